What follows belongs to an exercise in optimizing a design on an open flow for small area, a short achievable clock period and few clock cycles per item; a production flow would make more cautious choices. RTL that was checked went through simulation tests only; none was proved equivalent to the original. Runs are listed by start time; runs that overlapped did not see each other's results, and the first one shown may already differ from the original design. Some runs may be left out. An edit can pass the tests and still lose a function that they never use. Function not checked in runs 2 to 6, 13 to 19, 21, 22, 24, 29 and 31: the RTL went through the layout flow alone. Power and IR drop assume default switching activity.

===== design.v =====
`default_nettype none
module compressor_42 #(
    parameter int WIDTH = 128
) (
    input  logic [WIDTH-1:0] a,
    input  logic [WIDTH-1:0] b,
    input  logic [WIDTH-1:0] c,
    input  logic [WIDTH-1:0] d,
    output logic [WIDTH-1:0] sum,
    output logic [WIDTH-1:0] carry
);
    logic [WIDTH-1:0] w_s1;
    logic [WIDTH-1:0] w_cin;
    logic [WIDTH-2:0] w_c1;
    assign carry[0] = 1'b0;
    for (genvar i = 0; i < WIDTH; i++) begin : g_bit
        assign w_s1[i] = a[i] ^ b[i] ^ c[i];
        if (i == 0) begin : g_lsb
            assign w_cin[i] = 1'b0;
        end else begin : g_chain
            assign w_cin[i] = w_c1[i-1];
        end
        assign sum[i] = w_s1[i] ^ d[i] ^ w_cin[i];
        if (i < WIDTH - 1) begin : g_carry
            assign w_c1[i]    = (a[i] & b[i]) | (a[i] & c[i]) | (b[i] & c[i]);
            assign carry[i+1] = (w_s1[i] & d[i]) | (w_s1[i] & w_cin[i]) | (d[i] & w_cin[i]);
        end
    end
endmodule
module pp_reduction_sequencer #(
    parameter int WIDTH  = 128,
    parameter int MAX_PP = 16,
    parameter int CNT_W  = 5
) (
    input  logic             clk,
    input  logic             rst,
    input  logic             start,
    input  logic [CNT_W-1:0] pp_count,
    output logic             busy,
    output logic             err,
    input  logic             in_valid,
    output logic             in_ready,
    input  logic [WIDTH-1:0] in_pp0,
    input  logic [WIDTH-1:0] in_pp1,
    output logic             out_valid,
    input  logic             out_ready,
    output logic [WIDTH-1:0] out_result
);
    localparam logic [CNT_W-1:0] c_MAX_PP = CNT_W'(MAX_PP);
    localparam logic [CNT_W-1:0] c_ONE    = CNT_W'(1);
    typedef enum logic [1:0] {
        ST_IDLE  = 2'd0,
        ST_ACCUM = 2'd1,
        ST_FINAL = 2'd2,
        ST_DONE  = 2'd3
    } state_t;
    state_t r_state;
    state_t w_next_state;
    logic [WIDTH-1:0] r_sum;
    logic [WIDTH-1:0] r_carry;
    logic [WIDTH-1:0] r_result;
    logic [CNT_W-1:0] r_beats_left;
    logic             r_odd;
    logic             r_err;
    logic             w_count_ok;
    logic [CNT_W-1:0] w_beats_init;
    logic             w_beat_fire;
    logic             w_last_beat;
    logic [WIDTH-1:0] w_lane1;
    logic [WIDTH-1:0] w_cmp_sum;
    logic [WIDTH-1:0] w_cmp_carry;
    assign w_count_ok   = (pp_count != '0) && (pp_count <= c_MAX_PP);
    assign w_beats_init = (pp_count >> 1) + {{(CNT_W-1){1'b0}}, pp_count[0]};
    assign w_beat_fire  = in_valid && in_ready;
    assign w_last_beat  = (r_beats_left == c_ONE);
    assign w_lane1      = (w_last_beat && r_odd) ? '0 : in_pp1;
    compressor_42 #(
        .WIDTH (WIDTH)
    ) u_cmp (
        .a     (r_sum),
        .b     (r_carry),
        .c     (in_pp0),
        .d     (w_lane1),
        .sum   (w_cmp_sum),
        .carry (w_cmp_carry)
    );
    always_ff @(posedge clk) begin
        if (rst) begin
            r_state <= ST_IDLE;
        end else begin
            r_state <= w_next_state;
        end
    end
    always_comb begin
        w_next_state = r_state;
        busy         = 1'b1;
        in_ready     = 1'b0;
        out_valid    = 1'b0;
        case (r_state)
            ST_IDLE: begin
                busy = 1'b0;
                if (start && w_count_ok) begin
                    w_next_state = ST_ACCUM;
                end
            end
            ST_ACCUM: begin
                in_ready = 1'b1;
                if (in_valid && w_last_beat) begin
                    w_next_state = ST_FINAL;
                end
            end
            ST_FINAL: begin
                w_next_state = ST_DONE;
            end
            ST_DONE: begin
                out_valid = 1'b1;
                if (out_ready) begin
                    w_next_state = ST_IDLE;
                end
            end
            default: begin
                w_next_state = ST_IDLE;
            end
        endcase
    end
    always_ff @(posedge clk) begin
        if (rst) begin
            r_sum        <= '0;
            r_carry      <= '0;
            r_result     <= '0;
            r_beats_left <= '0;
            r_odd        <= 1'b0;
            r_err        <= 1'b0;
        end else begin
            r_err <= 1'b0;
            case (r_state)
                ST_IDLE: begin
                    if (start) begin
                        if (w_count_ok) begin
                            r_beats_left <= w_beats_init;
                            r_odd        <= pp_count[0];
                            r_sum        <= '0;
                            r_carry      <= '0;
                        end else begin
                            r_err <= 1'b1;
                        end
                    end
                end
                ST_ACCUM: begin
                    if (w_beat_fire) begin
                        r_sum        <= w_cmp_sum;
                        r_carry      <= w_cmp_carry;
                        r_beats_left <= r_beats_left - c_ONE;
                    end
                end
                ST_FINAL: begin
                    r_result <= r_sum + r_carry;
                end
                default: begin
                end
            endcase
        end
    end
    assign err        = r_err;
    assign out_result = r_result;
endmodule
`default_nettype wire

===== config.mk =====
export PLATFORM = sky130hd
export DESIGN_NAME = pp_reduction_sequencer
export DESIGN_NICKNAME = pp_reduction_sequencer
export VERILOG_FILES = /design/flow/design.v
export SDC_FILE = /design/flow/constraint.sdc
export NUM_CORES = 4
export LEC_CHECK = 0
export CAP_MARGIN = 20
export CORE_MARGIN = 2
export CORE_UTILIZATION = 40
export SLEW_MARGIN = 20

===== run.sh =====
#!/bin/bash
# synth_recipe.tcl (not shown) runs the flow's synth.tcl, then flattens the netlist and writes it again
# the make line also repeats each setting of config.mk as NAME=value (left out here)
make -C /OpenROAD-flow-scripts/flow DESIGN_CONFIG=/design/flow/config.mk WORK_HOME=/design/flow/orfs CLKGATE_MAP_FILE= SYNTH_SCRIPT=/design/flow/synth_recipe.tcl finish

===== constraint.sdc =====
create_clock -name core_clock -period 4.0 [get_ports {clk}]
set_input_delay 0.8000 -clock core_clock [delete_from_list [all_inputs] [get_ports {clk}]]
set_output_delay 0.8000 -clock core_clock [all_outputs]
set_load 0.01 [all_outputs]

==> results.cfg, run 1 <==
[synthesis]
yosys-top-cells-area = dfxtp_1 28%, fa_1 18%, a22oi_1 6.9%
netlist_instances = 3067
synth.cell_area_um2 = 27700
ys_ff_latch = 392
syn_area_per_cell_um2 = 9.02
yosysTopAreaCellShare_pct = 28.4
ys_top_cells_by_count = 424 x nor2_1, 392 x dfxtp_1, 256 x a22oi_1
synthArstFlopShare_pct = 0
yosysTopAreaCell = dfxtp_1
yosysUniqueCellTypes = 84
yosysMostFrequentCell = nor2_1
ys_seq_area_share_pct = 28.4
synth_edf_count = 0
synthFlopType = dfxtp_1
yosysWarnings = 1

[route]
drc_errors = 0
drtIter0Drc = 1690
wl_per_cell_um = 21.3
num_vias = 24267
postRouteAntennaNets = 0
wirelength_mm = 92.2
viasPerCell = 5.60
firstDrtPassIters = 8

[place]
place_area_um2 = 32500
hpwl_mm = 71.5
io_buffers = 397
gp_congestion = 0.947

[worst_setup_path]
crit_required_ns = 4.43
cp_max_fo = 4
setup.worst_path.start = r_sum[1]
crit_end = r_result[59]
crit_path_end_kind = register
ff2ff_path_depth = 15
startpoint_type = register
rrSetupSlack_ns = 0.25
crit_type = reg2reg
worst_r2r_startpoint = r_sum[1]
timing.rr.end = r_result[59]
worst_ep_arrival_time_ns = 4.18

[floorplan]
rows = 96
num_io_pins = 398
core-area_um2 = 68600
start_util_pct = 40.3
die_area_um2 = 71300
die_w_um = 267
dieHeight_um = 267

[sta]
setup_viol_count_final = 0
tns_ns = 0
finalCritPeriodShare_pct = 93.9
skew_ns = 0.0273
slew_violations = 0
relSlewSlack_pct = 27.3
period_minus_slack_ns = 3.75
clock.fmax_mhz = 266
finalHoldViolCount = 0
rsz0062_at_grt = no
whs_ns = 0.449
worstMarginPinSlew_ns = 1.09

[clock_tree]
root_buffer = clkbuf_16
clk_pin_slew_ns = 0.06
cts.path.max_buffers = 3
cts_sinks = 392
cts_tree = built
ctsHoldBuffers = 0
htreeDepth = 2
clk_latency_ns = 0.61
cts_buffers = 48

[grt]
grt_use_total_pct = 25.7
grt_pass1_vias = 24747
antenna_found_initial = 7
globalRouteOverflowTotal = 0
grt_pass1_wl_mm = 144
grt_start_max_net_pins = 97

[final_layout]
drive_gt1_share_pct = 4.42
seq_area_um2 = 7850
syn_to_final_growth_pct = 23.3
fin_util_pct = 49.8
fin_nets = 4016
n_fill_cell = 6383
design_area_um2 = 34100
multi_input_area_um2 = 18900

[status]
status = finished clean

[hold_path]
min_path_type = reg2reg
hold_depth = 2

[power_and_ir_drop]
total_leakage_power_nw = 13.1
p_per_area_nw_per_um2 = 384
max-vdd-ir-drop_mv = 0.386

[flow_run]
drv_cap = 0
-- power breakdown --
group	switching (mW)	total (mW)	internal [mW]	leakage [nW]
registers	0.268	4.42	4.15	3.16
logic	2.50	4.06	1.56	9.15
clock network	1.85	4.61	2.75	0.805
-- routing by layer --
metal  wire (µm)  vias to the layer above  global-route usage, %
li1            -                    11411                      -
met1       39400                    11879                   33.9
met5          12                        -                      0
met3        6200                      142                   4.61
met2       43600                      833                   42.7
met4        2940                        2                   8.58
-- kinds of logic (layout without fill, tap and decap cells) --
family / after synthesis / after routing / share of synthesized area (%)
multiplexers: 69 / 69 / 2.50
AO/OA/AOI/OAI: 878 / 878 / 21.2
AND/OR/NAND/NOR: 962 / 962 / 16.0
adder cells (fa/ha/maj): 391 / 391 / 24.5
flip-flops: 392 / 392 / 28.4
XOR/XNOR: 127 / 127 / 4.02
buffers and inverters: 248 / 576 / 3.45
other: 0 / 9 / 0
-- through the flow --
step	setup WS, ns	power, mW	std cells
3_3_place_gp	0.350	8.47	4240
6_report	0.246	13.1	4335
3_5_place_dp	0.292	8.56	4240
5_1_grt	0.0227	13.8	4330
2_1_floorplan	0.941	7.11	3067
4_1_cts	0.291	13.2	4326
-- worst min-delay path by stage --
stage | from | end | slack (ns)
after floorplan | r_odd | r_odd | 0.46
after global placement | r_result[107] | r_result[107] | 0.44
after detailed placement | r_result[70] | r_result[70] | 0.44
after CTS | r_result[70] | r_result[70] | 0.46
after global routing | r_result[81] | r_result[81] | 0.49
final | r_result[70] | r_result[70] | 0.45
-- critical path, stage by stage (launching register included) --
cell	delay (ns)
dfxtp_1	0.39
ha_1	0.23
inv_1	0.06
fa_1	0.40
nor2b_1	0.17
o211a_1	0.24
o211ai_1	0.19
a21bo_2	0.31
a211oi_1	0.28
a211oi_1	0.08
buf_4	0.17
o21ai_0	0.51
a31oi_1	0.21
xnor2_1	0.16
mux2i_1	0.14
nor2_1	0.05
-- state kept, by name, indices dropped and copies added, names as in the netlist --
signal,count
r_beats_left,5
r_carry,127
r_err,1
r_odd,1
r_result,128
r_state,2
r_sum,128
-- area by class of cell --
| class | count | share of cell area, % |
|---|---|---|
| diodes | 9 | 0.0660 |
| clock buffers | 72 | 4.26 |
| clock inverters | 14 | 0.535 |
| inverters | 65 | 0.715 |
| multi-input cells | 2427 | 55.4 |
| flip-flops and latches | 392 | 23.0 |
| well taps | 931 | 3.41 |
| repair buffers | 425 | 12.6 |
-- what timing repair did --
action                     4_1_cts  5_1_grt
setup endpoints to repair        0        1
setup buffers                    0        0
gates resized for setup          0        1
-- placed cells by master, fill, tap and decap left out, types with 132 or more instances in the layout --
cell type        netlist  layout
a22oi_1              256     256
fa_1                 253     253
clkdlybuf4s50_1        0     396
a21oi_1              210     210
nand2_1              214     213
nor2_1               424     422
ha_1                 138     137
and2_1               132     132
dfxtp_1              392     392
o21ai_0              144     144
Testbench counts, summed over its fixed seeds: cycles 14,928, items 2,000.
==> inputs of run 2 (changes only) <==
==> design.v (replaced) <==
`default_nettype none
module pp_cpa_sk (
    input  logic [127:0] a,
    input  logic [127:0] b,
    output logic [127:0] y
);
    logic [127:0] g0, p0;
    assign g0 = a & b;
    assign p0 = a ^ b;
    logic g1_1;
    assign g1_1 = g0[1] | (p0[1] & g0[0]);
    logic g1_3;
    assign g1_3 = g0[3] | (p0[3] & g0[2]);
    logic p1_3;
    assign p1_3 = p0[3] & p0[2];
    logic g1_5;
    assign g1_5 = g0[5] | (p0[5] & g0[4]);
    logic p1_5;
    assign p1_5 = p0[5] & p0[4];
    logic g1_7;
    assign g1_7 = g0[7] | (p0[7] & g0[6]);
    logic p1_7;
    assign p1_7 = p0[7] & p0[6];
    logic g1_9;
    assign g1_9 = g0[9] | (p0[9] & g0[8]);
    logic p1_9;
    assign p1_9 = p0[9] & p0[8];
    logic g1_11;
    assign g1_11 = g0[11] | (p0[11] & g0[10]);
    logic p1_11;
    assign p1_11 = p0[11] & p0[10];
    logic g1_13;
    assign g1_13 = g0[13] | (p0[13] & g0[12]);
    logic p1_13;
    assign p1_13 = p0[13] & p0[12];
    logic g1_15;
    assign g1_15 = g0[15] | (p0[15] & g0[14]);
    logic p1_15;
    assign p1_15 = p0[15] & p0[14];
    logic g1_17;
    assign g1_17 = g0[17] | (p0[17] & g0[16]);
    logic p1_17;
    assign p1_17 = p0[17] & p0[16];
    logic g1_19;
    assign g1_19 = g0[19] | (p0[19] & g0[18]);
    logic p1_19;
    assign p1_19 = p0[19] & p0[18];
    logic g1_21;
    assign g1_21 = g0[21] | (p0[21] & g0[20]);
    logic p1_21;
    assign p1_21 = p0[21] & p0[20];
    logic g1_23;
    assign g1_23 = g0[23] | (p0[23] & g0[22]);
    logic p1_23;
    assign p1_23 = p0[23] & p0[22];
    logic g1_25;
    assign g1_25 = g0[25] | (p0[25] & g0[24]);
    logic p1_25;
    assign p1_25 = p0[25] & p0[24];
    logic g1_27;
    assign g1_27 = g0[27] | (p0[27] & g0[26]);
    logic p1_27;
    assign p1_27 = p0[27] & p0[26];
    logic g1_29;
    assign g1_29 = g0[29] | (p0[29] & g0[28]);
    logic p1_29;
    assign p1_29 = p0[29] & p0[28];
    logic g1_31;
    assign g1_31 = g0[31] | (p0[31] & g0[30]);
    logic p1_31;
    assign p1_31 = p0[31] & p0[30];
    logic g1_33;
    assign g1_33 = g0[33] | (p0[33] & g0[32]);
    logic p1_33;
    assign p1_33 = p0[33] & p0[32];
    logic g1_35;
    assign g1_35 = g0[35] | (p0[35] & g0[34]);
    logic p1_35;
    assign p1_35 = p0[35] & p0[34];
    logic g1_37;
    assign g1_37 = g0[37] | (p0[37] & g0[36]);
    logic p1_37;
    assign p1_37 = p0[37] & p0[36];
    logic g1_39;
    assign g1_39 = g0[39] | (p0[39] & g0[38]);
    logic p1_39;
    assign p1_39 = p0[39] & p0[38];
    logic g1_41;
    assign g1_41 = g0[41] | (p0[41] & g0[40]);
    logic p1_41;
    assign p1_41 = p0[41] & p0[40];
    logic g1_43;
    assign g1_43 = g0[43] | (p0[43] & g0[42]);
    logic p1_43;
    assign p1_43 = p0[43] & p0[42];
    logic g1_45;
    assign g1_45 = g0[45] | (p0[45] & g0[44]);
    logic p1_45;
    assign p1_45 = p0[45] & p0[44];
    logic g1_47;
    assign g1_47 = g0[47] | (p0[47] & g0[46]);
    logic p1_47;
    assign p1_47 = p0[47] & p0[46];
    logic g1_49;
    assign g1_49 = g0[49] | (p0[49] & g0[48]);
    logic p1_49;
    assign p1_49 = p0[49] & p0[48];
    logic g1_51;
    assign g1_51 = g0[51] | (p0[51] & g0[50]);
    logic p1_51;
    assign p1_51 = p0[51] & p0[50];
    logic g1_53;
    assign g1_53 = g0[53] | (p0[53] & g0[52]);
    logic p1_53;
    assign p1_53 = p0[53] & p0[52];
    logic g1_55;
    assign g1_55 = g0[55] | (p0[55] & g0[54]);
    logic p1_55;
    assign p1_55 = p0[55] & p0[54];
    logic g1_57;
    assign g1_57 = g0[57] | (p0[57] & g0[56]);
    logic p1_57;
    assign p1_57 = p0[57] & p0[56];
    logic g1_59;
    assign g1_59 = g0[59] | (p0[59] & g0[58]);
    logic p1_59;
    assign p1_59 = p0[59] & p0[58];
    logic g1_61;
    assign g1_61 = g0[61] | (p0[61] & g0[60]);
    logic p1_61;
    assign p1_61 = p0[61] & p0[60];
    logic g1_63;
    assign g1_63 = g0[63] | (p0[63] & g0[62]);
    logic p1_63;
    assign p1_63 = p0[63] & p0[62];
    logic g1_65;
    assign g1_65 = g0[65] | (p0[65] & g0[64]);
    logic p1_65;
    assign p1_65 = p0[65] & p0[64];
    logic g1_67;
    assign g1_67 = g0[67] | (p0[67] & g0[66]);
    logic p1_67;
    assign p1_67 = p0[67] & p0[66];
    logic g1_69;
    assign g1_69 = g0[69] | (p0[69] & g0[68]);
    logic p1_69;
    assign p1_69 = p0[69] & p0[68];
    logic g1_71;
    assign g1_71 = g0[71] | (p0[71] & g0[70]);
    logic p1_71;
    assign p1_71 = p0[71] & p0[70];
    logic g1_73;
    assign g1_73 = g0[73] | (p0[73] & g0[72]);
    logic p1_73;
    assign p1_73 = p0[73] & p0[72];
    logic g1_75;
    assign g1_75 = g0[75] | (p0[75] & g0[74]);
    logic p1_75;
    assign p1_75 = p0[75] & p0[74];
    logic g1_77;
    assign g1_77 = g0[77] | (p0[77] & g0[76]);
    logic p1_77;
    assign p1_77 = p0[77] & p0[76];
    logic g1_79;
    assign g1_79 = g0[79] | (p0[79] & g0[78]);
    logic p1_79;
    assign p1_79 = p0[79] & p0[78];
    logic g1_81;
    assign g1_81 = g0[81] | (p0[81] & g0[80]);
    logic p1_81;
    assign p1_81 = p0[81] & p0[80];
    logic g1_83;
    assign g1_83 = g0[83] | (p0[83] & g0[82]);
    logic p1_83;
    assign p1_83 = p0[83] & p0[82];
    logic g1_85;
    assign g1_85 = g0[85] | (p0[85] & g0[84]);
    logic p1_85;
    assign p1_85 = p0[85] & p0[84];
    logic g1_87;
    assign g1_87 = g0[87] | (p0[87] & g0[86]);
    logic p1_87;
    assign p1_87 = p0[87] & p0[86];
    logic g1_89;
    assign g1_89 = g0[89] | (p0[89] & g0[88]);
    logic p1_89;
    assign p1_89 = p0[89] & p0[88];
    logic g1_91;
    assign g1_91 = g0[91] | (p0[91] & g0[90]);
    logic p1_91;
    assign p1_91 = p0[91] & p0[90];
    logic g1_93;
    assign g1_93 = g0[93] | (p0[93] & g0[92]);
    logic p1_93;
    assign p1_93 = p0[93] & p0[92];
    logic g1_95;
    assign g1_95 = g0[95] | (p0[95] & g0[94]);
    logic p1_95;
    assign p1_95 = p0[95] & p0[94];
    logic g1_97;
    assign g1_97 = g0[97] | (p0[97] & g0[96]);
    logic p1_97;
    assign p1_97 = p0[97] & p0[96];
    logic g1_99;
    assign g1_99 = g0[99] | (p0[99] & g0[98]);
    logic p1_99;
    assign p1_99 = p0[99] & p0[98];
    logic g1_101;
    assign g1_101 = g0[101] | (p0[101] & g0[100]);
    logic p1_101;
    assign p1_101 = p0[101] & p0[100];
    logic g1_103;
    assign g1_103 = g0[103] | (p0[103] & g0[102]);
    logic p1_103;
    assign p1_103 = p0[103] & p0[102];
    logic g1_105;
    assign g1_105 = g0[105] | (p0[105] & g0[104]);
    logic p1_105;
    assign p1_105 = p0[105] & p0[104];
    logic g1_107;
    assign g1_107 = g0[107] | (p0[107] & g0[106]);
    logic p1_107;
    assign p1_107 = p0[107] & p0[106];
    logic g1_109;
    assign g1_109 = g0[109] | (p0[109] & g0[108]);
    logic p1_109;
    assign p1_109 = p0[109] & p0[108];
    logic g1_111;
    assign g1_111 = g0[111] | (p0[111] & g0[110]);
    logic p1_111;
    assign p1_111 = p0[111] & p0[110];
    logic g1_113;
    assign g1_113 = g0[113] | (p0[113] & g0[112]);
    logic p1_113;
    assign p1_113 = p0[113] & p0[112];
    logic g1_115;
    assign g1_115 = g0[115] | (p0[115] & g0[114]);
    logic p1_115;
    assign p1_115 = p0[115] & p0[114];
    logic g1_117;
    assign g1_117 = g0[117] | (p0[117] & g0[116]);
    logic p1_117;
    assign p1_117 = p0[117] & p0[116];
    logic g1_119;
    assign g1_119 = g0[119] | (p0[119] & g0[118]);
    logic p1_119;
    assign p1_119 = p0[119] & p0[118];
    logic g1_121;
    assign g1_121 = g0[121] | (p0[121] & g0[120]);
    logic p1_121;
    assign p1_121 = p0[121] & p0[120];
    logic g1_123;
    assign g1_123 = g0[123] | (p0[123] & g0[122]);
    logic p1_123;
    assign p1_123 = p0[123] & p0[122];
    logic g1_125;
    assign g1_125 = g0[125] | (p0[125] & g0[124]);
    logic p1_125;
    assign p1_125 = p0[125] & p0[124];
    logic g1_127;
    assign g1_127 = g0[127] | (p0[127] & g0[126]);
    logic p1_127;
    assign p1_127 = p0[127] & p0[126];
    logic g2_2;
    assign g2_2 = g0[2] | (p0[2] & g1_1);
    logic g2_3;
    assign g2_3 = g1_3 | (p1_3 & g1_1);
    logic g2_6;
    assign g2_6 = g0[6] | (p0[6] & g1_5);
    logic p2_6;
    assign p2_6 = p0[6] & p1_5;
    logic g2_7;
    assign g2_7 = g1_7 | (p1_7 & g1_5);
    logic p2_7;
    assign p2_7 = p1_7 & p1_5;
    logic g2_10;
    assign g2_10 = g0[10] | (p0[10] & g1_9);
    logic p2_10;
    assign p2_10 = p0[10] & p1_9;
    logic g2_11;
    assign g2_11 = g1_11 | (p1_11 & g1_9);
    logic p2_11;
    assign p2_11 = p1_11 & p1_9;
    logic g2_14;
    assign g2_14 = g0[14] | (p0[14] & g1_13);
    logic p2_14;
    assign p2_14 = p0[14] & p1_13;
    logic g2_15;
    assign g2_15 = g1_15 | (p1_15 & g1_13);
    logic p2_15;
    assign p2_15 = p1_15 & p1_13;
    logic g2_18;
    assign g2_18 = g0[18] | (p0[18] & g1_17);
    logic p2_18;
    assign p2_18 = p0[18] & p1_17;
    logic g2_19;
    assign g2_19 = g1_19 | (p1_19 & g1_17);
    logic p2_19;
    assign p2_19 = p1_19 & p1_17;
    logic g2_22;
    assign g2_22 = g0[22] | (p0[22] & g1_21);
    logic p2_22;
    assign p2_22 = p0[22] & p1_21;
    logic g2_23;
    assign g2_23 = g1_23 | (p1_23 & g1_21);
    logic p2_23;
    assign p2_23 = p1_23 & p1_21;
    logic g2_26;
    assign g2_26 = g0[26] | (p0[26] & g1_25);
    logic p2_26;
    assign p2_26 = p0[26] & p1_25;
    logic g2_27;
    assign g2_27 = g1_27 | (p1_27 & g1_25);
    logic p2_27;
    assign p2_27 = p1_27 & p1_25;
    logic g2_30;
    assign g2_30 = g0[30] | (p0[30] & g1_29);
    logic p2_30;
    assign p2_30 = p0[30] & p1_29;
    logic g2_31;
    assign g2_31 = g1_31 | (p1_31 & g1_29);
    logic p2_31;
    assign p2_31 = p1_31 & p1_29;
    logic g2_34;
    assign g2_34 = g0[34] | (p0[34] & g1_33);
    logic p2_34;
    assign p2_34 = p0[34] & p1_33;
    logic g2_35;
    assign g2_35 = g1_35 | (p1_35 & g1_33);
    logic p2_35;
    assign p2_35 = p1_35 & p1_33;
    logic g2_38;
    assign g2_38 = g0[38] | (p0[38] & g1_37);
    logic p2_38;
    assign p2_38 = p0[38] & p1_37;
    logic g2_39;
    assign g2_39 = g1_39 | (p1_39 & g1_37);
    logic p2_39;
    assign p2_39 = p1_39 & p1_37;
    logic g2_42;
    assign g2_42 = g0[42] | (p0[42] & g1_41);
    logic p2_42;
    assign p2_42 = p0[42] & p1_41;
    logic g2_43;
    assign g2_43 = g1_43 | (p1_43 & g1_41);
    logic p2_43;
    assign p2_43 = p1_43 & p1_41;
    logic g2_46;
    assign g2_46 = g0[46] | (p0[46] & g1_45);
    logic p2_46;
    assign p2_46 = p0[46] & p1_45;
    logic g2_47;
    assign g2_47 = g1_47 | (p1_47 & g1_45);
    logic p2_47;
    assign p2_47 = p1_47 & p1_45;
    logic g2_50;
    assign g2_50 = g0[50] | (p0[50] & g1_49);
    logic p2_50;
    assign p2_50 = p0[50] & p1_49;
    logic g2_51;
    assign g2_51 = g1_51 | (p1_51 & g1_49);
    logic p2_51;
    assign p2_51 = p1_51 & p1_49;
    logic g2_54;
    assign g2_54 = g0[54] | (p0[54] & g1_53);
    logic p2_54;
    assign p2_54 = p0[54] & p1_53;
    logic g2_55;
    assign g2_55 = g1_55 | (p1_55 & g1_53);
    logic p2_55;
    assign p2_55 = p1_55 & p1_53;
    logic g2_58;
    assign g2_58 = g0[58] | (p0[58] & g1_57);
    logic p2_58;
    assign p2_58 = p0[58] & p1_57;
    logic g2_59;
    assign g2_59 = g1_59 | (p1_59 & g1_57);
    logic p2_59;
    assign p2_59 = p1_59 & p1_57;
    logic g2_62;
    assign g2_62 = g0[62] | (p0[62] & g1_61);
    logic p2_62;
    assign p2_62 = p0[62] & p1_61;
    logic g2_63;
    assign g2_63 = g1_63 | (p1_63 & g1_61);
    logic p2_63;
    assign p2_63 = p1_63 & p1_61;
    logic g2_66;
    assign g2_66 = g0[66] | (p0[66] & g1_65);
    logic p2_66;
    assign p2_66 = p0[66] & p1_65;
    logic g2_67;
    assign g2_67 = g1_67 | (p1_67 & g1_65);
    logic p2_67;
    assign p2_67 = p1_67 & p1_65;
    logic g2_70;
    assign g2_70 = g0[70] | (p0[70] & g1_69);
    logic p2_70;
    assign p2_70 = p0[70] & p1_69;
    logic g2_71;
    assign g2_71 = g1_71 | (p1_71 & g1_69);
    logic p2_71;
    assign p2_71 = p1_71 & p1_69;
    logic g2_74;
    assign g2_74 = g0[74] | (p0[74] & g1_73);
    logic p2_74;
    assign p2_74 = p0[74] & p1_73;
    logic g2_75;
    assign g2_75 = g1_75 | (p1_75 & g1_73);
    logic p2_75;
    assign p2_75 = p1_75 & p1_73;
    logic g2_78;
    assign g2_78 = g0[78] | (p0[78] & g1_77);
    logic p2_78;
    assign p2_78 = p0[78] & p1_77;
    logic g2_79;
    assign g2_79 = g1_79 | (p1_79 & g1_77);
    logic p2_79;
    assign p2_79 = p1_79 & p1_77;
    logic g2_82;
    assign g2_82 = g0[82] | (p0[82] & g1_81);
    logic p2_82;
    assign p2_82 = p0[82] & p1_81;
    logic g2_83;
    assign g2_83 = g1_83 | (p1_83 & g1_81);
    logic p2_83;
    assign p2_83 = p1_83 & p1_81;
    logic g2_86;
    assign g2_86 = g0[86] | (p0[86] & g1_85);
    logic p2_86;
    assign p2_86 = p0[86] & p1_85;
    logic g2_87;
    assign g2_87 = g1_87 | (p1_87 & g1_85);
    logic p2_87;
    assign p2_87 = p1_87 & p1_85;
    logic g2_90;
    assign g2_90 = g0[90] | (p0[90] & g1_89);
    logic p2_90;
    assign p2_90 = p0[90] & p1_89;
    logic g2_91;
    assign g2_91 = g1_91 | (p1_91 & g1_89);
    logic p2_91;
    assign p2_91 = p1_91 & p1_89;
    logic g2_94;
    assign g2_94 = g0[94] | (p0[94] & g1_93);
    logic p2_94;
    assign p2_94 = p0[94] & p1_93;
    logic g2_95;
    assign g2_95 = g1_95 | (p1_95 & g1_93);
    logic p2_95;
    assign p2_95 = p1_95 & p1_93;
    logic g2_98;
    assign g2_98 = g0[98] | (p0[98] & g1_97);
    logic p2_98;
    assign p2_98 = p0[98] & p1_97;
    logic g2_99;
    assign g2_99 = g1_99 | (p1_99 & g1_97);
    logic p2_99;
    assign p2_99 = p1_99 & p1_97;
    logic g2_102;
    assign g2_102 = g0[102] | (p0[102] & g1_101);
    logic p2_102;
    assign p2_102 = p0[102] & p1_101;
    logic g2_103;
    assign g2_103 = g1_103 | (p1_103 & g1_101);
    logic p2_103;
    assign p2_103 = p1_103 & p1_101;
    logic g2_106;
    assign g2_106 = g0[106] | (p0[106] & g1_105);
    logic p2_106;
    assign p2_106 = p0[106] & p1_105;
    logic g2_107;
    assign g2_107 = g1_107 | (p1_107 & g1_105);
    logic p2_107;
    assign p2_107 = p1_107 & p1_105;
    logic g2_110;
    assign g2_110 = g0[110] | (p0[110] & g1_109);
    logic p2_110;
    assign p2_110 = p0[110] & p1_109;
    logic g2_111;
    assign g2_111 = g1_111 | (p1_111 & g1_109);
    logic p2_111;
    assign p2_111 = p1_111 & p1_109;
    logic g2_114;
    assign g2_114 = g0[114] | (p0[114] & g1_113);
    logic p2_114;
    assign p2_114 = p0[114] & p1_113;
    logic g2_115;
    assign g2_115 = g1_115 | (p1_115 & g1_113);
    logic p2_115;
    assign p2_115 = p1_115 & p1_113;
    logic g2_118;
    assign g2_118 = g0[118] | (p0[118] & g1_117);
    logic p2_118;
    assign p2_118 = p0[118] & p1_117;
    logic g2_119;
    assign g2_119 = g1_119 | (p1_119 & g1_117);
    logic p2_119;
    assign p2_119 = p1_119 & p1_117;
    logic g2_122;
    assign g2_122 = g0[122] | (p0[122] & g1_121);
    logic p2_122;
    assign p2_122 = p0[122] & p1_121;
    logic g2_123;
    assign g2_123 = g1_123 | (p1_123 & g1_121);
    logic p2_123;
    assign p2_123 = p1_123 & p1_121;
    logic g2_126;
    assign g2_126 = g0[126] | (p0[126] & g1_125);
    logic p2_126;
    assign p2_126 = p0[126] & p1_125;
    logic g2_127;
    assign g2_127 = g1_127 | (p1_127 & g1_125);
    logic p2_127;
    assign p2_127 = p1_127 & p1_125;
    logic g3_4;
    assign g3_4 = g0[4] | (p0[4] & g2_3);
    logic g3_5;
    assign g3_5 = g1_5 | (p1_5 & g2_3);
    logic g3_6;
    assign g3_6 = g2_6 | (p2_6 & g2_3);
    logic g3_7;
    assign g3_7 = g2_7 | (p2_7 & g2_3);
    logic g3_12;
    assign g3_12 = g0[12] | (p0[12] & g2_11);
    logic p3_12;
    assign p3_12 = p0[12] & p2_11;
    logic g3_13;
    assign g3_13 = g1_13 | (p1_13 & g2_11);
    logic p3_13;
    assign p3_13 = p1_13 & p2_11;
    logic g3_14;
    assign g3_14 = g2_14 | (p2_14 & g2_11);
    logic p3_14;
    assign p3_14 = p2_14 & p2_11;
    logic g3_15;
    assign g3_15 = g2_15 | (p2_15 & g2_11);
    logic p3_15;
    assign p3_15 = p2_15 & p2_11;
    logic g3_20;
    assign g3_20 = g0[20] | (p0[20] & g2_19);
    logic p3_20;
    assign p3_20 = p0[20] & p2_19;
    logic g3_21;
    assign g3_21 = g1_21 | (p1_21 & g2_19);
    logic p3_21;
    assign p3_21 = p1_21 & p2_19;
    logic g3_22;
    assign g3_22 = g2_22 | (p2_22 & g2_19);
    logic p3_22;
    assign p3_22 = p2_22 & p2_19;
    logic g3_23;
    assign g3_23 = g2_23 | (p2_23 & g2_19);
    logic p3_23;
    assign p3_23 = p2_23 & p2_19;
    logic g3_28;
    assign g3_28 = g0[28] | (p0[28] & g2_27);
    logic p3_28;
    assign p3_28 = p0[28] & p2_27;
    logic g3_29;
    assign g3_29 = g1_29 | (p1_29 & g2_27);
    logic p3_29;
    assign p3_29 = p1_29 & p2_27;
    logic g3_30;
    assign g3_30 = g2_30 | (p2_30 & g2_27);
    logic p3_30;
    assign p3_30 = p2_30 & p2_27;
    logic g3_31;
    assign g3_31 = g2_31 | (p2_31 & g2_27);
    logic p3_31;
    assign p3_31 = p2_31 & p2_27;
    logic g3_36;
    assign g3_36 = g0[36] | (p0[36] & g2_35);
    logic p3_36;
    assign p3_36 = p0[36] & p2_35;
    logic g3_37;
    assign g3_37 = g1_37 | (p1_37 & g2_35);
    logic p3_37;
    assign p3_37 = p1_37 & p2_35;
    logic g3_38;
    assign g3_38 = g2_38 | (p2_38 & g2_35);
    logic p3_38;
    assign p3_38 = p2_38 & p2_35;
    logic g3_39;
    assign g3_39 = g2_39 | (p2_39 & g2_35);
    logic p3_39;
    assign p3_39 = p2_39 & p2_35;
    logic g3_44;
    assign g3_44 = g0[44] | (p0[44] & g2_43);
    logic p3_44;
    assign p3_44 = p0[44] & p2_43;
    logic g3_45;
    assign g3_45 = g1_45 | (p1_45 & g2_43);
    logic p3_45;
    assign p3_45 = p1_45 & p2_43;
    logic g3_46;
    assign g3_46 = g2_46 | (p2_46 & g2_43);
    logic p3_46;
    assign p3_46 = p2_46 & p2_43;
    logic g3_47;
    assign g3_47 = g2_47 | (p2_47 & g2_43);
    logic p3_47;
    assign p3_47 = p2_47 & p2_43;
    logic g3_52;
    assign g3_52 = g0[52] | (p0[52] & g2_51);
    logic p3_52;
    assign p3_52 = p0[52] & p2_51;
    logic g3_53;
    assign g3_53 = g1_53 | (p1_53 & g2_51);
    logic p3_53;
    assign p3_53 = p1_53 & p2_51;
    logic g3_54;
    assign g3_54 = g2_54 | (p2_54 & g2_51);
    logic p3_54;
    assign p3_54 = p2_54 & p2_51;
    logic g3_55;
    assign g3_55 = g2_55 | (p2_55 & g2_51);
    logic p3_55;
    assign p3_55 = p2_55 & p2_51;
    logic g3_60;
    assign g3_60 = g0[60] | (p0[60] & g2_59);
    logic p3_60;
    assign p3_60 = p0[60] & p2_59;
    logic g3_61;
    assign g3_61 = g1_61 | (p1_61 & g2_59);
    logic p3_61;
    assign p3_61 = p1_61 & p2_59;
    logic g3_62;
    assign g3_62 = g2_62 | (p2_62 & g2_59);
    logic p3_62;
    assign p3_62 = p2_62 & p2_59;
    logic g3_63;
    assign g3_63 = g2_63 | (p2_63 & g2_59);
    logic p3_63;
    assign p3_63 = p2_63 & p2_59;
    logic g3_68;
    assign g3_68 = g0[68] | (p0[68] & g2_67);
    logic p3_68;
    assign p3_68 = p0[68] & p2_67;
    logic g3_69;
    assign g3_69 = g1_69 | (p1_69 & g2_67);
    logic p3_69;
    assign p3_69 = p1_69 & p2_67;
    logic g3_70;
    assign g3_70 = g2_70 | (p2_70 & g2_67);
    logic p3_70;
    assign p3_70 = p2_70 & p2_67;
    logic g3_71;
    assign g3_71 = g2_71 | (p2_71 & g2_67);
    logic p3_71;
    assign p3_71 = p2_71 & p2_67;
    logic g3_76;
    assign g3_76 = g0[76] | (p0[76] & g2_75);
    logic p3_76;
    assign p3_76 = p0[76] & p2_75;
    logic g3_77;
    assign g3_77 = g1_77 | (p1_77 & g2_75);
    logic p3_77;
    assign p3_77 = p1_77 & p2_75;
    logic g3_78;
    assign g3_78 = g2_78 | (p2_78 & g2_75);
    logic p3_78;
    assign p3_78 = p2_78 & p2_75;
    logic g3_79;
    assign g3_79 = g2_79 | (p2_79 & g2_75);
    logic p3_79;
    assign p3_79 = p2_79 & p2_75;
    logic g3_84;
    assign g3_84 = g0[84] | (p0[84] & g2_83);
    logic p3_84;
    assign p3_84 = p0[84] & p2_83;
    logic g3_85;
    assign g3_85 = g1_85 | (p1_85 & g2_83);
    logic p3_85;
    assign p3_85 = p1_85 & p2_83;
    logic g3_86;
    assign g3_86 = g2_86 | (p2_86 & g2_83);
    logic p3_86;
    assign p3_86 = p2_86 & p2_83;
    logic g3_87;
    assign g3_87 = g2_87 | (p2_87 & g2_83);
    logic p3_87;
    assign p3_87 = p2_87 & p2_83;
    logic g3_92;
    assign g3_92 = g0[92] | (p0[92] & g2_91);
    logic p3_92;
    assign p3_92 = p0[92] & p2_91;
    logic g3_93;
    assign g3_93 = g1_93 | (p1_93 & g2_91);
    logic p3_93;
    assign p3_93 = p1_93 & p2_91;
    logic g3_94;
    assign g3_94 = g2_94 | (p2_94 & g2_91);
    logic p3_94;
    assign p3_94 = p2_94 & p2_91;
    logic g3_95;
    assign g3_95 = g2_95 | (p2_95 & g2_91);
    logic p3_95;
    assign p3_95 = p2_95 & p2_91;
    logic g3_100;
    assign g3_100 = g0[100] | (p0[100] & g2_99);
    logic p3_100;
    assign p3_100 = p0[100] & p2_99;
    logic g3_101;
    assign g3_101 = g1_101 | (p1_101 & g2_99);
    logic p3_101;
    assign p3_101 = p1_101 & p2_99;
    logic g3_102;
    assign g3_102 = g2_102 | (p2_102 & g2_99);
    logic p3_102;
    assign p3_102 = p2_102 & p2_99;
    logic g3_103;
    assign g3_103 = g2_103 | (p2_103 & g2_99);
    logic p3_103;
    assign p3_103 = p2_103 & p2_99;
    logic g3_108;
    assign g3_108 = g0[108] | (p0[108] & g2_107);
    logic p3_108;
    assign p3_108 = p0[108] & p2_107;
    logic g3_109;
    assign g3_109 = g1_109 | (p1_109 & g2_107);
    logic p3_109;
    assign p3_109 = p1_109 & p2_107;
    logic g3_110;
    assign g3_110 = g2_110 | (p2_110 & g2_107);
    logic p3_110;
    assign p3_110 = p2_110 & p2_107;
    logic g3_111;
    assign g3_111 = g2_111 | (p2_111 & g2_107);
    logic p3_111;
    assign p3_111 = p2_111 & p2_107;
    logic g3_116;
    assign g3_116 = g0[116] | (p0[116] & g2_115);
    logic p3_116;
    assign p3_116 = p0[116] & p2_115;
    logic g3_117;
    assign g3_117 = g1_117 | (p1_117 & g2_115);
    logic p3_117;
    assign p3_117 = p1_117 & p2_115;
    logic g3_118;
    assign g3_118 = g2_118 | (p2_118 & g2_115);
    logic p3_118;
    assign p3_118 = p2_118 & p2_115;
    logic g3_119;
    assign g3_119 = g2_119 | (p2_119 & g2_115);
    logic p3_119;
    assign p3_119 = p2_119 & p2_115;
    logic g3_124;
    assign g3_124 = g0[124] | (p0[124] & g2_123);
    logic p3_124;
    assign p3_124 = p0[124] & p2_123;
    logic g3_125;
    assign g3_125 = g1_125 | (p1_125 & g2_123);
    logic p3_125;
    assign p3_125 = p1_125 & p2_123;
    logic g3_126;
    assign g3_126 = g2_126 | (p2_126 & g2_123);
    logic p3_126;
    assign p3_126 = p2_126 & p2_123;
    logic g3_127;
    assign g3_127 = g2_127 | (p2_127 & g2_123);
    logic p3_127;
    assign p3_127 = p2_127 & p2_123;
    logic g4_8;
    assign g4_8 = g0[8] | (p0[8] & g3_7);
    logic g4_9;
    assign g4_9 = g1_9 | (p1_9 & g3_7);
    logic g4_10;
    assign g4_10 = g2_10 | (p2_10 & g3_7);
    logic g4_11;
    assign g4_11 = g2_11 | (p2_11 & g3_7);
    logic g4_12;
    assign g4_12 = g3_12 | (p3_12 & g3_7);
    logic g4_13;
    assign g4_13 = g3_13 | (p3_13 & g3_7);
    logic g4_14;
    assign g4_14 = g3_14 | (p3_14 & g3_7);
    logic g4_15;
    assign g4_15 = g3_15 | (p3_15 & g3_7);
    logic g4_24;
    assign g4_24 = g0[24] | (p0[24] & g3_23);
    logic p4_24;
    assign p4_24 = p0[24] & p3_23;
    logic g4_25;
    assign g4_25 = g1_25 | (p1_25 & g3_23);
    logic p4_25;
    assign p4_25 = p1_25 & p3_23;
    logic g4_26;
    assign g4_26 = g2_26 | (p2_26 & g3_23);
    logic p4_26;
    assign p4_26 = p2_26 & p3_23;
    logic g4_27;
    assign g4_27 = g2_27 | (p2_27 & g3_23);
    logic p4_27;
    assign p4_27 = p2_27 & p3_23;
    logic g4_28;
    assign g4_28 = g3_28 | (p3_28 & g3_23);
    logic p4_28;
    assign p4_28 = p3_28 & p3_23;
    logic g4_29;
    assign g4_29 = g3_29 | (p3_29 & g3_23);
    logic p4_29;
    assign p4_29 = p3_29 & p3_23;
    logic g4_30;
    assign g4_30 = g3_30 | (p3_30 & g3_23);
    logic p4_30;
    assign p4_30 = p3_30 & p3_23;
    logic g4_31;
    assign g4_31 = g3_31 | (p3_31 & g3_23);
    logic p4_31;
    assign p4_31 = p3_31 & p3_23;
    logic g4_40;
    assign g4_40 = g0[40] | (p0[40] & g3_39);
    logic p4_40;
    assign p4_40 = p0[40] & p3_39;
    logic g4_41;
    assign g4_41 = g1_41 | (p1_41 & g3_39);
    logic p4_41;
    assign p4_41 = p1_41 & p3_39;
    logic g4_42;
    assign g4_42 = g2_42 | (p2_42 & g3_39);
    logic p4_42;
    assign p4_42 = p2_42 & p3_39;
    logic g4_43;
    assign g4_43 = g2_43 | (p2_43 & g3_39);
    logic p4_43;
    assign p4_43 = p2_43 & p3_39;
    logic g4_44;
    assign g4_44 = g3_44 | (p3_44 & g3_39);
    logic p4_44;
    assign p4_44 = p3_44 & p3_39;
    logic g4_45;
    assign g4_45 = g3_45 | (p3_45 & g3_39);
    logic p4_45;
    assign p4_45 = p3_45 & p3_39;
    logic g4_46;
    assign g4_46 = g3_46 | (p3_46 & g3_39);
    logic p4_46;
    assign p4_46 = p3_46 & p3_39;
    logic g4_47;
    assign g4_47 = g3_47 | (p3_47 & g3_39);
    logic p4_47;
    assign p4_47 = p3_47 & p3_39;
    logic g4_56;
    assign g4_56 = g0[56] | (p0[56] & g3_55);
    logic p4_56;
    assign p4_56 = p0[56] & p3_55;
    logic g4_57;
    assign g4_57 = g1_57 | (p1_57 & g3_55);
    logic p4_57;
    assign p4_57 = p1_57 & p3_55;
    logic g4_58;
    assign g4_58 = g2_58 | (p2_58 & g3_55);
    logic p4_58;
    assign p4_58 = p2_58 & p3_55;
    logic g4_59;
    assign g4_59 = g2_59 | (p2_59 & g3_55);
    logic p4_59;
    assign p4_59 = p2_59 & p3_55;
    logic g4_60;
    assign g4_60 = g3_60 | (p3_60 & g3_55);
    logic p4_60;
    assign p4_60 = p3_60 & p3_55;
    logic g4_61;
    assign g4_61 = g3_61 | (p3_61 & g3_55);
    logic p4_61;
    assign p4_61 = p3_61 & p3_55;
    logic g4_62;
    assign g4_62 = g3_62 | (p3_62 & g3_55);
    logic p4_62;
    assign p4_62 = p3_62 & p3_55;
    logic g4_63;
    assign g4_63 = g3_63 | (p3_63 & g3_55);
    logic p4_63;
    assign p4_63 = p3_63 & p3_55;
    logic g4_72;
    assign g4_72 = g0[72] | (p0[72] & g3_71);
    logic p4_72;
    assign p4_72 = p0[72] & p3_71;
    logic g4_73;
    assign g4_73 = g1_73 | (p1_73 & g3_71);
    logic p4_73;
    assign p4_73 = p1_73 & p3_71;
    logic g4_74;
    assign g4_74 = g2_74 | (p2_74 & g3_71);
    logic p4_74;
    assign p4_74 = p2_74 & p3_71;
    logic g4_75;
    assign g4_75 = g2_75 | (p2_75 & g3_71);
    logic p4_75;
    assign p4_75 = p2_75 & p3_71;
    logic g4_76;
    assign g4_76 = g3_76 | (p3_76 & g3_71);
    logic p4_76;
    assign p4_76 = p3_76 & p3_71;
    logic g4_77;
    assign g4_77 = g3_77 | (p3_77 & g3_71);
    logic p4_77;
    assign p4_77 = p3_77 & p3_71;
    logic g4_78;
    assign g4_78 = g3_78 | (p3_78 & g3_71);
    logic p4_78;
    assign p4_78 = p3_78 & p3_71;
    logic g4_79;
    assign g4_79 = g3_79 | (p3_79 & g3_71);
    logic p4_79;
    assign p4_79 = p3_79 & p3_71;
    logic g4_88;
    assign g4_88 = g0[88] | (p0[88] & g3_87);
    logic p4_88;
    assign p4_88 = p0[88] & p3_87;
    logic g4_89;
    assign g4_89 = g1_89 | (p1_89 & g3_87);
    logic p4_89;
    assign p4_89 = p1_89 & p3_87;
    logic g4_90;
    assign g4_90 = g2_90 | (p2_90 & g3_87);
    logic p4_90;
    assign p4_90 = p2_90 & p3_87;
    logic g4_91;
    assign g4_91 = g2_91 | (p2_91 & g3_87);
    logic p4_91;
    assign p4_91 = p2_91 & p3_87;
    logic g4_92;
    assign g4_92 = g3_92 | (p3_92 & g3_87);
    logic p4_92;
    assign p4_92 = p3_92 & p3_87;
    logic g4_93;
    assign g4_93 = g3_93 | (p3_93 & g3_87);
    logic p4_93;
    assign p4_93 = p3_93 & p3_87;
    logic g4_94;
    assign g4_94 = g3_94 | (p3_94 & g3_87);
    logic p4_94;
    assign p4_94 = p3_94 & p3_87;
    logic g4_95;
    assign g4_95 = g3_95 | (p3_95 & g3_87);
    logic p4_95;
    assign p4_95 = p3_95 & p3_87;
    logic g4_104;
    assign g4_104 = g0[104] | (p0[104] & g3_103);
    logic p4_104;
    assign p4_104 = p0[104] & p3_103;
    logic g4_105;
    assign g4_105 = g1_105 | (p1_105 & g3_103);
    logic p4_105;
    assign p4_105 = p1_105 & p3_103;
    logic g4_106;
    assign g4_106 = g2_106 | (p2_106 & g3_103);
    logic p4_106;
    assign p4_106 = p2_106 & p3_103;
    logic g4_107;
    assign g4_107 = g2_107 | (p2_107 & g3_103);
    logic p4_107;
    assign p4_107 = p2_107 & p3_103;
    logic g4_108;
    assign g4_108 = g3_108 | (p3_108 & g3_103);
    logic p4_108;
    assign p4_108 = p3_108 & p3_103;
    logic g4_109;
    assign g4_109 = g3_109 | (p3_109 & g3_103);
    logic p4_109;
    assign p4_109 = p3_109 & p3_103;
    logic g4_110;
    assign g4_110 = g3_110 | (p3_110 & g3_103);
    logic p4_110;
    assign p4_110 = p3_110 & p3_103;
    logic g4_111;
    assign g4_111 = g3_111 | (p3_111 & g3_103);
    logic p4_111;
    assign p4_111 = p3_111 & p3_103;
    logic g4_120;
    assign g4_120 = g0[120] | (p0[120] & g3_119);
    logic p4_120;
    assign p4_120 = p0[120] & p3_119;
    logic g4_121;
    assign g4_121 = g1_121 | (p1_121 & g3_119);
    logic p4_121;
    assign p4_121 = p1_121 & p3_119;
    logic g4_122;
    assign g4_122 = g2_122 | (p2_122 & g3_119);
    logic p4_122;
    assign p4_122 = p2_122 & p3_119;
    logic g4_123;
    assign g4_123 = g2_123 | (p2_123 & g3_119);
    logic p4_123;
    assign p4_123 = p2_123 & p3_119;
    logic g4_124;
    assign g4_124 = g3_124 | (p3_124 & g3_119);
    logic p4_124;
    assign p4_124 = p3_124 & p3_119;
    logic g4_125;
    assign g4_125 = g3_125 | (p3_125 & g3_119);
    logic p4_125;
    assign p4_125 = p3_125 & p3_119;
    logic g4_126;
    assign g4_126 = g3_126 | (p3_126 & g3_119);
    logic p4_126;
    assign p4_126 = p3_126 & p3_119;
    logic g4_127;
    assign g4_127 = g3_127 | (p3_127 & g3_119);
    logic p4_127;
    assign p4_127 = p3_127 & p3_119;
    logic g5_16;
    assign g5_16 = g0[16] | (p0[16] & g4_15);
    logic g5_17;
    assign g5_17 = g1_17 | (p1_17 & g4_15);
    logic g5_18;
    assign g5_18 = g2_18 | (p2_18 & g4_15);
    logic g5_19;
    assign g5_19 = g2_19 | (p2_19 & g4_15);
    logic g5_20;
    assign g5_20 = g3_20 | (p3_20 & g4_15);
    logic g5_21;
    assign g5_21 = g3_21 | (p3_21 & g4_15);
    logic g5_22;
    assign g5_22 = g3_22 | (p3_22 & g4_15);
    logic g5_23;
    assign g5_23 = g3_23 | (p3_23 & g4_15);
    logic g5_24;
    assign g5_24 = g4_24 | (p4_24 & g4_15);
    logic g5_25;
    assign g5_25 = g4_25 | (p4_25 & g4_15);
    logic g5_26;
    assign g5_26 = g4_26 | (p4_26 & g4_15);
    logic g5_27;
    assign g5_27 = g4_27 | (p4_27 & g4_15);
    logic g5_28;
    assign g5_28 = g4_28 | (p4_28 & g4_15);
    logic g5_29;
    assign g5_29 = g4_29 | (p4_29 & g4_15);
    logic g5_30;
    assign g5_30 = g4_30 | (p4_30 & g4_15);
    logic g5_31;
    assign g5_31 = g4_31 | (p4_31 & g4_15);
    logic g5_48;
    assign g5_48 = g0[48] | (p0[48] & g4_47);
    logic p5_48;
    assign p5_48 = p0[48] & p4_47;
    logic g5_49;
    assign g5_49 = g1_49 | (p1_49 & g4_47);
    logic p5_49;
    assign p5_49 = p1_49 & p4_47;
    logic g5_50;
    assign g5_50 = g2_50 | (p2_50 & g4_47);
    logic p5_50;
    assign p5_50 = p2_50 & p4_47;
    logic g5_51;
    assign g5_51 = g2_51 | (p2_51 & g4_47);
    logic p5_51;
    assign p5_51 = p2_51 & p4_47;
    logic g5_52;
    assign g5_52 = g3_52 | (p3_52 & g4_47);
    logic p5_52;
    assign p5_52 = p3_52 & p4_47;
    logic g5_53;
    assign g5_53 = g3_53 | (p3_53 & g4_47);
    logic p5_53;
    assign p5_53 = p3_53 & p4_47;
    logic g5_54;
    assign g5_54 = g3_54 | (p3_54 & g4_47);
    logic p5_54;
    assign p5_54 = p3_54 & p4_47;
    logic g5_55;
    assign g5_55 = g3_55 | (p3_55 & g4_47);
    logic p5_55;
    assign p5_55 = p3_55 & p4_47;
    logic g5_56;
    assign g5_56 = g4_56 | (p4_56 & g4_47);
    logic p5_56;
    assign p5_56 = p4_56 & p4_47;
    logic g5_57;
    assign g5_57 = g4_57 | (p4_57 & g4_47);
    logic p5_57;
    assign p5_57 = p4_57 & p4_47;
    logic g5_58;
    assign g5_58 = g4_58 | (p4_58 & g4_47);
    logic p5_58;
    assign p5_58 = p4_58 & p4_47;
    logic g5_59;
    assign g5_59 = g4_59 | (p4_59 & g4_47);
    logic p5_59;
    assign p5_59 = p4_59 & p4_47;
    logic g5_60;
    assign g5_60 = g4_60 | (p4_60 & g4_47);
    logic p5_60;
    assign p5_60 = p4_60 & p4_47;
    logic g5_61;
    assign g5_61 = g4_61 | (p4_61 & g4_47);
    logic p5_61;
    assign p5_61 = p4_61 & p4_47;
    logic g5_62;
    assign g5_62 = g4_62 | (p4_62 & g4_47);
    logic p5_62;
    assign p5_62 = p4_62 & p4_47;
    logic g5_63;
    assign g5_63 = g4_63 | (p4_63 & g4_47);
    logic p5_63;
    assign p5_63 = p4_63 & p4_47;
    logic g5_80;
    assign g5_80 = g0[80] | (p0[80] & g4_79);
    logic p5_80;
    assign p5_80 = p0[80] & p4_79;
    logic g5_81;
    assign g5_81 = g1_81 | (p1_81 & g4_79);
    logic p5_81;
    assign p5_81 = p1_81 & p4_79;
    logic g5_82;
    assign g5_82 = g2_82 | (p2_82 & g4_79);
    logic p5_82;
    assign p5_82 = p2_82 & p4_79;
    logic g5_83;
    assign g5_83 = g2_83 | (p2_83 & g4_79);
    logic p5_83;
    assign p5_83 = p2_83 & p4_79;
    logic g5_84;
    assign g5_84 = g3_84 | (p3_84 & g4_79);
    logic p5_84;
    assign p5_84 = p3_84 & p4_79;
    logic g5_85;
    assign g5_85 = g3_85 | (p3_85 & g4_79);
    logic p5_85;
    assign p5_85 = p3_85 & p4_79;
    logic g5_86;
    assign g5_86 = g3_86 | (p3_86 & g4_79);
    logic p5_86;
    assign p5_86 = p3_86 & p4_79;
    logic g5_87;
    assign g5_87 = g3_87 | (p3_87 & g4_79);
    logic p5_87;
    assign p5_87 = p3_87 & p4_79;
    logic g5_88;
    assign g5_88 = g4_88 | (p4_88 & g4_79);
    logic p5_88;
    assign p5_88 = p4_88 & p4_79;
    logic g5_89;
    assign g5_89 = g4_89 | (p4_89 & g4_79);
    logic p5_89;
    assign p5_89 = p4_89 & p4_79;
    logic g5_90;
    assign g5_90 = g4_90 | (p4_90 & g4_79);
    logic p5_90;
    assign p5_90 = p4_90 & p4_79;
    logic g5_91;
    assign g5_91 = g4_91 | (p4_91 & g4_79);
    logic p5_91;
    assign p5_91 = p4_91 & p4_79;
    logic g5_92;
    assign g5_92 = g4_92 | (p4_92 & g4_79);
    logic p5_92;
    assign p5_92 = p4_92 & p4_79;
    logic g5_93;
    assign g5_93 = g4_93 | (p4_93 & g4_79);
    logic p5_93;
    assign p5_93 = p4_93 & p4_79;
    logic g5_94;
    assign g5_94 = g4_94 | (p4_94 & g4_79);
    logic p5_94;
    assign p5_94 = p4_94 & p4_79;
    logic g5_95;
    assign g5_95 = g4_95 | (p4_95 & g4_79);
    logic p5_95;
    assign p5_95 = p4_95 & p4_79;
    logic g5_112;
    assign g5_112 = g0[112] | (p0[112] & g4_111);
    logic p5_112;
    assign p5_112 = p0[112] & p4_111;
    logic g5_113;
    assign g5_113 = g1_113 | (p1_113 & g4_111);
    logic p5_113;
    assign p5_113 = p1_113 & p4_111;
    logic g5_114;
    assign g5_114 = g2_114 | (p2_114 & g4_111);
    logic p5_114;
    assign p5_114 = p2_114 & p4_111;
    logic g5_115;
    assign g5_115 = g2_115 | (p2_115 & g4_111);
    logic p5_115;
    assign p5_115 = p2_115 & p4_111;
    logic g5_116;
    assign g5_116 = g3_116 | (p3_116 & g4_111);
    logic p5_116;
    assign p5_116 = p3_116 & p4_111;
    logic g5_117;
    assign g5_117 = g3_117 | (p3_117 & g4_111);
    logic p5_117;
    assign p5_117 = p3_117 & p4_111;
    logic g5_118;
    assign g5_118 = g3_118 | (p3_118 & g4_111);
    logic p5_118;
    assign p5_118 = p3_118 & p4_111;
    logic g5_119;
    assign g5_119 = g3_119 | (p3_119 & g4_111);
    logic p5_119;
    assign p5_119 = p3_119 & p4_111;
    logic g5_120;
    assign g5_120 = g4_120 | (p4_120 & g4_111);
    logic p5_120;
    assign p5_120 = p4_120 & p4_111;
    logic g5_121;
    assign g5_121 = g4_121 | (p4_121 & g4_111);
    logic p5_121;
    assign p5_121 = p4_121 & p4_111;
    logic g5_122;
    assign g5_122 = g4_122 | (p4_122 & g4_111);
    logic p5_122;
    assign p5_122 = p4_122 & p4_111;
    logic g5_123;
    assign g5_123 = g4_123 | (p4_123 & g4_111);
    logic p5_123;
    assign p5_123 = p4_123 & p4_111;
    logic g5_124;
    assign g5_124 = g4_124 | (p4_124 & g4_111);
    logic p5_124;
    assign p5_124 = p4_124 & p4_111;
    logic g5_125;
    assign g5_125 = g4_125 | (p4_125 & g4_111);
    logic p5_125;
    assign p5_125 = p4_125 & p4_111;
    logic g5_126;
    assign g5_126 = g4_126 | (p4_126 & g4_111);
    logic p5_126;
    assign p5_126 = p4_126 & p4_111;
    logic g5_127;
    assign g5_127 = g4_127 | (p4_127 & g4_111);
    logic p5_127;
    assign p5_127 = p4_127 & p4_111;
    logic g6_32;
    assign g6_32 = g0[32] | (p0[32] & g5_31);
    logic g6_33;
    assign g6_33 = g1_33 | (p1_33 & g5_31);
    logic g6_34;
    assign g6_34 = g2_34 | (p2_34 & g5_31);
    logic g6_35;
    assign g6_35 = g2_35 | (p2_35 & g5_31);
    logic g6_36;
    assign g6_36 = g3_36 | (p3_36 & g5_31);
    logic g6_37;
    assign g6_37 = g3_37 | (p3_37 & g5_31);
    logic g6_38;
    assign g6_38 = g3_38 | (p3_38 & g5_31);
    logic g6_39;
    assign g6_39 = g3_39 | (p3_39 & g5_31);
    logic g6_40;
    assign g6_40 = g4_40 | (p4_40 & g5_31);
    logic g6_41;
    assign g6_41 = g4_41 | (p4_41 & g5_31);
    logic g6_42;
    assign g6_42 = g4_42 | (p4_42 & g5_31);
    logic g6_43;
    assign g6_43 = g4_43 | (p4_43 & g5_31);
    logic g6_44;
    assign g6_44 = g4_44 | (p4_44 & g5_31);
    logic g6_45;
    assign g6_45 = g4_45 | (p4_45 & g5_31);
    logic g6_46;
    assign g6_46 = g4_46 | (p4_46 & g5_31);
    logic g6_47;
    assign g6_47 = g4_47 | (p4_47 & g5_31);
    logic g6_48;
    assign g6_48 = g5_48 | (p5_48 & g5_31);
    logic g6_49;
    assign g6_49 = g5_49 | (p5_49 & g5_31);
    logic g6_50;
    assign g6_50 = g5_50 | (p5_50 & g5_31);
    logic g6_51;
    assign g6_51 = g5_51 | (p5_51 & g5_31);
    logic g6_52;
    assign g6_52 = g5_52 | (p5_52 & g5_31);
    logic g6_53;
    assign g6_53 = g5_53 | (p5_53 & g5_31);
    logic g6_54;
    assign g6_54 = g5_54 | (p5_54 & g5_31);
    logic g6_55;
    assign g6_55 = g5_55 | (p5_55 & g5_31);
    logic g6_56;
    assign g6_56 = g5_56 | (p5_56 & g5_31);
    logic g6_57;
    assign g6_57 = g5_57 | (p5_57 & g5_31);
    logic g6_58;
    assign g6_58 = g5_58 | (p5_58 & g5_31);
    logic g6_59;
    assign g6_59 = g5_59 | (p5_59 & g5_31);
    logic g6_60;
    assign g6_60 = g5_60 | (p5_60 & g5_31);
    logic g6_61;
    assign g6_61 = g5_61 | (p5_61 & g5_31);
    logic g6_62;
    assign g6_62 = g5_62 | (p5_62 & g5_31);
    logic g6_63;
    assign g6_63 = g5_63 | (p5_63 & g5_31);
    logic g6_96;
    assign g6_96 = g0[96] | (p0[96] & g5_95);
    logic p6_96;
    assign p6_96 = p0[96] & p5_95;
    logic g6_97;
    assign g6_97 = g1_97 | (p1_97 & g5_95);
    logic p6_97;
    assign p6_97 = p1_97 & p5_95;
    logic g6_98;
    assign g6_98 = g2_98 | (p2_98 & g5_95);
    logic p6_98;
    assign p6_98 = p2_98 & p5_95;
    logic g6_99;
    assign g6_99 = g2_99 | (p2_99 & g5_95);
    logic p6_99;
    assign p6_99 = p2_99 & p5_95;
    logic g6_100;
    assign g6_100 = g3_100 | (p3_100 & g5_95);
    logic p6_100;
    assign p6_100 = p3_100 & p5_95;
    logic g6_101;
    assign g6_101 = g3_101 | (p3_101 & g5_95);
    logic p6_101;
    assign p6_101 = p3_101 & p5_95;
    logic g6_102;
    assign g6_102 = g3_102 | (p3_102 & g5_95);
    logic p6_102;
    assign p6_102 = p3_102 & p5_95;
    logic g6_103;
    assign g6_103 = g3_103 | (p3_103 & g5_95);
    logic p6_103;
    assign p6_103 = p3_103 & p5_95;
    logic g6_104;
    assign g6_104 = g4_104 | (p4_104 & g5_95);
    logic p6_104;
    assign p6_104 = p4_104 & p5_95;
    logic g6_105;
    assign g6_105 = g4_105 | (p4_105 & g5_95);
    logic p6_105;
    assign p6_105 = p4_105 & p5_95;
    logic g6_106;
    assign g6_106 = g4_106 | (p4_106 & g5_95);
    logic p6_106;
    assign p6_106 = p4_106 & p5_95;
    logic g6_107;
    assign g6_107 = g4_107 | (p4_107 & g5_95);
    logic p6_107;
    assign p6_107 = p4_107 & p5_95;
    logic g6_108;
    assign g6_108 = g4_108 | (p4_108 & g5_95);
    logic p6_108;
    assign p6_108 = p4_108 & p5_95;
    logic g6_109;
    assign g6_109 = g4_109 | (p4_109 & g5_95);
    logic p6_109;
    assign p6_109 = p4_109 & p5_95;
    logic g6_110;
    assign g6_110 = g4_110 | (p4_110 & g5_95);
    logic p6_110;
    assign p6_110 = p4_110 & p5_95;
    logic g6_111;
    assign g6_111 = g4_111 | (p4_111 & g5_95);
    logic p6_111;
    assign p6_111 = p4_111 & p5_95;
    logic g6_112;
    assign g6_112 = g5_112 | (p5_112 & g5_95);
    logic p6_112;
    assign p6_112 = p5_112 & p5_95;
    logic g6_113;
    assign g6_113 = g5_113 | (p5_113 & g5_95);
    logic p6_113;
    assign p6_113 = p5_113 & p5_95;
    logic g6_114;
    assign g6_114 = g5_114 | (p5_114 & g5_95);
    logic p6_114;
    assign p6_114 = p5_114 & p5_95;
    logic g6_115;
    assign g6_115 = g5_115 | (p5_115 & g5_95);
    logic p6_115;
    assign p6_115 = p5_115 & p5_95;
    logic g6_116;
    assign g6_116 = g5_116 | (p5_116 & g5_95);
    logic p6_116;
    assign p6_116 = p5_116 & p5_95;
    logic g6_117;
    assign g6_117 = g5_117 | (p5_117 & g5_95);
    logic p6_117;
    assign p6_117 = p5_117 & p5_95;
    logic g6_118;
    assign g6_118 = g5_118 | (p5_118 & g5_95);
    logic p6_118;
    assign p6_118 = p5_118 & p5_95;
    logic g6_119;
    assign g6_119 = g5_119 | (p5_119 & g5_95);
    logic p6_119;
    assign p6_119 = p5_119 & p5_95;
    logic g6_120;
    assign g6_120 = g5_120 | (p5_120 & g5_95);
    logic p6_120;
    assign p6_120 = p5_120 & p5_95;
    logic g6_121;
    assign g6_121 = g5_121 | (p5_121 & g5_95);
    logic p6_121;
    assign p6_121 = p5_121 & p5_95;
    logic g6_122;
    assign g6_122 = g5_122 | (p5_122 & g5_95);
    logic p6_122;
    assign p6_122 = p5_122 & p5_95;
    logic g6_123;
    assign g6_123 = g5_123 | (p5_123 & g5_95);
    logic p6_123;
    assign p6_123 = p5_123 & p5_95;
    logic g6_124;
    assign g6_124 = g5_124 | (p5_124 & g5_95);
    logic p6_124;
    assign p6_124 = p5_124 & p5_95;
    logic g6_125;
    assign g6_125 = g5_125 | (p5_125 & g5_95);
    logic p6_125;
    assign p6_125 = p5_125 & p5_95;
    logic g6_126;
    assign g6_126 = g5_126 | (p5_126 & g5_95);
    logic p6_126;
    assign p6_126 = p5_126 & p5_95;
    logic g6_127;
    assign g6_127 = g5_127 | (p5_127 & g5_95);
    logic p6_127;
    assign p6_127 = p5_127 & p5_95;
    logic g7_64;
    assign g7_64 = g0[64] | (p0[64] & g6_63);
    logic g7_65;
    assign g7_65 = g1_65 | (p1_65 & g6_63);
    logic g7_66;
    assign g7_66 = g2_66 | (p2_66 & g6_63);
    logic g7_67;
    assign g7_67 = g2_67 | (p2_67 & g6_63);
    logic g7_68;
    assign g7_68 = g3_68 | (p3_68 & g6_63);
    logic g7_69;
    assign g7_69 = g3_69 | (p3_69 & g6_63);
    logic g7_70;
    assign g7_70 = g3_70 | (p3_70 & g6_63);
    logic g7_71;
    assign g7_71 = g3_71 | (p3_71 & g6_63);
    logic g7_72;
    assign g7_72 = g4_72 | (p4_72 & g6_63);
    logic g7_73;
    assign g7_73 = g4_73 | (p4_73 & g6_63);
    logic g7_74;
    assign g7_74 = g4_74 | (p4_74 & g6_63);
    logic g7_75;
    assign g7_75 = g4_75 | (p4_75 & g6_63);
    logic g7_76;
    assign g7_76 = g4_76 | (p4_76 & g6_63);
    logic g7_77;
    assign g7_77 = g4_77 | (p4_77 & g6_63);
    logic g7_78;
    assign g7_78 = g4_78 | (p4_78 & g6_63);
    logic g7_79;
    assign g7_79 = g4_79 | (p4_79 & g6_63);
    logic g7_80;
    assign g7_80 = g5_80 | (p5_80 & g6_63);
    logic g7_81;
    assign g7_81 = g5_81 | (p5_81 & g6_63);
    logic g7_82;
    assign g7_82 = g5_82 | (p5_82 & g6_63);
    logic g7_83;
    assign g7_83 = g5_83 | (p5_83 & g6_63);
    logic g7_84;
    assign g7_84 = g5_84 | (p5_84 & g6_63);
    logic g7_85;
    assign g7_85 = g5_85 | (p5_85 & g6_63);
    logic g7_86;
    assign g7_86 = g5_86 | (p5_86 & g6_63);
    logic g7_87;
    assign g7_87 = g5_87 | (p5_87 & g6_63);
    logic g7_88;
    assign g7_88 = g5_88 | (p5_88 & g6_63);
    logic g7_89;
    assign g7_89 = g5_89 | (p5_89 & g6_63);
    logic g7_90;
    assign g7_90 = g5_90 | (p5_90 & g6_63);
    logic g7_91;
    assign g7_91 = g5_91 | (p5_91 & g6_63);
    logic g7_92;
    assign g7_92 = g5_92 | (p5_92 & g6_63);
    logic g7_93;
    assign g7_93 = g5_93 | (p5_93 & g6_63);
    logic g7_94;
    assign g7_94 = g5_94 | (p5_94 & g6_63);
    logic g7_95;
    assign g7_95 = g5_95 | (p5_95 & g6_63);
    logic g7_96;
    assign g7_96 = g6_96 | (p6_96 & g6_63);
    logic g7_97;
    assign g7_97 = g6_97 | (p6_97 & g6_63);
    logic g7_98;
    assign g7_98 = g6_98 | (p6_98 & g6_63);
    logic g7_99;
    assign g7_99 = g6_99 | (p6_99 & g6_63);
    logic g7_100;
    assign g7_100 = g6_100 | (p6_100 & g6_63);
    logic g7_101;
    assign g7_101 = g6_101 | (p6_101 & g6_63);
    logic g7_102;
    assign g7_102 = g6_102 | (p6_102 & g6_63);
    logic g7_103;
    assign g7_103 = g6_103 | (p6_103 & g6_63);
    logic g7_104;
    assign g7_104 = g6_104 | (p6_104 & g6_63);
    logic g7_105;
    assign g7_105 = g6_105 | (p6_105 & g6_63);
    logic g7_106;
    assign g7_106 = g6_106 | (p6_106 & g6_63);
    logic g7_107;
    assign g7_107 = g6_107 | (p6_107 & g6_63);
    logic g7_108;
    assign g7_108 = g6_108 | (p6_108 & g6_63);
    logic g7_109;
    assign g7_109 = g6_109 | (p6_109 & g6_63);
    logic g7_110;
    assign g7_110 = g6_110 | (p6_110 & g6_63);
    logic g7_111;
    assign g7_111 = g6_111 | (p6_111 & g6_63);
    logic g7_112;
    assign g7_112 = g6_112 | (p6_112 & g6_63);
    logic g7_113;
    assign g7_113 = g6_113 | (p6_113 & g6_63);
    logic g7_114;
    assign g7_114 = g6_114 | (p6_114 & g6_63);
    logic g7_115;
    assign g7_115 = g6_115 | (p6_115 & g6_63);
    logic g7_116;
    assign g7_116 = g6_116 | (p6_116 & g6_63);
    logic g7_117;
    assign g7_117 = g6_117 | (p6_117 & g6_63);
    logic g7_118;
    assign g7_118 = g6_118 | (p6_118 & g6_63);
    logic g7_119;
    assign g7_119 = g6_119 | (p6_119 & g6_63);
    logic g7_120;
    assign g7_120 = g6_120 | (p6_120 & g6_63);
    logic g7_121;
    assign g7_121 = g6_121 | (p6_121 & g6_63);
    logic g7_122;
    assign g7_122 = g6_122 | (p6_122 & g6_63);
    logic g7_123;
    assign g7_123 = g6_123 | (p6_123 & g6_63);
    logic g7_124;
    assign g7_124 = g6_124 | (p6_124 & g6_63);
    logic g7_125;
    assign g7_125 = g6_125 | (p6_125 & g6_63);
    logic g7_126;
    assign g7_126 = g6_126 | (p6_126 & g6_63);
    logic g7_127;
    assign g7_127 = g6_127 | (p6_127 & g6_63);
    assign y[0] = p0[0];
    assign y[1] = p0[1] ^ g0[0];
    assign y[2] = p0[2] ^ g1_1;
    assign y[3] = p0[3] ^ g2_2;
    assign y[4] = p0[4] ^ g2_3;
    assign y[5] = p0[5] ^ g3_4;
    assign y[6] = p0[6] ^ g3_5;
    assign y[7] = p0[7] ^ g3_6;
    assign y[8] = p0[8] ^ g3_7;
    assign y[9] = p0[9] ^ g4_8;
    assign y[10] = p0[10] ^ g4_9;
    assign y[11] = p0[11] ^ g4_10;
    assign y[12] = p0[12] ^ g4_11;
    assign y[13] = p0[13] ^ g4_12;
    assign y[14] = p0[14] ^ g4_13;
    assign y[15] = p0[15] ^ g4_14;
    assign y[16] = p0[16] ^ g4_15;
    assign y[17] = p0[17] ^ g5_16;
    assign y[18] = p0[18] ^ g5_17;
    assign y[19] = p0[19] ^ g5_18;
    assign y[20] = p0[20] ^ g5_19;
    assign y[21] = p0[21] ^ g5_20;
    assign y[22] = p0[22] ^ g5_21;
    assign y[23] = p0[23] ^ g5_22;
    assign y[24] = p0[24] ^ g5_23;
    assign y[25] = p0[25] ^ g5_24;
    assign y[26] = p0[26] ^ g5_25;
    assign y[27] = p0[27] ^ g5_26;
    assign y[28] = p0[28] ^ g5_27;
    assign y[29] = p0[29] ^ g5_28;
    assign y[30] = p0[30] ^ g5_29;
    assign y[31] = p0[31] ^ g5_30;
    assign y[32] = p0[32] ^ g5_31;
    assign y[33] = p0[33] ^ g6_32;
    assign y[34] = p0[34] ^ g6_33;
    assign y[35] = p0[35] ^ g6_34;
    assign y[36] = p0[36] ^ g6_35;
    assign y[37] = p0[37] ^ g6_36;
    assign y[38] = p0[38] ^ g6_37;
    assign y[39] = p0[39] ^ g6_38;
    assign y[40] = p0[40] ^ g6_39;
    assign y[41] = p0[41] ^ g6_40;
    assign y[42] = p0[42] ^ g6_41;
    assign y[43] = p0[43] ^ g6_42;
    assign y[44] = p0[44] ^ g6_43;
    assign y[45] = p0[45] ^ g6_44;
    assign y[46] = p0[46] ^ g6_45;
    assign y[47] = p0[47] ^ g6_46;
    assign y[48] = p0[48] ^ g6_47;
    assign y[49] = p0[49] ^ g6_48;
    assign y[50] = p0[50] ^ g6_49;
    assign y[51] = p0[51] ^ g6_50;
    assign y[52] = p0[52] ^ g6_51;
    assign y[53] = p0[53] ^ g6_52;
    assign y[54] = p0[54] ^ g6_53;
    assign y[55] = p0[55] ^ g6_54;
    assign y[56] = p0[56] ^ g6_55;
    assign y[57] = p0[57] ^ g6_56;
    assign y[58] = p0[58] ^ g6_57;
    assign y[59] = p0[59] ^ g6_58;
    assign y[60] = p0[60] ^ g6_59;
    assign y[61] = p0[61] ^ g6_60;
    assign y[62] = p0[62] ^ g6_61;
    assign y[63] = p0[63] ^ g6_62;
    assign y[64] = p0[64] ^ g6_63;
    assign y[65] = p0[65] ^ g7_64;
    assign y[66] = p0[66] ^ g7_65;
    assign y[67] = p0[67] ^ g7_66;
    assign y[68] = p0[68] ^ g7_67;
    assign y[69] = p0[69] ^ g7_68;
    assign y[70] = p0[70] ^ g7_69;
    assign y[71] = p0[71] ^ g7_70;
    assign y[72] = p0[72] ^ g7_71;
    assign y[73] = p0[73] ^ g7_72;
    assign y[74] = p0[74] ^ g7_73;
    assign y[75] = p0[75] ^ g7_74;
    assign y[76] = p0[76] ^ g7_75;
    assign y[77] = p0[77] ^ g7_76;
    assign y[78] = p0[78] ^ g7_77;
    assign y[79] = p0[79] ^ g7_78;
    assign y[80] = p0[80] ^ g7_79;
    assign y[81] = p0[81] ^ g7_80;
    assign y[82] = p0[82] ^ g7_81;
    assign y[83] = p0[83] ^ g7_82;
    assign y[84] = p0[84] ^ g7_83;
    assign y[85] = p0[85] ^ g7_84;
    assign y[86] = p0[86] ^ g7_85;
    assign y[87] = p0[87] ^ g7_86;
    assign y[88] = p0[88] ^ g7_87;
    assign y[89] = p0[89] ^ g7_88;
    assign y[90] = p0[90] ^ g7_89;
    assign y[91] = p0[91] ^ g7_90;
    assign y[92] = p0[92] ^ g7_91;
    assign y[93] = p0[93] ^ g7_92;
    assign y[94] = p0[94] ^ g7_93;
    assign y[95] = p0[95] ^ g7_94;
    assign y[96] = p0[96] ^ g7_95;
    assign y[97] = p0[97] ^ g7_96;
    assign y[98] = p0[98] ^ g7_97;
    assign y[99] = p0[99] ^ g7_98;
    assign y[100] = p0[100] ^ g7_99;
    assign y[101] = p0[101] ^ g7_100;
    assign y[102] = p0[102] ^ g7_101;
    assign y[103] = p0[103] ^ g7_102;
    assign y[104] = p0[104] ^ g7_103;
    assign y[105] = p0[105] ^ g7_104;
    assign y[106] = p0[106] ^ g7_105;
    assign y[107] = p0[107] ^ g7_106;
    assign y[108] = p0[108] ^ g7_107;
    assign y[109] = p0[109] ^ g7_108;
    assign y[110] = p0[110] ^ g7_109;
    assign y[111] = p0[111] ^ g7_110;
    assign y[112] = p0[112] ^ g7_111;
    assign y[113] = p0[113] ^ g7_112;
    assign y[114] = p0[114] ^ g7_113;
    assign y[115] = p0[115] ^ g7_114;
    assign y[116] = p0[116] ^ g7_115;
    assign y[117] = p0[117] ^ g7_116;
    assign y[118] = p0[118] ^ g7_117;
    assign y[119] = p0[119] ^ g7_118;
    assign y[120] = p0[120] ^ g7_119;
    assign y[121] = p0[121] ^ g7_120;
    assign y[122] = p0[122] ^ g7_121;
    assign y[123] = p0[123] ^ g7_122;
    assign y[124] = p0[124] ^ g7_123;
    assign y[125] = p0[125] ^ g7_124;
    assign y[126] = p0[126] ^ g7_125;
    assign y[127] = p0[127] ^ g7_126;
endmodule
module pp_reduction_sequencer #(
    parameter int WIDTH  = 128,
    parameter int MAX_PP = 16,
    parameter int CNT_W  = 5
) (
    input  logic             clk,
    input  logic             rst,
    input  logic             start,
    input  logic [CNT_W-1:0] pp_count,
    output logic             busy,
    output logic             err,
    input  logic             in_valid,
    output logic             in_ready,
    input  logic [WIDTH-1:0] in_pp0,
    input  logic [WIDTH-1:0] in_pp1,
    output logic             out_valid,
    input  logic             out_ready,
    output logic [WIDTH-1:0] out_result
);
    localparam logic [CNT_W-1:0] c_MAX_PP = CNT_W'(MAX_PP);
    localparam logic [CNT_W-1:0] c_ONE    = CNT_W'(1);
    logic             r_active;      
    logic             r_first;       
    logic             r_odd;
    logic [CNT_W-1:0] r_beats_left;
    logic             r_mask1;       
    logic             r_res_valid;   
    logic             r_err;
    logic [WIDTH-1:0] r_acc;
    logic             w_count_ok;
    logic [CNT_W-1:0] w_beats_init;
    logic             w_last_beat;
    logic             w_beat_fire;
    logic             w_res_take;
    logic             w_start_take;
    logic [WIDTH-1:0] w_base;
    logic [WIDTH-1:0] w_lane1;
    logic [WIDTH-1:0] w_csa_s;
    logic [WIDTH-1:0] w_csa_c;
    assign w_count_ok   = (pp_count != '0) && (pp_count <= c_MAX_PP);
    assign w_beats_init = (pp_count >> 1) + {{(CNT_W-1){1'b0}}, pp_count[0]};
    assign w_last_beat  = (r_beats_left == c_ONE);
    assign in_ready     = r_active && !(r_res_valid && !out_ready);
    assign w_beat_fire  = in_valid && in_ready;
    assign w_res_take   = r_res_valid && out_ready;
    assign busy         = r_active && !(w_beat_fire && w_last_beat);
    assign w_start_take = start && !busy;
    assign w_base  = r_first ? '0 : r_acc;
    assign w_lane1 = r_mask1 ? '0 : in_pp1;
    assign w_csa_s = w_base ^ in_pp0 ^ w_lane1;
    assign w_csa_c = {(w_base[WIDTH-2:0] & in_pp0[WIDTH-2:0]) |
                      (w_base[WIDTH-2:0] & w_lane1[WIDTH-2:0]) |
                      (in_pp0[WIDTH-2:0] & w_lane1[WIDTH-2:0]), 1'b0};
    logic [WIDTH-1:0] w_acc_next;
    pp_cpa_sk u_cpa (
        .a (w_csa_s),
        .b (w_csa_c),
        .y (w_acc_next)
    );
    always_ff @(posedge clk) begin
        if (w_beat_fire) begin
            r_acc <= w_acc_next;
        end
    end
    always_ff @(posedge clk) begin
        if (rst) begin
            r_active     <= 1'b0;
            r_first      <= 1'b0;
            r_odd        <= 1'b0;
            r_mask1      <= 1'b0;
            r_beats_left <= '0;
            r_res_valid  <= 1'b0;
            r_err        <= 1'b0;
        end else begin
            r_err <= w_start_take && !w_count_ok;
            if (w_res_take) begin
                r_res_valid <= 1'b0;
            end
            if (w_beat_fire) begin
                r_first      <= 1'b0;
                r_beats_left <= r_beats_left - c_ONE;
                r_mask1      <= r_odd && (r_beats_left == CNT_W'(2));
                if (w_last_beat) begin
                    r_active    <= 1'b0;
                    r_res_valid <= 1'b1;
                end
            end
            if (w_start_take && w_count_ok) begin
                r_active     <= 1'b1;
                r_first      <= 1'b1;
                r_odd        <= pp_count[0];
                r_beats_left <= w_beats_init;
                r_mask1      <= (pp_count == c_ONE);
            end
        end
    end
    assign err        = r_err;
    assign out_valid  = r_res_valid;
    assign out_result = r_acc;
endmodule
`default_nettype wire
==> run 2 against run 1 <==
Against the previous run: the layout now fails its checks (setup timing); combinational power grew 72%; power shrank 17%; critical path depth grew 2; clock skew shrank 0.013 ns; largest power group is now combinational logic; hold slack gained 0.046 ns.
==> results.cfg, run 2 <==
[final_layout]
reg_top3 = r_acc: 128 flops, r_beats_left: 5 flops
final_cell_mix = 342 x clkdlybuf4s50_1, 303 x inv_1, 268 x buf_4
final_common_cell = clkdlybuf4s50_1
multi_input_area_um2 = 11700
n_fill_cell = 3093
syn_to_final_growth_pct = 62.8
fin_util_pct = 66.2
largest_reg_flops = 128
drive_gt1_share_pct = 27.1
fin_nets = 2876
final_cells = 2869
largest-register = r_acc
seq_area_um2 = 4070

[place]
dp.cells = 2778
io_buffers = 397
hpwl_mm = 36.7
gp_congestion = 0.873

[synthesis]
synth_edf_count = 128
synth-xor-area-share_pct = 6.46
synth.cell_area_um2 = 15300
synth-simple-area-share_pct = 18.3
ys_top_cells_by_count = 342 x inv_1, 208 x nand2b_1, 133 x fa_1, 133 x ha_1, 128 x edfxtp_1
netlist_instances = 1643
synthFlopType = edfxtp_1
yosysTopAreaCellShare_pct = 25.1
synth_comb_area_leader = adder cells
yosysMostFrequentCell = inv_1
yosys-top-cells-area = edfxtp_1 25%, fa_1 17%, ha_1 11%
ys_seq_area_share_pct = 26.5
yosysWarnings = 1
yosys-mux-area-fraction_pct = 0.131
synth-compound-area-share_pct = 11.2
synthAdderAreaFrac_pct = 28.2
yosysTopAreaCell = edfxtp_1
syn_area_per_cell_um2 = 9.32
synthArstFlopShare_pct = 0
yosysUniqueCellTypes = 70
ys_ff_latch = 139

[clock_tree]
cts.path.max_buffers = 2
ctsHoldBuffers = 0
clk_pin_slew_ns = 0.06
root_buffer = clkbuf_16
cts_buffers = 17
cts_tree = built
cts_sinks = 139
clk_latency_ns = 0.45
htreeDepth = 4

[route]
viasPerCell = 4.79
wirelength_mm = 48.3
drtIter0Drc = 639
firstDrtPassIters = 6
drc_errors = 0
wl_per_cell_um = 16.9
postRouteAntennaNets = 0
num_vias = 13749

[sta]
setup_viol_count_final = 55
skew_ns = 0.0139
whs_ns = 0.495
rsz0062_at_grt = yes
tns_ns = -5.19
period_minus_slack_ns = 4.21
finalCritPeriodShare_pct = 105
setup_ws_ns = -0.208
relSlewSlack_pct = 45.7
clock.fmax_mhz = 238
slew_violations = 0
worstMarginPinSlew_ns = 0.814
finalHoldViolCount = 0

[flow_run]
drv_cap = 0

[worst_setup_path]
crit_required_ns = 4.20
worst_r2r_startpoint = r_mask1
startpoint_type = primary input
cp_max_fo = 4
max_stage_delay_ns = 0.60
setup.worst_path.start = in_pp0[35]
crit_type = in2reg
cpMaxStageDelayCell = fa_1
crit_top_cell = buf_6
crit_chain = clkdlybuf4s50_1 -> fa_1 -> ha_4 -> buf_6 -> a21o_1 -> o21bai_4 -> a211oi_4 -> buf_6 -> nor4_4 -> a211oi_4 -> a2111oi_4 -> buf_4 -> buf_6 -> nor2_4 -> o21ai_4 -> o41ai_4 -> xnor2_1
crit_path_end_kind = register
worst_ep_arrival_time_ns = 4.40

[grt]
antenna_found_initial = 1
grt_pass1_wl_mm = 74.1
grt_use_total_pct = 24.0
globalRouteOverflowTotal = 0
grt_pass1_vias = 14488
grt_start_max_net_pins = 134

[status]
check-failures = setup timing
status = failed layout checks

[power_and_ir_drop]
total_leakage_power_nw = 11.3
power_mw = 10.9
max-vdd-ir-drop_mv = 0.363
p_per_area_nw_per_um2 = 436

[floorplan]
core-area_um2 = 37700
die_area_um2 = 39900
die_w_um = 200
start_util_pct = 40.7
dieHeight_um = 200
rows = 71
num_io_pins = 398

[hold_path]
hold_start = r_res_valid
min_path_type = reg2reg
==> run 2: cell count changes in the layout (fill, tap and decap cells not counted), moves of 125 or more <==
cell / before / now
a21oi_1: 210 / 43
nand2_1: 213 / 50
fa_1: 253 / 128
o21ai_0: 144 / 16
inv_1: 65 / 303
edfxtp_1: 0 / 128
nor2_1: 422 / 55
a22oi_1: 256 / 1
dfxtp_1: 392 / 9
buf_4: 20 / 268
nand2b_1: 16 / 187
==> run 2: kinds of logic (layout without fill, tap and decap cells) <==
| family | after synthesis | after routing |
|---|---|---|
| fa+ha+maj | 266 | 266 |
| buf+inv | 373 | 1087 |
| simple gates | 498 | 498 |
| other cells | 0 | 1 |
| xor+xnor | 113 | 113 |
| mux | 2 | 2 |
| compound gates | 252 | 252 |
| flops | 139 | 139 |
==> run 2: area by class of cell <==
class,instances,share of cell area [%]
Sequential cell,139,16.3
Clock inverter,15,0.798
Inverter,343,5.18
Timing Repair Buffer,712,26.6
Clock buffer,17,1.71
Antenna cell,1,0.0100
Multi-Input combinational cell,1131,46.8
Tap cell,511,2.56
==> run 2: per-layer routing <==
metal | part of all wire (%) | up-vias | wire length (µm) | track usage, %
li1 | - | 6732 | - | -
met1 | 43 | 6644 | 20600 | 30.6
met2 | 51 | 318 | 24900 | 42.7
met3 | 4.0 | 55 | 1940 | 3.51
met4 | 1.9 | 0 | 922 | 5.93
met5 | 0 | - | 0 | 0
==> run 2: worst paths after layout <==
path                 end  slack (ns)  depth (start not counted)
max           r_acc[119]       -0.21                         17
min          r_res_valid        0.49                          2
max reg2reg   r_acc[119]       -0.19                         20
min reg2reg  r_res_valid        0.49                          2
==> run 2: critical path, delay by kind of cell <==
kind,cells,cell delay [ns]
AOI/OAI and AO/OA,7,1.46
buffers and inverters,5,1.00
adders and majority gates,2,0.81
and+or+nand+nor,2,0.22
xor gates and xnor gates,1,0.10
==> run 2: power by group <==
| group | switching, mW | total, mW | internal (mW) | leakage (nW) |
|---|---|---|---|---|
| sequential | 0.0994 | 2.13 | 2.03 | 1.26 |
| clock | 0.705 | 1.75 | 1.04 | 0.293 |
| combinational | 3.28 | 6.99 | 3.71 | 9.79 |
==> run 2: through the flow <==
step | worst slack, ns | cell area (µm²)
after CTS | -0.200 | 23800
after global routing | -0.381 | 24900
final | -0.208 | 24900
after detailed placement | -0.975 | 21900
after global placement | -0.909 | 21900
after floorplan | -0.00369 | 15400
==> run 2: repair_timing <==
action / CTS / global route
setup endpoints to repair: 97 / 91
gates cloned: 2 / 0
gates resized for setup: 222 / 207
pin swaps: 111 / 137
setup buffers: 33 / 40
==> inputs of run 3 (changes only) <==
--- a/design.v
+++ b/design.v
@@ -1,5 +1,17 @@
 `default_nettype none
-module pp_cpa_sk (
+module pp_blk_add_fa (
+    input  logic [9:0] a,
+    input  logic [9:0] b,
+    output logic [9:0] y
+);
+    logic [10:0] k;
+    assign k[0] = 1'b0;
+    for (genvar i = 0; i < 10; i++) begin : g_fa
+        assign y[i]   = a[i] ^ b[i] ^ k[i];
+        assign k[i+1] = (a[i] & b[i]) | (a[i] & k[i]) | (b[i] & k[i]);
+    end
+endmodule
+module pp_out_add_sk (
     input  logic [127:0] a,
     input  logic [127:0] b,
     output logic [127:0] y
@@ -1695,6 +1707,8 @@
 );
     localparam logic [CNT_W-1:0] c_MAX_PP = CNT_W'(MAX_PP);
     localparam logic [CNT_W-1:0] c_ONE    = CNT_W'(1);
+    localparam int BW = 8;
+    localparam int NB = WIDTH / BW;
     logic             r_active;      
     logic             r_first;       
     logic             r_odd;
@@ -1703,6 +1717,11 @@
     logic             r_res_valid;   
     logic             r_err;
     logic [WIDTH-1:0] r_acc;
+    logic [NB-1:0]    r_cb;          
+    logic [NB-1:0]    w_base_cb;
+    logic [NB-1:0]    w_cb_next;
+    logic [WIDTH-1:0] w_acc_next;
+    logic [WIDTH-1:0] w_carries;
     logic             w_count_ok;
     logic [CNT_W-1:0] w_beats_init;
     logic             w_last_beat;
@@ -1727,17 +1746,26 @@
     assign w_csa_c = {(w_base[WIDTH-2:0] & in_pp0[WIDTH-2:0]) |
                       (w_base[WIDTH-2:0] & w_lane1[WIDTH-2:0]) |
                       (in_pp0[WIDTH-2:0] & w_lane1[WIDTH-2:0]), 1'b0};
-    logic [WIDTH-1:0] w_acc_next;
-    pp_cpa_sk u_cpa (
-        .a (w_csa_s),
-        .b (w_csa_c),
-        .y (w_acc_next)
-    );
+    assign w_base_cb = r_first ? '0 : r_cb;
+    for (genvar b = 0; b < NB; b++) begin : g_blk
+        logic [BW+1:0] w_t;
+        pp_blk_add_fa u_add (
+            .a ({1'b0, w_csa_s[b*BW +: BW], 1'b1}),
+            .b ({1'b0, w_csa_c[b*BW +: BW], (b == 0) ? 1'b0 : w_base_cb[b]}),
+            .y (w_t)
+        );
+        assign w_acc_next[b*BW +: BW] = w_t[BW:1];
+        assign w_cb_next[b]           = w_t[BW+1];
+    end
     always_ff @(posedge clk) begin
         if (w_beat_fire) begin
             r_acc <= w_acc_next;
+            r_cb  <= {w_cb_next[NB-2:0], 1'b0};
         end
     end
+    for (genvar b = 0; b < NB; b++) begin : g_res
+        assign w_carries[b*BW +: BW] = {{(BW-1){1'b0}}, (b == 0) ? 1'b0 : r_cb[b]};
+    end
     always_ff @(posedge clk) begin
         if (rst) begin
             r_active     <= 1'b0;
@@ -1772,6 +1800,10 @@
     end
     assign err        = r_err;
     assign out_valid  = r_res_valid;
-    assign out_result = r_acc;
+    pp_out_add_sk u_res (
+        .a (r_acc),
+        .b (w_carries),
+        .y (out_result)
+    );
 endmodule
 `default_nettype wire
==> flow/run.sh (new file) <==
#!/bin/bash
# Standard ORFS layout, except that the port buffers are plain buf_1 cells
# (resizing may still upsize them) instead of the default delay buffers.
set -euo pipefail
bash standard.sh BUFFER_PORTS_ARGS="-buffer_cell sky130_fd_sc_hd__buf_1" finish > make_finish.log 2>&1
==> standard.sh (new file) <==
#!/bin/bash
# synth_recipe.tcl (not shown) runs the flow's synth.tcl, then flattens the netlist and writes it again
# the make line also repeats each setting of config.mk as NAME=value (left out here)
make -C /OpenROAD-flow-scripts/flow DESIGN_CONFIG=/design/flow/config.mk WORK_HOME=/design/flow/orfs CLKGATE_MAP_FILE= SYNTH_SCRIPT=/design/flow/synth_recipe.tcl "${@:-finish}"
removed: run.sh
==> run 3 against run 2 <==
Against the previous run: still fails the layout checks on setup timing; first-iteration DRC count decreased by 40%; maximum frequency decreased by 6.3%; critical path type is now reg2reg; largest power group unchanged; power decreased by 37%; synthesized cell count decreased by 23%; clock skew about the same.
==> results.cfg, run 3 <==
[route]
drtIter0Drc = 385
viasPerCell = 4.74
wirelength_mm = 41.0
drc_errors = 0
wl_per_cell_um = 18.0
postRouteAntennaNets = 0
firstDrtPassIters = 7
num_vias = 10835

[synthesis]
ys_seq_area_share_pct = 30.5
synthFlopType = edfxtp_1
synthArstFlopShare_pct = 0
yosysWarnings = 1
yosys-top-cells-area = fa_1 34%, edfxtp_1 29%, nor2b_1 7.9%
syn_area_per_cell_um2 = 11.8
netlist_instances = 1261
yosysMostFrequentCell = fa_1
ys_ff_latch = 154
yosysTopAreaCell = fa_1
yosysTopAreaCellShare_pct = 34.5
ys_top_cells_by_count = 255 x fa_1, 187 x nor2b_1, 147 x inv_1
yosysUniqueCellTypes = 51
synth_edf_count = 143
synth.cell_area_um2 = 14800

[final_layout]
largest-register = r_acc
largest_reg_flops = 128
n_fill_cell = 3195
reg_top3 = r_acc: 128 flops, r_cb: 15 flops, r_beats_left: 5 flops
fin_nets = 2348
drive_gt1_share_pct = 31.2
fin_util_pct = 55.3
syn_to_final_growth_pct = 36.2
final_cell_mix = 321 x buf_1, 177 x nor2b_1, 143 x edfxtp_1
design_area_um2 = 20200
final_common_cell = buf_1

[place]
place_area_um2 = 18200
gp_congestion = 0.892
post-place-ws_ns = -0.809
hpwl_mm = 33.3
io_buffers = 397

[sta]
skew_ns = 0.0138
finalHoldViolCount = 0
whs_ns = 0.506
relSlewSlack_pct = 53.4
setup_viol_count_final = 108
rsz0062_at_grt = yes
worstMarginPinSlew_ns = 0.698
slew_violations = 0
setup_ws_ns = -0.491
clock.fmax_mhz = 223
period_minus_slack_ns = 4.49
finalCritPeriodShare_pct = 112

[floorplan]
num_io_pins = 398
rows = 70
dieHeight_um = 196
start_util_pct = 40.6
die_area_um2 = 38600
die_w_um = 196
core-area_um2 = 36500

[grt]
grt_start_max_net_pins = 114
antenna_found_initial = 3
grt_pass1_wl_mm = 63.4
grt_use_total_pct = 21.8
globalRouteOverflowTotal = 0
grt_pass1_vias = 11856

[clock_tree]
cts_sinks = 154
cts_tree = built
cts_buffers = 17
ctsHoldBuffers = 0
clk_pin_slew_ns = 0.06
clk_latency_ns = 0.45
cts.path.max_buffers = 2
htreeDepth = 4
root_buffer = clkbuf_16

[worst_setup_path]
startpoint_type = register
crit_end = r_acc[79]
ff2ff_path_depth = 12
crit_type = reg2reg
timing.rr.end = r_acc[79]
cp_max_fo = 9
crit_required_ns = 4.18
setup.worst_path.start = r_first
crit_path_end_kind = register
rrSetupSlack_ns = -0.49
worst_ep_arrival_time_ns = 4.67
worst_r2r_startpoint = r_first

[status]
status = failed layout checks
check-failures = setup timing

[power_and_ir_drop]
power_mw = 6.88
total_leakage_power_nw = 7.96
p_per_area_nw_per_um2 = 341
max-vdd-ir-drop_mv = 0.294

[hold_path]
min_path_type = reg2reg

[flow_run]
drv_cap = 0
[run 3: layout make-up]
type	count	area, µm²	area share (%)
diodes	3	7.51	0.0372
multi-input cells	914	10700	53.1
repair buffers	566	3110	15.4
clock inverters	4	20.0	0.0992
flip-flops and latches	154	4520	22.4
clock buffers	28	592	2.93
well taps	468	586	2.90
inverters	148	628	3.11
[run 3: worst min-delay path by stage]
stage | slack [ns] | endpoint | from | depth (start not counted)
after floorplan | 0.45 | r_odd | r_odd | 2
after global placement | 0.47 | r_odd | r_odd | 2
after detailed placement | 0.50 | r_res_valid | r_res_valid | 2
after CTS | 0.51 | r_res_valid | r_res_valid | 2
after global routing | 0.52 | r_res_valid | r_res_valid | 2
final | 0.51 | r_res_valid | r_res_valid | 2
[run 3: routing by layer]
metal	GRT usage (%)	share of wire, %	up-vias	wire length (µm)
met3	5.03	5.5	51	2240
met2	37.3	51	280	20800
li1	-	-	5083	-
met4	6.96	2.5	2	1010
met1	27.4	41	5419	16900
met5	0	0.032	-	13
[run 3: cell families after synthesis]
family | Yosys count | share of synthesized area (%)
buf+inv | 193 | 5.13
fa+ha+maj | 281 | 36.6
mux | 1 | 0.0676
simple gates | 472 | 18.4
flops | 154 | 30.5
xor+xnor | 121 | 7.20
compound gates | 39 | 2.10
[run 3: repair_timing]
action	CTS	global route
endpoints found under the setup margin	131	129
hold endpoints to repair	0	0
pin swaps	73	44
setup buffers	30	19
gates resized for setup	195	96
[run 3: metrics by stage]
stage | cells | setup TNS, ns
6_report | 2285 | -25.65
5_1_grt | 2283 | -39.93
4_1_cts | 2265 | -26.56
3_5_place_dp | 2204 | -35.02
3_3_place_gp | 2204 | -33.24
2_1_floorplan | 1261 | -13.15
[run 3: power by group]
group | leakage, nW | internal (mW) | switching, mW
Clock | 0.307 | 1.01 | 0.676
Sequential | 1.40 | 2.16 | 0.133
Combinational | 6.26 | 1.40 | 1.50
[run 3: critical path, stage by stage, from the launching register on]
cell and delay [ns]:
dfxtp_4 0.42, buf_12 0.17, nand2b_1 0.16, fa_1 0.52, inv_1 0.07, fa_2 0.36, fa_2 0.35, fa_2 0.35
fa_2 0.36, fa_2 0.36, fa_2 0.37, fa_2 0.35, fa_2 0.40
==> inputs of run 4 (changes only) <==
--- a/design.v
+++ b/design.v
@@ -1,12 +1,12 @@
 `default_nettype none
 module pp_blk_add_fa (
-    input  logic [9:0] a,
-    input  logic [9:0] b,
-    output logic [9:0] y
+    input  logic [5:0] a,
+    input  logic [5:0] b,
+    output logic [5:0] y
 );
-    logic [10:0] k;
+    logic [6:0] k;
     assign k[0] = 1'b0;
-    for (genvar i = 0; i < 10; i++) begin : g_fa
+    for (genvar i = 0; i < 6; i++) begin : g_fa
         assign y[i]   = a[i] ^ b[i] ^ k[i];
         assign k[i+1] = (a[i] & b[i]) | (a[i] & k[i]) | (b[i] & k[i]);
     end
@@ -1707,7 +1707,7 @@
 );
     localparam logic [CNT_W-1:0] c_MAX_PP = CNT_W'(MAX_PP);
     localparam logic [CNT_W-1:0] c_ONE    = CNT_W'(1);
-    localparam int BW = 8;
+    localparam int BW = 4;
     localparam int NB = WIDTH / BW;
     logic             r_active;      
     logic             r_first;       
==> run 4 against run 3 <==
Against the previous run: count of clock-buffer cells in the layout down 1; setup slack better by 0.16 ns; largest power group unchanged; power down 2.2%; cell area up 3.7%; non-clock buffer count down 61; still fails the layout checks on setup timing; sequential share of layout area up 1.5 points; register-to-register slack better by 0.94 ns; die area up 12%; combinational power down 9.0%; core utilization down 4.1 points; flip-flop and latch count up 16; highest routed layer unchanged.
==> results.cfg, run 4 <==
[status]
status = failed layout checks
check-failures = setup timing

[worst_setup_path]
path_buf_inv = 3
crit_chain = ha_4 -> and4_4 -> a31oi_4 -> o21ai_1 -> buf_4 -> or2_1 -> a41o_1 -> a31oi_4 -> o31ai_4 -> buf_4 -> a221o_1 -> xor2_1 -> buf_2
crit_required_ns = 3.20
crit_family = compound AO/OA/AOI/OAI gates
worst_ep_arrival_time_ns = 3.53
max_stage_delay_ns = 0.44
crit_path_end_kind = output port
startpoint_type = register
cpMaxStageDelayCell = edfxtp_1
crit_type = reg2out
cp_max_fo = 4

[place]
io_buffers = 397
dp.cells = 2493
gp_congestion = 0.960
hpwl_mm = 35.0

[final_layout]
final_cells = 2565
syn_to_final_growth_pct = 25.8
fin_nets = 2580
n_fill_cell = 3758
final_common_cell = buf_1
largest_reg_flops = 128
drive_gt1_share_pct = 16.3
final_cell_mix = 315 x buf_1, 302 x inv_1, 254 x fa_1
reg_top3 = r_acc: 128 flops, r_cb: 31 flops, r_beats_left: 5 flops
largest-register = r_acc

[sta]
slew_violations = 0
finalCritPeriodShare_pct = 108
clock.fmax_mhz = 231
relSlewSlack_pct = 35.4
tns_ns = -9.96
worstMarginPinSlew_ns = 0.970
whs_ns = 0.491
skew_ns = 0.0127
rsz0062_at_grt = yes
setup_viol_count_final = 68
setup_ws_ns = -0.331
finalHoldViolCount = 0
period_minus_slack_ns = 4.33

[synthesis]
synthFlopType = edfxtp_1
yosysUniqueCellTypes = 59
yosysWarnings = 1
yosysTopAreaCell = fa_1
yosysMostFrequentCell = inv_1
ys_top_cells_by_count = 302 x inv_1, 256 x fa_1, 186 x nand2b_1
netlist_instances = 1538
yosysTopAreaCellShare_pct = 30.8
yosys-top-cells-area = fa_1 31%, edfxtp_1 29%, nand2b_1 7.0%
synthArstFlopShare_pct = 0
synth_edf_count = 159
ys_seq_area_share_pct = 30.0
syn_area_per_cell_um2 = 10.8
ys_ff_latch = 170
synth.cell_area_um2 = 16600

[grt]
grt_start_max_net_pins = 165
gr-usage-met2_pct = 35.0
grt_pass1_vias = 13180
busiest_layer = met2
globalRouteOverflowTotal = 0
antenna_found_initial = 8
use_met3_pct = 4.72
gr-usage-met1_pct = 26.3
grt_use_total_pct = 20.6
grt_pass1_wl_mm = 69.4

[power_and_ir_drop]
combPwrFrac_pct = 39.2
pwr-share-clk_pct = 23.8
power_mw = 6.73
max-vdd-ir-drop_mv = 0.222
sequentialPowerShare_pct = 37.0
p_sw_mw = 2.33
p_int_mw = 4.40
total_leakage_power_nw = 8.90
switching_share_pct = 34.7
p_per_area_nw_per_um2 = 321

[route]
firstDrtPassIters = 5
drc_errors = 0
drtIter0Drc = 515
wl_per_cell_um = 17.2
wirelength_mm = 44.0
postRouteAntennaNets = 0
num_vias = 12373
viasPerCell = 4.82

[clock_tree]
ctsHoldBuffers = 0
cts_buffers = 17
clk_pin_slew_ns = 0.07
root_buffer = clkbuf_16
cts_tree = built
cts_sinks = 170
htreeDepth = 4
clk_latency_ns = 0.45
cts.path.max_buffers = 2

[floorplan]
die_w_um = 208
dieHeight_um = 208
start_util_pct = 40.7
rows = 74
die_area_um2 = 43300
core-area_um2 = 40900
num_io_pins = 398

[hold_path]
min_path_type = reg2reg

[flow_run]
drv_cap = 0
-- run 4: changes by cell type after synthesis, sizes merged, moves of 15 or more --
| cell | delta |
|---|---|
| inv | +155 |
| nand2b | +97 |
| nor2b | -81 |
| edfxtp | +16 |
| nor2 | +16 |
| ha | +15 |
-- run 4: logic make-up (layout without fill, tap and decap cells) --
logic type / after synthesis / in the layout / synth area share [%]
and+or+nand+nor: 499 / 499 / 17.4
buffers and inverters: 348 / 840 / 7.98
adders and majority gates: 297 / 297 / 33.9
DFF: 170 / 170 / 30.0
xor gates and xnor gates: 121 / 121 / 6.37
AOI/OAI and AO/OA: 102 / 102 / 4.35
muxes: 1 / 1 / 0.0601
other: 0 / 3 / 0
-- run 4: per-stage QoR --
stage / util [%] / cell area (µm²) / setup WS, ns
2_1_floorplan: - / 16600 / 0.295
3_3_place_gp: 47.0 / 19200 / -0.117
4_1_cts: 49.6 / 20300 / -0.288
3_5_place_dp: 47.0 / 19200 / -0.105
5_1_grt: 51.2 / 20900 / -0.470
6_report: 51.2 / 20900 / -0.331
-- run 4: routing by layer --
layer  part of all wire, %  up-vias
met1                    41     6177
met5                  0.14        -
li1                      -     5763
met3                   6.2       53
met4                   2.3       10
met2                    51      370
-- run 4: path summary, 6_finish.rpt --
kind                   from              end  slack (ns)  cells past startpoint
hold reg to reg       r_odd          r_mask1        0.49                      2
hold / removal        r_odd          r_mask1        0.49                      2
setup reg to reg    r_mask1        r_acc[47]        0.45                      9
setup / recovery  r_acc[76]  out_result[113]       -0.33                     13
-- run 4: layout make-up --
class / instances / area, µm² / area share (%)
Clock buffer: 27 / 504 / 2.41
Timing Repair Buffer: 505 / 2530 / 12.1
Antenna cell: 3 / 7.51 / 0.0358
Tap cell: 532 / 666 / 3.18
Inverter: 303 / 1140 / 5.46
Multi-Input combinational cell: 1020 / 11000 / 52.8
Clock inverter: 5 / 36.3 / 0.173
Sequential cell: 170 / 5000 / 23.9
-- run 4: repair_timing --
action | in CTS | in global routing
pin swaps | 34 | 41
setup buffers | 13 | 26
gates resized for setup | 137 | 112
setup endpoints to repair | 93 | 94
-- run 4: power by group through the flow --
stage | sequential [mW] | clock [mW] | combinational [mW]
after global routing | 2.51 | 1.71 | 3.05
after floorplan | 2.46 | 0 | 1.69
after detailed placement | 2.51 | 0 | 2.55
after global placement | 2.51 | 0 | 2.44
final | 2.49 | 1.60 | 2.64
after CTS | 2.48 | 1.64 | 2.63
-- run 4: worst register-to-register path: cells and delay by family (launching register included) --
kind	cells	cell delay, ns
fa+ha+maj	5	2.19
buf+inv	3	0.51
flops	1	0.43
simple gates	1	0.16
==> inputs of run 5 (changes only) <==
--- a/design.v
+++ b/design.v
@@ -1,12 +1,12 @@
 `default_nettype none
 module pp_blk_add_fa (
-    input  logic [5:0] a,
-    input  logic [5:0] b,
-    output logic [5:0] y
+    input  logic [9:0] a,
+    input  logic [9:0] b,
+    output logic [9:0] y
 );
-    logic [6:0] k;
+    logic [10:0] k;
     assign k[0] = 1'b0;
-    for (genvar i = 0; i < 6; i++) begin : g_fa
+    for (genvar i = 0; i < 10; i++) begin : g_fa
         assign y[i]   = a[i] ^ b[i] ^ k[i];
         assign k[i+1] = (a[i] & b[i]) | (a[i] & k[i]) | (b[i] & k[i]);
     end
@@ -1707,7 +1707,7 @@
 );
     localparam logic [CNT_W-1:0] c_MAX_PP = CNT_W'(MAX_PP);
     localparam logic [CNT_W-1:0] c_ONE    = CNT_W'(1);
-    localparam int BW = 4;
+    localparam int BW = 8;
     localparam int NB = WIDTH / BW;
     logic             r_active;      
     logic             r_first;       
--- a/config.mk
+++ b/config.mk
@@ -5,6 +5,7 @@
 export SDC_FILE = /design/flow/constraint.sdc
 export NUM_CORES = 4
 export LEC_CHECK = 0
+export ABC_CLOCK_PERIOD_IN_PS = 2500
 export CAP_MARGIN = 20
 export CORE_MARGIN = 2
 export CORE_UTILIZATION = 40
==> run 5 against run 4 <==
Against the previous run: still fails the layout checks on setup timing; first-iteration DRC count decreased by 25%; area after synthesis shrank 11%; setup slack worse by 0.16 ns; global-route usage up 1.1 points; critical path depth decreased by 1; clock skew grew 0.0011 ns; largest power group unchanged; flip-flop and latch count decreased by 16; hold slack gained 0.015 ns; clock power up 5%; highest routed layer unchanged.
==> results.cfg, run 5 <==
[worst_setup_path]
crit_path_end_kind = register
crit_type = reg2reg
worst_ep_arrival_time_ns = 4.67
startpoint_type = register
crit_required_ns = 4.18
cp_max_fo = 9

[route]
viasPerCell = 4.74
firstDrtPassIters = 7
drtIter0Drc = 385
wirelength_mm = 41.0
num_vias = 10835
drc_errors = 0
wl_per_cell_um = 18.0
postRouteAntennaNets = 0

[status]
status = failed layout checks
check-failures = setup timing

[synthesis]
syn_area_per_cell_um2 = 11.8
yosysWarnings = 1
yosys-top-cells-area = fa_1 34%, edfxtp_1 29%, nor2b_1 7.9%
yosysMostFrequentCell = fa_1
ys_top_cells_by_count = 255 x fa_1, 187 x nor2b_1, 147 x inv_1
netlist_instances = 1261
yosysUniqueCellTypes = 51
synthArstFlopShare_pct = 0
synth.cell_area_um2 = 14800
ys_seq_area_share_pct = 30.5
yosysTopAreaCell = fa_1
yosysTopAreaCellShare_pct = 34.5
synthFlopType = edfxtp_1
ys_ff_latch = 154
synth_edf_count = 143

[final_layout]
largest-register = r_acc
final_common_cell = buf_1
final_cell_mix = 321 x buf_1, 177 x nor2b_1, 143 x edfxtp_1
n_fill_cell = 3195
drive_gt1_share_pct = 31.2
design_area_um2 = 20200
syn_to_final_growth_pct = 36.2
final_cells = 2285
reg_top3 = r_acc: 128 flops, r_cb: 15 flops, r_beats_left: 5 flops
fin_nets = 2348
largest_reg_flops = 128

[sta]
period_minus_slack_ns = 4.49
rsz0062_at_grt = yes
setup_ws_ns = -0.491
setup_viol_count_final = 108
finalCritPeriodShare_pct = 112
whs_ns = 0.506
relSlewSlack_pct = 53.4
finalHoldViolCount = 0
worstMarginPinSlew_ns = 0.698
skew_ns = 0.0138
slew_violations = 0
clock.fmax_mhz = 223

[place]
dp.cells = 2204
hpwl_mm = 33.3
place_area_um2 = 18200
io_buffers = 397
gp_congestion = 0.892

[grt]
globalRouteOverflowTotal = 0
grt_use_total_pct = 21.8
grt_start_max_net_pins = 114
grt_pass1_vias = 11856
antenna_found_initial = 3
grt_pass1_wl_mm = 63.4

[clock_tree]
clk_latency_ns = 0.45
cts_tree = built
htreeDepth = 4
ctsHoldBuffers = 0
root_buffer = clkbuf_16
cts_buffers = 17
cts.path.max_buffers = 2
cts_sinks = 154
clk_pin_slew_ns = 0.06

[floorplan]
dieHeight_um = 196
rows = 70
die_w_um = 196
start_util_pct = 40.6
core-area_um2 = 36500
num_io_pins = 398
die_area_um2 = 38600

[power_and_ir_drop]
switching_share_pct = 33.5
p_per_area_nw_per_um2 = 341
pwr-share-clk_pct = 24.5
sequentialPowerShare_pct = 33.4
p_sw_mw = 2.31
max-vdd-ir-drop_mv = 0.294
combPwrFrac_pct = 42.2
total_leakage_power_nw = 7.96
p_int_mw = 4.57

[flow_run]
drv_cap = 0

[hold_path]
min_path_type = reg2reg
## run 5: worst paths after layout
kind / slack (ns) / endpoint / depth (start not counted) / from
max: -0.49 / r_acc[79] / 12 / r_first
min: 0.51 / r_res_valid / 2 / r_res_valid
max reg2reg: -0.49 / r_acc[79] / 12 / r_first
min reg2reg: 0.51 / r_res_valid / 2 / r_res_valid
## run 5: cell type report
cell class | instances | area, µm² | area share [%]
flip-flops and latches | 154 | 4520 | 22.4
multi-input cells | 914 | 10700 | 53.1
repair buffers | 566 | 3110 | 15.4
well taps | 468 | 586 | 2.90
inverters | 148 | 628 | 3.11
clock inverters | 4 | 20.0 | 0.0992
clock buffers | 28 | 592 | 2.93
diodes | 3 | 7.51 | 0.0372
## run 5: routing by layer
metal | vias up | global-route usage [%] | part of all wire, %
met2 | 280 | 37.3 | 51
met4 | 2 | 6.96 | 2.5
li1 | 5083 | - | -
met1 | 5419 | 27.4 | 41
met3 | 51 | 5.03 | 5.5
met5 | - | 0 | 0.032
## run 5: kinds of logic (layout without fill, tap and decap cells)
kind of cell	after synthesis	in the layout	share of synthesized area, %
buffers and inverters	193	746	5.13
multiplexers	1	1	0.0676
AO/OA/AOI/OAI	39	39	2.10
XOR/XNOR	121	121	7.20
flip-flops	154	154	30.5
AND/OR/NAND/NOR	472	472	18.4
adder cells (fa/ha/maj)	281	281	36.6
other	0	3	0
## run 5: through the flow
| step | TNS, ns | utilization (%) | worst slack [ns] | power [mW] |
|---|---|---|---|---|
| after CTS | -26.56 | 53.9 | -0.497 | 6.92 |
| after detailed placement | -35.02 | 49.8 | -0.809 | 5.08 |
| after floorplan | -13.15 | - | -0.496 | 4.09 |
| after global placement | -33.24 | 49.8 | -0.774 | 4.95 |
| final | -25.65 | 55.3 | -0.491 | 6.88 |
| after global routing | -39.93 | 55.3 | -0.604 | 7.41 |
## run 5: what timing repair did
item | CTS | global route
endpoints found under the setup margin | 131 | 129
gates cloned | 0 | 0
gates resized for setup | 195 | 96
pin swaps | 73 | 44
setup buffers | 30 | 19
## run 5: worst max-delay path: stages, from the launching register on
cell      delay (ns)
dfxtp_4         0.42
buf_12          0.17
nand2b_1        0.16
fa_1            0.52
inv_1           0.07
fa_2            0.36
fa_2            0.35
fa_2            0.35
fa_2            0.36
fa_2            0.36
fa_2            0.37
fa_2            0.35
fa_2            0.40
## run 5: power groups by stage
stage	registers (mW)	logic [mW]	clock network [mW]
3_3_place_gp	2.32	2.64	0
5_1_grt	2.31	3.31	1.79
6_report	2.30	2.90	1.68
2_1_floorplan	2.30	1.80	0
4_1_cts	2.29	2.90	1.73
3_5_place_dp	2.32	2.76	0
==> inputs of run 6 (changes only) <==
--- a/design.v
+++ b/design.v
@@ -1,12 +1,12 @@
 `default_nettype none
 module pp_blk_add_fa (
-    input  logic [9:0] a,
-    input  logic [9:0] b,
-    output logic [9:0] y
+    input  logic [5:0] a,
+    input  logic [5:0] b,
+    output logic [5:0] y
 );
-    logic [10:0] k;
+    logic [6:0] k;
     assign k[0] = 1'b0;
-    for (genvar i = 0; i < 10; i++) begin : g_fa
+    for (genvar i = 0; i < 6; i++) begin : g_fa
         assign y[i]   = a[i] ^ b[i] ^ k[i];
         assign k[i+1] = (a[i] & b[i]) | (a[i] & k[i]) | (b[i] & k[i]);
     end
@@ -1707,7 +1707,7 @@
 );
     localparam logic [CNT_W-1:0] c_MAX_PP = CNT_W'(MAX_PP);
     localparam logic [CNT_W-1:0] c_ONE    = CNT_W'(1);
-    localparam int BW = 8;
+    localparam int BW = 4;
     localparam int NB = WIDTH / BW;
     logic             r_active;      
     logic             r_first;       
==> run 6 against run 5 <==
Against the previous run: the layout still fails its checks (setup timing); via count is 14% higher; setup slack better by 0.16 ns; register-to-register slack better by 0.94 ns; sequential power is 8% higher; flip-flop and latch count is 16 higher; critical endpoint is now out_result[113]; largest power group unchanged; highest routed layer unchanged.
==> results.cfg, run 6 <==
[grt]
grt_pass1_vias = 13180
grt_use_total_pct = 20.6
grt_pass1_wl_mm = 69.4
globalRouteOverflowTotal = 0
antenna_found_initial = 8
grt_start_max_net_pins = 165

[sta]
relSlewSlack_pct = 35.4
setup_ws_ns = -0.331
skew_ns = 0.0127
period_minus_slack_ns = 4.33
slew_violations = 0
tns_ns = -9.96
clock.fmax_mhz = 231
worstMarginPinSlew_ns = 0.970
finalHoldViolCount = 0
finalCritPeriodShare_pct = 108
whs_ns = 0.491
setup_viol_count_final = 68
rsz0062_at_grt = yes

[synthesis]
synth_comb_area_leader = adder cells
synthArstFlopShare_pct = 0
ys_top_cells_by_count = 302 x inv_1, 256 x fa_1, 186 x nand2b_1
yosys-mux-area-fraction_pct = 0.0601
syn_area_per_cell_um2 = 10.8
yosysMostFrequentCell = inv_1
synth.cell_area_um2 = 16600
yosysTopAreaCell = fa_1
yosysTopAreaCellShare_pct = 30.8
netlist_instances = 1538
synth-xor-area-share_pct = 6.37
synth-simple-area-share_pct = 17.4
yosys-top-cells-area = fa_1 31%, edfxtp_1 29%, nand2b_1 7.0%
synthFlopType = edfxtp_1
synth_edf_count = 159
synth-compound-area-share_pct = 4.35
synthAdderAreaFrac_pct = 33.9
ys_seq_area_share_pct = 30.0
yosysUniqueCellTypes = 59
yosysWarnings = 1
ys_ff_latch = 170

[final_layout]
final_cells = 2565
design_area_um2 = 20900
final_cell_mix = 315 x buf_1, 302 x inv_1, 254 x fa_1
reg_top3 = r_acc: 128 flops, r_cb: 31 flops, r_beats_left: 5 flops
largest-register = r_acc
drive_gt1_share_pct = 16.3
fin_util_pct = 51.2
final_common_cell = buf_1
fin_nets = 2580
syn_to_final_growth_pct = 25.8
n_fill_cell = 3758
largest_reg_flops = 128

[route]
num_vias = 12373
firstDrtPassIters = 5
postRouteAntennaNets = 0
wl_met2_mm = 22.3
routed-wl-met3_mm = 2.72
drtIter0Drc = 515
dr.max_layer_used = met5
drc_errors = 0
wl_met1_mm = 18.0
viasPerCell = 4.82
wirelength_mm = 44.0
wl_per_cell_um = 17.2

[power_and_ir_drop]
power_mw = 6.73
total_leakage_power_nw = 8.90
max-vdd-ir-drop_mv = 0.222
p_per_area_nw_per_um2 = 321

[floorplan]
start_util_pct = 40.7
die_area_um2 = 43300
core-area_um2 = 40900
rows = 74
num_io_pins = 398
die_w_um = 208
dieHeight_um = 208

[worst_setup_path]
max_stage_delay_ns = 0.44
crit_chain = ha_4 -> and4_4 -> a31oi_4 -> o21ai_1 -> buf_4 -> or2_1 -> a41o_1 -> a31oi_4 -> o31ai_4 -> buf_4 -> a221o_1 -> xor2_1 -> buf_2
setup.worst_path.start = r_acc[76]
worst_ep_arrival_time_ns = 3.53
worst_r2r_startpoint = r_mask1
crit_required_ns = 3.20
startpoint_type = register
crit_type = reg2out
crit_end = out_result[113]
rrSetupSlack_ns = 0.45
cpMaxStageDelayCell = edfxtp_1
crit_path_end_kind = output port
timing.rr.end = r_acc[47]
cp_max_fo = 4
ff2ff_path_depth = 9

[place]
gp_congestion = 0.960
dp.cells = 2493
post-place-ws_ns = -0.105
hpwl_mm = 35.0
io_buffers = 397
place_area_um2 = 19200

[status]
status = failed layout checks
check-failures = setup timing

[clock_tree]
clk_latency_ns = 0.45
htreeDepth = 4
clk_pin_slew_ns = 0.07
cts_tree = built
cts_buffers = 17
ctsHoldBuffers = 0
root_buffer = clkbuf_16
cts.path.max_buffers = 2
cts_sinks = 170

[hold_path]
min_path_type = reg2reg

[flow_run]
drv_cap = 0
run 6: cell count changes after synthesis, moves of 7 or more:
cell / before / now
inv_1: 147 / 302
nand2b_1: 89 / 186
nor2b_1: 187 / 106
edfxtp_1: 143 / 159
nor2_1: 35 / 51
a21oi_1: 10 / 25
ha_1: 26 / 41
o21ai_0: 5 / 16
and4_1: 7 / 16
nand3_1: 33 / 25
a31oi_1: 2 / 9
run 6: logic make-up (layout without fill, tap and decap cells):
family	Yosys count	in the layout
fa+ha+maj	297	297
other cells	0	3
xor+xnor	121	121
compound gates	102	102
flops	170	170
simple gates	499	499
mux	1	1
buf+inv	348	840
run 6: final cells by class:
class                           count  area [µm²]  area share [%]
Multi-Input combinational cell   1020       11000            52.8
Sequential cell                   170        5000            23.9
Timing Repair Buffer              505        2530            12.1
Inverter                          303        1140            5.46
Tap cell                          532         666            3.18
Clock buffer                       27         504            2.41
Clock inverter                      5        36.3           0.173
Antenna cell                        3        7.51          0.0358
run 6: worst min path at each step:
stage / start / end / cells past startpoint
final: r_odd / r_mask1 / 2
after global routing: r_odd / r_odd / 2
after CTS: r_odd / r_mask1 / 2
after detailed placement: r_odd / r_mask1 / 2
after global placement: r_odd / r_mask1 / 2
after floorplan: r_odd / r_odd / 2
run 6: repair_timing:
action                     4_1_cts  5_1_grt
pin swaps                       34       41
setup endpoints to repair       93       94
setup buffers                   13       26
resized for setup              137      112
run 6: worst max-delay path, delay by kind of cell, from the launching register on:
family                     cells  cell delay (ns)
DFF                            1             0.44
AOI/OAI and AO/OA              6             1.26
xor gates and xnor gates       1             0.16
and+or+nand+nor                2             0.46
buffers and inverters          3             0.47
adders and majority gates      1             0.28
run 6: power breakdown:
group	switching, mW	total (mW)	internal, mW	leakage, nW
Clock	0.732	1.60	0.866	0.253
Combinational	1.45	2.64	1.20	7.11
Sequential	0.155	2.49	2.34	1.54
run 6: layer usage:
layer,GRT usage (%),vias to the layer above
met5,0,-
met4,6.46,10
met2,35.0,370
met3,4.72,53
met1,26.3,6177
li1,-,5763
==> inputs of run 7 (changes only) <==
--- a/design.v
+++ b/design.v
@@ -1,15 +1,112 @@
 `default_nettype none
-module pp_blk_add_fa (
-    input  logic [5:0] a,
-    input  logic [5:0] b,
-    output logic [5:0] y
+module pp_blk_add_bk (
+    input  logic [17:0] a,
+    input  logic [17:0] b,
+    output logic [17:0] y
 );
-    logic [6:0] k;
-    assign k[0] = 1'b0;
-    for (genvar i = 0; i < 6; i++) begin : g_fa
-        assign y[i]   = a[i] ^ b[i] ^ k[i];
-        assign k[i+1] = (a[i] & b[i]) | (a[i] & k[i]) | (b[i] & k[i]);
-    end
+    logic [17:0] g0, p0;
+    assign g0 = a & b;
+    assign p0 = a ^ b;
+    logic g1_1;
+    assign g1_1 = g0[1] | (p0[1] & g0[0]);
+    logic g1_3;
+    assign g1_3 = g0[3] | (p0[3] & g0[2]);
+    logic p1_3;
+    assign p1_3 = p0[3] & p0[2];
+    logic g1_5;
+    assign g1_5 = g0[5] | (p0[5] & g0[4]);
+    logic p1_5;
+    assign p1_5 = p0[5] & p0[4];
+    logic g1_7;
+    assign g1_7 = g0[7] | (p0[7] & g0[6]);
+    logic p1_7;
+    assign p1_7 = p0[7] & p0[6];
+    logic g1_9;
+    assign g1_9 = g0[9] | (p0[9] & g0[8]);
+    logic p1_9;
+    assign p1_9 = p0[9] & p0[8];
+    logic g1_11;
+    assign g1_11 = g0[11] | (p0[11] & g0[10]);
+    logic p1_11;
+    assign p1_11 = p0[11] & p0[10];
+    logic g1_13;
+    assign g1_13 = g0[13] | (p0[13] & g0[12]);
+    logic p1_13;
+    assign p1_13 = p0[13] & p0[12];
+    logic g1_15;
+    assign g1_15 = g0[15] | (p0[15] & g0[14]);
+    logic p1_15;
+    assign p1_15 = p0[15] & p0[14];
+    logic g1_17;
+    assign g1_17 = g0[17] | (p0[17] & g0[16]);
+    logic p1_17;
+    assign p1_17 = p0[17] & p0[16];
+    logic g2_3;
+    assign g2_3 = g1_3 | (p1_3 & g1_1);
+    logic g2_7;
+    assign g2_7 = g1_7 | (p1_7 & g1_5);
+    logic p2_7;
+    assign p2_7 = p1_7 & p1_5;
+    logic g2_11;
+    assign g2_11 = g1_11 | (p1_11 & g1_9);
+    logic p2_11;
+    assign p2_11 = p1_11 & p1_9;
+    logic g2_15;
+    assign g2_15 = g1_15 | (p1_15 & g1_13);
+    logic p2_15;
+    assign p2_15 = p1_15 & p1_13;
+    logic g3_7;
+    assign g3_7 = g2_7 | (p2_7 & g2_3);
+    logic g3_15;
+    assign g3_15 = g2_15 | (p2_15 & g2_11);
+    logic p3_15;
+    assign p3_15 = p2_15 & p2_11;
+    logic g4_15;
+    assign g4_15 = g3_15 | (p3_15 & g3_7);
+    logic g5_11;
+    assign g5_11 = g2_11 | (p2_11 & g3_7);
+    logic g6_5;
+    assign g6_5 = g1_5 | (p1_5 & g2_3);
+    logic g6_9;
+    assign g6_9 = g1_9 | (p1_9 & g3_7);
+    logic g6_13;
+    assign g6_13 = g1_13 | (p1_13 & g5_11);
+    logic g6_17;
+    assign g6_17 = g1_17 | (p1_17 & g4_15);
+    logic g7_2;
+    assign g7_2 = g0[2] | (p0[2] & g1_1);
+    logic g7_4;
+    assign g7_4 = g0[4] | (p0[4] & g2_3);
+    logic g7_6;
+    assign g7_6 = g0[6] | (p0[6] & g6_5);
+    logic g7_8;
+    assign g7_8 = g0[8] | (p0[8] & g3_7);
+    logic g7_10;
+    assign g7_10 = g0[10] | (p0[10] & g6_9);
+    logic g7_12;
+    assign g7_12 = g0[12] | (p0[12] & g5_11);
+    logic g7_14;
+    assign g7_14 = g0[14] | (p0[14] & g6_13);
+    logic g7_16;
+    assign g7_16 = g0[16] | (p0[16] & g4_15);
+    assign y[0] = p0[0];
+    assign y[1] = p0[1] ^ g0[0];
+    assign y[2] = p0[2] ^ g1_1;
+    assign y[3] = p0[3] ^ g7_2;
+    assign y[4] = p0[4] ^ g2_3;
+    assign y[5] = p0[5] ^ g7_4;
+    assign y[6] = p0[6] ^ g6_5;
+    assign y[7] = p0[7] ^ g7_6;
+    assign y[8] = p0[8] ^ g3_7;
+    assign y[9] = p0[9] ^ g7_8;
+    assign y[10] = p0[10] ^ g6_9;
+    assign y[11] = p0[11] ^ g7_10;
+    assign y[12] = p0[12] ^ g5_11;
+    assign y[13] = p0[13] ^ g7_12;
+    assign y[14] = p0[14] ^ g6_13;
+    assign y[15] = p0[15] ^ g7_14;
+    assign y[16] = p0[16] ^ g4_15;
+    assign y[17] = p0[17] ^ g7_16;
 endmodule
 module pp_out_add_sk (
     input  logic [127:0] a,
@@ -1707,7 +1804,7 @@
 );
     localparam logic [CNT_W-1:0] c_MAX_PP = CNT_W'(MAX_PP);
     localparam logic [CNT_W-1:0] c_ONE    = CNT_W'(1);
-    localparam int BW = 4;
+    localparam int BW = 16;
     localparam int NB = WIDTH / BW;
     logic             r_active;      
     logic             r_first;       
@@ -1749,7 +1846,7 @@
     assign w_base_cb = r_first ? '0 : r_cb;
     for (genvar b = 0; b < NB; b++) begin : g_blk
         logic [BW+1:0] w_t;
-        pp_blk_add_fa u_add (
+        pp_blk_add_bk u_add (
             .a ({1'b0, w_csa_s[b*BW +: BW], 1'b1}),
             .b ({1'b0, w_csa_c[b*BW +: BW], (b == 0) ? 1'b0 : w_base_cb[b]}),
             .y (w_t)
--- a/config.mk
+++ b/config.mk
@@ -5,7 +5,6 @@
 export SDC_FILE = /design/flow/constraint.sdc
 export NUM_CORES = 4
 export LEC_CHECK = 0
-export ABC_CLOCK_PERIOD_IN_PS = 2500
 export CAP_MARGIN = 20
 export CORE_MARGIN = 2
 export CORE_UTILIZATION = 40
==> run 7 against run 6 <==
Against the previous run: now clean on timing, DRC and antenna; first-iteration DRC count rose by 17%; die area rose by 1.3%; non-clock buffer count rose by 5; area after synthesis rose by 1.4%; sequential share of layout area fell by 3.4 points; combinational power rose by 55%; clock power rose by 3%; core utilization fell by 1.1 points; synthesized cell count rose by 10%; sequential power fell by 9.2%.
==> results.cfg, run 7 <==
[worst_setup_path]
worst_r2r_startpoint = r_mask1
cp_max_fo = 8
timing.rr.end = r_acc[126]
crit_path_end_kind = output port
path_buf_inv = 3
startpoint_type = register
crit_type = reg2out
max_stage_delay_ns = 0.40
ff2ff_path_depth = 13
crit_chain = ha_2 -> ha_4 -> nand3_4 -> nor3_4 -> a31o_4 -> a41oi_4 -> o21ai_4 -> buf_12 -> a21oi_4 -> buf_6 -> nor3_2 -> xor2_2 -> buf_2
cpMaxStageDelayCell = edfxtp_1
worst_ep_arrival_time_ns = 3.15
cp_num_cells = 13
rrSetupSlack_ns = 0.08
crit_family = compound AO/OA/AOI/OAI gates
crit_required_ns = 3.20

[grt]
grt_pass1_wl_mm = 71.2
grt_start_max_net_pins = 68
globalRouteOverflowTotal = 0
grt_use_total_pct = 20.9
antenna_found_initial = 2
grt_pass1_vias = 13734

[final_layout]
fin_nets = 2765
drive_gt1_share_pct = 12.7
n_fill_cell = 3942
largest_reg_flops = 128
final_cells = 2724
syn_to_final_growth_pct = 24.1
final_cell_mix = 362 x buf_1, 331 x inv_1, 196 x fa_1
fin_util_pct = 50.1
reg_top3 = r_acc: 128 flops, r_cb: 7 flops, r_beats_left: 5 flops
final_common_cell = buf_1
largest-register = r_acc

[clock_tree]
root_buffer = clkbuf_16
cts_sinks = 146
clk_pin_slew_ns = 0.06
htreeDepth = 4
cts.path.max_buffers = 2
cts_buffers = 17
ctsHoldBuffers = 0
cts_tree = built
clk_latency_ns = 0.45

[floorplan]
core-area_um2 = 41800
die_area_um2 = 43800
num_io_pins = 398
rows = 75
die_w_um = 209
start_util_pct = 40.4
dieHeight_um = 209

[sta]
period_minus_slack_ns = 3.95
clock.fmax_mhz = 253
skew_ns = 0.00682
relSlewSlack_pct = 33.6
rsz0062_at_grt = yes
setup_viol_count_final = 0
finalCritPeriodShare_pct = 98.6
slew_violations = 0
finalHoldViolCount = 0
worstMarginPinSlew_ns = 0.996
tns_ns = 0

[route]
wl_per_cell_um = 16.4
drc_errors = 0
num_vias = 13091
firstDrtPassIters = 5
viasPerCell = 4.81
drtIter0Drc = 603
wirelength_mm = 44.6
postRouteAntennaNets = 0

[place]
io_buffers = 397
dp.cells = 2661
hpwl_mm = 36.5
gp_congestion = 0.864

[synthesis]
yosysMostFrequentCell = inv_1
syn_area_per_cell_um2 = 9.96
yosysTopAreaCellShare_pct = 24.0
yosysUniqueCellTypes = 55
ys_seq_area_share_pct = 25.3
synth.cell_area_um2 = 16900
synthFlopType = edfxtp_1
yosys-top-cells-area = edfxtp_1 24%, fa_1 24%, ha_1 9.6%
ys_ff_latch = 146
synthArstFlopShare_pct = 0
yosysWarnings = 1
yosysTopAreaCell = edfxtp_1
synth_edf_count = 135
ys_top_cells_by_count = 331 x inv_1, 199 x fa_1, 170 x nand2b_1
netlist_instances = 1694

[hold_path]
hold_depth = 2
hold_start = r_odd
min_path_type = reg2reg
whs_endpoint = r_odd

[status]
status = finished clean

[power_and_ir_drop]
total_leakage_power_nw = 9.54
p_per_area_nw_per_um2 = 382
max-vdd-ir-drop_mv = 0.280

[flow_run]
drv_cap = 0
==> run 7: cells by family (layout without fill, tap and decap cells) <==
| kind of cell | Yosys count | in the layout | synth area share, % |
|---|---|---|---|
| other | 0 | 1 | 0 |
| AND/OR/NAND/NOR | 538 | 538 | 18.3 |
| adder cells (fa/ha/maj) | 328 | 328 | 33.2 |
| AO/OA/AOI/OAI | 128 | 129 | 5.39 |
| multiplexers | 1 | 1 | 0.0593 |
| buffers and inverters | 385 | 874 | 8.99 |
| flip-flops | 146 | 146 | 25.3 |
| XOR/XNOR | 168 | 168 | 8.72 |
==> run 7: worst register-to-register path: cells and delay by family (launching register included) <==
kind                       cells  cell delay, ns
AOI/OAI and AO/OA              5            1.11
buffers and inverters          2            0.24
DFF                            1            0.40
xor gates and xnor gates       1            0.17
adders and majority gates      3            1.34
and+or+nand+nor                2            0.41
==> run 7: per-layer routing <==
| layer | GRT usage (%) | vias to the layer above | routed length, µm |
|---|---|---|---|
| met2 | 36.2 | 337 | 22300 |
| met1 | 27.0 | 6384 | 19100 |
| met4 | 6.85 | 2 | 1100 |
| li1 | - | 6314 | - |
| met3 | 3.02 | 54 | 2010 |
| met5 | 0 | - | 13 |
==> run 7: metrics by stage <==
| step | area [µm²] | setup slack (ns) | hold WS, ns | power, mW |
|---|---|---|---|---|
| 2_1_floorplan | 16900 | -0.00930 | 0.454 | 4.93 |
| 3_3_place_gp | 19500 | -0.290 | 0.479 | 5.93 |
| 3_5_place_dp | 19500 | -0.430 | 0.477 | 6.10 |
| 4_1_cts | 20600 | -0.0708 | 0.494 | 7.93 |
| 5_1_grt | 20900 | -0.132 | 0.521 | 8.71 |
| 6_report | 20900 | 0.0544 | 0.492 | 8.00 |
==> run 7: area by class of cell <==
cell class              count  area [µm²]  share of cell area [%]
clock buffers              19         433                    2.07
well taps                 539         674                    3.22
repair buffers            510        2500                    11.9
multi-input cells        1164       11600                    55.6
diodes                      1        2.50                  0.0120
clock inverters            13         143                   0.682
inverters                 332        1250                    5.98
flip-flops and latches    146        4280                    20.5
==> run 7: what timing repair did <==
action | CTS | global route
resized for setup | 88 | 66
gates cloned | 2 | 0
setup buffers | 23 | 5
endpoints found under the setup margin | 83 | 84
pin swaps | 47 | 42
==> run 7: power by group <==
| group | internal [mW] | leakage, nW | switching (mW) |
|---|---|---|---|
| logic | 1.90 | 7.93 | 2.19 |
| clock network | 0.968 | 0.283 | 0.685 |
| registers | 2.11 | 1.32 | 0.150 |
| total | 4.97 | 9.54 | 3.03 |
==> run 7: how the worst max path moves through the flow <==
stage	start	to	slack, ns
2_1_floorplan	r_first	r_acc[14]	-0.009
3_3_place_gp	in_pp0[49]	r_acc[63]	-0.29
3_5_place_dp	in_pp1[33]	r_acc[47]	-0.43
4_1_cts	r_cb[1]	out_result[89]	-0.07
5_1_grt	r_mask1	r_acc[126]	-0.13
6_report	r_cb[1]	out_result[85]	0.05
Testbench counts for the RTL of run 7, summed over its fixed seeds: cycles 8,944, items 2,000.
==> inputs of run 8 (changes only) <==
--- a/config.mk
+++ b/config.mk
@@ -5,6 +5,7 @@
 export SDC_FILE = /design/flow/constraint.sdc
 export NUM_CORES = 4
 export LEC_CHECK = 0
+export ABC_AREA = 1
 export CAP_MARGIN = 20
 export CORE_MARGIN = 2
 export CORE_UTILIZATION = 40
==> run 8 against run 7 <==
Against the previous run: critical path type unchanged; flip-flop and latch count unchanged; non-clock buffer count down 65; hold slack better by 0.013 ns; area after synthesis up 13%; wire length up 26%; register-to-register slack better by 0.20 ns; power down 2.4%; final cell count up 32%; combinational power down 5.6%; first-iteration DRC count up 77%.
==> results.cfg, run 8 <==
[grt]
antenna_found_initial = 5
grt_use_total_pct = 22.8
grt_pass1_wl_mm = 89.3
globalRouteOverflowTotal = 0
grt_start_max_net_pins = 61
grt_pass1_vias = 17568

[route]
postRouteAntennaNets = 0
firstDrtPassIters = 5
wl_per_cell_um = 15.6
drtIter0Drc = 1066
num_vias = 17377
wirelength_mm = 56.1
viasPerCell = 4.84
drc_errors = 0

[place]
io_buffers = 397
post-place-ws_ns = -0.0843
hpwl_mm = 45.2
gp_congestion = 0.889

[synthesis]
ys_top_cells_by_count = 684 x nand2_1, 572 x inv_1, 287 x nor2_1
ys_seq_area_share_pct = 22.4
synth.cell_area_um2 = 19100
synth-xor-area-share_pct = 4.17
synthArstFlopShare_pct = 0
synth-simple-area-share_pct = 25.0
synth_comb_area_leader = adder cells
yosys-mux-area-fraction_pct = 0
ys_ff_latch = 146
yosysTopAreaCell = edfxtp_1
yosys-top-cells-area = edfxtp_1 21%, fa_1 21%, nand2_1 13%
yosysWarnings = 1
yosysUniqueCellTypes = 42
yosysTopAreaCellShare_pct = 21.2
syn_area_per_cell_um2 = 7.46
synthAdderAreaFrac_pct = 29.3
yosysMostFrequentCell = nand2_1
synth-compound-area-share_pct = 5.77
synthFlopType = edfxtp_1
synth_edf_count = 135
netlist_instances = 2561

[clock_tree]
clk_pin_slew_ns = 0.07
cts.path.max_buffers = 2
cts_buffers = 17
ctsHoldBuffers = 0
htreeDepth = 4
clk_latency_ns = 0.45
root_buffer = clkbuf_16
cts_tree = built
cts_sinks = 146

[floorplan]
die_area_um2 = 49500
num_io_pins = 398
core-area_um2 = 47400
die_w_um = 223
start_util_pct = 40.3
dieHeight_um = 223
rows = 80

[sta]
finalCritPeriodShare_pct = 96.6
setup_ws_ns = 0.137
setup_viol_count_final = 0
finalHoldViolCount = 0
period_minus_slack_ns = 3.86
relSlewSlack_pct = 56.9
worstMarginPinSlew_ns = 0.646
skew_ns = 0.0108
slew_violations = 0
clock.fmax_mhz = 259
whs_ns = 0.505

[worst_setup_path]
crit_path_end_kind = output port
crit_required_ns = 3.20
startpoint_type = register
crit_type = reg2out
rrSetupSlack_ns = 0.28
worst_ep_arrival_time_ns = 3.06
cp_max_fo = 4

[power_and_ir_drop]
p_per_area_nw_per_um2 = 353
max-vdd-ir-drop_mv = 0.208
total_leakage_power_nw = 11.4

[flow_run]
drv_cap = 0

[final_layout]
fin_util_pct = 46.6
multi_input_area_um2 = 12300
seq_area_um2 = 4280
syn_to_final_growth_pct = 15.8
n_fill_cell = 4912
fin_nets = 3552
largest-register = r_acc
reg_top3 = r_acc: 128 flops, r_cb: 7 flops, r_beats_left: 5 flops
final_cell_mix = 682 x nand2_1, 569 x inv_1, 395 x buf_1
largest_reg_flops = 128
drive_gt1_share_pct = 4.71
final_common_cell = nand2_1

[hold_path]
min_path_type = reg2reg

[status]
status = finished clean
[run 8: worst paths after layout]
path                                      start         endpoint  depth (start not counted)
worst max-delay path                    r_cb[1]   out_result[42]                         12
worst min-delay path            r_beats_left[4]  r_beats_left[4]                          2
worst max register to register          r_mask1        r_acc[12]                         16
worst min register to register  r_beats_left[4]  r_beats_left[4]                          2
[run 8: per-stage QoR]
stage / instances / area [µm²] / setup TNS (ns) / total power [mW]
after floorplan: 2561 / 19100 / 0 / 5.03
after global placement: 3550 / 21400 / -0.0245 / 5.96
after detailed placement: 3550 / 21400 / -0.166 / 6.15
after CTS: 3582 / 22000 / 0 / 7.88
after global routing: 3587 / 22100 / -0.0174 / 8.52
final: 3589 / 22100 / 0 / 7.81
[run 8: cells by family (layout without fill, tap and decap cells)]
logic type | count (synthesis) | in the layout
buffers and inverters | 642 | 1052
adders and majority gates | 328 | 328
AOI/OAI and AO/OA | 190 | 190
DFF | 146 | 146
and+or+nand+nor | 1164 | 1164
xor gates and xnor gates | 91 | 91
other | 0 | 3
[run 8: area by class of cell]
cell class	count	area share, %
Antenna cell	3	0.0339
Clock buffer	23	2.12
Clock inverter	9	0.588
Inverter	575	9.79
Multi-Input combinational cell	1773	55.7
Sequential cell	146	19.3
Tap cell	615	3.48
Timing Repair Buffer	445	8.93
[run 8: timing repair]
action	4_1_cts	5_1_grt
pin swaps	0	2
cloned	0	2
resized for setup	4	9
endpoints found under the setup margin	12	69
setup buffers	0	2
[run 8: layer usage]
layer,up-vias,share of wire (%),global-route usage (%)
met5,-,0.078,0
met4,6,1.9,6.47
met3,64,5.8,3.57
met2,513,48,39.2
met1,8242,44,29.7
li1,8552,-,-
[run 8: power by group]
group,switching [mW],leakage (nW),internal [mW]
sequential,0.138,1.32,2.11
combinational,2.26,9.78,1.59
clock,0.699,0.291,1.01
[run 8: critical path, stage by stage (launching register included)]
cell and delay, ns:
edfxtp_1 0.49, ha_1 0.22, ha_1 0.23, inv_1 0.07
nor2_2 0.18, nand2_2 0.14, nor2_4 0.17, buf_4 0.14
nand2_1 0.09, a21boi_0 0.37, a21oi_1 0.13, nor2_1 0.21
buf_1 0.18
==> inputs of run 9 (changes only) <==
==> flow/run.sh (replaced) <==
#!/bin/bash
# Standard ORFS layout with two changes: synthesis maps all logic through ABC
# (no separate full/half-adder extraction), and the port buffers are plain
# buf_1 cells instead of the default delay buffers.
set -euo pipefail
bash standard.sh ADDER_MAP_FILE= BUFFER_PORTS_ARGS="-buffer_cell sky130_fd_sc_hd__buf_1" finish > make_finish.log 2>&1
--- a/config.mk
+++ b/config.mk
@@ -5,7 +5,6 @@
 export SDC_FILE = /design/flow/constraint.sdc
 export NUM_CORES = 4
 export LEC_CHECK = 0
-export ABC_AREA = 1
 export CAP_MARGIN = 20
 export CORE_MARGIN = 2
 export CORE_UTILIZATION = 40
==> run 9 against run 8 <==
Against the previous run: the layout now fails its checks (setup timing); flip-flop and latch count stayed put; synthesized cell count is 14% lower; highest routed layer unchanged; maximum frequency is 26% lower; clock skew is 0.0042 ns higher; clock power is 4% higher; critical endpoint is now out_result[127]; die area is 4.8% lower; register-to-register slack worse by 0.93 ns.
==> results.cfg, run 9 <==
[clock_tree]
cts_buffers = 17
cts.path.max_buffers = 2
cts_tree = built
clk_latency_ns = 0.50
cts_sinks = 146
clk_pin_slew_ns = 0.07
htreeDepth = 4
root_buffer = clkbuf_16
ctsHoldBuffers = 0

[route]
num_vias = 18658
viasPerCell = 5.10
postRouteAntennaNets = 0
wl_per_cell_um = 16.9
firstDrtPassIters = 5
wirelength_mm = 62.0
drtIter0Drc = 874
drc_errors = 0

[final_layout]
largest-register = r_acc
largest_reg_flops = 128
syn_to_final_growth_pct = 44.3
final_cell_mix = 445 x buf_4, 378 x xnor2_1, 337 x buf_1
final_common_cell = buf_4
drive_gt1_share_pct = 28.3
final_cells = 3657
fin_nets = 3302
reg_top3 = r_acc: 128 flops, r_cb: 7 flops, r_beats_left: 5 flops

[grt]
grt_pass1_wl_mm = 94.4
globalRouteOverflowTotal = 0
antenna_found_initial = 12
grt_start_max_net_pins = 52
grt_pass1_vias = 18648
grt_use_total_pct = 25.6

[synthesis]
ys_ff_latch = 146
ys_top_cells_by_count = 412 x xnor2_1, 230 x nor2b_1, 218 x nand2_1
yosysTopAreaCellShare_pct = 22.3
yosysMostFrequentCell = xnor2_1
synthArstFlopShare_pct = 0
netlist_instances = 2200
synthFlopType = edfxtp_1
synth.cell_area_um2 = 18200
yosysWarnings = 1
yosysUniqueCellTypes = 101
yosys-top-cells-area = edfxtp_1 22%, xnor2_1 20%, nor2b_1 7.9%
ys_seq_area_share_pct = 23.5
yosysTopAreaCell = edfxtp_1
syn_area_per_cell_um2 = 8.26
synth_edf_count = 135

[flow_run]
drv_cap = 0

[power_and_ir_drop]
p_sw_mw = 3.83
max-vdd-ir-drop_mv = 0.328
power_mw = 9.90
combPwrFrac_pct = 60.0
sequentialPowerShare_pct = 22.0
switching_share_pct = 38.7
p_int_mw = 6.07
total_leakage_power_nw = 10.5
pwr-share-clk_pct = 18.0
p_per_area_nw_per_um2 = 378

[hold_path]
min_path_type = reg2reg
hold_start = r_odd
hold_depth = 2
whs_endpoint = r_odd

[worst_setup_path]
crit_path_end_kind = output port
worst_ep_arrival_time_ns = 4.42
cp_max_fo = 4
startpoint_type = register
max_stage_delay_ns = 0.38
timing.rr.end = r_cb[4]
worst_r2r_startpoint = r_first
rrSetupSlack_ns = -0.65
crit_required_ns = 3.20
ff2ff_path_depth = 16
crit_chain = and4_4 -> nand4_1 -> nor4_4 -> a31o_2 -> a32o_2 -> a41o_1 -> nand3_4 -> nor3_4 -> o2111ai_4 -> or3_4 -> o21ai_4 -> a41o_1 -> nand4_4 -> nor3_4 -> nand3_2 -> xnor2_2 -> buf_2
crit_type = reg2out
cpMaxStageDelayCell = or3_4

[sta]
tns_ns = -48.00
rsz0062_at_grt = yes
worstMarginPinSlew_ns = 0.827
relSlewSlack_pct = 44.8
whs_ns = 0.528
setup_viol_count_final = 95
slew_violations = 0
clock.fmax_mhz = 191
period_minus_slack_ns = 5.22
skew_ns = 0.0150
finalCritPeriodShare_pct = 131
setup_ws_ns = -1.22
finalHoldViolCount = 0

[floorplan]
die_area_um2 = 47100
dieHeight_um = 217
num_io_pins = 398
die_w_um = 217
start_util_pct = 40.3
core-area_um2 = 45100
rows = 78

[place]
post-place-ws_ns = -1.04
gp_congestion = 0.930
io_buffers = 397
dp.cells = 3527
hpwl_mm = 48.2

[status]
check-failures = setup timing
status = failed layout checks
run 9: cell count changes in the layout (fill, tap and decap cells not counted), moves of 199 or more:
cell,before,now
inv_1,569,64
nand2_1,682,207
buf_4,39,445
xnor2_1,38,378
fa_1,199,0
nor2b_1,0,199
run 9: metal layers:
layer  up-vias  GRT usage [%]  routed length (µm)
met4        10           12.3                2270
met5         -              0                  73
met2       476           45.7               31500
met1      8840           29.3               25200
li1       9224              -                   -
met3       108           4.84                2880
run 9: what timing repair did:
item,CTS,global route
pin swaps,125,96
resized for setup,168,136
cloned,2,0
setup buffers,60,38
endpoints found under the setup margin,112,122
run 9: final cells by class:
class / count / area, µm²
Timing Repair Buffer: 882 / 5530
Tap cell: 600 / 751
Multi-Input combinational cell: 1921 / 14700
Inverter: 68 / 262
Clock buffer: 22 / 551
Fill cell: 4127 / 18900
Antenna cell: 8 / 20.0
Sequential cell: 146 / 4280
Clock inverter: 10 / 73.8
run 9: power groups by stage:
stage | logic (mW) | registers [mW] | clock network [mW]
2_1_floorplan | 3.63 | 2.20 | 0
3_3_place_gp | 5.12 | 2.20 | 0
3_5_place_dp | 5.27 | 2.20 | 0
4_1_cts | 5.65 | 2.17 | 1.83
5_1_grt | 6.47 | 2.19 | 1.86
6_report | 5.94 | 2.18 | 1.78
run 9: stage by stage:
| step | utilization (%) | area (µm²) |
|---|---|---|
| 6_report | 58.1 | 26200 |
| 3_5_place_dp | 52.6 | 23700 |
| 4_1_cts | 56.4 | 25400 |
| 3_3_place_gp | 52.6 | 23700 |
| 2_1_floorplan | - | 18800 |
| 5_1_grt | 58.1 | 26200 |
run 9: worst max-delay path, delay by kind of cell, from the launching register on:
family | cells | cell delay (ns)
buffers and inverters | 1 | 0.13
flip-flops | 1 | 0.37
AND/OR/NAND/NOR | 9 | 1.95
AO/OA/AOI/OAI | 6 | 1.32
XOR/XNOR | 1 | 0.14
run 9: worst max-delay path by stage:
stage | start | end | slack, ns | cells after the start
2_1_floorplan | r_acc[24] | out_result[127] | -0.72 | 17
3_3_place_gp | in_pp0[48] | r_cb[4] | -0.94 | 16
3_5_place_dp | in_pp0[48] | r_cb[4] | -1.04 | 16
4_1_cts | r_acc[17] | out_result[125] | -1.42 | 17
5_1_grt | r_acc[25] | out_result[125] | -1.52 | 17
6_report | r_acc[26] | out_result[127] | -1.22 | 17
run 9: kinds of logic after synthesis:
kind of cell / Yosys count / share of synthesized area [%]
buf+inv: 133 / 3.31
fa+ha+maj: 117 / 6.57
simple gates: 879 / 24.3
compound gates: 361 / 13.5
xor+xnor: 561 / 28.6
mux: 3 / 0.165
flops: 146 / 23.5
==> inputs of run 10 (changes only) <==
==> flow/run.sh (replaced) <==
#!/bin/bash
# Standard ORFS layout, except that the port buffers are plain buf_1 cells
# (resizing may still upsize them) instead of the default delay buffers.
set -euo pipefail
bash standard.sh BUFFER_PORTS_ARGS="-buffer_cell sky130_fd_sc_hd__buf_1" finish > make_finish.log 2>&1
--- a/config.mk
+++ b/config.mk
@@ -7,5 +7,5 @@
 export LEC_CHECK = 0
 export CAP_MARGIN = 20
 export CORE_MARGIN = 2
-export CORE_UTILIZATION = 40
+export CORE_UTILIZATION = 60
 export SLEW_MARGIN = 20
==> run 10 against run 9 <==
Against the previous run: now clean on timing, DRC and antenna; clock power fell by 15%; combinational power fell by 31%; highest routed layer unchanged; area after synthesis fell by 7.1%; register-to-register slack improved by 0.74 ns; hold slack lost 0.040 ns; flip-flop and latch count did not move; setup slack better by 1.3 ns; cell area decreased by 22%; largest cell class unchanged; core utilization is 16 points higher; final cell count is 30% lower.
==> results.cfg, run 10 <==
[synthesis]
yosys-top-cells-area = edfxtp_1 24%, fa_1 24%, ha_1 9.6%
synth_edf_count = 135
yosysUniqueCellTypes = 55
netlist_instances = 1694
syn_area_per_cell_um2 = 9.96
yosysWarnings = 1
ys_seq_area_share_pct = 25.3
synth.cell_area_um2 = 16900
ys_ff_latch = 146
yosysTopAreaCellShare_pct = 24.0
synthFlopType = edfxtp_1
synthArstFlopShare_pct = 0
ys_top_cells_by_count = 331 x inv_1, 199 x fa_1, 170 x nand2b_1
yosysTopAreaCell = edfxtp_1
yosysMostFrequentCell = inv_1

[power_and_ir_drop]
p_per_area_nw_per_um2 = 384
combPwrFrac_pct = 52.1
pwr-share-clk_pct = 19.3
switching_share_pct = 38.5
p_int_mw = 4.86
max-vdd-ir-drop_mv = 0.257
p_sw_mw = 3.04
total_leakage_power_nw = 9.42
sequentialPowerShare_pct = 28.6

[sta]
skew_ns = 0.0149
setup_viol_count_final = 0
period_minus_slack_ns = 3.96
setup_ws_ns = 0.0431
relSlewSlack_pct = 40.5
rsz0062_at_grt = yes
clock.fmax_mhz = 253
slew_violations = 0
finalCritPeriodShare_pct = 98.9
finalHoldViolCount = 0
worstMarginPinSlew_ns = 0.890

[worst_setup_path]
crit_type = reg2out
worst_ep_arrival_time_ns = 3.16
path_buf_inv = 3
cp_max_fo = 8
worst_r2r_startpoint = r_mask1
ff2ff_path_depth = 16
crit_chain = ha_2 -> ha_4 -> nand3_4 -> nor3_4 -> a31o_4 -> a41oi_4 -> o21ai_4 -> buf_12 -> a41oi_4 -> buf_12 -> nor4b_4 -> xor2_1 -> buf_2
startpoint_type = register
crit_required_ns = 3.20
crit_family = compound AO/OA/AOI/OAI gates
max_stage_delay_ns = 0.40
crit_path_end_kind = output port
timing.rr.end = r_acc[63]
rrSetupSlack_ns = 0.09
cpMaxStageDelayCell = edfxtp_1

[route]
wirelength_mm = 43.2
drc_errors = 0
num_vias = 13188
wl_per_cell_um = 16.9
drtIter0Drc = 667
firstDrtPassIters = 6
viasPerCell = 5.16
postRouteAntennaNets = 0

[clock_tree]
clk_latency_ns = 0.44
ctsHoldBuffers = 0
clk_pin_slew_ns = 0.06
htreeDepth = 4
cts_tree = built
root_buffer = clkbuf_16
cts.path.max_buffers = 2
cts_buffers = 17
cts_sinks = 146

[floorplan]
die_area_um2 = 29500
num_io_pins = 398
dieHeight_um = 172
rows = 61
core-area_um2 = 27700
start_util_pct = 60.9
die_w_um = 172

[hold_path]
min_path_type = reg2reg
hold_start = r_odd
hold_depth = 2
whs_endpoint = r_odd

[grt]
grt_pass1_wl_mm = 66.3
grt_pass1_vias = 13151
grt_start_max_net_pins = 113
globalRouteOverflowTotal = 0
grt_use_total_pct = 29.5
antenna_found_initial = 8

[final_layout]
final_common_cell = buf_1
final_cell_mix = 371 x buf_1, 331 x inv_1, 192 x fa_1
largest_reg_flops = 128
n_fill_cell = 2129
reg_top3 = r_acc: 128 flops, r_cb: 7 flops, r_beats_left: 5 flops
syn_to_final_growth_pct = 21.9
final_cells = 2555
largest-register = r_acc
fin_nets = 2754
drive_gt1_share_pct = 11.8

[status]
status = finished clean

[place]
io_buffers = 397
dp.cells = 2493
gp_congestion = 0.882
post-place-ws_ns = -0.378
hpwl_mm = 34.7

[flow_run]
drv_cap = 0
[run 10: repair_timing]
action / CTS / global route
resized for setup: 48 / 103
endpoints found under the setup margin: 72 / 76
setup buffers: 14 / 10
pin swaps: 19 / 56
cloned: 1 / 1
[run 10: stage by stage]
step	instance area (µm²)	setup TNS, ns	power [mW]	utilization, %	hold WS [ns]
5_1_grt	20600	-0.738	8.56	74.2	0.520
6_report	20600	0	7.90	74.2	0.488
2_1_floorplan	16900	-0.0183	4.93	-	0.454
4_1_cts	20100	0	7.72	72.5	0.493
3_3_place_gp	19200	-4.06	5.88	69.3	0.484
3_5_place_dp	19200	-6.45	6.05	69.3	0.474
[run 10: worst max path at each step]
stage,depth (start not counted),endpoint,start,slack (ns)
after floorplan,17,r_acc[14],r_first,-0.009
after global placement,16,r_acc[111],in_pp0[97],-0.28
after detailed placement,16,r_acc[111],in_pp1[97],-0.38
after CTS,13,out_result[121],r_cb[1],0.002
after global routing,13,out_result[121],r_cb[1],-0.07
final,13,out_result[121],r_cb[1],0.04
[run 10: power groups by stage]
| stage | Sequential (mW) | Clock (mW) | Combinational [mW] |
|---|---|---|---|
| floorplan | 2.23 | 0 | 2.69 |
| global placement | 2.29 | 0 | 3.59 |
| detailed placement | 2.29 | 0 | 3.77 |
| CTS | 2.25 | 1.54 | 3.93 |
| global route | 2.28 | 1.61 | 4.67 |
| finish | 2.26 | 1.52 | 4.12 |
[run 10: layout make-up]
class                           count  area [µm²]  share of cell area [%]
Multi-Input combinational cell   1163       11600                    56.4
Sequential cell                   146        4280                    20.8
Timing Repair Buffer              500        2420                    11.7
Inverter                          332        1250                    6.08
Tap cell                          378         473                    2.30
Clock buffer                       21         440                    2.14
Clock inverter                     11        90.1                   0.438
Antenna cell                        4        10.0                  0.0487
[run 10: logic make-up (layout without fill, tap and decap cells)]
group	count (synthesis)	in the layout	synth area share, %
AND/OR/NAND/NOR	538	538	18.3
buffers and inverters	385	864	8.99
adder cells (fa/ha/maj)	328	328	33.2
XOR/XNOR	168	168	8.72
flip-flops	146	146	25.3
AO/OA/AOI/OAI	128	128	5.39
multiplexers	1	1	0.0593
other	0	4	0
[run 10: per-layer routing]
layer / up-vias / part of all wire, % / track usage [%]
met1: 6350 / 40 / 37.0
met4: 8 / 4.0 / 12.4
met5: - / 0.12 / 0
met2: 438 / 49 / 49.6
met3: 97 / 7.0 / 6.40
li1: 6295 / - / -
[run 10: tightest hold or removal path: cells and delay by family, from the launching register on]
family | cells | cell delay, ns
AND/OR/NAND/NOR | 1 | 0.07
flip-flops | 1 | 0.33
AO/OA/AOI/OAI | 1 | 0.06
==> inputs of run 11 (changes only) <==
--- a/config.mk
+++ b/config.mk
@@ -7,5 +7,6 @@
 export LEC_CHECK = 0
 export CAP_MARGIN = 20
 export CORE_MARGIN = 2
-export CORE_UTILIZATION = 60
+export CORE_UTILIZATION = 40
+export SETUP_SLACK_MARGIN = 0.5
 export SLEW_MARGIN = 20
==> run 11 against run 10 <==
Against the previous run: sequential share of layout area fell by 2.2 points; area after synthesis unchanged; core utilization fell by 19 points; largest cell class unchanged; first-iteration DRC count shrank 19%; sequential power hardly changed; via count is 3.3% higher; maximum frequency grew 1.1%; hold slack improved by 0.021 ns; register-to-register slack is essentially flat; highest routed layer unchanged; still clean; setup slack better by 0.044 ns; clock power rose by 21%; synthesized cell count is the same.
==> results.cfg, run 11 <==
[worst_setup_path]
crit_required_ns = 3.20
ff2ff_path_depth = 17
worst_r2r_startpoint = r_first
crit_end = out_result[105]
crit_chain = ha_1 -> and4_1 -> a31o_4 -> a41oi_4 -> o21ai_4 -> buf_12 -> buf_4 -> a21oi_4 -> buf_6 -> nor2_1 -> xor2_1 -> buf_2
setup.worst_path.start = r_acc[32]
worst_ep_arrival_time_ns = 3.11
cpMaxStageDelayCell = edfxtp_1
crit_type = reg2out
cp_max_fo = 6
timing.rr.end = r_acc[95]
crit_path_end_kind = output port
max_stage_delay_ns = 0.43
startpoint_type = register
rrSetupSlack_ns = 0.09

[final_layout]
fin_nets = 2838
final_cell_mix = 318 x buf_1, 316 x inv_1, 154 x fa_1
final_common_cell = buf_1
fin_util_pct = 55.2
largest-register = r_acc
syn_to_final_growth_pct = 36.6
drive_gt1_share_pct = 24.6
reg_top3 = r_acc: 128 flops, r_cb: 7 flops, r_beats_left: 5 flops
largest_reg_flops = 128

[sta]
rsz0062_at_grt = yes
period_minus_slack_ns = 3.91
clock.fmax_mhz = 256
slew_violations = 0
relSlewSlack_pct = 29.7
finalHoldViolCount = 0
skew_ns = 0.00824
worstMarginPinSlew_ns = 1.05
setup_viol_count_final = 0
finalCritPeriodShare_pct = 97.8

[power_and_ir_drop]
pwr-share-clk_pct = 20.8
total_leakage_power_nw = 10.5
combPwrFrac_pct = 53.5
p_sw_mw = 3.28
switching_share_pct = 37.1
sequentialPowerShare_pct = 25.7
p_int_mw = 5.56
power_mw = 8.84
max-vdd-ir-drop_mv = 0.219
p_per_area_nw_per_um2 = 384

[synthesis]
synthFlopType = edfxtp_1
ys_seq_area_share_pct = 25.3
syn_area_per_cell_um2 = 9.96
netlist_instances = 1694
yosysWarnings = 1
ys_top_cells_by_count = 331 x inv_1, 199 x fa_1, 170 x nand2b_1
yosys-top-cells-area = edfxtp_1 24%, fa_1 24%, ha_1 9.6%
synth_edf_count = 135
yosysTopAreaCell = edfxtp_1
yosysTopAreaCellShare_pct = 24.0
yosysUniqueCellTypes = 55
ys_ff_latch = 146
yosysMostFrequentCell = inv_1
synth.cell_area_um2 = 16900
synthArstFlopShare_pct = 0

[clock_tree]
cts_buffers = 17
ctsHoldBuffers = 0
cts.path.max_buffers = 2
root_buffer = clkbuf_16
cts_tree = built
htreeDepth = 4
cts_sinks = 146
clk_pin_slew_ns = 0.06
clk_latency_ns = 0.44

[floorplan]
start_util_pct = 40.4
dieHeight_um = 209
core-area_um2 = 41800
rows = 75
die_w_um = 209
die_area_um2 = 43800
num_io_pins = 398

[place]
gp_congestion = 0.864
hpwl_mm = 37.1
io_buffers = 397

[grt]
grt_use_total_pct = 22.6
grt_pass1_vias = 14307
globalRouteOverflowTotal = 0
grt_pass1_wl_mm = 75.6
antenna_found_initial = 3
grt_start_max_net_pins = 70

[route]
wl_per_cell_um = 18.0
firstDrtPassIters = 5
drc_errors = 0
drtIter0Drc = 542
num_vias = 13622
wirelength_mm = 50.3
viasPerCell = 4.87
postRouteAntennaNets = 0

[flow_run]
drv_cap = 0

[status]
status = finished clean

[hold_path]
min_path_type = reg2reg
==> run 11: cell type report <==
type / instances / area, µm²
fill: 3656 / 18700
multi-input combinational: 1163 / 12600
sequential: 146 / 4280
timing repair buffer: 584 / 3570
inverter: 332 / 1260
tap: 539 / 674
clock buffer: 18 / 429
clock inverter: 13 / 214
antenna: 2 / 5.00
==> run 11: power groups by stage <==
stage | sequential, mW | clock [mW] | combinational (mW)
global route | 2.29 | 1.93 | 5.31
CTS | 2.27 | 1.88 | 4.34
finish | 2.27 | 1.84 | 4.73
floorplan | 2.24 | 0 | 2.85
detailed placement | 2.29 | 0 | 3.87
global placement | 2.29 | 0 | 3.69
==> run 11: worst max-delay path, delay by kind of cell, from the launching register on <==
| family | cells | cell delay (ns) |
|---|---|---|
| AND/OR/NAND/NOR | 2 | 0.26 |
| flip-flops | 1 | 0.43 |
| adder cells (fa/ha/maj) | 1 | 0.31 |
| AO/OA/AOI/OAI | 4 | 0.84 |
| XOR/XNOR | 1 | 0.19 |
| buffers and inverters | 4 | 0.62 |
==> run 11: stage by stage <==
| step | setup TNS [ns] | instances | hold slack [ns] | worst slack [ns] | cell area (µm²) |
|---|---|---|---|---|---|
| after floorplan | 0 | 1694 | 0.454 | 0.267 | 17300 |
| after global placement | -0.393 | 2620 | 0.487 | -0.134 | 19500 |
| after detailed placement | -0.513 | 2620 | 0.501 | -0.120 | 19500 |
| after CTS | 0 | 2742 | 0.513 | 0.0603 | 21700 |
| after global routing | -0.289 | 2796 | 0.539 | -0.0508 | 23000 |
| final | 0 | 2797 | 0.509 | 0.0875 | 23000 |
==> run 11: logic make-up after synthesis <==
group	after synthesis	share of synthesized area (%)
compound gates	128	5.39
xor+xnor	168	8.72
fa+ha+maj	328	33.2
buf+inv	385	8.99
flops	146	25.3
mux	1	0.0593
simple gates	538	18.3
==> run 11: metal layers <==
layer | vias to the layer above | track usage (%) | part of all wire (%)
li1 | 6460 | - | -
met1 | 6670 | 27.5 | 40
met2 | 415 | 39.5 | 51
met3 | 73 | 4.50 | 6.0
met4 | 4 | 8.25 | 2.7
met5 | - | 0 | 0.054
==> run 11: timing repair <==
action / CTS / global route
resized for setup: 185 / 225
pin swaps: 97 / 118
setup buffers: 83 / 51
endpoints found under the setup margin: 134 / 151
cloned: 8 / 2
==> run 11: worst min-delay path by stage <==
stage	start	end	slack [ns]	cells past startpoint
after CTS	r_odd	r_mask1	0.51	2
after global placement	r_odd	r_odd	0.49	2
after global routing	r_odd	r_mask1	0.54	2
after floorplan	r_odd	r_odd	0.45	2
after detailed placement	r_odd	r_mask1	0.50	2
final	r_odd	r_mask1	0.51	2
==> inputs of run 12 (changes only) <==
--- a/config.mk
+++ b/config.mk
@@ -8,5 +8,5 @@
 export CAP_MARGIN = 20
 export CORE_MARGIN = 2
 export CORE_UTILIZATION = 40
-export SETUP_SLACK_MARGIN = 0.5
 export SLEW_MARGIN = 20
+export SYNTH_HIERARCHICAL = 1
==> run 12 against run 11 <==
Against the previous run: now fails the layout checks on setup timing; register-to-register slack better by 0.14 ns; largest cell class unchanged; power rose by 22%; setup slack worse by 0.59 ns; critical path depth rose by 1; largest power group unchanged; sequential share of layout area is 3.4 points lower; synthesized cell count increased by 40%; highest routed layer unchanged; area after synthesis is 28% higher.
==> results.cfg, run 12 <==
[status]
status = failed layout checks
check-failures = setup timing

[clock_tree]
clk_latency_ns = 0.48
clk_pin_slew_ns = 0.07
root_buffer = clkbuf_16
cts_tree = built
cts_buffers = 17
ctsHoldBuffers = 0
cts.path.max_buffers = 2
htreeDepth = 4
cts_sinks = 146

[final_layout]
fin_nets = 3850
largest_reg_flops = 128
final_common_cell = inv_1
syn_to_final_growth_pct = 30.0
design_area_um2 = 28100
reg_top3 = r_acc: 128 flops, r_cb: 7 flops, r_beats_left: 5 flops
drive_gt1_share_pct = 17.4
largest-register = r_acc
final_cell_mix = 555 x inv_1, 302 x buf_1, 261 x nand2b_1

[worst_setup_path]
worst_ep_arrival_time_ns = 3.70
cp_max_fo = 4
crit_top_cell = a21o_1
path_buf_inv = 2
max_stage_delay_ns = 0.54
crit_chain = ha_4 -> a21o_1 -> a31o_1 -> and2_4 -> or4_4 -> a21oi_4 -> buf_6 -> a31oi_1 -> a221o_1 -> a21o_1 -> a21oi_2 -> xnor2_2 -> buf_2
crit_type = reg2out
crit_path_end_kind = output port
cpMaxStageDelayCell = or4_4
startpoint_type = register
crit_required_ns = 3.20
crit_family = compound AO/OA/AOI/OAI gates

[route]
drtIter0Drc = 717
drc_errors = 0
wl_per_cell_um = 16.0
firstDrtPassIters = 5
num_vias = 18401
wirelength_mm = 61.5
viasPerCell = 4.80
postRouteAntennaNets = 0

[floorplan]
dieHeight_um = 237
core-area_um2 = 53600
start_util_pct = 40.3
die_area_um2 = 55900
rows = 85
num_io_pins = 398
die_w_um = 237

[sta]
relSlewSlack_pct = 55.8
setup_viol_count_final = 94
slew_violations = 0
worstMarginPinSlew_ns = 0.662
period_minus_slack_ns = 4.50
clock.fmax_mhz = 222
rsz0062_at_grt = yes
finalCritPeriodShare_pct = 113
setup_ws_ns = -0.504
skew_ns = 0.00776
finalHoldViolCount = 0

[place]
hpwl_mm = 50.9
place_area_um2 = 25800
gp_congestion = 0.937
io_buffers = 397
post-place-ws_ns = -0.363

[hold_path]
min_path_type = reg2reg

[power_and_ir_drop]
max-vdd-ir-drop_mv = 0.327
total_leakage_power_nw = 13.7
p_per_area_nw_per_um2 = 383

[grt]
antenna_found_initial = 7
grt_use_total_pct = 21.9
grt_pass1_wl_mm = 96.1
globalRouteOverflowTotal = 0
grt_start_max_net_pins = 86
grt_pass1_vias = 18904

[synthesis]
synth.cell_area_um2 = 21600
yosysWarnings = 7
syn_area_per_cell_um2 = 9.09
netlist_instances = 2378

[flow_run]
drv_cap = 0
## run 12: changes by cell type in the layout (fill, tap and decap cells not counted), moves of 67 or more
| cell | change |
|---|---|
| a21oi_1 | +82 |
| buf_4 | +67 |
| conb_1 | +148 |
| ha_1 | +130 |
| inv_1 | +239 |
| nand2b_1 | +122 |
| nor2b_1 | -74 |
## run 12: stage by stage
stage / power (mW) / hold WS, ns / instances / util [%] / setup TNS, ns
floorplan: 6.61 / 0.455 / 2524 / - / 0
global placement: 8.36 / 0.483 / 3762 / 48.1 / -4.32
detailed placement: 8.53 / 0.490 / 3762 / 48.1 / -7.39
CTS: 10.5 / 0.499 / 3811 / 50.6 / -32.36
global route: 11.7 / 0.523 / 3836 / 52.4 / -43.40
finish: 10.8 / 0.497 / 3837 / 52.4 / -29.62
## run 12: power by group
group	switching (mW)	total (mW)	internal (mW)
registers	0.117	2.26	2.14
clock network	0.746	1.65	0.902
logic	3.75	6.87	3.12
## run 12: worst paths after layout
kind	from	end	slack (ns)	cells after the start
setup / recovery	r_acc[17]	out_result[86]	-0.50	13
hold / removal	r_odd	r_odd	0.50	2
setup reg to reg	r_mask1	r_cb[3]	0.23	13
hold reg to reg	r_odd	r_odd	0.50	2
## run 12: worst reg2reg max path, cell delays in order (launching register included)
cell      delay, ns
dfxtp_4        0.44
buf_12         0.19
nand2b_1       0.18
fa_1           0.52
inv_1          0.06
fa_1           0.49
a211oi_2       0.32
o211ai_2       0.17
a41oi_2        0.26
buf_4          0.17
o21ai_1        0.09
fa_1           0.38
xnor2_1        0.17
xnor2_1        0.08
## run 12: cell type report
| cell class | count | area (µm²) |
|---|---|---|
| Timing Repair Buffer | 614 | 3550 |
| Antenna cell | 3 | 7.51 |
| Sequential cell | 146 | 4280 |
| Clock buffer | 22 | 507 |
| Inverter | 555 | 2080 |
| Tap cell | 696 | 871 |
| Clock inverter | 10 | 66.3 |
| Fill cell | 5137 | 25500 |
| Multi-Input combinational cell | 1791 | 16700 |
## run 12: per-layer routing
layer | vias up | global-route usage, % | share of wire (%)
met5 | - | 0 | 0.052
met1 | 8907 | 28.6 | 45
met4 | 6 | 6.37 | 2.3
met2 | 345 | 37.3 | 49
li1 | 9065 | - | -
met3 | 78 | 3.68 | 3.9
## run 12: repair_timing
action                                  in CTS  in global routing
resized for setup                          204                140
hold endpoints to repair                     0                  0
endpoints found under the setup margin      97                101
pin swaps                                   65                 85
setup buffers                               17                 25
==> inputs of run 13 (changes only) <==
--- a/design.v
+++ b/design.v
@@ -1,10 +1,10 @@
 `default_nettype none
 module pp_blk_add_bk (
-    input  logic [17:0] a,
-    input  logic [17:0] b,
-    output logic [17:0] y
+    input  logic [33:0] a,
+    input  logic [33:0] b,
+    output logic [33:0] y
 );
-    logic [17:0] g0, p0;
+    logic [33:0] g0, p0;
     assign g0 = a & b;
     assign p0 = a ^ b;
     logic g1_1;
@@ -41,6 +41,38 @@
     assign g1_17 = g0[17] | (p0[17] & g0[16]);
     logic p1_17;
     assign p1_17 = p0[17] & p0[16];
+    logic g1_19;
+    assign g1_19 = g0[19] | (p0[19] & g0[18]);
+    logic p1_19;
+    assign p1_19 = p0[19] & p0[18];
+    logic g1_21;
+    assign g1_21 = g0[21] | (p0[21] & g0[20]);
+    logic p1_21;
+    assign p1_21 = p0[21] & p0[20];
+    logic g1_23;
+    assign g1_23 = g0[23] | (p0[23] & g0[22]);
+    logic p1_23;
+    assign p1_23 = p0[23] & p0[22];
+    logic g1_25;
+    assign g1_25 = g0[25] | (p0[25] & g0[24]);
+    logic p1_25;
+    assign p1_25 = p0[25] & p0[24];
+    logic g1_27;
+    assign g1_27 = g0[27] | (p0[27] & g0[26]);
+    logic p1_27;
+    assign p1_27 = p0[27] & p0[26];
+    logic g1_29;
+    assign g1_29 = g0[29] | (p0[29] & g0[28]);
+    logic p1_29;
+    assign p1_29 = p0[29] & p0[28];
+    logic g1_31;
+    assign g1_31 = g0[31] | (p0[31] & g0[30]);
+    logic p1_31;
+    assign p1_31 = p0[31] & p0[30];
+    logic g1_33;
+    assign g1_33 = g0[33] | (p0[33] & g0[32]);
+    logic p1_33;
+    assign p1_33 = p0[33] & p0[32];
     logic g2_3;
     assign g2_3 = g1_3 | (p1_3 & g1_1);
     logic g2_7;
@@ -55,58 +87,134 @@
     assign g2_15 = g1_15 | (p1_15 & g1_13);
     logic p2_15;
     assign p2_15 = p1_15 & p1_13;
+    logic g2_19;
+    assign g2_19 = g1_19 | (p1_19 & g1_17);
+    logic p2_19;
+    assign p2_19 = p1_19 & p1_17;
+    logic g2_23;
+    assign g2_23 = g1_23 | (p1_23 & g1_21);
+    logic p2_23;
+    assign p2_23 = p1_23 & p1_21;
+    logic g2_27;
+    assign g2_27 = g1_27 | (p1_27 & g1_25);
+    logic p2_27;
+    assign p2_27 = p1_27 & p1_25;
+    logic g2_31;
+    assign g2_31 = g1_31 | (p1_31 & g1_29);
+    logic p2_31;
+    assign p2_31 = p1_31 & p1_29;
     logic g3_7;
     assign g3_7 = g2_7 | (p2_7 & g2_3);
     logic g3_15;
     assign g3_15 = g2_15 | (p2_15 & g2_11);
     logic p3_15;
     assign p3_15 = p2_15 & p2_11;
+    logic g3_23;
+    assign g3_23 = g2_23 | (p2_23 & g2_19);
+    logic p3_23;
+    assign p3_23 = p2_23 & p2_19;
+    logic g3_31;
+    assign g3_31 = g2_31 | (p2_31 & g2_27);
+    logic p3_31;
+    assign p3_31 = p2_31 & p2_27;
     logic g4_15;
     assign g4_15 = g3_15 | (p3_15 & g3_7);
-    logic g5_11;
-    assign g5_11 = g2_11 | (p2_11 & g3_7);
-    logic g6_5;
-    assign g6_5 = g1_5 | (p1_5 & g2_3);
-    logic g6_9;
-    assign g6_9 = g1_9 | (p1_9 & g3_7);
-    logic g6_13;
-    assign g6_13 = g1_13 | (p1_13 & g5_11);
-    logic g6_17;
-    assign g6_17 = g1_17 | (p1_17 & g4_15);
-    logic g7_2;
-    assign g7_2 = g0[2] | (p0[2] & g1_1);
-    logic g7_4;
-    assign g7_4 = g0[4] | (p0[4] & g2_3);
-    logic g7_6;
-    assign g7_6 = g0[6] | (p0[6] & g6_5);
-    logic g7_8;
-    assign g7_8 = g0[8] | (p0[8] & g3_7);
-    logic g7_10;
-    assign g7_10 = g0[10] | (p0[10] & g6_9);
-    logic g7_12;
-    assign g7_12 = g0[12] | (p0[12] & g5_11);
-    logic g7_14;
-    assign g7_14 = g0[14] | (p0[14] & g6_13);
-    logic g7_16;
-    assign g7_16 = g0[16] | (p0[16] & g4_15);
+    logic g4_31;
+    assign g4_31 = g3_31 | (p3_31 & g3_23);
+    logic p4_31;
+    assign p4_31 = p3_31 & p3_23;
+    logic g5_31;
+    assign g5_31 = g4_31 | (p4_31 & g4_15);
+    logic g6_23;
+    assign g6_23 = g3_23 | (p3_23 & g4_15);
+    logic g7_11;
+    assign g7_11 = g2_11 | (p2_11 & g3_7);
+    logic g7_19;
+    assign g7_19 = g2_19 | (p2_19 & g4_15);
+    logic g7_27;
+    assign g7_27 = g2_27 | (p2_27 & g6_23);
+    logic g8_5;
+    assign g8_5 = g1_5 | (p1_5 & g2_3);
+    logic g8_9;
+    assign g8_9 = g1_9 | (p1_9 & g3_7);
+    logic g8_13;
+    assign g8_13 = g1_13 | (p1_13 & g7_11);
+    logic g8_17;
+    assign g8_17 = g1_17 | (p1_17 & g4_15);
+    logic g8_21;
+    assign g8_21 = g1_21 | (p1_21 & g7_19);
+    logic g8_25;
+    assign g8_25 = g1_25 | (p1_25 & g6_23);
+    logic g8_29;
+    assign g8_29 = g1_29 | (p1_29 & g7_27);
+    logic g8_33;
+    assign g8_33 = g1_33 | (p1_33 & g5_31);
+    logic g9_2;
+    assign g9_2 = g0[2] | (p0[2] & g1_1);
+    logic g9_4;
+    assign g9_4 = g0[4] | (p0[4] & g2_3);
+    logic g9_6;
+    assign g9_6 = g0[6] | (p0[6] & g8_5);
+    logic g9_8;
+    assign g9_8 = g0[8] | (p0[8] & g3_7);
+    logic g9_10;
+    assign g9_10 = g0[10] | (p0[10] & g8_9);
+    logic g9_12;
+    assign g9_12 = g0[12] | (p0[12] & g7_11);
+    logic g9_14;
+    assign g9_14 = g0[14] | (p0[14] & g8_13);
+    logic g9_16;
+    assign g9_16 = g0[16] | (p0[16] & g4_15);
+    logic g9_18;
+    assign g9_18 = g0[18] | (p0[18] & g8_17);
+    logic g9_20;
+    assign g9_20 = g0[20] | (p0[20] & g7_19);
+    logic g9_22;
+    assign g9_22 = g0[22] | (p0[22] & g8_21);
+    logic g9_24;
+    assign g9_24 = g0[24] | (p0[24] & g6_23);
+    logic g9_26;
+    assign g9_26 = g0[26] | (p0[26] & g8_25);
+    logic g9_28;
+    assign g9_28 = g0[28] | (p0[28] & g7_27);
+    logic g9_30;
+    assign g9_30 = g0[30] | (p0[30] & g8_29);
+    logic g9_32;
+    assign g9_32 = g0[32] | (p0[32] & g5_31);
     assign y[0] = p0[0];
     assign y[1] = p0[1] ^ g0[0];
     assign y[2] = p0[2] ^ g1_1;
-    assign y[3] = p0[3] ^ g7_2;
+    assign y[3] = p0[3] ^ g9_2;
     assign y[4] = p0[4] ^ g2_3;
-    assign y[5] = p0[5] ^ g7_4;
-    assign y[6] = p0[6] ^ g6_5;
-    assign y[7] = p0[7] ^ g7_6;
+    assign y[5] = p0[5] ^ g9_4;
+    assign y[6] = p0[6] ^ g8_5;
+    assign y[7] = p0[7] ^ g9_6;
     assign y[8] = p0[8] ^ g3_7;
-    assign y[9] = p0[9] ^ g7_8;
-    assign y[10] = p0[10] ^ g6_9;
-    assign y[11] = p0[11] ^ g7_10;
-    assign y[12] = p0[12] ^ g5_11;
-    assign y[13] = p0[13] ^ g7_12;
-    assign y[14] = p0[14] ^ g6_13;
-    assign y[15] = p0[15] ^ g7_14;
+    assign y[9] = p0[9] ^ g9_8;
+    assign y[10] = p0[10] ^ g8_9;
+    assign y[11] = p0[11] ^ g9_10;
+    assign y[12] = p0[12] ^ g7_11;
+    assign y[13] = p0[13] ^ g9_12;
+    assign y[14] = p0[14] ^ g8_13;
+    assign y[15] = p0[15] ^ g9_14;
     assign y[16] = p0[16] ^ g4_15;
-    assign y[17] = p0[17] ^ g7_16;
+    assign y[17] = p0[17] ^ g9_16;
+    assign y[18] = p0[18] ^ g8_17;
+    assign y[19] = p0[19] ^ g9_18;
+    assign y[20] = p0[20] ^ g7_19;
+    assign y[21] = p0[21] ^ g9_20;
+    assign y[22] = p0[22] ^ g8_21;
+    assign y[23] = p0[23] ^ g9_22;
+    assign y[24] = p0[24] ^ g6_23;
+    assign y[25] = p0[25] ^ g9_24;
+    assign y[26] = p0[26] ^ g8_25;
+    assign y[27] = p0[27] ^ g9_26;
+    assign y[28] = p0[28] ^ g7_27;
+    assign y[29] = p0[29] ^ g9_28;
+    assign y[30] = p0[30] ^ g8_29;
+    assign y[31] = p0[31] ^ g9_30;
+    assign y[32] = p0[32] ^ g5_31;
+    assign y[33] = p0[33] ^ g9_32;
 endmodule
 module pp_out_add_sk (
     input  logic [127:0] a,
@@ -1804,7 +1912,7 @@
 );
     localparam logic [CNT_W-1:0] c_MAX_PP = CNT_W'(MAX_PP);
     localparam logic [CNT_W-1:0] c_ONE    = CNT_W'(1);
-    localparam int BW = 16;
+    localparam int BW = 32;
     localparam int NB = WIDTH / BW;
     logic             r_active;      
     logic             r_first;       
--- a/config.mk
+++ b/config.mk
@@ -9,4 +9,3 @@
 export CORE_MARGIN = 2
 export CORE_UTILIZATION = 40
 export SLEW_MARGIN = 20
-export SYNTH_HIERARCHICAL = 1
==> run 13 against run 12 <==
Against the previous run: still fails the layout checks on setup timing; wire length fell by 18%; first-iteration DRC count decreased by 27%; hold slack hardly changed; final cell count is 26% lower; sequential share of layout area rose by 2.5 points; global-route usage rose by 0.67 points; core utilization increased by 3.9 points; via count down 25%; clock power up 9%; power shrank 14%; critical endpoint is now r_acc[95]; largest cell class unchanged; highest routed layer unchanged.
==> results.cfg, run 13 <==
[status]
status = failed layout checks
check-failures = setup timing

[clock_tree]
cts_tree = built
htreeDepth = 4
cts_sinks = 142
cts_buffers = 17
root_buffer = clkbuf_16
clk_pin_slew_ns = 0.07
cts.path.max_buffers = 2
clk_latency_ns = 0.45
ctsHoldBuffers = 0

[final_layout]
design_area_um2 = 23500
largest-register = r_acc
final_cell_mix = 338 x buf_1, 290 x inv_1, 185 x buf_4
drive_gt1_share_pct = 26.7
reg_top3 = r_acc: 128 flops, r_beats_left: 5 flops, r_cb: 3 flops
n_fill_cell = 3696
final_common_cell = buf_1
fin_nets = 2897
final_cells = 2856
syn_to_final_growth_pct = 39.9
largest_reg_flops = 128

[floorplan]
rows = 75
start_util_pct = 40.3
die_w_um = 209
num_io_pins = 398
die_area_um2 = 43700
dieHeight_um = 209
core-area_um2 = 41800

[synthesis]
ys_top_cells_by_count = 305 x inv_1, 194 x fa_1, 165 x nand2b_1
yosysUniqueCellTypes = 66
synth_edf_count = 131
ys_seq_area_share_pct = 24.7
syn_area_per_cell_um2 = 9.87
yosys-top-cells-area = edfxtp_1 23%, fa_1 23%, ha_1 10%
synthArstFlopShare_pct = 0
ys_ff_latch = 142
synth.cell_area_um2 = 16800
yosysWarnings = 1
synthFlopType = edfxtp_1
yosysMostFrequentCell = inv_1
netlist_instances = 1705
yosysTopAreaCellShare_pct = 23.4
yosysTopAreaCell = edfxtp_1

[route]
drtIter0Drc = 523
wirelength_mm = 50.3
firstDrtPassIters = 5
drc_errors = 0
viasPerCell = 4.86
num_vias = 13886
postRouteAntennaNets = 0
wl_per_cell_um = 17.6

[sta]
slew_violations = 0
setup_viol_count_final = 31
worstMarginPinSlew_ns = 0.849
relSlewSlack_pct = 43.4
whs_ns = 0.497
skew_ns = 0.00835
rsz0062_at_grt = yes
setup_ws_ns = -0.232
clock.fmax_mhz = 236
finalHoldViolCount = 0
tns_ns = -1.78
period_minus_slack_ns = 4.23
finalCritPeriodShare_pct = 106

[place]
hpwl_mm = 38.1
dp.cells = 2741
io_buffers = 397
gp_congestion = 0.879
place_area_um2 = 20000

[worst_setup_path]
timing.rr.end = r_acc[95]
crit_required_ns = 4.21
setup.worst_path.start = r_mask1
crit_end = r_acc[95]
worst_ep_arrival_time_ns = 4.45
crit_path_end_kind = register
ff2ff_path_depth = 15
cp_max_fo = 7
rrSetupSlack_ns = -0.23
startpoint_type = register
crit_type = reg2reg
worst_r2r_startpoint = r_mask1

[power_and_ir_drop]
p_per_area_nw_per_um2 = 396
p_sw_mw = 3.51
pwr-share-clk_pct = 19.3
combPwrFrac_pct = 56.8
switching_share_pct = 37.7
total_leakage_power_nw = 10.5
power_mw = 9.32
sequentialPowerShare_pct = 23.9
max-vdd-ir-drop_mv = 0.302
p_int_mw = 5.80

[grt]
antenna_found_initial = 4
grt_pass1_wl_mm = 76.3
grt_start_max_net_pins = 137
grt_use_total_pct = 22.6
globalRouteOverflowTotal = 0
grt_pass1_vias = 14691

[flow_run]
drv_cap = 0

[hold_path]
min_path_type = reg2reg
[run 13: cell types whose count changed in the layout (fill, tap and decap cells not counted), sizes merged, moves of 30 or more]
cell / previous run / this run
inv: 561 / 306
ha: 253 / 134
nor2: 80 / 50
a21oi: 145 / 52
conb: 148 / 0
xnor2: 127 / 88
o211ai: 32 / 2
nor2b: 22 / 105
nand2b: 261 / 165
[run 13: timing repair]
item	4_1_cts	5_1_grt
cloned	3	6
pin swaps	96	127
endpoints found under the setup margin	96	106
gates resized for setup	239	229
hold endpoints to repair	0	0
setup buffers	38	45
[run 13: logic make-up (layout without fill, tap and decap cells)]
family | count (synthesis) | in the layout | share of synthesized area (%)
AND/OR/NAND/NOR | 525 | 525 | 17.9
buffers and inverters | 373 | 983 | 9.10
adder cells (fa/ha/maj) | 328 | 328 | 33.1
AO/OA/AOI/OAI | 178 | 178 | 6.97
XOR/XNOR | 157 | 157 | 8.18
flip-flops | 142 | 142 | 24.7
multiplexers | 2 | 2 | 0.119
other | 0 | 2 | 0
[run 13: critical path, stage by stage (launching register included)]
cell      delay (ns)
dfxtp_4         0.40
buf_8           0.16
buf_8           0.13
nand2b_4        0.13
fa_1            0.52
inv_1           0.06
ha_1            0.29
nand4_1         0.15
or3_1           0.38
o41a_1          0.38
a211o_1         0.32
a21o_1          0.19
a21oi_2         0.18
a31oi_2         0.13
fa_2            0.55
inv_2           0.03
[run 13: power groups by stage]
stage,Combinational [mW],Sequential [mW],Clock [mW]
finish,5.29,2.22,1.80
global placement,4.21,2.24,0
detailed placement,4.38,2.23,0
global route,5.96,2.24,1.89
floorplan,2.95,2.19,0
CTS,4.77,2.21,1.84
[run 13: area by class of cell]
class	instances	area, µm²	area share [%]
multi-input cells	1190	12900	55.0
clock inverters	12	194	0.824
well taps	539	674	2.87
flip-flops and latches	142	4160	17.7
diodes	2	5.00	0.0213
inverters	307	1160	4.93
clock buffers	19	433	1.84
repair buffers	645	3960	16.8
[run 13: routing by layer]
| layer | routed length, µm | share of wire (%) | global-route usage (%) | up-vias |
|---|---|---|---|---|
| li1 | - | - | - | 6630 |
| met1 | 21100 | 42 | 28.2 | 6855 |
| met2 | 25400 | 50 | 39.1 | 326 |
| met3 | 2460 | 4.9 | 4.64 | 71 |
| met4 | 1350 | 2.7 | 7.34 | 4 |
| met5 | 34 | 0.068 | 0 | - |
[run 13: per-stage QoR]
stage | util, % | setup WS (ns)
after floorplan | - | 0.00350
after global placement | 47.8 | -0.466
after detailed placement | 47.8 | -0.593
after CTS | 52.6 | -0.214
after global routing | 56.3 | -0.345
final | 56.3 | -0.232
[run 13: worst min-delay path by stage]
| stage | start | endpoint | cells past startpoint |
|---|---|---|---|
| after global routing | r_odd | r_mask1 | 2 |
| after CTS | r_res_valid | r_res_valid | 2 |
| final | r_res_valid | r_res_valid | 2 |
| after detailed placement | r_odd | r_mask1 | 2 |
| after global placement | r_odd | r_odd | 2 |
| after floorplan | r_odd | r_odd | 2 |
==> inputs of run 14 (changes only) <==
--- a/design.v
+++ b/design.v
@@ -1,10 +1,10 @@
 `default_nettype none
 module pp_blk_add_bk (
-    input  logic [33:0] a,
-    input  logic [33:0] b,
-    output logic [33:0] y
+    input  logic [17:0] a,
+    input  logic [17:0] b,
+    output logic [17:0] y
 );
-    logic [33:0] g0, p0;
+    logic [17:0] g0, p0;
     assign g0 = a & b;
     assign p0 = a ^ b;
     logic g1_1;
@@ -41,38 +41,6 @@
     assign g1_17 = g0[17] | (p0[17] & g0[16]);
     logic p1_17;
     assign p1_17 = p0[17] & p0[16];
-    logic g1_19;
-    assign g1_19 = g0[19] | (p0[19] & g0[18]);
-    logic p1_19;
-    assign p1_19 = p0[19] & p0[18];
-    logic g1_21;
-    assign g1_21 = g0[21] | (p0[21] & g0[20]);
-    logic p1_21;
-    assign p1_21 = p0[21] & p0[20];
-    logic g1_23;
-    assign g1_23 = g0[23] | (p0[23] & g0[22]);
-    logic p1_23;
-    assign p1_23 = p0[23] & p0[22];
-    logic g1_25;
-    assign g1_25 = g0[25] | (p0[25] & g0[24]);
-    logic p1_25;
-    assign p1_25 = p0[25] & p0[24];
-    logic g1_27;
-    assign g1_27 = g0[27] | (p0[27] & g0[26]);
-    logic p1_27;
-    assign p1_27 = p0[27] & p0[26];
-    logic g1_29;
-    assign g1_29 = g0[29] | (p0[29] & g0[28]);
-    logic p1_29;
-    assign p1_29 = p0[29] & p0[28];
-    logic g1_31;
-    assign g1_31 = g0[31] | (p0[31] & g0[30]);
-    logic p1_31;
-    assign p1_31 = p0[31] & p0[30];
-    logic g1_33;
-    assign g1_33 = g0[33] | (p0[33] & g0[32]);
-    logic p1_33;
-    assign p1_33 = p0[33] & p0[32];
     logic g2_3;
     assign g2_3 = g1_3 | (p1_3 & g1_1);
     logic g2_7;
@@ -87,134 +55,58 @@
     assign g2_15 = g1_15 | (p1_15 & g1_13);
     logic p2_15;
     assign p2_15 = p1_15 & p1_13;
-    logic g2_19;
-    assign g2_19 = g1_19 | (p1_19 & g1_17);
-    logic p2_19;
-    assign p2_19 = p1_19 & p1_17;
-    logic g2_23;
-    assign g2_23 = g1_23 | (p1_23 & g1_21);
-    logic p2_23;
-    assign p2_23 = p1_23 & p1_21;
-    logic g2_27;
-    assign g2_27 = g1_27 | (p1_27 & g1_25);
-    logic p2_27;
-    assign p2_27 = p1_27 & p1_25;
-    logic g2_31;
-    assign g2_31 = g1_31 | (p1_31 & g1_29);
-    logic p2_31;
-    assign p2_31 = p1_31 & p1_29;
     logic g3_7;
     assign g3_7 = g2_7 | (p2_7 & g2_3);
     logic g3_15;
     assign g3_15 = g2_15 | (p2_15 & g2_11);
     logic p3_15;
     assign p3_15 = p2_15 & p2_11;
-    logic g3_23;
-    assign g3_23 = g2_23 | (p2_23 & g2_19);
-    logic p3_23;
-    assign p3_23 = p2_23 & p2_19;
-    logic g3_31;
-    assign g3_31 = g2_31 | (p2_31 & g2_27);
-    logic p3_31;
-    assign p3_31 = p2_31 & p2_27;
     logic g4_15;
     assign g4_15 = g3_15 | (p3_15 & g3_7);
-    logic g4_31;
-    assign g4_31 = g3_31 | (p3_31 & g3_23);
-    logic p4_31;
-    assign p4_31 = p3_31 & p3_23;
-    logic g5_31;
-    assign g5_31 = g4_31 | (p4_31 & g4_15);
-    logic g6_23;
-    assign g6_23 = g3_23 | (p3_23 & g4_15);
-    logic g7_11;
-    assign g7_11 = g2_11 | (p2_11 & g3_7);
-    logic g7_19;
-    assign g7_19 = g2_19 | (p2_19 & g4_15);
-    logic g7_27;
-    assign g7_27 = g2_27 | (p2_27 & g6_23);
-    logic g8_5;
-    assign g8_5 = g1_5 | (p1_5 & g2_3);
-    logic g8_9;
-    assign g8_9 = g1_9 | (p1_9 & g3_7);
-    logic g8_13;
-    assign g8_13 = g1_13 | (p1_13 & g7_11);
-    logic g8_17;
-    assign g8_17 = g1_17 | (p1_17 & g4_15);
-    logic g8_21;
-    assign g8_21 = g1_21 | (p1_21 & g7_19);
-    logic g8_25;
-    assign g8_25 = g1_25 | (p1_25 & g6_23);
-    logic g8_29;
-    assign g8_29 = g1_29 | (p1_29 & g7_27);
-    logic g8_33;
-    assign g8_33 = g1_33 | (p1_33 & g5_31);
-    logic g9_2;
-    assign g9_2 = g0[2] | (p0[2] & g1_1);
-    logic g9_4;
-    assign g9_4 = g0[4] | (p0[4] & g2_3);
-    logic g9_6;
-    assign g9_6 = g0[6] | (p0[6] & g8_5);
-    logic g9_8;
-    assign g9_8 = g0[8] | (p0[8] & g3_7);
-    logic g9_10;
-    assign g9_10 = g0[10] | (p0[10] & g8_9);
-    logic g9_12;
-    assign g9_12 = g0[12] | (p0[12] & g7_11);
-    logic g9_14;
-    assign g9_14 = g0[14] | (p0[14] & g8_13);
-    logic g9_16;
-    assign g9_16 = g0[16] | (p0[16] & g4_15);
-    logic g9_18;
-    assign g9_18 = g0[18] | (p0[18] & g8_17);
-    logic g9_20;
-    assign g9_20 = g0[20] | (p0[20] & g7_19);
-    logic g9_22;
-    assign g9_22 = g0[22] | (p0[22] & g8_21);
-    logic g9_24;
-    assign g9_24 = g0[24] | (p0[24] & g6_23);
-    logic g9_26;
-    assign g9_26 = g0[26] | (p0[26] & g8_25);
-    logic g9_28;
-    assign g9_28 = g0[28] | (p0[28] & g7_27);
-    logic g9_30;
-    assign g9_30 = g0[30] | (p0[30] & g8_29);
-    logic g9_32;
-    assign g9_32 = g0[32] | (p0[32] & g5_31);
+    logic g5_11;
+    assign g5_11 = g2_11 | (p2_11 & g3_7);
+    logic g6_5;
+    assign g6_5 = g1_5 | (p1_5 & g2_3);
+    logic g6_9;
+    assign g6_9 = g1_9 | (p1_9 & g3_7);
+    logic g6_13;
+    assign g6_13 = g1_13 | (p1_13 & g5_11);
+    logic g6_17;
+    assign g6_17 = g1_17 | (p1_17 & g4_15);
+    logic g7_2;
+    assign g7_2 = g0[2] | (p0[2] & g1_1);
+    logic g7_4;
+    assign g7_4 = g0[4] | (p0[4] & g2_3);
+    logic g7_6;
+    assign g7_6 = g0[6] | (p0[6] & g6_5);
+    logic g7_8;
+    assign g7_8 = g0[8] | (p0[8] & g3_7);
+    logic g7_10;
+    assign g7_10 = g0[10] | (p0[10] & g6_9);
+    logic g7_12;
+    assign g7_12 = g0[12] | (p0[12] & g5_11);
+    logic g7_14;
+    assign g7_14 = g0[14] | (p0[14] & g6_13);
+    logic g7_16;
+    assign g7_16 = g0[16] | (p0[16] & g4_15);
     assign y[0] = p0[0];
     assign y[1] = p0[1] ^ g0[0];
     assign y[2] = p0[2] ^ g1_1;
-    assign y[3] = p0[3] ^ g9_2;
+    assign y[3] = p0[3] ^ g7_2;
     assign y[4] = p0[4] ^ g2_3;
-    assign y[5] = p0[5] ^ g9_4;
-    assign y[6] = p0[6] ^ g8_5;
-    assign y[7] = p0[7] ^ g9_6;
+    assign y[5] = p0[5] ^ g7_4;
+    assign y[6] = p0[6] ^ g6_5;
+    assign y[7] = p0[7] ^ g7_6;
     assign y[8] = p0[8] ^ g3_7;
-    assign y[9] = p0[9] ^ g9_8;
-    assign y[10] = p0[10] ^ g8_9;
-    assign y[11] = p0[11] ^ g9_10;
-    assign y[12] = p0[12] ^ g7_11;
-    assign y[13] = p0[13] ^ g9_12;
-    assign y[14] = p0[14] ^ g8_13;
-    assign y[15] = p0[15] ^ g9_14;
+    assign y[9] = p0[9] ^ g7_8;
+    assign y[10] = p0[10] ^ g6_9;
+    assign y[11] = p0[11] ^ g7_10;
+    assign y[12] = p0[12] ^ g5_11;
+    assign y[13] = p0[13] ^ g7_12;
+    assign y[14] = p0[14] ^ g6_13;
+    assign y[15] = p0[15] ^ g7_14;
     assign y[16] = p0[16] ^ g4_15;
-    assign y[17] = p0[17] ^ g9_16;
-    assign y[18] = p0[18] ^ g8_17;
-    assign y[19] = p0[19] ^ g9_18;
-    assign y[20] = p0[20] ^ g7_19;
-    assign y[21] = p0[21] ^ g9_20;
-    assign y[22] = p0[22] ^ g8_21;
-    assign y[23] = p0[23] ^ g9_22;
-    assign y[24] = p0[24] ^ g6_23;
-    assign y[25] = p0[25] ^ g9_24;
-    assign y[26] = p0[26] ^ g8_25;
-    assign y[27] = p0[27] ^ g9_26;
-    assign y[28] = p0[28] ^ g7_27;
-    assign y[29] = p0[29] ^ g9_28;
-    assign y[30] = p0[30] ^ g8_29;
-    assign y[31] = p0[31] ^ g9_30;
-    assign y[32] = p0[32] ^ g5_31;
-    assign y[33] = p0[33] ^ g9_32;
+    assign y[17] = p0[17] ^ g7_16;
 endmodule
 module pp_out_add_sk (
     input  logic [127:0] a,
@@ -1912,10 +1804,12 @@
 );
     localparam logic [CNT_W-1:0] c_MAX_PP = CNT_W'(MAX_PP);
     localparam logic [CNT_W-1:0] c_ONE    = CNT_W'(1);
-    localparam int BW = 32;
+    localparam int BW = 16;
     localparam int NB = WIDTH / BW;
+    localparam int NC = 8;          
+    localparam int CW = WIDTH / NC;        
     logic             r_active;      
-    logic             r_first;       
+    logic [NC-1:0]    r_first;       
     logic             r_odd;
     logic [CNT_W-1:0] r_beats_left;
     logic             r_mask1;       
@@ -1945,13 +1839,24 @@
     assign w_res_take   = r_res_valid && out_ready;
     assign busy         = r_active && !(w_beat_fire && w_last_beat);
     assign w_start_take = start && !busy;
-    assign w_base  = r_first ? '0 : r_acc;
+    for (genvar k = 0; k < NC; k++) begin : g_first
+        assign w_base[k*CW +: CW] = r_first[k] ? '0 : r_acc[k*CW +: CW];
+        always_ff @(posedge clk) begin
+            if (rst) begin
+                r_first[k] <= 1'b0;
+            end else begin
+                r_first[k] <= (w_start_take && w_count_ok) || (r_first[k] && !w_beat_fire);
+            end
+        end
+    end
     assign w_lane1 = r_mask1 ? '0 : in_pp1;
     assign w_csa_s = w_base ^ in_pp0 ^ w_lane1;
     assign w_csa_c = {(w_base[WIDTH-2:0] & in_pp0[WIDTH-2:0]) |
                       (w_base[WIDTH-2:0] & w_lane1[WIDTH-2:0]) |
                       (in_pp0[WIDTH-2:0] & w_lane1[WIDTH-2:0]), 1'b0};
-    assign w_base_cb = r_first ? '0 : r_cb;
+    for (genvar b = 0; b < NB; b++) begin : g_cbm
+        assign w_base_cb[b] = r_first[(b*BW)/CW] ? 1'b0 : r_cb[b];
+    end
     for (genvar b = 0; b < NB; b++) begin : g_blk
         logic [BW+1:0] w_t;
         pp_blk_add_bk u_add (
@@ -1974,7 +1879,6 @@
     always_ff @(posedge clk) begin
         if (rst) begin
             r_active     <= 1'b0;
-            r_first      <= 1'b0;
             r_odd        <= 1'b0;
             r_mask1      <= 1'b0;
             r_beats_left <= '0;
@@ -1986,8 +1890,7 @@
                 r_res_valid <= 1'b0;
             end
             if (w_beat_fire) begin
-                r_first      <= 1'b0;
-                r_beats_left <= r_beats_left - c_ONE;
+                    r_beats_left <= r_beats_left - c_ONE;
                 r_mask1      <= r_odd && (r_beats_left == CNT_W'(2));
                 if (w_last_beat) begin
                     r_active    <= 1'b0;
@@ -1996,7 +1899,6 @@
             end
             if (w_start_take && w_count_ok) begin
                 r_active     <= 1'b1;
-                r_first      <= 1'b1;
                 r_odd        <= pp_count[0];
                 r_beats_left <= w_beats_init;
                 r_mask1      <= (pp_count == c_ONE);
==> run 14 against run 13 <==
Against the previous run: the layout still fails its checks (setup timing); core utilization fell by 2.2 points; register-to-register slack improved by 0.27 ns; die area fell by 0.79%; hold slack got worse by 0.0043 ns; wire length fell by 8.9%; critical path depth fell by 2; clock skew rose by 0.0014 ns; final cell count fell by 3.4%; critical endpoint is now out_result[125]; highest routed layer is now met4.
==> results.cfg, run 14 <==
[worst_setup_path]
cpMaxStageDelayCell = edfxtp_1
crit_path_end_kind = output port
path_buf_inv = 3
crit_end = out_result[125]
cp_max_fo = 5
max_stage_delay_ns = 0.50
cp_num_cells = 13
ff2ff_path_depth = 18
worst_ep_arrival_time_ns = 3.65
worst_r2r_startpoint = r_mask1
crit_required_ns = 3.20
timing.rr.end = r_acc[46]
crit_type = reg2out
crit_top_cell = o31ai_4
startpoint_type = register
setup.worst_path.start = r_acc[50]
rrSetupSlack_ns = 0.04
crit_family = simple AND/OR/NAND/NOR gates
crit_chain = nand4_1 -> nor4_2 -> nand4b_1 -> o31ai_4 -> buf_12 -> a21oi_4 -> o31ai_4 -> a41oi_4 -> nor4b_4 -> buf_4 -> nand2_2 -> xnor2_1 -> buf_2

[synthesis]
yosys-top-cells-area = edfxtp_1 24%, fa_1 24%, ha_1 9.7%
yosys-mux-area-fraction_pct = 0.0600
yosysTopAreaCell = edfxtp_1
ys_seq_area_share_pct = 26.5
ys_top_cells_by_count = 310 x inv_1, 199 x fa_1, 172 x nand2b_1
synth-compound-area-share_pct = 4.87
synthArstFlopShare_pct = 0
ys_ff_latch = 153
synth-xor-area-share_pct = 8.92
synthFlopType = edfxtp_1
yosysMostFrequentCell = inv_1
syn_area_per_cell_um2 = 10.1
yosysUniqueCellTypes = 48
yosysTopAreaCellShare_pct = 24.3
synth_comb_area_leader = adder cells
synth.cell_area_um2 = 16700
synth_edf_count = 135
netlist_instances = 1652
synth-simple-area-share_pct = 17.7
synthAdderAreaFrac_pct = 33.6
yosysWarnings = 1

[clock_tree]
cts.path.max_buffers = 2
htreeDepth = 4
clk_pin_slew_ns = 0.07
cts_sinks = 153
root_buffer = clkbuf_16
cts_buffers = 17
clk_latency_ns = 0.44
cts_tree = built

[sta]
setup_viol_count_final = 68
period_minus_slack_ns = 4.45
slew_violations = 0
clock.fmax_mhz = 225
worstMarginPinSlew_ns = 0.884
finalHoldViolCount = 0
setup_ws_ns = -0.451
relSlewSlack_pct = 41.1
finalCritPeriodShare_pct = 111
skew_ns = 0.00979
rsz0062_at_grt = yes

[status]
status = failed layout checks
check-failures = setup timing

[grt]
grt_start_max_net_pins = 141
antenna_found_initial = 3
globalRouteOverflowTotal = 0
grt_pass1_vias = 14071
grt_use_total_pct = 21.3
grt_pass1_wl_mm = 72.5

[route]
postRouteAntennaNets = 0
drtIter0Drc = 535
drc_errors = 0
num_vias = 13051
firstDrtPassIters = 5
wirelength_mm = 45.8
viasPerCell = 4.73
wl_per_cell_um = 16.6

[power_and_ir_drop]
pwr-share-clk_pct = 20.8
total_leakage_power_nw = 10.1
switching_share_pct = 36.7
combPwrFrac_pct = 51.0
p_sw_mw = 3.04
p_int_mw = 5.25
sequentialPowerShare_pct = 28.2
p_per_area_nw_per_um2 = 373
max-vdd-ir-drop_mv = 0.228

[final_layout]
largest-register = r_acc
final_common_cell = buf_1
reg_top3 = r_acc: 128 flops, r_first: 8 flops, r_cb: 7 flops
fin_nets = 2804
syn_to_final_growth_pct = 33.1
largest_reg_flops = 128
drive_gt1_share_pct = 22.2
final_cells = 2759
final_cell_mix = 325 x buf_1, 302 x inv_1, 178 x fa_1

[flow_run]
drv_cap = 0

[floorplan]
core-area_um2 = 41000
num_io_pins = 398
die_area_um2 = 43400
dieHeight_um = 208
die_w_um = 208
start_util_pct = 40.7
rows = 74

[place]
post-place-ws_ns = -0.553
io_buffers = 397
gp_congestion = 0.872
dp.cells = 2659
hpwl_mm = 36.9

[hold_path]
min_path_type = reg2reg
-- run 14: cell count changes after synthesis, sizes merged, moves of 8 or more --
cell and change:
nand4 -14, a21o -10, o21a -8, buf -16, xnor2 +19, nand2 -9, a21oi -12, o21ai -16
nor3 +10
-- run 14: what timing repair did --
action / CTS / global route
pin swaps: 80 / 110
hold endpoints to repair: 0 / 0
cloned: 1 / 2
setup buffers: 25 / 43
endpoints found under the setup margin: 105 / 123
hold buffers: 0 / 0
gates resized for setup: 197 / 166
-- run 14: area by class of cell --
cell class,instances,area [µm²]
antenna,4,10.0
clock buffer,27,534
clock inverter,5,81.3
fill,3680,18800
inverter,311,1170
multi-input combinational,1142,12100
sequential,153,4420
tap,532,666
timing repair buffer,585,3260
-- run 14: worst min-delay path: stages (launching register included) --
cell and delay (ns):
dfxtp_1 0.31, nand2b_1 0.08, a21oi_1 0.06
-- run 14: cells by family (layout without fill, tap and decap cells) --
group	after synthesis	after routing
buffers and inverters	357	928
AO/OA/AOI/OAI	117	117
AND/OR/NAND/NOR	526	526
flip-flops	153	153
other	0	4
adder cells (fa/ha/maj)	328	328
XOR/XNOR	170	170
multiplexers	1	1
-- run 14: power groups by stage --
| stage | sequential [mW] | clock [mW] | combinational, mW |
|---|---|---|---|
| global route | 2.36 | 1.82 | 4.80 |
| finish | 2.34 | 1.72 | 4.22 |
| detailed placement | 2.36 | 0 | 3.74 |
| CTS | 2.33 | 1.77 | 3.97 |
| floorplan | 2.32 | 0 | 2.59 |
| global placement | 2.36 | 0 | 3.59 |
-- run 14: through the flow --
step | total power, mW | area [µm²] | TNS (ns) | utilization [%] | hold slack [ns]
floorplan | 4.91 | 16700 | -0.0732 | - | 0.454
global placement | 5.95 | 19600 | -12.68 | 47.9 | 0.480
detailed placement | 6.10 | 19600 | -15.65 | 47.9 | 0.482
CTS | 8.07 | 21200 | -15.72 | 51.6 | 0.493
global route | 8.98 | 22200 | -27.04 | 54.1 | 0.534
finish | 8.29 | 22200 | -16.89 | 54.2 | 0.493
-- run 14: layer usage --
metal  global-route usage (%)  part of all wire, %  vias up
li1                         -                    -     6318
met1                     27.6                   43     6326
met2                     35.5                   49      341
met3                     3.94                  5.0       66
met4                     8.24                  3.3        0
met5                        0                    0        -
-- run 14: worst min path at each step --
stage / start / to / slack [ns] / cells past startpoint
global placement: r_odd / r_odd / 0.48 / 2
CTS: r_res_valid / r_res_valid / 0.49 / 2
finish: r_res_valid / r_res_valid / 0.49 / 2
floorplan: r_odd / r_odd / 0.45 / 2
detailed placement: r_res_valid / r_res_valid / 0.48 / 2
global route: r_odd / r_odd / 0.53 / 2
==> inputs of run 15 (changes only) <==
--- a/design.v
+++ b/design.v
@@ -1806,16 +1806,16 @@
     localparam logic [CNT_W-1:0] c_ONE    = CNT_W'(1);
     localparam int BW = 16;
     localparam int NB = WIDTH / BW;
-    localparam int NC = 8;          
-    localparam int CW = WIDTH / NC;        
     logic             r_active;      
-    logic [NC-1:0]    r_first;       
+    logic             r_first;       
     logic             r_odd;
     logic [CNT_W-1:0] r_beats_left;
     logic             r_mask1;       
     logic             r_res_valid;   
     logic             r_err;
+    logic [WIDTH-1:0] r_nacc;
     logic [WIDTH-1:0] r_acc;
+    assign r_acc = ~r_nacc;
     logic [NB-1:0]    r_cb;          
     logic [NB-1:0]    w_base_cb;
     logic [NB-1:0]    w_cb_next;
@@ -1839,24 +1839,13 @@
     assign w_res_take   = r_res_valid && out_ready;
     assign busy         = r_active && !(w_beat_fire && w_last_beat);
     assign w_start_take = start && !busy;
-    for (genvar k = 0; k < NC; k++) begin : g_first
-        assign w_base[k*CW +: CW] = r_first[k] ? '0 : r_acc[k*CW +: CW];
-        always_ff @(posedge clk) begin
-            if (rst) begin
-                r_first[k] <= 1'b0;
-            end else begin
-                r_first[k] <= (w_start_take && w_count_ok) || (r_first[k] && !w_beat_fire);
-            end
-        end
-    end
+    assign w_base  = r_first ? '0 : r_acc;
     assign w_lane1 = r_mask1 ? '0 : in_pp1;
     assign w_csa_s = w_base ^ in_pp0 ^ w_lane1;
     assign w_csa_c = {(w_base[WIDTH-2:0] & in_pp0[WIDTH-2:0]) |
                       (w_base[WIDTH-2:0] & w_lane1[WIDTH-2:0]) |
                       (in_pp0[WIDTH-2:0] & w_lane1[WIDTH-2:0]), 1'b0};
-    for (genvar b = 0; b < NB; b++) begin : g_cbm
-        assign w_base_cb[b] = r_first[(b*BW)/CW] ? 1'b0 : r_cb[b];
-    end
+    assign w_base_cb = r_first ? '0 : r_cb;
     for (genvar b = 0; b < NB; b++) begin : g_blk
         logic [BW+1:0] w_t;
         pp_blk_add_bk u_add (
@@ -1869,7 +1858,7 @@
     end
     always_ff @(posedge clk) begin
         if (w_beat_fire) begin
-            r_acc <= w_acc_next;
+            r_nacc <= ~w_acc_next;
             r_cb  <= {w_cb_next[NB-2:0], 1'b0};
         end
     end
@@ -1879,6 +1868,7 @@
     always_ff @(posedge clk) begin
         if (rst) begin
             r_active     <= 1'b0;
+            r_first      <= 1'b0;
             r_odd        <= 1'b0;
             r_mask1      <= 1'b0;
             r_beats_left <= '0;
@@ -1890,7 +1880,8 @@
                 r_res_valid <= 1'b0;
             end
             if (w_beat_fire) begin
-                    r_beats_left <= r_beats_left - c_ONE;
+                r_first      <= 1'b0;
+                r_beats_left <= r_beats_left - c_ONE;
                 r_mask1      <= r_odd && (r_beats_left == CNT_W'(2));
                 if (w_last_beat) begin
                     r_active    <= 1'b0;
@@ -1899,6 +1890,7 @@
             end
             if (w_start_take && w_count_ok) begin
                 r_active     <= 1'b1;
+                r_first      <= 1'b1;
                 r_odd        <= pp_count[0];
                 r_beats_left <= w_beats_init;
                 r_mask1      <= (pp_count == c_ONE);
==> run 15 against run 14 <==
Against the previous run: still fails the layout checks on setup timing; area after synthesis decreased by 1.6%; global-route usage increased by 0.37 points; register-to-register slack got worse by 0.23 ns; clock power decreased by 4%; hold slack improved by 0.0083 ns; critical path depth increased by 1; via count increased by 2.4%; die area decreased by 1.5%; sequential power decreased by 4%; non-clock buffer count increased by 39; count of clock-buffer cells in the layout decreased by 4; critical endpoint is now out_result[127].
==> results.cfg, run 15 <==
[status]
status = failed layout checks
check-failures = setup timing

[synthesis]
ys_top_cells_by_count = 324 x inv_1, 199 x fa_1, 135 x edfxtp_1
syn_area_per_cell_um2 = 9.97
synth_edf_count = 135
yosysTopAreaCellShare_pct = 24.7
ys_seq_area_share_pct = 26.0
yosysTopAreaCell = edfxtp_1
netlist_instances = 1648
ys_ff_latch = 146
synth.cell_area_um2 = 16400
synthFlopType = edfxtp_1
yosysMostFrequentCell = inv_1
yosysUniqueCellTypes = 59
synthArstFlopShare_pct = 0
yosysWarnings = 1
yosys-top-cells-area = edfxtp_1 25%, fa_1 24%, ha_1 9.8%

[route]
wl_per_cell_um = 16.5
wirelength_mm = 46.3
postRouteAntennaNets = 0
num_vias = 13368
drc_errors = 0
viasPerCell = 4.76
drtIter0Drc = 487
firstDrtPassIters = 5

[sta]
worstMarginPinSlew_ns = 1.04
clock.fmax_mhz = 216
setup_viol_count_final = 80
slew_violations = 0
finalCritPeriodShare_pct = 116
whs_ns = 0.501
finalHoldViolCount = 0
setup_ws_ns = -0.623
period_minus_slack_ns = 4.62
rsz0062_at_grt = yes
relSlewSlack_pct = 30.8
skew_ns = 0.0195

[final_layout]
final_common_cell = buf_1
final_cell_mix = 332 x buf_1, 311 x inv_1, 185 x buf_4
fin_nets = 2851
reg_top3 = r_nacc: 128 flops, r_cb: 7 flops, r_beats_left: 5 flops
n_fill_cell = 3691
largest_reg_flops = 128
drive_gt1_share_pct = 26.8
final_cells = 2808
largest-register = r_nacc
syn_to_final_growth_pct = 35.5

[floorplan]
start_util_pct = 40.4
die_w_um = 207
dieHeight_um = 207
die_area_um2 = 42700
num_io_pins = 398
rows = 74
core-area_um2 = 40600

[place]
post-place-ws_ns = -0.419
gp_congestion = 0.881
hpwl_mm = 37.3
dp.cells = 2705
io_buffers = 397

[worst_setup_path]
cpMaxStageDelayCell = or4b_4
worst_ep_arrival_time_ns = 3.82
startpoint_type = register
crit_type = reg2out
crit_chain = inv_1 -> ha_2 -> ha_4 -> nor3b_4 -> nand4_1 -> o21ai_2 -> a22oi_2 -> nand4b_4 -> a211o_4 -> o21a_4 -> or4b_4 -> nor3_4 -> xnor2_2 -> buf_2
crit_required_ns = 3.20
cp_max_fo = 3
crit_path_end_kind = output port
crit_family = simple AND/OR/NAND/NOR gates
path_buf_inv = 2
max_stage_delay_ns = 0.56

[power_and_ir_drop]
p_sw_mw = 3.03
p_per_area_nw_per_um2 = 368
pwr-share-clk_pct = 20.2
combPwrFrac_pct = 52.4
p_int_mw = 5.15
switching_share_pct = 37.0
max-vdd-ir-drop_mv = 0.299
total_leakage_power_nw = 9.85
sequentialPowerShare_pct = 27.4

[grt]
grt_use_total_pct = 21.7
grt_start_max_net_pins = 74
antenna_found_initial = 10
grt_pass1_vias = 13764
globalRouteOverflowTotal = 0
grt_pass1_wl_mm = 70.5

[clock_tree]
root_buffer = clkbuf_16
clk_pin_slew_ns = 0.06
cts_tree = built
cts.path.max_buffers = 2
ctsHoldBuffers = 0
clk_latency_ns = 0.45
cts_sinks = 146
htreeDepth = 4
cts_buffers = 17

[flow_run]
drv_cap = 0

[hold_path]
min_path_type = reg2reg
run 15: cell count changes after synthesis, sizes merged, moves of 32 or more:
cell	before	now
or2	0	92
nor2	51	127
nand2b	172	106
nor2b	108	61
xnor2	107	70
nand2	67	35
nand3	41	9
run 15: cells by family (layout without fill, tap and decap cells):
group                      after synthesis  count (layout)  synth area share [%]
muxes                                    2               2                 0.122
DFF                                    146             146                  26.0
and+or+nand+nor                        528             528                  17.9
adders and majority gates              328             328                  34.1
xor gates and xnor gates               154             154                  8.21
AOI/OAI and AO/OA                      131             131                  5.41
other                                    0               6                     0
buffers and inverters                  359             981                  8.21
run 15: power by group through the flow:
stage / clock (mW) / sequential, mW / combinational [mW]
detailed placement: 0 / 2.26 / 3.84
finish: 1.65 / 2.24 / 4.28
CTS: 1.69 / 2.24 / 4.09
global route: 1.76 / 2.26 / 4.86
global placement: 0 / 2.25 / 3.67
floorplan: 0 / 2.23 / 2.57
run 15: cell type report:
type                            count  area (µm²)  area share [%]
Antenna cell                        6        15.0          0.0675
Sequential cell                   146        4280            19.2
Tap cell                          532         666            2.99
Timing Repair Buffer              624        3560            16.0
Inverter                          325        1220            5.51
Multi-Input combinational cell   1143       11900            53.5
Clock buffer                       23         543            2.44
Clock inverter                      9        62.6           0.281
run 15: path summary, 6_finish.rpt:
path	start	cells past startpoint	slack (ns)	end
worst max-delay path	r_nacc[16]	14	-0.62	out_result[127]
worst min-delay path	r_odd	2	0.50	r_odd
worst max register to register	r_first	17	-0.19	r_nacc[95]
worst min register to register	r_odd	2	0.50	r_odd
run 15: worst reg2reg max path, delay by kind of cell, from the launching register on:
kind | cells | cell delay [ns]
adders and majority gates | 3 | 1.34
AOI/OAI and AO/OA | 7 | 1.28
buffers and inverters | 6 | 0.68
DFF | 1 | 0.36
and+or+nand+nor | 1 | 0.31
run 15: what timing repair did:
| item | CTS | global route |
|---|---|---|
| gates resized for setup | 213 | 142 |
| endpoints found under the setup margin | 115 | 127 |
| gates cloned | 4 | 0 |
| setup buffers | 33 | 37 |
| pin swaps | 88 | 112 |
run 15: metal layers:
metal	vias to the layer above	wire [µm]	track usage, %
li1	6429	-	-
met3	86	2110	3.41
met2	320	22900	36.1
met1	6523	19600	28.0
met4	10	1680	9.49
met5	-	50	0
run 15: through the flow:
| stage | TNS [ns] | power [mW] | instance area (µm²) | utilization [%] |
|---|---|---|---|---|
| after floorplan | -0.232 | 4.80 | 16600 | - |
| after global placement | -10.71 | 5.92 | 19800 | 48.8 |
| after detailed placement | -13.96 | 6.10 | 19800 | 48.8 |
| after CTS | -22.31 | 8.02 | 21600 | 53.1 |
| after global routing | -41.42 | 8.88 | 22200 | 54.7 |
| final | -22.09 | 8.18 | 22200 | 54.7 |
==> inputs of run 16 (changes only) <==
--- a/design.v
+++ b/design.v
@@ -1806,16 +1806,17 @@
     localparam logic [CNT_W-1:0] c_ONE    = CNT_W'(1);
     localparam int BW = 16;
     localparam int NB = WIDTH / BW;
+    localparam int NC = 8;          
+    localparam int CW = WIDTH / NC;        
     logic             r_active;      
-    logic             r_first;       
+    logic [NC-1:0]    r_first;       
     logic             r_odd;
     logic [CNT_W-1:0] r_beats_left;
-    logic             r_mask1;       
+    logic [NC-1:0]    r_mask1;       
+    logic             w_mask1_set;
     logic             r_res_valid;   
     logic             r_err;
-    logic [WIDTH-1:0] r_nacc;
     logic [WIDTH-1:0] r_acc;
-    assign r_acc = ~r_nacc;
     logic [NB-1:0]    r_cb;          
     logic [NB-1:0]    w_base_cb;
     logic [NB-1:0]    w_cb_next;
@@ -1839,13 +1840,35 @@
     assign w_res_take   = r_res_valid && out_ready;
     assign busy         = r_active && !(w_beat_fire && w_last_beat);
     assign w_start_take = start && !busy;
-    assign w_base  = r_first ? '0 : r_acc;
-    assign w_lane1 = r_mask1 ? '0 : in_pp1;
+    for (genvar k = 0; k < NC; k++) begin : g_first
+        assign w_base[k*CW +: CW] = r_first[k] ? '0 : r_acc[k*CW +: CW];
+        always_ff @(posedge clk) begin
+            if (rst) begin
+                r_first[k] <= 1'b0;
+            end else begin
+                r_first[k] <= (w_start_take && w_count_ok) || (r_first[k] && !w_beat_fire);
+            end
+        end
+    end
+    assign w_mask1_set = (w_start_take && w_count_ok && (pp_count == c_ONE)) ||
+                         (w_beat_fire && r_odd && (r_beats_left == CNT_W'(2)));
+    for (genvar k = 0; k < NC; k++) begin : g_mask1
+        assign w_lane1[k*CW +: CW] = r_mask1[k] ? '0 : in_pp1[k*CW +: CW];
+        always_ff @(posedge clk) begin
+            if (rst) begin
+                r_mask1[k] <= 1'b0;
+            end else begin
+                r_mask1[k] <= w_mask1_set || (r_mask1[k] && !w_beat_fire);
+            end
+        end
+    end
     assign w_csa_s = w_base ^ in_pp0 ^ w_lane1;
     assign w_csa_c = {(w_base[WIDTH-2:0] & in_pp0[WIDTH-2:0]) |
                       (w_base[WIDTH-2:0] & w_lane1[WIDTH-2:0]) |
                       (in_pp0[WIDTH-2:0] & w_lane1[WIDTH-2:0]), 1'b0};
-    assign w_base_cb = r_first ? '0 : r_cb;
+    for (genvar b = 0; b < NB; b++) begin : g_cbm
+        assign w_base_cb[b] = r_first[(b*BW)/CW] ? 1'b0 : r_cb[b];
+    end
     for (genvar b = 0; b < NB; b++) begin : g_blk
         logic [BW+1:0] w_t;
         pp_blk_add_bk u_add (
@@ -1858,7 +1881,7 @@
     end
     always_ff @(posedge clk) begin
         if (w_beat_fire) begin
-            r_nacc <= ~w_acc_next;
+            r_acc <= w_acc_next;
             r_cb  <= {w_cb_next[NB-2:0], 1'b0};
         end
     end
@@ -1868,9 +1891,7 @@
     always_ff @(posedge clk) begin
         if (rst) begin
             r_active     <= 1'b0;
-            r_first      <= 1'b0;
             r_odd        <= 1'b0;
-            r_mask1      <= 1'b0;
             r_beats_left <= '0;
             r_res_valid  <= 1'b0;
             r_err        <= 1'b0;
@@ -1880,9 +1901,7 @@
                 r_res_valid <= 1'b0;
             end
             if (w_beat_fire) begin
-                r_first      <= 1'b0;
-                r_beats_left <= r_beats_left - c_ONE;
-                r_mask1      <= r_odd && (r_beats_left == CNT_W'(2));
+                    r_beats_left <= r_beats_left - c_ONE;
                 if (w_last_beat) begin
                     r_active    <= 1'b0;
                     r_res_valid <= 1'b1;
@@ -1890,10 +1909,8 @@
             end
             if (w_start_take && w_count_ok) begin
                 r_active     <= 1'b1;
-                r_first      <= 1'b1;
                 r_odd        <= pp_count[0];
                 r_beats_left <= w_beats_init;
-                r_mask1      <= (pp_count == c_ONE);
             end
         end
     end
==> run 16 against run 15 <==
Against the previous run: sequential share of layout area increased by 2.4 points; die area grew 3.8%; setup slack better by 0.59 ns; final cell count is 2.9% lower; still fails the layout checks on setup timing; critical path depth decreased by 1; critical endpoint is now out_result[122]; synthesized cell count increased by 2.7%; clock power is essentially flat; via count is 1.7% lower; hold slack improved by 0.014 ns.
==> results.cfg, run 16 <==
[grt]
grt_start_max_net_pins = 86
gr-usage-met2_pct = 34.4
grt_pass1_wl_mm = 70.7
busiest_layer = met2
globalRouteOverflowTotal = 0
grt_pass1_vias = 13625
use_met3_pct = 2.58
gr-usage-met1_pct = 28.1
antenna_found_initial = 3
grt_use_total_pct = 20.5

[final_layout]
drive_gt1_share_pct = 13.2
largest_reg_flops = 128
n_fill_cell = 3885
largest-register = r_acc
fin_nets = 2766
final_cells = 2727
multi_input_area_um2 = 11700
reg_top3 = r_acc: 128 flops, r_first: 8 flops, r_mask1: 8 flops
fin_util_pct = 50.3
design_area_um2 = 21100
seq_area_um2 = 4570
final_cell_mix = 352 x buf_1, 311 x inv_1, 197 x fa_1
syn_to_final_growth_pct = 24.0
final_common_cell = buf_1

[power_and_ir_drop]
p_sw_mw = 2.66
power_mw = 7.41
max-vdd-ir-drop_mv = 0.209
pwr-share-clk_pct = 22.2
p_per_area_nw_per_um2 = 350
total_leakage_power_nw = 9.53
switching_share_pct = 35.9
sequentialPowerShare_pct = 31.8
combPwrFrac_pct = 46.0
p_int_mw = 4.75

[worst_setup_path]
startpoint_type = register
worst_ep_arrival_time_ns = 3.23
crit_path_end_kind = output port
crit_chain = ha_2 -> ha_4 -> nand3_4 -> nor4_4 -> a21oi_2 -> o21ai_2 -> buf_6 -> a221oi_4 -> o31a_1 -> buf_6 -> nor2_2 -> xnor2_1 -> buf_2
cp_max_fo = 5
max_stage_delay_ns = 0.43
crit_required_ns = 3.20
cpMaxStageDelayCell = edfxtp_1
crit_type = reg2out
crit_top_cell = buf_6

[sta]
rsz0062_at_grt = yes
tns_ns = -0.0505
worstMarginPinSlew_ns = 0.788
setup_viol_count_final = 3
finalCritPeriodShare_pct = 101
slew_violations = 0
clock.fmax_mhz = 248
whs_ns = 0.515
relSlewSlack_pct = 47.4
period_minus_slack_ns = 4.03
finalHoldViolCount = 0
skew_ns = 0.0134
setup_ws_ns = -0.0301

[synthesis]
yosys-mux-area-fraction_pct = 0.117
yosysUniqueCellTypes = 54
synth.cell_area_um2 = 17100
netlist_instances = 1693
synth-compound-area-share_pct = 5.72
synth-xor-area-share_pct = 8.58
synthArstFlopShare_pct = 0
yosysTopAreaCellShare_pct = 23.8
synth-simple-area-share_pct = 17.8
yosysWarnings = 1
yosys-top-cells-area = edfxtp_1 24%, fa_1 23%, ha_1 9.5%
synthAdderAreaFrac_pct = 32.8
ys_top_cells_by_count = 313 x inv_1, 199 x fa_1, 158 x nand2b_1
ys_ff_latch = 160
syn_area_per_cell_um2 = 10.1
synth_edf_count = 135
synth_comb_area_leader = adder cells
synthFlopType = edfxtp_1
yosysMostFrequentCell = inv_1
ys_seq_area_share_pct = 26.7
yosysTopAreaCell = edfxtp_1

[route]
postRouteAntennaNets = 0
wl_per_cell_um = 16.4
num_vias = 13143
viasPerCell = 4.82
drtIter0Drc = 689
wirelength_mm = 44.7
firstDrtPassIters = 6
drc_errors = 0

[clock_tree]
root_buffer = clkbuf_16
clk_latency_ns = 0.46
cts_tree = built
cts.path.max_buffers = 2
cts_buffers = 17
clk_pin_slew_ns = 0.06
htreeDepth = 4
ctsHoldBuffers = 0
cts_sinks = 160

[floorplan]
die_w_um = 210
core-area_um2 = 42000
dieHeight_um = 210
die_area_um2 = 44300
rows = 75
start_util_pct = 40.6
num_io_pins = 398

[status]
status = failed layout checks
check-failures = setup timing

[flow_run]
drv_cap = 0

[place]
io_buffers = 397
gp_congestion = 0.865
hpwl_mm = 36.7
post-place-ws_ns = -0.378
place_area_um2 = 19800
dp.cells = 2672

[hold_path]
min_path_type = reg2reg
-- run 16: timing repair --
| action | in CTS | in global routing |
|---|---|---|
| pin swaps | 16 | 49 |
| endpoints found under the setup margin | 80 | 78 |
| resized for setup | 57 | 119 |
| cloned | 1 | 0 |
| setup buffers | 8 | 11 |
-- run 16: layout make-up --
cell class                      instances  share of cell area [%]
Clock buffer                           25                    2.25
Inverter                              313                    5.58
Antenna cell                            3                  0.0355
Sequential cell                       160                    21.6
Tap cell                              539                    3.19
Clock inverter                          7                   0.414
Timing Repair Buffer                  504                    11.7
Multi-Input combinational cell       1176                    55.2
-- run 16: per-layer routing --
layer / part of all wire [%] / vias to the layer above
met5: 0 / -
met2: 49 / 293
met3: 3.9 / 31
met1: 46 / 6442
li1: - / 6377
met4: 1.5 / 0
-- run 16: final timing paths --
| path | from | to | slack [ns] | cells past startpoint |
|---|---|---|---|---|
| max | r_cb[1] | out_result[122] | -0.03 | 13 |
| min | r_odd | r_odd | 0.51 | 2 |
| max reg2reg | r_mask1[3] | r_acc[63] | 0.16 | 14 |
| min reg2reg | r_odd | r_odd | 0.51 | 2 |
-- run 16: logic make-up (layout without fill, tap and decap cells) --
kind of cell / after synthesis / after routing
AND/OR/NAND/NOR: 537 / 537
buffers and inverters: 357 / 849
adder cells (fa/ha/maj): 328 / 328
XOR/XNOR: 167 / 167
flip-flops: 160 / 160
AO/OA/AOI/OAI: 142 / 142
multiplexers: 2 / 2
other: 0 / 3
-- run 16: worst max-delay path, delay by kind of cell, from the launching register on --
kind / cells / cell delay [ns]
buf+inv: 3 / 0.51
compound gates: 4 / 0.99
flops: 1 / 0.43
simple gates: 3 / 0.21
fa+ha+maj: 2 / 0.40
xor+xnor: 1 / 0.24
-- run 16: power by group through the flow --
stage               clock network (mW)  logic (mW)  registers (mW)
floorplan                            0        2.34            2.34
global placement                     0        3.16            2.38
detailed placement                   0        3.28            2.38
CTS                               1.69        3.32            2.35
global route                      1.75        3.91            2.37
finish                            1.64        3.41            2.35
==> inputs of run 17 (changes only) <==
--- a/config.mk
+++ b/config.mk
@@ -8,4 +8,5 @@
 export CAP_MARGIN = 20
 export CORE_MARGIN = 2
 export CORE_UTILIZATION = 40
+export SETUP_SLACK_MARGIN = 0.2
 export SLEW_MARGIN = 20
==> run 17 against run 16 <==
Against the previous run: now clean on timing, DRC and antenna; highest routed layer unchanged; sequential power about the same; clock skew is 0.0041 ns lower; power is 0.96% higher; count of clock-buffer cells in the layout decreased by 4; core utilization grew 1.3 points; area after synthesis did not move; hold slack worse by 0.0096 ns; critical path type unchanged; via count about the same; non-clock buffer count is 3 lower; maximum frequency increased by 2.3%; flip-flop and latch count stayed put.
==> results.cfg, run 17 <==
[status]
status = finished clean

[clock_tree]
htreeDepth = 4
clk_pin_slew_ns = 0.07
ctsHoldBuffers = 0
cts_tree = built
root_buffer = clkbuf_16
clk_latency_ns = 0.44
cts_sinks = 160
cts_buffers = 17
cts.path.max_buffers = 2

[synthesis]
yosys-top-cells-area = edfxtp_1 24%, fa_1 23%, ha_1 9.5%
yosysWarnings = 1
yosysTopAreaCellShare_pct = 23.8
synthFlopType = edfxtp_1
ys_ff_latch = 160
syn_area_per_cell_um2 = 10.1
synth_edf_count = 135
synth.cell_area_um2 = 17100
yosysMostFrequentCell = inv_1
ys_seq_area_share_pct = 26.7
yosysUniqueCellTypes = 54
yosysTopAreaCell = edfxtp_1
ys_top_cells_by_count = 313 x inv_1, 199 x fa_1, 158 x nand2b_1
synthArstFlopShare_pct = 0
netlist_instances = 1693

[route]
drc_errors = 0
drtIter0Drc = 497
firstDrtPassIters = 4
num_vias = 13142
wl_per_cell_um = 16.2
postRouteAntennaNets = 0
viasPerCell = 4.83
wirelength_mm = 44.1

[hold_path]
hold_start = r_mask1[3]
min_path_type = reg2reg
hold_depth = 2
whs_endpoint = r_mask1[3]

[floorplan]
die_w_um = 210
num_io_pins = 398
rows = 75
dieHeight_um = 210
core-area_um2 = 42000
die_area_um2 = 44300
start_util_pct = 40.6

[power_and_ir_drop]
p_per_area_nw_per_um2 = 345
max-vdd-ir-drop_mv = 0.265
total_leakage_power_nw = 9.80

[sta]
relSlewSlack_pct = 55.4
period_minus_slack_ns = 3.94
clock.fmax_mhz = 254
worstMarginPinSlew_ns = 0.670
finalCritPeriodShare_pct = 98.5
rsz0062_at_grt = yes
setup_viol_count_final = 0
setup_ws_ns = 0.0599
skew_ns = 0.00932
slew_violations = 0
finalHoldViolCount = 0

[final_layout]
syn_to_final_growth_pct = 27.2
design_area_um2 = 21700
final_common_cell = buf_1
diodes = 0
final_cell_mix = 318 x buf_1, 312 x inv_1, 183 x fa_1
largest_reg_flops = 128
drive_gt1_share_pct = 18.6
largest-register = r_acc
reg_top3 = r_acc: 128 flops, r_first: 8 flops, r_mask1: 8 flops
fin_nets = 2763
n_fill_cell = 3880

[grt]
grt_start_max_net_pins = 52
grt_pass1_vias = 13909
globalRouteOverflowTotal = 0
antenna_found_initial = 0
grt_pass1_wl_mm = 69.6
grt_use_total_pct = 20.0

[worst_setup_path]
cp_max_fo = 8
crit_chain = ha_2 -> ha_4 -> nand3_4 -> nor4_4 -> buf_4 -> a21oi_4 -> o21ai_4 -> buf_12 -> a221oi_4 -> o31a_1 -> buf_6 -> nor2_1 -> xor2_1 -> buf_2
rrSetupSlack_ns = 0.24
worst_ep_arrival_time_ns = 3.14
crit_type = reg2out
worst_r2r_startpoint = r_acc[64]
path_buf_inv = 4
crit_path_end_kind = output port
startpoint_type = register
cpMaxStageDelayCell = edfxtp_1
ff2ff_path_depth = 14
timing.rr.end = r_acc[79]
max_stage_delay_ns = 0.42
crit_required_ns = 3.20
crit_family = compound AO/OA/AOI/OAI gates

[place]
post-place-ws_ns = -0.176
io_buffers = 397
hpwl_mm = 35.7
place_area_um2 = 19700
gp_congestion = 0.859

[flow_run]
drv_cap = 0
## run 17: cell types whose count changed in the layout (fill, tap and decap cells not counted), moves of 7 or more
cell / delta
dfxtp_1: -7
nor2_4: +7
xnor2_2: +28
nand3_1: -9
nand2_1: -8
xnor2_1: -28
fa_2: +14
buf_2: +40
buf_4: -9
buf_1: -34
fa_1: -14
## run 17: cells by family (layout without fill, tap and decap cells)
group                    count (synthesis)  in the layout  share of synthesized area [%]
buffers and inverters                  357            846                           8.27
flip-flops                             160            160                           26.7
AND/OR/NAND/NOR                        537            537                           17.8
AO/OA/AOI/OAI                          142            142                           5.72
multiplexers                             2              2                          0.117
XOR/XNOR                               167            167                           8.58
adder cells (fa/ha/maj)                328            328                           32.8
## run 17: how the worst max path moves through the flow
stage / start / endpoint / cells after the start
detailed placement: in_pp0[48] / r_acc[63] / 15
global placement: in_pp0[64] / r_acc[79] / 15
floorplan: in_pp0[48] / r_acc[63] / 14
CTS: r_acc[16] / out_result[119] / 14
finish: r_acc[16] / out_result[117] / 14
global route: r_acc[62] / out_result[93] / 13
## run 17: area by class of cell
class	instances	area [µm²]	share of cell area [%]
Multi-Input combinational cell	1176	12200	56.1
Clock inverter	11	114	0.525
Clock buffer	21	460	2.12
Tap cell	539	674	3.11
Timing Repair Buffer	501	2510	11.6
Inverter	313	1180	5.43
Sequential cell	160	4590	21.1
## run 17: stage by stage
step	setup TNS, ns	util (%)	power (mW)	hold slack [ns]	std cells
6_report	0	51.6	7.48	0.505	2721
2_1_floorplan	0	-	4.77	0.463	1693
5_1_grt	-3.96	51.6	8.11	0.541	2721
4_1_cts	0	49.5	7.44	0.513	2689
3_5_place_dp	-1.55	46.8	5.71	0.495	2647
3_3_place_gp	-0.668	46.8	5.58	0.494	2647
## run 17: repair_timing
| item | in CTS | in global routing |
|---|---|---|
| cloned | 1 | 0 |
| endpoints found under the setup margin | 81 | 105 |
| setup buffers | 9 | 32 |
| resized for setup | 125 | 185 |
| pin swaps | 28 | 61 |
## run 17: power breakdown
group | internal, mW | total, mW | switching [mW]
sequential | 2.20 | 2.36 | 0.159
combinational | 1.64 | 3.48 | 1.84
clock | 0.945 | 1.64 | 0.693
total | 4.79 | 7.48 | 2.69
## run 17: worst reg2reg max path: cells and delay by family, from the launching register on
kind | cells | cell delay, ns
compound gates | 7 | 1.36
fa+ha+maj | 3 | 1.33
buf+inv | 2 | 0.13
flops | 1 | 0.46
simple gates | 2 | 0.36
## run 17: metal layers
layer  global-route usage [%]  vias up  share of wire (%)  wire [µm]
met1                     25.5     6493                 44      19400
met3                     3.52       31                3.8       1680
met5                        0        -                  0          0
met4                     4.64        0                1.3        588
li1                         -     6362                  -          -
met2                     35.4      256                 51      22500
--- run 18: outline of the changes from run 17 ---
design.v: 1925 -> 2233 lines; modules unchanged: 0
  pp_blk_add_sp: new, 165 lines
  pp_out_add_sp: new, 1927 lines, shown in part
  pp_reduction_sequencer: edited, 139 -> 139 lines
  removed: pp_blk_add_bk, pp_out_add_sk
==> module pp_blk_add_sp as of run 18 <==
module pp_blk_add_sp (
    input  logic [17:0] a,
    input  logic [17:0] b,
    output logic [17:0] y
);
    logic [17:0] g0, p0;
    assign g0 = a & b;
    assign p0 = a ^ b;
    logic g1_1;
    assign g1_1 = g0[1] | (p0[1] & g0[0]);
    logic g1_2;
    assign g1_2 = g0[2] | (p0[2] & g0[1]);
    logic p1_2;
    assign p1_2 = p0[2] & p0[1];
    logic g1_3;
    assign g1_3 = g0[3] | (p0[3] & g0[2]);
    logic p1_3;
    assign p1_3 = p0[3] & p0[2];
    logic g1_4;
    assign g1_4 = g0[4] | (p0[4] & g0[3]);
    logic p1_4;
    assign p1_4 = p0[4] & p0[3];
    logic g1_5;
    assign g1_5 = g0[5] | (p0[5] & g0[4]);
    logic p1_5;
    assign p1_5 = p0[5] & p0[4];
    logic g1_6;
    assign g1_6 = g0[6] | (p0[6] & g0[5]);
    logic p1_6;
    assign p1_6 = p0[6] & p0[5];
    logic g1_7;
    assign g1_7 = g0[7] | (p0[7] & g0[6]);
    logic p1_7;
    assign p1_7 = p0[7] & p0[6];
    logic g1_8;
    assign g1_8 = g0[8] | (p0[8] & g0[7]);
    logic p1_8;
    assign p1_8 = p0[8] & p0[7];
    logic g1_9;
    assign g1_9 = g0[9] | (p0[9] & g0[8]);
    logic p1_9;
    assign p1_9 = p0[9] & p0[8];
    logic g1_10;
    assign g1_10 = g0[10] | (p0[10] & g0[9]);
    logic p1_10;
    assign p1_10 = p0[10] & p0[9];
    logic g1_11;
    assign g1_11 = g0[11] | (p0[11] & g0[10]);
    logic p1_11;
    assign p1_11 = p0[11] & p0[10];
    logic g1_12;
    assign g1_12 = g0[12] | (p0[12] & g0[11]);
    logic p1_12;
    assign p1_12 = p0[12] & p0[11];
    logic g1_13;
    assign g1_13 = g0[13] | (p0[13] & g0[12]);
    logic p1_13;
    assign p1_13 = p0[13] & p0[12];
    logic g1_14;
    assign g1_14 = g0[14] | (p0[14] & g0[13]);
    logic p1_14;
    assign p1_14 = p0[14] & p0[13];
    logic g1_15;
    assign g1_15 = g0[15] | (p0[15] & g0[14]);
    logic p1_15;
    assign p1_15 = p0[15] & p0[14];
    logic g1_16;
    assign g1_16 = g0[16] | (p0[16] & g0[15]);
    logic p1_16;
    assign p1_16 = p0[16] & p0[15];
    logic g1_17;
    assign g1_17 = g0[17] | (p0[17] & g0[16]);
    logic p1_17;
    assign p1_17 = p0[17] & p0[16];
    logic g2_2;
    assign g2_2 = g1_2 | (p1_2 & g0[0]);
    logic g2_6;
    assign g2_6 = g1_6 | (p1_6 & g1_4);
    logic p2_6;
    assign p2_6 = p1_6 & p1_4;
    logic g2_10;
    assign g2_10 = g1_10 | (p1_10 & g1_8);
    logic p2_10;
    assign p2_10 = p1_10 & p1_8;
    logic g2_14;
    assign g2_14 = g1_14 | (p1_14 & g1_12);
    logic p2_14;
    assign p2_14 = p1_14 & p1_12;
    logic g2_3;
    assign g2_3 = g1_3 | (p1_3 & g1_1);
    logic g2_7;
    assign g2_7 = g1_7 | (p1_7 & g1_5);
    logic p2_7;
    assign p2_7 = p1_7 & p1_5;
    logic g2_11;
    assign g2_11 = g1_11 | (p1_11 & g1_9);
    logic p2_11;
    assign p2_11 = p1_11 & p1_9;
    logic g2_15;
    assign g2_15 = g1_15 | (p1_15 & g1_13);
    logic p2_15;
    assign p2_15 = p1_15 & p1_13;
    logic g3_4;
    assign g3_4 = g1_4 | (p1_4 & g2_2);
    logic g3_6;
    assign g3_6 = g2_6 | (p2_6 & g2_2);
    logic g3_12;
    assign g3_12 = g1_12 | (p1_12 & g2_10);
    logic p3_12;
    assign p3_12 = p1_12 & p2_10;
    logic g3_14;
    assign g3_14 = g2_14 | (p2_14 & g2_10);
    logic p3_14;
    assign p3_14 = p2_14 & p2_10;
    logic g3_5;
    assign g3_5 = g1_5 | (p1_5 & g2_3);
    logic g3_7;
    assign g3_7 = g2_7 | (p2_7 & g2_3);
    logic g3_13;
    assign g3_13 = g1_13 | (p1_13 & g2_11);
    logic p3_13;
    assign p3_13 = p1_13 & p2_11;
    logic g3_15;
    assign g3_15 = g2_15 | (p2_15 & g2_11);
    logic p3_15;
    assign p3_15 = p2_15 & p2_11;
    logic g4_8;
    assign g4_8 = g1_8 | (p1_8 & g3_6);
    logic g4_10;
    assign g4_10 = g2_10 | (p2_10 & g3_6);
    logic g4_12;
    assign g4_12 = g3_12 | (p3_12 & g3_6);
    logic g4_14;
    assign g4_14 = g3_14 | (p3_14 & g3_6);
    logic g4_9;
    assign g4_9 = g1_9 | (p1_9 & g3_7);
    logic g4_11;
    assign g4_11 = g2_11 | (p2_11 & g3_7);
    logic g4_13;
    assign g4_13 = g3_13 | (p3_13 & g3_7);
    logic g4_15;
    assign g4_15 = g3_15 | (p3_15 & g3_7);
    logic g5_16;
    assign g5_16 = g1_16 | (p1_16 & g4_14);
    logic g5_17;
    assign g5_17 = g1_17 | (p1_17 & g4_15);
    assign y[0] = p0[0];
    assign y[1] = p0[1] ^ g0[0];
    assign y[2] = p0[2] ^ g1_1;
    assign y[3] = p0[3] ^ g2_2;
    assign y[4] = p0[4] ^ g2_3;
    assign y[5] = p0[5] ^ g3_4;
    assign y[6] = p0[6] ^ g3_5;
    assign y[7] = p0[7] ^ g3_6;
    assign y[8] = p0[8] ^ g3_7;
    assign y[9] = p0[9] ^ g4_8;
    assign y[10] = p0[10] ^ g4_9;
    assign y[11] = p0[11] ^ g4_10;
    assign y[12] = p0[12] ^ g4_11;
    assign y[13] = p0[13] ^ g4_12;
    assign y[14] = p0[14] ^ g4_13;
    assign y[15] = p0[15] ^ g4_14;
    assign y[16] = p0[16] ^ g4_15;
    assign y[17] = p0[17] ^ g5_16;
endmodule
==> module pp_out_add_sp as of run 18, first 65 of 1927 lines <==
module pp_out_add_sp (
    input  logic [127:0] a,
    input  logic [127:0] b,
    output logic [127:0] y
);
    logic [127:0] g0, p0;
    assign g0 = a & b;
    assign p0 = a ^ b;
    logic g1_1;
    assign g1_1 = g0[1] | (p0[1] & g0[0]);
    logic g1_2;
    assign g1_2 = g0[2] | (p0[2] & g0[1]);
    logic p1_2;
    assign p1_2 = p0[2] & p0[1];
    logic g1_3;
    assign g1_3 = g0[3] | (p0[3] & g0[2]);
    logic p1_3;
    assign p1_3 = p0[3] & p0[2];
    logic g1_4;
    assign g1_4 = g0[4] | (p0[4] & g0[3]);
    logic p1_4;
    assign p1_4 = p0[4] & p0[3];
    logic g1_5;
    assign g1_5 = g0[5] | (p0[5] & g0[4]);
    logic p1_5;
    assign p1_5 = p0[5] & p0[4];
    logic g1_6;
    assign g1_6 = g0[6] | (p0[6] & g0[5]);
    logic p1_6;
    assign p1_6 = p0[6] & p0[5];
    logic g1_7;
    assign g1_7 = g0[7] | (p0[7] & g0[6]);
    logic p1_7;
    assign p1_7 = p0[7] & p0[6];
    logic g1_8;
    assign g1_8 = g0[8] | (p0[8] & g0[7]);
    logic p1_8;
    assign p1_8 = p0[8] & p0[7];
    logic g1_9;
    assign g1_9 = g0[9] | (p0[9] & g0[8]);
    logic p1_9;
    assign p1_9 = p0[9] & p0[8];
    logic g1_10;
    assign g1_10 = g0[10] | (p0[10] & g0[9]);
    logic p1_10;
    assign p1_10 = p0[10] & p0[9];
    logic g1_11;
    assign g1_11 = g0[11] | (p0[11] & g0[10]);
    logic p1_11;
    assign p1_11 = p0[11] & p0[10];
    logic g1_12;
    assign g1_12 = g0[12] | (p0[12] & g0[11]);
    logic p1_12;
    assign p1_12 = p0[12] & p0[11];
    logic g1_13;
    assign g1_13 = g0[13] | (p0[13] & g0[12]);
    logic p1_13;
    assign p1_13 = p0[13] & p0[12];
    logic g1_14;
    assign g1_14 = g0[14] | (p0[14] & g0[13]);
    logic p1_14;
    assign p1_14 = p0[14] & p0[13];
    logic g1_15;
    assign g1_15 = g0[15] | (p0[15] & g0[14]);
    logic p1_15;
==> module pp_reduction_sequencer, changes in run 18 <==
@@ -86,7 +86,7 @@
     end
     for (genvar b = 0; b < NB; b++) begin : g_blk
         logic [BW+1:0] w_t;
-        pp_blk_add_bk u_add (
+        pp_blk_add_sp u_add (
             .a ({1'b0, w_csa_s[b*BW +: BW], 1'b1}),
             .b ({1'b0, w_csa_c[b*BW +: BW], (b == 0) ? 1'b0 : w_base_cb[b]}),
             .y (w_t)
@@ -131,7 +131,7 @@
     end
     assign err        = r_err;
     assign out_valid  = r_res_valid;
-    pp_out_add_sk u_res (
+    pp_out_add_sp u_res (
         .a (r_acc),
         .b (w_carries),
         .y (out_result)
--- a/config.mk
+++ b/config.mk
@@ -8,5 +8,4 @@
 export CAP_MARGIN = 20
 export CORE_MARGIN = 2
 export CORE_UTILIZATION = 40
-export SETUP_SLACK_MARGIN = 0.2
 export SLEW_MARGIN = 20
==> run 18 against run 17 <==
Against the previous run: die area rose by 10%; core utilization fell by 4.3 points; clock skew rose by 0.0044 ns; count of clock-buffer cells in the layout rose by 4; cell area rose by 1.4%; critical endpoint is now out_result[122]; largest cell class unchanged; highest routed layer is now met5.
==> results.cfg, run 18 <==
[grt]
grt_start_max_net_pins = 77
globalRouteOverflowTotal = 0
grt_pass1_wl_mm = 86.6
grt_use_total_pct = 22.1
grt_pass1_vias = 16542
antenna_found_initial = 16

[sta]
tns_ns = 0
finalCritPeriodShare_pct = 96.8
finalHoldViolCount = 0
setup_viol_count_final = 0
skew_ns = 0.0137
clock.fmax_mhz = 258
worstMarginPinSlew_ns = 0.878
setup_ws_ns = 0.128
period_minus_slack_ns = 3.87
relSlewSlack_pct = 41.3
rsz0062_at_grt = yes
slew_violations = 0

[clock_tree]
clk_pin_slew_ns = 0.06
cts.path.max_buffers = 2
cts_tree = built
cts_sinks = 160
root_buffer = clkbuf_16
clk_latency_ns = 0.45
cts_buffers = 17
htreeDepth = 4

[floorplan]
die_area_um2 = 48800
rows = 79
start_util_pct = 40.5
core-area_um2 = 46500
num_io_pins = 398
die_w_um = 221
dieHeight_um = 221

[place]
hpwl_mm = 44.2
gp_congestion = 0.854
post-place-ws_ns = 0.197
io_buffers = 397

[final_layout]
drive_gt1_share_pct = 4.97
seq_area_um2 = 4550
reg_top3 = r_acc: 128 flops, r_first: 8 flops, r_mask1: 8 flops
n_fill_cell = 4621
syn_to_final_growth_pct = 16.8
largest-register = r_acc
final_cell_mix = 395 x buf_1, 374 x inv_1, 245 x nand2b_1
multi_input_area_um2 = 12700
final_common_cell = buf_1
largest_reg_flops = 128
fin_nets = 3104

[power_and_ir_drop]
pwr-share-clk_pct = 20.9
p_sw_mw = 3.16
max-vdd-ir-drop_mv = 0.215
p_per_area_nw_per_um2 = 374
p_int_mw = 5.06
sequentialPowerShare_pct = 28.8
combPwrFrac_pct = 50.3
power_mw = 8.22
switching_share_pct = 38.5
total_leakage_power_nw = 9.82

[synthesis]
netlist_instances = 2138
ys_seq_area_share_pct = 24.2
yosysWarnings = 1
ys_top_cells_by_count = 375 x inv_1, 245 x nand2b_1, 142 x xnor2_1
synth_edf_count = 135
yosys-top-cells-area = edfxtp_1 22%, fa_1 14%, ha_1 9.4%
yosysUniqueCellTypes = 77
synth.cell_area_um2 = 18800
synthArstFlopShare_pct = 0
yosysTopAreaCell = edfxtp_1
yosysMostFrequentCell = inv_1
synthFlopType = edfxtp_1
syn_area_per_cell_um2 = 8.80
yosysTopAreaCellShare_pct = 21.5
ys_ff_latch = 160

[worst_setup_path]
crit_required_ns = 3.20
crit_path_end_kind = output port
startpoint_type = register
crit_type = reg2out
cp_max_fo = 9
worst_ep_arrival_time_ns = 3.07

[flow_run]
drv_cap = 0

[route]
postRouteAntennaNets = 0
drtIter0Drc = 656
firstDrtPassIters = 5
num_vias = 16080
drc_errors = 0
viasPerCell = 5.04
wirelength_mm = 53.9
wl_per_cell_um = 16.9

[status]
status = finished clean

[hold_path]
min_path_type = reg2reg
==> run 18: cell type report <==
class / instances / share of cell area, %
Antenna cell: 8 / 0.0910
Clock buffer: 25 / 2.12
Clock inverter: 7 / 0.524
Inverter: 375 / 6.42
Multi-Input combinational cell: 1552 / 57.7
Sequential cell: 160 / 20.7
Tap cell: 607 / 3.45
Timing Repair Buffer: 456 / 8.93
==> run 18: cell families (layout without fill, tap and decap cells) <==
| logic type | count (synthesis) | count (layout) | share of synthesized area, % |
|---|---|---|---|
| muxes | 4 | 4 | 0.213 |
| xor gates and xnor gates | 201 | 201 | 9.36 |
| AOI/OAI and AO/OA | 371 | 371 | 12.7 |
| adders and majority gates | 276 | 276 | 23.7 |
| buffers and inverters | 426 | 863 | 8.90 |
| DFF | 160 | 160 | 24.2 |
| and+or+nand+nor | 700 | 700 | 20.9 |
| other | 0 | 8 | 0 |
==> run 18: layer usage <==
metal | up-vias | track usage, % | wire (µm) | part of all wire (%)
met2 | 431 | 37.7 | 26000 | 48
met4 | 16 | 6.67 | 1210 | 2.2
met1 | 7645 | 27.7 | 23200 | 43
met3 | 73 | 5.38 | 3340 | 6.2
met5 | - | 0 | 108 | 0.20
li1 | 7915 | - | - | -
==> run 18: power by group through the flow <==
stage / combinational, mW / clock, mW / sequential [mW]
after floorplan: 3.12 / 0 / 2.34
after global placement: 3.99 / 0 / 2.40
after detailed placement: 4.09 / 0 / 2.41
after CTS: 4.12 / 1.77 / 2.37
after global routing: 4.70 / 1.82 / 2.39
final: 4.13 / 1.72 / 2.37
==> run 18: through the flow <==
step	area [µm²]	hold slack, ns	cells	util [%]
after global routing	22000	0.556	3187	47.3
final	22000	0.525	3190	47.3
after global placement	21100	0.497	3132	45.5
after floorplan	18800	0.454	2138	-
after CTS	21800	0.523	3167	46.9
after detailed placement	21100	0.503	3132	45.5
==> run 18: path summary, 6_finish.rpt <==
path         startpoint               to  slack, ns  cells after the start
max             r_cb[5]  out_result[122]       0.13                      9
min               r_odd            r_odd       0.52                      2
max reg2reg  r_mask1[4]        r_acc[76]       0.46                     11
min reg2reg       r_odd            r_odd       0.52                      2
==> run 18: worst max-delay path, stage by stage (launching register included) <==
cell and delay (ns):
edfxtp_1 0.41, ha_1 0.38, and4_2 0.35, nand4b_4 0.21, nor4_4 0.18, buf_4 0.19
a21oi_4 0.11, or4_1 0.51, o21ai_1 0.11, buf_1 0.17
==> run 18: timing repair <==
action | in CTS | in global routing
setup endpoints to repair | 40 | 26
hold endpoints to repair | 0 | 0
hold buffers | 0 | 0
pin swaps | 3 | 2
gates resized for setup | 9 | 15
setup buffers | 3 | 15
==> inputs of run 19 (changes only) <==
--- a/design.v
+++ b/design.v
@@ -1,5 +1,5 @@
 `default_nettype none
-module pp_blk_add_sp (
+module pp_blk_add_bk (
     input  logic [17:0] a,
     input  logic [17:0] b,
     output logic [17:0] y
@@ -9,84 +9,38 @@
     assign p0 = a ^ b;
     logic g1_1;
     assign g1_1 = g0[1] | (p0[1] & g0[0]);
-    logic g1_2;
-    assign g1_2 = g0[2] | (p0[2] & g0[1]);
-    logic p1_2;
-    assign p1_2 = p0[2] & p0[1];
     logic g1_3;
     assign g1_3 = g0[3] | (p0[3] & g0[2]);
     logic p1_3;
     assign p1_3 = p0[3] & p0[2];
-    logic g1_4;
-    assign g1_4 = g0[4] | (p0[4] & g0[3]);
-    logic p1_4;
-    assign p1_4 = p0[4] & p0[3];
     logic g1_5;
     assign g1_5 = g0[5] | (p0[5] & g0[4]);
     logic p1_5;
     assign p1_5 = p0[5] & p0[4];
-    logic g1_6;
-    assign g1_6 = g0[6] | (p0[6] & g0[5]);
-    logic p1_6;
-    assign p1_6 = p0[6] & p0[5];
     logic g1_7;
     assign g1_7 = g0[7] | (p0[7] & g0[6]);
     logic p1_7;
     assign p1_7 = p0[7] & p0[6];
-    logic g1_8;
-    assign g1_8 = g0[8] | (p0[8] & g0[7]);
-    logic p1_8;
-    assign p1_8 = p0[8] & p0[7];
     logic g1_9;
     assign g1_9 = g0[9] | (p0[9] & g0[8]);
     logic p1_9;
     assign p1_9 = p0[9] & p0[8];
-    logic g1_10;
-    assign g1_10 = g0[10] | (p0[10] & g0[9]);
-    logic p1_10;
-    assign p1_10 = p0[10] & p0[9];
     logic g1_11;
     assign g1_11 = g0[11] | (p0[11] & g0[10]);
     logic p1_11;
     assign p1_11 = p0[11] & p0[10];
-    logic g1_12;
-    assign g1_12 = g0[12] | (p0[12] & g0[11]);
-    logic p1_12;
-    assign p1_12 = p0[12] & p0[11];
     logic g1_13;
     assign g1_13 = g0[13] | (p0[13] & g0[12]);
     logic p1_13;
     assign p1_13 = p0[13] & p0[12];
-    logic g1_14;
-    assign g1_14 = g0[14] | (p0[14] & g0[13]);
-    logic p1_14;
-    assign p1_14 = p0[14] & p0[13];
     logic g1_15;
     assign g1_15 = g0[15] | (p0[15] & g0[14]);
     logic p1_15;
     assign p1_15 = p0[15] & p0[14];
-    logic g1_16;
-    assign g1_16 = g0[16] | (p0[16] & g0[15]);
-    logic p1_16;
-    assign p1_16 = p0[16] & p0[15];
     logic g1_17;
     assign g1_17 = g0[17] | (p0[17] & g0[16]);
     logic p1_17;
     assign p1_17 = p0[17] & p0[16];
-    logic g2_2;
-    assign g2_2 = g1_2 | (p1_2 & g0[0]);
-    logic g2_6;
-    assign g2_6 = g1_6 | (p1_6 & g1_4);
-    logic p2_6;
-    assign p2_6 = p1_6 & p1_4;
-    logic g2_10;
-    assign g2_10 = g1_10 | (p1_10 & g1_8);
-    logic p2_10;
-    assign p2_10 = p1_10 & p1_8;
-    logic g2_14;
-    assign g2_14 = g1_14 | (p1_14 & g1_12);
-    logic p2_14;
-    assign p2_14 = p1_14 & p1_12;
     logic g2_3;
     assign g2_3 = g1_3 | (p1_3 & g1_1);
     logic g2_7;
@@ -101,68 +55,58 @@
     assign g2_15 = g1_15 | (p1_15 & g1_13);
     logic p2_15;
     assign p2_15 = p1_15 & p1_13;
-    logic g3_4;
-    assign g3_4 = g1_4 | (p1_4 & g2_2);
-    logic g3_6;
-    assign g3_6 = g2_6 | (p2_6 & g2_2);
-    logic g3_12;
-    assign g3_12 = g1_12 | (p1_12 & g2_10);
-    logic p3_12;
-    assign p3_12 = p1_12 & p2_10;
-    logic g3_14;
-    assign g3_14 = g2_14 | (p2_14 & g2_10);
-    logic p3_14;
-    assign p3_14 = p2_14 & p2_10;
-    logic g3_5;
-    assign g3_5 = g1_5 | (p1_5 & g2_3);
     logic g3_7;
     assign g3_7 = g2_7 | (p2_7 & g2_3);
-    logic g3_13;
-    assign g3_13 = g1_13 | (p1_13 & g2_11);
-    logic p3_13;
-    assign p3_13 = p1_13 & p2_11;
     logic g3_15;
     assign g3_15 = g2_15 | (p2_15 & g2_11);
     logic p3_15;
     assign p3_15 = p2_15 & p2_11;
-    logic g4_8;
-    assign g4_8 = g1_8 | (p1_8 & g3_6);
-    logic g4_10;
-    assign g4_10 = g2_10 | (p2_10 & g3_6);
-    logic g4_12;
-    assign g4_12 = g3_12 | (p3_12 & g3_6);
-    logic g4_14;
-    assign g4_14 = g3_14 | (p3_14 & g3_6);
-    logic g4_9;
-    assign g4_9 = g1_9 | (p1_9 & g3_7);
-    logic g4_11;
-    assign g4_11 = g2_11 | (p2_11 & g3_7);
-    logic g4_13;
-    assign g4_13 = g3_13 | (p3_13 & g3_7);
     logic g4_15;
     assign g4_15 = g3_15 | (p3_15 & g3_7);
-    logic g5_16;
-    assign g5_16 = g1_16 | (p1_16 & g4_14);
-    logic g5_17;
-    assign g5_17 = g1_17 | (p1_17 & g4_15);
+    logic g5_11;
+    assign g5_11 = g2_11 | (p2_11 & g3_7);
+    logic g6_5;
+    assign g6_5 = g1_5 | (p1_5 & g2_3);
+    logic g6_9;
+    assign g6_9 = g1_9 | (p1_9 & g3_7);
+    logic g6_13;
+    assign g6_13 = g1_13 | (p1_13 & g5_11);
+    logic g6_17;
+    assign g6_17 = g1_17 | (p1_17 & g4_15);
+    logic g7_2;
+    assign g7_2 = g0[2] | (p0[2] & g1_1);
+    logic g7_4;
+    assign g7_4 = g0[4] | (p0[4] & g2_3);
+    logic g7_6;
+    assign g7_6 = g0[6] | (p0[6] & g6_5);
+    logic g7_8;
+    assign g7_8 = g0[8] | (p0[8] & g3_7);
+    logic g7_10;
+    assign g7_10 = g0[10] | (p0[10] & g6_9);
+    logic g7_12;
+    assign g7_12 = g0[12] | (p0[12] & g5_11);
+    logic g7_14;
+    assign g7_14 = g0[14] | (p0[14] & g6_13);
+    logic g7_16;
+    assign g7_16 = g0[16] | (p0[16] & g4_15);
     assign y[0] = p0[0];
     assign y[1] = p0[1] ^ g0[0];
     assign y[2] = p0[2] ^ g1_1;
-    assign y[3] = p0[3] ^ g2_2;
+    assign y[3] = p0[3] ^ g7_2;
     assign y[4] = p0[4] ^ g2_3;
-    assign y[5] = p0[5] ^ g3_4;
-    assign y[6] = p0[6] ^ g3_5;
-    assign y[7] = p0[7] ^ g3_6;
+    assign y[5] = p0[5] ^ g7_4;
+    assign y[6] = p0[6] ^ g6_5;
+    assign y[7] = p0[7] ^ g7_6;
     assign y[8] = p0[8] ^ g3_7;
-    assign y[9] = p0[9] ^ g4_8;
-    assign y[10] = p0[10] ^ g4_9;
-    assign y[11] = p0[11] ^ g4_10;
-    assign y[12] = p0[12] ^ g4_11;
-    assign y[13] = p0[13] ^ g4_12;
-    assign y[14] = p0[14] ^ g4_13;
-    assign y[15] = p0[15] ^ g4_14;
+    assign y[9] = p0[9] ^ g7_8;
+    assign y[10] = p0[10] ^ g6_9;
+    assign y[11] = p0[11] ^ g7_10;
+    assign y[12] = p0[12] ^ g5_11;
+    assign y[13] = p0[13] ^ g7_12;
+    assign y[14] = p0[14] ^ g6_13;
+    assign y[15] = p0[15] ^ g7_14;
     assign y[16] = p0[16] ^ g4_15;
-    assign y[17] = p0[17] ^ g5_16;
+    assign y[17] = p0[17] ^ g7_16;
 endmodule
 module pp_out_add_sp (
     input  logic [127:0] a,
@@ -2179,7 +2123,7 @@
     end
     for (genvar b = 0; b < NB; b++) begin : g_blk
         logic [BW+1:0] w_t;
-        pp_blk_add_sp u_add (
+        pp_blk_add_bk u_add (
             .a ({1'b0, w_csa_s[b*BW +: BW], 1'b1}),
             .b ({1'b0, w_csa_c[b*BW +: BW], (b == 0) ? 1'b0 : w_base_cb[b]}),
             .y (w_t)
==> run 19 against run 18 <==
Against the previous run: still clean on timing, DRC and antenna; final cell count decreased by 12%; global-route usage decreased by 1.3 points; combinational power decreased by 17%; wire length decreased by 14%; non-clock buffer count increased by 45; area after synthesis decreased by 8.1%; flip-flop and latch count unchanged; clock power increased by 3%; synthesized cell count decreased by 20%; critical path type unchanged.
==> results.cfg, run 19 <==
[worst_setup_path]
timing.rr.end = r_acc[15]
worst_ep_arrival_time_ns = 3.17
ff2ff_path_depth = 15
max_stage_delay_ns = 0.46
crit_type = reg2out
crit_chain = ha_4 -> nand3_4 -> nor3_4 -> a21oi_4 -> o31ai_4 -> nand4_4 -> and3_4 -> or3b_4 -> xnor2_4 -> buf_6
crit_family = simple AND/OR/NAND/NOR gates
cpMaxStageDelayCell = edfxtp_1
cp_max_fo = 7
startpoint_type = register
crit_path_end_kind = output port
rrSetupSlack_ns = 0.14
crit_required_ns = 3.20
worst_r2r_startpoint = r_mask1[0]
path_buf_inv = 1

[final_layout]
fin_util_pct = 49.5
n_fill_cell = 4092
final_cells = 2794
largest_reg_flops = 128
syn_to_final_growth_pct = 22.8
drive_gt1_share_pct = 11.5
fin_nets = 2781
final_common_cell = buf_1
largest-register = r_acc
final_cell_mix = 366 x buf_1, 312 x inv_1, 196 x fa_1
design_area_um2 = 21200
reg_top3 = r_acc: 128 flops, r_first: 8 flops, r_mask1: 8 flops

[synthesis]
synth.cell_area_um2 = 17300
ys_ff_latch = 160
synthArstFlopShare_pct = 0
yosysWarnings = 1
yosysUniqueCellTypes = 61
syn_area_per_cell_um2 = 10.1
yosysTopAreaCellShare_pct = 23.4
ys_seq_area_share_pct = 26.3
netlist_instances = 1714
yosysMostFrequentCell = inv_1
ys_top_cells_by_count = 313 x inv_1, 197 x fa_1, 166 x nand2b_1
synthFlopType = edfxtp_1
yosysTopAreaCell = edfxtp_1
synth_edf_count = 135
yosys-top-cells-area = edfxtp_1 23%, fa_1 23%, ha_1 9.1%

[floorplan]
num_io_pins = 398
die_area_um2 = 44900
start_util_pct = 40.3
die_w_um = 212
dieHeight_um = 212
core-area_um2 = 42900
rows = 76

[clock_tree]
cts.path.max_buffers = 2
clk_pin_slew_ns = 0.07
cts_sinks = 160
ctsHoldBuffers = 0
root_buffer = clkbuf_16
cts_buffers = 17
clk_latency_ns = 0.45
cts_tree = built
htreeDepth = 4

[power_and_ir_drop]
max-vdd-ir-drop_mv = 0.196
total_leakage_power_nw = 9.46
p_per_area_nw_per_um2 = 355
power_mw = 7.54

[hold_path]
whs_endpoint = r_first[3]
hold_start = r_first[3]
min_path_type = reg2reg
hold_depth = 2

[grt]
grt_start_max_net_pins = 35
grt_pass1_wl_mm = 71.5
globalRouteOverflowTotal = 0
antenna_found_initial = 4
grt_pass1_vias = 13725
grt_use_total_pct = 20.8

[route]
wirelength_mm = 46.2
wl_per_cell_um = 16.5
firstDrtPassIters = 5
postRouteAntennaNets = 0
num_vias = 13210
viasPerCell = 4.73
drtIter0Drc = 513
drc_errors = 0

[place]
post-place-ws_ns = -0.297
hpwl_mm = 38.4
io_buffers = 397
place_area_um2 = 20000
dp.cells = 2740
gp_congestion = 0.885

[status]
status = finished clean

[sta]
tns_ns = 0
setup_ws_ns = 0.0336
setup_viol_count_final = 0
worstMarginPinSlew_ns = 0.726
slew_violations = 0
skew_ns = 0.00916
finalHoldViolCount = 0
period_minus_slack_ns = 3.97
whs_ns = 0.510
rsz0062_at_grt = yes
relSlewSlack_pct = 51.6
finalCritPeriodShare_pct = 99.2
clock.fmax_mhz = 252

[flow_run]
drv_cap = 0
-- run 19: changes by cell type in the layout (fill, tap and decap cells not counted), moves of 17 or more --
cell | before | now
xnor2_1 | 142 | 105
nand2_1 | 109 | 63
buf_4 | 56 | 95
nor2b_1 | 60 | 108
buf_1 | 395 | 366
nor2_1 | 95 | 42
ha_1 | 141 | 124
fa_1 | 135 | 196
o21ai_0 | 70 | 13
nand2b_1 | 245 | 163
a21oi_1 | 120 | 38
o21a_1 | 29 | 8
inv_1 | 374 | 312
-- run 19: routing by layer --
layer | GRT usage [%] | vias up | part of all wire [%]
met5 | 0 | - | 0
li1 | - | 6454 | -
met4 | 5.95 | 0 | 1.8
met1 | 27.5 | 6457 | 45
met2 | 35.3 | 256 | 50
met3 | 3.28 | 43 | 3.7
-- run 19: timing repair --
action	4_1_cts	5_1_grt
endpoints found under the setup margin	50	73
pin swaps	11	26
gates resized for setup	21	106
gates cloned	0	0
setup buffers	6	12
-- run 19: power by group --
part	switching (mW)	leakage (nW)	internal (mW)
clock	0.744	0.324	1.04
sequential	0.147	1.44	2.20
combinational	1.82	7.69	1.60
-- run 19: how the worst max path moves through the flow --
stage,start,end,slack [ns],cells after the start
final,r_cb[1],out_result[85],0.03,10
after global routing,r_cb[1],out_result[91],-0.11,11
after CTS,r_mask1[2],r_acc[46],0.01,13
after detailed placement,in_pp0[48],r_acc[63],-0.30,15
after global placement,in_pp0[80],r_acc[95],-0.26,15
after floorplan,in_pp0[80],r_acc[95],-0.03,14
-- run 19: worst register-to-register path, stage by stage, from the launching register on --
cell and delay (ns):
dfxtp_2 0.38, nand2b_1 0.18, fa_1 0.51, inv_1 0.04, ha_1 0.18, fa_1 0.42, a21o_1 0.21, a21oi_2 0.15
o21bai_1 0.10, a31oi_1 0.24, o2111ai_1 0.19, a21o_1 0.20, a21o_1 0.20, a31oi_1 0.21, fa_1 0.44, inv_1 0.06
-- run 19: final cells by class --
class | instances | area, µm² | share of cell area, %
repair buffers | 501 | 2400 | 11.3
diodes | 4 | 10.0 | 0.0471
well taps | 585 | 732 | 3.45
inverters | 313 | 1180 | 5.55
multi-input cells | 1199 | 11700 | 55.1
flip-flops and latches | 160 | 4570 | 21.5
clock inverters | 7 | 51.3 | 0.242
clock buffers | 25 | 592 | 2.79
-- run 19: cell families after synthesis --
logic type | synth area share [%]
AND/OR/NAND/NOR | 18.2
buffers and inverters | 8.10
adder cells (fa/ha/maj) | 31.9
XOR/XNOR | 8.96
AO/OA/AOI/OAI | 6.37
flip-flops | 26.3
multiplexers | 0.116
==> inputs of run 20 (changes only) <==
==> design.v: back to that of run 7 <==
--- a/config.mk
+++ b/config.mk
@@ -5,7 +5,7 @@
 export SDC_FILE = /design/flow/constraint.sdc
 export NUM_CORES = 4
 export LEC_CHECK = 0
-export CAP_MARGIN = 20
+export CAP_MARGIN = 0
 export CORE_MARGIN = 2
 export CORE_UTILIZATION = 40
-export SLEW_MARGIN = 20
+export SLEW_MARGIN = 0
==> run 20 against run 19 <==
Against the previous run: flip-flop and latch count fell by 14; first-iteration DRC count up 18%; area after synthesis is 2.4% lower; maximum frequency rose by 0.53%; largest cell class unchanged; largest power group unchanged; highest routed layer is now met5.
==> results.cfg, run 20 <==
[synthesis]
ys_seq_area_share_pct = 25.3
yosysMostFrequentCell = inv_1
synthArstFlopShare_pct = 0
ys_top_cells_by_count = 331 x inv_1, 199 x fa_1, 170 x nand2b_1
netlist_instances = 1694
yosysUniqueCellTypes = 55
yosysTopAreaCell = edfxtp_1
yosysWarnings = 1
synthFlopType = edfxtp_1
syn_area_per_cell_um2 = 9.96
yosys-top-cells-area = edfxtp_1 24%, fa_1 24%, ha_1 9.6%
ys_ff_latch = 146
yosysTopAreaCellShare_pct = 24.0
synth_edf_count = 135
synth.cell_area_um2 = 16900

[grt]
globalRouteOverflowTotal = 0
antenna_found_initial = 2
busiest_layer = met2
grt_start_max_net_pins = 68
grt_pass1_vias = 13734
use_met3_pct = 3.02
grt_pass1_wl_mm = 71.2
grt_use_total_pct = 20.9
gr-usage-met1_pct = 27.0
gr-usage-met2_pct = 36.2

[clock_tree]
cts_buffers = 17
cts_sinks = 146
clk_latency_ns = 0.45
root_buffer = clkbuf_16
clk_pin_slew_ns = 0.06
cts_tree = built
cts.path.max_buffers = 2
htreeDepth = 4

[sta]
skew_ns = 0.00682
period_minus_slack_ns = 3.95
slew_violations = 0
setup_viol_count_final = 0
whs_ns = 0.492
rsz0062_at_grt = yes
clock.fmax_mhz = 253
finalHoldViolCount = 0
worstMarginPinSlew_ns = 0.996
finalCritPeriodShare_pct = 98.6
relSlewSlack_pct = 33.6

[route]
drtIter0Drc = 603
wl_per_cell_um = 16.4
drc_errors = 0
viasPerCell = 4.81
num_vias = 13091
firstDrtPassIters = 5
postRouteAntennaNets = 0
wirelength_mm = 44.6

[flow_run]
drv_cap = 0

[final_layout]
final_common_cell = buf_1
reg_top3 = r_acc: 128 flops, r_cb: 7 flops, r_beats_left: 5 flops
fin_nets = 2765
largest_reg_flops = 128
n_fill_cell = 3942
final_cells = 2724
drive_gt1_share_pct = 12.7
largest-register = r_acc
syn_to_final_growth_pct = 24.1
final_cell_mix = 362 x buf_1, 331 x inv_1, 196 x fa_1

[floorplan]
dieHeight_um = 209
rows = 75
start_util_pct = 40.4
die_area_um2 = 43800
die_w_um = 209
core-area_um2 = 41800
num_io_pins = 398

[worst_setup_path]
crit_type = reg2out
worst_ep_arrival_time_ns = 3.15
cp_max_fo = 8
crit_path_end_kind = output port
crit_required_ns = 3.20
startpoint_type = register

[status]
status = finished clean

[power_and_ir_drop]
total_leakage_power_nw = 9.54
power_mw = 8.00
max-vdd-ir-drop_mv = 0.280
p_per_area_nw_per_um2 = 382

[place]
gp_congestion = 0.864
io_buffers = 397
hpwl_mm = 36.5
dp.cells = 2661

[hold_path]
min_path_type = reg2reg
## run 20: changes by cell type in the layout (fill, tap and decap cells not counted), moves of 8 or more
cell / previous run / this run
xnor2_1: 105 / 80
xor2_1: 63 / 84
inv_1: 312 / 331
a21oi_1: 38 / 22
buf_2: 16 / 30
and3_1: 20 / 11
clkbuf_2: 13 / 4
dfxtp_1: 18 / 9
nor2_1: 42 / 50
nor2b_1: 108 / 100
## run 20: worst paths after layout
| path | start | to | slack [ns] | depth (start not counted) |
|---|---|---|---|---|
| setup / recovery | r_cb[1] | out_result[85] | 0.05 | 13 |
| hold / removal | r_odd | r_odd | 0.49 | 2 |
| setup reg to reg | r_mask1 | r_acc[126] | 0.08 | 13 |
| hold reg to reg | r_odd | r_odd | 0.49 | 2 |
## run 20: cell type report
type	instances	area, µm²	share of cell area (%)
Clock buffer	19	433	2.07
Timing Repair Buffer	510	2500	11.9
Tap cell	539	674	3.22
Clock inverter	13	143	0.682
Sequential cell	146	4280	20.5
Inverter	332	1250	5.98
Multi-Input combinational cell	1164	11600	55.6
Antenna cell	1	2.50	0.0120
## run 20: metal layers
metal	part of all wire [%]	vias to the layer above
met2	50	337
met3	4.5	54
met1	43	6384
li1	-	6314
met5	0.029	-
met4	2.5	2
## run 20: where the power goes
group	internal (mW)	leakage, nW	switching [mW]
clock	0.968	0.283	0.685
sequential	2.11	1.32	0.150
combinational	1.90	7.93	2.19
## run 20: worst max-delay path, stage by stage (launching register included)
cell and delay (ns):
edfxtp_1 0.40, ha_2 0.21, ha_4 0.15, nand3_4 0.10
nor3_4 0.17, a31o_4 0.22, a41oi_4 0.12, o21ai_4 0.20
buf_12 0.17, a21oi_4 0.08, buf_6 0.15, nor3_2 0.24
xor2_2 0.26, buf_2 0.18
## run 20: kinds of logic (layout without fill, tap and decap cells)
logic type	Yosys count	count (layout)	share of synthesized area (%)
and+or+nand+nor	538	538	18.3
AOI/OAI and AO/OA	128	129	5.39
buffers and inverters	385	874	8.99
adders and majority gates	328	328	33.2
xor gates and xnor gates	168	168	8.72
other	0	1	0
muxes	1	1	0.0593
DFF	146	146	25.3
## run 20: stage by stage
step	util (%)	setup TNS (ns)	setup WS [ns]	cell area, µm²
2_1_floorplan	-	-0.0183	-0.00930	16900
3_3_place_gp	46.6	-5.25	-0.290	19500
3_5_place_dp	46.6	-7.26	-0.430	19500
4_1_cts	49.4	-0.266	-0.0708	20600
5_1_grt	50.1	-1.91	-0.132	20900
6_report	50.1	0	0.0544	20900
## run 20: timing repair
action / CTS / global route
gates cloned: 2 / 0
pin swaps: 47 / 42
hold buffers: 0 / 0
endpoints found under the setup margin: 83 / 84
resized for setup: 88 / 66
setup buffers: 23 / 5
Testbench counts for the RTL of run 20, summed over its fixed seeds: cycles 8,944, items 2,000.
==> inputs of run 21 (changes only) <==
==> design.v: back to that of run 16 <==
==> run 21 against run 20 <==
Against the previous run: the layout now fails its checks (setup timing); area after synthesis rose by 1.1%; critical path depth did not move; hold slack improved by 0.022 ns; die area rose by 1.1%; critical endpoint is now out_result[122]; largest cell class unchanged.
==> results.cfg, run 21 <==
[power_and_ir_drop]
pwr-share-clk_pct = 22.2
p_per_area_nw_per_um2 = 350
combPwrFrac_pct = 46.0
power_mw = 7.41
p_int_mw = 4.75
max-vdd-ir-drop_mv = 0.209
sequentialPowerShare_pct = 31.8
switching_share_pct = 35.9
total_leakage_power_nw = 9.53
p_sw_mw = 2.66

[grt]
globalRouteOverflowTotal = 0
grt_pass1_vias = 13625
grt_start_max_net_pins = 86
antenna_found_initial = 3
grt_use_total_pct = 20.5
grt_pass1_wl_mm = 70.7

[synthesis]
synth-simple-area-share_pct = 17.8
yosysTopAreaCell = edfxtp_1
yosysUniqueCellTypes = 54
synthArstFlopShare_pct = 0
synth-xor-area-share_pct = 8.58
yosys-mux-area-fraction_pct = 0.117
ys_ff_latch = 160
ys_seq_area_share_pct = 26.7
yosysMostFrequentCell = inv_1
netlist_instances = 1693
synthFlopType = edfxtp_1
synth.cell_area_um2 = 17100
synth-compound-area-share_pct = 5.72
synth_edf_count = 135
synth_comb_area_leader = adder cells
yosysWarnings = 1
yosys-top-cells-area = edfxtp_1 24%, fa_1 23%, ha_1 9.5%
ys_top_cells_by_count = 313 x inv_1, 199 x fa_1, 158 x nand2b_1
yosysTopAreaCellShare_pct = 23.8
synthAdderAreaFrac_pct = 32.8
syn_area_per_cell_um2 = 10.1

[hold_path]
hold_start = r_odd
whs_endpoint = r_odd
hold_depth = 2
min_path_type = reg2reg

[sta]
clock.fmax_mhz = 248
finalHoldViolCount = 0
setup_viol_count_final = 3
setup_ws_ns = -0.0301
slew_violations = 0
finalCritPeriodShare_pct = 101
period_minus_slack_ns = 4.03
tns_ns = -0.0505
rsz0062_at_grt = yes
worstMarginPinSlew_ns = 0.788
whs_ns = 0.515
relSlewSlack_pct = 47.4
skew_ns = 0.0134

[clock_tree]
root_buffer = clkbuf_16
cts_buffers = 17
clk_latency_ns = 0.46
cts_sinks = 160
cts_tree = built
clk_pin_slew_ns = 0.06
htreeDepth = 4
cts.path.max_buffers = 2

[final_layout]
reg_top3 = r_acc: 128 flops, r_first: 8 flops, r_mask1: 8 flops
n_fill_cell = 3885
multi_input_area_um2 = 11700
seq_area_um2 = 4570
final_common_cell = buf_1
final_cell_mix = 352 x buf_1, 311 x inv_1, 197 x fa_1
fin_nets = 2766
syn_to_final_growth_pct = 24.0
drive_gt1_share_pct = 13.2
largest-register = r_acc
largest_reg_flops = 128

[route]
firstDrtPassIters = 6
drtIter0Drc = 689
viasPerCell = 4.82
wirelength_mm = 44.7
num_vias = 13143
wl_per_cell_um = 16.4
postRouteAntennaNets = 0
drc_errors = 0

[worst_setup_path]
ff2ff_path_depth = 14
cp_max_fo = 5
crit_required_ns = 3.20
crit_type = reg2out
worst_r2r_startpoint = r_mask1[3]
rrSetupSlack_ns = 0.16
worst_ep_arrival_time_ns = 3.23
timing.rr.end = r_acc[63]
crit_path_end_kind = output port
startpoint_type = register

[floorplan]
dieHeight_um = 210
start_util_pct = 40.6
die_w_um = 210
rows = 75
num_io_pins = 398
die_area_um2 = 44300
core-area_um2 = 42000

[status]
check-failures = setup timing
status = failed layout checks

[place]
gp_congestion = 0.865
io_buffers = 397
hpwl_mm = 36.7

[flow_run]
drv_cap = 0
run 21: cell count changes after synthesis, moves of 12 or more:
cell	change
dfxtp_1	+14
nand4_1	+13
xnor2_1	+16
xor2_1	-17
nand2b_1	-12
inv_1	-18
run 21: repair_timing:
item	in CTS	in global routing
gates resized for setup	57	119
setup buffers	8	11
hold buffers	0	0
pin swaps	16	49
endpoints found under the hold margin	0	0
cloned	1	0
setup endpoints to repair	80	78
run 21: critical path, stage by stage, from the launching register on:
cell      delay (ns)
edfxtp_1        0.43
ha_2            0.23
ha_4            0.17
nand3_4         0.10
nor4_4          0.06
a21oi_2         0.21
o21ai_2         0.08
buf_6           0.13
a221oi_4        0.35
o31a_1          0.35
buf_6           0.20
nor2_2          0.05
xnor2_1         0.24
buf_2           0.18
run 21: worst max path at each step:
stage | from | end | slack [ns]
3_5_place_dp | in_pp0[48] | r_acc[63] | -0.38
5_1_grt | r_acc[80] | out_result[111] | -0.18
6_report | r_cb[1] | out_result[122] | -0.03
4_1_cts | r_cb[5] | out_result[127] | -0.03
2_1_floorplan | in_pp0[32] | r_acc[46] | 0.001
3_3_place_gp | in_pp0[48] | r_acc[63] | -0.41
run 21: cell families after synthesis:
| logic type | Yosys count |
|---|---|
| simple gates | 537 |
| buf+inv | 357 |
| fa+ha+maj | 328 |
| xor+xnor | 167 |
| flops | 160 |
| compound gates | 142 |
| mux | 2 |
run 21: cell type report:
cell class,count,area share (%)
clock buffer,25,2.25
tap,539,3.19
sequential,160,21.6
multi-input combinational,1176,55.2
inverter,313,5.58
timing repair buffer,504,11.7
clock inverter,7,0.414
antenna,3,0.0355
run 21: through the flow:
stage	util, %	instance area [µm²]	setup slack, ns	cells
3_3_place_gp	47.0	19800	-0.414	2672
4_1_cts	49.0	20600	-0.0323	2713
5_1_grt	50.3	21100	-0.182	2726
6_report	50.3	21100	-0.0301	2727
2_1_floorplan	-	17100	0.00101	1693
3_5_place_dp	47.0	19800	-0.378	2672
run 21: routing by layer:
metal | GRT usage, % | up-vias | share of wire, %
li1 | - | 6377 | -
met1 | 28.1 | 6442 | 46
met2 | 34.4 | 293 | 49
met3 | 2.58 | 31 | 3.9
met4 | 5.73 | 0 | 1.5
met5 | 0 | - | 0
run 21: power groups by stage:
stage	sequential [mW]	combinational [mW]	clock (mW)
CTS	2.35	3.32	1.69
global placement	2.38	3.16	0
detailed placement	2.38	3.28	0
global route	2.37	3.91	1.75
finish	2.35	3.41	1.64
floorplan	2.34	2.34	0
==> inputs of run 22 (changes only) <==
--- a/design.v
+++ b/design.v
@@ -1,5 +1,5 @@
 `default_nettype none
-module pp_blk_add_bk (
+module pp_blk_add_sp (
     input  logic [17:0] a,
     input  logic [17:0] b,
     output logic [17:0] y
@@ -9,38 +9,84 @@
     assign p0 = a ^ b;
     logic g1_1;
     assign g1_1 = g0[1] | (p0[1] & g0[0]);
+    logic g1_2;
+    assign g1_2 = g0[2] | (p0[2] & g0[1]);
+    logic p1_2;
+    assign p1_2 = p0[2] & p0[1];
     logic g1_3;
     assign g1_3 = g0[3] | (p0[3] & g0[2]);
     logic p1_3;
     assign p1_3 = p0[3] & p0[2];
+    logic g1_4;
+    assign g1_4 = g0[4] | (p0[4] & g0[3]);
+    logic p1_4;
+    assign p1_4 = p0[4] & p0[3];
     logic g1_5;
     assign g1_5 = g0[5] | (p0[5] & g0[4]);
     logic p1_5;
     assign p1_5 = p0[5] & p0[4];
+    logic g1_6;
+    assign g1_6 = g0[6] | (p0[6] & g0[5]);
+    logic p1_6;
+    assign p1_6 = p0[6] & p0[5];
     logic g1_7;
     assign g1_7 = g0[7] | (p0[7] & g0[6]);
     logic p1_7;
     assign p1_7 = p0[7] & p0[6];
+    logic g1_8;
+    assign g1_8 = g0[8] | (p0[8] & g0[7]);
+    logic p1_8;
+    assign p1_8 = p0[8] & p0[7];
     logic g1_9;
     assign g1_9 = g0[9] | (p0[9] & g0[8]);
     logic p1_9;
     assign p1_9 = p0[9] & p0[8];
+    logic g1_10;
+    assign g1_10 = g0[10] | (p0[10] & g0[9]);
+    logic p1_10;
+    assign p1_10 = p0[10] & p0[9];
     logic g1_11;
     assign g1_11 = g0[11] | (p0[11] & g0[10]);
     logic p1_11;
     assign p1_11 = p0[11] & p0[10];
+    logic g1_12;
+    assign g1_12 = g0[12] | (p0[12] & g0[11]);
+    logic p1_12;
+    assign p1_12 = p0[12] & p0[11];
     logic g1_13;
     assign g1_13 = g0[13] | (p0[13] & g0[12]);
     logic p1_13;
     assign p1_13 = p0[13] & p0[12];
+    logic g1_14;
+    assign g1_14 = g0[14] | (p0[14] & g0[13]);
+    logic p1_14;
+    assign p1_14 = p0[14] & p0[13];
     logic g1_15;
     assign g1_15 = g0[15] | (p0[15] & g0[14]);
     logic p1_15;
     assign p1_15 = p0[15] & p0[14];
+    logic g1_16;
+    assign g1_16 = g0[16] | (p0[16] & g0[15]);
+    logic p1_16;
+    assign p1_16 = p0[16] & p0[15];
     logic g1_17;
     assign g1_17 = g0[17] | (p0[17] & g0[16]);
     logic p1_17;
     assign p1_17 = p0[17] & p0[16];
+    logic g2_2;
+    assign g2_2 = g1_2 | (p1_2 & g0[0]);
+    logic g2_6;
+    assign g2_6 = g1_6 | (p1_6 & g1_4);
+    logic p2_6;
+    assign p2_6 = p1_6 & p1_4;
+    logic g2_10;
+    assign g2_10 = g1_10 | (p1_10 & g1_8);
+    logic p2_10;
+    assign p2_10 = p1_10 & p1_8;
+    logic g2_14;
+    assign g2_14 = g1_14 | (p1_14 & g1_12);
+    logic p2_14;
+    assign p2_14 = p1_14 & p1_12;
     logic g2_3;
     assign g2_3 = g1_3 | (p1_3 & g1_1);
     logic g2_7;
@@ -55,58 +101,68 @@
     assign g2_15 = g1_15 | (p1_15 & g1_13);
     logic p2_15;
     assign p2_15 = p1_15 & p1_13;
+    logic g3_4;
+    assign g3_4 = g1_4 | (p1_4 & g2_2);
+    logic g3_6;
+    assign g3_6 = g2_6 | (p2_6 & g2_2);
+    logic g3_12;
+    assign g3_12 = g1_12 | (p1_12 & g2_10);
+    logic p3_12;
+    assign p3_12 = p1_12 & p2_10;
+    logic g3_14;
+    assign g3_14 = g2_14 | (p2_14 & g2_10);
+    logic p3_14;
+    assign p3_14 = p2_14 & p2_10;
+    logic g3_5;
+    assign g3_5 = g1_5 | (p1_5 & g2_3);
     logic g3_7;
     assign g3_7 = g2_7 | (p2_7 & g2_3);
+    logic g3_13;
+    assign g3_13 = g1_13 | (p1_13 & g2_11);
+    logic p3_13;
+    assign p3_13 = p1_13 & p2_11;
     logic g3_15;
     assign g3_15 = g2_15 | (p2_15 & g2_11);
     logic p3_15;
     assign p3_15 = p2_15 & p2_11;
+    logic g4_8;
+    assign g4_8 = g1_8 | (p1_8 & g3_6);
+    logic g4_10;
+    assign g4_10 = g2_10 | (p2_10 & g3_6);
+    logic g4_12;
+    assign g4_12 = g3_12 | (p3_12 & g3_6);
+    logic g4_14;
+    assign g4_14 = g3_14 | (p3_14 & g3_6);
+    logic g4_9;
+    assign g4_9 = g1_9 | (p1_9 & g3_7);
+    logic g4_11;
+    assign g4_11 = g2_11 | (p2_11 & g3_7);
+    logic g4_13;
+    assign g4_13 = g3_13 | (p3_13 & g3_7);
     logic g4_15;
     assign g4_15 = g3_15 | (p3_15 & g3_7);
-    logic g5_11;
-    assign g5_11 = g2_11 | (p2_11 & g3_7);
-    logic g6_5;
-    assign g6_5 = g1_5 | (p1_5 & g2_3);
-    logic g6_9;
-    assign g6_9 = g1_9 | (p1_9 & g3_7);
-    logic g6_13;
-    assign g6_13 = g1_13 | (p1_13 & g5_11);
-    logic g6_17;
-    assign g6_17 = g1_17 | (p1_17 & g4_15);
-    logic g7_2;
-    assign g7_2 = g0[2] | (p0[2] & g1_1);
-    logic g7_4;
-    assign g7_4 = g0[4] | (p0[4] & g2_3);
-    logic g7_6;
-    assign g7_6 = g0[6] | (p0[6] & g6_5);
-    logic g7_8;
-    assign g7_8 = g0[8] | (p0[8] & g3_7);
-    logic g7_10;
-    assign g7_10 = g0[10] | (p0[10] & g6_9);
-    logic g7_12;
-    assign g7_12 = g0[12] | (p0[12] & g5_11);
-    logic g7_14;
-    assign g7_14 = g0[14] | (p0[14] & g6_13);
-    logic g7_16;
-    assign g7_16 = g0[16] | (p0[16] & g4_15);
+    logic g5_16;
+    assign g5_16 = g1_16 | (p1_16 & g4_14);
+    logic g5_17;
+    assign g5_17 = g1_17 | (p1_17 & g4_15);
     assign y[0] = p0[0];
     assign y[1] = p0[1] ^ g0[0];
     assign y[2] = p0[2] ^ g1_1;
-    assign y[3] = p0[3] ^ g7_2;
+    assign y[3] = p0[3] ^ g2_2;
     assign y[4] = p0[4] ^ g2_3;
-    assign y[5] = p0[5] ^ g7_4;
-    assign y[6] = p0[6] ^ g6_5;
-    assign y[7] = p0[7] ^ g7_6;
+    assign y[5] = p0[5] ^ g3_4;
+    assign y[6] = p0[6] ^ g3_5;
+    assign y[7] = p0[7] ^ g3_6;
     assign y[8] = p0[8] ^ g3_7;
-    assign y[9] = p0[9] ^ g7_8;
-    assign y[10] = p0[10] ^ g6_9;
-    assign y[11] = p0[11] ^ g7_10;
-    assign y[12] = p0[12] ^ g5_11;
-    assign y[13] = p0[13] ^ g7_12;
-    assign y[14] = p0[14] ^ g6_13;
-    assign y[15] = p0[15] ^ g7_14;
+    assign y[9] = p0[9] ^ g4_8;
+    assign y[10] = p0[10] ^ g4_9;
+    assign y[11] = p0[11] ^ g4_10;
+    assign y[12] = p0[12] ^ g4_11;
+    assign y[13] = p0[13] ^ g4_12;
+    assign y[14] = p0[14] ^ g4_13;
+    assign y[15] = p0[15] ^ g4_14;
     assign y[16] = p0[16] ^ g4_15;
-    assign y[17] = p0[17] ^ g7_16;
+    assign y[17] = p0[17] ^ g5_16;
 endmodule
 module pp_out_add_sk (
     input  logic [127:0] a,
@@ -1871,7 +1927,7 @@
     end
     for (genvar b = 0; b < NB; b++) begin : g_blk
         logic [BW+1:0] w_t;
-        pp_blk_add_bk u_add (
+        pp_blk_add_sp u_add (
             .a ({1'b0, w_csa_s[b*BW +: BW], 1'b1}),
             .b ({1'b0, w_csa_c[b*BW +: BW], (b == 0) ? 1'b0 : w_base_cb[b]}),
             .y (w_t)
--- a/config.mk
+++ b/config.mk
@@ -5,7 +5,7 @@
 export SDC_FILE = /design/flow/constraint.sdc
 export NUM_CORES = 4
 export LEC_CHECK = 0
-export CAP_MARGIN = 0
+export CAP_MARGIN = 20
 export CORE_MARGIN = 2
 export CORE_UTILIZATION = 40
-export SLEW_MARGIN = 0
+export SLEW_MARGIN = 20
==> run 22 against run 21 <==
Against the previous run: the layout still fails its checks (setup timing); core utilization decreased by 0.34 points; count of clock-buffer cells in the layout decreased by 8; flip-flop and latch count unchanged; wire length increased by 13%; maximum frequency decreased by 16%; first-iteration DRC count decreased by 3.2%; largest cell class unchanged; sequential share of layout area decreased by 1.4 points; final cell count increased by 18%; cell area increased by 6.5%; non-clock buffer count increased by 52.
==> results.cfg, run 22 <==
[power_and_ir_drop]
power_mw = 8.22
p_per_area_nw_per_um2 = 365
max-vdd-ir-drop_mv = 0.230
total_leakage_power_nw = 10.5

[sta]
relSlewSlack_pct = 47.2
finalCritPeriodShare_pct = 119
setup_viol_count_final = 62
clock.fmax_mhz = 210
skew_ns = 0.00899
rsz0062_at_grt = yes
setup_ws_ns = -0.771
period_minus_slack_ns = 4.77
finalHoldViolCount = 0
worstMarginPinSlew_ns = 0.792
slew_violations = 0

[place]
place_area_um2 = 21300
post-place-ws_ns = -0.480
gp_congestion = 0.908
io_buffers = 397
dp.cells = 3163
hpwl_mm = 41.7

[final_layout]
final_cells = 3207
design_area_um2 = 22500
multi_input_area_um2 = 12200
final_cell_mix = 409 x inv_1, 340 x buf_1, 245 x nand2b_1
n_fill_cell = 4400
syn_to_final_growth_pct = 23.8
final_common_cell = inv_1
reg_top3 = r_acc: 128 flops, r_first: 8 flops, r_mask1: 8 flops
largest-register = r_acc
drive_gt1_share_pct = 12.6
largest_reg_flops = 128
seq_area_um2 = 4560
fin_util_pct = 49.9
fin_nets = 3139

[floorplan]
core-area_um2 = 45100
dieHeight_um = 217
rows = 78
start_util_pct = 40.3
num_io_pins = 398
die_area_um2 = 47200
die_w_um = 217

[worst_setup_path]
crit_path_end_kind = output port
ff2ff_path_depth = 15
timing.rr.end = r_cb[2]
cp_max_fo = 10
crit_chain = ha_4 -> nand3_2 -> or4_4 -> o41ai_4 -> o2111ai_2 -> a211oi_2 -> buf_4 -> o211ai_1 -> a2111o_1 -> o21bai_4 -> buf_6 -> nand4_1 -> xnor2_1 -> buf_2
crit_family = compound AO/OA/AOI/OAI gates
startpoint_type = register
cpMaxStageDelayCell = a2111o_1
crit_type = reg2out
rrSetupSlack_ns = 0.16
path_buf_inv = 3
max_stage_delay_ns = 0.50
worst_ep_arrival_time_ns = 3.97
crit_required_ns = 3.20
worst_r2r_startpoint = r_acc[16]

[route]
num_vias = 15640
drtIter0Drc = 667
wl_per_cell_um = 15.7
postRouteAntennaNets = 0
firstDrtPassIters = 5
viasPerCell = 4.88
drc_errors = 0
wirelength_mm = 50.4

[synthesis]
netlist_instances = 2061
ys_top_cells_by_count = 411 x inv_1, 245 x nand2b_1, 144 x ha_1
yosys-top-cells-area = edfxtp_1 22%, fa_1 15%, ha_1 9.9%
yosysTopAreaCellShare_pct = 22.3
yosysUniqueCellTypes = 57
ys_ff_latch = 160
synth_edf_count = 135
yosysTopAreaCell = edfxtp_1
synth.cell_area_um2 = 18200
yosysMostFrequentCell = inv_1
yosysWarnings = 1
synthArstFlopShare_pct = 0
syn_area_per_cell_um2 = 8.82
ys_seq_area_share_pct = 25.0
synthFlopType = edfxtp_1

[grt]
globalRouteOverflowTotal = 0
grt_use_total_pct = 21.3
grt_pass1_vias = 16004
grt_start_max_net_pins = 80
antenna_found_initial = 2
grt_pass1_wl_mm = 79.8

[status]
status = failed layout checks
check-failures = setup timing

[clock_tree]
clk_latency_ns = 0.45
cts.path.max_buffers = 2
cts_tree = built
cts_sinks = 160
root_buffer = clkbuf_16
cts_buffers = 17
clk_pin_slew_ns = 0.07
htreeDepth = 4

[hold_path]
hold_start = r_odd
min_path_type = reg2reg
hold_depth = 2
whs_endpoint = r_odd

[flow_run]
drv_cap = 0
==> run 22: cell types whose count changed after synthesis, moves of 26 or more <==
| cell | change |
|---|---|
| a21o_1 | -29 |
| a21oi_1 | +30 |
| fa_1 | -62 |
| inv_1 | +98 |
| nand2_1 | +42 |
| nand2b_1 | +87 |
| nor2_1 | +47 |
| nor2b_1 | -63 |
| o21a_1 | +26 |
| o21ai_0 | +43 |
| xnor2_1 | +45 |
==> run 22: logic make-up (layout without fill, tap and decap cells) <==
group           Yosys count  after routing  share of synthesized area [%]
other cells               0              2                              0
flops                   160            160                           25.0
fa+ha+maj               281            281                           25.0
mux                       2              2                          0.110
compound gates          257            257                           9.34
buf+inv                 455            999                           9.81
xor+xnor                198            198                           9.54
simple gates            708            708                           21.2
==> run 22: what timing repair did <==
item                       in CTS  in global routing
setup buffers                   4                  7
setup endpoints to repair      72                 96
pin swaps                      10                 27
gates resized for setup        76                 85
hold buffers                    0                  0
==> run 22: how the worst max path moves through the flow <==
stage,start,cells after the start,end,slack (ns)
finish,r_acc[48],14,out_result[123],-0.77
CTS,r_cb[3],14,out_result[123],-0.88
global placement,in_pp0[16],15,r_cb[2],-0.34
detailed placement,r_cb[1],15,out_result[123],-0.48
floorplan,r_cb[1],15,out_result[120],0.003
global route,r_acc[48],14,out_result[123],-1.0
==> run 22: final cells by class <==
cell class	instances	share of cell area, %
Antenna cell	2	0.0222
Clock buffer	17	1.89
Clock inverter	15	0.767
Inverter	411	6.87
Multi-Input combinational cell	1446	54.4
Sequential cell	160	20.2
Tap cell	600	3.33
Timing Repair Buffer	556	12.5
==> run 22: where the power goes <==
group	switching (mW)	internal (mW)	leakage, nW
Combinational	2.23	1.95	8.75
Sequential	0.131	2.18	1.44
Clock	0.786	0.940	0.289
Total	3.14	5.08	10.5
==> run 22: through the flow <==
step / TNS (ns) / hold WS, ns
after floorplan: 0 / 0.437
after global placement: -7.78 / 0.444
after detailed placement: -12.97 / 0.468
after CTS: -35.56 / 0.479
after global routing: -42.87 / 0.493
final: -28.83 / 0.474
==> run 22: worst reg2reg max path: stages, from the launching register on <==
cell,delay (ns)
edfxtp_1,0.41
buf_4,0.15
nand2b_1,0.12
fa_1,0.47
inv_2,0.10
ha_1,0.23
and3b_1,0.19
o21ai_2,0.14
a21oi_2,0.08
o21ai_2,0.18
a21boi_2,0.09
or4_1,0.43
and3_1,0.18
o31a_1,0.32
a311oi_2,0.33
o21ai_1,0.12
==> run 22: per-layer routing <==
layer	routed length, µm	part of all wire [%]	up-vias	GRT usage [%]
met2	24700	49	323	36.7
met1	22600	45	7547	27.6
met3	2090	4.1	53	3.28
met4	981	1.9	0	6.58
li1	-	-	7717	-
met5	0	0	-	0
==> inputs of run 23 (changes only) <==
==> design.v: back to that of run 7 <==
==> flow/run.sh (replaced) <==
#!/bin/bash
# Standard ORFS layout, except that the port buffers are plain buf_1 cells
# (resizing may still upsize them) instead of the default delay buffers, and
# that after global routing the resizer downsizes cells on paths with slack.
set -euo pipefail
bash standard.sh BUFFER_PORTS_ARGS="-buffer_cell sky130_fd_sc_hd__buf_1" RECOVER_POWER=100 finish > make_finish.log 2>&1
==> run 23 against run 22 <==
Against the previous run: the layout fails its checks (capacitance limit, slew limit); cell area is 7.2% lower; hold slack better by 0.019 ns; synthesized cell count is 18% lower; global-route usage is 0.42 points lower; highest routed layer is now met5.
==> results.cfg, run 23 <==
[power_and_ir_drop]
p_per_area_nw_per_um2 = 382
total_leakage_power_nw = 9.52
max-vdd-ir-drop_mv = 0.281

[sta]
finalHoldViolCount = 0
tns_ns = 0
relSlewSlack_pct = -27.0
rsz0062_at_grt = yes
period_minus_slack_ns = 3.94
setup_ws_ns = 0.0574
whs_ns = 0.493
clock.fmax_mhz = 254
finalCritPeriodShare_pct = 98.6
slew_violations = 134
worstMarginPinSlew_ns = 1.91
skew_ns = 0.00960
setup_viol_count_final = 0

[clock_tree]
root_buffer = clkbuf_16
ctsHoldBuffers = 0
htreeDepth = 4
clk_pin_slew_ns = 0.06
cts_sinks = 146
clk_latency_ns = 0.45
cts.path.max_buffers = 2
cts_tree = built
cts_buffers = 17

[route]
drc_errors = 0
viasPerCell = 4.80
postRouteAntennaNets = 0
wirelength_mm = 44.6
firstDrtPassIters = 5
num_vias = 13090
wl_per_cell_um = 16.4
drtIter0Drc = 548

[flow_run]
drv_cap = 2

[place]
dp.cells = 2661
io_buffers = 397
hpwl_mm = 36.5
gp_congestion = 0.864
post-place-ws_ns = -0.430

[synthesis]
yosysWarnings = 1
netlist_instances = 1694
synthArstFlopShare_pct = 0
yosysUniqueCellTypes = 55
ys_ff_latch = 146
synthFlopType = edfxtp_1
yosysTopAreaCellShare_pct = 24.0
yosysMostFrequentCell = inv_1
synth_edf_count = 135
ys_top_cells_by_count = 331 x inv_1, 199 x fa_1, 170 x nand2b_1
yosysTopAreaCell = edfxtp_1
yosys-top-cells-area = edfxtp_1 24%, fa_1 24%, ha_1 9.6%
synth.cell_area_um2 = 16900
syn_area_per_cell_um2 = 9.96
ys_seq_area_share_pct = 25.3

[final_layout]
syn_to_final_growth_pct = 23.9
largest-register = r_acc
largest_reg_flops = 128
final_cell_mix = 362 x buf_1, 331 x inv_1, 199 x fa_1
final_cells = 2725
final_common_cell = buf_1
reg_top3 = r_acc: 128 flops, r_cb: 7 flops, r_beats_left: 5 flops
drive_gt1_share_pct = 12.4
fin_nets = 2765

[worst_setup_path]
worst_r2r_startpoint = r_first
ff2ff_path_depth = 15
path_buf_inv = 3
crit_required_ns = 3.20
crit_path_end_kind = output port
crit_chain = ha_2 -> ha_4 -> nand3_4 -> nor3_4 -> a31o_4 -> a41oi_4 -> o21ai_4 -> buf_12 -> a21oi_4 -> buf_6 -> nor3_2 -> xor2_2 -> buf_2
crit_family = compound AO/OA/AOI/OAI gates
cp_max_fo = 8
max_stage_delay_ns = 0.40
cpMaxStageDelayCell = edfxtp_1
rrSetupSlack_ns = 0.08
worst_ep_arrival_time_ns = 3.14
startpoint_type = register
crit_type = reg2out
timing.rr.end = r_acc[30]

[status]
status = failed layout checks
check-failures = capacitance limit, slew limit

[floorplan]
die_area_um2 = 43800
rows = 75
dieHeight_um = 209
core-area_um2 = 41800
num_io_pins = 398
die_w_um = 209
start_util_pct = 40.4

[grt]
grt_pass1_vias = 13734
antenna_found_initial = 2
globalRouteOverflowTotal = 0
grt_pass1_wl_mm = 71.2
grt_start_max_net_pins = 68
grt_use_total_pct = 20.9

[hold_path]
whs_endpoint = r_odd
hold_start = r_odd
hold_depth = 2
min_path_type = reg2reg
run 23: worst max path at each step:
stage / startpoint / endpoint / slack [ns] / cells past startpoint
final: r_cb[1] / out_result[85] / 0.06 / 13
after global routing: r_first / r_acc[126] / -0.14 / 13
after CTS: r_cb[1] / out_result[89] / -0.07 / 14
after detailed placement: in_pp1[33] / r_acc[47] / -0.43 / 15
after global placement: in_pp0[49] / r_acc[63] / -0.29 / 15
after floorplan: r_first / r_acc[14] / -0.009 / 17
run 23: worst register-to-register path, delay by kind of cell (launching register included):
kind	cells	cell delay (ns)
adders and majority gates	3	1.32
AOI/OAI and AO/OA	7	1.20
buffers and inverters	3	0.43
DFF	1	0.38
and+or+nand+nor	1	0.17
xor gates and xnor gates	1	0.17
run 23: cells by family after synthesis:
| family | Yosys count | synth area share [%] |
|---|---|---|
| compound gates | 128 | 5.39 |
| flops | 146 | 25.3 |
| xor+xnor | 168 | 8.72 |
| buf+inv | 385 | 8.99 |
| fa+ha+maj | 328 | 33.2 |
| simple gates | 538 | 18.3 |
| mux | 1 | 0.0593 |
run 23: metrics by stage:
step / total power, mW / util (%) / area (µm²)
3_3_place_gp: 5.93 / 46.6 / 19500
2_1_floorplan: 4.93 / - / 16900
4_1_cts: 7.93 / 49.4 / 20600
6_report: 7.99 / 50.0 / 20900
5_1_grt: 8.70 / 50.0 / 20900
3_5_place_dp: 6.10 / 46.6 / 19500
run 23: cell type report:
class                      instances  area (µm²)
clock buffer                      19         433
antenna                            2        5.00
timing repair buffer             510        2490
sequential                       146        4280
fill                            3952       20900
inverter                         332        1250
multi-input combinational       1164       11600
tap                              539         674
clock inverter                    13         143
run 23: what timing repair did:
item,in CTS,in global routing
endpoints found under the setup margin,83,84
cloned,2,0
pin swaps,47,42
gates resized for setup,88,66
setup buffers,23,5
run 23: report_power, final:
part	internal (mW)	total [mW]	switching (mW)
combinational	1.89	4.08	2.19
sequential	2.11	2.26	0.150
clock	0.968	1.65	0.681
run 23: per-layer routing:
metal	track usage (%)	routed length, µm	vias to the layer above
met5	0	13	-
met4	6.85	1140	2
met3	3.02	2310	58
met2	36.2	22300	362
met1	27.0	18900	6355
li1	-	-	6313
Testbench counts for the RTL of run 23, summed over its fixed seeds: cycles 8,944, items 2,000.
==> run 24: too many edits to list; what changed since run 23 <==
design.v: 1906 -> 2233 lines; modules unchanged: 0
  pp_blk_add_sp: new, 165 lines
  pp_out_add_sp: new, 1927 lines, shown in part
  pp_reduction_sequencer: edited, 120 -> 139 lines
  removed: pp_blk_add_bk, pp_out_add_sk
==> module pp_blk_add_sp as of run 24 <==
module pp_blk_add_sp (
    input  logic [17:0] a,
    input  logic [17:0] b,
    output logic [17:0] y
);
    logic [17:0] g0, p0;
    assign g0 = a & b;
    assign p0 = a ^ b;
    logic g1_1;
    assign g1_1 = g0[1] | (p0[1] & g0[0]);
    logic g1_2;
    assign g1_2 = g0[2] | (p0[2] & g0[1]);
    logic p1_2;
    assign p1_2 = p0[2] & p0[1];
    logic g1_3;
    assign g1_3 = g0[3] | (p0[3] & g0[2]);
    logic p1_3;
    assign p1_3 = p0[3] & p0[2];
    logic g1_4;
    assign g1_4 = g0[4] | (p0[4] & g0[3]);
    logic p1_4;
    assign p1_4 = p0[4] & p0[3];
    logic g1_5;
    assign g1_5 = g0[5] | (p0[5] & g0[4]);
    logic p1_5;
    assign p1_5 = p0[5] & p0[4];
    logic g1_6;
    assign g1_6 = g0[6] | (p0[6] & g0[5]);
    logic p1_6;
    assign p1_6 = p0[6] & p0[5];
    logic g1_7;
    assign g1_7 = g0[7] | (p0[7] & g0[6]);
    logic p1_7;
    assign p1_7 = p0[7] & p0[6];
    logic g1_8;
    assign g1_8 = g0[8] | (p0[8] & g0[7]);
    logic p1_8;
    assign p1_8 = p0[8] & p0[7];
    logic g1_9;
    assign g1_9 = g0[9] | (p0[9] & g0[8]);
    logic p1_9;
    assign p1_9 = p0[9] & p0[8];
    logic g1_10;
    assign g1_10 = g0[10] | (p0[10] & g0[9]);
    logic p1_10;
    assign p1_10 = p0[10] & p0[9];
    logic g1_11;
    assign g1_11 = g0[11] | (p0[11] & g0[10]);
    logic p1_11;
    assign p1_11 = p0[11] & p0[10];
    logic g1_12;
    assign g1_12 = g0[12] | (p0[12] & g0[11]);
    logic p1_12;
    assign p1_12 = p0[12] & p0[11];
    logic g1_13;
    assign g1_13 = g0[13] | (p0[13] & g0[12]);
    logic p1_13;
    assign p1_13 = p0[13] & p0[12];
    logic g1_14;
    assign g1_14 = g0[14] | (p0[14] & g0[13]);
    logic p1_14;
    assign p1_14 = p0[14] & p0[13];
    logic g1_15;
    assign g1_15 = g0[15] | (p0[15] & g0[14]);
    logic p1_15;
    assign p1_15 = p0[15] & p0[14];
    logic g1_16;
    assign g1_16 = g0[16] | (p0[16] & g0[15]);
    logic p1_16;
    assign p1_16 = p0[16] & p0[15];
    logic g1_17;
    assign g1_17 = g0[17] | (p0[17] & g0[16]);
    logic p1_17;
    assign p1_17 = p0[17] & p0[16];
    logic g2_2;
    assign g2_2 = g1_2 | (p1_2 & g0[0]);
    logic g2_6;
    assign g2_6 = g1_6 | (p1_6 & g1_4);
    logic p2_6;
    assign p2_6 = p1_6 & p1_4;
    logic g2_10;
    assign g2_10 = g1_10 | (p1_10 & g1_8);
    logic p2_10;
    assign p2_10 = p1_10 & p1_8;
    logic g2_14;
    assign g2_14 = g1_14 | (p1_14 & g1_12);
    logic p2_14;
    assign p2_14 = p1_14 & p1_12;
    logic g2_3;
    assign g2_3 = g1_3 | (p1_3 & g1_1);
    logic g2_7;
    assign g2_7 = g1_7 | (p1_7 & g1_5);
    logic p2_7;
    assign p2_7 = p1_7 & p1_5;
    logic g2_11;
    assign g2_11 = g1_11 | (p1_11 & g1_9);
    logic p2_11;
    assign p2_11 = p1_11 & p1_9;
    logic g2_15;
    assign g2_15 = g1_15 | (p1_15 & g1_13);
    logic p2_15;
    assign p2_15 = p1_15 & p1_13;
    logic g3_4;
    assign g3_4 = g1_4 | (p1_4 & g2_2);
    logic g3_6;
    assign g3_6 = g2_6 | (p2_6 & g2_2);
    logic g3_12;
    assign g3_12 = g1_12 | (p1_12 & g2_10);
    logic p3_12;
    assign p3_12 = p1_12 & p2_10;
    logic g3_14;
    assign g3_14 = g2_14 | (p2_14 & g2_10);
    logic p3_14;
    assign p3_14 = p2_14 & p2_10;
    logic g3_5;
    assign g3_5 = g1_5 | (p1_5 & g2_3);
    logic g3_7;
    assign g3_7 = g2_7 | (p2_7 & g2_3);
    logic g3_13;
    assign g3_13 = g1_13 | (p1_13 & g2_11);
    logic p3_13;
    assign p3_13 = p1_13 & p2_11;
    logic g3_15;
    assign g3_15 = g2_15 | (p2_15 & g2_11);
    logic p3_15;
    assign p3_15 = p2_15 & p2_11;
    logic g4_8;
    assign g4_8 = g1_8 | (p1_8 & g3_6);
    logic g4_10;
    assign g4_10 = g2_10 | (p2_10 & g3_6);
    logic g4_12;
    assign g4_12 = g3_12 | (p3_12 & g3_6);
    logic g4_14;
    assign g4_14 = g3_14 | (p3_14 & g3_6);
    logic g4_9;
    assign g4_9 = g1_9 | (p1_9 & g3_7);
    logic g4_11;
    assign g4_11 = g2_11 | (p2_11 & g3_7);
    logic g4_13;
    assign g4_13 = g3_13 | (p3_13 & g3_7);
    logic g4_15;
    assign g4_15 = g3_15 | (p3_15 & g3_7);
    logic g5_16;
    assign g5_16 = g1_16 | (p1_16 & g4_14);
    logic g5_17;
    assign g5_17 = g1_17 | (p1_17 & g4_15);
    assign y[0] = p0[0];
    assign y[1] = p0[1] ^ g0[0];
    assign y[2] = p0[2] ^ g1_1;
    assign y[3] = p0[3] ^ g2_2;
    assign y[4] = p0[4] ^ g2_3;
    assign y[5] = p0[5] ^ g3_4;
    assign y[6] = p0[6] ^ g3_5;
    assign y[7] = p0[7] ^ g3_6;
    assign y[8] = p0[8] ^ g3_7;
    assign y[9] = p0[9] ^ g4_8;
    assign y[10] = p0[10] ^ g4_9;
    assign y[11] = p0[11] ^ g4_10;
    assign y[12] = p0[12] ^ g4_11;
    assign y[13] = p0[13] ^ g4_12;
    assign y[14] = p0[14] ^ g4_13;
    assign y[15] = p0[15] ^ g4_14;
    assign y[16] = p0[16] ^ g4_15;
    assign y[17] = p0[17] ^ g5_16;
endmodule
==> module pp_out_add_sp as of run 24, first 65 of 1927 lines <==
module pp_out_add_sp (
    input  logic [127:0] a,
    input  logic [127:0] b,
    output logic [127:0] y
);
    logic [127:0] g0, p0;
    assign g0 = a & b;
    assign p0 = a ^ b;
    logic g1_1;
    assign g1_1 = g0[1] | (p0[1] & g0[0]);
    logic g1_2;
    assign g1_2 = g0[2] | (p0[2] & g0[1]);
    logic p1_2;
    assign p1_2 = p0[2] & p0[1];
    logic g1_3;
    assign g1_3 = g0[3] | (p0[3] & g0[2]);
    logic p1_3;
    assign p1_3 = p0[3] & p0[2];
    logic g1_4;
    assign g1_4 = g0[4] | (p0[4] & g0[3]);
    logic p1_4;
    assign p1_4 = p0[4] & p0[3];
    logic g1_5;
    assign g1_5 = g0[5] | (p0[5] & g0[4]);
    logic p1_5;
    assign p1_5 = p0[5] & p0[4];
    logic g1_6;
    assign g1_6 = g0[6] | (p0[6] & g0[5]);
    logic p1_6;
    assign p1_6 = p0[6] & p0[5];
    logic g1_7;
    assign g1_7 = g0[7] | (p0[7] & g0[6]);
    logic p1_7;
    assign p1_7 = p0[7] & p0[6];
    logic g1_8;
    assign g1_8 = g0[8] | (p0[8] & g0[7]);
    logic p1_8;
    assign p1_8 = p0[8] & p0[7];
    logic g1_9;
    assign g1_9 = g0[9] | (p0[9] & g0[8]);
    logic p1_9;
    assign p1_9 = p0[9] & p0[8];
    logic g1_10;
    assign g1_10 = g0[10] | (p0[10] & g0[9]);
    logic p1_10;
    assign p1_10 = p0[10] & p0[9];
    logic g1_11;
    assign g1_11 = g0[11] | (p0[11] & g0[10]);
    logic p1_11;
    assign p1_11 = p0[11] & p0[10];
    logic g1_12;
    assign g1_12 = g0[12] | (p0[12] & g0[11]);
    logic p1_12;
    assign p1_12 = p0[12] & p0[11];
    logic g1_13;
    assign g1_13 = g0[13] | (p0[13] & g0[12]);
    logic p1_13;
    assign p1_13 = p0[13] & p0[12];
    logic g1_14;
    assign g1_14 = g0[14] | (p0[14] & g0[13]);
    logic p1_14;
    assign p1_14 = p0[14] & p0[13];
    logic g1_15;
    assign g1_15 = g0[15] | (p0[15] & g0[14]);
    logic p1_15;
==> module pp_reduction_sequencer as of run 24 <==
module pp_reduction_sequencer #(
    parameter int WIDTH  = 128,
    parameter int MAX_PP = 16,
    parameter int CNT_W  = 5
) (
    input  logic             clk,
    input  logic             rst,
    input  logic             start,
    input  logic [CNT_W-1:0] pp_count,
    output logic             busy,
    output logic             err,
    input  logic             in_valid,
    output logic             in_ready,
    input  logic [WIDTH-1:0] in_pp0,
    input  logic [WIDTH-1:0] in_pp1,
    output logic             out_valid,
    input  logic             out_ready,
    output logic [WIDTH-1:0] out_result
);
    localparam logic [CNT_W-1:0] c_MAX_PP = CNT_W'(MAX_PP);
    localparam logic [CNT_W-1:0] c_ONE    = CNT_W'(1);
    localparam int BW = 16;
    localparam int NB = WIDTH / BW;
    localparam int NC = 8;          
    localparam int CW = WIDTH / NC;        
    logic             r_active;      
    logic [NC-1:0]    r_first;       
    logic             r_odd;
    logic [CNT_W-1:0] r_beats_left;
    logic [NC-1:0]    r_mask1;       
    logic             w_mask1_set;
    logic             r_res_valid;   
    logic             r_err;
    logic [WIDTH-1:0] r_acc;
    logic [NB-1:0]    r_cb;          
    logic [NB-1:0]    w_base_cb;
    logic [NB-1:0]    w_cb_next;
    logic [WIDTH-1:0] w_acc_next;
    logic [WIDTH-1:0] w_carries;
    logic             w_count_ok;
    logic [CNT_W-1:0] w_beats_init;
    logic             w_last_beat;
    logic             w_beat_fire;
    logic             w_res_take;
    logic             w_start_take;
    logic [WIDTH-1:0] w_base;
    logic [WIDTH-1:0] w_lane0;
    logic [WIDTH-1:0] w_lane1;
    logic [WIDTH-1:0] w_csa_s;
    logic [WIDTH-1:0] w_csa_c;
    assign w_count_ok   = (pp_count != '0) && (pp_count <= c_MAX_PP);
    assign w_beats_init = (pp_count >> 1) + {{(CNT_W-1){1'b0}}, pp_count[0]};
    assign w_last_beat  = (r_beats_left == c_ONE);
    assign in_ready     = r_active && !(r_res_valid && !out_ready);
    assign w_beat_fire  = in_valid && in_ready;
    assign w_res_take   = r_res_valid && out_ready;
    assign busy         = r_active && !(w_beat_fire && w_last_beat);
    assign w_start_take = start && !busy;
    for (genvar k = 0; k < NC; k++) begin : g_first
        assign w_base[k*CW +: CW] = (r_first[k] && w_beat_fire) ? '0 : r_acc[k*CW +: CW];
        always_ff @(posedge clk) begin
            if (rst) begin
                r_first[k] <= 1'b0;
            end else begin
                r_first[k] <= (w_start_take && w_count_ok) || (r_first[k] && !w_beat_fire);
            end
        end
    end
    assign w_mask1_set = (w_start_take && w_count_ok && (pp_count == c_ONE)) ||
                         (w_beat_fire && r_odd && (r_beats_left == CNT_W'(2)));
    for (genvar k = 0; k < NC; k++) begin : g_mask1
        assign w_lane0[k*CW +: CW] = w_beat_fire ? in_pp0[k*CW +: CW] : '0;
        assign w_lane1[k*CW +: CW] = (w_beat_fire && !r_mask1[k]) ? in_pp1[k*CW +: CW] : '0;
        always_ff @(posedge clk) begin
            if (rst) begin
                r_mask1[k] <= 1'b0;
            end else begin
                r_mask1[k] <= w_mask1_set || (r_mask1[k] && !w_beat_fire);
            end
        end
    end
    assign w_csa_s = w_base ^ w_lane0 ^ w_lane1;
    assign w_csa_c = {(w_base[WIDTH-2:0] & w_lane0[WIDTH-2:0]) |
                      (w_base[WIDTH-2:0] & w_lane1[WIDTH-2:0]) |
                      (w_lane0[WIDTH-2:0] & w_lane1[WIDTH-2:0]), 1'b0};
    for (genvar b = 0; b < NB; b++) begin : g_cbm
        assign w_base_cb[b] = (r_first[(b*BW)/CW] && w_beat_fire) ? 1'b0 : r_cb[b];
    end
    for (genvar b = 0; b < NB; b++) begin : g_blk
        logic [BW+1:0] w_t;
        pp_blk_add_sp u_add (
            .a ({1'b0, w_csa_s[b*BW +: BW], 1'b1}),
            .b ({1'b0, w_csa_c[b*BW +: BW], (b == 0) ? 1'b0 : w_base_cb[b]}),
            .y (w_t)
        );
        assign w_acc_next[b*BW +: BW] = w_t[BW:1];
        assign w_cb_next[b]           = w_t[BW+1];
    end
    always_ff @(posedge clk) begin
        r_acc <= w_acc_next;
        r_cb  <= {w_cb_next[NB-2:0], 1'b0};
    end
    for (genvar b = 0; b < NB; b++) begin : g_res
        assign w_carries[b*BW +: BW] = {{(BW-1){1'b0}}, (b == 0) ? 1'b0 : r_cb[b]};
    end
    always_ff @(posedge clk) begin
        if (rst) begin
            r_active     <= 1'b0;
            r_odd        <= 1'b0;
            r_beats_left <= '0;
            r_res_valid  <= 1'b0;
            r_err        <= 1'b0;
        end else begin
            r_err <= w_start_take && !w_count_ok;
            if (w_res_take) begin
                r_res_valid <= 1'b0;
            end
            if (w_beat_fire) begin
                    r_beats_left <= r_beats_left - c_ONE;
                if (w_last_beat) begin
                    r_active    <= 1'b0;
                    r_res_valid <= 1'b1;
                end
            end
            if (w_start_take && w_count_ok) begin
                r_active     <= 1'b1;
                r_odd        <= pp_count[0];
                r_beats_left <= w_beats_init;
            end
        end
    end
    assign err        = r_err;
    assign out_valid  = r_res_valid;
    pp_out_add_sp u_res (
        .a (r_acc),
        .b (w_carries),
        .y (out_result)
    );
endmodule
==> flow/run.sh (replaced) <==
#!/bin/bash
# Standard ORFS layout, except that the port buffers are plain buf_1 cells
# (resizing may still upsize them) instead of the default delay buffers.
set -euo pipefail
bash standard.sh BUFFER_PORTS_ARGS="-buffer_cell sky130_fd_sc_hd__buf_1" finish > make_finish.log 2>&1
==> run 24 against run 23 <==
Against the previous run: the layout fails its checks (setup timing); sequential share of layout area shrank 5.5 points; via count is 21% higher; global-route usage up 3.7 points; count of clock-buffer cells in the layout decreased by 1; non-clock buffer count grew 120.
==> results.cfg, run 24 <==
[status]
status = failed layout checks
check-failures = setup timing

[floorplan]
core-area_um2 = 41100
dieHeight_um = 209
rows = 74
die_w_um = 209
num_io_pins = 398
die_area_um2 = 43500
start_util_pct = 40.8

[clock_tree]
cts_tree = built
cts_sinks = 160
ctsHoldBuffers = 0
clk_pin_slew_ns = 0.07
clk_latency_ns = 0.46
cts.path.max_buffers = 2
htreeDepth = 4
root_buffer = clkbuf_16
cts_buffers = 17

[synthesis]
yosysUniqueCellTypes = 64
ys_seq_area_share_pct = 19.1
netlist_instances = 1959
ys_ff_latch = 160
synthArstFlopShare_pct = 0
synthFlopType = dfxtp_1
synth.cell_area_um2 = 16800
yosysWarnings = 1
synth_edf_count = 0
yosysTopAreaCellShare_pct = 19.1
yosysMostFrequentCell = and2_1
syn_area_per_cell_um2 = 8.55
yosysTopAreaCell = dfxtp_1
yosys-top-cells-area = dfxtp_1 19%, fa_1 16%, ha_1 11%
ys_top_cells_by_count = 220 x and2_1, 166 x nand2_1, 166 x xnor2_1

[sta]
relSlewSlack_pct = 40.6
period_minus_slack_ns = 4.08
finalHoldViolCount = 0
rsz0062_at_grt = yes
clock.fmax_mhz = 245
slew_violations = 0
whs_ns = 0.458
finalCritPeriodShare_pct = 102
setup_ws_ns = -0.0844
worstMarginPinSlew_ns = 0.891
setup_viol_count_final = 11
skew_ns = 0.0155

[power_and_ir_drop]
p_sw_mw = 5.45
p_per_area_nw_per_um2 = 576
p_int_mw = 6.93
total_leakage_power_nw = 10.2
max-vdd-ir-drop_mv = 0.302
pwr-share-clk_pct = 14.1
combPwrFrac_pct = 59.7
switching_share_pct = 44.0
sequentialPowerShare_pct = 26.2

[hold_path]
min_path_type = reg2reg
hold_depth = 2

[grt]
grt_start_max_net_pins = 39
antenna_found_initial = 11
globalRouteOverflowTotal = 0
grt_pass1_vias = 16217
grt_pass1_wl_mm = 84.7
grt_use_total_pct = 24.6

[final_layout]
drive_gt1_share_pct = 15.3
multi_input_area_um2 = 13200
syn_to_final_growth_pct = 28.4
n_fill_cell = 3961
largest_reg_flops = 128
fin_nets = 3081
fin_util_pct = 52.3
seq_area_um2 = 3210
reg_top3 = r_acc: 128 flops, r_first: 8 flops, r_mask1: 8 flops
final_cell_mix = 373 x buf_1, 221 x buf_4, 219 x and2_1
final_common_cell = buf_1
largest-register = r_acc
design_area_um2 = 21500

[place]
place_area_um2 = 20400
io_buffers = 397
hpwl_mm = 45.3
gp_congestion = 0.907

[worst_setup_path]
cp_max_fo = 7
worst_ep_arrival_time_ns = 3.28
crit_type = reg2out
ff2ff_path_depth = 16
crit_path_end_kind = output port
crit_required_ns = 3.20
startpoint_type = register

[flow_run]
drv_cap = 0

[route]
num_vias = 15885
wirelength_mm = 54.2
viasPerCell = 5.13
wl_per_cell_um = 17.5
firstDrtPassIters = 5
postRouteAntennaNets = 0
drc_errors = 0
drtIter0Drc = 850
==> run 24: path summary, 6_finish.rpt <==
check | startpoint | slack, ns | end
setup / recovery | r_cb[5] | -0.08 | out_result[116]
setup reg to reg | r_active | 0.25 | r_acc[63]
hold / removal | r_mask1[6] | 0.46 | r_mask1[6]
hold reg to reg | r_mask1[6] | 0.46 | r_mask1[6]
==> run 24: final cells by class <==
type	instances	area share (%)
clock buffers	18	2.04
repair buffers	630	15.9
diodes	10	0.116
multi-input cells	1636	61.6
flip-flops and latches	160	14.9
inverters	94	1.64
clock inverters	14	0.756
well taps	532	3.09
==> run 24: layer usage <==
layer	global-route usage, %	routed length [µm]
met5	0	32
met4	10.4	1940
met2	41.8	26000
met3	3.62	2530
met1	31.3	23800
==> run 24: cells by family after synthesis <==
group	after synthesis	share of synthesized area [%]
AOI/OAI and AO/OA	303	11.6
buffers and inverters	163	4.02
and+or+nand+nor	824	26.4
xor gates and xnor gates	232	12.1
muxes	1	0.0597
adders and majority gates	276	26.7
DFF	160	19.1
==> run 24: per-stage QoR <==
step,std cells,setup slack (ns),power (mW),setup TNS [ns]
after floorplan,1959,-0.0288,7.85,-0.0288
after global placement,3038,-0.310,10.3,-7.47
after detailed placement,3038,-0.431,10.4,-11.30
after CTS,3075,-0.130,12.3,-1.29
after global routing,3092,-0.222,13.4,-2.57
final,3094,-0.0844,12.4,-0.404
==> run 24: critical path: stages (launching register included) <==
cell and delay, ns:
dfxtp_2 0.35, ha_4 0.29, nand3_2 0.09, or4_4 0.46, nor4_4 0.22, a31oi_4 0.18, o31a_1 0.43, o21bai_4 0.27
nand4_1 0.16, xnor2_1 0.22, buf_2 0.17
==> run 24: timing repair <==
action                                  in CTS  in global routing
setup buffers                                5                  9
endpoints found under the setup margin      42                 82
resized for setup                           47                 46
cloned                                       0                  0
pin swaps                                   23                 11
==> run 24: power groups by stage <==
stage	combinational, mW	sequential (mW)	clock, mW
final	7.40	3.24	1.75
after global routing	8.22	3.33	1.86
after CTS	7.36	3.19	1.79
after detailed placement	7.22	3.20	0
after global placement	7.11	3.20	0
after floorplan	4.96	2.90	0
==> inputs of run 25 (changes only) <==
==> design.v (replaced) <==
`default_nettype none
module pp_blk_add_bk (
    input  logic [17:0] a,
    input  logic [17:0] b,
    output logic [17:0] y
);
    logic [17:0] g0, p0;
    assign g0 = a & b;
    assign p0 = a ^ b;
    logic g1_1;
    assign g1_1 = g0[1] | (p0[1] & g0[0]);
    logic g1_3;
    assign g1_3 = g0[3] | (p0[3] & g0[2]);
    logic p1_3;
    assign p1_3 = p0[3] & p0[2];
    logic g1_5;
    assign g1_5 = g0[5] | (p0[5] & g0[4]);
    logic p1_5;
    assign p1_5 = p0[5] & p0[4];
    logic g1_7;
    assign g1_7 = g0[7] | (p0[7] & g0[6]);
    logic p1_7;
    assign p1_7 = p0[7] & p0[6];
    logic g1_9;
    assign g1_9 = g0[9] | (p0[9] & g0[8]);
    logic p1_9;
    assign p1_9 = p0[9] & p0[8];
    logic g1_11;
    assign g1_11 = g0[11] | (p0[11] & g0[10]);
    logic p1_11;
    assign p1_11 = p0[11] & p0[10];
    logic g1_13;
    assign g1_13 = g0[13] | (p0[13] & g0[12]);
    logic p1_13;
    assign p1_13 = p0[13] & p0[12];
    logic g1_15;
    assign g1_15 = g0[15] | (p0[15] & g0[14]);
    logic p1_15;
    assign p1_15 = p0[15] & p0[14];
    logic g1_17;
    assign g1_17 = g0[17] | (p0[17] & g0[16]);
    logic p1_17;
    assign p1_17 = p0[17] & p0[16];
    logic g2_3;
    assign g2_3 = g1_3 | (p1_3 & g1_1);
    logic g2_7;
    assign g2_7 = g1_7 | (p1_7 & g1_5);
    logic p2_7;
    assign p2_7 = p1_7 & p1_5;
    logic g2_11;
    assign g2_11 = g1_11 | (p1_11 & g1_9);
    logic p2_11;
    assign p2_11 = p1_11 & p1_9;
    logic g2_15;
    assign g2_15 = g1_15 | (p1_15 & g1_13);
    logic p2_15;
    assign p2_15 = p1_15 & p1_13;
    logic g3_7;
    assign g3_7 = g2_7 | (p2_7 & g2_3);
    logic g3_15;
    assign g3_15 = g2_15 | (p2_15 & g2_11);
    logic p3_15;
    assign p3_15 = p2_15 & p2_11;
    logic g4_15;
    assign g4_15 = g3_15 | (p3_15 & g3_7);
    logic g5_11;
    assign g5_11 = g2_11 | (p2_11 & g3_7);
    logic g6_5;
    assign g6_5 = g1_5 | (p1_5 & g2_3);
    logic g6_9;
    assign g6_9 = g1_9 | (p1_9 & g3_7);
    logic g6_13;
    assign g6_13 = g1_13 | (p1_13 & g5_11);
    logic g6_17;
    assign g6_17 = g1_17 | (p1_17 & g4_15);
    logic g7_2;
    assign g7_2 = g0[2] | (p0[2] & g1_1);
    logic g7_4;
    assign g7_4 = g0[4] | (p0[4] & g2_3);
    logic g7_6;
    assign g7_6 = g0[6] | (p0[6] & g6_5);
    logic g7_8;
    assign g7_8 = g0[8] | (p0[8] & g3_7);
    logic g7_10;
    assign g7_10 = g0[10] | (p0[10] & g6_9);
    logic g7_12;
    assign g7_12 = g0[12] | (p0[12] & g5_11);
    logic g7_14;
    assign g7_14 = g0[14] | (p0[14] & g6_13);
    logic g7_16;
    assign g7_16 = g0[16] | (p0[16] & g4_15);
    assign y[0] = p0[0];
    assign y[1] = p0[1] ^ g0[0];
    assign y[2] = p0[2] ^ g1_1;
    assign y[3] = p0[3] ^ g7_2;
    assign y[4] = p0[4] ^ g2_3;
    assign y[5] = p0[5] ^ g7_4;
    assign y[6] = p0[6] ^ g6_5;
    assign y[7] = p0[7] ^ g7_6;
    assign y[8] = p0[8] ^ g3_7;
    assign y[9] = p0[9] ^ g7_8;
    assign y[10] = p0[10] ^ g6_9;
    assign y[11] = p0[11] ^ g7_10;
    assign y[12] = p0[12] ^ g5_11;
    assign y[13] = p0[13] ^ g7_12;
    assign y[14] = p0[14] ^ g6_13;
    assign y[15] = p0[15] ^ g7_14;
    assign y[16] = p0[16] ^ g4_15;
    assign y[17] = p0[17] ^ g7_16;
endmodule
module pp_out_add_sk (
    input  logic [127:0] a,
    input  logic [127:0] b,
    output logic [127:0] y
);
    logic [127:0] g0, p0;
    assign g0 = a & b;
    assign p0 = a ^ b;
    logic g1_1;
    assign g1_1 = g0[1] | (p0[1] & g0[0]);
    logic g1_3;
    assign g1_3 = g0[3] | (p0[3] & g0[2]);
    logic p1_3;
    assign p1_3 = p0[3] & p0[2];
    logic g1_5;
    assign g1_5 = g0[5] | (p0[5] & g0[4]);
    logic p1_5;
    assign p1_5 = p0[5] & p0[4];
    logic g1_7;
    assign g1_7 = g0[7] | (p0[7] & g0[6]);
    logic p1_7;
    assign p1_7 = p0[7] & p0[6];
    logic g1_9;
    assign g1_9 = g0[9] | (p0[9] & g0[8]);
    logic p1_9;
    assign p1_9 = p0[9] & p0[8];
    logic g1_11;
    assign g1_11 = g0[11] | (p0[11] & g0[10]);
    logic p1_11;
    assign p1_11 = p0[11] & p0[10];
    logic g1_13;
    assign g1_13 = g0[13] | (p0[13] & g0[12]);
    logic p1_13;
    assign p1_13 = p0[13] & p0[12];
    logic g1_15;
    assign g1_15 = g0[15] | (p0[15] & g0[14]);
    logic p1_15;
    assign p1_15 = p0[15] & p0[14];
    logic g1_17;
    assign g1_17 = g0[17] | (p0[17] & g0[16]);
    logic p1_17;
    assign p1_17 = p0[17] & p0[16];
    logic g1_19;
    assign g1_19 = g0[19] | (p0[19] & g0[18]);
    logic p1_19;
    assign p1_19 = p0[19] & p0[18];
    logic g1_21;
    assign g1_21 = g0[21] | (p0[21] & g0[20]);
    logic p1_21;
    assign p1_21 = p0[21] & p0[20];
    logic g1_23;
    assign g1_23 = g0[23] | (p0[23] & g0[22]);
    logic p1_23;
    assign p1_23 = p0[23] & p0[22];
    logic g1_25;
    assign g1_25 = g0[25] | (p0[25] & g0[24]);
    logic p1_25;
    assign p1_25 = p0[25] & p0[24];
    logic g1_27;
    assign g1_27 = g0[27] | (p0[27] & g0[26]);
    logic p1_27;
    assign p1_27 = p0[27] & p0[26];
    logic g1_29;
    assign g1_29 = g0[29] | (p0[29] & g0[28]);
    logic p1_29;
    assign p1_29 = p0[29] & p0[28];
    logic g1_31;
    assign g1_31 = g0[31] | (p0[31] & g0[30]);
    logic p1_31;
    assign p1_31 = p0[31] & p0[30];
    logic g1_33;
    assign g1_33 = g0[33] | (p0[33] & g0[32]);
    logic p1_33;
    assign p1_33 = p0[33] & p0[32];
    logic g1_35;
    assign g1_35 = g0[35] | (p0[35] & g0[34]);
    logic p1_35;
    assign p1_35 = p0[35] & p0[34];
    logic g1_37;
    assign g1_37 = g0[37] | (p0[37] & g0[36]);
    logic p1_37;
    assign p1_37 = p0[37] & p0[36];
    logic g1_39;
    assign g1_39 = g0[39] | (p0[39] & g0[38]);
    logic p1_39;
    assign p1_39 = p0[39] & p0[38];
    logic g1_41;
    assign g1_41 = g0[41] | (p0[41] & g0[40]);
    logic p1_41;
    assign p1_41 = p0[41] & p0[40];
    logic g1_43;
    assign g1_43 = g0[43] | (p0[43] & g0[42]);
    logic p1_43;
    assign p1_43 = p0[43] & p0[42];
    logic g1_45;
    assign g1_45 = g0[45] | (p0[45] & g0[44]);
    logic p1_45;
    assign p1_45 = p0[45] & p0[44];
    logic g1_47;
    assign g1_47 = g0[47] | (p0[47] & g0[46]);
    logic p1_47;
    assign p1_47 = p0[47] & p0[46];
    logic g1_49;
    assign g1_49 = g0[49] | (p0[49] & g0[48]);
    logic p1_49;
    assign p1_49 = p0[49] & p0[48];
    logic g1_51;
    assign g1_51 = g0[51] | (p0[51] & g0[50]);
    logic p1_51;
    assign p1_51 = p0[51] & p0[50];
    logic g1_53;
    assign g1_53 = g0[53] | (p0[53] & g0[52]);
    logic p1_53;
    assign p1_53 = p0[53] & p0[52];
    logic g1_55;
    assign g1_55 = g0[55] | (p0[55] & g0[54]);
    logic p1_55;
    assign p1_55 = p0[55] & p0[54];
    logic g1_57;
    assign g1_57 = g0[57] | (p0[57] & g0[56]);
    logic p1_57;
    assign p1_57 = p0[57] & p0[56];
    logic g1_59;
    assign g1_59 = g0[59] | (p0[59] & g0[58]);
    logic p1_59;
    assign p1_59 = p0[59] & p0[58];
    logic g1_61;
    assign g1_61 = g0[61] | (p0[61] & g0[60]);
    logic p1_61;
    assign p1_61 = p0[61] & p0[60];
    logic g1_63;
    assign g1_63 = g0[63] | (p0[63] & g0[62]);
    logic p1_63;
    assign p1_63 = p0[63] & p0[62];
    logic g1_65;
    assign g1_65 = g0[65] | (p0[65] & g0[64]);
    logic p1_65;
    assign p1_65 = p0[65] & p0[64];
    logic g1_67;
    assign g1_67 = g0[67] | (p0[67] & g0[66]);
    logic p1_67;
    assign p1_67 = p0[67] & p0[66];
    logic g1_69;
    assign g1_69 = g0[69] | (p0[69] & g0[68]);
    logic p1_69;
    assign p1_69 = p0[69] & p0[68];
    logic g1_71;
    assign g1_71 = g0[71] | (p0[71] & g0[70]);
    logic p1_71;
    assign p1_71 = p0[71] & p0[70];
    logic g1_73;
    assign g1_73 = g0[73] | (p0[73] & g0[72]);
    logic p1_73;
    assign p1_73 = p0[73] & p0[72];
    logic g1_75;
    assign g1_75 = g0[75] | (p0[75] & g0[74]);
    logic p1_75;
    assign p1_75 = p0[75] & p0[74];
    logic g1_77;
    assign g1_77 = g0[77] | (p0[77] & g0[76]);
    logic p1_77;
    assign p1_77 = p0[77] & p0[76];
    logic g1_79;
    assign g1_79 = g0[79] | (p0[79] & g0[78]);
    logic p1_79;
    assign p1_79 = p0[79] & p0[78];
    logic g1_81;
    assign g1_81 = g0[81] | (p0[81] & g0[80]);
    logic p1_81;
    assign p1_81 = p0[81] & p0[80];
    logic g1_83;
    assign g1_83 = g0[83] | (p0[83] & g0[82]);
    logic p1_83;
    assign p1_83 = p0[83] & p0[82];
    logic g1_85;
    assign g1_85 = g0[85] | (p0[85] & g0[84]);
    logic p1_85;
    assign p1_85 = p0[85] & p0[84];
    logic g1_87;
    assign g1_87 = g0[87] | (p0[87] & g0[86]);
    logic p1_87;
    assign p1_87 = p0[87] & p0[86];
    logic g1_89;
    assign g1_89 = g0[89] | (p0[89] & g0[88]);
    logic p1_89;
    assign p1_89 = p0[89] & p0[88];
    logic g1_91;
    assign g1_91 = g0[91] | (p0[91] & g0[90]);
    logic p1_91;
    assign p1_91 = p0[91] & p0[90];
    logic g1_93;
    assign g1_93 = g0[93] | (p0[93] & g0[92]);
    logic p1_93;
    assign p1_93 = p0[93] & p0[92];
    logic g1_95;
    assign g1_95 = g0[95] | (p0[95] & g0[94]);
    logic p1_95;
    assign p1_95 = p0[95] & p0[94];
    logic g1_97;
    assign g1_97 = g0[97] | (p0[97] & g0[96]);
    logic p1_97;
    assign p1_97 = p0[97] & p0[96];
    logic g1_99;
    assign g1_99 = g0[99] | (p0[99] & g0[98]);
    logic p1_99;
    assign p1_99 = p0[99] & p0[98];
    logic g1_101;
    assign g1_101 = g0[101] | (p0[101] & g0[100]);
    logic p1_101;
    assign p1_101 = p0[101] & p0[100];
    logic g1_103;
    assign g1_103 = g0[103] | (p0[103] & g0[102]);
    logic p1_103;
    assign p1_103 = p0[103] & p0[102];
    logic g1_105;
    assign g1_105 = g0[105] | (p0[105] & g0[104]);
    logic p1_105;
    assign p1_105 = p0[105] & p0[104];
    logic g1_107;
    assign g1_107 = g0[107] | (p0[107] & g0[106]);
    logic p1_107;
    assign p1_107 = p0[107] & p0[106];
    logic g1_109;
    assign g1_109 = g0[109] | (p0[109] & g0[108]);
    logic p1_109;
    assign p1_109 = p0[109] & p0[108];
    logic g1_111;
    assign g1_111 = g0[111] | (p0[111] & g0[110]);
    logic p1_111;
    assign p1_111 = p0[111] & p0[110];
    logic g1_113;
    assign g1_113 = g0[113] | (p0[113] & g0[112]);
    logic p1_113;
    assign p1_113 = p0[113] & p0[112];
    logic g1_115;
    assign g1_115 = g0[115] | (p0[115] & g0[114]);
    logic p1_115;
    assign p1_115 = p0[115] & p0[114];
    logic g1_117;
    assign g1_117 = g0[117] | (p0[117] & g0[116]);
    logic p1_117;
    assign p1_117 = p0[117] & p0[116];
    logic g1_119;
    assign g1_119 = g0[119] | (p0[119] & g0[118]);
    logic p1_119;
    assign p1_119 = p0[119] & p0[118];
    logic g1_121;
    assign g1_121 = g0[121] | (p0[121] & g0[120]);
    logic p1_121;
    assign p1_121 = p0[121] & p0[120];
    logic g1_123;
    assign g1_123 = g0[123] | (p0[123] & g0[122]);
    logic p1_123;
    assign p1_123 = p0[123] & p0[122];
    logic g1_125;
    assign g1_125 = g0[125] | (p0[125] & g0[124]);
    logic p1_125;
    assign p1_125 = p0[125] & p0[124];
    logic g1_127;
    assign g1_127 = g0[127] | (p0[127] & g0[126]);
    logic p1_127;
    assign p1_127 = p0[127] & p0[126];
    logic g2_2;
    assign g2_2 = g0[2] | (p0[2] & g1_1);
    logic g2_3;
    assign g2_3 = g1_3 | (p1_3 & g1_1);
    logic g2_6;
    assign g2_6 = g0[6] | (p0[6] & g1_5);
    logic p2_6;
    assign p2_6 = p0[6] & p1_5;
    logic g2_7;
    assign g2_7 = g1_7 | (p1_7 & g1_5);
    logic p2_7;
    assign p2_7 = p1_7 & p1_5;
    logic g2_10;
    assign g2_10 = g0[10] | (p0[10] & g1_9);
    logic p2_10;
    assign p2_10 = p0[10] & p1_9;
    logic g2_11;
    assign g2_11 = g1_11 | (p1_11 & g1_9);
    logic p2_11;
    assign p2_11 = p1_11 & p1_9;
    logic g2_14;
    assign g2_14 = g0[14] | (p0[14] & g1_13);
    logic p2_14;
    assign p2_14 = p0[14] & p1_13;
    logic g2_15;
    assign g2_15 = g1_15 | (p1_15 & g1_13);
    logic p2_15;
    assign p2_15 = p1_15 & p1_13;
    logic g2_18;
    assign g2_18 = g0[18] | (p0[18] & g1_17);
    logic p2_18;
    assign p2_18 = p0[18] & p1_17;
    logic g2_19;
    assign g2_19 = g1_19 | (p1_19 & g1_17);
    logic p2_19;
    assign p2_19 = p1_19 & p1_17;
    logic g2_22;
    assign g2_22 = g0[22] | (p0[22] & g1_21);
    logic p2_22;
    assign p2_22 = p0[22] & p1_21;
    logic g2_23;
    assign g2_23 = g1_23 | (p1_23 & g1_21);
    logic p2_23;
    assign p2_23 = p1_23 & p1_21;
    logic g2_26;
    assign g2_26 = g0[26] | (p0[26] & g1_25);
    logic p2_26;
    assign p2_26 = p0[26] & p1_25;
    logic g2_27;
    assign g2_27 = g1_27 | (p1_27 & g1_25);
    logic p2_27;
    assign p2_27 = p1_27 & p1_25;
    logic g2_30;
    assign g2_30 = g0[30] | (p0[30] & g1_29);
    logic p2_30;
    assign p2_30 = p0[30] & p1_29;
    logic g2_31;
    assign g2_31 = g1_31 | (p1_31 & g1_29);
    logic p2_31;
    assign p2_31 = p1_31 & p1_29;
    logic g2_34;
    assign g2_34 = g0[34] | (p0[34] & g1_33);
    logic p2_34;
    assign p2_34 = p0[34] & p1_33;
    logic g2_35;
    assign g2_35 = g1_35 | (p1_35 & g1_33);
    logic p2_35;
    assign p2_35 = p1_35 & p1_33;
    logic g2_38;
    assign g2_38 = g0[38] | (p0[38] & g1_37);
    logic p2_38;
    assign p2_38 = p0[38] & p1_37;
    logic g2_39;
    assign g2_39 = g1_39 | (p1_39 & g1_37);
    logic p2_39;
    assign p2_39 = p1_39 & p1_37;
    logic g2_42;
    assign g2_42 = g0[42] | (p0[42] & g1_41);
    logic p2_42;
    assign p2_42 = p0[42] & p1_41;
    logic g2_43;
    assign g2_43 = g1_43 | (p1_43 & g1_41);
    logic p2_43;
    assign p2_43 = p1_43 & p1_41;
    logic g2_46;
    assign g2_46 = g0[46] | (p0[46] & g1_45);
    logic p2_46;
    assign p2_46 = p0[46] & p1_45;
    logic g2_47;
    assign g2_47 = g1_47 | (p1_47 & g1_45);
    logic p2_47;
    assign p2_47 = p1_47 & p1_45;
    logic g2_50;
    assign g2_50 = g0[50] | (p0[50] & g1_49);
    logic p2_50;
    assign p2_50 = p0[50] & p1_49;
    logic g2_51;
    assign g2_51 = g1_51 | (p1_51 & g1_49);
    logic p2_51;
    assign p2_51 = p1_51 & p1_49;
    logic g2_54;
    assign g2_54 = g0[54] | (p0[54] & g1_53);
    logic p2_54;
    assign p2_54 = p0[54] & p1_53;
    logic g2_55;
    assign g2_55 = g1_55 | (p1_55 & g1_53);
    logic p2_55;
    assign p2_55 = p1_55 & p1_53;
    logic g2_58;
    assign g2_58 = g0[58] | (p0[58] & g1_57);
    logic p2_58;
    assign p2_58 = p0[58] & p1_57;
    logic g2_59;
    assign g2_59 = g1_59 | (p1_59 & g1_57);
    logic p2_59;
    assign p2_59 = p1_59 & p1_57;
    logic g2_62;
    assign g2_62 = g0[62] | (p0[62] & g1_61);
    logic p2_62;
    assign p2_62 = p0[62] & p1_61;
    logic g2_63;
    assign g2_63 = g1_63 | (p1_63 & g1_61);
    logic p2_63;
    assign p2_63 = p1_63 & p1_61;
    logic g2_66;
    assign g2_66 = g0[66] | (p0[66] & g1_65);
    logic p2_66;
    assign p2_66 = p0[66] & p1_65;
    logic g2_67;
    assign g2_67 = g1_67 | (p1_67 & g1_65);
    logic p2_67;
    assign p2_67 = p1_67 & p1_65;
    logic g2_70;
    assign g2_70 = g0[70] | (p0[70] & g1_69);
    logic p2_70;
    assign p2_70 = p0[70] & p1_69;
    logic g2_71;
    assign g2_71 = g1_71 | (p1_71 & g1_69);
    logic p2_71;
    assign p2_71 = p1_71 & p1_69;
    logic g2_74;
    assign g2_74 = g0[74] | (p0[74] & g1_73);
    logic p2_74;
    assign p2_74 = p0[74] & p1_73;
    logic g2_75;
    assign g2_75 = g1_75 | (p1_75 & g1_73);
    logic p2_75;
    assign p2_75 = p1_75 & p1_73;
    logic g2_78;
    assign g2_78 = g0[78] | (p0[78] & g1_77);
    logic p2_78;
    assign p2_78 = p0[78] & p1_77;
    logic g2_79;
    assign g2_79 = g1_79 | (p1_79 & g1_77);
    logic p2_79;
    assign p2_79 = p1_79 & p1_77;
    logic g2_82;
    assign g2_82 = g0[82] | (p0[82] & g1_81);
    logic p2_82;
    assign p2_82 = p0[82] & p1_81;
    logic g2_83;
    assign g2_83 = g1_83 | (p1_83 & g1_81);
    logic p2_83;
    assign p2_83 = p1_83 & p1_81;
    logic g2_86;
    assign g2_86 = g0[86] | (p0[86] & g1_85);
    logic p2_86;
    assign p2_86 = p0[86] & p1_85;
    logic g2_87;
    assign g2_87 = g1_87 | (p1_87 & g1_85);
    logic p2_87;
    assign p2_87 = p1_87 & p1_85;
    logic g2_90;
    assign g2_90 = g0[90] | (p0[90] & g1_89);
    logic p2_90;
    assign p2_90 = p0[90] & p1_89;
    logic g2_91;
    assign g2_91 = g1_91 | (p1_91 & g1_89);
    logic p2_91;
    assign p2_91 = p1_91 & p1_89;
    logic g2_94;
    assign g2_94 = g0[94] | (p0[94] & g1_93);
    logic p2_94;
    assign p2_94 = p0[94] & p1_93;
    logic g2_95;
    assign g2_95 = g1_95 | (p1_95 & g1_93);
    logic p2_95;
    assign p2_95 = p1_95 & p1_93;
    logic g2_98;
    assign g2_98 = g0[98] | (p0[98] & g1_97);
    logic p2_98;
    assign p2_98 = p0[98] & p1_97;
    logic g2_99;
    assign g2_99 = g1_99 | (p1_99 & g1_97);
    logic p2_99;
    assign p2_99 = p1_99 & p1_97;
    logic g2_102;
    assign g2_102 = g0[102] | (p0[102] & g1_101);
    logic p2_102;
    assign p2_102 = p0[102] & p1_101;
    logic g2_103;
    assign g2_103 = g1_103 | (p1_103 & g1_101);
    logic p2_103;
    assign p2_103 = p1_103 & p1_101;
    logic g2_106;
    assign g2_106 = g0[106] | (p0[106] & g1_105);
    logic p2_106;
    assign p2_106 = p0[106] & p1_105;
    logic g2_107;
    assign g2_107 = g1_107 | (p1_107 & g1_105);
    logic p2_107;
    assign p2_107 = p1_107 & p1_105;
    logic g2_110;
    assign g2_110 = g0[110] | (p0[110] & g1_109);
    logic p2_110;
    assign p2_110 = p0[110] & p1_109;
    logic g2_111;
    assign g2_111 = g1_111 | (p1_111 & g1_109);
    logic p2_111;
    assign p2_111 = p1_111 & p1_109;
    logic g2_114;
    assign g2_114 = g0[114] | (p0[114] & g1_113);
    logic p2_114;
    assign p2_114 = p0[114] & p1_113;
    logic g2_115;
    assign g2_115 = g1_115 | (p1_115 & g1_113);
    logic p2_115;
    assign p2_115 = p1_115 & p1_113;
    logic g2_118;
    assign g2_118 = g0[118] | (p0[118] & g1_117);
    logic p2_118;
    assign p2_118 = p0[118] & p1_117;
    logic g2_119;
    assign g2_119 = g1_119 | (p1_119 & g1_117);
    logic p2_119;
    assign p2_119 = p1_119 & p1_117;
    logic g2_122;
    assign g2_122 = g0[122] | (p0[122] & g1_121);
    logic p2_122;
    assign p2_122 = p0[122] & p1_121;
    logic g2_123;
    assign g2_123 = g1_123 | (p1_123 & g1_121);
    logic p2_123;
    assign p2_123 = p1_123 & p1_121;
    logic g2_126;
    assign g2_126 = g0[126] | (p0[126] & g1_125);
    logic p2_126;
    assign p2_126 = p0[126] & p1_125;
    logic g2_127;
    assign g2_127 = g1_127 | (p1_127 & g1_125);
    logic p2_127;
    assign p2_127 = p1_127 & p1_125;
    logic g3_4;
    assign g3_4 = g0[4] | (p0[4] & g2_3);
    logic g3_5;
    assign g3_5 = g1_5 | (p1_5 & g2_3);
    logic g3_6;
    assign g3_6 = g2_6 | (p2_6 & g2_3);
    logic g3_7;
    assign g3_7 = g2_7 | (p2_7 & g2_3);
    logic g3_12;
    assign g3_12 = g0[12] | (p0[12] & g2_11);
    logic p3_12;
    assign p3_12 = p0[12] & p2_11;
    logic g3_13;
    assign g3_13 = g1_13 | (p1_13 & g2_11);
    logic p3_13;
    assign p3_13 = p1_13 & p2_11;
    logic g3_14;
    assign g3_14 = g2_14 | (p2_14 & g2_11);
    logic p3_14;
    assign p3_14 = p2_14 & p2_11;
    logic g3_15;
    assign g3_15 = g2_15 | (p2_15 & g2_11);
    logic p3_15;
    assign p3_15 = p2_15 & p2_11;
    logic g3_20;
    assign g3_20 = g0[20] | (p0[20] & g2_19);
    logic p3_20;
    assign p3_20 = p0[20] & p2_19;
    logic g3_21;
    assign g3_21 = g1_21 | (p1_21 & g2_19);
    logic p3_21;
    assign p3_21 = p1_21 & p2_19;
    logic g3_22;
    assign g3_22 = g2_22 | (p2_22 & g2_19);
    logic p3_22;
    assign p3_22 = p2_22 & p2_19;
    logic g3_23;
    assign g3_23 = g2_23 | (p2_23 & g2_19);
    logic p3_23;
    assign p3_23 = p2_23 & p2_19;
    logic g3_28;
    assign g3_28 = g0[28] | (p0[28] & g2_27);
    logic p3_28;
    assign p3_28 = p0[28] & p2_27;
    logic g3_29;
    assign g3_29 = g1_29 | (p1_29 & g2_27);
    logic p3_29;
    assign p3_29 = p1_29 & p2_27;
    logic g3_30;
    assign g3_30 = g2_30 | (p2_30 & g2_27);
    logic p3_30;
    assign p3_30 = p2_30 & p2_27;
    logic g3_31;
    assign g3_31 = g2_31 | (p2_31 & g2_27);
    logic p3_31;
    assign p3_31 = p2_31 & p2_27;
    logic g3_36;
    assign g3_36 = g0[36] | (p0[36] & g2_35);
    logic p3_36;
    assign p3_36 = p0[36] & p2_35;
    logic g3_37;
    assign g3_37 = g1_37 | (p1_37 & g2_35);
    logic p3_37;
    assign p3_37 = p1_37 & p2_35;
    logic g3_38;
    assign g3_38 = g2_38 | (p2_38 & g2_35);
    logic p3_38;
    assign p3_38 = p2_38 & p2_35;
    logic g3_39;
    assign g3_39 = g2_39 | (p2_39 & g2_35);
    logic p3_39;
    assign p3_39 = p2_39 & p2_35;
    logic g3_44;
    assign g3_44 = g0[44] | (p0[44] & g2_43);
    logic p3_44;
    assign p3_44 = p0[44] & p2_43;
    logic g3_45;
    assign g3_45 = g1_45 | (p1_45 & g2_43);
    logic p3_45;
    assign p3_45 = p1_45 & p2_43;
    logic g3_46;
    assign g3_46 = g2_46 | (p2_46 & g2_43);
    logic p3_46;
    assign p3_46 = p2_46 & p2_43;
    logic g3_47;
    assign g3_47 = g2_47 | (p2_47 & g2_43);
    logic p3_47;
    assign p3_47 = p2_47 & p2_43;
    logic g3_52;
    assign g3_52 = g0[52] | (p0[52] & g2_51);
    logic p3_52;
    assign p3_52 = p0[52] & p2_51;
    logic g3_53;
    assign g3_53 = g1_53 | (p1_53 & g2_51);
    logic p3_53;
    assign p3_53 = p1_53 & p2_51;
    logic g3_54;
    assign g3_54 = g2_54 | (p2_54 & g2_51);
    logic p3_54;
    assign p3_54 = p2_54 & p2_51;
    logic g3_55;
    assign g3_55 = g2_55 | (p2_55 & g2_51);
    logic p3_55;
    assign p3_55 = p2_55 & p2_51;
    logic g3_60;
    assign g3_60 = g0[60] | (p0[60] & g2_59);
    logic p3_60;
    assign p3_60 = p0[60] & p2_59;
    logic g3_61;
    assign g3_61 = g1_61 | (p1_61 & g2_59);
    logic p3_61;
    assign p3_61 = p1_61 & p2_59;
    logic g3_62;
    assign g3_62 = g2_62 | (p2_62 & g2_59);
    logic p3_62;
    assign p3_62 = p2_62 & p2_59;
    logic g3_63;
    assign g3_63 = g2_63 | (p2_63 & g2_59);
    logic p3_63;
    assign p3_63 = p2_63 & p2_59;
    logic g3_68;
    assign g3_68 = g0[68] | (p0[68] & g2_67);
    logic p3_68;
    assign p3_68 = p0[68] & p2_67;
    logic g3_69;
    assign g3_69 = g1_69 | (p1_69 & g2_67);
    logic p3_69;
    assign p3_69 = p1_69 & p2_67;
    logic g3_70;
    assign g3_70 = g2_70 | (p2_70 & g2_67);
    logic p3_70;
    assign p3_70 = p2_70 & p2_67;
    logic g3_71;
    assign g3_71 = g2_71 | (p2_71 & g2_67);
    logic p3_71;
    assign p3_71 = p2_71 & p2_67;
    logic g3_76;
    assign g3_76 = g0[76] | (p0[76] & g2_75);
    logic p3_76;
    assign p3_76 = p0[76] & p2_75;
    logic g3_77;
    assign g3_77 = g1_77 | (p1_77 & g2_75);
    logic p3_77;
    assign p3_77 = p1_77 & p2_75;
    logic g3_78;
    assign g3_78 = g2_78 | (p2_78 & g2_75);
    logic p3_78;
    assign p3_78 = p2_78 & p2_75;
    logic g3_79;
    assign g3_79 = g2_79 | (p2_79 & g2_75);
    logic p3_79;
    assign p3_79 = p2_79 & p2_75;
    logic g3_84;
    assign g3_84 = g0[84] | (p0[84] & g2_83);
    logic p3_84;
    assign p3_84 = p0[84] & p2_83;
    logic g3_85;
    assign g3_85 = g1_85 | (p1_85 & g2_83);
    logic p3_85;
    assign p3_85 = p1_85 & p2_83;
    logic g3_86;
    assign g3_86 = g2_86 | (p2_86 & g2_83);
    logic p3_86;
    assign p3_86 = p2_86 & p2_83;
    logic g3_87;
    assign g3_87 = g2_87 | (p2_87 & g2_83);
    logic p3_87;
    assign p3_87 = p2_87 & p2_83;
    logic g3_92;
    assign g3_92 = g0[92] | (p0[92] & g2_91);
    logic p3_92;
    assign p3_92 = p0[92] & p2_91;
    logic g3_93;
    assign g3_93 = g1_93 | (p1_93 & g2_91);
    logic p3_93;
    assign p3_93 = p1_93 & p2_91;
    logic g3_94;
    assign g3_94 = g2_94 | (p2_94 & g2_91);
    logic p3_94;
    assign p3_94 = p2_94 & p2_91;
    logic g3_95;
    assign g3_95 = g2_95 | (p2_95 & g2_91);
    logic p3_95;
    assign p3_95 = p2_95 & p2_91;
    logic g3_100;
    assign g3_100 = g0[100] | (p0[100] & g2_99);
    logic p3_100;
    assign p3_100 = p0[100] & p2_99;
    logic g3_101;
    assign g3_101 = g1_101 | (p1_101 & g2_99);
    logic p3_101;
    assign p3_101 = p1_101 & p2_99;
    logic g3_102;
    assign g3_102 = g2_102 | (p2_102 & g2_99);
    logic p3_102;
    assign p3_102 = p2_102 & p2_99;
    logic g3_103;
    assign g3_103 = g2_103 | (p2_103 & g2_99);
    logic p3_103;
    assign p3_103 = p2_103 & p2_99;
    logic g3_108;
    assign g3_108 = g0[108] | (p0[108] & g2_107);
    logic p3_108;
    assign p3_108 = p0[108] & p2_107;
    logic g3_109;
    assign g3_109 = g1_109 | (p1_109 & g2_107);
    logic p3_109;
    assign p3_109 = p1_109 & p2_107;
    logic g3_110;
    assign g3_110 = g2_110 | (p2_110 & g2_107);
    logic p3_110;
    assign p3_110 = p2_110 & p2_107;
    logic g3_111;
    assign g3_111 = g2_111 | (p2_111 & g2_107);
    logic p3_111;
    assign p3_111 = p2_111 & p2_107;
    logic g3_116;
    assign g3_116 = g0[116] | (p0[116] & g2_115);
    logic p3_116;
    assign p3_116 = p0[116] & p2_115;
    logic g3_117;
    assign g3_117 = g1_117 | (p1_117 & g2_115);
    logic p3_117;
    assign p3_117 = p1_117 & p2_115;
    logic g3_118;
    assign g3_118 = g2_118 | (p2_118 & g2_115);
    logic p3_118;
    assign p3_118 = p2_118 & p2_115;
    logic g3_119;
    assign g3_119 = g2_119 | (p2_119 & g2_115);
    logic p3_119;
    assign p3_119 = p2_119 & p2_115;
    logic g3_124;
    assign g3_124 = g0[124] | (p0[124] & g2_123);
    logic p3_124;
    assign p3_124 = p0[124] & p2_123;
    logic g3_125;
    assign g3_125 = g1_125 | (p1_125 & g2_123);
    logic p3_125;
    assign p3_125 = p1_125 & p2_123;
    logic g3_126;
    assign g3_126 = g2_126 | (p2_126 & g2_123);
    logic p3_126;
    assign p3_126 = p2_126 & p2_123;
    logic g3_127;
    assign g3_127 = g2_127 | (p2_127 & g2_123);
    logic p3_127;
    assign p3_127 = p2_127 & p2_123;
    logic g4_8;
    assign g4_8 = g0[8] | (p0[8] & g3_7);
    logic g4_9;
    assign g4_9 = g1_9 | (p1_9 & g3_7);
    logic g4_10;
    assign g4_10 = g2_10 | (p2_10 & g3_7);
    logic g4_11;
    assign g4_11 = g2_11 | (p2_11 & g3_7);
    logic g4_12;
    assign g4_12 = g3_12 | (p3_12 & g3_7);
    logic g4_13;
    assign g4_13 = g3_13 | (p3_13 & g3_7);
    logic g4_14;
    assign g4_14 = g3_14 | (p3_14 & g3_7);
    logic g4_15;
    assign g4_15 = g3_15 | (p3_15 & g3_7);
    logic g4_24;
    assign g4_24 = g0[24] | (p0[24] & g3_23);
    logic p4_24;
    assign p4_24 = p0[24] & p3_23;
    logic g4_25;
    assign g4_25 = g1_25 | (p1_25 & g3_23);
    logic p4_25;
    assign p4_25 = p1_25 & p3_23;
    logic g4_26;
    assign g4_26 = g2_26 | (p2_26 & g3_23);
    logic p4_26;
    assign p4_26 = p2_26 & p3_23;
    logic g4_27;
    assign g4_27 = g2_27 | (p2_27 & g3_23);
    logic p4_27;
    assign p4_27 = p2_27 & p3_23;
    logic g4_28;
    assign g4_28 = g3_28 | (p3_28 & g3_23);
    logic p4_28;
    assign p4_28 = p3_28 & p3_23;
    logic g4_29;
    assign g4_29 = g3_29 | (p3_29 & g3_23);
    logic p4_29;
    assign p4_29 = p3_29 & p3_23;
    logic g4_30;
    assign g4_30 = g3_30 | (p3_30 & g3_23);
    logic p4_30;
    assign p4_30 = p3_30 & p3_23;
    logic g4_31;
    assign g4_31 = g3_31 | (p3_31 & g3_23);
    logic p4_31;
    assign p4_31 = p3_31 & p3_23;
    logic g4_40;
    assign g4_40 = g0[40] | (p0[40] & g3_39);
    logic p4_40;
    assign p4_40 = p0[40] & p3_39;
    logic g4_41;
    assign g4_41 = g1_41 | (p1_41 & g3_39);
    logic p4_41;
    assign p4_41 = p1_41 & p3_39;
    logic g4_42;
    assign g4_42 = g2_42 | (p2_42 & g3_39);
    logic p4_42;
    assign p4_42 = p2_42 & p3_39;
    logic g4_43;
    assign g4_43 = g2_43 | (p2_43 & g3_39);
    logic p4_43;
    assign p4_43 = p2_43 & p3_39;
    logic g4_44;
    assign g4_44 = g3_44 | (p3_44 & g3_39);
    logic p4_44;
    assign p4_44 = p3_44 & p3_39;
    logic g4_45;
    assign g4_45 = g3_45 | (p3_45 & g3_39);
    logic p4_45;
    assign p4_45 = p3_45 & p3_39;
    logic g4_46;
    assign g4_46 = g3_46 | (p3_46 & g3_39);
    logic p4_46;
    assign p4_46 = p3_46 & p3_39;
    logic g4_47;
    assign g4_47 = g3_47 | (p3_47 & g3_39);
    logic p4_47;
    assign p4_47 = p3_47 & p3_39;
    logic g4_56;
    assign g4_56 = g0[56] | (p0[56] & g3_55);
    logic p4_56;
    assign p4_56 = p0[56] & p3_55;
    logic g4_57;
    assign g4_57 = g1_57 | (p1_57 & g3_55);
    logic p4_57;
    assign p4_57 = p1_57 & p3_55;
    logic g4_58;
    assign g4_58 = g2_58 | (p2_58 & g3_55);
    logic p4_58;
    assign p4_58 = p2_58 & p3_55;
    logic g4_59;
    assign g4_59 = g2_59 | (p2_59 & g3_55);
    logic p4_59;
    assign p4_59 = p2_59 & p3_55;
    logic g4_60;
    assign g4_60 = g3_60 | (p3_60 & g3_55);
    logic p4_60;
    assign p4_60 = p3_60 & p3_55;
    logic g4_61;
    assign g4_61 = g3_61 | (p3_61 & g3_55);
    logic p4_61;
    assign p4_61 = p3_61 & p3_55;
    logic g4_62;
    assign g4_62 = g3_62 | (p3_62 & g3_55);
    logic p4_62;
    assign p4_62 = p3_62 & p3_55;
    logic g4_63;
    assign g4_63 = g3_63 | (p3_63 & g3_55);
    logic p4_63;
    assign p4_63 = p3_63 & p3_55;
    logic g4_72;
    assign g4_72 = g0[72] | (p0[72] & g3_71);
    logic p4_72;
    assign p4_72 = p0[72] & p3_71;
    logic g4_73;
    assign g4_73 = g1_73 | (p1_73 & g3_71);
    logic p4_73;
    assign p4_73 = p1_73 & p3_71;
    logic g4_74;
    assign g4_74 = g2_74 | (p2_74 & g3_71);
    logic p4_74;
    assign p4_74 = p2_74 & p3_71;
    logic g4_75;
    assign g4_75 = g2_75 | (p2_75 & g3_71);
    logic p4_75;
    assign p4_75 = p2_75 & p3_71;
    logic g4_76;
    assign g4_76 = g3_76 | (p3_76 & g3_71);
    logic p4_76;
    assign p4_76 = p3_76 & p3_71;
    logic g4_77;
    assign g4_77 = g3_77 | (p3_77 & g3_71);
    logic p4_77;
    assign p4_77 = p3_77 & p3_71;
    logic g4_78;
    assign g4_78 = g3_78 | (p3_78 & g3_71);
    logic p4_78;
    assign p4_78 = p3_78 & p3_71;
    logic g4_79;
    assign g4_79 = g3_79 | (p3_79 & g3_71);
    logic p4_79;
    assign p4_79 = p3_79 & p3_71;
    logic g4_88;
    assign g4_88 = g0[88] | (p0[88] & g3_87);
    logic p4_88;
    assign p4_88 = p0[88] & p3_87;
    logic g4_89;
    assign g4_89 = g1_89 | (p1_89 & g3_87);
    logic p4_89;
    assign p4_89 = p1_89 & p3_87;
    logic g4_90;
    assign g4_90 = g2_90 | (p2_90 & g3_87);
    logic p4_90;
    assign p4_90 = p2_90 & p3_87;
    logic g4_91;
    assign g4_91 = g2_91 | (p2_91 & g3_87);
    logic p4_91;
    assign p4_91 = p2_91 & p3_87;
    logic g4_92;
    assign g4_92 = g3_92 | (p3_92 & g3_87);
    logic p4_92;
    assign p4_92 = p3_92 & p3_87;
    logic g4_93;
    assign g4_93 = g3_93 | (p3_93 & g3_87);
    logic p4_93;
    assign p4_93 = p3_93 & p3_87;
    logic g4_94;
    assign g4_94 = g3_94 | (p3_94 & g3_87);
    logic p4_94;
    assign p4_94 = p3_94 & p3_87;
    logic g4_95;
    assign g4_95 = g3_95 | (p3_95 & g3_87);
    logic p4_95;
    assign p4_95 = p3_95 & p3_87;
    logic g4_104;
    assign g4_104 = g0[104] | (p0[104] & g3_103);
    logic p4_104;
    assign p4_104 = p0[104] & p3_103;
    logic g4_105;
    assign g4_105 = g1_105 | (p1_105 & g3_103);
    logic p4_105;
    assign p4_105 = p1_105 & p3_103;
    logic g4_106;
    assign g4_106 = g2_106 | (p2_106 & g3_103);
    logic p4_106;
    assign p4_106 = p2_106 & p3_103;
    logic g4_107;
    assign g4_107 = g2_107 | (p2_107 & g3_103);
    logic p4_107;
    assign p4_107 = p2_107 & p3_103;
    logic g4_108;
    assign g4_108 = g3_108 | (p3_108 & g3_103);
    logic p4_108;
    assign p4_108 = p3_108 & p3_103;
    logic g4_109;
    assign g4_109 = g3_109 | (p3_109 & g3_103);
    logic p4_109;
    assign p4_109 = p3_109 & p3_103;
    logic g4_110;
    assign g4_110 = g3_110 | (p3_110 & g3_103);
    logic p4_110;
    assign p4_110 = p3_110 & p3_103;
    logic g4_111;
    assign g4_111 = g3_111 | (p3_111 & g3_103);
    logic p4_111;
    assign p4_111 = p3_111 & p3_103;
    logic g4_120;
    assign g4_120 = g0[120] | (p0[120] & g3_119);
    logic p4_120;
    assign p4_120 = p0[120] & p3_119;
    logic g4_121;
    assign g4_121 = g1_121 | (p1_121 & g3_119);
    logic p4_121;
    assign p4_121 = p1_121 & p3_119;
    logic g4_122;
    assign g4_122 = g2_122 | (p2_122 & g3_119);
    logic p4_122;
    assign p4_122 = p2_122 & p3_119;
    logic g4_123;
    assign g4_123 = g2_123 | (p2_123 & g3_119);
    logic p4_123;
    assign p4_123 = p2_123 & p3_119;
    logic g4_124;
    assign g4_124 = g3_124 | (p3_124 & g3_119);
    logic p4_124;
    assign p4_124 = p3_124 & p3_119;
    logic g4_125;
    assign g4_125 = g3_125 | (p3_125 & g3_119);
    logic p4_125;
    assign p4_125 = p3_125 & p3_119;
    logic g4_126;
    assign g4_126 = g3_126 | (p3_126 & g3_119);
    logic p4_126;
    assign p4_126 = p3_126 & p3_119;
    logic g4_127;
    assign g4_127 = g3_127 | (p3_127 & g3_119);
    logic p4_127;
    assign p4_127 = p3_127 & p3_119;
    logic g5_16;
    assign g5_16 = g0[16] | (p0[16] & g4_15);
    logic g5_17;
    assign g5_17 = g1_17 | (p1_17 & g4_15);
    logic g5_18;
    assign g5_18 = g2_18 | (p2_18 & g4_15);
    logic g5_19;
    assign g5_19 = g2_19 | (p2_19 & g4_15);
    logic g5_20;
    assign g5_20 = g3_20 | (p3_20 & g4_15);
    logic g5_21;
    assign g5_21 = g3_21 | (p3_21 & g4_15);
    logic g5_22;
    assign g5_22 = g3_22 | (p3_22 & g4_15);
    logic g5_23;
    assign g5_23 = g3_23 | (p3_23 & g4_15);
    logic g5_24;
    assign g5_24 = g4_24 | (p4_24 & g4_15);
    logic g5_25;
    assign g5_25 = g4_25 | (p4_25 & g4_15);
    logic g5_26;
    assign g5_26 = g4_26 | (p4_26 & g4_15);
    logic g5_27;
    assign g5_27 = g4_27 | (p4_27 & g4_15);
    logic g5_28;
    assign g5_28 = g4_28 | (p4_28 & g4_15);
    logic g5_29;
    assign g5_29 = g4_29 | (p4_29 & g4_15);
    logic g5_30;
    assign g5_30 = g4_30 | (p4_30 & g4_15);
    logic g5_31;
    assign g5_31 = g4_31 | (p4_31 & g4_15);
    logic g5_48;
    assign g5_48 = g0[48] | (p0[48] & g4_47);
    logic p5_48;
    assign p5_48 = p0[48] & p4_47;
    logic g5_49;
    assign g5_49 = g1_49 | (p1_49 & g4_47);
    logic p5_49;
    assign p5_49 = p1_49 & p4_47;
    logic g5_50;
    assign g5_50 = g2_50 | (p2_50 & g4_47);
    logic p5_50;
    assign p5_50 = p2_50 & p4_47;
    logic g5_51;
    assign g5_51 = g2_51 | (p2_51 & g4_47);
    logic p5_51;
    assign p5_51 = p2_51 & p4_47;
    logic g5_52;
    assign g5_52 = g3_52 | (p3_52 & g4_47);
    logic p5_52;
    assign p5_52 = p3_52 & p4_47;
    logic g5_53;
    assign g5_53 = g3_53 | (p3_53 & g4_47);
    logic p5_53;
    assign p5_53 = p3_53 & p4_47;
    logic g5_54;
    assign g5_54 = g3_54 | (p3_54 & g4_47);
    logic p5_54;
    assign p5_54 = p3_54 & p4_47;
    logic g5_55;
    assign g5_55 = g3_55 | (p3_55 & g4_47);
    logic p5_55;
    assign p5_55 = p3_55 & p4_47;
    logic g5_56;
    assign g5_56 = g4_56 | (p4_56 & g4_47);
    logic p5_56;
    assign p5_56 = p4_56 & p4_47;
    logic g5_57;
    assign g5_57 = g4_57 | (p4_57 & g4_47);
    logic p5_57;
    assign p5_57 = p4_57 & p4_47;
    logic g5_58;
    assign g5_58 = g4_58 | (p4_58 & g4_47);
    logic p5_58;
    assign p5_58 = p4_58 & p4_47;
    logic g5_59;
    assign g5_59 = g4_59 | (p4_59 & g4_47);
    logic p5_59;
    assign p5_59 = p4_59 & p4_47;
    logic g5_60;
    assign g5_60 = g4_60 | (p4_60 & g4_47);
    logic p5_60;
    assign p5_60 = p4_60 & p4_47;
    logic g5_61;
    assign g5_61 = g4_61 | (p4_61 & g4_47);
    logic p5_61;
    assign p5_61 = p4_61 & p4_47;
    logic g5_62;
    assign g5_62 = g4_62 | (p4_62 & g4_47);
    logic p5_62;
    assign p5_62 = p4_62 & p4_47;
    logic g5_63;
    assign g5_63 = g4_63 | (p4_63 & g4_47);
    logic p5_63;
    assign p5_63 = p4_63 & p4_47;
    logic g5_80;
    assign g5_80 = g0[80] | (p0[80] & g4_79);
    logic p5_80;
    assign p5_80 = p0[80] & p4_79;
    logic g5_81;
    assign g5_81 = g1_81 | (p1_81 & g4_79);
    logic p5_81;
    assign p5_81 = p1_81 & p4_79;
    logic g5_82;
    assign g5_82 = g2_82 | (p2_82 & g4_79);
    logic p5_82;
    assign p5_82 = p2_82 & p4_79;
    logic g5_83;
    assign g5_83 = g2_83 | (p2_83 & g4_79);
    logic p5_83;
    assign p5_83 = p2_83 & p4_79;
    logic g5_84;
    assign g5_84 = g3_84 | (p3_84 & g4_79);
    logic p5_84;
    assign p5_84 = p3_84 & p4_79;
    logic g5_85;
    assign g5_85 = g3_85 | (p3_85 & g4_79);
    logic p5_85;
    assign p5_85 = p3_85 & p4_79;
    logic g5_86;
    assign g5_86 = g3_86 | (p3_86 & g4_79);
    logic p5_86;
    assign p5_86 = p3_86 & p4_79;
    logic g5_87;
    assign g5_87 = g3_87 | (p3_87 & g4_79);
    logic p5_87;
    assign p5_87 = p3_87 & p4_79;
    logic g5_88;
    assign g5_88 = g4_88 | (p4_88 & g4_79);
    logic p5_88;
    assign p5_88 = p4_88 & p4_79;
    logic g5_89;
    assign g5_89 = g4_89 | (p4_89 & g4_79);
    logic p5_89;
    assign p5_89 = p4_89 & p4_79;
    logic g5_90;
    assign g5_90 = g4_90 | (p4_90 & g4_79);
    logic p5_90;
    assign p5_90 = p4_90 & p4_79;
    logic g5_91;
    assign g5_91 = g4_91 | (p4_91 & g4_79);
    logic p5_91;
    assign p5_91 = p4_91 & p4_79;
    logic g5_92;
    assign g5_92 = g4_92 | (p4_92 & g4_79);
    logic p5_92;
    assign p5_92 = p4_92 & p4_79;
    logic g5_93;
    assign g5_93 = g4_93 | (p4_93 & g4_79);
    logic p5_93;
    assign p5_93 = p4_93 & p4_79;
    logic g5_94;
    assign g5_94 = g4_94 | (p4_94 & g4_79);
    logic p5_94;
    assign p5_94 = p4_94 & p4_79;
    logic g5_95;
    assign g5_95 = g4_95 | (p4_95 & g4_79);
    logic p5_95;
    assign p5_95 = p4_95 & p4_79;
    logic g5_112;
    assign g5_112 = g0[112] | (p0[112] & g4_111);
    logic p5_112;
    assign p5_112 = p0[112] & p4_111;
    logic g5_113;
    assign g5_113 = g1_113 | (p1_113 & g4_111);
    logic p5_113;
    assign p5_113 = p1_113 & p4_111;
    logic g5_114;
    assign g5_114 = g2_114 | (p2_114 & g4_111);
    logic p5_114;
    assign p5_114 = p2_114 & p4_111;
    logic g5_115;
    assign g5_115 = g2_115 | (p2_115 & g4_111);
    logic p5_115;
    assign p5_115 = p2_115 & p4_111;
    logic g5_116;
    assign g5_116 = g3_116 | (p3_116 & g4_111);
    logic p5_116;
    assign p5_116 = p3_116 & p4_111;
    logic g5_117;
    assign g5_117 = g3_117 | (p3_117 & g4_111);
    logic p5_117;
    assign p5_117 = p3_117 & p4_111;
    logic g5_118;
    assign g5_118 = g3_118 | (p3_118 & g4_111);
    logic p5_118;
    assign p5_118 = p3_118 & p4_111;
    logic g5_119;
    assign g5_119 = g3_119 | (p3_119 & g4_111);
    logic p5_119;
    assign p5_119 = p3_119 & p4_111;
    logic g5_120;
    assign g5_120 = g4_120 | (p4_120 & g4_111);
    logic p5_120;
    assign p5_120 = p4_120 & p4_111;
    logic g5_121;
    assign g5_121 = g4_121 | (p4_121 & g4_111);
    logic p5_121;
    assign p5_121 = p4_121 & p4_111;
    logic g5_122;
    assign g5_122 = g4_122 | (p4_122 & g4_111);
    logic p5_122;
    assign p5_122 = p4_122 & p4_111;
    logic g5_123;
    assign g5_123 = g4_123 | (p4_123 & g4_111);
    logic p5_123;
    assign p5_123 = p4_123 & p4_111;
    logic g5_124;
    assign g5_124 = g4_124 | (p4_124 & g4_111);
    logic p5_124;
    assign p5_124 = p4_124 & p4_111;
    logic g5_125;
    assign g5_125 = g4_125 | (p4_125 & g4_111);
    logic p5_125;
    assign p5_125 = p4_125 & p4_111;
    logic g5_126;
    assign g5_126 = g4_126 | (p4_126 & g4_111);
    logic p5_126;
    assign p5_126 = p4_126 & p4_111;
    logic g5_127;
    assign g5_127 = g4_127 | (p4_127 & g4_111);
    logic p5_127;
    assign p5_127 = p4_127 & p4_111;
    logic g6_32;
    assign g6_32 = g0[32] | (p0[32] & g5_31);
    logic g6_33;
    assign g6_33 = g1_33 | (p1_33 & g5_31);
    logic g6_34;
    assign g6_34 = g2_34 | (p2_34 & g5_31);
    logic g6_35;
    assign g6_35 = g2_35 | (p2_35 & g5_31);
    logic g6_36;
    assign g6_36 = g3_36 | (p3_36 & g5_31);
    logic g6_37;
    assign g6_37 = g3_37 | (p3_37 & g5_31);
    logic g6_38;
    assign g6_38 = g3_38 | (p3_38 & g5_31);
    logic g6_39;
    assign g6_39 = g3_39 | (p3_39 & g5_31);
    logic g6_40;
    assign g6_40 = g4_40 | (p4_40 & g5_31);
    logic g6_41;
    assign g6_41 = g4_41 | (p4_41 & g5_31);
    logic g6_42;
    assign g6_42 = g4_42 | (p4_42 & g5_31);
    logic g6_43;
    assign g6_43 = g4_43 | (p4_43 & g5_31);
    logic g6_44;
    assign g6_44 = g4_44 | (p4_44 & g5_31);
    logic g6_45;
    assign g6_45 = g4_45 | (p4_45 & g5_31);
    logic g6_46;
    assign g6_46 = g4_46 | (p4_46 & g5_31);
    logic g6_47;
    assign g6_47 = g4_47 | (p4_47 & g5_31);
    logic g6_48;
    assign g6_48 = g5_48 | (p5_48 & g5_31);
    logic g6_49;
    assign g6_49 = g5_49 | (p5_49 & g5_31);
    logic g6_50;
    assign g6_50 = g5_50 | (p5_50 & g5_31);
    logic g6_51;
    assign g6_51 = g5_51 | (p5_51 & g5_31);
    logic g6_52;
    assign g6_52 = g5_52 | (p5_52 & g5_31);
    logic g6_53;
    assign g6_53 = g5_53 | (p5_53 & g5_31);
    logic g6_54;
    assign g6_54 = g5_54 | (p5_54 & g5_31);
    logic g6_55;
    assign g6_55 = g5_55 | (p5_55 & g5_31);
    logic g6_56;
    assign g6_56 = g5_56 | (p5_56 & g5_31);
    logic g6_57;
    assign g6_57 = g5_57 | (p5_57 & g5_31);
    logic g6_58;
    assign g6_58 = g5_58 | (p5_58 & g5_31);
    logic g6_59;
    assign g6_59 = g5_59 | (p5_59 & g5_31);
    logic g6_60;
    assign g6_60 = g5_60 | (p5_60 & g5_31);
    logic g6_61;
    assign g6_61 = g5_61 | (p5_61 & g5_31);
    logic g6_62;
    assign g6_62 = g5_62 | (p5_62 & g5_31);
    logic g6_63;
    assign g6_63 = g5_63 | (p5_63 & g5_31);
    logic g6_96;
    assign g6_96 = g0[96] | (p0[96] & g5_95);
    logic p6_96;
    assign p6_96 = p0[96] & p5_95;
    logic g6_97;
    assign g6_97 = g1_97 | (p1_97 & g5_95);
    logic p6_97;
    assign p6_97 = p1_97 & p5_95;
    logic g6_98;
    assign g6_98 = g2_98 | (p2_98 & g5_95);
    logic p6_98;
    assign p6_98 = p2_98 & p5_95;
    logic g6_99;
    assign g6_99 = g2_99 | (p2_99 & g5_95);
    logic p6_99;
    assign p6_99 = p2_99 & p5_95;
    logic g6_100;
    assign g6_100 = g3_100 | (p3_100 & g5_95);
    logic p6_100;
    assign p6_100 = p3_100 & p5_95;
    logic g6_101;
    assign g6_101 = g3_101 | (p3_101 & g5_95);
    logic p6_101;
    assign p6_101 = p3_101 & p5_95;
    logic g6_102;
    assign g6_102 = g3_102 | (p3_102 & g5_95);
    logic p6_102;
    assign p6_102 = p3_102 & p5_95;
    logic g6_103;
    assign g6_103 = g3_103 | (p3_103 & g5_95);
    logic p6_103;
    assign p6_103 = p3_103 & p5_95;
    logic g6_104;
    assign g6_104 = g4_104 | (p4_104 & g5_95);
    logic p6_104;
    assign p6_104 = p4_104 & p5_95;
    logic g6_105;
    assign g6_105 = g4_105 | (p4_105 & g5_95);
    logic p6_105;
    assign p6_105 = p4_105 & p5_95;
    logic g6_106;
    assign g6_106 = g4_106 | (p4_106 & g5_95);
    logic p6_106;
    assign p6_106 = p4_106 & p5_95;
    logic g6_107;
    assign g6_107 = g4_107 | (p4_107 & g5_95);
    logic p6_107;
    assign p6_107 = p4_107 & p5_95;
    logic g6_108;
    assign g6_108 = g4_108 | (p4_108 & g5_95);
    logic p6_108;
    assign p6_108 = p4_108 & p5_95;
    logic g6_109;
    assign g6_109 = g4_109 | (p4_109 & g5_95);
    logic p6_109;
    assign p6_109 = p4_109 & p5_95;
    logic g6_110;
    assign g6_110 = g4_110 | (p4_110 & g5_95);
    logic p6_110;
    assign p6_110 = p4_110 & p5_95;
    logic g6_111;
    assign g6_111 = g4_111 | (p4_111 & g5_95);
    logic p6_111;
    assign p6_111 = p4_111 & p5_95;
    logic g6_112;
    assign g6_112 = g5_112 | (p5_112 & g5_95);
    logic p6_112;
    assign p6_112 = p5_112 & p5_95;
    logic g6_113;
    assign g6_113 = g5_113 | (p5_113 & g5_95);
    logic p6_113;
    assign p6_113 = p5_113 & p5_95;
    logic g6_114;
    assign g6_114 = g5_114 | (p5_114 & g5_95);
    logic p6_114;
    assign p6_114 = p5_114 & p5_95;
    logic g6_115;
    assign g6_115 = g5_115 | (p5_115 & g5_95);
    logic p6_115;
    assign p6_115 = p5_115 & p5_95;
    logic g6_116;
    assign g6_116 = g5_116 | (p5_116 & g5_95);
    logic p6_116;
    assign p6_116 = p5_116 & p5_95;
    logic g6_117;
    assign g6_117 = g5_117 | (p5_117 & g5_95);
    logic p6_117;
    assign p6_117 = p5_117 & p5_95;
    logic g6_118;
    assign g6_118 = g5_118 | (p5_118 & g5_95);
    logic p6_118;
    assign p6_118 = p5_118 & p5_95;
    logic g6_119;
    assign g6_119 = g5_119 | (p5_119 & g5_95);
    logic p6_119;
    assign p6_119 = p5_119 & p5_95;
    logic g6_120;
    assign g6_120 = g5_120 | (p5_120 & g5_95);
    logic p6_120;
    assign p6_120 = p5_120 & p5_95;
    logic g6_121;
    assign g6_121 = g5_121 | (p5_121 & g5_95);
    logic p6_121;
    assign p6_121 = p5_121 & p5_95;
    logic g6_122;
    assign g6_122 = g5_122 | (p5_122 & g5_95);
    logic p6_122;
    assign p6_122 = p5_122 & p5_95;
    logic g6_123;
    assign g6_123 = g5_123 | (p5_123 & g5_95);
    logic p6_123;
    assign p6_123 = p5_123 & p5_95;
    logic g6_124;
    assign g6_124 = g5_124 | (p5_124 & g5_95);
    logic p6_124;
    assign p6_124 = p5_124 & p5_95;
    logic g6_125;
    assign g6_125 = g5_125 | (p5_125 & g5_95);
    logic p6_125;
    assign p6_125 = p5_125 & p5_95;
    logic g6_126;
    assign g6_126 = g5_126 | (p5_126 & g5_95);
    logic p6_126;
    assign p6_126 = p5_126 & p5_95;
    logic g6_127;
    assign g6_127 = g5_127 | (p5_127 & g5_95);
    logic p6_127;
    assign p6_127 = p5_127 & p5_95;
    logic g7_64;
    assign g7_64 = g0[64] | (p0[64] & g6_63);
    logic g7_65;
    assign g7_65 = g1_65 | (p1_65 & g6_63);
    logic g7_66;
    assign g7_66 = g2_66 | (p2_66 & g6_63);
    logic g7_67;
    assign g7_67 = g2_67 | (p2_67 & g6_63);
    logic g7_68;
    assign g7_68 = g3_68 | (p3_68 & g6_63);
    logic g7_69;
    assign g7_69 = g3_69 | (p3_69 & g6_63);
    logic g7_70;
    assign g7_70 = g3_70 | (p3_70 & g6_63);
    logic g7_71;
    assign g7_71 = g3_71 | (p3_71 & g6_63);
    logic g7_72;
    assign g7_72 = g4_72 | (p4_72 & g6_63);
    logic g7_73;
    assign g7_73 = g4_73 | (p4_73 & g6_63);
    logic g7_74;
    assign g7_74 = g4_74 | (p4_74 & g6_63);
    logic g7_75;
    assign g7_75 = g4_75 | (p4_75 & g6_63);
    logic g7_76;
    assign g7_76 = g4_76 | (p4_76 & g6_63);
    logic g7_77;
    assign g7_77 = g4_77 | (p4_77 & g6_63);
    logic g7_78;
    assign g7_78 = g4_78 | (p4_78 & g6_63);
    logic g7_79;
    assign g7_79 = g4_79 | (p4_79 & g6_63);
    logic g7_80;
    assign g7_80 = g5_80 | (p5_80 & g6_63);
    logic g7_81;
    assign g7_81 = g5_81 | (p5_81 & g6_63);
    logic g7_82;
    assign g7_82 = g5_82 | (p5_82 & g6_63);
    logic g7_83;
    assign g7_83 = g5_83 | (p5_83 & g6_63);
    logic g7_84;
    assign g7_84 = g5_84 | (p5_84 & g6_63);
    logic g7_85;
    assign g7_85 = g5_85 | (p5_85 & g6_63);
    logic g7_86;
    assign g7_86 = g5_86 | (p5_86 & g6_63);
    logic g7_87;
    assign g7_87 = g5_87 | (p5_87 & g6_63);
    logic g7_88;
    assign g7_88 = g5_88 | (p5_88 & g6_63);
    logic g7_89;
    assign g7_89 = g5_89 | (p5_89 & g6_63);
    logic g7_90;
    assign g7_90 = g5_90 | (p5_90 & g6_63);
    logic g7_91;
    assign g7_91 = g5_91 | (p5_91 & g6_63);
    logic g7_92;
    assign g7_92 = g5_92 | (p5_92 & g6_63);
    logic g7_93;
    assign g7_93 = g5_93 | (p5_93 & g6_63);
    logic g7_94;
    assign g7_94 = g5_94 | (p5_94 & g6_63);
    logic g7_95;
    assign g7_95 = g5_95 | (p5_95 & g6_63);
    logic g7_96;
    assign g7_96 = g6_96 | (p6_96 & g6_63);
    logic g7_97;
    assign g7_97 = g6_97 | (p6_97 & g6_63);
    logic g7_98;
    assign g7_98 = g6_98 | (p6_98 & g6_63);
    logic g7_99;
    assign g7_99 = g6_99 | (p6_99 & g6_63);
    logic g7_100;
    assign g7_100 = g6_100 | (p6_100 & g6_63);
    logic g7_101;
    assign g7_101 = g6_101 | (p6_101 & g6_63);
    logic g7_102;
    assign g7_102 = g6_102 | (p6_102 & g6_63);
    logic g7_103;
    assign g7_103 = g6_103 | (p6_103 & g6_63);
    logic g7_104;
    assign g7_104 = g6_104 | (p6_104 & g6_63);
    logic g7_105;
    assign g7_105 = g6_105 | (p6_105 & g6_63);
    logic g7_106;
    assign g7_106 = g6_106 | (p6_106 & g6_63);
    logic g7_107;
    assign g7_107 = g6_107 | (p6_107 & g6_63);
    logic g7_108;
    assign g7_108 = g6_108 | (p6_108 & g6_63);
    logic g7_109;
    assign g7_109 = g6_109 | (p6_109 & g6_63);
    logic g7_110;
    assign g7_110 = g6_110 | (p6_110 & g6_63);
    logic g7_111;
    assign g7_111 = g6_111 | (p6_111 & g6_63);
    logic g7_112;
    assign g7_112 = g6_112 | (p6_112 & g6_63);
    logic g7_113;
    assign g7_113 = g6_113 | (p6_113 & g6_63);
    logic g7_114;
    assign g7_114 = g6_114 | (p6_114 & g6_63);
    logic g7_115;
    assign g7_115 = g6_115 | (p6_115 & g6_63);
    logic g7_116;
    assign g7_116 = g6_116 | (p6_116 & g6_63);
    logic g7_117;
    assign g7_117 = g6_117 | (p6_117 & g6_63);
    logic g7_118;
    assign g7_118 = g6_118 | (p6_118 & g6_63);
    logic g7_119;
    assign g7_119 = g6_119 | (p6_119 & g6_63);
    logic g7_120;
    assign g7_120 = g6_120 | (p6_120 & g6_63);
    logic g7_121;
    assign g7_121 = g6_121 | (p6_121 & g6_63);
    logic g7_122;
    assign g7_122 = g6_122 | (p6_122 & g6_63);
    logic g7_123;
    assign g7_123 = g6_123 | (p6_123 & g6_63);
    logic g7_124;
    assign g7_124 = g6_124 | (p6_124 & g6_63);
    logic g7_125;
    assign g7_125 = g6_125 | (p6_125 & g6_63);
    logic g7_126;
    assign g7_126 = g6_126 | (p6_126 & g6_63);
    logic g7_127;
    assign g7_127 = g6_127 | (p6_127 & g6_63);
    assign y[0] = p0[0];
    assign y[1] = p0[1] ^ g0[0];
    assign y[2] = p0[2] ^ g1_1;
    assign y[3] = p0[3] ^ g2_2;
    assign y[4] = p0[4] ^ g2_3;
    assign y[5] = p0[5] ^ g3_4;
    assign y[6] = p0[6] ^ g3_5;
    assign y[7] = p0[7] ^ g3_6;
    assign y[8] = p0[8] ^ g3_7;
    assign y[9] = p0[9] ^ g4_8;
    assign y[10] = p0[10] ^ g4_9;
    assign y[11] = p0[11] ^ g4_10;
    assign y[12] = p0[12] ^ g4_11;
    assign y[13] = p0[13] ^ g4_12;
    assign y[14] = p0[14] ^ g4_13;
    assign y[15] = p0[15] ^ g4_14;
    assign y[16] = p0[16] ^ g4_15;
    assign y[17] = p0[17] ^ g5_16;
    assign y[18] = p0[18] ^ g5_17;
    assign y[19] = p0[19] ^ g5_18;
    assign y[20] = p0[20] ^ g5_19;
    assign y[21] = p0[21] ^ g5_20;
    assign y[22] = p0[22] ^ g5_21;
    assign y[23] = p0[23] ^ g5_22;
    assign y[24] = p0[24] ^ g5_23;
    assign y[25] = p0[25] ^ g5_24;
    assign y[26] = p0[26] ^ g5_25;
    assign y[27] = p0[27] ^ g5_26;
    assign y[28] = p0[28] ^ g5_27;
    assign y[29] = p0[29] ^ g5_28;
    assign y[30] = p0[30] ^ g5_29;
    assign y[31] = p0[31] ^ g5_30;
    assign y[32] = p0[32] ^ g5_31;
    assign y[33] = p0[33] ^ g6_32;
    assign y[34] = p0[34] ^ g6_33;
    assign y[35] = p0[35] ^ g6_34;
    assign y[36] = p0[36] ^ g6_35;
    assign y[37] = p0[37] ^ g6_36;
    assign y[38] = p0[38] ^ g6_37;
    assign y[39] = p0[39] ^ g6_38;
    assign y[40] = p0[40] ^ g6_39;
    assign y[41] = p0[41] ^ g6_40;
    assign y[42] = p0[42] ^ g6_41;
    assign y[43] = p0[43] ^ g6_42;
    assign y[44] = p0[44] ^ g6_43;
    assign y[45] = p0[45] ^ g6_44;
    assign y[46] = p0[46] ^ g6_45;
    assign y[47] = p0[47] ^ g6_46;
    assign y[48] = p0[48] ^ g6_47;
    assign y[49] = p0[49] ^ g6_48;
    assign y[50] = p0[50] ^ g6_49;
    assign y[51] = p0[51] ^ g6_50;
    assign y[52] = p0[52] ^ g6_51;
    assign y[53] = p0[53] ^ g6_52;
    assign y[54] = p0[54] ^ g6_53;
    assign y[55] = p0[55] ^ g6_54;
    assign y[56] = p0[56] ^ g6_55;
    assign y[57] = p0[57] ^ g6_56;
    assign y[58] = p0[58] ^ g6_57;
    assign y[59] = p0[59] ^ g6_58;
    assign y[60] = p0[60] ^ g6_59;
    assign y[61] = p0[61] ^ g6_60;
    assign y[62] = p0[62] ^ g6_61;
    assign y[63] = p0[63] ^ g6_62;
    assign y[64] = p0[64] ^ g6_63;
    assign y[65] = p0[65] ^ g7_64;
    assign y[66] = p0[66] ^ g7_65;
    assign y[67] = p0[67] ^ g7_66;
    assign y[68] = p0[68] ^ g7_67;
    assign y[69] = p0[69] ^ g7_68;
    assign y[70] = p0[70] ^ g7_69;
    assign y[71] = p0[71] ^ g7_70;
    assign y[72] = p0[72] ^ g7_71;
    assign y[73] = p0[73] ^ g7_72;
    assign y[74] = p0[74] ^ g7_73;
    assign y[75] = p0[75] ^ g7_74;
    assign y[76] = p0[76] ^ g7_75;
    assign y[77] = p0[77] ^ g7_76;
    assign y[78] = p0[78] ^ g7_77;
    assign y[79] = p0[79] ^ g7_78;
    assign y[80] = p0[80] ^ g7_79;
    assign y[81] = p0[81] ^ g7_80;
    assign y[82] = p0[82] ^ g7_81;
    assign y[83] = p0[83] ^ g7_82;
    assign y[84] = p0[84] ^ g7_83;
    assign y[85] = p0[85] ^ g7_84;
    assign y[86] = p0[86] ^ g7_85;
    assign y[87] = p0[87] ^ g7_86;
    assign y[88] = p0[88] ^ g7_87;
    assign y[89] = p0[89] ^ g7_88;
    assign y[90] = p0[90] ^ g7_89;
    assign y[91] = p0[91] ^ g7_90;
    assign y[92] = p0[92] ^ g7_91;
    assign y[93] = p0[93] ^ g7_92;
    assign y[94] = p0[94] ^ g7_93;
    assign y[95] = p0[95] ^ g7_94;
    assign y[96] = p0[96] ^ g7_95;
    assign y[97] = p0[97] ^ g7_96;
    assign y[98] = p0[98] ^ g7_97;
    assign y[99] = p0[99] ^ g7_98;
    assign y[100] = p0[100] ^ g7_99;
    assign y[101] = p0[101] ^ g7_100;
    assign y[102] = p0[102] ^ g7_101;
    assign y[103] = p0[103] ^ g7_102;
    assign y[104] = p0[104] ^ g7_103;
    assign y[105] = p0[105] ^ g7_104;
    assign y[106] = p0[106] ^ g7_105;
    assign y[107] = p0[107] ^ g7_106;
    assign y[108] = p0[108] ^ g7_107;
    assign y[109] = p0[109] ^ g7_108;
    assign y[110] = p0[110] ^ g7_109;
    assign y[111] = p0[111] ^ g7_110;
    assign y[112] = p0[112] ^ g7_111;
    assign y[113] = p0[113] ^ g7_112;
    assign y[114] = p0[114] ^ g7_113;
    assign y[115] = p0[115] ^ g7_114;
    assign y[116] = p0[116] ^ g7_115;
    assign y[117] = p0[117] ^ g7_116;
    assign y[118] = p0[118] ^ g7_117;
    assign y[119] = p0[119] ^ g7_118;
    assign y[120] = p0[120] ^ g7_119;
    assign y[121] = p0[121] ^ g7_120;
    assign y[122] = p0[122] ^ g7_121;
    assign y[123] = p0[123] ^ g7_122;
    assign y[124] = p0[124] ^ g7_123;
    assign y[125] = p0[125] ^ g7_124;
    assign y[126] = p0[126] ^ g7_125;
    assign y[127] = p0[127] ^ g7_126;
endmodule
module pp_reduction_sequencer #(
    parameter int WIDTH  = 128,
    parameter int MAX_PP = 16,
    parameter int CNT_W  = 5
) (
    input  logic             clk,
    input  logic             rst,
    input  logic             start,
    input  logic [CNT_W-1:0] pp_count,
    output logic             busy,
    output logic             err,
    input  logic             in_valid,
    output logic             in_ready,
    input  logic [WIDTH-1:0] in_pp0,
    input  logic [WIDTH-1:0] in_pp1,
    output logic             out_valid,
    input  logic             out_ready,
    output logic [WIDTH-1:0] out_result
);
    localparam logic [CNT_W-1:0] c_MAX_PP = CNT_W'(MAX_PP);
    localparam logic [CNT_W-1:0] c_ONE    = CNT_W'(1);
    localparam int BW = 16;
    localparam int NB = WIDTH / BW;
    logic             r_active;      
    logic             r_first;       
    logic             r_odd;
    logic [CNT_W-1:0] r_beats_left;
    logic             r_mask1;       
    logic             r_res_valid;   
    logic             r_err;
    logic [WIDTH-1:0] r_acc;
    logic [NB-1:0]    r_cb;          
    logic [NB-1:0]    w_base_cb;
    logic [NB-1:0]    w_cb_next;
    logic [WIDTH-1:0] w_acc_next;
    logic [WIDTH-1:0] w_carries;
    logic             w_count_ok;
    logic [CNT_W-1:0] w_beats_init;
    logic             w_last_beat;
    logic             w_beat_fire;
    logic             w_res_take;
    logic             w_start_take;
    logic [WIDTH-1:0] w_base;
    logic [WIDTH-1:0] w_lane1;
    logic [WIDTH-1:0] w_csa_s;
    logic [WIDTH-1:0] w_csa_c;
    assign w_count_ok   = (pp_count != '0) && (pp_count <= c_MAX_PP);
    assign w_beats_init = (pp_count >> 1) + {{(CNT_W-1){1'b0}}, pp_count[0]};
    assign w_last_beat  = (r_beats_left == c_ONE);
    assign in_ready     = r_active && !(r_res_valid && !out_ready);
    assign w_beat_fire  = in_valid && in_ready;
    assign w_res_take   = r_res_valid && out_ready;
    assign busy         = r_active;
    assign w_start_take = start && !busy;
    assign w_base  = r_first ? '0 : r_acc;
    assign w_lane1 = r_mask1 ? '0 : in_pp1;
    assign w_csa_s = w_base ^ in_pp0 ^ w_lane1;
    assign w_csa_c = {(w_base[WIDTH-2:0] & in_pp0[WIDTH-2:0]) |
                      (w_base[WIDTH-2:0] & w_lane1[WIDTH-2:0]) |
                      (in_pp0[WIDTH-2:0] & w_lane1[WIDTH-2:0]), 1'b0};
    assign w_base_cb = r_first ? '0 : r_cb;
    for (genvar b = 0; b < NB; b++) begin : g_blk
        logic [BW+1:0] w_t;
        pp_blk_add_bk u_add (
            .a ({1'b0, w_csa_s[b*BW +: BW], 1'b1}),
            .b ({1'b0, w_csa_c[b*BW +: BW], (b == 0) ? 1'b0 : w_base_cb[b]}),
            .y (w_t)
        );
        assign w_acc_next[b*BW +: BW] = w_t[BW:1];
        assign w_cb_next[b]           = w_t[BW+1];
    end
    always_ff @(posedge clk) begin
        if (w_beat_fire) begin
            r_acc <= w_acc_next;
            r_cb  <= {w_cb_next[NB-2:0], 1'b0};
        end
    end
    for (genvar b = 0; b < NB; b++) begin : g_res
        assign w_carries[b*BW +: BW] = {{(BW-1){1'b0}}, (b == 0) ? 1'b0 : r_cb[b]};
    end
    always_ff @(posedge clk) begin
        if (rst) begin
            r_active     <= 1'b0;
            r_first      <= 1'b0;
            r_odd        <= 1'b0;
            r_mask1      <= 1'b0;
            r_beats_left <= '0;
            r_res_valid  <= 1'b0;
            r_err        <= 1'b0;
        end else begin
            r_err <= w_start_take && !w_count_ok;
            if (w_res_take) begin
                r_res_valid <= 1'b0;
            end
            if (w_beat_fire) begin
                r_first      <= 1'b0;
                r_beats_left <= r_beats_left - c_ONE;
                r_mask1      <= r_odd && (r_beats_left == CNT_W'(2));
                if (w_last_beat) begin
                    r_active    <= 1'b0;
                    r_res_valid <= 1'b1;
                end
            end
            if (w_start_take && w_count_ok) begin
                r_active     <= 1'b1;
                r_first      <= 1'b1;
                r_odd        <= pp_count[0];
                r_beats_left <= w_beats_init;
                r_mask1      <= (pp_count == c_ONE);
            end
        end
    end
    assign err        = r_err;
    assign out_valid  = r_res_valid;
    pp_out_add_sk u_res (
        .a (r_acc),
        .b (w_carries),
        .y (out_result)
    );
endmodule
`default_nettype wire
==> run 25 against run 24 <==
Against the previous run: the layout still fails its checks (setup timing); area after synthesis fell by 0.72%; sequential power is about 30% lower; critical path type unchanged; power shrank 32%; flip-flop and latch count decreased by 14; synthesized cell count fell by 16%; setup slack got worse by 0.13 ns; critical path depth up 3; sequential share of layout area up 4.8 points; die area decreased by 0.71%; count of clock-buffer cells in the layout increased by 10; maximum frequency decreased by 3.2%.
==> results.cfg, run 25 <==
[status]
status = failed layout checks
check-failures = setup timing

[grt]
grt_pass1_wl_mm = 74.6
antenna_found_initial = 4
grt_use_total_pct = 22.2
globalRouteOverflowTotal = 0
grt_start_max_net_pins = 54
grt_pass1_vias = 14031

[worst_setup_path]
crit_required_ns = 3.20
worst_ep_arrival_time_ns = 3.42
cp_max_fo = 5
startpoint_type = register
crit_type = reg2out
setup.worst_path.start = r_acc[69]
crit_path_end_kind = output port
worst_r2r_startpoint = r_mask1

[power_and_ir_drop]
max-vdd-ir-drop_mv = 0.300
total_leakage_power_nw = 9.81
p_per_area_nw_per_um2 = 391

[final_layout]
fin_nets = 2788
drive_gt1_share_pct = 18.0
largest_reg_flops = 128
reg_top3 = r_acc: 128 flops, r_cb: 7 flops, r_beats_left: 5 flops
largest-register = r_acc
final_common_cell = buf_1
syn_to_final_growth_pct = 30.3
final_cell_mix = 352 x buf_1, 326 x inv_1, 178 x fa_1
final_cells = 2743
n_fill_cell = 3722

[clock_tree]
htreeDepth = 4
root_buffer = clkbuf_16
cts.path.max_buffers = 2
cts_sinks = 146
cts_buffers = 17
clk_latency_ns = 0.45
cts_tree = built
clk_pin_slew_ns = 0.07

[synthesis]
ys_top_cells_by_count = 333 x inv_1, 199 x fa_1, 168 x nand2b_1
yosysWarnings = 1
synth.cell_area_um2 = 16600
yosysTopAreaCell = edfxtp_1
ys_seq_area_share_pct = 25.7
ys_ff_latch = 146
synthArstFlopShare_pct = 0
syn_area_per_cell_um2 = 10.1
netlist_instances = 1649
yosysUniqueCellTypes = 53
yosysTopAreaCellShare_pct = 24.4
synthFlopType = edfxtp_1
synth_edf_count = 135
yosysMostFrequentCell = inv_1
yosys-top-cells-area = edfxtp_1 24%, fa_1 24%, ha_1 9.7%

[floorplan]
die_area_um2 = 43200
rows = 74
start_util_pct = 40.7
num_io_pins = 398
die_w_um = 208
core-area_um2 = 40900
dieHeight_um = 208

[route]
viasPerCell = 4.75
num_vias = 13041
wl_met1_mm = 19.8
wirelength_mm = 47.2
routed-wl-met3_mm = 2.90
postRouteAntennaNets = 0
firstDrtPassIters = 5
drtIter0Drc = 563
drc_errors = 0
wl_per_cell_um = 17.2
dr.max_layer_used = met5
wl_met2_mm = 23.4

[place]
dp.cells = 2651
post-place-ws_ns = -0.438
hpwl_mm = 37.7
io_buffers = 397
gp_congestion = 0.888

[sta]
skew_ns = 0.0100
slew_violations = 0
setup_ws_ns = -0.219
period_minus_slack_ns = 4.22
setup_viol_count_final = 44
clock.fmax_mhz = 237
finalHoldViolCount = 0
relSlewSlack_pct = 62.7
finalCritPeriodShare_pct = 105
rsz0062_at_grt = yes
worstMarginPinSlew_ns = 0.555

[hold_path]
hold_start = r_res_valid
min_path_type = reg2reg

[flow_run]
drv_cap = 0
## run 25: cell count changes in the layout (fill, tap and decap cells not counted), sizes merged, moves of 75 or more
cell | before | now
nor2 | 118 | 43
and2 | 220 | 11
and3 | 132 | 12
inv | 96 | 337
a21oi | 119 | 32
dfxtp | 160 | 11
nor2b | 13 | 101
edfxtp | 0 | 135
nand2 | 166 | 51
nand2b | 16 | 168
## run 25: cell families after synthesis
family                   count (synthesis)  share of synthesized area, %
AND/OR/NAND/NOR                        494                          17.1
flip-flops                             146                          25.7
adder cells (fa/ha/maj)                328                          33.6
buffers and inverters                  383                          9.00
multiplexers                             1                        0.0602
XOR/XNOR                               165                          8.69
AO/OA/AOI/OAI                          132                          5.86
## run 25: worst paths after layout
path	endpoint	slack, ns	cells past startpoint
setup / recovery	out_result[125]	-0.22	13
setup reg to reg	r_acc[15]	-0.06	17
hold reg to reg	r_res_valid	0.49	2
hold / removal	r_res_valid	0.49	2
## run 25: area by class of cell
| class | count | area (µm²) | area share (%) |
|---|---|---|---|
| multi-input combinational | 1120 | 11700 | 53.8 |
| sequential | 146 | 4280 | 19.8 |
| timing repair buffer | 575 | 3180 | 14.7 |
| inverter | 334 | 1260 | 5.81 |
| tap | 532 | 666 | 3.07 |
| clock buffer | 28 | 592 | 2.73 |
| clock inverter | 4 | 26.3 | 0.121 |
| antenna | 4 | 10.0 | 0.0462 |
## run 25: critical path, cell delays in order, from the launching register on
cell	delay, ns
edfxtp_1	0.43
nand3_1	0.19
nor4_1	0.51
buf_4	0.20
inv_1	0.05
a2111oi_4	0.33
buf_6	0.19
o2111ai_4	0.19
buf_6	0.19
a21oi_4	0.12
buf_6	0.13
nand4_1	0.12
xnor2_1	0.17
buf_2	0.14
## run 25: routing by layer
layer  up-vias  global-route usage [%]
met1      6330                    27.7
met4         4                    6.09
met3        51                    5.00
met5         -                       0
li1       6313                       -
met2       343                    38.6
## run 25: timing repair
action                                  in CTS  in global routing
setup buffers                               44                 14
hold buffers                                 0                  0
endpoints found under the setup margin      93                 97
resized for setup                          133                 82
cloned                                       2                  0
pin swaps                                   78                 65
## run 25: power by group
| part | switching, mW | internal (mW) | total (mW) |
|---|---|---|---|
| clock | 0.680 | 1.01 | 1.69 |
| sequential | 0.159 | 2.12 | 2.28 |
| combinational | 2.31 | 2.19 | 4.50 |
## run 25: per-stage QoR
step	utilization (%)	TNS (ns)	hold slack [ns]	cell area (µm²)	power, mW
final	53.0	-4.62	0.493	21700	8.48
after global routing	53.0	-14.87	0.527	21700	9.18
after CTS	51.8	-7.43	0.496	21200	8.41
after detailed placement	47.9	-11.65	0.488	19600	6.35
after global placement	47.9	-7.77	0.476	19600	6.19
after floorplan	-	-0.295	0.446	16700	5.07
Testbench counts for the RTL of run 25, summed over its fixed seeds: cycles 10,936, items 2,000.
==> inputs of run 26 (changes only) <==
--- a/design.v
+++ b/design.v
@@ -1835,7 +1835,7 @@
     assign in_ready     = r_active && !(r_res_valid && !out_ready);
     assign w_beat_fire  = in_valid && in_ready;
     assign w_res_take   = r_res_valid && out_ready;
-    assign busy         = r_active;
+    assign busy         = r_active && !(w_beat_fire && w_last_beat);
     assign w_start_take = start && !busy;
     assign w_base  = r_first ? '0 : r_acc;
     assign w_lane1 = r_mask1 ? '0 : in_pp1;
--- a/config.mk
+++ b/config.mk
@@ -7,5 +7,6 @@
 export LEC_CHECK = 0
 export CAP_MARGIN = 20
 export CORE_MARGIN = 2
-export CORE_UTILIZATION = 40
+export CORE_UTILIZATION = 55
+export PLACE_DENSITY = 0.75
 export SLEW_MARGIN = 20
==> run 26 against run 25 <==
Against the previous run: the run now finishes clean; combinational power is 12% lower; hold slack better by 0.0023 ns; via count is 1.6% higher.
==> results.cfg, run 26 <==
[clock_tree]
clk_pin_slew_ns = 0.07
htreeDepth = 4
clk_latency_ns = 0.43
cts_buffers = 17
cts.path.max_buffers = 2
cts_sinks = 146
root_buffer = clkbuf_16
cts_tree = built
ctsHoldBuffers = 0

[power_and_ir_drop]
p_sw_mw = 2.96
max-vdd-ir-drop_mv = 0.243
switching_share_pct = 37.4
p_int_mw = 4.95
total_leakage_power_nw = 9.27
combPwrFrac_pct = 50.0
p_per_area_nw_per_um2 = 389
pwr-share-clk_pct = 21.4
sequentialPowerShare_pct = 28.6

[route]
wl_met1_mm = 17.2
drc_errors = 0
viasPerCell = 5.19
dr.max_layer_used = met5
firstDrtPassIters = 4
wl_met2_mm = 21.0
routed-wl-met3_mm = 2.75
wirelength_mm = 43.0
drtIter0Drc = 670
postRouteAntennaNets = 0
num_vias = 13250
wl_per_cell_um = 16.8

[floorplan]
start_util_pct = 55.4
die_area_um2 = 32100
num_io_pins = 398
dieHeight_um = 179
die_w_um = 179
rows = 64
core-area_um2 = 30400

[place]
io_buffers = 397
gp_congestion = 0.929
hpwl_mm = 35.2

[final_layout]
largest-register = r_acc
largest_reg_flops = 128
fin_nets = 2735
reg_top3 = r_acc: 128 flops, r_cb: 7 flops, r_beats_left: 5 flops
syn_to_final_growth_pct = 20.6
n_fill_cell = 2513
final_cell_mix = 385 x buf_1, 331 x inv_1, 198 x fa_1
seq_area_um2 = 4280
multi_input_area_um2 = 11400
final_common_cell = buf_1
drive_gt1_share_pct = 9.15
fin_util_pct = 66.9

[synthesis]
yosysTopAreaCellShare_pct = 24.0
netlist_instances = 1694
ys_seq_area_share_pct = 25.3
synthFlopType = edfxtp_1
yosysTopAreaCell = edfxtp_1
ys_top_cells_by_count = 331 x inv_1, 199 x fa_1, 170 x nand2b_1
yosys-top-cells-area = edfxtp_1 24%, fa_1 24%, ha_1 9.6%
synth.cell_area_um2 = 16900
yosysWarnings = 1
yosysUniqueCellTypes = 55
yosysMostFrequentCell = inv_1
synthArstFlopShare_pct = 0
ys_ff_latch = 146
syn_area_per_cell_um2 = 9.96
synth_edf_count = 135

[sta]
rsz0062_at_grt = yes
relSlewSlack_pct = 33.5
slew_violations = 0
finalHoldViolCount = 0
skew_ns = 0.0101
period_minus_slack_ns = 3.89
worstMarginPinSlew_ns = 0.998
finalCritPeriodShare_pct = 97.2
setup_viol_count_final = 0
whs_ns = 0.495
clock.fmax_mhz = 257

[worst_setup_path]
cp_max_fo = 13
worst_ep_arrival_time_ns = 3.09
worst_r2r_startpoint = r_mask1
setup.worst_path.start = r_cb[1]
startpoint_type = register
crit_path_end_kind = output port
crit_type = reg2out
crit_required_ns = 3.20

[hold_path]
hold_start = r_res_valid
min_path_type = reg2reg

[grt]
grt_pass1_vias = 13726
antenna_found_initial = 8
grt_start_max_net_pins = 71
globalRouteOverflowTotal = 0
grt_pass1_wl_mm = 68.0
grt_use_total_pct = 27.5

[flow_run]
drv_cap = 0

[status]
status = finished clean
## run 26: changes by cell type after synthesis, sizes merged, moves of 5 or more
cell / delta
a41oi: +5
xnor2: -27
nor3: +19
nand2: +16
nand4: -7
nor4: +6
o41a: -5
nor2: +11
buf: +5
o21bai: -7
xor2: +30
## run 26: final timing paths
| kind | to | slack, ns | cells past startpoint |
|---|---|---|---|
| setup reg to reg | r_acc[94] | 0.11 | 15 |
| setup / recovery | out_result[98] | 0.11 | 12 |
| hold / removal | r_res_valid | 0.50 | 2 |
| hold reg to reg | r_res_valid | 0.50 | 2 |
## run 26: worst max-delay path, cell delays in order (launching register included)
cell,delay [ns]
edfxtp_1,0.44
ha_2,0.23
ha_4,0.17
nand3_4,0.09
nor3_4,0.05
a31o_4,0.26
a41oi_4,0.19
o21ai_4,0.08
buf_12,0.15
a21oi_4,0.32
o21ai_0,0.21
xor2_1,0.28
buf_1,0.18
## run 26: cell families after synthesis
kind of cell	after synthesis	synth area share [%]
buffers and inverters	385	8.99
flip-flops	146	25.3
AO/OA/AOI/OAI	128	5.39
XOR/XNOR	168	8.72
multiplexers	1	0.0593
AND/OR/NAND/NOR	538	18.3
adder cells (fa/ha/maj)	328	33.2
## run 26: timing repair
| item | 4_1_cts | 5_1_grt |
|---|---|---|
| pin swaps | 13 | 23 |
| resized for setup | 34 | 44 |
| setup buffers | 8 | 3 |
| setup endpoints to repair | 66 | 61 |
| gates cloned | 1 | 0 |
| hold endpoints to repair | 0 | 0 |
## run 26: power by group through the flow
stage,logic (mW),clock network (mW),registers (mW)
finish,3.96,1.70,2.26
global route,4.52,1.79,2.28
CTS,3.88,1.72,2.25
detailed placement,3.78,0,2.28
global placement,3.55,0,2.28
floorplan,2.69,0,2.23
## run 26: layout make-up
cell class | count | area share, %
clock buffer | 19 | 2.13
antenna | 6 | 0.0738
tap | 396 | 2.44
clock inverter | 11 | 0.806
multi-input combinational | 1163 | 56.3
timing repair buffer | 481 | 11.1
sequential | 146 | 21.0
inverter | 332 | 6.15
## run 26: layer usage
metal	track usage, %	up-vias
met5	0	-
met4	14.4	6
met3	4.77	114
met2	46.3	488
met1	34.0	6383
li1	-	6259
## run 26: metrics by stage
step | power [mW] | cells | area, µm² | setup slack (ns) | setup TNS (ns)
2_1_floorplan | 4.93 | 1694 | 16900 | -0.00930 | -0.0183
3_3_place_gp | 5.83 | 2507 | 19300 | -0.282 | -3.75
3_5_place_dp | 6.06 | 2507 | 19300 | -0.360 | -6.17
4_1_cts | 7.85 | 2546 | 20100 | 0.0108 | 0
5_1_grt | 8.58 | 2551 | 20300 | -0.102 | -0.207
6_report | 7.91 | 2554 | 20300 | 0.111 | 0
Testbench counts for the RTL of run 26, summed over its fixed seeds: cycles 8,944, items 2,000.
==> inputs of run 27 (changes only) <==
--- a/design.v
+++ b/design.v
@@ -1835,7 +1835,7 @@
     assign in_ready     = r_active && !(r_res_valid && !out_ready);
     assign w_beat_fire  = in_valid && in_ready;
     assign w_res_take   = r_res_valid && out_ready;
-    assign busy         = r_active && !(w_beat_fire && w_last_beat);
+    assign busy         = r_active;
     assign w_start_take = start && !busy;
     assign w_base  = r_first ? '0 : r_acc;
     assign w_lane1 = r_mask1 ? '0 : in_pp1;
==> run 27 against run 26 <==
Against the previous run: the layout now fails its checks (setup timing); area after synthesis fell by 1.4%; count of clock-buffer cells in the layout is 3 higher; via count rose by 0.93%; cell area increased by 4.3%; non-clock buffer count up 69; global-route usage grew 1.7 points; clock power about the same; synthesized cell count decreased by 2.7%; sequential share of layout area is 0.87 points lower; hold slack got worse by 0.0043 ns.
==> results.cfg, run 27 <==
[floorplan]
die_area_um2 = 31700
die_w_um = 178
core-area_um2 = 29700
dieHeight_um = 178
start_util_pct = 56.0
num_io_pins = 398
rows = 63

[final_layout]
syn_to_final_growth_pct = 27.6
reg_top3 = r_acc: 128 flops, r_cb: 7 flops, r_beats_left: 5 flops
seq_area_um2 = 4280
largest-register = r_acc
final_common_cell = buf_1
largest_reg_flops = 128
multi_input_area_um2 = 11700
final_cells = 2575
n_fill_cell = 2120
drive_gt1_share_pct = 17.6
design_area_um2 = 21200
fin_nets = 2763
final_cell_mix = 350 x buf_1, 322 x inv_1, 173 x fa_1

[synthesis]
synth.cell_area_um2 = 16600
yosysTopAreaCellShare_pct = 24.4
synth_edf_count = 135
yosysTopAreaCell = edfxtp_1
ys_seq_area_share_pct = 25.7
syn_area_per_cell_um2 = 10.1
yosysMostFrequentCell = inv_1
yosysWarnings = 1
netlist_instances = 1649
yosysUniqueCellTypes = 53
yosys-top-cells-area = edfxtp_1 24%, fa_1 24%, ha_1 9.7%
ys_top_cells_by_count = 333 x inv_1, 199 x fa_1, 168 x nand2b_1
ys_ff_latch = 146
synthArstFlopShare_pct = 0
synthFlopType = edfxtp_1

[sta]
period_minus_slack_ns = 4.37
relSlewSlack_pct = 42.8
finalCritPeriodShare_pct = 109
worstMarginPinSlew_ns = 0.850
slew_violations = 0
setup_viol_count_final = 53
setup_ws_ns = -0.369
skew_ns = 0.0120
tns_ns = -10.16
finalHoldViolCount = 0
rsz0062_at_grt = yes
clock.fmax_mhz = 229

[place]
dp.cells = 2499
place_area_um2 = 19400
gp_congestion = 0.896
hpwl_mm = 35.8
io_buffers = 397

[worst_setup_path]
cp_max_fo = 7
crit_chain = ha_2 -> ha_4 -> nand3_4 -> nor3_4 -> and4_4 -> o2111ai_4 -> a2111oi_4 -> buf_6 -> o21a_4 -> nor3b_4 -> buf_12 -> nand4_1 -> xnor2_1 -> buf_2
crit_required_ns = 3.20
crit_path_end_kind = output port
max_stage_delay_ns = 0.46
path_buf_inv = 3
worst_ep_arrival_time_ns = 3.57
cpMaxStageDelayCell = edfxtp_1
startpoint_type = register
crit_type = reg2out
crit_family = simple AND/OR/NAND/NOR gates

[hold_path]
min_path_type = reg2reg

[clock_tree]
cts_sinks = 146
cts_tree = built
root_buffer = clkbuf_16
clk_pin_slew_ns = 0.07
clk_latency_ns = 0.43
htreeDepth = 4
cts_buffers = 17
cts.path.max_buffers = 2

[power_and_ir_drop]
max-vdd-ir-drop_mv = 0.282
total_leakage_power_nw = 9.64
p_per_area_nw_per_um2 = 402
power_mw = 8.53

[route]
viasPerCell = 5.19
wirelength_mm = 45.8
postRouteAntennaNets = 0
firstDrtPassIters = 5
drc_errors = 0
drtIter0Drc = 812
num_vias = 13373
wl_per_cell_um = 17.8

[grt]
antenna_found_initial = 4
globalRouteOverflowTotal = 0
grt_start_max_net_pins = 75
grt_pass1_wl_mm = 70.7
grt_pass1_vias = 14080
grt_use_total_pct = 29.2

[status]
status = failed layout checks
check-failures = setup timing

[flow_run]
drv_cap = 0
[run 27: cell count changes after synthesis, moves of 4 or more]
cell / previous run / this run
a31o_2: 3 / 8
xor2_1: 86 / 56
o41a_1: 0 / 5
nor3_2: 6 / 0
nand4_1: 14 / 22
nand3_1: 39 / 43
xnor2_1: 82 / 109
nor2_1: 54 / 43
nor3_1: 30 / 18
o21bai_1: 8 / 15
nand2_1: 67 / 51
[run 27: cell type report]
class                      count  share of cell area, %
multi-input combinational   1120                   54.9
sequential                   146                   20.2
timing repair buffer         550                   13.8
inverter                     334                   5.93
clock buffer                  22                   2.49
tap                          390                   2.30
clock inverter                10                  0.371
antenna                        3                 0.0354
[run 27: kinds of logic (layout without fill, tap and decap cells)]
group,Yosys count,after routing,synth area share [%]
AOI/OAI and AO/OA,132,132,5.86
xor gates and xnor gates,165,165,8.69
adders and majority gates,328,328,33.6
buffers and inverters,383,916,9.00
DFF,146,146,25.7
muxes,1,1,0.0602
other,0,3,0
and+or+nand+nor,494,494,17.1
[run 27: per-stage QoR]
| stage | setup slack, ns | hold WS (ns) | util [%] |
|---|---|---|---|
| 2_1_floorplan | -0.166 | 0.446 | - |
| 5_1_grt | -0.509 | 0.525 | 71.4 |
| 3_3_place_gp | -0.393 | 0.466 | 65.2 |
| 3_5_place_dp | -0.447 | 0.469 | 65.2 |
| 4_1_cts | -0.364 | 0.485 | 70.0 |
| 6_report | -0.369 | 0.491 | 71.4 |
[run 27: per-layer routing]
| metal | vias up | wire [µm] | global-route usage (%) |
|---|---|---|---|
| met5 | - | 30 | 0 |
| met3 | 89 | 3590 | 6.83 |
| li1 | 6255 | - | - |
| met2 | 507 | 23200 | 51.6 |
| met4 | 4 | 1520 | 12.0 |
| met1 | 6518 | 17400 | 34.2 |
[run 27: final timing paths]
kind | from | endpoint | slack (ns) | cells after the start
max | r_cb[1] | out_result[93] | -0.37 | 14
min | r_odd | r_odd | 0.49 | 2
max reg2reg | r_mask1 | r_acc[15] | -0.14 | 18
min reg2reg | r_odd | r_odd | 0.49 | 2
[run 27: power by group]
group          internal (mW)  leakage [nW]  switching, mW  total, mW
registers               2.12          1.32          0.158       2.28
logic                   2.20          8.02           2.38       4.58
clock network          0.951         0.304          0.720       1.67
total                   5.27          9.64           3.25       8.53
[run 27: worst reg2reg max path, cell delays in order (launching register included)]
cell and delay (ns):
dfxtp_4 0.36, buf_6 0.13, buf_12 0.14, nand2b_4 0.14
fa_1 0.50, inv_1 0.05, ha_2 0.17, fa_2 0.36
a21o_1 0.18, a21oi_2 0.14, o21bai_1 0.10, a21oi_2 0.15
o21bai_1 0.09, a21o_1 0.17, a31o_2 0.24, o41a_1 0.36
a31oi_2 0.23, fa_2 0.45, inv_1 0.06
[run 27: repair_timing]
action,in CTS,in global routing
setup buffers,34,16
pin swaps,75,79
gates cloned,1,0
gates resized for setup,141,78
hold buffers,0,0
endpoints found under the setup margin,87,98
Testbench counts for the RTL of run 27, summed over its fixed seeds: cycles 10,936, items 2,000.
==> inputs of run 28 (changes only) <==
--- a/design.v
+++ b/design.v
@@ -1835,7 +1835,7 @@
     assign in_ready     = r_active && !(r_res_valid && !out_ready);
     assign w_beat_fire  = in_valid && in_ready;
     assign w_res_take   = r_res_valid && out_ready;
-    assign busy         = r_active;
+    assign busy         = r_active && !(w_beat_fire && w_last_beat);
     assign w_start_take = start && !busy;
     assign w_base  = r_first ? '0 : r_acc;
     assign w_lane1 = r_mask1 ? '0 : in_pp1;
--- a/config.mk
+++ b/config.mk
@@ -7,6 +7,6 @@
 export LEC_CHECK = 0
 export CAP_MARGIN = 20
 export CORE_MARGIN = 2
-export CORE_UTILIZATION = 55
-export PLACE_DENSITY = 0.75
+export CORE_UTILIZATION = 65
+export PLACE_DENSITY = 0.85
 export SLEW_MARGIN = 20
==> run 28 against run 27 <==
Against the previous run: the layout still fails its checks (setup timing); via count rose by 4.0%; power shrank 3.4%; largest cell class unchanged; final cell count fell by 3.1%; area after synthesis is 1.4% higher.
==> results.cfg, run 28 <==
[floorplan]
core-area_um2 = 25300
dieHeight_um = 165
rows = 58
start_util_pct = 66.6
num_io_pins = 398
die_area_um2 = 27300
die_w_um = 165

[grt]
antenna_found_initial = 2
grt_use_total_pct = 33.5
grt_pass1_vias = 14033
grt_start_max_net_pins = 141
grt_pass1_wl_mm = 69.8
globalRouteOverflowTotal = 0

[sta]
finalHoldViolCount = 0
slew_violations = 0
skew_ns = 0.0172
setup_viol_count_final = 6
worstMarginPinSlew_ns = 1.16
relSlewSlack_pct = 22.5
rsz0062_at_grt = yes
whs_ns = 0.506
finalCritPeriodShare_pct = 102
setup_ws_ns = -0.0673
clock.fmax_mhz = 246
period_minus_slack_ns = 4.07

[place]
place_area_um2 = 19000
hpwl_mm = 35.3
io_buffers = 397
dp.cells = 2428
gp_congestion = 0.955

[final_layout]
fin_nets = 2745
final_cell_mix = 370 x buf_1, 330 x inv_1, 196 x fa_1
final_common_cell = buf_1
drive_gt1_share_pct = 11.4
reg_top3 = r_acc: 128 flops, r_cb: 7 flops, r_beats_left: 5 flops
final_cells = 2496
fin_util_pct = 81.2
largest_reg_flops = 128
n_fill_cell = 1523
design_area_um2 = 20600
syn_to_final_growth_pct = 22.0
largest-register = r_acc

[route]
postRouteAntennaNets = 0
wl_per_cell_um = 18.8
viasPerCell = 5.57
wirelength_mm = 46.9
drc_errors = 0
firstDrtPassIters = 5
drtIter0Drc = 896
num_vias = 13902

[synthesis]
synthArstFlopShare_pct = 0
ys_ff_latch = 146
netlist_instances = 1694
ys_top_cells_by_count = 331 x inv_1, 199 x fa_1, 170 x nand2b_1
yosysWarnings = 1
synth.cell_area_um2 = 16900
yosysTopAreaCell = edfxtp_1
yosysTopAreaCellShare_pct = 24.0
yosys-top-cells-area = edfxtp_1 24%, fa_1 24%, ha_1 9.6%
ys_seq_area_share_pct = 25.3
synthFlopType = edfxtp_1
yosysUniqueCellTypes = 55
synth_edf_count = 135
syn_area_per_cell_um2 = 9.96
yosysMostFrequentCell = inv_1

[worst_setup_path]
startpoint_type = register
crit_type = reg2out
cp_max_fo = 8
crit_family = compound AO/OA/AOI/OAI gates
worst_ep_arrival_time_ns = 3.27
crit_chain = ha_2 -> ha_4 -> nand3_4 -> nor3_4 -> a31o_4 -> a41oi_4 -> o21ai_4 -> buf_12 -> a41oi_4 -> buf_12 -> nor4b_4 -> xor2_1 -> buf_2
ff2ff_path_depth = 16
path_buf_inv = 3
crit_required_ns = 3.20
cpMaxStageDelayCell = edfxtp_1
max_stage_delay_ns = 0.41
crit_path_end_kind = output port
rrSetupSlack_ns = 0.01
worst_r2r_startpoint = r_first
timing.rr.end = r_acc[63]

[clock_tree]
cts_tree = built
root_buffer = clkbuf_16
htreeDepth = 4
clk_pin_slew_ns = 0.07
cts_sinks = 146
cts_buffers = 17
cts.path.max_buffers = 2
clk_latency_ns = 0.43
ctsHoldBuffers = 0

[status]
status = failed layout checks
check-failures = setup timing

[hold_path]
min_path_type = reg2reg
hold_start = r_res_valid
whs_endpoint = r_res_valid
hold_depth = 2

[power_and_ir_drop]
max-vdd-ir-drop_mv = 0.307
total_leakage_power_nw = 9.49
p_per_area_nw_per_um2 = 400

[flow_run]
drv_cap = 0
-- run 28: where the power goes --
group	total [mW]	switching (mW)	internal [mW]
logic	4.21	2.32	1.89
clock network	1.76	0.688	1.07
registers	2.27	0.162	2.11
-- run 28: cell type report --
cell class | instances | area [µm²] | area share, %
Timing Repair Buffer | 491 | 2380 | 11.6
Sequential cell | 146 | 4280 | 20.8
Clock inverter | 7 | 77.6 | 0.377
Multi-Input combinational cell | 1163 | 11600 | 56.4
Antenna cell | 2 | 5.00 | 0.0243
Tap cell | 330 | 413 | 2.01
Inverter | 332 | 1250 | 6.08
Clock buffer | 25 | 572 | 2.78
-- run 28: tightest hold or removal path, cell delays in order (launching register included) --
cell,delay [ns]
dfxtp_1,0.31
nand2b_1,0.08
a21oi_1,0.06
-- run 28: cell families (layout without fill, tap and decap cells) --
| family | Yosys count | count (layout) | share of synthesized area, % |
|---|---|---|---|
| buffers and inverters | 385 | 855 | 8.99 |
| adder cells (fa/ha/maj) | 328 | 328 | 33.2 |
| multiplexers | 1 | 1 | 0.0593 |
| AND/OR/NAND/NOR | 538 | 538 | 18.3 |
| flip-flops | 146 | 146 | 25.3 |
| AO/OA/AOI/OAI | 128 | 128 | 5.39 |
| XOR/XNOR | 168 | 168 | 8.72 |
| other | 0 | 2 | 0 |
-- run 28: per-stage QoR --
step	TNS [ns]	setup slack, ns	total power [mW]
finish	-0.213	-0.0673	8.24
floorplan	-0.0183	-0.00930	4.93
global route	-3.47	-0.170	8.83
global placement	-3.49	-0.266	5.78
CTS	0	0.00415	7.94
detailed placement	-6.97	-0.397	6.04
-- run 28: metal layers --
layer  share of wire, %  routed length [µm]  vias to the layer above  GRT usage, %
met1                 36               16900                     6675          39.6
met4                5.2                2440                        0          16.2
met3                9.7                4540                      183          8.39
li1                   -                   -                     6283             -
met2                 49               23000                      761          57.4
met5                  0                   0                        -             0
-- run 28: worst max path at each step --
stage          startpoint               to  slack, ns  cells past startpoint
6_report          r_cb[1]  out_result[121]      -0.07                     13
5_1_grt           r_cb[1]  out_result[115]      -0.17                     14
4_1_cts           r_first        r_acc[62]      0.004                     15
3_5_place_dp   in_pp0[97]       r_acc[111]      -0.40                     16
3_3_place_gp   in_pp0[97]       r_acc[111]      -0.27                     16
2_1_floorplan     r_first        r_acc[14]     -0.009                     17
-- run 28: repair_timing --
item	4_1_cts	5_1_grt
pin swaps	20	71
resized for setup	31	124
endpoints found under the setup margin	92	78
cloned	0	3
setup buffers	15	16
Testbench counts for the RTL of run 28, summed over its fixed seeds: cycles 8,944, items 2,000.
==> inputs of run 29 (changes only) <==
==> design.v: back to that of run 18 <==
--- a/config.mk
+++ b/config.mk
@@ -7,6 +7,6 @@
 export LEC_CHECK = 0
 export CAP_MARGIN = 20
 export CORE_MARGIN = 2
-export CORE_UTILIZATION = 65
-export PLACE_DENSITY = 0.85
+export CORE_UTILIZATION = 55
+export PLACE_DENSITY = 0.75
 export SLEW_MARGIN = 20
==> run 29 against run 28 <==
Against the previous run: sequential power increased by 5%; count of clock-buffer cells in the layout decreased by 7; the run now finishes clean; cell area increased by 5.8%; largest cell class unchanged; maximum frequency increased by 4.2%; first-iteration DRC count increased by 4.5%; sequential share of layout area increased by 0.10 points; wire length increased by 8.6%; clock power decreased by 6%; clock skew increased by 0.00088 ns; largest power group unchanged; setup slack improved by 0.17 ns.
==> results.cfg, run 29 <==
[final_layout]
largest_reg_flops = 128
drive_gt1_share_pct = 5.35
final_common_cell = buf_1
final_cells = 3012
fin_util_pct = 64.8
final_cell_mix = 393 x buf_1, 374 x inv_1, 245 x nand2b_1
syn_to_final_growth_pct = 15.7
reg_top3 = r_acc: 128 flops, r_first: 8 flops, r_mask1: 8 flops
fin_nets = 3092
largest-register = r_acc

[floorplan]
rows = 67
num_io_pins = 398
die_w_um = 189
dieHeight_um = 189
start_util_pct = 56.0
die_area_um2 = 35700
core-area_um2 = 33600

[synthesis]
synthFlopType = edfxtp_1
ys_top_cells_by_count = 375 x inv_1, 245 x nand2b_1, 142 x xnor2_1
yosysTopAreaCell = edfxtp_1
yosysWarnings = 1
synth.cell_area_um2 = 18800
yosysMostFrequentCell = inv_1
syn_area_per_cell_um2 = 8.80
yosysTopAreaCellShare_pct = 21.5
synth_edf_count = 135
ys_ff_latch = 160
ys_seq_area_share_pct = 24.2
yosys-top-cells-area = edfxtp_1 22%, fa_1 14%, ha_1 9.4%
synthArstFlopShare_pct = 0
netlist_instances = 2138
yosysUniqueCellTypes = 77

[route]
wl_per_cell_um = 16.9
firstDrtPassIters = 5
drc_errors = 0
drtIter0Drc = 936
viasPerCell = 5.42
wirelength_mm = 50.9
num_vias = 16329
postRouteAntennaNets = 0

[place]
io_buffers = 397
post-place-ws_ns = 0.149
hpwl_mm = 40.9
dp.cells = 2962
gp_congestion = 0.926

[worst_setup_path]
rrSetupSlack_ns = 0.25
startpoint_type = register
crit_path_end_kind = output port
crit_required_ns = 3.20
crit_type = reg2out
cp_max_fo = 9
worst_ep_arrival_time_ns = 3.10

[grt]
antenna_found_initial = 5
grt_start_max_net_pins = 45
grt_use_total_pct = 28.0
grt_pass1_wl_mm = 79.7
globalRouteOverflowTotal = 0
grt_pass1_vias = 16112

[sta]
skew_ns = 0.0181
slew_violations = 0
finalHoldViolCount = 0
clock.fmax_mhz = 256
setup_viol_count_final = 0
rsz0062_at_grt = yes
finalCritPeriodShare_pct = 97.5
setup_ws_ns = 0.0985
worstMarginPinSlew_ns = 0.799
relSlewSlack_pct = 46.6
period_minus_slack_ns = 3.90

[clock_tree]
root_buffer = clkbuf_16
cts_sinks = 160
clk_latency_ns = 0.44
cts.path.max_buffers = 2
cts_buffers = 17
clk_pin_slew_ns = 0.07
ctsHoldBuffers = 0
cts_tree = built
htreeDepth = 4

[power_and_ir_drop]
p_per_area_nw_per_um2 = 376
power_mw = 8.20
max-vdd-ir-drop_mv = 0.277
total_leakage_power_nw = 9.79

[status]
status = finished clean

[flow_run]
drv_cap = 0

[hold_path]
min_path_type = reg2reg
## run 29: where the power goes
part | internal [mW] | total (mW) | switching (mW) | leakage (nW)
Combinational | 1.85 | 4.17 | 2.32 | 8.08
Clock | 0.884 | 1.65 | 0.769 | 0.278
Sequential | 2.20 | 2.38 | 0.173 | 1.43
Total | 4.93 | 8.20 | 3.26 | 9.79
## run 29: worst max-delay path, stage by stage, from the launching register on
cell      delay (ns)
edfxtp_1        0.45
nand4_1         0.18
or3_4           0.43
nand4b_4        0.24
nor4_4          0.33
buf_4           0.18
a21oi_4         0.10
or4_1           0.52
o21ai_1         0.09
buf_2           0.15
## run 29: final cells by class
class | instances | area (µm²)
diodes | 1 | 2.50
clock buffers | 18 | 439
clock inverters | 14 | 130
fillers | 2912 | 11800
inverters | 375 | 1410
multi-input cells | 1552 | 12800
flip-flops and latches | 160 | 4550
well taps | 448 | 561
repair buffers | 444 | 1870
## run 29: layer usage
layer  up-vias  share of wire (%)  global-route usage [%]
li1       7875                  -                       -
met1      7728                 41                    35.6
met2       613                 48                    48.2
met3       103                7.1                    4.67
met4        10                2.9                    9.89
met5         -               0.13                       0
## run 29: final timing paths
check,startpoint,to,cells after the start
worst min register to register,r_odd,r_odd,2
worst max register to register,r_first[4],r_acc[76],11
worst min-delay path,r_odd,r_odd,2
worst max-delay path,r_acc[56],out_result[122],9
## run 29: timing repair
item,4_1_cts,5_1_grt
gates resized for setup,12,33
setup buffers,4,13
pin swaps,2,14
hold endpoints to repair,0,0
endpoints found under the setup margin,25,35
## run 29: per-stage QoR
step	instance area [µm²]	hold WS [ns]	TNS (ns)
6_report	21800	0.504	0
5_1_grt	21800	0.543	-0.514
4_1_cts	21500	0.506	0
3_5_place_dp	20900	0.490	0
3_3_place_gp	20900	0.471	0
2_1_floorplan	18800	0.454	0
## run 29: kinds of logic after synthesis
| group | share of synthesized area, % |
|---|---|
| buffers and inverters | 8.90 |
| muxes | 0.213 |
| and+or+nand+nor | 20.9 |
| xor gates and xnor gates | 9.36 |
| AOI/OAI and AO/OA | 12.7 |
| DFF | 24.2 |
| adders and majority gates | 23.7 |
==> inputs of run 30 (changes only) <==
--- a/design.v
+++ b/design.v
@@ -2146,7 +2146,7 @@
     assign in_ready     = r_active && !(r_res_valid && !out_ready);
     assign w_beat_fire  = in_valid && in_ready;
     assign w_res_take   = r_res_valid && out_ready;
-    assign busy         = r_active && !(w_beat_fire && w_last_beat);
+    assign busy         = r_active;
     assign w_start_take = start && !busy;
     for (genvar k = 0; k < NC; k++) begin : g_first
         assign w_base[k*CW +: CW] = r_first[k] ? '0 : r_acc[k*CW +: CW];
--- a/config.mk
+++ b/config.mk
@@ -7,6 +7,5 @@
 export LEC_CHECK = 0
 export CAP_MARGIN = 20
 export CORE_MARGIN = 2
-export CORE_UTILIZATION = 55
-export PLACE_DENSITY = 0.75
+export CORE_UTILIZATION = 40
 export SLEW_MARGIN = 20
==> run 30 against run 29 <==
Against the previous run: still clean; sequential share of layout area hardly changed; final cell count is 5.1% higher; hold slack worse by 0.022 ns; die area is 35% higher; highest routed layer unchanged.
==> results.cfg, run 30 <==
[status]
status = finished clean

[final_layout]
fin_nets = 3088
seq_area_um2 = 4550
final_cells = 3165
largest_reg_flops = 128
design_area_um2 = 21800
largest-register = r_acc
drive_gt1_share_pct = 5.74
final_common_cell = buf_1
final_cell_mix = 393 x buf_1, 367 x inv_1, 237 x nand2b_1
reg_top3 = r_acc: 128 flops, r_first: 8 flops, r_mask1: 8 flops
multi_input_area_um2 = 12500
n_fill_cell = 4512
syn_to_final_growth_pct = 17.5

[synthesis]
ys_seq_area_share_pct = 24.6
ys_top_cells_by_count = 368 x inv_1, 237 x nand2b_1, 141 x ha_1
yosysUniqueCellTypes = 76
syn_area_per_cell_um2 = 8.76
yosysMostFrequentCell = inv_1
netlist_instances = 2114
yosysTopAreaCell = edfxtp_1
synthArstFlopShare_pct = 0
synthFlopType = edfxtp_1
yosys-top-cells-area = edfxtp_1 22%, fa_1 15%, ha_1 9.5%
yosysWarnings = 1
synth_edf_count = 135
ys_ff_latch = 160
synth.cell_area_um2 = 18500
yosysTopAreaCellShare_pct = 21.9

[floorplan]
rows = 78
core-area_um2 = 45600
start_util_pct = 40.6
dieHeight_um = 219
die_w_um = 219
die_area_um2 = 48100
num_io_pins = 398

[place]
dp.cells = 3102
hpwl_mm = 41.5
gp_congestion = 0.901
io_buffers = 397
place_area_um2 = 20800
post-place-ws_ns = 0.0954

[sta]
setup_viol_count_final = 0
period_minus_slack_ns = 3.89
relSlewSlack_pct = 36.7
worstMarginPinSlew_ns = 0.950
tns_ns = 0
setup_ws_ns = 0.112
finalCritPeriodShare_pct = 97.2
whs_ns = 0.482
rsz0062_at_grt = yes
slew_violations = 0
skew_ns = 0.00944
finalHoldViolCount = 0
clock.fmax_mhz = 257

[worst_setup_path]
crit_type = reg2out
cpMaxStageDelayCell = or4_1
max_stage_delay_ns = 0.50
worst_ep_arrival_time_ns = 3.09
cp_max_fo = 15
crit_path_end_kind = output port
crit_chain = ha_4 -> nand4_1 -> nor3_2 -> a21oi_4 -> o31ai_4 -> buf_6 -> a21oi_2 -> buf_6 -> or4_1 -> nand3_1 -> clkbuf_2
crit_family = simple AND/OR/NAND/NOR gates
startpoint_type = register
crit_required_ns = 3.20
crit_top_cell = buf_6
path_buf_inv = 3

[power_and_ir_drop]
p_int_mw = 4.87
p_sw_mw = 3.05
switching_share_pct = 38.5
total_leakage_power_nw = 9.77
max-vdd-ir-drop_mv = 0.258
pwr-share-clk_pct = 20.7
p_per_area_nw_per_um2 = 364
combPwrFrac_pct = 49.5
sequentialPowerShare_pct = 29.9

[grt]
grt_start_max_net_pins = 58
globalRouteOverflowTotal = 0
use_met3_pct = 4.31
gr-usage-met1_pct = 26.5
antenna_found_initial = 7
gr-usage-met2_pct = 36.4
grt_pass1_vias = 15886
busiest_layer = met2
grt_use_total_pct = 21.2
grt_pass1_wl_mm = 80.0

[clock_tree]
cts_buffers = 17
cts.path.max_buffers = 2
htreeDepth = 4
cts_sinks = 160
clk_pin_slew_ns = 0.07
cts_tree = built
clk_latency_ns = 0.45
root_buffer = clkbuf_16

[route]
wirelength_mm = 50.6
drtIter0Drc = 796
num_vias = 15686
postRouteAntennaNets = 0
wl_per_cell_um = 16.0
drc_errors = 0
firstDrtPassIters = 7
viasPerCell = 4.96

[hold_path]
min_path_type = reg2reg

[flow_run]
drv_cap = 0
[run 30: cells by family after synthesis]
group           share of synthesized area (%)
simple gates                             21.9
buf+inv                                  8.82
compound gates                           10.8
fa+ha+maj                                24.1
xor+xnor                                 9.79
flops                                    24.6
mux                                    0.0540
[run 30: layout make-up]
class	count	area share (%)
inverter	368	6.36
clock buffer	24	2.41
multi-input combinational	1537	57.3
sequential	160	20.9
clock inverter	8	0.224
antenna	6	0.0690
tap	600	3.45
timing repair buffer	462	9.24
[run 30: what timing repair did]
item | 4_1_cts | 5_1_grt
hold buffers | 0 | 0
endpoints found under the setup margin | 43 | 26
gates resized for setup | 9 | 26
gates cloned | 0 | 0
setup buffers | 4 | 21
pin swaps | 4 | 9
[run 30: worst reg2reg max path, cell delays in order (launching register included)]
cell       delay (ns)
dfxtp_1          0.69
nand2b_1         0.22
fa_1             0.48
fa_1             0.48
nor2b_1          0.13
o21ai_0          0.10
a21boi_0         0.31
o211ai_1         0.16
a21oi_1          0.24
o21ai_1          0.17
mux2i_1          0.14
a2111oi_0        0.39
[run 30: metal layers]
metal  routed length [µm]  part of all wire, %
met3                 2820                  5.6
met4                 1220                  2.4
met1                21900                   43
met5                   23                0.045
met2                24600                   49
[run 30: path summary, 6_finish.rpt]
| kind | from | endpoint | slack, ns | depth (start not counted) |
|---|---|---|---|---|
| hold reg to reg | r_odd | r_odd | 0.48 | 2 |
| setup / recovery | r_acc[32] | out_result[119] | 0.11 | 11 |
| hold / removal | r_odd | r_odd | 0.48 | 2 |
| setup reg to reg | r_mask1[7] | r_acc[127] | 0.26 | 11 |
[run 30: power by group through the flow]
| stage | logic [mW] | clock network, mW | registers, mW |
|---|---|---|---|
| 6_report | 3.92 | 1.64 | 2.36 |
| 5_1_grt | 4.46 | 1.76 | 2.38 |
| 4_1_cts | 3.91 | 1.70 | 2.36 |
| 3_5_place_dp | 3.87 | 0 | 2.40 |
| 3_3_place_gp | 3.78 | 0 | 2.40 |
| 2_1_floorplan | 2.94 | 0 | 2.34 |
[run 30: metrics by stage]
| stage | power, mW | util [%] |
|---|---|---|
| after floorplan | 5.29 | - |
| after global placement | 6.17 | 45.7 |
| after detailed placement | 6.27 | 45.7 |
| after CTS | 7.97 | 47.1 |
| after global routing | 8.61 | 47.7 |
| final | 7.92 | 47.8 |
Testbench counts for the RTL of run 30, summed over its fixed seeds: cycles 10,936, items 2,000.
==> inputs of run 31 (changes only) <==
==> design.v: back to that of run 16 <==
--- a/config.mk
+++ b/config.mk
@@ -7,5 +7,6 @@
 export LEC_CHECK = 0
 export CAP_MARGIN = 20
 export CORE_MARGIN = 2
-export CORE_UTILIZATION = 40
+export CORE_UTILIZATION = 55
+export PLACE_DENSITY = 0.75
 export SLEW_MARGIN = 20
==> run 31 against run 30 <==
Against the previous run: global-route usage is 5.3 points higher; combinational power shrank 14%; largest cell class unchanged; final cell count decreased by 19%; the layout now fails its checks (setup timing); core utilization up 20 points; first-iteration DRC count fell by 26%; via count decreased by 15%.
==> results.cfg, run 31 <==
[sta]
period_minus_slack_ns = 4.02
relSlewSlack_pct = 45.2
whs_ns = 0.523
setup_ws_ns = -0.0160
worstMarginPinSlew_ns = 0.820
setup_viol_count_final = 2
finalCritPeriodShare_pct = 100
clock.fmax_mhz = 249
finalHoldViolCount = 0
skew_ns = 0.0125
tns_ns = -0.0179
slew_violations = 0
rsz0062_at_grt = yes

[final_layout]
design_area_um2 = 20700
n_fill_cell = 2349
fin_nets = 2748
drive_gt1_share_pct = 11.5
reg_top3 = r_acc: 128 flops, r_first: 8 flops, r_mask1: 8 flops
largest-register = r_acc
final_common_cell = buf_1
multi_input_area_um2 = 11600
final_cells = 2572
seq_area_um2 = 4560
syn_to_final_growth_pct = 21.6
final_cell_mix = 362 x buf_1, 312 x inv_1, 199 x fa_1
largest_reg_flops = 128

[synthesis]
yosysWarnings = 1
yosysUniqueCellTypes = 54
yosysTopAreaCellShare_pct = 23.8
synth_comb_area_leader = adder cells
syn_area_per_cell_um2 = 10.1
ys_ff_latch = 160
synth-compound-area-share_pct = 5.72
synth-xor-area-share_pct = 8.58
synth_edf_count = 135
synthAdderAreaFrac_pct = 32.8
ys_top_cells_by_count = 313 x inv_1, 199 x fa_1, 158 x nand2b_1
yosys-top-cells-area = edfxtp_1 24%, fa_1 23%, ha_1 9.5%
synth.cell_area_um2 = 17100
synthFlopType = edfxtp_1
synthArstFlopShare_pct = 0
ys_seq_area_share_pct = 26.7
yosysMostFrequentCell = inv_1
synth-simple-area-share_pct = 17.8
yosysTopAreaCell = edfxtp_1
yosys-mux-area-fraction_pct = 0.117
netlist_instances = 1693

[worst_setup_path]
crit_chain = ha_4 -> and4_1 -> and4bb_2 -> nand4_1 -> nor2_2 -> a221oi_4 -> o31a_4 -> nor4_4 -> xor2_1 -> buf_2
crit_required_ns = 3.20
worst_r2r_startpoint = r_first[6]
crit_type = reg2out
rrSetupSlack_ns = 0.16
crit_path_end_kind = output port
crit_end = out_result[127]
max_stage_delay_ns = 0.44
ff2ff_path_depth = 13
worst_ep_arrival_time_ns = 3.22
cp_max_fo = 8
setup.worst_path.start = r_cb[5]
startpoint_type = register
cpMaxStageDelayCell = edfxtp_1
timing.rr.end = r_acc[110]

[clock_tree]
cts_sinks = 160
cts_buffers = 17
cts_tree = built
cts.path.max_buffers = 2
root_buffer = clkbuf_16
clk_pin_slew_ns = 0.07
htreeDepth = 4
clk_latency_ns = 0.43

[floorplan]
num_io_pins = 398
die_area_um2 = 32400
die_w_um = 180
start_util_pct = 55.8
dieHeight_um = 180
core-area_um2 = 30600
rows = 64

[place]
place_area_um2 = 19400
dp.cells = 2512
io_buffers = 397
hpwl_mm = 34.6
gp_congestion = 0.880

[route]
drtIter0Drc = 587
viasPerCell = 5.21
drc_errors = 0
wirelength_mm = 42.6
wl_per_cell_um = 16.6
postRouteAntennaNets = 0
num_vias = 13405
firstDrtPassIters = 5

[grt]
antenna_found_initial = 9
grt_pass1_wl_mm = 68.6
grt_use_total_pct = 26.5
grt_pass1_vias = 14103
globalRouteOverflowTotal = 0
grt_start_max_net_pins = 57

[status]
status = failed layout checks
check-failures = setup timing

[power_and_ir_drop]
total_leakage_power_nw = 9.44
max-vdd-ir-drop_mv = 0.269
p_per_area_nw_per_um2 = 353
power_mw = 7.33

[hold_path]
min_path_type = reg2reg

[flow_run]
drv_cap = 0
-- run 31: cell count changes in the layout (fill, tap and decap cells not counted), sizes merged, moves of 54 or more --
cell and change:
fa +64, o21ai -62, nand2b -79, nand2 -58, a21oi -70, inv -54, nor2 -56
-- run 31: worst min-delay path by stage --
stage	startpoint	endpoint	slack [ns]	cells past startpoint
after floorplan	r_odd	r_odd	0.46	2
after global placement	r_odd	r_odd	0.49	2
after detailed placement	r_first[4]	r_first[4]	0.50	2
after CTS	r_mask1[1]	r_mask1[1]	0.52	2
after global routing	r_mask1[1]	r_mask1[1]	0.54	2
final	r_mask1[1]	r_mask1[1]	0.52	2
-- run 31: power breakdown --
group	internal [mW]	switching, mW	leakage (nW)
clock	0.898	0.707	0.264
combinational	1.57	1.80	7.74
sequential	2.20	0.153	1.44
-- run 31: critical path: cells and delay by family (launching register included) --
kind	cells	cell delay (ns)
xor gates and xnor gates	1	0.26
and+or+nand+nor	5	1.13
buffers and inverters	1	0.18
DFF	1	0.44
AOI/OAI and AO/OA	2	0.48
adders and majority gates	1	0.29
-- run 31: layout make-up --
cell class                      count  share of cell area (%)
Clock buffer                       22                    2.24
Timing Repair Buffer              486                    11.0
Antenna cell                        9                   0.109
Tap cell                          396                    2.39
Sequential cell                   160                    22.0
Multi-Input combinational cell   1176                    56.1
Inverter                          313                    5.68
Clock inverter                     10                   0.501
-- run 31: stage by stage --
| step | utilization, % | worst slack [ns] |
|---|---|---|
| floorplan | - | 0.00101 |
| global placement | 63.4 | -0.256 |
| finish | 67.8 | -0.0160 |
| global route | 67.8 | -0.132 |
| CTS | 65.7 | -0.0420 |
| detailed placement | 63.4 | -0.337 |
-- run 31: layer usage --
layer / vias to the layer above / routed length [µm] / track usage, %
met2: 446 / 21200 / 45.0
met3: 82 / 2190 / 4.06
met1: 6529 / 17700 / 34.1
met5: - / 0 / 0
li1: 6348 / - / -
met4: 0 / 1510 / 10.9
-- run 31: repair_timing --
item / in CTS / in global routing
pin swaps: 5 / 23
gates cloned: 0 / 1
hold buffers: 0 / 0
setup buffers: 3 / 16
gates resized for setup: 20 / 143
endpoints found under the setup margin: 71 / 80
-- run 31: logic make-up after synthesis --
kind of cell / after synthesis
multiplexers: 2
XOR/XNOR: 167
buffers and inverters: 357
adder cells (fa/ha/maj): 328
AO/OA/AOI/OAI: 142
flip-flops: 160
AND/OR/NAND/NOR: 537

## separate check: timing with driven ports
In the flow no input, the clock included, has a driving cell. The finished layouts below were timed again as built, in two steps. Step 1 sets driving cells, clkbuf_16 on the clock port and buf_2 on the other inputs (assumed; they add their load-dependent delay and slew). Step 2 times the ports against the registers' clock, not the clock port: input delays grow and output delays shrink by t, the midpoint of the rising clock arrivals with the driver on. Three values: ideal, step 1, step 2; two values: the first two.
run	t, ns	setup WS [ns]	worst register clock-pin slew, ns
run 1	0.659	0.246 / 0.246 / 0.246	0.06 / 0.06
run 2	0.498	-0.208 / -0.185 / -0.683	0.07 / 0.07
run 3	0.490	-0.491 / -0.491 / -0.839	0.07 / 0.07
run 4	0.494	-0.331 / -0.383 / 0.111	0.07 / 0.07
run 5	0.490	-0.491 / -0.491 / -0.839	0.07 / 0.07
run 6	0.494	-0.331 / -0.383 / 0.111	0.07 / 0.07
run 7	0.498	0.054 / 0.003 / -0.142	0.07 / 0.07
run 8	0.502	0.137 / 0.082 / 0.043	0.07 / 0.07
run 9	0.545	-1.224 / -1.279 / -1.049	0.08 / 0.08
run 10	0.479	0.043 / -0.008 / -0.088	0.07 / 0.07
run 11	0.485	0.087 / 0.036 / -0.160	0.07 / 0.07
run 12	0.534	-0.504 / -0.562 / -0.049	0.07 / 0.07
run 13	0.498	-0.232 / -0.232 / -0.416	0.07 / 0.07
run 14	0.492	-0.451 / -0.507 / -0.285	0.07 / 0.07
run 15	0.491	-0.623 / -0.676 / -0.342	0.08 / 0.08
run 16	0.502	-0.030 / -0.081 / -0.332	0.07 / 0.07
run 17	0.485	0.060 / 0.008 / -0.226	0.07 / 0.07
run 18	0.491	0.128 / 0.078 / 0.111	0.07 / 0.07
run 19	0.494	0.034 / -0.017 / -0.276	0.07 / 0.07
run 20	0.498	0.054 / 0.003 / -0.142	0.07 / 0.07
run 21	0.502	-0.030 / -0.081 / -0.332	0.07 / 0.07
run 22	0.499	-0.771 / -0.828 / -0.328	0.08 / 0.08
run 23	0.498	0.057 / 0.006 / -0.142	0.07 / 0.07
run 24	0.499	-0.084 / -0.135 / -0.308	0.07 / 0.07
run 25	0.496	-0.219 / -0.274 / -0.400	0.07 / 0.07
run 26	0.471	0.111 / 0.061 / -0.123	0.07 / 0.07
run 27	0.477	-0.369 / -0.418 / -0.376	0.07 / 0.07
run 28	0.473	-0.067 / -0.121 / -0.348	0.07 / 0.07
run 29	0.482	0.098 / 0.048 / 0.107	0.08 / 0.08
run 30	0.497	0.112 / 0.057 / 0.088	0.07 / 0.07
run 31	0.473	-0.016 / -0.066 / -0.239	0.07 / 0.07
The setup slack of run 2, which loses most, moves by +0.023 ns with the drivers and by -0.475 ns with both steps.
